Source: an optimization exercise on an open RTL-to-GDS flow (aim: small area, a short achievable clock period and few clock cycles per item). Production flows keep margins and buffers that such runs may drop.
RTL that was checked went through simulation tests only; none was proved equivalent to the original.
Order is by start time. A run may have started before the one above it ended, and the first run may already hold edits.
Not every run is shown, and edits may drop behaviour that the tests do not exercise.
Function not checked in runs 5 to 8 and 11 to 15: the RTL went through the layout flow alone.
The clock cells of runs 24 to 37 come from the design's own scripts or RTL, not from TritonCTS.
The clock port is modelled as an ideal driver, which makes a skipped or thinned clock tree look cheaper than it is; a real chip needs a root buffer or a tree.
No activity file was given, so power comes from the tool's default toggle rates.

==> flow/design.v <==
`default_nettype none
package ssmt_pkg;
  localparam int unsigned OP_W           = 2;
  localparam int unsigned VALUE_W        = 16;
  localparam int unsigned COUNT_W        = 5;
  localparam int unsigned DEF_CAPACITY   = 16;
  localparam int unsigned DEF_ELEM_WIDTH = 16;
  typedef enum logic [OP_W-1:0] {
    OP_INSERT = 2'd0,
    OP_DELETE = 2'd1,
    OP_QUERY  = 2'd2,
    OP_CLEAR  = 2'd3
  } ssmt_op_e;
  typedef struct packed {
    logic ins_en;
    logic del_en;
  } ssmt_ctl_t;
endpackage
`default_nettype wire
`default_nettype none
module ssmt_cell #(
  parameter int unsigned IDX        = 0,
  parameter int unsigned CNT_W      = ssmt_pkg::COUNT_W,
  parameter int unsigned ELEM_WIDTH = ssmt_pkg::DEF_ELEM_WIDTH
) (
  input  wire logic                   clk_i,
  input  wire ssmt_pkg::ssmt_ctl_t    ctl_i,
  input  wire logic [CNT_W-1:0]       count_i,
  input  wire logic [ELEM_WIDTH-1:0]  elem_i,
  input  wire logic [ELEM_WIDTH-1:0]  nbr_i,
  input  wire logic                   hit_i,
  output logic                        hit_o,
  output logic [ELEM_WIDTH-1:0]       entry_o
);
  logic [ELEM_WIDTH-1:0] entry_q;
  logic                  valid;
  logic                  match;
  logic                  at_tail;
  assign valid   = CNT_W'(IDX) < count_i;
  assign match   = valid && (entry_q == elem_i);
  assign hit_o   = hit_i || match;
  assign at_tail = CNT_W'(IDX) == count_i;
  assign entry_o = entry_q;
  always_ff @(posedge clk_i) begin
    if (ctl_i.del_en && hit_o) begin
      entry_q <= nbr_i;
    end else if (ctl_i.ins_en && at_tail) begin
      entry_q <= elem_i;
    end
  end
endmodule
`default_nettype wire
`default_nettype none
module small_set_membership_table #(
  parameter int unsigned CAPACITY   = ssmt_pkg::DEF_CAPACITY,
  parameter int unsigned ELEM_WIDTH = ssmt_pkg::DEF_ELEM_WIDTH
) (
  input  wire logic                          clk_i,
  input  wire logic                          rst_ni,
  input  wire logic                          start_i,
  output logic                               busy_o,
  input  wire logic [ssmt_pkg::OP_W-1:0]     op_i,
  input  wire logic [ssmt_pkg::VALUE_W-1:0]  value_i,
  output logic                               valid_o,
  output logic                               was_member_o,
  output logic [ssmt_pkg::COUNT_W-1:0]       count_o,
  output logic                               empty_res_o,
  output logic                               full_res_o,
  output logic                               rejected_o
);
  localparam int unsigned CNT_W = $clog2(CAPACITY + 1);
  logic [CNT_W-1:0]      count_q, count_d;
  logic                  valid_q;
  logic                  was_q, empty_q, full_q, rej_q;
  logic [ssmt_pkg::COUNT_W-1:0]    cnt_res_q;
  logic                  rej_d;
  logic                  accept;
  logic                  member;
  logic                  full_now;
  logic [ELEM_WIDTH-1:0] elem;
  ssmt_pkg::ssmt_op_e              op;
  ssmt_pkg::ssmt_ctl_t             ctl;
  logic [CAPACITY:0]       hit;
  logic [ELEM_WIDTH-1:0]   entry [CAPACITY];
  assign busy_o   = 1'b0;
  assign accept   = start_i && !busy_o;
  assign elem     = ELEM_WIDTH'(value_i);
  assign op       = ssmt_pkg::ssmt_op_e'(op_i);
  assign full_now = count_q == CNT_W'(CAPACITY);
  assign hit[0]   = 1'b0;
  assign member   = hit[CAPACITY];
  for (genvar i = 0; i < CAPACITY; i++) begin : g_cell
    logic [ELEM_WIDTH-1:0] nbr;
    if (i == CAPACITY - 1) begin : g_last
      assign nbr = entry[i];
    end else begin : g_mid
      assign nbr = entry[i+1];
    end
    ssmt_cell #(
      .IDX       (i),
      .CNT_W     (CNT_W),
      .ELEM_WIDTH(ELEM_WIDTH)
    ) u_cell (
      .clk_i  (clk_i),
      .ctl_i  (ctl),
      .count_i(count_q),
      .elem_i (elem),
      .nbr_i  (nbr),
      .hit_i  (hit[i]),
      .hit_o  (hit[i+1]),
      .entry_o(entry[i])
    );
  end
  always_comb begin
    count_d    = count_q;
    rej_d      = 1'b0;
    ctl.ins_en = 1'b0;
    ctl.del_en = 1'b0;
    if (accept) begin
      unique case (op)
        ssmt_pkg::OP_INSERT: begin
          if (!member) begin
            if (full_now) begin
              rej_d = 1'b1;
            end else begin
              ctl.ins_en = 1'b1;
              count_d    = count_q + CNT_W'(1);
            end
          end
        end
        ssmt_pkg::OP_DELETE: begin
          if (member) begin
            ctl.del_en = 1'b1;
            count_d    = count_q - CNT_W'(1);
          end
        end
        ssmt_pkg::OP_QUERY: begin
        end
        ssmt_pkg::OP_CLEAR: begin
          count_d = '0;
        end
        default: begin
        end
      endcase
    end
  end
  always_ff @(posedge clk_i or negedge rst_ni) begin
    if (!rst_ni) begin
      count_q <= '0;
      valid_q <= 1'b0;
    end else begin
      count_q <= count_d;
      valid_q <= accept;
    end
  end
  always_ff @(posedge clk_i) begin
    if (accept) begin
      was_q     <= member;
      cnt_res_q <= ssmt_pkg::COUNT_W'(count_d);
      empty_q   <= count_d == '0;
      full_q    <= count_d == CNT_W'(CAPACITY);
      rej_q     <= rej_d;
    end
  end
  assign valid_o      = valid_q;
  assign was_member_o = was_q;
  assign count_o      = cnt_res_q;
  assign empty_res_o  = empty_q;
  assign full_res_o   = full_q;
  assign rejected_o   = rej_q;
endmodule
`default_nettype wire
==> flow/run.sh <==
#!/bin/bash
# synth_recipe.tcl (not shown) runs the flow's synth.tcl, then flattens the netlist and writes it again
# the make line also repeats each setting of config.mk as NAME=value (left out here)
make -C /OpenROAD-flow-scripts/flow DESIGN_CONFIG=/design/flow/config.mk WORK_HOME=/design/flow/orfs CLKGATE_MAP_FILE= SYNTH_SCRIPT=/design/flow/synth_recipe.tcl finish
==> flow/config.mk <==
export PLATFORM = sky130hd
export DESIGN_NAME = small_set_membership_table
export DESIGN_NICKNAME = small_set_membership_table
export VERILOG_FILES = /design/flow/design.v
export SDC_FILE = /design/flow/constraint.sdc
export NUM_CORES = 4
export LEC_CHECK = 0
export CAP_MARGIN = 20
export CORE_MARGIN = 2
export CORE_UTILIZATION = 40
export SLEW_MARGIN = 20
==> flow/constraint.sdc <==
create_clock -name core_clock -period 4.0 [get_ports {clk_i}]
set_input_delay 0.8000 -clock core_clock [delete_from_list [all_inputs] [get_ports {clk_i}]]
set_output_delay 0.8000 -clock core_clock [all_outputs]
set_load 0.01 [all_outputs]
==> impl_results.html, run 1 <==
<table>
<tr><th>Metric</th><th>Value</th></tr>
<tr><th colspan="2">Run status</th></tr>
<tr><td>Outcome</td><td>finished clean</td></tr>
<tr><th colspan="2">Yosys</th></tr>
<tr><td>Number of warnings issued by yosys</td><td>18</td></tr>
<tr><td>Post-synthesis instance area</td><td>15530 sq um</td></tr>
<tr><td>Syn avg cell area</td><td>13.68 sq um</td></tr>
<tr><td>Count of flip-flops with a built-in enable after synthesis</td><td>265</td></tr>
<tr><td>Synthesized netlist cell count</td><td>1135</td></tr>
<tr><td>Synth unique cells</td><td>65</td></tr>
<tr><td>Top cell type's share of synthesized area</td><td>51.24%</td></tr>
<tr><td>Most area-consuming cells after synthesis</td><td>sky130_fd_sc_hd__edfxtp_1 (51%), sky130_fd_sc_hd__mux2_2 (14%), sky130_fd_sc_hd__xor2_1 (10%)</td></tr>
<tr><td>#FFs+latches synth</td><td>271</td></tr>
<tr><td>Portion of the post-synthesis area used by sequential elements</td><td>52.20%</td></tr>
<tr><td>Top cell type by total area after synthesis</td><td>sky130_fd_sc_hd__edfxtp_1</td></tr>
<tr><td>Syn_nets</td><td>1161</td></tr>
<tr><td>Post-synth top flop</td><td>sky130_fd_sc_hd__edfxtp_1</td></tr>
<tr><td>Share of flip-flops with an asynchronous set or reset</td><td>2.214%</td></tr>
<tr><th colspan="2">Global route</th></tr>
<tr><td>GRT Overall Usage</td><td>19.43%</td></tr>
<tr><td>Grt total ovfl</td><td>0</td></tr>
<tr><td>Via count of the first global-routing pass</td><td>9549</td></tr>
<tr><td>Antenna violations before repair</td><td>2</td></tr>
<tr><td>Maximum number of pins on one net before global-route repair</td><td>22</td></tr>
<tr><td>Global-route wire length before repair</td><td>60660 microns</td></tr>
<tr><th colspan="2">Route</th></tr>
<tr><td>Detailed router's first-iteration violation count</td><td>666</td></tr>
<tr><td>Post-route DRC</td><td>0</td></tr>
<tr><td>Post-route ant nets</td><td>0</td></tr>
<tr><td>Wirelength, routed</td><td>39150 microns</td></tr>
<tr><td>Routed length per instance</td><td>22.04 microns</td></tr>
<tr><td>Router iterations before antenna repair</td><td>5</td></tr>
<tr><td>Via count</td><td>9335</td></tr>
<tr><td>Mean number of vias per cell</td><td>5.256</td></tr>
<tr><th colspan="2">Final layout</th></tr>
<tr><td>Storage element area</td><td>8108 sq um</td></tr>
<tr><td>Post-layout net count</td><td>1261</td></tr>
<tr><td>Fraction of final layout cells with drive strength greater than 1</td><td>34.42%</td></tr>
<tr><td>Utilization after layout</td><td>47.64%</td></tr>
<tr><td>Area growth from synthesis to layout</td><td>17.99%</td></tr>
<tr><td>Design Area, Final</td><td>18330 sq um</td></tr>
<tr><td>Number of diodes</td><td>0</td></tr>
<tr><td>Final standard cell count with taps included and fillers excluded</td><td>1776</td></tr>
<tr><td>Fillcell total</td><td>3382</td></tr>
<tr><td>Total area of multi-input combinational cells</td><td>6719 sq um</td></tr>
<tr><th colspan="2">STA</th></tr>
<tr><td>Max-slew violation total from the final report</td><td>0</td></tr>
<tr><td>Clock skew</td><td>0.02176 ns</td></tr>
<tr><td>Hold violation count in the final report</td><td>0</td></tr>
<tr><td>Final setup violation count</td><td>0</td></tr>
<tr><td>Final Worst Setup Slack</td><td>0.3481 ns</td></tr>
<tr><td>Fmax achieved</td><td>0.2738 GHz</td></tr>
<tr><td>Rel. slew slack</td><td>56.56%</td></tr>
<tr><td>Setup repair after global routing missed its margin</td><td>no</td></tr>
<tr><td>Transition time at the pin with the least slew margin</td><td>0.6456 ns</td></tr>
<tr><td>Min cycle time layout</td><td>3.652 ns</td></tr>
<tr><td>Part of the cycle the worst path needs</td><td>91.30%</td></tr>
<tr><td>Worst Hold Margin</td><td>0.5281 ns</td></tr>
<tr><th colspan="2">Floorplan</th></tr>
<tr><td>Die area</td><td>40420 sq um</td></tr>
<tr><td>Row cnt</td><td>72</td></tr>
<tr><td>Core Box Area</td><td>38470 sq um</td></tr>
<tr><td>Overall die height</td><td>201.0 microns</td></tr>
<tr><td>Die width</td><td>201.0 microns</td></tr>
<tr><td>Initial core utilization</td><td>40.38%</td></tr>
<tr><td>I/O Pins</td><td>32</td></tr>
<tr><th colspan="2">Placed design</th></tr>
<tr><td>HPWL after detailed placement</td><td>28770 microns</td></tr>
<tr><td>Routability congestion estimate from global placement</td><td>0.8868</td></tr>
<tr><td>Post-DP Area</td><td>17380 sq um</td></tr>
<tr><td>DP Worst Slack</td><td>-0.1977 ns</td></tr>
<tr><td>Number of cells in the design after placement</td><td>1720</td></tr>
<tr><td>Port Buffers</td><td>30</td></tr>
<tr><th colspan="2">Worst setup path</th></tr>
<tr><td>RR Startpoint</td><td>count_q[3]$_DFF_PN0_</td></tr>
<tr><td>Worst Path Class, Setup</td><td>reg -&gt; reg</td></tr>
<tr><td>Crit start category</td><td>register</td></tr>
<tr><td>Worst EP required</td><td>4.33 ns</td></tr>
<tr><td>Biggest fanout along the worst timing path</td><td>8</td></tr>
<tr><td>Endpoint kind of the worst setup timing path</td><td>register</td></tr>
<tr><td>Register-to-register path setup slack</td><td>0.35 ns</td></tr>
<tr><td>Number of cells traversed by the worst register-to-register path</td><td>11</td></tr>
<tr><td>Endpoint of the most critical register-to-register path</td><td>full_q$_DFFE_PP_</td></tr>
<tr><td>Crit path arrival time</td><td>3.98 ns</td></tr>
<tr><th colspan="2">CTS</th></tr>
<tr><td>Cts-stage hold buffer count</td><td>0</td></tr>
<tr><td>CTS-repair resized insts</td><td>0</td></tr>
<tr><td>Clock Pin Slew Worst Setup and Hold Paths</td><td>0.06 ns</td></tr>
<tr><td>Number of sinks handled by clock tree synthesis</td><td>271</td></tr>
<tr><td>CTS tree</td><td>built</td></tr>
<tr><td>TritonCTS Buffers</td><td>31</td></tr>
<tr><td>Skew-Pair Late Insertion Delay</td><td>0.56 ns</td></tr>
<tr><td>Number of levels the H-tree was split into</td><td>1</td></tr>
<tr><td>Post-CTS Setup Repair Bufs</td><td>0</td></tr>
<tr><td>Buffer depth of the longest clock path</td><td>3</td></tr>
<tr><td>Cell chosen for the clock root</td><td>sky130_fd_sc_hd__clkbuf_16</td></tr>
<tr><th colspan="2">Run</th></tr>
<tr><td>Max-Cap Viols</td><td>0</td></tr>
<tr><th colspan="2">Power</th></tr>
<tr><td>Worst vdd rail ir drop</td><td>340.3 uV</td></tr>
<tr><td>Leakage power total</td><td>6.416 nW</td></tr>
<tr><td>Power density relative to cell area</td><td>379.1 nW/um^2</td></tr>
<tr><th colspan="2">Worst hold path</th></tr>
<tr><td>Worst hold path class</td><td>in -&gt; async</td></tr>
</table>
[where the power goes]
group	switching, W	leakage [nW]	internal (W)
sequential	0.0000712	2.47	0.00318
clock	0.00114	0.458	0.00154
combinational	0.000581	3.49	0.000441
total	0.00179	6.42	0.00516
[stage by stage]
step                TNS, ns  power (W)
global route              0   0.007197
finish                    0   0.006947
global placement    -0.2287   0.004321
CTS                       0   0.006994
floorplan            -19.35   0.003876
detailed placement   -2.985   0.004320
[synthesized netlist by cell type, types with 2 or more instances]
library cell	number
sky130_fd_sc_hd__or3_1	4
sky130_fd_sc_hd__nand2_1	35
sky130_fd_sc_hd__buf_2	25
sky130_fd_sc_hd__clkbuf_1	24
sky130_fd_sc_hd__nor4_1	52
sky130_fd_sc_hd__mux2_1	18
sky130_fd_sc_hd__buf_6	20
sky130_fd_sc_hd__nor2b_1	2
sky130_fd_sc_hd__nor2_4	2
sky130_fd_sc_hd__xor2_1	184
sky130_fd_sc_hd__mux2_4	29
sky130_fd_sc_hd__nor3_1	16
sky130_fd_sc_hd__nand2b_1	3
sky130_fd_sc_hd__o21ai_0	10
sky130_fd_sc_hd__nand3_1	18
sky130_fd_sc_hd__nand2_2	2
sky130_fd_sc_hd__nand4_1	20
sky130_fd_sc_hd__o32ai_1	3
sky130_fd_sc_hd__or4_1	2
sky130_fd_sc_hd__nor3_4	3
sky130_fd_sc_hd__a21oi_1	15
sky130_fd_sc_hd__nor2_1	12
sky130_fd_sc_hd__edfxtp_1	265
sky130_fd_sc_hd__or2_2	4
sky130_fd_sc_hd__a211oi_1	5
sky130_fd_sc_hd__nand3b_1	2
sky130_fd_sc_hd__buf_12	2
sky130_fd_sc_hd__a22o_1	2
sky130_fd_sc_hd__and2_1	3
sky130_fd_sc_hd__buf_4	17
sky130_fd_sc_hd__mux2i_1	3
sky130_fd_sc_hd__inv_1	15
sky130_fd_sc_hd__o22ai_1	3
sky130_fd_sc_hd__a21o_1	2
sky130_fd_sc_hd__dfrtp_1	6
sky130_fd_sc_hd__and3_1	5
sky130_fd_sc_hd__xnor2_1	72
sky130_fd_sc_hd__mux2_2	193
sky130_fd_sc_hd__ha_1	5
sky130_fd_sc_hd__o31ai_1	4
sky130_fd_sc_hd__buf_8	4
[cell usage in the layout (no fill, tap or decap), types with 3 or more instances in the layout]
cell type | synthesis | layout
sky130_fd_sc_hd__edfxtp_1 | 265 | 265
sky130_fd_sc_hd__ha_1 | 5 | 5
sky130_fd_sc_hd__a211oi_1 | 5 | 5
sky130_fd_sc_hd__and3_1 | 5 | 5
sky130_fd_sc_hd__nor3_1 | 16 | 15
sky130_fd_sc_hd__clkbuf_16 | 0 | 31
sky130_fd_sc_hd__buf_2 | 25 | 16
sky130_fd_sc_hd__buf_4 | 17 | 76
sky130_fd_sc_hd__nand2b_1 | 3 | 3
sky130_fd_sc_hd__mux2_4 | 29 | 29
sky130_fd_sc_hd__dfrtp_1 | 6 | 6
sky130_fd_sc_hd__a21oi_1 | 15 | 15
sky130_fd_sc_hd__xor2_1 | 184 | 184
sky130_fd_sc_hd__nor4_1 | 52 | 52
sky130_fd_sc_hd__o31ai_2 | 0 | 3
sky130_fd_sc_hd__nand2_1 | 35 | 35
sky130_fd_sc_hd__clkinv_1 | 0 | 9
sky130_fd_sc_hd__nor3_4 | 3 | 3
sky130_fd_sc_hd__nor2_1 | 12 | 12
sky130_fd_sc_hd__clkinv_2 | 0 | 6
sky130_fd_sc_hd__clkdlybuf4s50_1 | 0 | 14
sky130_fd_sc_hd__buf_12 | 2 | 53
sky130_fd_sc_hd__mux2_1 | 18 | 18
sky130_fd_sc_hd__mux2i_1 | 3 | 3
sky130_fd_sc_hd__and2_1 | 3 | 3
sky130_fd_sc_hd__xnor2_1 | 72 | 72
sky130_fd_sc_hd__or3_1 | 4 | 4
sky130_fd_sc_hd__nand3_1 | 18 | 18
sky130_fd_sc_hd__or2_2 | 4 | 4
sky130_fd_sc_hd__o32ai_1 | 3 | 3
sky130_fd_sc_hd__inv_1 | 15 | 15
sky130_fd_sc_hd__nand4_1 | 20 | 20
sky130_fd_sc_hd__o22ai_1 | 3 | 3
sky130_fd_sc_hd__o21ai_0 | 10 | 7
sky130_fd_sc_hd__clkbuf_1 | 24 | 5
sky130_fd_sc_hd__mux2_2 | 193 | 193
sky130_fd_sc_hd__o21ai_1 | 0 | 3
[state kept, by name, summed over array words and instances, names as in the netlist]
signal                 cells
cnt_res_q                  5
count_q                    5
empty_q                    1
full_q                     1
g_cell.u_cell.entry_q    256
rej_q                      1
valid_q                    1
was_q                      1
[cells by family (layout without fill, tap and decap cells)]
family	Yosys count	count (layout)	synth area share, %
flip-flops	271	271	52.20
XOR/XNOR	256	256	14.44
multiplexers	243	243	18.30
AND/OR/NAND/NOR	192	192	7.122
buffers and inverters	107	230	4.664
AO/OA/AOI/OAI	60	60	2.852
adder cells (fa/ha/maj)	5	5	0.4028
other	1	1	0.02415
[area by class of cell]
class	instances	share of cell area, %
inverters	15	0.3073
flip-flops and latches	271	44.24
clock buffers	36	4.336
clock inverters	20	0.8057
repair buffers	159	10.11
well taps	518	3.537
multi-input cells	757	36.67
[critical path: stages (launching register included)]
cell and delay [ns]:
sky130_fd_sc_hd__dfrtp_1 0.51, sky130_fd_sc_hd__buf_4 0.23, sky130_fd_sc_hd__nor3_4 0.33, sky130_fd_sc_hd__o21ai_0 0.15
sky130_fd_sc_hd__nand2_1 0.10, sky130_fd_sc_hd__o2bb2ai_2 0.10, sky130_fd_sc_hd__or4_1 0.65, sky130_fd_sc_hd__buf_4 0.21
sky130_fd_sc_hd__or2_2 0.31, sky130_fd_sc_hd__nor3_2 0.26, sky130_fd_sc_hd__o32ai_1 0.19, sky130_fd_sc_hd__nor4b_1 0.39
[layer usage]
metal / wire [microns] / vias to the layer above / GRT usage [%]
li1: - / 4374 / -
met1: 18350 / 4730 / 27.75
met2: 18320 / 174 / 31.20
met3: 1439 / 53 / 2.646
met4: 1013 / 4 / 4.974
met5: 28 / - / 0
[worst max path at each step]
stage                     slack, ns                                endpoint  cells after the start                  from
after global placement        -0.09                        full_q$_DFFE_PP_                     13            value_i[6]
after CTS                      0.24                        full_q$_DFFE_PP_                     11  count_q[3]$_DFF_PN0_
after detailed placement      -0.20                        full_q$_DFFE_PP_                     13            value_i[6]
final                          0.35                        full_q$_DFFE_PP_                     11  count_q[3]$_DFF_PN0_
after global routing           0.18                        full_q$_DFFE_PP_                     10  count_q[1]$_DFF_PN0_
after floorplan               -0.40  g_cell[10].u_cell.entry_q[0]$_DFFE_PP_                     12           value_i[11]
Testbench counts, summed over its fixed seeds: cycles 32,008, items 32,000.
==> run 2, diff against run 1 <==
==> flow/design.v (replaced) <==
`default_nettype none
package ssmt_pkg;
  localparam int unsigned OP_W           = 2;
  localparam int unsigned VALUE_W        = 16;
  localparam int unsigned COUNT_W        = 5;
  localparam int unsigned DEF_CAPACITY   = 16;
  localparam int unsigned DEF_ELEM_WIDTH = 16;
  typedef enum logic [OP_W-1:0] {
    OP_INSERT = 2'd0,
    OP_DELETE = 2'd1,
    OP_QUERY  = 2'd2,
    OP_CLEAR  = 2'd3
  } ssmt_op_e;
  typedef struct packed {
    logic ins_en;
    logic del_en;
  } ssmt_ctl_t;
endpackage
`default_nettype wire
`default_nettype none
module ssmt_cell #(
  parameter int unsigned ELEM_WIDTH = ssmt_pkg::DEF_ELEM_WIDTH
) (
  input  wire logic                   clk_i,
  input  wire logic                   we_i,      
  input  wire logic [ELEM_WIDTH-1:0]  wdata_i,   
  input  wire logic [ELEM_WIDTH-1:0]  cmp_i,     
  output logic                        match_o    
);
  logic [ELEM_WIDTH-1:0] entry_q;
  assign match_o = (entry_q == cmp_i);
  always_ff @(posedge clk_i) begin
    if (we_i) begin
      entry_q <= wdata_i;
    end
  end
endmodule
`default_nettype wire
`default_nettype none
module small_set_membership_table #(
  parameter int unsigned CAPACITY   = ssmt_pkg::DEF_CAPACITY,
  parameter int unsigned ELEM_WIDTH = ssmt_pkg::DEF_ELEM_WIDTH
) (
  input  wire logic                          clk_i,
  input  wire logic                          rst_ni,
  input  wire logic                          start_i,
  output logic                               busy_o,
  input  wire logic [ssmt_pkg::OP_W-1:0]     op_i,
  input  wire logic [ssmt_pkg::VALUE_W-1:0]  value_i,
  output logic                               valid_o,
  output logic                               was_member_o,
  output logic [ssmt_pkg::COUNT_W-1:0]       count_o,
  output logic                               empty_res_o,
  output logic                               full_res_o,
  output logic                               rejected_o
);
  localparam int unsigned CNT_W = $clog2(CAPACITY + 1);
  logic                    s1_vld_q;
  logic [ssmt_pkg::OP_W-1:0] s1_op_q;
  logic [ELEM_WIDTH-1:0]   s1_val_q;
  logic                    s2_vld_q;
  logic [ssmt_pkg::OP_W-1:0] s2_op_q;
  logic [ELEM_WIDTH-1:0]   s2_val_q;
  logic [CAPACITY-1:0]     s2_match_q, s2_match_d;
  logic [CAPACITY-1:0]     valid_q, valid_d;
  logic [CNT_W-1:0]        count_q, count_d;
  logic [CAPACITY-1:0]     free_slot;      
  logic [CAPACITY-1:0]     raw_match;
  logic                    fwd_eq;
  logic                    valid_res_q;
  logic                    was_q, empty_q, full_q, rej_q;
  logic [ssmt_pkg::COUNT_W-1:0] cnt_res_q;
  assign busy_o = 1'b0;
  always_ff @(posedge clk_i or negedge rst_ni) begin
    if (!rst_ni) begin
      s1_vld_q <= 1'b0;
    end else begin
      s1_vld_q <= start_i;
    end
  end
  always_ff @(posedge clk_i) begin
    s1_op_q  <= op_i;
    s1_val_q <= ELEM_WIDTH'(value_i);
  end
  always_comb begin
    logic seen_free;
    seen_free = 1'b0;
    for (int i = 0; i < CAPACITY; i++) begin
      free_slot[i] = !valid_q[i] && !seen_free;
      seen_free    = seen_free || !valid_q[i];
    end
  end
  for (genvar i = 0; i < CAPACITY; i++) begin : g_cell
    ssmt_cell #(
      .ELEM_WIDTH(ELEM_WIDTH)
    ) u_cell (
      .clk_i  (clk_i),
      .we_i   (free_slot[i]),
      .wdata_i(s2_val_q),
      .cmp_i  (s1_val_q),
      .match_o(raw_match[i])
    );
  end
  assign fwd_eq     = (s1_val_q == s2_val_q);
  assign s2_match_d = (free_slot & {CAPACITY{fwd_eq}}) | (~free_slot & raw_match);
  always_ff @(posedge clk_i or negedge rst_ni) begin
    if (!rst_ni) begin
      s2_vld_q <= 1'b0;
    end else begin
      s2_vld_q <= s1_vld_q;
    end
  end
  always_ff @(posedge clk_i) begin
    s2_op_q    <= s1_op_q;
    s2_val_q   <= s1_val_q;
    s2_match_q <= s2_match_d;
  end
  logic [CAPACITY-1:0] hit;
  logic                member;
  logic                full_now;
  logic                rej_d;
  logic                ins_ok;
  logic                del_ok;
  logic                clr;
  assign hit      = s2_match_q & valid_q;
  assign member   = |hit;
  assign full_now = count_q == CNT_W'(CAPACITY);
  assign ins_ok   = s2_vld_q && (s2_op_q == ssmt_pkg::OP_INSERT) && !member && !full_now;
  assign rej_d    = s2_vld_q && (s2_op_q == ssmt_pkg::OP_INSERT) && !member && full_now;
  assign del_ok   = s2_vld_q && (s2_op_q == ssmt_pkg::OP_DELETE) && member;
  assign clr      = s2_vld_q && (s2_op_q == ssmt_pkg::OP_CLEAR);
  always_comb begin
    valid_d = valid_q;
    count_d = count_q;
    if (clr) begin
      valid_d = '0;
      count_d = '0;
    end else if (ins_ok) begin
      valid_d = valid_q | free_slot;
      count_d = count_q + CNT_W'(1);
    end else if (del_ok) begin
      valid_d = valid_q & ~hit;
      count_d = count_q - CNT_W'(1);
    end
  end
  always_ff @(posedge clk_i or negedge rst_ni) begin
    if (!rst_ni) begin
      valid_q     <= '0;
      count_q     <= '0;
      valid_res_q <= 1'b0;
    end else begin
      valid_q     <= valid_d;
      count_q     <= count_d;
      valid_res_q <= s2_vld_q;
    end
  end
  always_ff @(posedge clk_i) begin
    if (s2_vld_q) begin
      was_q     <= member;
      cnt_res_q <= ssmt_pkg::COUNT_W'(count_d);
      empty_q   <= count_d == '0;
      full_q    <= count_d == CNT_W'(CAPACITY);
      rej_q     <= rej_d;
    end
  end
  assign valid_o      = valid_res_q;
  assign was_member_o = was_q;
  assign count_o      = cnt_res_q;
  assign empty_res_o  = empty_q;
  assign full_res_o   = full_q;
  assign rejected_o   = rej_q;
endmodule
`default_nettype wire
==> impl_results.html, run 2 <==
<table>
<tr><th>Metric</th><th>Value</th></tr>
<tr><th colspan="2">CTS</th></tr>
<tr><td>Cell chosen for the clock root</td><td>sky130_fd_sc_hd__clkbuf_16</td></tr>
<tr><td>Clock Pin Slew Worst Setup and Hold Paths</td><td>0.06 ns (about the same)</td></tr>
<tr><td>CTS tree</td><td>built</td></tr>
<tr><td>Buffer depth of the longest clock path</td><td>3 (unchanged)</td></tr>
<tr><td>CTS-repair resized insts</td><td>0 (unchanged)</td></tr>
<tr><td>TritonCTS Buffers</td><td>38 (+23%)</td></tr>
<tr><td>Post-CTS Setup Repair Bufs</td><td>0 (unchanged)</td></tr>
<tr><td>Number of levels the H-tree was split into</td><td>2 (+1)</td></tr>
<tr><td>Number of sinks handled by clock tree synthesis</td><td>341 (+26%)</td></tr>
<tr><td>Skew-Pair Late Insertion Delay</td><td>0.55 ns (about the same)</td></tr>
<tr><td>Cts-stage hold buffer count</td><td>0 (unchanged)</td></tr>
<tr><th colspan="2">Floorplan</th></tr>
<tr><td>Die width</td><td>189.8 microns (-5.6%)</td></tr>
<tr><td>I/O Pins</td><td>32 (unchanged)</td></tr>
<tr><td>Overall die height</td><td>189.8 microns (-5.6%)</td></tr>
<tr><td>Row cnt</td><td>68 (-5.6%)</td></tr>
<tr><td>Initial core utilization</td><td>40.28% (-0.097 points)</td></tr>
<tr><td>Core Box Area</td><td>34290 sq um (-11%)</td></tr>
<tr><td>Die area</td><td>36030 sq um (-11%)</td></tr>
<tr><th colspan="2">Final layout</th></tr>
<tr><td>Most frequent cells in the layout</td><td>sky130_fd_sc_hd__edfxtp_1 (265), sky130_fd_sc_hd__xor2_1 (257), sky130_fd_sc_hd__nor4_1 (66), sky130_fd_sc_hd__buf_4 (53), sky130_fd_sc_hd__dfxtp_1 (52)</td></tr>
<tr><td>Fillcell total</td><td>2962 (-12%)</td></tr>
<tr><td>Design Area, Final</td><td>16100 sq um (-12%)</td></tr>
<tr><td>Final standard cell count with taps included and fillers excluded</td><td>1484 (-16%)</td></tr>
<tr><td>Area growth from synthesis to layout</td><td>16.55%</td></tr>
<tr><td>Most common library cell in the layout ignoring fill and taps</td><td>sky130_fd_sc_hd__edfxtp_1</td></tr>
<tr><td>Largest register by flop count</td><td>g_cell.u_cell.entry_q</td></tr>
<tr><td>Fraction of final layout cells with drive strength greater than 1</td><td>12.05% (-22 points)</td></tr>
<tr><td>Number of diodes</td><td>0 (unchanged)</td></tr>
<tr><td>Number of flip-flops in the largest register</td><td>256 (unchanged)</td></tr>
<tr><td>Post-layout net count</td><td>1023 (-19%)</td></tr>
<tr><th colspan="2">Yosys</th></tr>
<tr><td>Top cell type's share of synthesized area</td><td>57.62% (+6.4 points)</td></tr>
<tr><td>#FFs+latches synth</td><td>341 (+26%)</td></tr>
<tr><td>Synthesized netlist cell count</td><td>922 (-19%)</td></tr>
<tr><td>Portion of the post-synthesis area used by sequential elements</td><td>69.51% (+17 points)</td></tr>
<tr><td>Post-synth top flop</td><td>sky130_fd_sc_hd__edfxtp_1</td></tr>
<tr><td>Synth top cells by count</td><td>sky130_fd_sc_hd__edfxtp_1 (265), sky130_fd_sc_hd__xor2_1 (257), sky130_fd_sc_hd__nor4_1 (67)</td></tr>
<tr><td>Post-synthesis instance area</td><td>13810 sq um (-11%)</td></tr>
<tr><td>Syn_nets</td><td>945 (-19%)</td></tr>
<tr><td>Most used standard cell by instance count after synthesis</td><td>sky130_fd_sc_hd__edfxtp_1</td></tr>
<tr><td>Most area-consuming cells after synthesis</td><td>sky130_fd_sc_hd__edfxtp_1 (58%), sky130_fd_sc_hd__xor2_1 (16%), sky130_fd_sc_hd__dfxtp_1 (7.5%)</td></tr>
<tr><td>Syn avg cell area</td><td>14.98 sq um (+9.5%)</td></tr>
<tr><td>Synth unique cells</td><td>48 (-26%)</td></tr>
<tr><td>Count of flip-flops with a built-in enable after synthesis</td><td>265 (unchanged)</td></tr>
<tr><td>Share of flip-flops with an asynchronous set or reset</td><td>7.038% (+4.8 points)</td></tr>
<tr><td>Number of warnings issued by yosys</td><td>2 (-16)</td></tr>
<tr><td>Top cell type by total area after synthesis</td><td>sky130_fd_sc_hd__edfxtp_1</td></tr>
<tr><th colspan="2">Worst setup path</th></tr>
<tr><td>Biggest fanout along the worst timing path</td><td>17 (+9)</td></tr>
<tr><td>Worst Path Class, Setup</td><td>reg -&gt; reg</td></tr>
<tr><td>Buffering stage count on the worst path with inverters included</td><td>0 (-2)</td></tr>
<tr><td>Endpoint kind of the worst setup timing path</td><td>register</td></tr>
<tr><td>Worst path slowest cell</td><td>sky130_fd_sc_hd__and2b_1</td></tr>
<tr><td>Kind of cell with the highest combined delay on the critical path</td><td>simple AND/OR/NAND/NOR gates</td></tr>
<tr><td>Crit path arrival time</td><td>2.75 ns (-1.23 ns)</td></tr>
<tr><td>Crit path largest cell delay</td><td>0.66 ns (about the same)</td></tr>
<tr><td>Worst EP required</td><td>4.16 ns (-0.17 ns)</td></tr>
<tr><td>Cell Chain, Critical Path</td><td>nand3_2 -&gt; nor4_2 -&gt; and2_0 -&gt; and2b_1</td></tr>
<tr><td>Crit start category</td><td>register</td></tr>
<tr><th colspan="2">Placed design</th></tr>
<tr><td>Post-DP Area</td><td>14880 sq um (-14%)</td></tr>
<tr><td>Routability congestion estimate from global placement</td><td>0.8011 (-9.7%)</td></tr>
<tr><td>Number of cells in the design after placement</td><td>1415 (-18%)</td></tr>
<tr><td>DP Worst Slack</td><td>1.452 ns (+1.650 ns)</td></tr>
<tr><td>Port Buffers</td><td>30 (unchanged)</td></tr>
<tr><td>HPWL after detailed placement</td><td>20160 microns (-30%)</td></tr>
<tr><th colspan="2">Run status</th></tr>
<tr><td>Outcome</td><td>finished clean</td></tr>
<tr><th colspan="2">Global route</th></tr>
<tr><td>Maximum number of pins on one net before global-route repair</td><td>25 (+14%)</td></tr>
<tr><td>Grt total ovfl</td><td>0 (unchanged)</td></tr>
<tr><td>GRT Overall Usage</td><td>19.71% (+0.28 points)</td></tr>
<tr><td>Via count of the first global-routing pass</td><td>7581 (-21%)</td></tr>
<tr><td>Antenna violations before repair</td><td>1 (-1)</td></tr>
<tr><td>Global-route wire length before repair</td><td>50890 microns (-16%)</td></tr>
<tr><th colspan="2">STA</th></tr>
<tr><td>Max-slew violation total from the final report</td><td>0 (unchanged)</td></tr>
<tr><td>Transition time at the pin with the least slew margin</td><td>1.020 ns (+0.3745 ns)</td></tr>
<tr><td>Part of the cycle the worst path needs</td><td>64.81% (-26 points)</td></tr>
<tr><td>Rel. slew slack</td><td>31.90% (-25 points)</td></tr>
<tr><td>Final setup violation count</td><td>0 (unchanged)</td></tr>
<tr><td>Setup repair after global routing missed its margin</td><td>no</td></tr>
<tr><td>Worst Hold Margin</td><td>0.3297 ns (-0.1984 ns)</td></tr>
<tr><td>Fmax achieved</td><td>0.3858 GHz (+41%)</td></tr>
<tr><td>Clock skew</td><td>0.02638 ns (+0.004622 ns)</td></tr>
<tr><td>Summed negative setup slack over all endpoints</td><td>0 ns (unchanged)</td></tr>
<tr><td>Hold violation count in the final report</td><td>0 (unchanged)</td></tr>
<tr><td>Min cycle time layout</td><td>2.592 ns (-1.060 ns)</td></tr>
<tr><td>Final Worst Setup Slack</td><td>1.408 ns (+1.060 ns)</td></tr>
<tr><th colspan="2">Power</th></tr>
<tr><td>Power density relative to cell area</td><td>489.0 nW/um^2 (+29%)</td></tr>
<tr><td>Worst vdd rail ir drop</td><td>318.3 uV (-6.5%)</td></tr>
<tr><td>Leakage power total</td><td>5.651 nW (-12%)</td></tr>
<tr><td>Sequential share of power</td><td>51.2% (+4.4 points)</td></tr>
<tr><td>Sw Ratio</td><td>22.80% (-2.9 points)</td></tr>
<tr><td>Switching power</td><td>0.001795 W (+0.39%)</td></tr>
<tr><td>Internal power of the cells</td><td>0.006076 W (+18%)</td></tr>
<tr><td>Comb pwr share</td><td>5.9% (-8.8 points)</td></tr>
<tr><td>Clock network power share</td><td>42.9% (+4.5 points)</td></tr>
<tr><th colspan="2">Route</th></tr>
<tr><td>Post-route DRC</td><td>0 (unchanged)</td></tr>
<tr><td>Mean number of vias per cell</td><td>5.234 (-0.43%)</td></tr>
<tr><td>Routed length per instance</td><td>23.45 microns (+6.4%)</td></tr>
<tr><td>Via count</td><td>7767 (-17%)</td></tr>
<tr><td>Detailed router's first-iteration violation count</td><td>672 (+0.90%)</td></tr>
<tr><td>Router iterations before antenna repair</td><td>5 (unchanged)</td></tr>
<tr><td>Wirelength, routed</td><td>34800 microns (-11%)</td></tr>
<tr><td>Post-route ant nets</td><td>0 (unchanged)</td></tr>
<tr><th colspan="2">Worst hold path</th></tr>
<tr><td>Worst hold path class</td><td>reg -&gt; reg</td></tr>
<tr><th colspan="2">Run</th></tr>
<tr><td>Max-Cap Viols</td><td>0 (unchanged)</td></tr>
</table>
run 2: changes by cell type after synthesis, sizes merged, moves of 12 or more:
cell | before | now
mux2 | 240 | 1
xor2 | 184 | 257
xnor2 | 72 | 17
dfxtp | 0 | 52
buf | 68 | 22
dfrtp | 6 | 24
nor4 | 52 | 69
nand3 | 18 | 34
nor3 | 20 | 4
mux2i | 3 | 15
run 2: power by group through the flow:
stage	combinational [W]	clock (W)	sequential [W]
after floorplan	0.000279	0	0.00407
after global placement	0.000471	0	0.00410
after detailed placement	0.000469	0	0.00410
after CTS	0.000473	0.00343	0.00403
after global routing	0.000506	0.00359	0.00404
final	0.000468	0.00337	0.00403
run 2: worst paths after layout:
kind / startpoint / end / slack, ns / cells after the start
worst max-delay path: valid_q[0]$_DFFE_PN0P_ / g_cell[12].u_cell.entry_q[15]$_DFFE_PP_ / 1.41 / 4
worst min register to register: s1_op_q[0]$_DFF_P_ / s2_op_q[0]$_DFF_P_ / 0.33 / 0
min in group asynchronous: rst_ni / valid_q[4]$_DFFE_PN0P_ / 0.65 / 2
worst min-delay path: s1_op_q[0]$_DFF_P_ / s2_op_q[0]$_DFF_P_ / 0.33 / 0
max in group asynchronous: rst_ni / count_q[3]$_DFF_PN0_ / 3.09 / 2
worst max register to register: valid_q[0]$_DFFE_PN0P_ / g_cell[12].u_cell.entry_q[15]$_DFFE_PP_ / 1.41 / 4
run 2: per-layer routing:
layer / track usage [%] / up-vias / wire, microns
met5: 0 / - / 0
met4: 6.052 / 0 / 832
met3: 2.933 / 60 / 2175
met2: 30.84 / 256 / 16140
met1: 28.50 / 3946 / 15650
li1: - / 3505 / -
run 2: through the flow:
step | total power (W) | utilization [%]
final | 0.007871 | 46.95
after global routing | 0.008130 | 46.95
after CTS | 0.007933 | 46.95
after detailed placement | 0.004573 | 43.40
after global placement | 0.004569 | 43.40
after floorplan | 0.004344 | -
run 2: layout make-up:
class	instances	area, sq um	share of cell area [%]
well taps	455	569.3	3.537
clock inverters	17	132.6	0.8239
flip-flops and latches	341	9599	59.63
repair buffers	83	698.2	4.337
clock buffers	52	1084	6.731
inverters	5	18.77	0.1166
multi-input cells	531	3995	24.82
run 2: kinds of logic (layout without fill, tap and decap cells):
kind of cell / after synthesis / count (layout) / synth area share, %
multiplexers: 16 / 16 / 1.169
other: 1 / 1 / 0.02715
AO/OA/AOI/OAI: 38 / 38 / 1.839
buffers and inverters: 50 / 157 / 1.685
adder cells (fa/ha/maj): 2 / 2 / 0.1812
XOR/XNOR: 274 / 274 / 17.38
AND/OR/NAND/NOR: 200 / 200 / 8.217
flip-flops: 341 / 341 / 69.51
Testbench counts for the RTL of run 2, summed over its fixed seeds: cycles 32,024, items 32,000.
==> run 3, diff against run 2 <==
--- a/flow/config.mk
+++ b/flow/config.mk
@@ -5,7 +5,10 @@
 export SDC_FILE = /design/flow/constraint.sdc
 export NUM_CORES = 4
 export LEC_CHECK = 0
+export ABC_CLOCK_PERIOD_IN_PS = 1700
 export CAP_MARGIN = 20
 export CORE_MARGIN = 2
-export CORE_UTILIZATION = 40
+export CORE_UTILIZATION = 60
+export PLACE_DENSITY = 0.75
+export SETUP_SLACK_MARGIN = 2.3
 export SLEW_MARGIN = 20
==> impl_results.html, run 3 <==
<table>
<tr><th>Metric</th><th>Value</th></tr>
<tr><th colspan="2">Run status</th></tr>
<tr><td>Outcome</td><td>finished clean</td></tr>
<tr><th colspan="2">Yosys</th></tr>
<tr><td>Top cell type by total area after synthesis</td><td>sky130_fd_sc_hd__edfxtp_1</td></tr>
<tr><td>Syn_nets</td><td>945 (unchanged)</td></tr>
<tr><td>Simple-gate portion of the synthesized area</td><td>8.217% (unchanged)</td></tr>
<tr><td>Portion of the post-synthesis area used by sequential elements</td><td>69.51% (unchanged)</td></tr>
<tr><td>Most used standard cell by instance count after synthesis</td><td>sky130_fd_sc_hd__edfxtp_1</td></tr>
<tr><td>Count of flip-flops with a built-in enable after synthesis</td><td>265 (unchanged)</td></tr>
<tr><td>Share of flip-flops with an asynchronous set or reset</td><td>7.038% (unchanged)</td></tr>
<tr><td>Synth top cells by count</td><td>sky130_fd_sc_hd__edfxtp_1 (265), sky130_fd_sc_hd__xor2_1 (257), sky130_fd_sc_hd__nor4_1 (67)</td></tr>
<tr><td>Syn avg cell area</td><td>14.98 sq um (unchanged)</td></tr>
<tr><td>Fraction of the mapped netlist area in adder cells</td><td>0.1812% (unchanged)</td></tr>
<tr><td>Synthesized-area fraction occupied by ao, oa, aoi and oai cells</td><td>1.839% (unchanged)</td></tr>
<tr><td>Post-synth top flop</td><td>sky130_fd_sc_hd__edfxtp_1</td></tr>
<tr><td>Top cell type's share of synthesized area</td><td>57.62% (unchanged)</td></tr>
<tr><td>Post-synthesis instance area</td><td>13810 sq um (unchanged)</td></tr>
<tr><td>Combinational family with the most area after synthesis</td><td>XOR/XNOR gates</td></tr>
<tr><td>Most area-consuming cells after synthesis</td><td>sky130_fd_sc_hd__edfxtp_1 (58%), sky130_fd_sc_hd__xor2_1 (16%), sky130_fd_sc_hd__dfxtp_1 (7.5%)</td></tr>
<tr><td>Synthesized netlist cell count</td><td>922 (unchanged)</td></tr>
<tr><td>Synth unique cells</td><td>48 (unchanged)</td></tr>
<tr><td>XOR/XNOR share of the synthesized area</td><td>17.38% (unchanged)</td></tr>
<tr><td>Number of warnings issued by yosys</td><td>2 (unchanged)</td></tr>
<tr><td>Multiplexer fraction of the synthesized cell area</td><td>1.169% (unchanged)</td></tr>
<tr><td>#FFs+latches synth</td><td>341 (unchanged)</td></tr>
<tr><th colspan="2">Placed design</th></tr>
<tr><td>Port Buffers</td><td>30 (unchanged)</td></tr>
<tr><td>Post-DP Area</td><td>14710 sq um (-1.1%)</td></tr>
<tr><td>HPWL after detailed placement</td><td>20970 microns (+4.0%)</td></tr>
<tr><td>Routability congestion estimate from global placement</td><td>0.8451 (+5.5%)</td></tr>
<tr><th colspan="2">Worst hold path</th></tr>
<tr><td>Worst hold path class</td><td>in -&gt; async</td></tr>
<tr><th colspan="2">Power</th></tr>
<tr><td>Power density relative to cell area</td><td>441.3 nW/um^2 (-9.7%)</td></tr>
<tr><td>Worst vdd rail ir drop</td><td>425.5 uV (+34%)</td></tr>
<tr><td>Leakage power total</td><td>6.419 nW (+14%)</td></tr>
<tr><th colspan="2">Final layout</th></tr>
<tr><td>Area growth from synthesis to layout</td><td>29.41%</td></tr>
<tr><td>Total area of multi-input combinational cells</td><td>4669 sq um (+17%)</td></tr>
<tr><td>Fillcell total</td><td>1150 (-61%)</td></tr>
<tr><td>Design Area, Final</td><td>17870 sq um (+11%)</td></tr>
<tr><td>Number of flip-flops in the largest register</td><td>256 (unchanged)</td></tr>
<tr><td>Most frequent cells in the layout</td><td>sky130_fd_sc_hd__edfxtp_1 (265), sky130_fd_sc_hd__xor2_1 (257), sky130_fd_sc_hd__buf_4 (86), sky130_fd_sc_hd__nor4_1 (36), sky130_fd_sc_hd__clkbuf_16 (36)</td></tr>
<tr><td>Fraction of final layout cells with drive strength greater than 1</td><td>32.12% (+20 points)</td></tr>
<tr><td>Largest register by flop count</td><td>g_cell.u_cell.entry_q</td></tr>
<tr><td>Post-layout net count</td><td>1120 (+9.5%)</td></tr>
<tr><td>Storage element area</td><td>9689 sq um (+0.94%)</td></tr>
<tr><td>Most common library cell in the layout ignoring fill and taps</td><td>sky130_fd_sc_hd__edfxtp_1</td></tr>
<tr><th colspan="2">Worst setup path</th></tr>
<tr><td>Crit path arrival time</td><td>2.51 ns (-0.24 ns)</td></tr>
<tr><td>Worst EP required</td><td>4.44 ns (+0.28 ns)</td></tr>
<tr><td>Number of cells traversed by the worst register-to-register path</td><td>9 (+5)</td></tr>
<tr><td>Crit. Startpoint</td><td>valid_q[4]$_DFFE_PN0P_</td></tr>
<tr><td>RR Startpoint</td><td>valid_q[4]$_DFFE_PN0P_</td></tr>
<tr><td>Endpoint kind of the worst setup timing path</td><td>register</td></tr>
<tr><td>Crit start category</td><td>register</td></tr>
<tr><td>Timing endpoint of the critical path</td><td>s2_match_q[11]$_DFF_P_</td></tr>
<tr><td>Endpoint of the most critical register-to-register path</td><td>s2_match_q[11]$_DFF_P_</td></tr>
<tr><td>Biggest fanout along the worst timing path</td><td>8 (-9)</td></tr>
<tr><td>Worst Path Class, Setup</td><td>reg -&gt; reg</td></tr>
<tr><td>Register-to-register path setup slack</td><td>1.93 ns (+0.52 ns)</td></tr>
<tr><th colspan="2">CTS</th></tr>
<tr><td>Clock Pin Slew Worst Setup and Hold Paths</td><td>0.07 ns (about the same)</td></tr>
<tr><td>Skew-Pair Late Insertion Delay</td><td>0.53 ns (-0.02 ns)</td></tr>
<tr><td>Buffer depth of the longest clock path</td><td>3 (unchanged)</td></tr>
<tr><td>Cell chosen for the clock root</td><td>sky130_fd_sc_hd__clkbuf_16</td></tr>
<tr><td>CTS tree</td><td>built</td></tr>
<tr><td>Number of sinks handled by clock tree synthesis</td><td>341 (unchanged)</td></tr>
<tr><td>TritonCTS Buffers</td><td>35 (-7.9%)</td></tr>
<tr><td>Cts-stage hold buffer count</td><td>0 (unchanged)</td></tr>
<tr><td>Number of levels the H-tree was split into</td><td>2 (unchanged)</td></tr>
<tr><th colspan="2">Route</th></tr>
<tr><td>Detailed router's first-iteration violation count</td><td>1088 (+62%)</td></tr>
<tr><td>Mean number of vias per cell</td><td>6.316 (+21%)</td></tr>
<tr><td>Wirelength, routed</td><td>40500 microns (+16%)</td></tr>
<tr><td>Routed length per instance</td><td>28.72 microns (+22%)</td></tr>
<tr><td>Router iterations before antenna repair</td><td>5 (unchanged)</td></tr>
<tr><td>Post-route ant nets</td><td>0 (unchanged)</td></tr>
<tr><td>Post-route DRC</td><td>0 (unchanged)</td></tr>
<tr><td>Via count</td><td>8905 (+15%)</td></tr>
<tr><th colspan="2">Global route</th></tr>
<tr><td>Antenna violations before repair</td><td>2 (+1)</td></tr>
<tr><td>Via count of the first global-routing pass</td><td>8465 (+12%)</td></tr>
<tr><td>Grt total ovfl</td><td>0 (unchanged)</td></tr>
<tr><td>GRT Overall Usage</td><td>31.86% (+12 points)</td></tr>
<tr><td>Maximum number of pins on one net before global-route repair</td><td>25 (unchanged)</td></tr>
<tr><td>Global-route wire length before repair</td><td>55390 microns (+8.8%)</td></tr>
<tr><th colspan="2">Floorplan</th></tr>
<tr><td>Die width</td><td>155.7 microns (-18%)</td></tr>
<tr><td>I/O Pins</td><td>32 (unchanged)</td></tr>
<tr><td>Initial core utilization</td><td>61.00% (+21 points)</td></tr>
<tr><td>Core Box Area</td><td>22640 sq um (-34%)</td></tr>
<tr><td>Die area</td><td>24250 sq um (-33%)</td></tr>
<tr><td>Overall die height</td><td>155.7 microns (-18%)</td></tr>
<tr><td>Row cnt</td><td>55 (-19%)</td></tr>
<tr><th colspan="2">STA</th></tr>
<tr><td>Max-slew violation total from the final report</td><td>0 (unchanged)</td></tr>
<tr><td>Setup repair after global routing missed its margin</td><td>yes</td></tr>
<tr><td>Fmax achieved</td><td>0.4833 GHz (+25%)</td></tr>
<tr><td>Transition time at the pin with the least slew margin</td><td>0.7310 ns (-0.2891 ns)</td></tr>
<tr><td>Final setup violation count</td><td>0 (unchanged)</td></tr>
<tr><td>Hold violation count in the final report</td><td>0 (unchanged)</td></tr>
<tr><td>Summed negative setup slack over all endpoints</td><td>0 ns (unchanged)</td></tr>
<tr><td>Min cycle time layout</td><td>2.069 ns (-0.5231 ns)</td></tr>
<tr><td>Part of the cycle the worst path needs</td><td>51.73% (-13 points)</td></tr>
<tr><td>Rel. slew slack</td><td>51.26% (+19 points)</td></tr>
<tr><td>Clock skew</td><td>0.02775 ns (+0.001363 ns)</td></tr>
<tr><th colspan="2">Run</th></tr>
<tr><td>Max-Cap Viols</td><td>0 (unchanged)</td></tr>
</table>
==> run 3: cell counts after synthesis <==
Identical to the previous run, type by type.
==> run 3: worst min-delay path by stage <==
stage                  startpoint                      end  slack, ns  cells past startpoint
2_1_floorplan  s1_op_q[0]$_DFF_P_       s2_op_q[0]$_DFF_P_       0.31                      0
3_3_place_gp   s1_op_q[0]$_DFF_P_       s2_op_q[0]$_DFF_P_       0.31                      0
3_5_place_dp   s1_op_q[1]$_DFF_P_       s2_op_q[1]$_DFF_P_       0.32                      0
4_1_cts                    rst_ni  valid_q[12]$_DFFE_PN0P_       0.29                      1
5_1_grt                    rst_ni  valid_q[13]$_DFFE_PN0P_       0.33                      1
6_report                   rst_ni  valid_q[13]$_DFFE_PN0P_       0.28                      1
==> run 3: final cells by class <==
class	instances	share of cell area, %
Antenna cell	1	0.01400
Clock buffer	48	5.517
Clock inverter	16	0.7981
Inverter	5	0.1960
Multi-Input combinational cell	532	26.13
Sequential cell	341	54.21
Tap cell	285	1.995
Timing Repair Buffer	181	11.08
Timing Repair inverter	1	0.06301
==> run 3: repair_timing <==
item,in CTS,in global routing
endpoints found under the setup margin,228,242
setup buffers,54,48
pin swaps,25,27
cloned,11,2
hold endpoints to repair,0,0
resized for setup,186,74
==> run 3: through the flow <==
stage	hold WS, ns	instances	power [W]	utilization (%)	worst slack (ns)
finish	0.2831	1410	0.007887	78.94	1.931
global route	0.3279	1409	0.008055	78.93	1.897
CTS	0.2938	1359	0.007762	75.57	2.026
detailed placement	0.3164	1230	0.004567	64.98	1.361
global placement	0.3136	1230	0.004560	64.98	1.364
floorplan	0.3096	922	0.004357	-	1.953
==> run 3: critical path: stages, from the launching register on <==
cell and delay, ns:
sky130_fd_sc_hd__dfrtp_2 0.44, sky130_fd_sc_hd__nand3_4 0.12, sky130_fd_sc_hd__buf_6 0.14, sky130_fd_sc_hd__nor3_4 0.23, sky130_fd_sc_hd__nand3_2 0.15, sky130_fd_sc_hd__nor3b_4 0.28, sky130_fd_sc_hd__buf_4 0.16, sky130_fd_sc_hd__buf_6 0.11
sky130_fd_sc_hd__buf_16 0.13, sky130_fd_sc_hd__mux2i_1 0.21
==> run 3: kinds of logic after synthesis <==
group / after synthesis
flops: 341
xor+xnor: 274
simple gates: 200
buf+inv: 50
compound gates: 38
mux: 16
fa+ha+maj: 2
other cells: 1
==> run 3: report_power, final <==
group	switching (W)	total (W)	leakage [nW]	internal [W]
clock	0.00136	0.00323	0.564	0.00187
sequential	0.0000962	0.00402	3.15	0.00393
combinational	0.000379	0.000636	2.70	0.000258
total	0.00184	0.00789	6.42	0.00605
==> run 3: layer usage <==
metal  vias to the layer above  track usage (%)  routed length, microns
met1                      4452            44.94                   15260
met4                         0            11.40                    1694
met2                       621            49.60                   18880
met5                         -                0                       0
li1                       3703                -                       -
met3                       129            6.889                    4668
==> run 4, diff against run 3 <==
--- a/flow/config.mk
+++ b/flow/config.mk
@@ -8,7 +8,6 @@
 export ABC_CLOCK_PERIOD_IN_PS = 1700
 export CAP_MARGIN = 20
 export CORE_MARGIN = 2
-export CORE_UTILIZATION = 60
-export PLACE_DENSITY = 0.75
+export CORE_UTILIZATION = 40
 export SETUP_SLACK_MARGIN = 2.3
 export SLEW_MARGIN = 20
==> impl_results.html, run 4 <==
<table>
<tr><th>Metric</th><th>Value</th></tr>
<tr><th colspan="2">STA</th></tr>
<tr><td>Hold violation count in the final report</td><td>0 (unchanged)</td></tr>
<tr><td>Max-slew violation total from the final report</td><td>0 (unchanged)</td></tr>
<tr><td>Fmax achieved</td><td>0.4771 GHz (-1.3%)</td></tr>
<tr><td>Clock skew</td><td>0.02342 ns (-0.004331 ns)</td></tr>
<tr><td>Final setup violation count</td><td>0 (unchanged)</td></tr>
<tr><td>Summed negative setup slack over all endpoints</td><td>0 ns (unchanged)</td></tr>
<tr><td>Part of the cycle the worst path needs</td><td>52.40% (+0.67 points)</td></tr>
<tr><td>Min cycle time layout</td><td>2.096 ns (+0.02697 ns)</td></tr>
<tr><td>Rel. slew slack</td><td>55.55% (+4.3 points)</td></tr>
<tr><td>Worst Hold Margin</td><td>0.2941 ns (+0.01102 ns)</td></tr>
<tr><td>Setup repair after global routing missed its margin</td><td>yes</td></tr>
<tr><td>Transition time at the pin with the least slew margin</td><td>0.6667 ns (-0.06434 ns)</td></tr>
<tr><th colspan="2">Power</th></tr>
<tr><td>Switching power</td><td>0.001830 W (-0.39%)</td></tr>
<tr><td>Total chip power</td><td>0.008092 W (+2.6%)</td></tr>
<tr><td>Leakage power total</td><td>6.408 nW (-0.17%)</td></tr>
<tr><td>Clock network power share</td><td>43.0% (+2.1 points)</td></tr>
<tr><td>Worst vdd rail ir drop</td><td>288.7 uV (-32%)</td></tr>
<tr><td>Sequential share of power</td><td>49.4% (-1.6 points)</td></tr>
<tr><td>Internal power of the cells</td><td>0.006262 W (+3.5%)</td></tr>
<tr><td>Sw Ratio</td><td>22.61% (-0.68 points)</td></tr>
<tr><td>Power density relative to cell area</td><td>452.1 nW/um^2 (+2.4%)</td></tr>
<tr><td>Comb pwr share</td><td>7.6% (-0.5 points)</td></tr>
<tr><th colspan="2">CTS</th></tr>
<tr><td>Cell chosen for the clock root</td><td>sky130_fd_sc_hd__clkbuf_16</td></tr>
<tr><td>Skew-Pair Late Insertion Delay</td><td>0.54 ns (about the same)</td></tr>
<tr><td>Cts-stage hold buffer count</td><td>0 (unchanged)</td></tr>
<tr><td>Buffer depth of the longest clock path</td><td>3 (unchanged)</td></tr>
<tr><td>Number of levels the H-tree was split into</td><td>2 (unchanged)</td></tr>
<tr><td>TritonCTS Buffers</td><td>38 (+8.6%)</td></tr>
<tr><td>Clock Pin Slew Worst Setup and Hold Paths</td><td>0.06 ns (about the same)</td></tr>
<tr><td>CTS tree</td><td>built</td></tr>
<tr><td>Number of sinks handled by clock tree synthesis</td><td>341 (unchanged)</td></tr>
<tr><th colspan="2">Worst setup path</th></tr>
<tr><td>Buffering stage count on the worst path with inverters included</td><td>3 (-1)</td></tr>
<tr><td>Cell Chain, Critical Path</td><td>a22oi_1 -&gt; nand2_1 -&gt; nor4_4 -&gt; buf_4 -&gt; buf_8 -&gt; buf_6 -&gt; o41ai_4 -&gt; nor4_2</td></tr>
<tr><td>Timing endpoint of the critical path</td><td>empty_q$_DFFE_PP_</td></tr>
<tr><td>Worst EP required</td><td>4.35 ns (-0.09 ns)</td></tr>
<tr><td>Register-to-register path setup slack</td><td>1.90 ns (-0.03 ns)</td></tr>
<tr><td>Worst path slowest cell</td><td>sky130_fd_sc_hd__dfrtp_2</td></tr>
<tr><td>RR Startpoint</td><td>valid_q[10]$_DFFE_PN0P_</td></tr>
<tr><td>Number of cells traversed by the worst register-to-register path</td><td>8 (-1)</td></tr>
<tr><td>Crit path largest cell delay</td><td>0.40 ns (-0.04 ns)</td></tr>
<tr><td>Total number of cells along the worst setup path</td><td>8 (-1)</td></tr>
<tr><td>Endpoint of the most critical register-to-register path</td><td>empty_q$_DFFE_PP_</td></tr>
<tr><td>Kind of cell with the highest combined delay on the critical path</td><td>simple AND/OR/NAND/NOR gates</td></tr>
<tr><td>Worst Path Class, Setup</td><td>reg -&gt; reg</td></tr>
<tr><td>Crit. Startpoint</td><td>valid_q[10]$_DFFE_PN0P_</td></tr>
<tr><td>Crit path arrival time</td><td>2.45 ns (-0.06 ns)</td></tr>
<tr><td>Crit start category</td><td>register</td></tr>
<tr><td>Endpoint kind of the worst setup timing path</td><td>register</td></tr>
<tr><td>Biggest fanout along the worst timing path</td><td>8 (unchanged)</td></tr>
<tr><th colspan="2">Floorplan</th></tr>
<tr><td>Initial core utilization</td><td>40.28% (-21 points)</td></tr>
<tr><td>Core Box Area</td><td>34290 sq um (+51%)</td></tr>
<tr><td>Die width</td><td>189.8 microns (+22%)</td></tr>
<tr><td>Row cnt</td><td>68 (+24%)</td></tr>
<tr><td>I/O Pins</td><td>32 (unchanged)</td></tr>
<tr><td>Die area</td><td>36030 sq um (+49%)</td></tr>
<tr><td>Overall die height</td><td>189.8 microns (+22%)</td></tr>
<tr><th colspan="2">Yosys</th></tr>
<tr><td>Multiplexer fraction of the synthesized cell area</td><td>1.169% (unchanged)</td></tr>
<tr><td>Syn_nets</td><td>945 (unchanged)</td></tr>
<tr><td>Top cell type by total area after synthesis</td><td>sky130_fd_sc_hd__edfxtp_1</td></tr>
<tr><td>Syn avg cell area</td><td>14.98 sq um (unchanged)</td></tr>
<tr><td>Synth unique cells</td><td>48 (unchanged)</td></tr>
<tr><td>Simple-gate portion of the synthesized area</td><td>8.217% (unchanged)</td></tr>
<tr><td>Synthesized netlist cell count</td><td>922 (unchanged)</td></tr>
<tr><td>Post-synthesis instance area</td><td>13810 sq um (unchanged)</td></tr>
<tr><td>Fraction of the mapped netlist area in adder cells</td><td>0.1812% (unchanged)</td></tr>
<tr><td>XOR/XNOR share of the synthesized area</td><td>17.38% (unchanged)</td></tr>
<tr><td>Most area-consuming cells after synthesis</td><td>sky130_fd_sc_hd__edfxtp_1 (58%), sky130_fd_sc_hd__xor2_1 (16%), sky130_fd_sc_hd__dfxtp_1 (7.5%)</td></tr>
<tr><td>Count of flip-flops with a built-in enable after synthesis</td><td>265 (unchanged)</td></tr>
<tr><td>Number of warnings issued by yosys</td><td>2 (unchanged)</td></tr>
<tr><td>Most used standard cell by instance count after synthesis</td><td>sky130_fd_sc_hd__edfxtp_1</td></tr>
<tr><td>#FFs+latches synth</td><td>341 (unchanged)</td></tr>
<tr><td>Post-synth top flop</td><td>sky130_fd_sc_hd__edfxtp_1</td></tr>
<tr><td>Top cell type's share of synthesized area</td><td>57.62% (unchanged)</td></tr>
<tr><td>Share of flip-flops with an asynchronous set or reset</td><td>7.038% (unchanged)</td></tr>
<tr><td>Combinational family with the most area after synthesis</td><td>XOR/XNOR gates</td></tr>
<tr><td>Portion of the post-synthesis area used by sequential elements</td><td>69.51% (unchanged)</td></tr>
<tr><td>Synth top cells by count</td><td>sky130_fd_sc_hd__edfxtp_1 (265), sky130_fd_sc_hd__xor2_1 (257), sky130_fd_sc_hd__nor4_1 (67)</td></tr>
<tr><td>Synthesized-area fraction occupied by ao, oa, aoi and oai cells</td><td>1.839% (unchanged)</td></tr>
<tr><th colspan="2">Global route</th></tr>
<tr><td>Via count of the first global-routing pass</td><td>8277 (-2.2%)</td></tr>
<tr><td>Global-route wire length before repair</td><td>54570 microns (-1.5%)</td></tr>
<tr><td>GRT Overall Usage</td><td>21.11% (-11 points)</td></tr>
<tr><td>Antenna violations before repair</td><td>1 (-1)</td></tr>
<tr><td>Maximum number of pins on one net before global-route repair</td><td>25 (unchanged)</td></tr>
<tr><td>Grt total ovfl</td><td>0 (unchanged)</td></tr>
<tr><th colspan="2">Route</th></tr>
<tr><td>Routed length per instance</td><td>24.29 microns (-15%)</td></tr>
<tr><td>Mean number of vias per cell</td><td>5.290 (-16%)</td></tr>
<tr><td>Wirelength, routed</td><td>38380 microns (-5.2%)</td></tr>
<tr><td>Router iterations before antenna repair</td><td>4 (-1)</td></tr>
<tr><td>Detailed router's first-iteration violation count</td><td>648 (-40%)</td></tr>
<tr><td>Post-route DRC</td><td>0 (unchanged)</td></tr>
<tr><td>Post-route ant nets</td><td>0 (unchanged)</td></tr>
<tr><td>Via count</td><td>8358 (-6.1%)</td></tr>
<tr><th colspan="2">Final layout</th></tr>
<tr><td>Fraction of final layout cells with drive strength greater than 1</td><td>27.82% (-4.3 points)</td></tr>
<tr><td>Post-layout net count</td><td>1118 (-0.18%)</td></tr>
<tr><td>Area growth from synthesis to layout</td><td>29.60%</td></tr>
<tr><td>Most frequent cells in the layout</td><td>sky130_fd_sc_hd__edfxtp_1 (265), sky130_fd_sc_hd__xor2_1 (257), sky130_fd_sc_hd__buf_4 (87), sky130_fd_sc_hd__nor4_1 (51), sky130_fd_sc_hd__dfxtp_1 (42)</td></tr>
<tr><td>Utilization after layout</td><td>52.20% (-27 points)</td></tr>
<tr><td>Number of flip-flops in the largest register</td><td>256 (unchanged)</td></tr>
<tr><td>Most common library cell in the layout ignoring fill and taps</td><td>sky130_fd_sc_hd__edfxtp_1</td></tr>
<tr><td>Design Area, Final</td><td>17900 sq um (+0.15%)</td></tr>
<tr><td>Fillcell total</td><td>2777 (+140%)</td></tr>
<tr><td>Number of diodes</td><td>0 (-1)</td></tr>
<tr><td>Largest register by flop count</td><td>g_cell.u_cell.entry_q</td></tr>
<tr><th colspan="2">Placed design</th></tr>
<tr><td>Post-DP Area</td><td>14910 sq um (+1.4%)</td></tr>
<tr><td>Port Buffers</td><td>30 (unchanged)</td></tr>
<tr><td>Routability congestion estimate from global placement</td><td>0.8025 (-5.0%)</td></tr>
<tr><td>HPWL after detailed placement</td><td>19720 microns (-6.0%)</td></tr>
<tr><th colspan="2">Worst hold path</th></tr>
<tr><td>Worst hold path class</td><td>in -&gt; async</td></tr>
<tr><th colspan="2">Run status</th></tr>
<tr><td>Outcome</td><td>finished clean</td></tr>
<tr><th colspan="2">Run</th></tr>
<tr><td>Max-Cap Viols</td><td>0 (unchanged)</td></tr>
</table>
## run 4: cell counts after synthesis
Identical to the previous run, type by type.
## run 4: worst min-delay path by stage
stage | end | slack, ns | depth (start not counted)
finish | valid_q[15]$_DFFE_PN0P_ | 0.29 | 1
global route | valid_q[15]$_DFFE_PN0P_ | 0.31 | 1
CTS | valid_q[15]$_DFFE_PN0P_ | 0.29 | 1
detailed placement | s2_op_q[0]$_DFF_P_ | 0.32 | 0
global placement | s2_op_q[1]$_DFF_P_ | 0.32 | 0
floorplan | s2_op_q[0]$_DFF_P_ | 0.31 | 0
## run 4: per-layer routing
metal / vias up / share of wire [%] / track usage [%]
met4: 0 / 3.0 / 7.245
met3: 69 / 6.1 / 4.317
met1: 4274 / 42 / 28.50
met2: 304 / 48 / 34.12
met5: - / 0 / 0
li1: 3711 / - / -
## run 4: what timing repair did
item,in CTS,in global routing
resized for setup,150,67
gates cloned,6,5
endpoints found under the setup margin,216,223
setup buffers,71,28
pin swaps,32,25
## run 4: cells by family after synthesis
group | after synthesis
AOI/OAI and AO/OA | 38
xor gates and xnor gates | 274
adders and majority gates | 2
buffers and inverters | 50
DFF | 341
muxes | 16
other | 1
and+or+nand+nor | 200
## run 4: per-stage QoR
step	setup slack [ns]	instances
2_1_floorplan	1.953	922
3_3_place_gp	1.438	1400
3_5_place_dp	1.411	1400
4_1_cts	2.074	1547
5_1_grt	1.737	1580
6_report	1.904	1580
## run 4: area by class of cell
cell class	instances	area, sq um	share of cell area, %
sequential	341	9642	53.87
multi-input combinational	531	4476	25.01
timing repair buffer	177	1913	10.69
clock buffer	61	1139	6.361
tap	455	569.3	3.181
clock inverter	9	113.9	0.6361
inverter	5	35.03	0.1957
timing repair inverter	1	11.26	0.06292
## run 4: power groups by stage
stage	clock network (W)	registers (W)	logic, W
2_1_floorplan	0	0.00407	0.000290
3_3_place_gp	0	0.00408	0.000492
3_5_place_dp	0	0.00408	0.000494
4_1_cts	0.00352	0.00400	0.000572
5_1_grt	0.00369	0.00400	0.000658
6_report	0.00348	0.00399	0.000618
==> run 5, diff against run 4 <==
--- a/flow/design.v
+++ b/flow/design.v
@@ -64,7 +64,7 @@
   logic [CAPACITY-1:0]     s2_match_q, s2_match_d;
   logic [CAPACITY-1:0]     valid_q, valid_d;
   logic [CNT_W-1:0]        count_q, count_d;
-  logic [CAPACITY-1:0]     free_slot;      
+  logic [CAPACITY-1:0]     free_q, free_d;  
   logic [CAPACITY-1:0]     raw_match;
   logic                    fwd_eq;
   logic                    valid_res_q;
@@ -82,27 +82,27 @@
     s1_op_q  <= op_i;
     s1_val_q <= ELEM_WIDTH'(value_i);
   end
-  always_comb begin
-    logic seen_free;
-    seen_free = 1'b0;
+  function automatic logic [CAPACITY-1:0] lowest_free(input logic [CAPACITY-1:0] used);
+    logic seen;
+    seen = 1'b0;
     for (int i = 0; i < CAPACITY; i++) begin
-      free_slot[i] = !valid_q[i] && !seen_free;
-      seen_free    = seen_free || !valid_q[i];
+      lowest_free[i] = !used[i] && !seen;
+      seen           = seen || !used[i];
     end
-  end
+  endfunction
   for (genvar i = 0; i < CAPACITY; i++) begin : g_cell
     ssmt_cell #(
       .ELEM_WIDTH(ELEM_WIDTH)
     ) u_cell (
       .clk_i  (clk_i),
-      .we_i   (free_slot[i]),
+      .we_i   (free_q[i]),
       .wdata_i(s2_val_q),
       .cmp_i  (s1_val_q),
       .match_o(raw_match[i])
     );
   end
   assign fwd_eq     = (s1_val_q == s2_val_q);
-  assign s2_match_d = (free_slot & {CAPACITY{fwd_eq}}) | (~free_slot & raw_match);
+  assign s2_match_d = (free_q & {CAPACITY{fwd_eq}}) | (~free_q & raw_match);
   always_ff @(posedge clk_i or negedge rst_ni) begin
     if (!rst_ni) begin
       s2_vld_q <= 1'b0;
@@ -129,39 +129,58 @@
   assign rej_d    = s2_vld_q && (s2_op_q == ssmt_pkg::OP_INSERT) && !member && full_now;
   assign del_ok   = s2_vld_q && (s2_op_q == ssmt_pkg::OP_DELETE) && member;
   assign clr      = s2_vld_q && (s2_op_q == ssmt_pkg::OP_CLEAR);
+  logic [CNT_W-1:0]    cnt_inc, cnt_dec;
+  logic [CAPACITY-1:0] free_ins, free_del;
+  logic                empty_d, full_d;
+  assign cnt_inc  = count_q + CNT_W'(1);
+  assign cnt_dec  = count_q - CNT_W'(1);
+  assign free_ins = lowest_free(valid_q | free_q);
+  assign free_del = lowest_free(valid_q & ~hit);
   always_comb begin
     valid_d = valid_q;
     count_d = count_q;
+    free_d  = free_q;
+    empty_d = count_q == '0;
+    full_d  = full_now;
     if (clr) begin
       valid_d = '0;
       count_d = '0;
+      free_d  = CAPACITY'(1);
+      empty_d = 1'b1;
+      full_d  = 1'b0;
     end else if (ins_ok) begin
-      valid_d = valid_q | free_slot;
-      count_d = count_q + CNT_W'(1);
+      valid_d = valid_q | free_q;
+      count_d = cnt_inc;
+      free_d  = free_ins;
+      empty_d = 1'b0;
+      full_d  = count_q == CNT_W'(CAPACITY - 1);
     end else if (del_ok) begin
       valid_d = valid_q & ~hit;
-      count_d = count_q - CNT_W'(1);
+      count_d = cnt_dec;
+      free_d  = free_del;
+      empty_d = count_q == CNT_W'(1);
+      full_d  = 1'b0;
     end
   end
   always_ff @(posedge clk_i or negedge rst_ni) begin
     if (!rst_ni) begin
       valid_q     <= '0;
       count_q     <= '0;
+      free_q      <= CAPACITY'(1);
       valid_res_q <= 1'b0;
     end else begin
       valid_q     <= valid_d;
       count_q     <= count_d;
+      free_q      <= free_d;
       valid_res_q <= s2_vld_q;
     end
   end
   always_ff @(posedge clk_i) begin
-    if (s2_vld_q) begin
-      was_q     <= member;
-      cnt_res_q <= ssmt_pkg::COUNT_W'(count_d);
-      empty_q   <= count_d == '0;
-      full_q    <= count_d == CNT_W'(CAPACITY);
-      rej_q     <= rej_d;
-    end
+    was_q     <= member;
+    cnt_res_q <= ssmt_pkg::COUNT_W'(count_d);
+    empty_q   <= empty_d;
+    full_q    <= full_d;
+    rej_q     <= rej_d;
   end
   assign valid_o      = valid_res_q;
   assign was_member_o = was_q;
--- a/flow/config.mk
+++ b/flow/config.mk
@@ -5,9 +5,8 @@
 export SDC_FILE = /design/flow/constraint.sdc
 export NUM_CORES = 4
 export LEC_CHECK = 0
-export ABC_CLOCK_PERIOD_IN_PS = 1700
 export CAP_MARGIN = 20
 export CORE_MARGIN = 2
 export CORE_UTILIZATION = 40
-export SETUP_SLACK_MARGIN = 2.3
+export SETUP_SLACK_MARGIN = 2.2
 export SLEW_MARGIN = 20
==> impl_results.html, run 5 <==
<table>
<tr><th>Metric</th><th>Value</th></tr>
<tr><th colspan="2">Yosys</th></tr>
<tr><td>Synth top cells by count</td><td>sky130_fd_sc_hd__edfxtp_1 (256), sky130_fd_sc_hd__xor2_1 (256), sky130_fd_sc_hd__nor4_1 (67)</td></tr>
<tr><td>Post-synth top flop</td><td>sky130_fd_sc_hd__edfxtp_1</td></tr>
<tr><td>Synthesized netlist cell count</td><td>1013 (+9.9%)</td></tr>
<tr><td>Top cell type by total area after synthesis</td><td>sky130_fd_sc_hd__edfxtp_1</td></tr>
<tr><td>Number of warnings issued by yosys</td><td>2 (unchanged)</td></tr>
<tr><td>Share of flip-flops with an asynchronous set or reset</td><td>11.20% (+4.2 points)</td></tr>
<tr><td>Post-synthesis instance area</td><td>14500 sq um (+5.0%)</td></tr>
<tr><td>#FFs+latches synth</td><td>357 (+4.7%)</td></tr>
<tr><td>Syn avg cell area</td><td>14.31 sq um (-4.4%)</td></tr>
<tr><td>Top cell type's share of synthesized area</td><td>53.02% (-4.6 points)</td></tr>
<tr><td>Most area-consuming cells after synthesis</td><td>sky130_fd_sc_hd__edfxtp_1 (53%), sky130_fd_sc_hd__xor2_1 (15%), sky130_fd_sc_hd__dfxtp_1 (8.4%)</td></tr>
<tr><td>Portion of the post-synthesis area used by sequential elements</td><td>68.35% (-1.2 points)</td></tr>
<tr><td>Synth unique cells</td><td>49 (+2.1%)</td></tr>
<tr><td>Syn_nets</td><td>1038 (+9.8%)</td></tr>
<tr><td>Count of flip-flops with a built-in enable after synthesis</td><td>256 (-3.4%)</td></tr>
<tr><th colspan="2">Worst setup path</th></tr>
<tr><td>Worst path slowest cell</td><td>sky130_fd_sc_hd__dfrtp_2</td></tr>
<tr><td>RR Startpoint</td><td>valid_q[15]$_DFFE_PN0P_</td></tr>
<tr><td>Buffering stage count on the worst path with inverters included</td><td>3 (unchanged)</td></tr>
<tr><td>Crit. Startpoint</td><td>valid_q[15]$_DFFE_PN0P_</td></tr>
<tr><td>Crit path arrival time</td><td>2.57 ns (+0.12 ns)</td></tr>
<tr><td>Endpoint kind of the worst setup timing path</td><td>register</td></tr>
<tr><td>Register-to-register path setup slack</td><td>1.86 ns (-0.05 ns)</td></tr>
<tr><td>Cell Chain, Critical Path</td><td>a22oi_2 -&gt; nand2_2 -&gt; nor4_4 -&gt; bufinv_8 -&gt; nor2_4 -&gt; buf_6 -&gt; buf_16 -&gt; a21oi_1 -&gt; a211oi_1</td></tr>
<tr><td>Worst Path Class, Setup</td><td>reg -&gt; reg</td></tr>
<tr><td>Kind of cell with the highest combined delay on the critical path</td><td>simple AND/OR/NAND/NOR gates</td></tr>
<tr><td>Worst EP required</td><td>4.43 ns (+0.08 ns)</td></tr>
<tr><td>Crit path largest cell delay</td><td>0.45 ns (+0.05 ns)</td></tr>
<tr><td>Crit start category</td><td>register</td></tr>
<tr><td>Biggest fanout along the worst timing path</td><td>7 (-1)</td></tr>
<tr><th colspan="2">Power</th></tr>
<tr><td>Internal power of the cells</td><td>0.007058 W (+13%)</td></tr>
<tr><td>Sequential share of power</td><td>51.8% (+2.4 points)</td></tr>
<tr><td>Worst vdd rail ir drop</td><td>410.6 uV (+42%)</td></tr>
<tr><td>Leakage power total</td><td>6.683 nW (+4.3%)</td></tr>
<tr><td>Power density relative to cell area</td><td>526.8 nW/um^2 (+17%)</td></tr>
<tr><td>Comb pwr share</td><td>13.5% (+5.9 points)</td></tr>
<tr><td>Sw Ratio</td><td>26.84% (+4.2 points)</td></tr>
<tr><td>Switching power</td><td>0.002590 W (+42%)</td></tr>
<tr><td>Clock network power share</td><td>34.6% (-8.4 points)</td></tr>
<tr><th colspan="2">STA</th></tr>
<tr><td>Setup repair after global routing missed its margin</td><td>yes</td></tr>
<tr><td>Fmax achieved</td><td>0.4668 GHz (-2.1%)</td></tr>
<tr><td>Rel. slew slack</td><td>33.27% (-22 points)</td></tr>
<tr><td>Summed negative setup slack over all endpoints</td><td>0 ns (unchanged)</td></tr>
<tr><td>Clock skew</td><td>0.02406 ns (+0.0006428 ns)</td></tr>
<tr><td>Part of the cycle the worst path needs</td><td>53.55% (+1.1 points)</td></tr>
<tr><td>Max-slew violation total from the final report</td><td>0 (unchanged)</td></tr>
<tr><td>Min cycle time layout</td><td>2.142 ns (+0.04588 ns)</td></tr>
<tr><td>Transition time at the pin with the least slew margin</td><td>1.001 ns (+0.3342 ns)</td></tr>
<tr><td>Hold violation count in the final report</td><td>0 (unchanged)</td></tr>
<tr><td>Final setup violation count</td><td>0 (unchanged)</td></tr>
<tr><th colspan="2">CTS</th></tr>
<tr><td>Cell chosen for the clock root</td><td>sky130_fd_sc_hd__clkbuf_16</td></tr>
<tr><td>Number of levels the H-tree was split into</td><td>2 (unchanged)</td></tr>
<tr><td>Cts-stage hold buffer count</td><td>0 (unchanged)</td></tr>
<tr><td>Buffer depth of the longest clock path</td><td>3 (unchanged)</td></tr>
<tr><td>Clock Pin Slew Worst Setup and Hold Paths</td><td>0.06 ns (about the same)</td></tr>
<tr><td>Number of sinks handled by clock tree synthesis</td><td>357 (+4.7%)</td></tr>
<tr><td>Skew-Pair Late Insertion Delay</td><td>0.53 ns (about the same)</td></tr>
<tr><td>CTS tree</td><td>built</td></tr>
<tr><td>TritonCTS Buffers</td><td>39 (+2.6%)</td></tr>
<tr><th colspan="2">Placed design</th></tr>
<tr><td>Post-DP Area</td><td>15550 sq um (+4.3%)</td></tr>
<tr><td>Port Buffers</td><td>30 (unchanged)</td></tr>
<tr><td>HPWL after detailed placement</td><td>22160 microns (+12%)</td></tr>
<tr><td>Number of cells in the design after placement</td><td>1503 (+7.4%)</td></tr>
<tr><td>Routability congestion estimate from global placement</td><td>0.8462 (+5.4%)</td></tr>
<tr><th colspan="2">Global route</th></tr>
<tr><td>Maximum number of pins on one net before global-route repair</td><td>41 (+64%)</td></tr>
<tr><td>Grt total ovfl</td><td>0 (unchanged)</td></tr>
<tr><td>Antenna violations before repair</td><td>0 (-1)</td></tr>
<tr><td>Via count of the first global-routing pass</td><td>8599 (+3.9%)</td></tr>
<tr><td>GRT Overall Usage</td><td>20.70% (-0.41 points)</td></tr>
<tr><td>Global-route wire length before repair</td><td>57480 microns (+5.3%)</td></tr>
<tr><th colspan="2">Final layout</th></tr>
<tr><td>Number of flip-flops in the largest register</td><td>256 (unchanged)</td></tr>
<tr><td>Area growth from synthesis to layout</td><td>26.29%</td></tr>
<tr><td>Fraction of final layout cells with drive strength greater than 1</td><td>24.03% (-3.8 points)</td></tr>
<tr><td>Total area of multi-input combinational cells</td><td>4903 sq um (+9.6%)</td></tr>
<tr><td>Most frequent cells in the layout</td><td>sky130_fd_sc_hd__xor2_1 (256), sky130_fd_sc_hd__edfxtp_1 (256), sky130_fd_sc_hd__buf_4 (69), sky130_fd_sc_hd__nor4_1 (58), sky130_fd_sc_hd__dfxtp_1 (49)</td></tr>
<tr><td>Largest register by flop count</td><td>g_cell.u_cell.entry_q</td></tr>
<tr><td>Design Area, Final</td><td>18310 sq um (+2.3%)</td></tr>
<tr><td>Final standard cell count with taps included and fillers excluded</td><td>1651 (+4.5%)</td></tr>
<tr><td>Post-layout net count</td><td>1186 (+6.1%)</td></tr>
<tr><td>Number of diodes</td><td>0 (unchanged)</td></tr>
<tr><td>Storage element area</td><td>9967 sq um (+3.4%)</td></tr>
<tr><td>Fillcell total</td><td>2943 (+6.0%)</td></tr>
<tr><th colspan="2">Floorplan</th></tr>
<tr><td>Core Box Area</td><td>35660 sq um (+4.0%)</td></tr>
<tr><td>Die width</td><td>194.4 microns (+2.4%)</td></tr>
<tr><td>Row cnt</td><td>69 (+1.5%)</td></tr>
<tr><td>Overall die height</td><td>194.4 microns (+2.4%)</td></tr>
<tr><td>Die area</td><td>37790 sq um (+4.9%)</td></tr>
<tr><td>Initial core utilization</td><td>40.67% (+0.39 points)</td></tr>
<tr><td>I/O Pins</td><td>32 (unchanged)</td></tr>
<tr><th colspan="2">Route</th></tr>
<tr><td>Routed length per instance</td><td>24.25 microns (-0.17%)</td></tr>
<tr><td>Post-route DRC</td><td>0 (unchanged)</td></tr>
<tr><td>Detailed router's first-iteration violation count</td><td>965 (+49%)</td></tr>
<tr><td>Mean number of vias per cell</td><td>5.439 (+2.8%)</td></tr>
<tr><td>Router iterations before antenna repair</td><td>17 (+13)</td></tr>
<tr><td>Via count</td><td>8979 (+7.4%)</td></tr>
<tr><td>Post-route ant nets</td><td>0 (unchanged)</td></tr>
<tr><td>Wirelength, routed</td><td>40030 microns (+4.3%)</td></tr>
<tr><th colspan="2">Run</th></tr>
<tr><td>Max-Cap Viols</td><td>0 (unchanged)</td></tr>
<tr><th colspan="2">Worst hold path</th></tr>
<tr><td>Worst hold path class</td><td>reg -&gt; reg</td></tr>
<tr><td>Startpoint of the lowest-slack hold path</td><td>s1_op_q[1]$_DFF_P_</td></tr>
<tr><th colspan="2">Run status</th></tr>
<tr><td>Outcome</td><td>finished clean</td></tr>
</table>
run 5: what timing repair did:
action	in CTS	in global routing
pin swaps	42	42
resized for setup	152	92
setup buffers	37	35
endpoints found under the setup margin	71	63
gates cloned	3	3
run 5: worst reg2reg max path, cell delays in order (launching register included):
cell                       delay, ns
sky130_fd_sc_hd__dfrtp_2        0.45
sky130_fd_sc_hd__a22oi_2        0.18
sky130_fd_sc_hd__nand2_2        0.10
sky130_fd_sc_hd__nor4_4         0.31
sky130_fd_sc_hd__bufinv_8       0.25
sky130_fd_sc_hd__nor2_4         0.23
sky130_fd_sc_hd__buf_6          0.16
sky130_fd_sc_hd__buf_16         0.12
sky130_fd_sc_hd__a21oi_1        0.06
sky130_fd_sc_hd__a211oi_1       0.18
run 5: metal layers:
| layer | vias up | global-route usage [%] | routed length, microns |
|---|---|---|---|
| met1 | 4572 | 30.52 | 17840 |
| li1 | 4011 | - | - |
| met2 | 335 | 32.93 | 18650 |
| met3 | 61 | 2.724 | 2849 |
| met4 | 0 | 4.274 | 683 |
| met5 | - | 0 | 0 |
run 5: area by class of cell:
type	instances	area share, %
clock buffers	59	5.903
clock inverters	11	0.4851
inverters	10	0.2801
multi-input cells	602	26.78
flip-flops and latches	357	54.43
well taps	461	3.150
repair buffers	151	8.978
run 5: cells by family after synthesis:
family / count (synthesis) / share of synthesized area [%]
AOI/OAI and AO/OA: 96 / 4.340
xor gates and xnor gates: 274 / 16.55
adders and majority gates: 4 / 0.3452
buffers and inverters: 55 / 1.596
DFF: 357 / 68.35
muxes: 3 / 0.2071
other: 1 / 0.02586
and+or+nand+nor: 223 / 8.586
run 5: path summary, 6_finish.rpt:
| path | endpoint | cells after the start |
|---|---|---|
| max | valid_q[4]$_DFFE_PN0P_ | 9 |
| min | s2_op_q[1]$_DFF_P_ | 0 |
| max reg2reg | valid_q[4]$_DFFE_PN0P_ | 9 |
| min reg2reg | s2_op_q[1]$_DFF_P_ | 0 |
| max in group asynchronous | free_q[1]$_DFFE_PN0P_ | 1 |
| min in group asynchronous | count_q[3]$_DFF_PN0_ | 1 |
run 5: per-stage QoR:
step | util (%) | hold slack (ns) | worst slack [ns] | power (W)
CTS | 49.15 | 0.3265 | 1.914 | 0.009532
detailed placement | 43.62 | 0.3121 | 1.443 | 0.006104
finish | 51.36 | 0.3261 | 1.858 | 0.009648
global route | 51.36 | 0.3414 | 1.743 | 0.01002
floorplan | - | 0.3096 | 2.041 | 0.005628
global placement | 43.62 | 0.3098 | 1.466 | 0.006083
run 5: power by group through the flow:
| stage | Sequential, W | Combinational [W] | Clock, W |
|---|---|---|---|
| 2_1_floorplan | 0.00501 | 0.000619 | 0 |
| 3_3_place_gp | 0.00506 | 0.00102 | 0 |
| 3_5_place_dp | 0.00507 | 0.00103 | 0 |
| 4_1_cts | 0.00498 | 0.00116 | 0.00339 |
| 5_1_grt | 0.00506 | 0.00142 | 0.00355 |
| 6_report | 0.00500 | 0.00130 | 0.00334 |
==> run 6, diff against run 5 <==
--- a/flow/design.v
+++ b/flow/design.v
@@ -23,15 +23,14 @@
 ) (
   input  wire logic                   clk_i,
   input  wire logic                   we_i,      
-  input  wire logic [ELEM_WIDTH-1:0]  wdata_i,   
-  input  wire logic [ELEM_WIDTH-1:0]  cmp_i,     
+  input  wire logic [ELEM_WIDTH-1:0]  elem_i,    
   output logic                        match_o    
 );
   logic [ELEM_WIDTH-1:0] entry_q;
-  assign match_o = (entry_q == cmp_i);
+  assign match_o = (entry_q == elem_i);
   always_ff @(posedge clk_i) begin
     if (we_i) begin
-      entry_q <= wdata_i;
+      entry_q <= elem_i;
     end
   end
 endmodule
@@ -55,18 +54,13 @@
   output logic                               rejected_o
 );
   localparam int unsigned CNT_W = $clog2(CAPACITY + 1);
-  logic                    s1_vld_q;
+  logic                      s1_vld_q;
   logic [ssmt_pkg::OP_W-1:0] s1_op_q;
-  logic [ELEM_WIDTH-1:0]   s1_val_q;
-  logic                    s2_vld_q;
-  logic [ssmt_pkg::OP_W-1:0] s2_op_q;
-  logic [ELEM_WIDTH-1:0]   s2_val_q;
-  logic [CAPACITY-1:0]     s2_match_q, s2_match_d;
+  logic [ELEM_WIDTH-1:0]     s1_val_q;
   logic [CAPACITY-1:0]     valid_q, valid_d;
   logic [CNT_W-1:0]        count_q, count_d;
-  logic [CAPACITY-1:0]     free_q, free_d;  
+  logic [CAPACITY-1:0]     free_q, free_d;   
   logic [CAPACITY-1:0]     raw_match;
-  logic                    fwd_eq;
   logic                    valid_res_q;
   logic                    was_q, empty_q, full_q, rej_q;
   logic [ssmt_pkg::COUNT_W-1:0] cnt_res_q;
@@ -96,24 +90,9 @@
     ) u_cell (
       .clk_i  (clk_i),
       .we_i   (free_q[i]),
-      .wdata_i(s2_val_q),
-      .cmp_i  (s1_val_q),
+      .elem_i (s1_val_q),
       .match_o(raw_match[i])
     );
-  end
-  assign fwd_eq     = (s1_val_q == s2_val_q);
-  assign s2_match_d = (free_q & {CAPACITY{fwd_eq}}) | (~free_q & raw_match);
-  always_ff @(posedge clk_i or negedge rst_ni) begin
-    if (!rst_ni) begin
-      s2_vld_q <= 1'b0;
-    end else begin
-      s2_vld_q <= s1_vld_q;
-    end
-  end
-  always_ff @(posedge clk_i) begin
-    s2_op_q    <= s1_op_q;
-    s2_val_q   <= s1_val_q;
-    s2_match_q <= s2_match_d;
   end
   logic [CAPACITY-1:0] hit;
   logic                member;
@@ -122,13 +101,13 @@
   logic                ins_ok;
   logic                del_ok;
   logic                clr;
-  assign hit      = s2_match_q & valid_q;
+  assign hit      = raw_match & valid_q;
   assign member   = |hit;
   assign full_now = count_q == CNT_W'(CAPACITY);
-  assign ins_ok   = s2_vld_q && (s2_op_q == ssmt_pkg::OP_INSERT) && !member && !full_now;
-  assign rej_d    = s2_vld_q && (s2_op_q == ssmt_pkg::OP_INSERT) && !member && full_now;
-  assign del_ok   = s2_vld_q && (s2_op_q == ssmt_pkg::OP_DELETE) && member;
-  assign clr      = s2_vld_q && (s2_op_q == ssmt_pkg::OP_CLEAR);
+  assign ins_ok   = s1_vld_q && (s1_op_q == ssmt_pkg::OP_INSERT) && !member && !full_now;
+  assign rej_d    = s1_vld_q && (s1_op_q == ssmt_pkg::OP_INSERT) && !member && full_now;
+  assign del_ok   = s1_vld_q && (s1_op_q == ssmt_pkg::OP_DELETE) && member;
+  assign clr      = s1_vld_q && (s1_op_q == ssmt_pkg::OP_CLEAR);
   logic [CNT_W-1:0]    cnt_inc, cnt_dec;
   logic [CAPACITY-1:0] free_ins, free_del;
   logic                empty_d, full_d;
@@ -172,7 +151,7 @@
       valid_q     <= valid_d;
       count_q     <= count_d;
       free_q      <= free_d;
-      valid_res_q <= s2_vld_q;
+      valid_res_q <= s1_vld_q;
     end
   end
   always_ff @(posedge clk_i) begin
==> impl_results.html, run 6 <==
<table>
<tr><th>Metric</th><th>Value</th></tr>
<tr><th colspan="2">STA</th></tr>
<tr><td>Summed negative setup slack over all endpoints</td><td>0 ns (unchanged)</td></tr>
<tr><td>Worst Hold Margin</td><td>0.4374 ns (+0.1113 ns)</td></tr>
<tr><td>Hold violation count in the final report</td><td>0 (unchanged)</td></tr>
<tr><td>Fmax achieved</td><td>0.3409 GHz (-27%)</td></tr>
<tr><td>Transition time at the pin with the least slew margin</td><td>0.9557 ns (-0.04523 ns)</td></tr>
<tr><td>Min cycle time layout</td><td>2.934 ns (+0.7917 ns)</td></tr>
<tr><td>Final setup violation count</td><td>0 (unchanged)</td></tr>
<tr><td>Rel. slew slack</td><td>36.29% (+3.0 points)</td></tr>
<tr><td>Part of the cycle the worst path needs</td><td>73.34% (+20 points)</td></tr>
<tr><td>Clock skew</td><td>0.01608 ns (-0.007980 ns)</td></tr>
<tr><td>Setup repair after global routing missed its margin</td><td>yes</td></tr>
<tr><td>Max-slew violation total from the final report</td><td>0 (unchanged)</td></tr>
<tr><th colspan="2">Route</th></tr>
<tr><td>Router iterations before antenna repair</td><td>5 (-12)</td></tr>
<tr><td>Post-route ant nets</td><td>0 (unchanged)</td></tr>
<tr><td>Mean number of vias per cell</td><td>5.443 (about the same)</td></tr>
<tr><td>Routed length per instance</td><td>24.24 microns (about the same)</td></tr>
<tr><td>Detailed router's first-iteration violation count</td><td>810 (-16%)</td></tr>
<tr><td>Post-route DRC</td><td>0 (unchanged)</td></tr>
<tr><td>Wirelength, routed</td><td>39290 microns (-1.8%)</td></tr>
<tr><td>Via count</td><td>8823 (-1.7%)</td></tr>
<tr><th colspan="2">Floorplan</th></tr>
<tr><td>I/O Pins</td><td>32 (unchanged)</td></tr>
<tr><td>Row cnt</td><td>68 (-1.4%)</td></tr>
<tr><td>Overall die height</td><td>191.0 microns (-1.8%)</td></tr>
<tr><td>Initial core utilization</td><td>40.57% (-0.094 points)</td></tr>
<tr><td>Core Box Area</td><td>34460 sq um (-3.4%)</td></tr>
<tr><td>Die width</td><td>191.0 microns (-1.8%)</td></tr>
<tr><td>Die area</td><td>36460 sq um (-3.5%)</td></tr>
<tr><th colspan="2">Worst setup path</th></tr>
<tr><td>Worst Path Class, Setup</td><td>reg -&gt; reg</td></tr>
<tr><td>Crit path arrival time</td><td>3.38 ns (+0.81 ns)</td></tr>
<tr><td>Cell Chain, Critical Path</td><td>buf_12 -&gt; buf_6 -&gt; xor2_2 -&gt; nor4_2 -&gt; nand4_1 -&gt; o22ai_1 -&gt; or4_4 -&gt; nor3_4 -&gt; buf_6 -&gt; buf_4 -&gt; and3_1 -&gt; a221o_1</td></tr>
<tr><td>Buffering stage count on the worst path with inverters included</td><td>4 (+1)</td></tr>
<tr><td>Crit path largest cell delay</td><td>0.58 ns (+0.13 ns)</td></tr>
<tr><td>Worst path slowest cell</td><td>sky130_fd_sc_hd__or4_4</td></tr>
<tr><td>Biggest fanout along the worst timing path</td><td>7 (unchanged)</td></tr>
<tr><td>Worst EP required</td><td>4.45 ns (+0.02 ns)</td></tr>
<tr><td>Crit start category</td><td>register</td></tr>
<tr><td>Library cell appearing most often on the critical path</td><td>sky130_fd_sc_hd__buf_6</td></tr>
<tr><td>Endpoint kind of the worst setup timing path</td><td>register</td></tr>
<tr><td>Kind of cell with the highest combined delay on the critical path</td><td>simple AND/OR/NAND/NOR gates</td></tr>
<tr><th colspan="2">CTS</th></tr>
<tr><td>Skew-Pair Late Insertion Delay</td><td>0.52 ns (about the same)</td></tr>
<tr><td>Cts-stage hold buffer count</td><td>0 (unchanged)</td></tr>
<tr><td>Buffer depth of the longest clock path</td><td>3 (unchanged)</td></tr>
<tr><td>Cell chosen for the clock root</td><td>sky130_fd_sc_hd__clkbuf_16</td></tr>
<tr><td>Clock Pin Slew Worst Setup and Hold Paths</td><td>0.06 ns (about the same)</td></tr>
<tr><td>TritonCTS Buffers</td><td>36 (-7.7%)</td></tr>
<tr><td>Number of levels the H-tree was split into</td><td>2 (unchanged)</td></tr>
<tr><td>Number of sinks handled by clock tree synthesis</td><td>322 (-9.8%)</td></tr>
<tr><td>CTS tree</td><td>built</td></tr>
<tr><th colspan="2">Yosys</th></tr>
<tr><td>Post-synth top flop</td><td>sky130_fd_sc_hd__edfxtp_1</td></tr>
<tr><td>Synth unique cells</td><td>70 (+43%)</td></tr>
<tr><td>Top cell type by total area after synthesis</td><td>sky130_fd_sc_hd__edfxtp_1</td></tr>
<tr><td>Portion of the post-synthesis area used by sequential elements</td><td>65.84% (-2.5 points)</td></tr>
<tr><td>Share of flip-flops with an asynchronous set or reset</td><td>12.11% (+0.91 points)</td></tr>
<tr><td>XOR/XNOR share of the synthesized area</td><td>16.04% (-0.51 points)</td></tr>
<tr><td>Fraction of the mapped netlist area in adder cells</td><td>0.3580% (+0.013 points)</td></tr>
<tr><td>Count of flip-flops with a built-in enable after synthesis</td><td>256 (unchanged)</td></tr>
<tr><td>#FFs+latches synth</td><td>322 (-9.8%)</td></tr>
<tr><td>Syn avg cell area</td><td>14.49 sq um (+1.2%)</td></tr>
<tr><td>Synthesized netlist cell count</td><td>965 (-4.7%)</td></tr>
<tr><td>Post-synthesis instance area</td><td>13980 sq um (-3.6%)</td></tr>
<tr><td>Synthesized-area fraction occupied by ao, oa, aoi and oai cells</td><td>5.110% (+0.77 points)</td></tr>
<tr><td>Syn_nets</td><td>990 (-4.6%)</td></tr>
<tr><td>Most area-consuming cells after synthesis</td><td>sky130_fd_sc_hd__edfxtp_1 (55%), sky130_fd_sc_hd__xor2_1 (13%), sky130_fd_sc_hd__dfrtp_1 (6.8%)</td></tr>
<tr><td>Number of warnings issued by yosys</td><td>2 (unchanged)</td></tr>
<tr><td>Most used standard cell by instance count after synthesis</td><td>sky130_fd_sc_hd__edfxtp_1</td></tr>
<tr><td>Top cell type's share of synthesized area</td><td>54.98% (+2.0 points)</td></tr>
<tr><td>Synth top cells by count</td><td>sky130_fd_sc_hd__edfxtp_1 (256), sky130_fd_sc_hd__xor2_1 (208), sky130_fd_sc_hd__nor4_1 (59)</td></tr>
<tr><td>Combinational family with the most area after synthesis</td><td>XOR/XNOR gates</td></tr>
<tr><td>Simple-gate portion of the synthesized area</td><td>8.663% (+0.077 points)</td></tr>
<tr><td>Multiplexer fraction of the synthesized cell area</td><td>0.5101% (+0.30 points)</td></tr>
<tr><th colspan="2">Final layout</th></tr>
<tr><td>Most frequent cells in the layout</td><td>sky130_fd_sc_hd__edfxtp_1 (256), sky130_fd_sc_hd__xor2_1 (191), sky130_fd_sc_hd__buf_4 (88), sky130_fd_sc_hd__xnor2_1 (47)</td></tr>
<tr><td>Number of diodes</td><td>0 (unchanged)</td></tr>
<tr><td>Utilization after layout</td><td>51.86% (+0.50 points)</td></tr>
<tr><td>Most common library cell in the layout ignoring fill and taps</td><td>sky130_fd_sc_hd__edfxtp_1</td></tr>
<tr><td>Number of flip-flops in the largest register</td><td>256 (unchanged)</td></tr>
<tr><td>Fraction of final layout cells with drive strength greater than 1</td><td>27.10% (+3.1 points)</td></tr>
<tr><td>Fillcell total</td><td>2849 (-3.2%)</td></tr>
<tr><td>Largest register by flop count</td><td>g_cell.u_cell.entry_q</td></tr>
<tr><td>Area growth from synthesis to layout</td><td>27.81%</td></tr>
<tr><td>Post-layout net count</td><td>1163 (-1.9%)</td></tr>
<tr><th colspan="2">Power</th></tr>
<tr><td>Total chip power</td><td>0.008146 W (-16%)</td></tr>
<tr><td>Worst vdd rail ir drop</td><td>271.4 uV (-34%)</td></tr>
<tr><td>Sw Ratio</td><td>25.35% (-1.5 points)</td></tr>
<tr><td>Switching power</td><td>0.002065 W (-20%)</td></tr>
<tr><td>Sequential share of power</td><td>50.4% (-1.4 points)</td></tr>
<tr><td>Leakage power total</td><td>6.456 nW (-3.4%)</td></tr>
<tr><td>Comb pwr share</td><td>12.0% (-1.5 points)</td></tr>
<tr><td>Internal power of the cells</td><td>0.006081 W (-14%)</td></tr>
<tr><td>Clock network power share</td><td>37.6% (+3.0 points)</td></tr>
<tr><td>Power density relative to cell area</td><td>455.9 nW/um^2 (-13%)</td></tr>
<tr><th colspan="2">Placed design</th></tr>
<tr><td>Port Buffers</td><td>30 (unchanged)</td></tr>
<tr><td>Routability congestion estimate from global placement</td><td>0.8922 (+5.4%)</td></tr>
<tr><td>HPWL after detailed placement</td><td>19340 microns (-13%)</td></tr>
<tr><th colspan="2">Global route</th></tr>
<tr><td>Maximum number of pins on one net before global-route repair</td><td>40 (-2.4%)</td></tr>
<tr><td>Via count of the first global-routing pass</td><td>8782 (+2.1%)</td></tr>
<tr><td>Global-route wire length before repair</td><td>57470 microns (about the same)</td></tr>
<tr><td>Antenna violations before repair</td><td>1 (+1)</td></tr>
<tr><td>GRT Overall Usage</td><td>21.81% (+1.1 points)</td></tr>
<tr><td>Grt total ovfl</td><td>0 (unchanged)</td></tr>
<tr><th colspan="2">Run status</th></tr>
<tr><td>Outcome</td><td>finished clean</td></tr>
<tr><th colspan="2">Worst hold path</th></tr>
<tr><td>Worst hold path class</td><td>in -&gt; async</td></tr>
<tr><th colspan="2">Run</th></tr>
<tr><td>Max-Cap Viols</td><td>0 (unchanged)</td></tr>
</table>
-- run 6: layer usage --
| layer | wire length, microns | track usage [%] |
|---|---|---|
| met4 | 896 | 6.023 |
| met1 | 17380 | 30.87 |
| met3 | 2276 | 3.396 |
| met2 | 18740 | 34.94 |
| met5 | 0 | 0 |
-- run 6: area by class of cell --
| cell class | count | area (sq um) | share of cell area, % |
|---|---|---|---|
| Timing Repair Buffer | 180 | 1992 | 11.15 |
| Sequential cell | 322 | 9274 | 51.90 |
| Tap cell | 455 | 569.3 | 3.186 |
| Inverter | 25 | 93.84 | 0.5251 |
| Multi-Input combinational cell | 573 | 4853 | 27.16 |
| Clock buffer | 50 | 994.7 | 5.566 |
| Clock inverter | 16 | 92.59 | 0.5181 |
-- run 6: worst paths after layout --
kind | slack, ns | cells after the start | endpoint | start
min | 0.44 | 1 | valid_res_q$_DFF_PN0_ | rst_ni
max in group asynchronous | 2.90 | 1 | free_q[4]$_DFFE_PN0P_ | rst_ni
max reg2reg | 1.07 | 12 | free_q[5]$_DFFE_PN0P_ | s1_val_q[15]$_DFF_P_
min reg2reg | 0.54 | 0 | valid_res_q$_DFF_PN0_ | s1_vld_q$_DFF_PN0_
min in group core_clock | 0.54 | 0 | valid_res_q$_DFF_PN0_ | s1_vld_q$_DFF_PN0_
max | 1.07 | 12 | free_q[5]$_DFFE_PN0P_ | s1_val_q[15]$_DFF_P_
-- run 6: kinds of logic (layout without fill, tap and decap cells) --
family | after synthesis | after routing
buffers and inverters | 70 | 271
flip-flops | 322 | 322
other | 1 | 1
AO/OA/AOI/OAI | 91 | 91
AND/OR/NAND/NOR | 214 | 214
multiplexers | 7 | 7
adder cells (fa/ha/maj) | 4 | 4
XOR/XNOR | 256 | 256
-- run 6: through the flow --
stage | worst slack [ns] | instances | instance area, sq um
2_1_floorplan | 1.368 | 965 | 14220
3_3_place_gp | 0.5683 | 1424 | 14730
3_5_place_dp | 0.5365 | 1424 | 14730
4_1_cts | 1.181 | 1610 | 17540
5_1_grt | 1.007 | 1621 | 17870
6_report | 1.066 | 1621 | 17870
-- run 6: timing repair --
action	4_1_cts	5_1_grt
cloned	3	0
endpoints found under the setup margin	56	47
gates resized for setup	115	44
pin swaps	31	16
hold endpoints to repair	0	0
setup buffers	117	11
-- run 6: power by group through the flow --
stage          Sequential (W)  Clock (W)  Combinational (W)
3_3_place_gp          0.00424          0           0.000621
2_1_floorplan         0.00414          0           0.000478
5_1_grt               0.00414    0.00325            0.00104
6_report              0.00411    0.00306           0.000974
4_1_cts               0.00410    0.00312           0.000935
3_5_place_dp          0.00426          0           0.000625
-- run 6: worst register-to-register path, delay by kind of cell (launching register included) --
| family | cells | cell delay, ns |
|---|---|---|
| AND/OR/NAND/NOR | 5 | 1.37 |
| flip-flops | 1 | 0.47 |
| AO/OA/AOI/OAI | 2 | 0.26 |
| buffers and inverters | 4 | 0.63 |
| XOR/XNOR | 1 | 0.15 |
==> run 7, diff against run 6 <==
--- a/flow/design.v
+++ b/flow/design.v
@@ -23,14 +23,15 @@
 ) (
   input  wire logic                   clk_i,
   input  wire logic                   we_i,      
-  input  wire logic [ELEM_WIDTH-1:0]  elem_i,    
+  input  wire logic [ELEM_WIDTH-1:0]  wdata_i,   
+  input  wire logic [ELEM_WIDTH-1:0]  cmp_i,     
   output logic                        match_o    
 );
   logic [ELEM_WIDTH-1:0] entry_q;
-  assign match_o = (entry_q == elem_i);
+  assign match_o = (entry_q == cmp_i);
   always_ff @(posedge clk_i) begin
     if (we_i) begin
-      entry_q <= elem_i;
+      entry_q <= wdata_i;
     end
   end
 endmodule
@@ -54,9 +55,18 @@
   output logic                               rejected_o
 );
   localparam int unsigned CNT_W = $clog2(CAPACITY + 1);
-  logic                      s1_vld_q;
-  logic [ssmt_pkg::OP_W-1:0] s1_op_q;
-  logic [ELEM_WIDTH-1:0]     s1_val_q;
+  logic                      y_vld_q;
+  logic [ssmt_pkg::OP_W-1:0] y_op_q;
+  logic [ELEM_WIDTH-1:0]     y_val_q;
+  logic [CAPACITY-1:0]       y_match_q, y_match_d;
+  logic                      u_vld_q;
+  logic [ssmt_pkg::OP_W-1:0] u_op_q;
+  logic [ELEM_WIDTH-1:0]     u_val_q;
+  logic [CAPACITY-1:0]       u_match_q, u_match_d;
+  logic                      u_pre_q;        
+  logic                      u_same_q;       
+  logic                      u_post_q;       
+  logic                      u_clr_q;        
   logic [CAPACITY-1:0]     valid_q, valid_d;
   logic [CNT_W-1:0]        count_q, count_d;
   logic [CAPACITY-1:0]     free_q, free_d;   
@@ -65,17 +75,6 @@
   logic                    was_q, empty_q, full_q, rej_q;
   logic [ssmt_pkg::COUNT_W-1:0] cnt_res_q;
   assign busy_o = 1'b0;
-  always_ff @(posedge clk_i or negedge rst_ni) begin
-    if (!rst_ni) begin
-      s1_vld_q <= 1'b0;
-    end else begin
-      s1_vld_q <= start_i;
-    end
-  end
-  always_ff @(posedge clk_i) begin
-    s1_op_q  <= op_i;
-    s1_val_q <= ELEM_WIDTH'(value_i);
-  end
   function automatic logic [CAPACITY-1:0] lowest_free(input logic [CAPACITY-1:0] used);
     logic seen;
     seen = 1'b0;
@@ -90,24 +89,59 @@
     ) u_cell (
       .clk_i  (clk_i),
       .we_i   (free_q[i]),
-      .elem_i (s1_val_q),
+      .wdata_i(u_val_q),
+      .cmp_i  (ELEM_WIDTH'(value_i)),
       .match_o(raw_match[i])
     );
+  end
+  assign y_match_d = (free_q & {CAPACITY{ELEM_WIDTH'(value_i) == u_val_q}})
+                   | (~free_q & raw_match);
+  always_ff @(posedge clk_i or negedge rst_ni) begin
+    if (!rst_ni) begin
+      y_vld_q <= 1'b0;
+    end else begin
+      y_vld_q <= start_i;
+    end
+  end
+  always_ff @(posedge clk_i) begin
+    y_op_q    <= op_i;
+    y_val_q   <= ELEM_WIDTH'(value_i);
+    y_match_q <= y_match_d;
+  end
+  logic y_same;
+  assign y_same    = y_val_q == u_val_q;
+  assign u_match_d = (free_q & {CAPACITY{y_same}}) | (~free_q & y_match_q);
+  always_ff @(posedge clk_i or negedge rst_ni) begin
+    if (!rst_ni) begin
+      u_vld_q <= 1'b0;
+    end else begin
+      u_vld_q <= y_vld_q;
+    end
+  end
+  always_ff @(posedge clk_i) begin
+    u_op_q    <= y_op_q;
+    u_val_q   <= y_val_q;
+    u_match_q <= u_match_d;
+    u_pre_q   <= |(y_match_q & valid_q);
+    u_same_q  <= y_same && u_vld_q;
   end
   logic [CAPACITY-1:0] hit;
   logic                member;
   logic                full_now;
+  logic                is_ins, is_del, is_qry, is_clr;
   logic                rej_d;
   logic                ins_ok;
-  logic                del_ok;
-  logic                clr;
-  assign hit      = raw_match & valid_q;
-  assign member   = |hit;
+  logic                post_d;
+  assign is_ins   = u_vld_q && (u_op_q == ssmt_pkg::OP_INSERT);
+  assign is_del   = u_vld_q && (u_op_q == ssmt_pkg::OP_DELETE);
+  assign is_qry   = u_vld_q && (u_op_q == ssmt_pkg::OP_QUERY);
+  assign is_clr   = u_vld_q && (u_op_q == ssmt_pkg::OP_CLEAR);
+  assign hit      = u_match_q & valid_q;
+  assign member   = u_same_q ? u_post_q : (u_pre_q && !u_clr_q);
   assign full_now = count_q == CNT_W'(CAPACITY);
-  assign ins_ok   = s1_vld_q && (s1_op_q == ssmt_pkg::OP_INSERT) && !member && !full_now;
-  assign rej_d    = s1_vld_q && (s1_op_q == ssmt_pkg::OP_INSERT) && !member && full_now;
-  assign del_ok   = s1_vld_q && (s1_op_q == ssmt_pkg::OP_DELETE) && member;
-  assign clr      = s1_vld_q && (s1_op_q == ssmt_pkg::OP_CLEAR);
+  assign ins_ok   = is_ins && !member && !full_now;
+  assign rej_d    = is_ins && !member && full_now;
+  assign post_d   = (is_ins && !(full_now && !member)) || (is_qry && member);
   logic [CNT_W-1:0]    cnt_inc, cnt_dec;
   logic [CAPACITY-1:0] free_ins, free_del;
   logic                empty_d, full_d;
@@ -121,7 +155,7 @@
     free_d  = free_q;
     empty_d = count_q == '0;
     full_d  = full_now;
-    if (clr) begin
+    if (is_clr) begin
       valid_d = '0;
       count_d = '0;
       free_d  = CAPACITY'(1);
@@ -133,7 +167,7 @@
       free_d  = free_ins;
       empty_d = 1'b0;
       full_d  = count_q == CNT_W'(CAPACITY - 1);
-    end else if (del_ok) begin
+    end else if (is_del && member) begin
       valid_d = valid_q & ~hit;
       count_d = cnt_dec;
       free_d  = free_del;
@@ -151,8 +185,12 @@
       valid_q     <= valid_d;
       count_q     <= count_d;
       free_q      <= free_d;
-      valid_res_q <= s1_vld_q;
-    end
+      valid_res_q <= u_vld_q;
+    end
+  end
+  always_ff @(posedge clk_i) begin
+    u_post_q <= post_d;
+    u_clr_q  <= is_clr;
   end
   always_ff @(posedge clk_i) begin
     was_q     <= member;
==> impl_results.html, run 7 <==
<table>
<tr><th>Metric</th><th>Value</th></tr>
<tr><th colspan="2">Route</th></tr>
<tr><td>Via count</td><td>9484 (+7.5%)</td></tr>
<tr><td>Detailed router's first-iteration violation count</td><td>957 (+18%)</td></tr>
<tr><td>Router iterations before antenna repair</td><td>5 (unchanged)</td></tr>
<tr><td>Post-route DRC</td><td>0 (unchanged)</td></tr>
<tr><td>Wirelength, routed</td><td>41970 microns (+6.8%)</td></tr>
<tr><td>Mean number of vias per cell</td><td>5.361 (-1.5%)</td></tr>
<tr><td>Post-route ant nets</td><td>0 (unchanged)</td></tr>
<tr><td>Routed length per instance</td><td>23.72 microns (-2.1%)</td></tr>
<tr><th colspan="2">Final layout</th></tr>
<tr><td>Largest register by flop count</td><td>g_cell.u_cell.entry_q</td></tr>
<tr><td>Most common library cell in the layout ignoring fill and taps</td><td>sky130_fd_sc_hd__xor2_1</td></tr>
<tr><td>Post-layout net count</td><td>1250 (+7.5%)</td></tr>
<tr><td>Number of diodes</td><td>0 (unchanged)</td></tr>
<tr><td>Utilization after layout</td><td>50.98% (-0.88 points)</td></tr>
<tr><td>Fraction of final layout cells with drive strength greater than 1</td><td>26.47% (-0.63 points)</td></tr>
<tr><td>Number of flip-flops in the largest register</td><td>256 (unchanged)</td></tr>
<tr><td>Area growth from synthesis to layout</td><td>25.13%</td></tr>
<tr><td>Most frequent cells in the layout</td><td>sky130_fd_sc_hd__xor2_1 (258), sky130_fd_sc_hd__edfxtp_1 (256), sky130_fd_sc_hd__buf_4 (78), sky130_fd_sc_hd__dfxtp_1 (71), sky130_fd_sc_hd__nor4_1 (54)</td></tr>
<tr><td>Design Area, Final</td><td>19290 sq um (+8.0%)</td></tr>
<tr><th colspan="2">Placed design</th></tr>
<tr><td>Routability congestion estimate from global placement</td><td>0.7883 (-12%)</td></tr>
<tr><td>Post-DP Area</td><td>16580 sq um (+13%)</td></tr>
<tr><td>Port Buffers</td><td>30 (unchanged)</td></tr>
<tr><td>DP Worst Slack</td><td>0.7962 ns (+0.2597 ns)</td></tr>
<tr><td>HPWL after detailed placement</td><td>23890 microns (+24%)</td></tr>
<tr><th colspan="2">CTS</th></tr>
<tr><td>Skew-Pair Late Insertion Delay</td><td>0.56 ns (+0.04 ns)</td></tr>
<tr><td>CTS tree</td><td>built</td></tr>
<tr><td>Buffer depth of the longest clock path</td><td>3 (unchanged)</td></tr>
<tr><td>TritonCTS Buffers</td><td>41 (+14%)</td></tr>
<tr><td>Cts-stage hold buffer count</td><td>0 (unchanged)</td></tr>
<tr><td>Cell chosen for the clock root</td><td>sky130_fd_sc_hd__clkbuf_16</td></tr>
<tr><td>Clock Pin Slew Worst Setup and Hold Paths</td><td>0.06 ns (about the same)</td></tr>
<tr><td>Number of sinks handled by clock tree synthesis</td><td>377 (+17%)</td></tr>
<tr><td>Number of levels the H-tree was split into</td><td>2 (unchanged)</td></tr>
<tr><th colspan="2">Worst setup path</th></tr>
<tr><td>Buffering stage count on the worst path with inverters included</td><td>0 (-4)</td></tr>
<tr><td>Crit start category</td><td>register</td></tr>
<tr><td>Worst EP required</td><td>4.46 ns (about the same)</td></tr>
<tr><td>Worst Path Class, Setup</td><td>reg -&gt; reg</td></tr>
<tr><td>Biggest fanout along the worst timing path</td><td>10 (+3)</td></tr>
<tr><td>Endpoint kind of the worst setup timing path</td><td>register</td></tr>
<tr><td>Worst path slowest cell</td><td>sky130_fd_sc_hd__nor2b_2</td></tr>
<tr><td>Crit path largest cell delay</td><td>0.57 ns (about the same)</td></tr>
<tr><td>Kind of cell with the highest combined delay on the critical path</td><td>simple AND/OR/NAND/NOR gates</td></tr>
<tr><td>Crit path arrival time</td><td>2.46 ns (-0.92 ns)</td></tr>
<tr><td>Cell Chain, Critical Path</td><td>nor2b_2 -&gt; nand4b_1 -&gt; or4_1 -&gt; o211ai_1</td></tr>
<tr><th colspan="2">Global route</th></tr>
<tr><td>Antenna violations before repair</td><td>0 (-1)</td></tr>
<tr><td>Via count of the first global-routing pass</td><td>9193 (+4.7%)</td></tr>
<tr><td>Grt total ovfl</td><td>0 (unchanged)</td></tr>
<tr><td>Global-route wire length before repair</td><td>61130 microns (+6.4%)</td></tr>
<tr><td>GRT Overall Usage</td><td>20.60% (-1.2 points)</td></tr>
<tr><td>Maximum number of pins on one net before global-route repair</td><td>41 (+2.5%)</td></tr>
<tr><th colspan="2">Yosys</th></tr>
<tr><td>Number of warnings issued by yosys</td><td>2 (unchanged)</td></tr>
<tr><td>Post-synth top flop</td><td>sky130_fd_sc_hd__edfxtp_1</td></tr>
<tr><td>Most area-consuming cells after synthesis</td><td>sky130_fd_sc_hd__edfxtp_1 (50%), sky130_fd_sc_hd__xor2_1 (15%), sky130_fd_sc_hd__dfxtp_1 (11%)</td></tr>
<tr><td>Multiplexer fraction of the synthesized cell area</td><td>1.234% (+0.72 points)</td></tr>
<tr><td>Top cell type by total area after synthesis</td><td>sky130_fd_sc_hd__edfxtp_1</td></tr>
<tr><td>Synth unique cells</td><td>68 (-2.9%)</td></tr>
<tr><td>Simple-gate portion of the synthesized area</td><td>8.448% (-0.21 points)</td></tr>
<tr><td>Synthesized netlist cell count</td><td>1078 (+12%)</td></tr>
<tr><td>Synth top cells by count</td><td>sky130_fd_sc_hd__xor2_1 (258), sky130_fd_sc_hd__edfxtp_1 (256), sky130_fd_sc_hd__dfxtp_1 (81)</td></tr>
<tr><td>XOR/XNOR share of the synthesized area</td><td>16.47% (+0.44 points)</td></tr>
<tr><td>Synthesized-area fraction occupied by ao, oa, aoi and oai cells</td><td>4.934% (-0.18 points)</td></tr>
<tr><td>Share of flip-flops with an asynchronous set or reset</td><td>10.61% (-1.5 points)</td></tr>
<tr><td>Count of flip-flops with a built-in enable after synthesis</td><td>256 (unchanged)</td></tr>
<tr><td>Most used standard cell by instance count after synthesis</td><td>sky130_fd_sc_hd__xor2_1</td></tr>
<tr><td>Combinational family with the most area after synthesis</td><td>XOR/XNOR gates</td></tr>
<tr><td>Syn_nets</td><td>1103 (+11%)</td></tr>
<tr><td>#FFs+latches synth</td><td>377 (+17%)</td></tr>
<tr><td>Top cell type's share of synthesized area</td><td>49.86% (-5.1 points)</td></tr>
<tr><td>Portion of the post-synthesis area used by sequential elements</td><td>66.88% (+1.0 points)</td></tr>
<tr><td>Syn avg cell area</td><td>14.30 sq um (-1.3%)</td></tr>
<tr><td>Fraction of the mapped netlist area in adder cells</td><td>0.3246% (-0.033 points)</td></tr>
<tr><td>Post-synthesis instance area</td><td>15420 sq um (+10%)</td></tr>
<tr><th colspan="2">Floorplan</th></tr>
<tr><td>Initial core utilization</td><td>40.74% (+0.17 points)</td></tr>
<tr><td>Core Box Area</td><td>37840 sq um (+9.8%)</td></tr>
<tr><td>I/O Pins</td><td>32 (unchanged)</td></tr>
<tr><td>Row cnt</td><td>71 (+4.4%)</td></tr>
<tr><td>Die width</td><td>200.3 microns (+4.9%)</td></tr>
<tr><td>Overall die height</td><td>200.3 microns (+4.9%)</td></tr>
<tr><td>Die area</td><td>40130 sq um (+10%)</td></tr>
<tr><th colspan="2">Power</th></tr>
<tr><td>Total chip power</td><td>0.009638 W (+18%)</td></tr>
<tr><td>Worst vdd rail ir drop</td><td>381.1 uV (+40%)</td></tr>
<tr><td>Leakage power total</td><td>6.957 nW (+7.8%)</td></tr>
<tr><td>Power density relative to cell area</td><td>499.6 nW/um^2 (+9.6%)</td></tr>
<tr><th colspan="2">STA</th></tr>
<tr><td>Clock skew</td><td>0.01800 ns (+0.001919 ns)</td></tr>
<tr><td>Rel. slew slack</td><td>28.82% (-7.5 points)</td></tr>
<tr><td>Final setup violation count</td><td>0 (unchanged)</td></tr>
<tr><td>Max-slew violation total from the final report</td><td>0 (unchanged)</td></tr>
<tr><td>Setup repair after global routing missed its margin</td><td>yes</td></tr>
<tr><td>Summed negative setup slack over all endpoints</td><td>0 ns (unchanged)</td></tr>
<tr><td>Fmax achieved</td><td>0.4979 GHz (+46%)</td></tr>
<tr><td>Final Worst Setup Slack</td><td>1.992 ns (+0.9254 ns)</td></tr>
<tr><td>Min cycle time layout</td><td>2.008 ns (-0.9253 ns)</td></tr>
<tr><td>Transition time at the pin with the least slew margin</td><td>1.068 ns (+0.1120 ns)</td></tr>
<tr><td>Hold violation count in the final report</td><td>0 (unchanged)</td></tr>
<tr><td>Part of the cycle the worst path needs</td><td>50.21% (-23 points)</td></tr>
<tr><th colspan="2">Worst hold path</th></tr>
<tr><td>Worst hold path class</td><td>in -&gt; async</td></tr>
<tr><th colspan="2">Run status</th></tr>
<tr><td>Outcome</td><td>finished clean</td></tr>
<tr><th colspan="2">Run</th></tr>
<tr><td>Max-Cap Viols</td><td>0 (unchanged)</td></tr>
</table>
==> run 7: cell count changes after synthesis, sizes merged, moves of 15 or more <==
cell,delta
xnor2,-16
dfxtp,+54
mux2,+15
o21ai,+28
xor2,+50
inv,-16
==> run 7: through the flow <==
step           instances  hold slack, ns
2_1_floorplan       1078          0.3096
3_3_place_gp        1616          0.3125
3_5_place_dp        1616          0.3146
4_1_cts             1725          0.3419
5_1_grt             1769          0.1504
6_report            1769          0.1466
==> run 7: final cells by class <==
cell class                 instances  area, sq um
timing repair buffer             150         1559
multi-input combinational        645         5330
tap                              511        639.4
inverter                          10        41.29
fill                            3243        18550
clock buffer                      63         1221
clock inverter                    13        148.9
sequential                       377        10350
==> run 7: final timing paths <==
| check | from | endpoint | slack [ns] | cells past startpoint |
|---|---|---|---|---|
| setup / recovery | u_vld_q$_DFF_PN0_ | free_q[6]$_DFFE_PN0P_ | 1.99 | 4 |
| hold / removal | rst_ni | free_q[6]$_DFFE_PN0P_ | 0.15 | 1 |
| setup reg to reg | u_vld_q$_DFF_PN0_ | free_q[6]$_DFFE_PN0P_ | 1.99 | 4 |
| hold reg to reg | y_op_q[0]$_DFF_P_ | u_op_q[0]$_DFF_P_ | 0.33 | 0 |
| max in group asynchronous | rst_ni | free_q[0]$_DFFE_PN1P_ | 3.32 | 2 |
| min in group core_clock | y_op_q[0]$_DFF_P_ | u_op_q[0]$_DFF_P_ | 0.33 | 0 |
==> run 7: what timing repair did <==
action,4_1_cts,5_1_grt
endpoints found under the setup margin,84,65
gates resized for setup,198,100
pin swaps,22,16
setup buffers,31,43
cloned,2,0
==> run 7: cells by family after synthesis <==
logic type	count (synthesis)
DFF	377
xor gates and xnor gates	290
and+or+nand+nor	217
AOI/OAI and AO/OA	115
buffers and inverters	57
muxes	17
adders and majority gates	4
other	1
==> run 7: metal layers <==
layer,up-vias,wire (microns),GRT usage [%],share of wire (%)
met3,56,2158,2.668,5.1
met5,-,0,0,0
li1,4261,-,-,-
met4,0,987,6.508,2.4
met2,310,19940,33.01,48
met1,4857,18880,29.21,45
==> run 7: power breakdown <==
part / switching (W) / internal (W) / leakage (nW) / total, W
clock network: 0.00155 / 0.00225 / 0.668 / 0.00380
registers: 0.000246 / 0.00451 / 3.53 / 0.00475
logic: 0.000610 / 0.000475 / 2.76 / 0.00109
==> run 8, diff against run 7 <==
--- a/flow/config.mk
+++ b/flow/config.mk
@@ -8,5 +8,7 @@
 export CAP_MARGIN = 20
 export CORE_MARGIN = 2
 export CORE_UTILIZATION = 40
+export CTS_CLUSTER_DIAMETER = 120
+export CTS_CLUSTER_SIZE = 30
 export SETUP_SLACK_MARGIN = 2.2
 export SLEW_MARGIN = 20
==> impl_results.html, run 8 <==
<table>
<tr><th>Metric</th><th>Value</th></tr>
<tr><th colspan="2">Run status</th></tr>
<tr><td>Outcome</td><td>finished clean</td></tr>
<tr><th colspan="2">Yosys</th></tr>
<tr><td>XOR/XNOR share of the synthesized area</td><td>16.47% (unchanged)</td></tr>
<tr><td>#FFs+latches synth</td><td>377 (unchanged)</td></tr>
<tr><td>Number of warnings issued by yosys</td><td>2 (unchanged)</td></tr>
<tr><td>Portion of the post-synthesis area used by sequential elements</td><td>66.88% (unchanged)</td></tr>
<tr><td>Combinational family with the most area after synthesis</td><td>XOR/XNOR gates</td></tr>
<tr><td>Multiplexer fraction of the synthesized cell area</td><td>1.234% (unchanged)</td></tr>
<tr><td>Simple-gate portion of the synthesized area</td><td>8.448% (unchanged)</td></tr>
<tr><td>Synthesized-area fraction occupied by ao, oa, aoi and oai cells</td><td>4.934% (unchanged)</td></tr>
<tr><td>Top cell type by total area after synthesis</td><td>sky130_fd_sc_hd__edfxtp_1</td></tr>
<tr><td>Most used standard cell by instance count after synthesis</td><td>sky130_fd_sc_hd__xor2_1</td></tr>
<tr><td>Post-synthesis instance area</td><td>15420 sq um (unchanged)</td></tr>
<tr><td>Syn_nets</td><td>1103 (unchanged)</td></tr>
<tr><td>Share of flip-flops with an asynchronous set or reset</td><td>10.61% (unchanged)</td></tr>
<tr><td>Count of flip-flops with a built-in enable after synthesis</td><td>256 (unchanged)</td></tr>
<tr><td>Most area-consuming cells after synthesis</td><td>sky130_fd_sc_hd__edfxtp_1 (50%), sky130_fd_sc_hd__xor2_1 (15%), sky130_fd_sc_hd__dfxtp_1 (11%)</td></tr>
<tr><td>Fraction of the mapped netlist area in adder cells</td><td>0.3246% (unchanged)</td></tr>
<tr><td>Synth top cells by count</td><td>sky130_fd_sc_hd__xor2_1 (258), sky130_fd_sc_hd__edfxtp_1 (256), sky130_fd_sc_hd__dfxtp_1 (81)</td></tr>
<tr><td>Top cell type's share of synthesized area</td><td>49.86% (unchanged)</td></tr>
<tr><td>Synthesized netlist cell count</td><td>1078 (unchanged)</td></tr>
<tr><td>Syn avg cell area</td><td>14.30 sq um (unchanged)</td></tr>
<tr><td>Post-synth top flop</td><td>sky130_fd_sc_hd__edfxtp_1</td></tr>
<tr><td>Synth unique cells</td><td>68 (unchanged)</td></tr>
<tr><th colspan="2">CTS</th></tr>
<tr><td>Clock Pin Slew Worst Setup and Hold Paths</td><td>0.12 ns (+0.06 ns)</td></tr>
<tr><td>Number of levels the H-tree was split into</td><td>1 (-1)</td></tr>
<tr><td>Cts-stage hold buffer count</td><td>0 (unchanged)</td></tr>
<tr><td>TritonCTS Buffers</td><td>16 (-61%)</td></tr>
<tr><td>CTS tree</td><td>built</td></tr>
<tr><td>Cell chosen for the clock root</td><td>sky130_fd_sc_hd__clkbuf_16</td></tr>
<tr><td>Number of sinks handled by clock tree synthesis</td><td>377 (unchanged)</td></tr>
<tr><td>Skew-Pair Late Insertion Delay</td><td>0.54 ns (-0.02 ns)</td></tr>
<tr><td>Buffer depth of the longest clock path</td><td>3 (unchanged)</td></tr>
<tr><th colspan="2">Power</th></tr>
<tr><td>Total chip power</td><td>0.007841 W (-19%)</td></tr>
<tr><td>Leakage power total</td><td>6.580 nW (-5.4%)</td></tr>
<tr><td>Power density relative to cell area</td><td>423.2 nW/um^2 (-15%)</td></tr>
<tr><td>Worst vdd rail ir drop</td><td>335.1 uV (-12%)</td></tr>
<tr><th colspan="2">Final layout</th></tr>
<tr><td>Area growth from synthesis to layout</td><td>20.18%</td></tr>
<tr><td>Number of diodes</td><td>0 (unchanged)</td></tr>
<tr><td>Fraction of final layout cells with drive strength greater than 1</td><td>25.72% (-0.75 points)</td></tr>
<tr><td>Storage element area</td><td>10360 sq um (+0.11%)</td></tr>
<tr><td>Fillcell total</td><td>3294 (+1.6%)</td></tr>
<tr><td>Most common library cell in the layout ignoring fill and taps</td><td>sky130_fd_sc_hd__xor2_1</td></tr>
<tr><td>Most frequent cells in the layout</td><td>sky130_fd_sc_hd__xor2_1 (258), sky130_fd_sc_hd__edfxtp_1 (256), sky130_fd_sc_hd__buf_4 (79), sky130_fd_sc_hd__dfxtp_1 (64), sky130_fd_sc_hd__nor4_1 (55)</td></tr>
<tr><td>Total area of multi-input combinational cells</td><td>5378 sq um (+0.89%)</td></tr>
<tr><td>Utilization after layout</td><td>48.96% (-2.0 points)</td></tr>
<tr><td>Largest register by flop count</td><td>g_cell.u_cell.entry_q</td></tr>
<tr><td>Post-layout net count</td><td>1232 (-1.4%)</td></tr>
<tr><td>Design Area, Final</td><td>18530 sq um (-4.0%)</td></tr>
<tr><td>Number of flip-flops in the largest register</td><td>256 (unchanged)</td></tr>
<tr><th colspan="2">Global route</th></tr>
<tr><td>Antenna violations before repair</td><td>0 (unchanged)</td></tr>
<tr><td>Maximum number of pins on one net before global-route repair</td><td>41 (unchanged)</td></tr>
<tr><td>GRT Overall Usage</td><td>20.04% (-0.56 points)</td></tr>
<tr><td>Global-route wire length before repair</td><td>59940 microns (-2.0%)</td></tr>
<tr><td>Via count of the first global-routing pass</td><td>9026 (-1.8%)</td></tr>
<tr><td>Grt total ovfl</td><td>0 (unchanged)</td></tr>
<tr><th colspan="2">Worst setup path</th></tr>
<tr><td>Crit path largest cell delay</td><td>0.41 ns (-0.16 ns)</td></tr>
<tr><td>Worst EP required</td><td>4.47 ns (about the same)</td></tr>
<tr><td>Biggest fanout along the worst timing path</td><td>5 (-5)</td></tr>
<tr><td>Worst Path Class, Setup</td><td>reg -&gt; reg</td></tr>
<tr><td>Endpoint kind of the worst setup timing path</td><td>register</td></tr>
<tr><td>Crit start category</td><td>register</td></tr>
<tr><td>Register-to-register path setup slack</td><td>2.00 ns (about the same)</td></tr>
<tr><td>Cell Chain, Critical Path</td><td>inv_2 -&gt; ha_4 -&gt; and4bb_4 -&gt; nor4_4 -&gt; buf_4 -&gt; buf_4 -&gt; buf_4 -&gt; o21a_2 -&gt; o311a_1</td></tr>
<tr><td>RR Startpoint</td><td>count_q[0]$_DFF_PN0_</td></tr>
<tr><td>Number of cells traversed by the worst register-to-register path</td><td>9 (+5)</td></tr>
<tr><td>Worst path slowest cell</td><td>sky130_fd_sc_hd__dfrtp_1</td></tr>
<tr><td>Endpoint of the most critical register-to-register path</td><td>free_q[0]$_DFFE_PN1P_</td></tr>
<tr><td>Crit path arrival time</td><td>2.47 ns (about the same)</td></tr>
<tr><td>Library cell appearing most often on the critical path</td><td>sky130_fd_sc_hd__buf_4</td></tr>
<tr><th colspan="2">Route</th></tr>
<tr><td>Post-route ant nets</td><td>0 (unchanged)</td></tr>
<tr><td>Mean number of vias per cell</td><td>5.404 (+0.80%)</td></tr>
<tr><td>Wirelength, routed</td><td>41310 microns (-1.6%)</td></tr>
<tr><td>Router iterations before antenna repair</td><td>5 (unchanged)</td></tr>
<tr><td>Post-route DRC</td><td>0 (unchanged)</td></tr>
<tr><td>Detailed router's first-iteration violation count</td><td>835 (-13%)</td></tr>
<tr><td>Routed length per instance</td><td>23.91 microns (+0.77%)</td></tr>
<tr><td>Via count</td><td>9338 (-1.5%)</td></tr>
<tr><th colspan="2">STA</th></tr>
<tr><td>Hold violation count in the final report</td><td>0 (unchanged)</td></tr>
<tr><td>Final setup violation count</td><td>0 (unchanged)</td></tr>
<tr><td>Part of the cycle the worst path needs</td><td>49.96% (-0.25 points)</td></tr>
<tr><td>Max-slew violation total from the final report</td><td>0 (unchanged)</td></tr>
<tr><td>Rel. slew slack</td><td>23.62% (-5.2 points)</td></tr>
<tr><td>Transition time at the pin with the least slew margin</td><td>1.146 ns (+0.07806 ns)</td></tr>
<tr><td>Min cycle time layout</td><td>1.998 ns (-0.009930 ns)</td></tr>
<tr><td>Clock skew</td><td>0.03753 ns (+0.01953 ns)</td></tr>
<tr><td>Final Worst Setup Slack</td><td>2.002 ns (+0.009930 ns)</td></tr>
<tr><td>Setup repair after global routing missed its margin</td><td>yes</td></tr>
<tr><td>Summed negative setup slack over all endpoints</td><td>0 ns (unchanged)</td></tr>
<tr><td>Fmax achieved</td><td>0.5004 GHz (+0.50%)</td></tr>
<tr><th colspan="2">Placed design</th></tr>
<tr><td>Port Buffers</td><td>30 (unchanged)</td></tr>
<tr><td>HPWL after detailed placement</td><td>23890 microns (unchanged)</td></tr>
<tr><td>Post-DP Area</td><td>16580 sq um (unchanged)</td></tr>
<tr><td>Routability congestion estimate from global placement</td><td>0.7883 (unchanged)</td></tr>
<tr><td>DP Worst Slack</td><td>0.7962 ns (unchanged)</td></tr>
<tr><th colspan="2">Floorplan</th></tr>
<tr><td>Overall die height</td><td>200.3 microns (unchanged)</td></tr>
<tr><td>Die width</td><td>200.3 microns (unchanged)</td></tr>
<tr><td>Row cnt</td><td>71 (unchanged)</td></tr>
<tr><td>Die area</td><td>40130 sq um (unchanged)</td></tr>
<tr><td>I/O Pins</td><td>32 (unchanged)</td></tr>
<tr><td>Initial core utilization</td><td>40.74% (unchanged)</td></tr>
<tr><td>Core Box Area</td><td>37840 sq um (unchanged)</td></tr>
<tr><th colspan="2">Run</th></tr>
<tr><td>Max-Cap Viols</td><td>0 (unchanged)</td></tr>
<tr><th colspan="2">Worst hold path</th></tr>
<tr><td>Worst hold path class</td><td>in -&gt; async</td></tr>
</table>
==> run 8: per-layer routing <==
metal	wire, microns	share of wire [%]	vias to the layer above	global-route usage (%)
li1	-	-	4191	-
met1	18530	45	4820	28.46
met2	19730	48	280	32.95
met3	1987	4.8	47	1.920
met4	1059	2.6	0	5.529
met5	0	0	-	0
==> run 8: timing repair <==
| item | 4_1_cts | 5_1_grt |
|---|---|---|
| resized for setup | 212 | 115 |
| endpoints found under the setup margin | 86 | 70 |
| setup buffers | 31 | 50 |
| pin swaps | 22 | 22 |
| hold endpoints to repair | 0 | 0 |
| cloned | 3 | 0 |
==> run 8: how the worst max path moves through the flow <==
| stage | endpoint | startpoint | cells past startpoint |
|---|---|---|---|
| finish | free_q[0]$_DFFE_PN1P_ | count_q[0]$_DFF_PN0_ | 9 |
| global route | free_q[6]$_DFFE_PN0P_ | count_q[1]$_DFF_PN0_ | 8 |
| CTS | valid_q[15]$_DFFE_PN0P_ | count_q[1]$_DFF_PN0_ | 8 |
| detailed placement | y_match_q[4]$_DFF_P_ | value_i[7] | 6 |
| global placement | y_match_q[4]$_DFF_P_ | value_i[7] | 6 |
| floorplan | y_match_q[13]$_DFF_P_ | value_i[4] | 7 |
==> run 8: layout make-up <==
type                            count  share of cell area (%)
Clock buffer                       26                   2.363
Clock inverter                      2                  0.1756
Inverter                           10                  0.2093
Multi-Input combinational cell    645                   29.02
Sequential cell                   377                   55.93
Tap cell                          511                   3.451
Timing Repair Buffer              157                   8.846
==> run 8: power breakdown <==
group	switching, W	internal [W]	total, W
clock network	0.00121	0.000783	0.00200
logic	0.000612	0.000492	0.00110
registers	0.000243	0.00450	0.00474
==> run 8: worst max-delay path: cells and delay by family, from the launching register on <==
kind	cells	cell delay (ns)
AO/OA/AOI/OAI	2	0.56
buffers and inverters	4	0.49
flip-flops	1	0.41
AND/OR/NAND/NOR	2	0.33
adder cells (fa/ha/maj)	1	0.13
==> run 8: kinds of logic after synthesis <==
| family | count (synthesis) |
|---|---|
| other | 1 |
| XOR/XNOR | 290 |
| buffers and inverters | 57 |
| multiplexers | 17 |
| flip-flops | 377 |
| adder cells (fa/ha/maj) | 4 |
| AO/OA/AOI/OAI | 115 |
| AND/OR/NAND/NOR | 217 |
==> run 8: metrics by stage <==
| stage | hold slack (ns) | std cells |
|---|---|---|
| CTS | 0.3513 | 1678 |
| finish | 0.2489 | 1728 |
| floorplan | 0.3096 | 1078 |
| global placement | 0.3125 | 1616 |
| detailed placement | 0.3146 | 1616 |
| global route | 0.2904 | 1728 |
==> run 9, diff against run 8 <==
--- a/flow/design.v
+++ b/flow/design.v
@@ -69,10 +69,11 @@
   logic                      u_clr_q;        
   logic [CAPACITY-1:0]     valid_q, valid_d;
   logic [CNT_W-1:0]        count_q, count_d;
+  logic                    full_q;           
   logic [CAPACITY-1:0]     free_q, free_d;   
   logic [CAPACITY-1:0]     raw_match;
   logic                    valid_res_q;
-  logic                    was_q, empty_q, full_q, rej_q;
+  logic                    was_q, empty_q, full_res_q, rej_q;
   logic [ssmt_pkg::COUNT_W-1:0] cnt_res_q;
   assign busy_o = 1'b0;
   function automatic logic [CAPACITY-1:0] lowest_free(input logic [CAPACITY-1:0] used);
@@ -138,7 +139,7 @@
   assign is_clr   = u_vld_q && (u_op_q == ssmt_pkg::OP_CLEAR);
   assign hit      = u_match_q & valid_q;
   assign member   = u_same_q ? u_post_q : (u_pre_q && !u_clr_q);
-  assign full_now = count_q == CNT_W'(CAPACITY);
+  assign full_now = full_q;
   assign ins_ok   = is_ins && !member && !full_now;
   assign rej_d    = is_ins && !member && full_now;
   assign post_d   = (is_ins && !(full_now && !member)) || (is_qry && member);
@@ -180,10 +181,12 @@
       valid_q     <= '0;
       count_q     <= '0;
       free_q      <= CAPACITY'(1);
+      full_q      <= 1'b0;
       valid_res_q <= 1'b0;
     end else begin
       valid_q     <= valid_d;
       count_q     <= count_d;
+      full_q      <= full_d;
       free_q      <= free_d;
       valid_res_q <= u_vld_q;
     end
@@ -196,14 +199,14 @@
     was_q     <= member;
     cnt_res_q <= ssmt_pkg::COUNT_W'(count_d);
     empty_q   <= empty_d;
-    full_q    <= full_d;
+    full_res_q <= full_d;
     rej_q     <= rej_d;
   end
   assign valid_o      = valid_res_q;
   assign was_member_o = was_q;
   assign count_o      = cnt_res_q;
   assign empty_res_o  = empty_q;
-  assign full_res_o   = full_q;
+  assign full_res_o   = full_res_q;
   assign rejected_o   = rej_q;
 endmodule
 `default_nettype wire
--- a/flow/config.mk
+++ b/flow/config.mk
@@ -8,7 +8,7 @@
 export CAP_MARGIN = 20
 export CORE_MARGIN = 2
 export CORE_UTILIZATION = 40
-export CTS_CLUSTER_DIAMETER = 120
-export CTS_CLUSTER_SIZE = 30
-export SETUP_SLACK_MARGIN = 2.2
+export CTS_CLUSTER_DIAMETER = 100
+export CTS_CLUSTER_SIZE = 24
+export SETUP_SLACK_MARGIN = 1.9
 export SLEW_MARGIN = 20
==> impl_results.html, run 9 <==
<table>
<tr><th>Metric</th><th>Value</th></tr>
<tr><th colspan="2">STA</th></tr>
<tr><td>Part of the cycle the worst path needs</td><td>51.06% (+1.1 points)</td></tr>
<tr><td>Hold violation count in the final report</td><td>0 (unchanged)</td></tr>
<tr><td>Rel. slew slack</td><td>33.07% (+9.5 points)</td></tr>
<tr><td>Fmax achieved</td><td>0.4896 GHz (-2.2%)</td></tr>
<tr><td>Final setup violation count</td><td>0 (unchanged)</td></tr>
<tr><td>Clock skew</td><td>0.02824 ns (-0.009284 ns)</td></tr>
<tr><td>Max-slew violation total from the final report</td><td>0 (unchanged)</td></tr>
<tr><td>Setup repair after global routing missed its margin</td><td>yes</td></tr>
<tr><td>Min cycle time layout</td><td>2.042 ns (+0.04403 ns)</td></tr>
<tr><td>Summed negative setup slack over all endpoints</td><td>0 ns (unchanged)</td></tr>
<tr><td>Final Worst Setup Slack</td><td>1.958 ns (-0.04403 ns)</td></tr>
<tr><td>Transition time at the pin with the least slew margin</td><td>1.004 ns (-0.1418 ns)</td></tr>
<tr><td>Worst Hold Margin</td><td>0.2611 ns (+0.01218 ns)</td></tr>
<tr><th colspan="2">Yosys</th></tr>
<tr><td>Top cell type by total area after synthesis</td><td>sky130_fd_sc_hd__edfxtp_1</td></tr>
<tr><td>Top cell type's share of synthesized area</td><td>49.44% (-0.43 points)</td></tr>
<tr><td>Post-synth top flop</td><td>sky130_fd_sc_hd__edfxtp_1</td></tr>
<tr><td>Number of warnings issued by yosys</td><td>2 (unchanged)</td></tr>
<tr><td>Synthesized netlist cell count</td><td>1092 (+1.3%)</td></tr>
<tr><td>#FFs+latches synth</td><td>378 (+0.27%)</td></tr>
<tr><td>Synth top cells by count</td><td>sky130_fd_sc_hd__xor2_1 (257), sky130_fd_sc_hd__edfxtp_1 (256), sky130_fd_sc_hd__dfxtp_1 (81)</td></tr>
<tr><td>Most area-consuming cells after synthesis</td><td>sky130_fd_sc_hd__edfxtp_1 (49%), sky130_fd_sc_hd__xor2_1 (14%), sky130_fd_sc_hd__dfxtp_1 (10%)</td></tr>
<tr><td>Syn_nets</td><td>1118 (+1.4%)</td></tr>
<tr><td>Share of flip-flops with an asynchronous set or reset</td><td>10.85% (+0.24 points)</td></tr>
<tr><td>Count of flip-flops with a built-in enable after synthesis</td><td>256 (unchanged)</td></tr>
<tr><td>Synth unique cells</td><td>68 (unchanged)</td></tr>
<tr><td>Portion of the post-synthesis area used by sequential elements</td><td>66.47% (-0.41 points)</td></tr>
<tr><td>Syn avg cell area</td><td>14.24 sq um (-0.43%)</td></tr>
<tr><td>Most used standard cell by instance count after synthesis</td><td>sky130_fd_sc_hd__xor2_1</td></tr>
<tr><td>Post-synthesis instance area</td><td>15550 sq um (+0.86%)</td></tr>
<tr><th colspan="2">Route</th></tr>
<tr><td>Router iterations before antenna repair</td><td>6 (+1)</td></tr>
<tr><td>Routed length per instance</td><td>24.37 microns (+1.9%)</td></tr>
<tr><td>Detailed router's first-iteration violation count</td><td>1048 (+26%)</td></tr>
<tr><td>Post-route DRC</td><td>0 (unchanged)</td></tr>
<tr><td>Wirelength, routed</td><td>41310 microns (about the same)</td></tr>
<tr><td>Mean number of vias per cell</td><td>5.424 (+0.37%)</td></tr>
<tr><td>Post-route ant nets</td><td>0 (unchanged)</td></tr>
<tr><td>Via count</td><td>9194 (-1.5%)</td></tr>
<tr><th colspan="2">Floorplan</th></tr>
<tr><td>Die area</td><td>40470 sq um (+0.84%)</td></tr>
<tr><td>Core Box Area</td><td>38470 sq um (+1.6%)</td></tr>
<tr><td>Overall die height</td><td>201.2 microns (+0.42%)</td></tr>
<tr><td>Die width</td><td>201.2 microns (+0.42%)</td></tr>
<tr><td>Row cnt</td><td>72 (+1.4%)</td></tr>
<tr><td>Initial core utilization</td><td>40.42% (-0.32 points)</td></tr>
<tr><td>I/O Pins</td><td>32 (unchanged)</td></tr>
<tr><th colspan="2">Global route</th></tr>
<tr><td>GRT Overall Usage</td><td>20.36% (+0.32 points)</td></tr>
<tr><td>Antenna violations before repair</td><td>0 (unchanged)</td></tr>
<tr><td>Grt total ovfl</td><td>0 (unchanged)</td></tr>
<tr><td>Maximum number of pins on one net before global-route repair</td><td>42 (+2.4%)</td></tr>
<tr><td>Via count of the first global-routing pass</td><td>9183 (+1.7%)</td></tr>
<tr><td>Global-route wire length before repair</td><td>61240 microns (+2.2%)</td></tr>
<tr><th colspan="2">Worst setup path</th></tr>
<tr><td>Register-to-register path setup slack</td><td>2.00 ns (about the same)</td></tr>
<tr><td>Crit start category</td><td>input port</td></tr>
<tr><td>Crit path arrival time</td><td>2.51 ns (+0.04 ns)</td></tr>
<tr><td>Cell Chain, Critical Path</td><td>clkdlybuf4s50_1 -&gt; buf_8 -&gt; buf_4 -&gt; xor2_1 -&gt; nor4_1 -&gt; nand4_1 -&gt; o21ai_1</td></tr>
<tr><td>Kind of cell with the highest combined delay on the critical path</td><td>buffers and inverters</td></tr>
<tr><td>Biggest fanout along the worst timing path</td><td>7 (+2)</td></tr>
<tr><td>Crit path largest cell delay</td><td>0.46 ns (+0.05 ns)</td></tr>
<tr><td>Worst EP required</td><td>4.47 ns (about the same)</td></tr>
<tr><td>Endpoint kind of the worst setup timing path</td><td>register</td></tr>
<tr><td>Worst path slowest cell</td><td>sky130_fd_sc_hd__clkdlybuf4s50_1</td></tr>
<tr><td>Worst Path Class, Setup</td><td>in -&gt; reg</td></tr>
<tr><td>Buffering stage count on the worst path with inverters included</td><td>3 (-1)</td></tr>
<tr><th colspan="2">Power</th></tr>
<tr><td>Leakage power total</td><td>6.256 nW (-4.9%)</td></tr>
<tr><td>Total chip power</td><td>0.007540 W (-3.8%)</td></tr>
<tr><td>Power density relative to cell area</td><td>430.2 nW/um^2 (+1.7%)</td></tr>
<tr><td>Worst vdd rail ir drop</td><td>266.5 uV (-20%)</td></tr>
<tr><th colspan="2">Placed design</th></tr>
<tr><td>HPWL after detailed placement</td><td>26100 microns (+9.3%)</td></tr>
<tr><td>Post-DP Area</td><td>16700 sq um (+0.67%)</td></tr>
<tr><td>Routability congestion estimate from global placement</td><td>0.8258 (+4.8%)</td></tr>
<tr><td>Port Buffers</td><td>30 (unchanged)</td></tr>
<tr><td>DP Worst Slack</td><td>0.8434 ns (+0.04723 ns)</td></tr>
<tr><th colspan="2">CTS</th></tr>
<tr><td>Cell chosen for the clock root</td><td>sky130_fd_sc_hd__clkbuf_16</td></tr>
<tr><td>Buffer depth of the longest clock path</td><td>3 (unchanged)</td></tr>
<tr><td>Number of levels the H-tree was split into</td><td>1 (unchanged)</td></tr>
<tr><td>TritonCTS Buffers</td><td>19 (+3)</td></tr>
<tr><td>Number of sinks handled by clock tree synthesis</td><td>378 (+0.27%)</td></tr>
<tr><td>Clock Pin Slew Worst Setup and Hold Paths</td><td>0.10 ns (-0.02 ns)</td></tr>
<tr><td>CTS tree</td><td>built</td></tr>
<tr><td>Skew-Pair Late Insertion Delay</td><td>0.53 ns (about the same)</td></tr>
<tr><th colspan="2">Worst hold path</th></tr>
<tr><td>Worst hold path class</td><td>in -&gt; async</td></tr>
<tr><th colspan="2">Final layout</th></tr>
<tr><td>Most common library cell in the layout ignoring fill and taps</td><td>sky130_fd_sc_hd__xor2_1</td></tr>
<tr><td>Fraction of final layout cells with drive strength greater than 1</td><td>13.18% (-13 points)</td></tr>
<tr><td>Post-layout net count</td><td>1189 (-3.5%)</td></tr>
<tr><td>Area growth from synthesis to layout</td><td>12.73%</td></tr>
<tr><td>Design Area, Final</td><td>17530 sq um (-5.4%)</td></tr>
<tr><td>Number of flip-flops in the largest register</td><td>256 (unchanged)</td></tr>
<tr><td>Largest register by flop count</td><td>g_cell.u_cell.entry_q</td></tr>
<tr><td>Most frequent cells in the layout</td><td>sky130_fd_sc_hd__xor2_1 (257), sky130_fd_sc_hd__edfxtp_1 (256), sky130_fd_sc_hd__dfxtp_1 (73), sky130_fd_sc_hd__nor4_1 (61), sky130_fd_sc_hd__buf_4 (58)</td></tr>
<tr><th colspan="2">Run</th></tr>
<tr><td>Max-Cap Viols</td><td>0 (unchanged)</td></tr>
<tr><th colspan="2">Run status</th></tr>
<tr><td>Outcome</td><td>finished clean</td></tr>
</table>
[run 9: cell count changes in the layout (fill, tap and decap cells not counted), sizes merged, moves of 5 or more]
cell | previous run | this run
nand2b | 10 | 4
dlygate4sd2 | 1 | 11
a31oi | 2 | 9
nand3 | 6 | 16
a32oi | 7 | 1
o21ai | 37 | 30
clkdlybuf4s15 | 2 | 7
buf | 143 | 73
[run 9: per-layer routing]
metal	up-vias	share of wire [%]	track usage, %
li1	4135	-	-
met1	4712	45	28.90
met2	298	47	33.24
met3	49	6.0	3.126
met4	0	2.2	4.286
met5	-	0	0
[run 9: worst register-to-register path, cell delays in order, from the launching register on]
cell	delay [ns]
sky130_fd_sc_hd__dfxtp_1	0.35
sky130_fd_sc_hd__or3b_1	0.38
sky130_fd_sc_hd__and4_4	0.23
sky130_fd_sc_hd__buf_6	0.18
sky130_fd_sc_hd__nor3b_4	0.34
sky130_fd_sc_hd__a31oi_1	0.14
sky130_fd_sc_hd__a211oi_1	0.27
[run 9: area by class of cell]
cell class | count | area, sq um
antenna | 1 | 2.502
inverter | 11 | 45.04
fill | 3484 | 20940
clock inverter | 2 | 17.52
tap | 518 | 648.1
multi-input combinational | 651 | 4986
sequential | 378 | 10360
timing repair buffer | 102 | 948.4
clock buffer | 32 | 524.3
[run 9: logic make-up after synthesis]
family,share of synthesized area (%)
other cells,0.02412
simple gates,8.755
compound gates,4.780
flops,66.47
xor+xnor,16.33
buf+inv,1.875
fa+ha+maj,0.4023
mux,1.360
[run 9: power by group]
part / leakage (nW) / switching (W) / internal, W / total [W]
sequential: 3.58 / 0.000172 / 0.00444 / 0.00461
clock: 0.258 / 0.00120 / 0.000914 / 0.00212
combinational: 2.42 / 0.000501 / 0.000311 / 0.000811
total: 6.26 / 0.00187 / 0.00567 / 0.00754
[run 9: final timing paths]
check | start | end | cells past startpoint
min in group core_clock | y_op_q[1]$_DFF_P_ | u_op_q[1]$_DFF_P_ | 0
hold reg to reg | y_op_q[1]$_DFF_P_ | u_op_q[1]$_DFF_P_ | 0
setup reg to reg | u_pre_q$_DFF_P_ | free_q[13]$_DFFE_PN0P_ | 6
max in group asynchronous | rst_ni | free_q[10]$_DFFE_PN0P_ | 1
setup / recovery | value_i[2] | y_match_q[7]$_DFF_P_ | 7
hold / removal | rst_ni | valid_q[3]$_DFFE_PN0P_ | 1
[run 9: per-stage QoR]
stage | std cells | util [%]
floorplan | 1092 | -
global placement | 1645 | 43.40
detailed placement | 1645 | 43.40
CTS | 1687 | 45.23
global route | 1694 | 45.56
finish | 1695 | 45.57
[run 9: repair_timing]
item / CTS / global route
pin swaps: 1 / 3
endpoints found under the hold margin: 0 / 0
setup buffers: 7 / 7
gates cloned: 1 / 0
hold buffers: 0 / 0
endpoints found under the setup margin: 76 / 49
resized for setup: 64 / 28
Testbench counts for the RTL of run 9, summed over its fixed seeds: cycles 32,024, items 32,000.
==> run 10, diff against run 9 <==
--- a/flow/config.mk
+++ b/flow/config.mk
@@ -10,5 +10,5 @@
 export CORE_UTILIZATION = 40
 export CTS_CLUSTER_DIAMETER = 100
 export CTS_CLUSTER_SIZE = 24
-export SETUP_SLACK_MARGIN = 1.9
+export SETUP_SLACK_MARGIN = 2.15
 export SLEW_MARGIN = 20
==> impl_results.html, run 10 <==
<table>
<tr><th>Metric</th><th>Value</th></tr>
<tr><th colspan="2">Run status</th></tr>
<tr><td>Outcome</td><td>finished clean</td></tr>
<tr><th colspan="2">Yosys</th></tr>
<tr><td>Post-synth top flop</td><td>sky130_fd_sc_hd__edfxtp_1</td></tr>
<tr><td>Synthesized netlist cell count</td><td>1092 (unchanged)</td></tr>
<tr><td>Number of warnings issued by yosys</td><td>2 (unchanged)</td></tr>
<tr><td>Post-synthesis instance area</td><td>15550 sq um (unchanged)</td></tr>
<tr><td>Synth top cells by count</td><td>sky130_fd_sc_hd__xor2_1 (257), sky130_fd_sc_hd__edfxtp_1 (256), sky130_fd_sc_hd__dfxtp_1 (81)</td></tr>
<tr><td>Most area-consuming cells after synthesis</td><td>sky130_fd_sc_hd__edfxtp_1 (49%), sky130_fd_sc_hd__xor2_1 (14%), sky130_fd_sc_hd__dfxtp_1 (10%)</td></tr>
<tr><td>Share of flip-flops with an asynchronous set or reset</td><td>10.85% (unchanged)</td></tr>
<tr><td>Most used standard cell by instance count after synthesis</td><td>sky130_fd_sc_hd__xor2_1</td></tr>
<tr><td>Count of flip-flops with a built-in enable after synthesis</td><td>256 (unchanged)</td></tr>
<tr><td>Synth unique cells</td><td>68 (unchanged)</td></tr>
<tr><td>Portion of the post-synthesis area used by sequential elements</td><td>66.47% (unchanged)</td></tr>
<tr><td>#FFs+latches synth</td><td>378 (unchanged)</td></tr>
<tr><td>Syn_nets</td><td>1118 (unchanged)</td></tr>
<tr><td>Top cell type by total area after synthesis</td><td>sky130_fd_sc_hd__edfxtp_1</td></tr>
<tr><td>Syn avg cell area</td><td>14.24 sq um (unchanged)</td></tr>
<tr><td>Top cell type's share of synthesized area</td><td>49.44% (unchanged)</td></tr>
<tr><th colspan="2">Final layout</th></tr>
<tr><td>Area growth from synthesis to layout</td><td>15.53%</td></tr>
<tr><td>Most common library cell in the layout ignoring fill and taps</td><td>sky130_fd_sc_hd__xor2_1</td></tr>
<tr><td>Fraction of final layout cells with drive strength greater than 1</td><td>19.80% (+6.6 points)</td></tr>
<tr><td>Number of flip-flops in the largest register</td><td>256 (unchanged)</td></tr>
<tr><td>Design Area, Final</td><td>17960 sq um (+2.5%)</td></tr>
<tr><td>Utilization after layout</td><td>46.70% (+1.1 points)</td></tr>
<tr><td>Most frequent cells in the layout</td><td>sky130_fd_sc_hd__xor2_1 (257), sky130_fd_sc_hd__edfxtp_1 (256), sky130_fd_sc_hd__dfxtp_1 (69), sky130_fd_sc_hd__buf_4 (68), sky130_fd_sc_hd__nor4_1 (52)</td></tr>
<tr><td>Post-layout net count</td><td>1220 (+2.6%)</td></tr>
<tr><td>Largest register by flop count</td><td>g_cell.u_cell.entry_q</td></tr>
<tr><td>Number of diodes</td><td>0 (-1)</td></tr>
<tr><th colspan="2">Worst setup path</th></tr>
<tr><td>Endpoint kind of the worst setup timing path</td><td>register</td></tr>
<tr><td>Worst Path Class, Setup</td><td>reg -&gt; reg</td></tr>
<tr><td>Endpoint of the most critical register-to-register path</td><td>free_q[12]$_DFFE_PN0P_</td></tr>
<tr><td>Crit path largest cell delay</td><td>0.39 ns (-0.07 ns)</td></tr>
<tr><td>Cell Chain, Critical Path</td><td>nor3b_2 -&gt; o211a_4 -&gt; nor2_4 -&gt; buf_4 -&gt; or3_1 -&gt; nand3_1</td></tr>
<tr><td>Kind of cell with the highest combined delay on the critical path</td><td>simple AND/OR/NAND/NOR gates</td></tr>
<tr><td>Crit path arrival time</td><td>2.32 ns (-0.19 ns)</td></tr>
<tr><td>Worst EP required</td><td>4.46 ns (about the same)</td></tr>
<tr><td>RR Startpoint</td><td>u_clr_q$_DFF_P_</td></tr>
<tr><td>Biggest fanout along the worst timing path</td><td>12 (+5)</td></tr>
<tr><td>Number of cells traversed by the worst register-to-register path</td><td>6 (unchanged)</td></tr>
<tr><td>Crit start category</td><td>register</td></tr>
<tr><td>Buffering stage count on the worst path with inverters included</td><td>1 (-2)</td></tr>
<tr><td>Register-to-register path setup slack</td><td>2.14 ns (+0.14 ns)</td></tr>
<tr><td>Worst path slowest cell</td><td>sky130_fd_sc_hd__nor3b_2</td></tr>
<tr><th colspan="2">STA</th></tr>
<tr><td>Fmax achieved</td><td>0.5387 GHz (+10%)</td></tr>
<tr><td>Summed negative setup slack over all endpoints</td><td>0 ns (unchanged)</td></tr>
<tr><td>Worst Hold Margin</td><td>0.2589 ns (-0.002228 ns)</td></tr>
<tr><td>Min cycle time layout</td><td>1.856 ns (-0.1860 ns)</td></tr>
<tr><td>Clock skew</td><td>0.01188 ns (-0.01637 ns)</td></tr>
<tr><td>Setup repair after global routing missed its margin</td><td>yes</td></tr>
<tr><td>Part of the cycle the worst path needs</td><td>46.41% (-4.6 points)</td></tr>
<tr><td>Hold violation count in the final report</td><td>0 (unchanged)</td></tr>
<tr><td>Final setup violation count</td><td>0 (unchanged)</td></tr>
<tr><td>Max-slew violation total from the final report</td><td>0 (unchanged)</td></tr>
<tr><td>Rel. slew slack</td><td>32.93% (-0.14 points)</td></tr>
<tr><td>Transition time at the pin with the least slew margin</td><td>1.006 ns (+0.002031 ns)</td></tr>
<tr><th colspan="2">CTS</th></tr>
<tr><td>Number of sinks handled by clock tree synthesis</td><td>378 (unchanged)</td></tr>
<tr><td>Clock Pin Slew Worst Setup and Hold Paths</td><td>0.09 ns (about the same)</td></tr>
<tr><td>Cell chosen for the clock root</td><td>sky130_fd_sc_hd__clkbuf_16</td></tr>
<tr><td>Buffer depth of the longest clock path</td><td>3 (unchanged)</td></tr>
<tr><td>CTS tree</td><td>built</td></tr>
<tr><td>Skew-Pair Late Insertion Delay</td><td>0.53 ns (about the same)</td></tr>
<tr><td>Cts-stage hold buffer count</td><td>0 (unchanged)</td></tr>
<tr><td>TritonCTS Buffers</td><td>19 (unchanged)</td></tr>
<tr><td>Number of levels the H-tree was split into</td><td>1 (unchanged)</td></tr>
<tr><th colspan="2">Global route</th></tr>
<tr><td>GRT Overall Usage</td><td>20.81% (+0.46 points)</td></tr>
<tr><td>Antenna violations before repair</td><td>1 (+1)</td></tr>
<tr><td>Global-route wire length before repair</td><td>62220 microns (+1.6%)</td></tr>
<tr><td>Maximum number of pins on one net before global-route repair</td><td>42 (unchanged)</td></tr>
<tr><td>Via count of the first global-routing pass</td><td>9216 (+0.36%)</td></tr>
<tr><td>Grt total ovfl</td><td>0 (unchanged)</td></tr>
<tr><th colspan="2">Floorplan</th></tr>
<tr><td>Die area</td><td>40470 sq um (unchanged)</td></tr>
<tr><td>Initial core utilization</td><td>40.42% (unchanged)</td></tr>
<tr><td>Row cnt</td><td>72 (unchanged)</td></tr>
<tr><td>Die width</td><td>201.2 microns (unchanged)</td></tr>
<tr><td>I/O Pins</td><td>32 (unchanged)</td></tr>
<tr><td>Core Box Area</td><td>38470 sq um (unchanged)</td></tr>
<tr><td>Overall die height</td><td>201.2 microns (unchanged)</td></tr>
<tr><th colspan="2">Run</th></tr>
<tr><td>Max-Cap Viols</td><td>0 (unchanged)</td></tr>
<tr><th colspan="2">Power</th></tr>
<tr><td>Worst vdd rail ir drop</td><td>251.9 uV (-5.5%)</td></tr>
<tr><td>Total chip power</td><td>0.007626 W (+1.1%)</td></tr>
<tr><td>Leakage power total</td><td>6.427 nW (+2.7%)</td></tr>
<tr><td>Power density relative to cell area</td><td>424.5 nW/um^2 (-1.3%)</td></tr>
<tr><th colspan="2">Route</th></tr>
<tr><td>Post-route DRC</td><td>0 (unchanged)</td></tr>
<tr><td>Post-route ant nets</td><td>0 (unchanged)</td></tr>
<tr><td>Router iterations before antenna repair</td><td>5 (-1)</td></tr>
<tr><td>Via count</td><td>9451 (+2.8%)</td></tr>
<tr><td>Wirelength, routed</td><td>42900 microns (+3.9%)</td></tr>
<tr><td>Mean number of vias per cell</td><td>5.479 (+1.0%)</td></tr>
<tr><td>Routed length per instance</td><td>24.87 microns (+2.1%)</td></tr>
<tr><td>Detailed router's first-iteration violation count</td><td>1039 (-0.86%)</td></tr>
<tr><th colspan="2">Worst hold path</th></tr>
<tr><td>Worst hold path class</td><td>in -&gt; async</td></tr>
<tr><th colspan="2">Placed design</th></tr>
<tr><td>Port Buffers</td><td>30 (unchanged)</td></tr>
<tr><td>Routability congestion estimate from global placement</td><td>0.8420 (+2.0%)</td></tr>
<tr><td>HPWL after detailed placement</td><td>25980 microns (-0.46%)</td></tr>
<tr><td>Post-DP Area</td><td>16700 sq um (about the same)</td></tr>
</table>
## run 10: changes by cell type in the layout (fill, tap and decap cells not counted), moves of 5 or more
cell,previous run,this run
sky130_fd_sc_hd__buf_6,7,24
sky130_fd_sc_hd__dfrtp_1,38,27
sky130_fd_sc_hd__dlygate4sd2_1,11,1
sky130_fd_sc_hd__xnor2_1,33,28
sky130_fd_sc_hd__buf_4,58,68
sky130_fd_sc_hd__xnor2_2,0,5
sky130_fd_sc_hd__nor4_1,61,52
sky130_fd_sc_hd__buf_2,0,18
sky130_fd_sc_hd__dfrtp_4,0,5
sky130_fd_sc_hd__dfrtp_2,2,8
sky130_fd_sc_hd__nor4_2,5,15
## run 10: what timing repair did
action | 4_1_cts | 5_1_grt
setup buffers | 24 | 21
pin swaps | 9 | 15
gates resized for setup | 161 | 45
endpoints found under the hold margin | 0 | 0
setup endpoints to repair | 86 | 41
gates cloned | 3 | 0
## run 10: cell families after synthesis
logic type,after synthesis,share of synthesized area [%]
flops,378,66.47
xor+xnor,290,16.33
simple gates,221,8.755
compound gates,115,4.780
buf+inv,63,1.875
mux,19,1.360
fa+ha+maj,5,0.4023
other cells,1,0.02412
## run 10: worst register-to-register path, stage by stage, from the launching register on
cell,delay [ns]
sky130_fd_sc_hd__dfxtp_2,0.34
sky130_fd_sc_hd__nor3b_2,0.39
sky130_fd_sc_hd__o211a_4,0.35
sky130_fd_sc_hd__nor2_4,0.08
sky130_fd_sc_hd__buf_4,0.18
sky130_fd_sc_hd__or3_1,0.37
sky130_fd_sc_hd__nand3_1,0.08
## run 10: per-stage QoR
step / cells / setup slack, ns
5_1_grt: 1725 / 2.107
3_5_place_dp: 1643 / 0.8806
3_3_place_gp: 1643 / 0.8411
2_1_floorplan: 1092 / 1.951
6_report: 1725 / 2.144
4_1_cts: 1704 / 2.105
## run 10: worst max-delay path by stage
stage / slack, ns / depth (start not counted) / start / endpoint
2_1_floorplan: 1.95 / 7 / value_i[5] / y_match_q[12]$_DFF_P_
3_3_place_gp: 0.84 / 6 / value_i[1] / y_match_q[7]$_DFF_P_
3_5_place_dp: 0.88 / 6 / value_i[1] / y_match_q[7]$_DFF_P_
4_1_cts: 2.11 / 5 / u_match_q[0]$_DFF_P_ / free_q[6]$_DFFE_PN0P_
5_1_grt: 2.11 / 6 / u_clr_q$_DFF_P_ / free_q[12]$_DFFE_PN0P_
6_report: 2.14 / 6 / u_clr_q$_DFF_P_ / free_q[12]$_DFFE_PN0P_
## run 10: area by class of cell
| type | count | area (sq um) |
|---|---|---|
| inverter | 11 | 41.29 |
| fill | 3420 | 20500 |
| timing repair buffer | 132 | 1197 |
| sequential | 378 | 10390 |
| clock inverter | 2 | 17.52 |
| multi-input combinational | 652 | 5145 |
| clock buffer | 32 | 524.3 |
| tap | 518 | 648.1 |
## run 10: layer usage
| layer | global-route usage [%] | vias to the layer above | part of all wire [%] |
|---|---|---|---|
| met4 | 5.344 | 0 | 2.6 |
| met5 | 0 | - | 0 |
| met1 | 29.35 | 4848 | 43 |
| met3 | 2.818 | 60 | 6.7 |
| met2 | 34.07 | 351 | 47 |
| li1 | - | 4192 | - |
## run 10: report_power, final
group	switching (W)	total (W)	internal (W)	leakage (nW)
registers	0.000168	0.00461	0.00444	3.56
clock network	0.00121	0.00213	0.000914	0.258
logic	0.000543	0.000888	0.000344	2.61
total	0.00192	0.00763	0.00570	6.43
==> run 11, diff against run 10 <==
--- a/flow/design.v
+++ b/flow/design.v
@@ -55,10 +55,16 @@
   output logic                               rejected_o
 );
   localparam int unsigned CNT_W = $clog2(CAPACITY + 1);
+  logic                      x_vld_q;
+  logic [ssmt_pkg::OP_W-1:0] x_op_q;
+  logic [ELEM_WIDTH-1:0]     x_val_q;
   logic                      y_vld_q;
   logic [ssmt_pkg::OP_W-1:0] y_op_q;
   logic [ELEM_WIDTH-1:0]     y_val_q;
-  logic [CAPACITY-1:0]       y_match_q, y_match_d;
+  logic [CAPACITY-1:0]       y_raw_q;        
+  logic [CAPACITY-1:0]       y_wslot_q;      
+  logic                      y_weq_q;        
+  logic                      y_same_q;       
   logic                      u_vld_q;
   logic [ssmt_pkg::OP_W-1:0] u_op_q;
   logic [ELEM_WIDTH-1:0]     u_val_q;
@@ -66,7 +72,6 @@
   logic                      u_pre_q;        
   logic                      u_same_q;       
   logic                      u_post_q;       
-  logic                      u_clr_q;        
   logic [CAPACITY-1:0]     valid_q, valid_d;
   logic [CNT_W-1:0]        count_q, count_d;
   logic                    full_q;           
@@ -84,6 +89,17 @@
       seen           = seen || !used[i];
     end
   endfunction
+  always_ff @(posedge clk_i or negedge rst_ni) begin
+    if (!rst_ni) begin
+      x_vld_q <= 1'b0;
+    end else begin
+      x_vld_q <= start_i;
+    end
+  end
+  always_ff @(posedge clk_i) begin
+    x_op_q  <= op_i;
+    x_val_q <= ELEM_WIDTH'(value_i);
+  end
   for (genvar i = 0; i < CAPACITY; i++) begin : g_cell
     ssmt_cell #(
       .ELEM_WIDTH(ELEM_WIDTH)
@@ -91,27 +107,28 @@
       .clk_i  (clk_i),
       .we_i   (free_q[i]),
       .wdata_i(u_val_q),
-      .cmp_i  (ELEM_WIDTH'(value_i)),
+      .cmp_i  (x_val_q),
       .match_o(raw_match[i])
     );
   end
-  assign y_match_d = (free_q & {CAPACITY{ELEM_WIDTH'(value_i) == u_val_q}})
-                   | (~free_q & raw_match);
   always_ff @(posedge clk_i or negedge rst_ni) begin
     if (!rst_ni) begin
       y_vld_q <= 1'b0;
     end else begin
-      y_vld_q <= start_i;
-    end
-  end
-  always_ff @(posedge clk_i) begin
-    y_op_q    <= op_i;
-    y_val_q   <= ELEM_WIDTH'(value_i);
-    y_match_q <= y_match_d;
-  end
-  logic y_same;
-  assign y_same    = y_val_q == u_val_q;
-  assign u_match_d = (free_q & {CAPACITY{y_same}}) | (~free_q & y_match_q);
+      y_vld_q <= x_vld_q;
+    end
+  end
+  always_ff @(posedge clk_i) begin
+    y_op_q    <= x_op_q;
+    y_val_q   <= x_val_q;
+    y_raw_q   <= raw_match;
+    y_wslot_q <= free_q;
+    y_weq_q   <= x_val_q == u_val_q;
+    y_same_q  <= (x_val_q == y_val_q) && y_vld_q;
+  end
+  logic [CAPACITY-1:0] y_match;    
+  assign y_match   = (y_wslot_q & {CAPACITY{y_weq_q}}) | (~y_wslot_q & y_raw_q);
+  assign u_match_d = (free_q & {CAPACITY{y_same_q}}) | (~free_q & y_match);
   always_ff @(posedge clk_i or negedge rst_ni) begin
     if (!rst_ni) begin
       u_vld_q <= 1'b0;
@@ -123,26 +140,26 @@
     u_op_q    <= y_op_q;
     u_val_q   <= y_val_q;
     u_match_q <= u_match_d;
-    u_pre_q   <= |(y_match_q & valid_q);
-    u_same_q  <= y_same && u_vld_q;
+    u_pre_q   <= |(y_match & valid_q) && !(u_vld_q && (u_op_q == ssmt_pkg::OP_CLEAR));
+    u_same_q  <= y_same_q;
   end
   logic [CAPACITY-1:0] hit;
   logic                member;
-  logic                full_now;
   logic                is_ins, is_del, is_qry, is_clr;
   logic                rej_d;
   logic                ins_ok;
+  logic                del_ok;
   logic                post_d;
   assign is_ins   = u_vld_q && (u_op_q == ssmt_pkg::OP_INSERT);
   assign is_del   = u_vld_q && (u_op_q == ssmt_pkg::OP_DELETE);
   assign is_qry   = u_vld_q && (u_op_q == ssmt_pkg::OP_QUERY);
   assign is_clr   = u_vld_q && (u_op_q == ssmt_pkg::OP_CLEAR);
   assign hit      = u_match_q & valid_q;
-  assign member   = u_same_q ? u_post_q : (u_pre_q && !u_clr_q);
-  assign full_now = full_q;
-  assign ins_ok   = is_ins && !member && !full_now;
-  assign rej_d    = is_ins && !member && full_now;
-  assign post_d   = (is_ins && !(full_now && !member)) || (is_qry && member);
+  assign member   = u_same_q ? u_post_q : u_pre_q;
+  assign ins_ok   = is_ins && !full_q && !member;
+  assign del_ok   = is_del && member;
+  assign rej_d    = is_ins && full_q && !member;
+  assign post_d   = (is_ins && !(full_q && !member)) || (is_qry && member);
   logic [CNT_W-1:0]    cnt_inc, cnt_dec;
   logic [CAPACITY-1:0] free_ins, free_del;
   logic                empty_d, full_d;
@@ -155,7 +172,7 @@
     count_d = count_q;
     free_d  = free_q;
     empty_d = count_q == '0;
-    full_d  = full_now;
+    full_d  = full_q;
     if (is_clr) begin
       valid_d = '0;
       count_d = '0;
@@ -168,7 +185,7 @@
       free_d  = free_ins;
       empty_d = 1'b0;
       full_d  = count_q == CNT_W'(CAPACITY - 1);
-    end else if (is_del && member) begin
+    end else if (del_ok) begin
       valid_d = valid_q & ~hit;
       count_d = cnt_dec;
       free_d  = free_del;
@@ -180,8 +197,8 @@
     if (!rst_ni) begin
       valid_q     <= '0;
       count_q     <= '0;
+      full_q      <= 1'b0;
       free_q      <= CAPACITY'(1);
-      full_q      <= 1'b0;
       valid_res_q <= 1'b0;
     end else begin
       valid_q     <= valid_d;
@@ -193,14 +210,13 @@
   end
   always_ff @(posedge clk_i) begin
     u_post_q <= post_d;
-    u_clr_q  <= is_clr;
-  end
-  always_ff @(posedge clk_i) begin
-    was_q     <= member;
-    cnt_res_q <= ssmt_pkg::COUNT_W'(count_d);
-    empty_q   <= empty_d;
+  end
+  always_ff @(posedge clk_i) begin
+    was_q      <= member;
+    cnt_res_q  <= ssmt_pkg::COUNT_W'(count_d);
+    empty_q    <= empty_d;
     full_res_q <= full_d;
-    rej_q     <= rej_d;
+    rej_q      <= rej_d;
   end
   assign valid_o      = valid_res_q;
   assign was_member_o = was_q;
==> impl_results.html, run 11 <==
<table>
<tr><th>Metric</th><th>Value</th></tr>
<tr><th colspan="2">CTS</th></tr>
<tr><td>CTS tree</td><td>built</td></tr>
<tr><td>Skew-Pair Late Insertion Delay</td><td>0.53 ns (about the same)</td></tr>
<tr><td>Cell chosen for the clock root</td><td>sky130_fd_sc_hd__clkbuf_16</td></tr>
<tr><td>Buffer depth of the longest clock path</td><td>3 (unchanged)</td></tr>
<tr><td>Number of levels the H-tree was split into</td><td>1 (unchanged)</td></tr>
<tr><td>Cts-stage hold buffer count</td><td>0 (unchanged)</td></tr>
<tr><td>Number of sinks handled by clock tree synthesis</td><td>414 (+9.5%)</td></tr>
<tr><td>TritonCTS Buffers</td><td>21 (+2)</td></tr>
<tr><td>Clock Pin Slew Worst Setup and Hold Paths</td><td>0.10 ns (about the same)</td></tr>
<tr><th colspan="2">STA</th></tr>
<tr><td>Max-slew violation total from the final report</td><td>0 (unchanged)</td></tr>
<tr><td>Transition time at the pin with the least slew margin</td><td>1.032 ns (+0.02556 ns)</td></tr>
<tr><td>Rel. slew slack</td><td>31.23% (-1.7 points)</td></tr>
<tr><td>Clock skew</td><td>0.02060 ns (+0.008725 ns)</td></tr>
<tr><td>Summed negative setup slack over all endpoints</td><td>0 ns (unchanged)</td></tr>
<tr><td>Setup repair after global routing missed its margin</td><td>yes</td></tr>
<tr><td>Part of the cycle the worst path needs</td><td>46.03% (-0.38 points)</td></tr>
<tr><td>Hold violation count in the final report</td><td>0 (unchanged)</td></tr>
<tr><td>Min cycle time layout</td><td>1.841 ns (-0.01514 ns)</td></tr>
<tr><td>Fmax achieved</td><td>0.5431 GHz (+0.82%)</td></tr>
<tr><td>Final setup violation count</td><td>0 (unchanged)</td></tr>
<tr><th colspan="2">Final layout</th></tr>
<tr><td>Largest register by flop count</td><td>g_cell.u_cell.entry_q</td></tr>
<tr><td>Number of diodes</td><td>0 (unchanged)</td></tr>
<tr><td>Most common library cell in the layout ignoring fill and taps</td><td>sky130_fd_sc_hd__xnor2_1</td></tr>
<tr><td>Area growth from synthesis to layout</td><td>11.34%</td></tr>
<tr><td>Utilization after layout</td><td>45.20% (-1.5 points)</td></tr>
<tr><td>Most frequent cells in the layout</td><td>sky130_fd_sc_hd__xnor2_1 (286), sky130_fd_sc_hd__edfxtp_1 (256), sky130_fd_sc_hd__dfxtp_1 (97), sky130_fd_sc_hd__nand4_1 (75), sky130_fd_sc_hd__buf_4 (44)</td></tr>
<tr><td>Post-layout net count</td><td>1184 (-3.0%)</td></tr>
<tr><td>Design Area, Final</td><td>18000 sq um (+0.20%)</td></tr>
<tr><td>Number of flip-flops in the largest register</td><td>256 (unchanged)</td></tr>
<tr><td>Fraction of final layout cells with drive strength greater than 1</td><td>13.82% (-6.0 points)</td></tr>
<tr><td>Final standard cell count with taps included and fillers excluded</td><td>1697 (-1.6%)</td></tr>
<tr><th colspan="2">Placed design</th></tr>
<tr><td>Number of cells in the design after placement</td><td>1641 (-0.12%)</td></tr>
<tr><td>Post-DP Area</td><td>17130 sq um (+2.6%)</td></tr>
<tr><td>Routability congestion estimate from global placement</td><td>0.8607 (+2.2%)</td></tr>
<tr><td>HPWL after detailed placement</td><td>24040 microns (-7.5%)</td></tr>
<tr><td>Port Buffers</td><td>30 (unchanged)</td></tr>
<tr><th colspan="2">Power</th></tr>
<tr><td>Sw Ratio</td><td>23.26% (-2.0 points)</td></tr>
<tr><td>Total chip power</td><td>0.007819 W (+2.5%)</td></tr>
<tr><td>Sequential share of power</td><td>62.4% (+1.9 points)</td></tr>
<tr><td>Clock network power share</td><td>29.9% (+2.0 points)</td></tr>
<tr><td>Worst vdd rail ir drop</td><td>245.5 uV (-2.5%)</td></tr>
<tr><td>Comb pwr share</td><td>7.6% (-4.0 points)</td></tr>
<tr><td>Leakage power total</td><td>5.771 nW (-10%)</td></tr>
<tr><td>Internal power of the cells</td><td>0.006001 W (+5.2%)</td></tr>
<tr><td>Switching power</td><td>0.001819 W (-5.4%)</td></tr>
<tr><td>Power density relative to cell area</td><td>434.4 nW/um^2 (+2.3%)</td></tr>
<tr><th colspan="2">Global route</th></tr>
<tr><td>Global-route wire length before repair</td><td>57300 microns (-7.9%)</td></tr>
<tr><td>Maximum number of pins on one net before global-route repair</td><td>43 (+2.4%)</td></tr>
<tr><td>Antenna violations before repair</td><td>3 (+2)</td></tr>
<tr><td>Grt total ovfl</td><td>0 (unchanged)</td></tr>
<tr><td>Via count of the first global-routing pass</td><td>8701 (-5.6%)</td></tr>
<tr><td>GRT Overall Usage</td><td>18.48% (-2.3 points)</td></tr>
<tr><th colspan="2">Yosys</th></tr>
<tr><td>Most area-consuming cells after synthesis</td><td>sky130_fd_sc_hd__edfxtp_1 (48%), sky130_fd_sc_hd__xnor2_1 (15%), sky130_fd_sc_hd__dfxtp_1 (14%)</td></tr>
<tr><td>Synth unique cells</td><td>62 (-8.8%)</td></tr>
<tr><td>Portion of the post-synthesis area used by sequential elements</td><td>68.42% (+2.0 points)</td></tr>
<tr><td>Count of flip-flops with a built-in enable after synthesis</td><td>256 (unchanged)</td></tr>
<tr><td>Share of flip-flops with an asynchronous set or reset</td><td>10.14% (-0.70 points)</td></tr>
<tr><td>Most used standard cell by instance count after synthesis</td><td>sky130_fd_sc_hd__xnor2_1</td></tr>
<tr><td>Number of warnings issued by yosys</td><td>2 (unchanged)</td></tr>
<tr><td>Syn avg cell area</td><td>14.66 sq um (+2.9%)</td></tr>
<tr><td>Synthesized netlist cell count</td><td>1103 (+1.0%)</td></tr>
<tr><td>Synth top cells by count</td><td>sky130_fd_sc_hd__xnor2_1 (286), sky130_fd_sc_hd__edfxtp_1 (256), sky130_fd_sc_hd__dfxtp_1 (116)</td></tr>
<tr><td>Syn_nets</td><td>1129 (+0.98%)</td></tr>
<tr><td>Post-synth top flop</td><td>sky130_fd_sc_hd__edfxtp_1</td></tr>
<tr><td>#FFs+latches synth</td><td>414 (+9.5%)</td></tr>
<tr><td>Top cell type by total area after synthesis</td><td>sky130_fd_sc_hd__edfxtp_1</td></tr>
<tr><td>Top cell type's share of synthesized area</td><td>47.55% (-1.9 points)</td></tr>
<tr><td>Post-synthesis instance area</td><td>16170 sq um (+4.0%)</td></tr>
<tr><th colspan="2">Worst setup path</th></tr>
<tr><td>Worst Path Class, Setup</td><td>reg -&gt; reg</td></tr>
<tr><td>Timing endpoint of the critical path</td><td>free_q[8]$_DFFE_PN0P_</td></tr>
<tr><td>Crit. Startpoint</td><td>u_same_q$_DFF_P_</td></tr>
<tr><td>Endpoint of the most critical register-to-register path</td><td>free_q[8]$_DFFE_PN0P_</td></tr>
<tr><td>RR Startpoint</td><td>u_same_q$_DFF_P_</td></tr>
<tr><td>Register-to-register path setup slack</td><td>2.16 ns (+0.02 ns)</td></tr>
<tr><td>Worst EP required</td><td>4.46 ns (about the same)</td></tr>
<tr><td>Number of cells traversed by the worst register-to-register path</td><td>6 (unchanged)</td></tr>
<tr><td>Crit start category</td><td>register</td></tr>
<tr><td>Endpoint kind of the worst setup timing path</td><td>register</td></tr>
<tr><td>Crit path arrival time</td><td>2.30 ns (-0.02 ns)</td></tr>
<tr><td>Biggest fanout along the worst timing path</td><td>8 (-4)</td></tr>
<tr><th colspan="2">Floorplan</th></tr>
<tr><td>Initial core utilization</td><td>40.60% (+0.17 points)</td></tr>
<tr><td>I/O Pins</td><td>32 (unchanged)</td></tr>
<tr><td>Row cnt</td><td>73 (+1.4%)</td></tr>
<tr><td>Core Box Area</td><td>39820 sq um (+3.5%)</td></tr>
<tr><td>Die width</td><td>205.0 microns (+1.9%)</td></tr>
<tr><td>Die area</td><td>42040 sq um (+3.9%)</td></tr>
<tr><td>Overall die height</td><td>205.0 microns (+1.9%)</td></tr>
<tr><th colspan="2">Route</th></tr>
<tr><td>Detailed router's first-iteration violation count</td><td>866 (-17%)</td></tr>
<tr><td>Post-route DRC</td><td>0 (unchanged)</td></tr>
<tr><td>Mean number of vias per cell</td><td>5.202 (-5.1%)</td></tr>
<tr><td>Routed length per instance</td><td>22.57 microns (-9.3%)</td></tr>
<tr><td>Router iterations before antenna repair</td><td>7 (+2)</td></tr>
<tr><td>Via count</td><td>8827 (-6.6%)</td></tr>
<tr><td>Wirelength, routed</td><td>38300 microns (-11%)</td></tr>
<tr><td>Post-route ant nets</td><td>0 (unchanged)</td></tr>
<tr><th colspan="2">Run</th></tr>
<tr><td>Max-Cap Viols</td><td>0 (unchanged)</td></tr>
<tr><th colspan="2">Run status</th></tr>
<tr><td>Outcome</td><td>finished clean</td></tr>
<tr><th colspan="2">Worst hold path</th></tr>
<tr><td>Worst hold path class</td><td>in -&gt; async</td></tr>
</table>
-- run 11: cells by family (layout without fill, tap and decap cells) --
logic type / after synthesis / count (layout) / share of synthesized area, %
flops: 414 / 414 / 68.42
xor+xnor: 291 / 291 / 15.77
simple gates: 214 / 215 / 7.701
compound gates: 90 / 90 / 3.723
buf+inv: 54 / 122 / 1.548
mux: 34 / 34 / 2.430
fa+ha+maj: 5 / 5 / 0.3870
other cells: 1 / 1 / 0.02320
-- run 11: through the flow --
stage	hold WS [ns]	worst slack, ns
after global placement	0.3104	1.579
after CTS	0.3408	2.157
after global routing	0.2921	2.077
after floorplan	0.3096	2.181
final	0.2536	2.159
after detailed placement	0.3171	1.522
-- run 11: area by class of cell --
cell class	instances	area [sq um]
Timing Repair Buffer	76	614.3
Clock inverter	1	20.02
Multi-Input combinational cell	636	4977
Sequential cell	414	11110
Fill cell	3594	21820
Tap cell	525	656.9
Inverter	9	36.28
Clock buffer	36	581.8
-- run 11: power by group through the flow --
stage	Clock, W	Combinational (W)	Sequential (W)
2_1_floorplan	0	0.000366	0.00493
4_1_cts	0.00241	0.000593	0.00489
3_3_place_gp	0	0.000557	0.00499
3_5_place_dp	0	0.000558	0.00500
5_1_grt	0.00254	0.000649	0.00491
6_report	0.00234	0.000597	0.00488
-- run 11: worst min-delay path by stage --
stage                 startpoint                      to  slack (ns)  depth (start not counted)
2_1_floorplan  y_op_q[0]$_DFF_P_       u_op_q[0]$_DFF_P_        0.31                          0
3_3_place_gp   y_op_q[1]$_DFF_P_       u_op_q[1]$_DFF_P_        0.31                          0
3_5_place_dp   x_op_q[0]$_DFF_P_       y_op_q[0]$_DFF_P_        0.32                          0
4_1_cts        x_op_q[0]$_DFF_P_       y_op_q[0]$_DFF_P_        0.34                          0
5_1_grt                   rst_ni  valid_q[9]$_DFFE_PN0P_        0.29                          1
6_report                  rst_ni  valid_q[5]$_DFFE_PN0P_        0.25                          1
-- run 11: timing repair --
| item | CTS | global route |
|---|---|---|
| endpoints found under the setup margin | 72 | 26 |
| pin swaps | 3 | 2 |
| cloned | 1 | 0 |
| setup buffers | 13 | 5 |
| resized for setup | 78 | 17 |
-- run 11: worst max-delay path: stages (launching register included) --
cell and delay [ns]:
sky130_fd_sc_hd__dfxtp_2 0.36, sky130_fd_sc_hd__mux2i_4 0.28, sky130_fd_sc_hd__inv_4 0.11, sky130_fd_sc_hd__nor4_4 0.22
sky130_fd_sc_hd__nor2_1 0.13, sky130_fd_sc_hd__or4_1 0.53, sky130_fd_sc_hd__o21ai_1 0.15
-- run 11: routing by layer --
layer  wire, microns  GRT usage, %  part of all wire [%]  vias up
met4             633         3.340                   1.7        0
met2           18180         30.07                    47      216
met3            1737         1.798                   4.5       32
met1           17750         27.15                    46     4492
li1                -             -                     -     4087
met5               0             0                     0        -
==> run 12, diff against run 11 <==
--- a/flow/config.mk
+++ b/flow/config.mk
@@ -10,5 +10,5 @@
 export CORE_UTILIZATION = 40
 export CTS_CLUSTER_DIAMETER = 100
 export CTS_CLUSTER_SIZE = 24
-export SETUP_SLACK_MARGIN = 2.15
+export SETUP_SLACK_MARGIN = 2.0
 export SLEW_MARGIN = 20
==> impl_results.html, run 12 <==
<table>
<tr><th>Metric</th><th>Value</th></tr>
<tr><th colspan="2">Run status</th></tr>
<tr><td>Outcome</td><td>finished clean</td></tr>
<tr><th colspan="2">Global route</th></tr>
<tr><td>GRT Overall Usage</td><td>18.33% (-0.14 points)</td></tr>
<tr><td>Via count of the first global-routing pass</td><td>8648 (-0.61%)</td></tr>
<tr><td>Global-route wire length before repair</td><td>56860 microns (-0.78%)</td></tr>
<tr><td>Antenna violations before repair</td><td>3 (unchanged)</td></tr>
<tr><td>Maximum number of pins on one net before global-route repair</td><td>43 (unchanged)</td></tr>
<tr><td>Grt total ovfl</td><td>0 (unchanged)</td></tr>
<tr><th colspan="2">Power</th></tr>
<tr><td>Total chip power</td><td>0.007799 W (-0.26%)</td></tr>
<tr><td>Leakage power total</td><td>5.715 nW (-0.98%)</td></tr>
<tr><td>Power density relative to cell area</td><td>436.9 nW/um^2 (+0.58%)</td></tr>
<tr><td>Worst vdd rail ir drop</td><td>247.1 uV (+0.66%)</td></tr>
<tr><th colspan="2">Yosys</th></tr>
<tr><td>#FFs+latches synth</td><td>414 (unchanged)</td></tr>
<tr><td>Top cell type's share of synthesized area</td><td>47.55% (unchanged)</td></tr>
<tr><td>Most area-consuming cells after synthesis</td><td>sky130_fd_sc_hd__edfxtp_1 (48%), sky130_fd_sc_hd__xnor2_1 (15%), sky130_fd_sc_hd__dfxtp_1 (14%)</td></tr>
<tr><td>Synth top cells by count</td><td>sky130_fd_sc_hd__xnor2_1 (286), sky130_fd_sc_hd__edfxtp_1 (256), sky130_fd_sc_hd__dfxtp_1 (116)</td></tr>
<tr><td>Most used standard cell by instance count after synthesis</td><td>sky130_fd_sc_hd__xnor2_1</td></tr>
<tr><td>Syn_nets</td><td>1129 (unchanged)</td></tr>
<tr><td>Portion of the post-synthesis area used by sequential elements</td><td>68.42% (unchanged)</td></tr>
<tr><td>Post-synthesis instance area</td><td>16170 sq um (unchanged)</td></tr>
<tr><td>Top cell type by total area after synthesis</td><td>sky130_fd_sc_hd__edfxtp_1</td></tr>
<tr><td>Post-synth top flop</td><td>sky130_fd_sc_hd__edfxtp_1</td></tr>
<tr><td>Count of flip-flops with a built-in enable after synthesis</td><td>256 (unchanged)</td></tr>
<tr><td>Number of warnings issued by yosys</td><td>2 (unchanged)</td></tr>
<tr><td>Syn avg cell area</td><td>14.66 sq um (unchanged)</td></tr>
<tr><td>Synthesized netlist cell count</td><td>1103 (unchanged)</td></tr>
<tr><td>Share of flip-flops with an asynchronous set or reset</td><td>10.14% (unchanged)</td></tr>
<tr><td>Synth unique cells</td><td>62 (unchanged)</td></tr>
<tr><th colspan="2">CTS</th></tr>
<tr><td>Skew-Pair Late Insertion Delay</td><td>0.53 ns (about the same)</td></tr>
<tr><td>Number of sinks handled by clock tree synthesis</td><td>414 (unchanged)</td></tr>
<tr><td>TritonCTS Buffers</td><td>21 (unchanged)</td></tr>
<tr><td>Buffer depth of the longest clock path</td><td>3 (unchanged)</td></tr>
<tr><td>Cell chosen for the clock root</td><td>sky130_fd_sc_hd__clkbuf_16</td></tr>
<tr><td>Clock Pin Slew Worst Setup and Hold Paths</td><td>0.10 ns (about the same)</td></tr>
<tr><td>CTS tree</td><td>built</td></tr>
<tr><td>Number of levels the H-tree was split into</td><td>1 (unchanged)</td></tr>
<tr><th colspan="2">Worst setup path</th></tr>
<tr><td>Endpoint of the most critical register-to-register path</td><td>free_q[6]$_DFFE_PN0P_</td></tr>
<tr><td>Worst Path Class, Setup</td><td>reg -&gt; reg</td></tr>
<tr><td>Crit. Startpoint</td><td>u_same_q$_DFF_P_</td></tr>
<tr><td>Timing endpoint of the critical path</td><td>free_q[6]$_DFFE_PN0P_</td></tr>
<tr><td>Crit path arrival time</td><td>2.41 ns (+0.11 ns)</td></tr>
<tr><td>Biggest fanout along the worst timing path</td><td>12 (+4)</td></tr>
<tr><td>Worst EP required</td><td>4.44 ns (-0.02 ns)</td></tr>
<tr><td>Number of cells traversed by the worst register-to-register path</td><td>6 (unchanged)</td></tr>
<tr><td>Register-to-register path setup slack</td><td>2.02 ns (-0.14 ns)</td></tr>
<tr><td>RR Startpoint</td><td>u_same_q$_DFF_P_</td></tr>
<tr><td>Crit start category</td><td>register</td></tr>
<tr><td>Endpoint kind of the worst setup timing path</td><td>register</td></tr>
<tr><th colspan="2">Floorplan</th></tr>
<tr><td>Initial core utilization</td><td>40.60% (unchanged)</td></tr>
<tr><td>Row cnt</td><td>73 (unchanged)</td></tr>
<tr><td>Overall die height</td><td>205.0 microns (unchanged)</td></tr>
<tr><td>I/O Pins</td><td>32 (unchanged)</td></tr>
<tr><td>Die area</td><td>42040 sq um (unchanged)</td></tr>
<tr><td>Core Box Area</td><td>39820 sq um (unchanged)</td></tr>
<tr><td>Die width</td><td>205.0 microns (unchanged)</td></tr>
<tr><th colspan="2">STA</th></tr>
<tr><td>Fmax achieved</td><td>0.5051 GHz (-7.0%)</td></tr>
<tr><td>Max-slew violation total from the final report</td><td>0 (unchanged)</td></tr>
<tr><td>Part of the cycle the worst path needs</td><td>49.50% (+3.5 points)</td></tr>
<tr><td>Transition time at the pin with the least slew margin</td><td>1.025 ns (-0.006593 ns)</td></tr>
<tr><td>Worst Hold Margin</td><td>0.2511 ns (-0.002523 ns)</td></tr>
<tr><td>Summed negative setup slack over all endpoints</td><td>0 ns (unchanged)</td></tr>
<tr><td>Clock skew</td><td>0.02155 ns (+0.0009470 ns)</td></tr>
<tr><td>Rel. slew slack</td><td>31.67% (+0.44 points)</td></tr>
<tr><td>Min cycle time layout</td><td>1.980 ns (+0.1385 ns)</td></tr>
<tr><td>Final setup violation count</td><td>0 (unchanged)</td></tr>
<tr><td>Setup repair after global routing missed its margin</td><td>yes</td></tr>
<tr><td>Hold violation count in the final report</td><td>0 (unchanged)</td></tr>
<tr><th colspan="2">Route</th></tr>
<tr><td>Router iterations before antenna repair</td><td>5 (-2)</td></tr>
<tr><td>Mean number of vias per cell</td><td>5.240 (+0.73%)</td></tr>
<tr><td>Routed length per instance</td><td>22.54 microns (-0.11%)</td></tr>
<tr><td>Post-route ant nets</td><td>0 (unchanged)</td></tr>
<tr><td>Wirelength, routed</td><td>37980 microns (-0.81%)</td></tr>
<tr><td>Via count</td><td>8829 (+0.023%)</td></tr>
<tr><td>Post-route DRC</td><td>0 (unchanged)</td></tr>
<tr><td>Detailed router's first-iteration violation count</td><td>911 (+5.2%)</td></tr>
<tr><th colspan="2">Final layout</th></tr>
<tr><td>Design Area, Final</td><td>17850 sq um (-0.83%)</td></tr>
<tr><td>Most frequent cells in the layout</td><td>sky130_fd_sc_hd__xnor2_1 (286), sky130_fd_sc_hd__edfxtp_1 (256), sky130_fd_sc_hd__dfxtp_1 (102), sky130_fd_sc_hd__nand4_1 (75), sky130_fd_sc_hd__dfrtp_1 (36)</td></tr>
<tr><td>Most common library cell in the layout ignoring fill and taps</td><td>sky130_fd_sc_hd__xnor2_1</td></tr>
<tr><td>Number of diodes</td><td>0 (unchanged)</td></tr>
<tr><td>Largest register by flop count</td><td>g_cell.u_cell.entry_q</td></tr>
<tr><td>Number of flip-flops in the largest register</td><td>256 (unchanged)</td></tr>
<tr><td>Final standard cell count with taps included and fillers excluded</td><td>1685 (-0.71%)</td></tr>
<tr><td>Post-layout net count</td><td>1172 (-1.0%)</td></tr>
<tr><td>Area growth from synthesis to layout</td><td>10.42%</td></tr>
<tr><td>Fraction of final layout cells with drive strength greater than 1</td><td>10.95% (-2.9 points)</td></tr>
<tr><th colspan="2">Placed design</th></tr>
<tr><td>HPWL after detailed placement</td><td>24040 microns (unchanged)</td></tr>
<tr><td>Routability congestion estimate from global placement</td><td>0.8607 (unchanged)</td></tr>
<tr><td>Post-DP Area</td><td>17130 sq um (unchanged)</td></tr>
<tr><td>Number of cells in the design after placement</td><td>1641 (unchanged)</td></tr>
<tr><td>Port Buffers</td><td>30 (unchanged)</td></tr>
<tr><th colspan="2">Run</th></tr>
<tr><td>Max-Cap Viols</td><td>0 (unchanged)</td></tr>
<tr><th colspan="2">Worst hold path</th></tr>
<tr><td>Worst hold path class</td><td>in -&gt; async</td></tr>
</table>
==> run 12: power by group <==
part | total, W | switching, W | internal, W | leakage (nW)
clock network | 0.00234 | 0.00133 | 0.00101 | 0.286
logic | 0.000567 | 0.000304 | 0.000264 | 1.58
registers | 0.00489 | 0.000181 | 0.00471 | 3.85
total | 0.00780 | 0.00181 | 0.00599 | 5.71
==> run 12: cell type report <==
type                            instances  area, sq um
Clock inverter                          1        20.02
Clock buffer                           36        581.8
Timing Repair Buffer                   65        555.5
Fill cell                            3605        21970
Inverter                                9        36.28
Sequential cell                       414        11090
Tap cell                              525        656.9
Multi-Input combinational cell        635         4908
==> run 12: repair_timing <==
| action | 4_1_cts | 5_1_grt |
|---|---|---|
| setup buffers | 5 | 2 |
| cloned | 0 | 0 |
| resized for setup | 28 | 14 |
| hold buffers | 0 | 0 |
| endpoints found under the setup margin | 59 | 19 |
| pin swaps | 1 | 2 |
==> run 12: kinds of logic after synthesis <==
group	Yosys count	synth area share [%]
AO/OA/AOI/OAI	90	3.723
XOR/XNOR	291	15.77
adder cells (fa/ha/maj)	5	0.3870
buffers and inverters	54	1.548
flip-flops	414	68.42
multiplexers	34	2.430
other	1	0.02320
AND/OR/NAND/NOR	214	7.701
==> run 12: how the worst min path moves through the flow <==
stage | start | endpoint
CTS | x_op_q[0]$_DFF_P_ | y_op_q[0]$_DFF_P_
global placement | y_op_q[1]$_DFF_P_ | u_op_q[1]$_DFF_P_
finish | rst_ni | valid_q[9]$_DFFE_PN0P_
floorplan | y_op_q[0]$_DFF_P_ | u_op_q[0]$_DFF_P_
global route | rst_ni | free_q[10]$_DFFE_PN0P_
detailed placement | x_op_q[0]$_DFF_P_ | y_op_q[0]$_DFF_P_
==> run 12: critical path, cell delays in order (launching register included) <==
cell and delay (ns):
sky130_fd_sc_hd__dfxtp_1 0.38, sky130_fd_sc_hd__mux2i_4 0.30, sky130_fd_sc_hd__inv_4 0.09, sky130_fd_sc_hd__or4_4 0.59
sky130_fd_sc_hd__nand2_8 0.15, sky130_fd_sc_hd__o2111ai_1 0.13, sky130_fd_sc_hd__o31ai_1 0.25
==> run 12: metrics by stage <==
stage / worst slack [ns] / util, %
final: 2.020 / 44.83
after global routing: 1.954 / 44.83
after CTS: 2.007 / 44.68
after detailed placement: 1.522 / 43.01
after global placement: 1.579 / 43.01
after floorplan: 2.181 / -
==> run 12: per-layer routing <==
metal	track usage [%]	part of all wire, %	up-vias
li1	-	-	4062
met5	0	0	-
met1	27.03	46	4491
met2	29.62	47	238
met4	3.469	1.9	0
met3	1.829	5.1	38
==> run 13, diff against run 12 <==
--- a/flow/config.mk
+++ b/flow/config.mk
@@ -10,5 +10,5 @@
 export CORE_UTILIZATION = 40
 export CTS_CLUSTER_DIAMETER = 100
 export CTS_CLUSTER_SIZE = 24
-export SETUP_SLACK_MARGIN = 2.0
+export SETUP_SLACK_MARGIN = 1.9
 export SLEW_MARGIN = 20
==> impl_results.html, run 13 <==
<table>
<tr><th>Metric</th><th>Value</th></tr>
<tr><th colspan="2">Placed design</th></tr>
<tr><td>Routability congestion estimate from global placement</td><td>0.8607 (unchanged)</td></tr>
<tr><td>HPWL after detailed placement</td><td>24040 microns (unchanged)</td></tr>
<tr><td>Port Buffers</td><td>30 (unchanged)</td></tr>
<tr><th colspan="2">Worst hold path</th></tr>
<tr><td>Worst hold path class</td><td>in -&gt; async</td></tr>
<tr><th colspan="2">STA</th></tr>
<tr><td>Min cycle time layout</td><td>2.035 ns (+0.05485 ns)</td></tr>
<tr><td>Transition time at the pin with the least slew margin</td><td>1.034 ns (+0.009148 ns)</td></tr>
<tr><td>Hold violation count in the final report</td><td>0 (unchanged)</td></tr>
<tr><td>Fmax achieved</td><td>0.4915 GHz (-2.7%)</td></tr>
<tr><td>Clock skew</td><td>0.02298 ns (+0.001427 ns)</td></tr>
<tr><td>Rel. slew slack</td><td>31.06% (-0.61 points)</td></tr>
<tr><td>Final setup violation count</td><td>0 (unchanged)</td></tr>
<tr><td>Worst Hold Margin</td><td>0.2420 ns (-0.009119 ns)</td></tr>
<tr><td>Setup repair after global routing missed its margin</td><td>no</td></tr>
<tr><td>Max-slew violation total from the final report</td><td>0 (unchanged)</td></tr>
<tr><td>Part of the cycle the worst path needs</td><td>50.87% (+1.4 points)</td></tr>
<tr><td>Summed negative setup slack over all endpoints</td><td>0 ns (unchanged)</td></tr>
<tr><th colspan="2">Yosys</th></tr>
<tr><td>Synthesized netlist cell count</td><td>1103 (unchanged)</td></tr>
<tr><td>Most used standard cell by instance count after synthesis</td><td>sky130_fd_sc_hd__xnor2_1</td></tr>
<tr><td>Top cell type's share of synthesized area</td><td>47.55% (unchanged)</td></tr>
<tr><td>Post-synthesis instance area</td><td>16170 sq um (unchanged)</td></tr>
<tr><td>Synth unique cells</td><td>62 (unchanged)</td></tr>
<tr><td>Syn_nets</td><td>1129 (unchanged)</td></tr>
<tr><td>Count of flip-flops with a built-in enable after synthesis</td><td>256 (unchanged)</td></tr>
<tr><td>Synth top cells by count</td><td>sky130_fd_sc_hd__xnor2_1 (286), sky130_fd_sc_hd__edfxtp_1 (256), sky130_fd_sc_hd__dfxtp_1 (116)</td></tr>
<tr><td>#FFs+latches synth</td><td>414 (unchanged)</td></tr>
<tr><td>Top cell type by total area after synthesis</td><td>sky130_fd_sc_hd__edfxtp_1</td></tr>
<tr><td>Post-synth top flop</td><td>sky130_fd_sc_hd__edfxtp_1</td></tr>
<tr><td>Number of warnings issued by yosys</td><td>2 (unchanged)</td></tr>
<tr><td>Portion of the post-synthesis area used by sequential elements</td><td>68.42% (unchanged)</td></tr>
<tr><td>Syn avg cell area</td><td>14.66 sq um (unchanged)</td></tr>
<tr><td>Most area-consuming cells after synthesis</td><td>sky130_fd_sc_hd__edfxtp_1 (48%), sky130_fd_sc_hd__xnor2_1 (15%), sky130_fd_sc_hd__dfxtp_1 (14%)</td></tr>
<tr><td>Share of flip-flops with an asynchronous set or reset</td><td>10.14% (unchanged)</td></tr>
<tr><th colspan="2">Worst setup path</th></tr>
<tr><td>Crit path arrival time</td><td>2.41 ns (about the same)</td></tr>
<tr><td>RR Startpoint</td><td>x_val_q[4]$_DFF_P_</td></tr>
<tr><td>Worst EP required</td><td>4.37 ns (-0.07 ns)</td></tr>
<tr><td>Biggest fanout along the worst timing path</td><td>14 (+2)</td></tr>
<tr><td>Worst Path Class, Setup</td><td>reg -&gt; reg</td></tr>
<tr><td>Crit. Startpoint</td><td>x_val_q[4]$_DFF_P_</td></tr>
<tr><td>Crit start category</td><td>register</td></tr>
<tr><td>Endpoint kind of the worst setup timing path</td><td>register</td></tr>
<tr><th colspan="2">Final layout</th></tr>
<tr><td>Area growth from synthesis to layout</td><td>10.26%</td></tr>
<tr><td>Fillcell total</td><td>3612 (+0.19%)</td></tr>
<tr><td>Utilization after layout</td><td>44.76% (-0.063 points)</td></tr>
<tr><td>Most frequent cells in the layout</td><td>sky130_fd_sc_hd__xnor2_1 (286), sky130_fd_sc_hd__edfxtp_1 (256), sky130_fd_sc_hd__dfxtp_1 (106), sky130_fd_sc_hd__nand4_1 (75), sky130_fd_sc_hd__dfrtp_1 (38)</td></tr>
<tr><td>Post-layout net count</td><td>1172 (unchanged)</td></tr>
<tr><td>Largest register by flop count</td><td>g_cell.u_cell.entry_q</td></tr>
<tr><td>Most common library cell in the layout ignoring fill and taps</td><td>sky130_fd_sc_hd__xnor2_1</td></tr>
<tr><td>Total area of multi-input combinational cells</td><td>4895 sq um (-0.28%)</td></tr>
<tr><td>Number of diodes</td><td>0 (unchanged)</td></tr>
<tr><td>Storage element area</td><td>11080 sq um (about the same)</td></tr>
<tr><td>Number of flip-flops in the largest register</td><td>256 (unchanged)</td></tr>
<tr><td>Fraction of final layout cells with drive strength greater than 1</td><td>10.26% (-0.69 points)</td></tr>
<tr><th colspan="2">Power</th></tr>
<tr><td>Power density relative to cell area</td><td>437.5 nW/um^2 (+0.14%)</td></tr>
<tr><td>Worst vdd rail ir drop</td><td>247.9 uV (+0.30%)</td></tr>
<tr><td>Total chip power</td><td>0.007800 W (about the same)</td></tr>
<tr><td>Leakage power total</td><td>5.721 nW (+0.12%)</td></tr>
<tr><th colspan="2">Route</th></tr>
<tr><td>Wirelength, routed</td><td>37990 microns (about the same)</td></tr>
<tr><td>Routed length per instance</td><td>22.55 microns (about the same)</td></tr>
<tr><td>Via count</td><td>8790 (-0.44%)</td></tr>
<tr><td>Mean number of vias per cell</td><td>5.217 (-0.44%)</td></tr>
<tr><td>Detailed router's first-iteration violation count</td><td>827 (-9.2%)</td></tr>
<tr><td>Router iterations before antenna repair</td><td>4 (-1)</td></tr>
<tr><td>Post-route DRC</td><td>0 (unchanged)</td></tr>
<tr><td>Post-route ant nets</td><td>0 (unchanged)</td></tr>
<tr><th colspan="2">Run</th></tr>
<tr><td>Max-Cap Viols</td><td>0 (unchanged)</td></tr>
<tr><th colspan="2">Floorplan</th></tr>
<tr><td>I/O Pins</td><td>32 (unchanged)</td></tr>
<tr><td>Die area</td><td>42040 sq um (unchanged)</td></tr>
<tr><td>Core Box Area</td><td>39820 sq um (unchanged)</td></tr>
<tr><td>Overall die height</td><td>205.0 microns (unchanged)</td></tr>
<tr><td>Die width</td><td>205.0 microns (unchanged)</td></tr>
<tr><td>Row cnt</td><td>73 (unchanged)</td></tr>
<tr><td>Initial core utilization</td><td>40.60% (unchanged)</td></tr>
<tr><th colspan="2">Global route</th></tr>
<tr><td>Maximum number of pins on one net before global-route repair</td><td>43 (unchanged)</td></tr>
<tr><td>GRT Overall Usage</td><td>18.28% (-0.056 points)</td></tr>
<tr><td>Via count of the first global-routing pass</td><td>8636 (-0.14%)</td></tr>
<tr><td>Grt total ovfl</td><td>0 (unchanged)</td></tr>
<tr><td>Global-route wire length before repair</td><td>56750 microns (-0.18%)</td></tr>
<tr><td>Antenna violations before repair</td><td>3 (unchanged)</td></tr>
<tr><th colspan="2">CTS</th></tr>
<tr><td>Number of sinks handled by clock tree synthesis</td><td>414 (unchanged)</td></tr>
<tr><td>TritonCTS Buffers</td><td>21 (unchanged)</td></tr>
<tr><td>Buffer depth of the longest clock path</td><td>3 (unchanged)</td></tr>
<tr><td>Clock Pin Slew Worst Setup and Hold Paths</td><td>0.10 ns (about the same)</td></tr>
<tr><td>CTS tree</td><td>built</td></tr>
<tr><td>Cell chosen for the clock root</td><td>sky130_fd_sc_hd__clkbuf_16</td></tr>
<tr><td>Skew-Pair Late Insertion Delay</td><td>0.54 ns (about the same)</td></tr>
<tr><td>Cts-stage hold buffer count</td><td>0 (unchanged)</td></tr>
<tr><td>Number of levels the H-tree was split into</td><td>1 (unchanged)</td></tr>
<tr><th colspan="2">Run status</th></tr>
<tr><td>Outcome</td><td>finished clean</td></tr>
</table>
## run 13: changes by cell type in the layout (fill, tap and decap cells not counted)
cell / before / now
sky130_fd_sc_hd__dfxtp_2: 14 / 10
sky130_fd_sc_hd__nor4bb_2: 1 / 0
sky130_fd_sc_hd__nor4bb_1: 0 / 1
sky130_fd_sc_hd__nor2_4: 1 / 0
sky130_fd_sc_hd__clkdlybuf4s15_1: 3 / 0
sky130_fd_sc_hd__dfxtp_1: 102 / 106
sky130_fd_sc_hd__dfrtp_1: 36 / 38
sky130_fd_sc_hd__nor2_1: 30 / 31
sky130_fd_sc_hd__dfrtp_2: 4 / 2
sky130_fd_sc_hd__dlygate4sd2_1: 7 / 10
## run 13: path summary, 6_finish.rpt
check / endpoint / slack, ns / cells after the start
worst max-delay path: y_raw_q[2]$_DFF_P_ / 1.97 / 3
worst min-delay path: valid_q[9]$_DFFE_PN0P_ / 0.24 / 1
worst max register to register: y_raw_q[2]$_DFF_P_ / 1.97 / 3
worst min register to register: y_op_q[1]$_DFF_P_ / 0.33 / 0
max in group asynchronous: free_q[3]$_DFFE_PN0P_ / 3.33 / 1
min in group core_clock: y_op_q[1]$_DFF_P_ / 0.33 / 0
## run 13: cells by family (layout without fill, tap and decap cells)
kind of cell | after synthesis | in the layout | synth area share, %
AOI/OAI and AO/OA | 90 | 90 | 3.723
DFF | 414 | 414 | 68.42
other | 1 | 1 | 0.02320
muxes | 34 | 34 | 2.430
and+or+nand+nor | 214 | 214 | 7.701
adders and majority gates | 5 | 5 | 0.3870
buffers and inverters | 54 | 111 | 1.548
xor gates and xnor gates | 291 | 291 | 15.77
## run 13: layer usage
layer,up-vias,part of all wire [%],track usage [%]
met5,-,0,0
met4,0,1.7,3.314
met2,214,47,29.71
met1,4479,47,26.86
met3,34,4.1,1.814
li1,4063,-,-
## run 13: through the flow
| stage | cell area, sq um | setup WS (ns) | std cells |
|---|---|---|---|
| final | 17830 | 1.965 | 1685 |
| after global routing | 17830 | 1.919 | 1685 |
| after CTS | 17750 | 1.911 | 1680 |
| after detailed placement | 17130 | 1.522 | 1641 |
| after global placement | 17130 | 1.579 | 1641 |
| after floorplan | 16170 | 2.181 | 1103 |
## run 13: cell type report
cell class / count / area share [%]
sequential: 414 / 62.18
inverter: 9 / 0.2036
clock buffer: 36 / 3.264
clock inverter: 1 / 0.1123
tap: 525 / 3.685
timing repair buffer: 65 / 3.095
multi-input combinational: 635 / 27.46
## run 13: report_power, final
group / switching (W) / internal, W
Sequential: 0.000181 / 0.00471
Combinational: 0.000303 / 0.000263
Clock: 0.00133 / 0.00101
## run 13: worst max-delay path, stage by stage (launching register included)
cell and delay (ns):
sky130_fd_sc_hd__dfxtp_1 0.98, sky130_fd_sc_hd__xnor2_1 0.22, sky130_fd_sc_hd__nand4_1 0.17, sky130_fd_sc_hd__nor4_1 0.50
## run 13: what timing repair did
item,CTS,global route
resized for setup,21,9
endpoints found under the setup margin,45,12
pin swaps,1,2
gates cloned,0,0
setup buffers,2,5
==> run 14, diff against run 13 <==
--- a/flow/config.mk
+++ b/flow/config.mk
@@ -10,5 +10,5 @@
 export CORE_UTILIZATION = 40
 export CTS_CLUSTER_DIAMETER = 100
 export CTS_CLUSTER_SIZE = 24
-export SETUP_SLACK_MARGIN = 1.9
+export SETUP_SLACK_MARGIN = 2.3
 export SLEW_MARGIN = 20
==> impl_results.html, run 14 <==
<table>
<tr><th>Metric</th><th>Value</th></tr>
<tr><th colspan="2">Run status</th></tr>
<tr><td>Outcome</td><td>finished clean</td></tr>
<tr><th colspan="2">Final layout</th></tr>
<tr><td>Post-layout net count</td><td>1214 (+3.6%)</td></tr>
<tr><td>Most frequent cells in the layout</td><td>sky130_fd_sc_hd__xnor2_1 (286), sky130_fd_sc_hd__edfxtp_1 (256), sky130_fd_sc_hd__dfxtp_1 (88), sky130_fd_sc_hd__nand4_1 (75), sky130_fd_sc_hd__buf_4 (56)</td></tr>
<tr><td>Fillcell total</td><td>3516 (-2.7%)</td></tr>
<tr><td>Number of flip-flops in the largest register</td><td>256 (unchanged)</td></tr>
<tr><td>Largest register by flop count</td><td>g_cell.u_cell.entry_q</td></tr>
<tr><td>Number of diodes</td><td>0 (unchanged)</td></tr>
<tr><td>Area growth from synthesis to layout</td><td>15.24%</td></tr>
<tr><td>Fraction of final layout cells with drive strength greater than 1</td><td>20.30% (+10 points)</td></tr>
<tr><td>Most common library cell in the layout ignoring fill and taps</td><td>sky130_fd_sc_hd__xnor2_1</td></tr>
<tr><th colspan="2">Worst setup path</th></tr>
<tr><td>Biggest fanout along the worst timing path</td><td>1 (-13)</td></tr>
<tr><td>Crit path largest cell delay</td><td>0.37 ns (-0.61 ns)</td></tr>
<tr><td>RR Startpoint</td><td>u_same_q$_DFF_P_</td></tr>
<tr><td>Buffering stage count on the worst path with inverters included</td><td>1 (+1)</td></tr>
<tr><td>Crit start category</td><td>register</td></tr>
<tr><td>Crit. Startpoint</td><td>valid_res_q$_DFF_PN0_</td></tr>
<tr><td>Worst Path Class, Setup</td><td>reg -&gt; out</td></tr>
<tr><td>Cell Chain, Critical Path</td><td>buf_2</td></tr>
<tr><td>Worst path slowest cell</td><td>sky130_fd_sc_hd__dfrtp_1</td></tr>
<tr><td>Crit path arrival time</td><td>1.03 ns (-1.38 ns)</td></tr>
<tr><td>Endpoint kind of the worst setup timing path</td><td>output pin</td></tr>
<tr><td>Worst EP required</td><td>3.20 ns (-1.17 ns)</td></tr>
<tr><td>Kind of cell with the highest combined delay on the critical path</td><td>flip-flops</td></tr>
<tr><th colspan="2">Floorplan</th></tr>
<tr><td>Core Box Area</td><td>39820 sq um (unchanged)</td></tr>
<tr><td>Overall die height</td><td>205.0 microns (unchanged)</td></tr>
<tr><td>Initial core utilization</td><td>40.60% (unchanged)</td></tr>
<tr><td>I/O Pins</td><td>32 (unchanged)</td></tr>
<tr><td>Die area</td><td>42040 sq um (unchanged)</td></tr>
<tr><td>Row cnt</td><td>73 (unchanged)</td></tr>
<tr><td>Die width</td><td>205.0 microns (unchanged)</td></tr>
<tr><th colspan="2">Route</th></tr>
<tr><td>Post-route DRC</td><td>0 (unchanged)</td></tr>
<tr><td>Wirelength, routed</td><td>39340 microns (+3.6%)</td></tr>
<tr><td>Mean number of vias per cell</td><td>5.251 (+0.66%)</td></tr>
<tr><td>Via count</td><td>9069 (+3.2%)</td></tr>
<tr><td>Router iterations before antenna repair</td><td>5 (+1)</td></tr>
<tr><td>Post-route ant nets</td><td>0 (unchanged)</td></tr>
<tr><td>Detailed router's first-iteration violation count</td><td>837 (+1.2%)</td></tr>
<tr><td>Routed length per instance</td><td>22.78 microns (+1.0%)</td></tr>
<tr><th colspan="2">STA</th></tr>
<tr><td>Clock skew</td><td>0.02534 ns (+0.002369 ns)</td></tr>
<tr><td>Part of the cycle the worst path needs</td><td>45.84% (-5.0 points)</td></tr>
<tr><td>Fmax achieved</td><td>0.5453 GHz (+11%)</td></tr>
<tr><td>Setup repair after global routing missed its margin</td><td>yes</td></tr>
<tr><td>Final setup violation count</td><td>0 (unchanged)</td></tr>
<tr><td>Rel. slew slack</td><td>34.47% (+3.4 points)</td></tr>
<tr><td>Summed negative setup slack over all endpoints</td><td>0 ns (unchanged)</td></tr>
<tr><td>Max-slew violation total from the final report</td><td>0 (unchanged)</td></tr>
<tr><td>Transition time at the pin with the least slew margin</td><td>0.9830 ns (-0.05113 ns)</td></tr>
<tr><td>Min cycle time layout</td><td>1.834 ns (-0.2010 ns)</td></tr>
<tr><td>Hold violation count in the final report</td><td>0 (unchanged)</td></tr>
<tr><th colspan="2">Power</th></tr>
<tr><td>Leakage power total</td><td>6.015 nW (+5.1%)</td></tr>
<tr><td>Total chip power</td><td>0.007888 W (+1.1%)</td></tr>
<tr><td>Worst vdd rail ir drop</td><td>376.4 uV (+52%)</td></tr>
<tr><td>Power density relative to cell area</td><td>423.4 nW/um^2 (-3.2%)</td></tr>
<tr><th colspan="2">Yosys</th></tr>
<tr><td>Synth unique cells</td><td>62 (unchanged)</td></tr>
<tr><td>Top cell type's share of synthesized area</td><td>47.55% (unchanged)</td></tr>
<tr><td>Portion of the post-synthesis area used by sequential elements</td><td>68.42% (unchanged)</td></tr>
<tr><td>Synth top cells by count</td><td>sky130_fd_sc_hd__xnor2_1 (286), sky130_fd_sc_hd__edfxtp_1 (256), sky130_fd_sc_hd__dfxtp_1 (116)</td></tr>
<tr><td>Top cell type by total area after synthesis</td><td>sky130_fd_sc_hd__edfxtp_1</td></tr>
<tr><td>Most area-consuming cells after synthesis</td><td>sky130_fd_sc_hd__edfxtp_1 (48%), sky130_fd_sc_hd__xnor2_1 (15%), sky130_fd_sc_hd__dfxtp_1 (14%)</td></tr>
<tr><td>#FFs+latches synth</td><td>414 (unchanged)</td></tr>
<tr><td>Syn_nets</td><td>1129 (unchanged)</td></tr>
<tr><td>Number of warnings issued by yosys</td><td>2 (unchanged)</td></tr>
<tr><td>Share of flip-flops with an asynchronous set or reset</td><td>10.14% (unchanged)</td></tr>
<tr><td>Synthesized netlist cell count</td><td>1103 (unchanged)</td></tr>
<tr><td>Post-synthesis instance area</td><td>16170 sq um (unchanged)</td></tr>
<tr><td>Post-synth top flop</td><td>sky130_fd_sc_hd__edfxtp_1</td></tr>
<tr><td>Most used standard cell by instance count after synthesis</td><td>sky130_fd_sc_hd__xnor2_1</td></tr>
<tr><td>Count of flip-flops with a built-in enable after synthesis</td><td>256 (unchanged)</td></tr>
<tr><td>Syn avg cell area</td><td>14.66 sq um (unchanged)</td></tr>
<tr><th colspan="2">Global route</th></tr>
<tr><td>Via count of the first global-routing pass</td><td>8857 (+2.6%)</td></tr>
<tr><td>Global-route wire length before repair</td><td>58000 microns (+2.2%)</td></tr>
<tr><td>Antenna violations before repair</td><td>0 (-3)</td></tr>
<tr><td>Grt total ovfl</td><td>0 (unchanged)</td></tr>
<tr><td>GRT Overall Usage</td><td>18.66% (+0.39 points)</td></tr>
<tr><td>Maximum number of pins on one net before global-route repair</td><td>43 (unchanged)</td></tr>
<tr><th colspan="2">Placed design</th></tr>
<tr><td>Routability congestion estimate from global placement</td><td>0.8232 (-4.4%)</td></tr>
<tr><td>HPWL after detailed placement</td><td>23690 microns (-1.5%)</td></tr>
<tr><td>Port Buffers</td><td>30 (unchanged)</td></tr>
<tr><th colspan="2">Run</th></tr>
<tr><td>Max-Cap Viols</td><td>0 (unchanged)</td></tr>
<tr><th colspan="2">CTS</th></tr>
<tr><td>Skew-Pair Late Insertion Delay</td><td>0.53 ns (about the same)</td></tr>
<tr><td>TritonCTS Buffers</td><td>21 (unchanged)</td></tr>
<tr><td>Buffer depth of the longest clock path</td><td>3 (unchanged)</td></tr>
<tr><td>Number of levels the H-tree was split into</td><td>1 (unchanged)</td></tr>
<tr><td>CTS tree</td><td>built</td></tr>
<tr><td>Cell chosen for the clock root</td><td>sky130_fd_sc_hd__clkbuf_16</td></tr>
<tr><td>Clock Pin Slew Worst Setup and Hold Paths</td><td>0.10 ns (about the same)</td></tr>
<tr><td>Number of sinks handled by clock tree synthesis</td><td>414 (unchanged)</td></tr>
<tr><th colspan="2">Worst hold path</th></tr>
<tr><td>Worst hold path class</td><td>in -&gt; async</td></tr>
</table>
[run 14: worst paths after layout]
check	end	slack (ns)	cells past startpoint
worst max-delay path	valid_o	2.17	1
worst min-delay path	valid_q[12]$_DFFE_PN0P_	0.26	1
worst max register to register	free_q[6]$_DFFE_PN0P_	2.23	6
worst min register to register	u_op_q[0]$_DFF_P_	0.33	0
max in group asynchronous	free_q[3]$_DFFE_PN0P_	3.30	1
min in group core_clock	u_op_q[0]$_DFF_P_	0.33	0
[run 14: power by group]
group	switching (W)	internal, W	total (W)
clock network	0.00132	0.00101	0.00234
logic	0.000338	0.000309	0.000647
registers	0.000190	0.00471	0.00490
total	0.00185	0.00604	0.00789
[run 14: cell type report]
| cell class | count | area, sq um | area share [%] |
|---|---|---|---|
| multi-input cells | 637 | 5230 | 28.07 |
| flip-flops and latches | 414 | 11160 | 59.89 |
| clock buffers | 36 | 581.8 | 3.123 |
| inverters | 9 | 36.28 | 0.1948 |
| clock inverters | 1 | 20.02 | 0.1075 |
| well taps | 525 | 656.9 | 3.526 |
| repair buffers | 105 | 948.4 | 5.091 |
[run 14: cell families (layout without fill, tap and decap cells)]
| logic type | after synthesis | after routing | synth area share (%) |
|---|---|---|---|
| compound gates | 90 | 90 | 3.723 |
| buf+inv | 54 | 151 | 1.548 |
| fa+ha+maj | 5 | 5 | 0.3870 |
| other cells | 1 | 1 | 0.02320 |
| flops | 414 | 414 | 68.42 |
| mux | 34 | 34 | 2.430 |
| simple gates | 214 | 216 | 7.701 |
| xor+xnor | 291 | 291 | 15.77 |
[run 14: timing repair]
action                     4_1_cts  5_1_grt
pin swaps                       10       21
resized for setup              129       55
setup buffers                   23       26
setup endpoints to repair       70       51
hold buffers                     0        0
cloned                           1        1
[run 14: layer usage]
layer	routed length [microns]	global-route usage [%]
met1	17920	27.09
met2	18900	30.45
met5	0	0
met4	824	3.983
met3	1689	1.845
[run 14: stage by stage]
| step | area [sq um] | utilization [%] | hold slack, ns | std cells | setup slack, ns |
|---|---|---|---|---|---|
| global route | 18630 | 46.78 | 0.2912 | 1727 | 2.119 |
| CTS | 18180 | 45.65 | 0.3335 | 1700 | 2.144 |
| global placement | 17120 | 43.00 | 0.3117 | 1639 | 1.720 |
| finish | 18630 | 46.78 | 0.2570 | 1727 | 2.166 |
| detailed placement | 17120 | 43.00 | 0.3132 | 1639 | 1.693 |
| floorplan | 16190 | - | 0.3096 | 1103 | 2.292 |
==> run 15, diff against run 14 <==
--- a/flow/config.mk
+++ b/flow/config.mk
@@ -10,5 +10,5 @@
 export CORE_UTILIZATION = 40
 export CTS_CLUSTER_DIAMETER = 100
 export CTS_CLUSTER_SIZE = 24
-export SETUP_SLACK_MARGIN = 2.3
+export SETUP_SLACK_MARGIN = 2.6
 export SLEW_MARGIN = 20
==> impl_results.html, run 15 <==
<table>
<tr><th>Metric</th><th>Value</th></tr>
<tr><th colspan="2">Final layout</th></tr>
<tr><td>Area growth from synthesis to layout</td><td>23.92%</td></tr>
<tr><td>Post-layout net count</td><td>1270 (+4.6%)</td></tr>
<tr><td>Number of diodes</td><td>0 (unchanged)</td></tr>
<tr><td>Final standard cell count with taps included and fillers excluded</td><td>1783 (+3.2%)</td></tr>
<tr><td>Most common library cell in the layout ignoring fill and taps</td><td>sky130_fd_sc_hd__edfxtp_1</td></tr>
<tr><td>Fillcell total</td><td>3373 (-4.1%)</td></tr>
<tr><td>Most frequent cells in the layout</td><td>sky130_fd_sc_hd__edfxtp_1 (256), sky130_fd_sc_hd__xnor2_1 (245), sky130_fd_sc_hd__dfxtp_1 (84), sky130_fd_sc_hd__nand4_1 (75), sky130_fd_sc_hd__buf_4 (65)</td></tr>
<tr><td>Number of flip-flops in the largest register</td><td>256 (unchanged)</td></tr>
<tr><td>Largest register by flop count</td><td>g_cell.u_cell.entry_q</td></tr>
<tr><td>Fraction of final layout cells with drive strength greater than 1</td><td>29.17% (+8.9 points)</td></tr>
<tr><th colspan="2">Floorplan</th></tr>
<tr><td>Initial core utilization</td><td>40.60% (unchanged)</td></tr>
<tr><td>Core Box Area</td><td>39820 sq um (unchanged)</td></tr>
<tr><td>Overall die height</td><td>205.0 microns (unchanged)</td></tr>
<tr><td>I/O Pins</td><td>32 (unchanged)</td></tr>
<tr><td>Die area</td><td>42040 sq um (unchanged)</td></tr>
<tr><td>Row cnt</td><td>73 (unchanged)</td></tr>
<tr><td>Die width</td><td>205.0 microns (unchanged)</td></tr>
<tr><th colspan="2">Route</th></tr>
<tr><td>Wirelength, routed</td><td>42100 microns (+7.0%)</td></tr>
<tr><td>Mean number of vias per cell</td><td>5.305 (+1.0%)</td></tr>
<tr><td>Post-route DRC</td><td>0 (unchanged)</td></tr>
<tr><td>Router iterations before antenna repair</td><td>5 (unchanged)</td></tr>
<tr><td>Via count</td><td>9459 (+4.3%)</td></tr>
<tr><td>Detailed router's first-iteration violation count</td><td>828 (-1.1%)</td></tr>
<tr><td>Post-route ant nets</td><td>0 (unchanged)</td></tr>
<tr><td>Routed length per instance</td><td>23.61 microns (+3.7%)</td></tr>
<tr><th colspan="2">CTS</th></tr>
<tr><td>Clock Pin Slew Worst Setup and Hold Paths</td><td>0.10 ns (about the same)</td></tr>
<tr><td>Cell chosen for the clock root</td><td>sky130_fd_sc_hd__clkbuf_16</td></tr>
<tr><td>Buffer depth of the longest clock path</td><td>3 (unchanged)</td></tr>
<tr><td>TritonCTS Buffers</td><td>21 (unchanged)</td></tr>
<tr><td>Skew-Pair Late Insertion Delay</td><td>0.54 ns (about the same)</td></tr>
<tr><td>Number of sinks handled by clock tree synthesis</td><td>414 (unchanged)</td></tr>
<tr><td>Cts-stage hold buffer count</td><td>0 (unchanged)</td></tr>
<tr><td>CTS tree</td><td>built</td></tr>
<tr><td>Number of levels the H-tree was split into</td><td>1 (unchanged)</td></tr>
<tr><th colspan="2">Worst setup path</th></tr>
<tr><td>Worst path slowest cell</td><td>sky130_fd_sc_hd__or4_4</td></tr>
<tr><td>Crit start category</td><td>register</td></tr>
<tr><td>Crit path arrival time</td><td>2.32 ns (+1.29 ns)</td></tr>
<tr><td>Worst EP required</td><td>4.47 ns (+1.27 ns)</td></tr>
<tr><td>Number of cells traversed by the worst register-to-register path</td><td>7 (+1)</td></tr>
<tr><td>Worst Path Class, Setup</td><td>reg -&gt; reg</td></tr>
<tr><td>RR Startpoint</td><td>u_same_q$_DFF_P_</td></tr>
<tr><td>Cell Chain, Critical Path</td><td>mux2i_4 -&gt; inv_4 -&gt; nor4_4 -&gt; buf_12 -&gt; nor2_4 -&gt; or4_4 -&gt; o21ai_2</td></tr>
<tr><td>Endpoint of the most critical register-to-register path</td><td>free_q[8]$_DFFE_PN0P_</td></tr>
<tr><td>Crit. Startpoint</td><td>u_same_q$_DFF_P_</td></tr>
<tr><td>Endpoint kind of the worst setup timing path</td><td>register</td></tr>
<tr><td>Register-to-register path setup slack</td><td>2.15 ns (-0.08 ns)</td></tr>
<tr><td>Crit path largest cell delay</td><td>0.48 ns (+0.11 ns)</td></tr>
<tr><td>Timing endpoint of the critical path</td><td>free_q[8]$_DFFE_PN0P_</td></tr>
<tr><td>Biggest fanout along the worst timing path</td><td>4 (+3)</td></tr>
<tr><th colspan="2">Yosys</th></tr>
<tr><td>Synthesized netlist cell count</td><td>1103 (unchanged)</td></tr>
<tr><td>Post-synthesis instance area</td><td>16170 sq um (unchanged)</td></tr>
<tr><td>Top cell type's share of synthesized area</td><td>47.55% (unchanged)</td></tr>
<tr><td>Top cell type by total area after synthesis</td><td>sky130_fd_sc_hd__edfxtp_1</td></tr>
<tr><td>Syn_nets</td><td>1129 (unchanged)</td></tr>
<tr><td>Syn avg cell area</td><td>14.66 sq um (unchanged)</td></tr>
<tr><td>Number of warnings issued by yosys</td><td>2 (unchanged)</td></tr>
<tr><td>Synth top cells by count</td><td>sky130_fd_sc_hd__xnor2_1 (286), sky130_fd_sc_hd__edfxtp_1 (256), sky130_fd_sc_hd__dfxtp_1 (116)</td></tr>
<tr><td>Portion of the post-synthesis area used by sequential elements</td><td>68.42% (unchanged)</td></tr>
<tr><td>#FFs+latches synth</td><td>414 (unchanged)</td></tr>
<tr><td>Post-synth top flop</td><td>sky130_fd_sc_hd__edfxtp_1</td></tr>
<tr><td>Synth unique cells</td><td>62 (unchanged)</td></tr>
<tr><td>Most used standard cell by instance count after synthesis</td><td>sky130_fd_sc_hd__xnor2_1</td></tr>
<tr><td>Most area-consuming cells after synthesis</td><td>sky130_fd_sc_hd__edfxtp_1 (48%), sky130_fd_sc_hd__xnor2_1 (15%), sky130_fd_sc_hd__dfxtp_1 (14%)</td></tr>
<tr><td>Count of flip-flops with a built-in enable after synthesis</td><td>256 (unchanged)</td></tr>
<tr><td>Share of flip-flops with an asynchronous set or reset</td><td>10.14% (unchanged)</td></tr>
<tr><th colspan="2">Power</th></tr>
<tr><td>Leakage power total</td><td>6.751 nW (+12%)</td></tr>
<tr><td>Total chip power</td><td>0.008054 W (+2.1%)</td></tr>
<tr><td>Power density relative to cell area</td><td>402.0 nW/um^2 (-5.1%)</td></tr>
<tr><td>Worst vdd rail ir drop</td><td>284.1 uV (-25%)</td></tr>
<tr><th colspan="2">STA</th></tr>
<tr><td>Rel. slew slack</td><td>35.70% (+1.2 points)</td></tr>
<tr><td>Min cycle time layout</td><td>1.853 ns (+0.01970 ns)</td></tr>
<tr><td>Fmax achieved</td><td>0.5395 GHz (-1.1%)</td></tr>
<tr><td>Final setup violation count</td><td>0 (unchanged)</td></tr>
<tr><td>Transition time at the pin with the least slew margin</td><td>0.9645 ns (-0.01853 ns)</td></tr>
<tr><td>Setup repair after global routing missed its margin</td><td>yes</td></tr>
<tr><td>Summed negative setup slack over all endpoints</td><td>0 ns (unchanged)</td></tr>
<tr><td>Hold violation count in the final report</td><td>0 (unchanged)</td></tr>
<tr><td>Max-slew violation total from the final report</td><td>0 (unchanged)</td></tr>
<tr><td>Part of the cycle the worst path needs</td><td>46.34% (+0.49 points)</td></tr>
<tr><td>Clock skew</td><td>0.02583 ns (+0.0004849 ns)</td></tr>
<tr><th colspan="2">Run status</th></tr>
<tr><td>Outcome</td><td>finished clean</td></tr>
<tr><th colspan="2">Global route</th></tr>
<tr><td>Via count of the first global-routing pass</td><td>9207 (+4.0%)</td></tr>
<tr><td>Maximum number of pins on one net before global-route repair</td><td>43 (unchanged)</td></tr>
<tr><td>Grt total ovfl</td><td>0 (unchanged)</td></tr>
<tr><td>Antenna violations before repair</td><td>1 (+1)</td></tr>
<tr><td>GRT Overall Usage</td><td>19.62% (+0.95 points)</td></tr>
<tr><td>Global-route wire length before repair</td><td>60530 microns (+4.4%)</td></tr>
<tr><th colspan="2">Worst hold path</th></tr>
<tr><td>Worst hold path class</td><td>reg -&gt; reg</td></tr>
<tr><th colspan="2">Placed design</th></tr>
<tr><td>Routability congestion estimate from global placement</td><td>0.8505 (+3.3%)</td></tr>
<tr><td>Number of cells in the design after placement</td><td>1639 (unchanged)</td></tr>
<tr><td>Port Buffers</td><td>30 (unchanged)</td></tr>
<tr><td>HPWL after detailed placement</td><td>24050 microns (+1.6%)</td></tr>
<tr><th colspan="2">Run</th></tr>
<tr><td>Max-Cap Viols</td><td>0 (unchanged)</td></tr>
</table>
==> run 15: worst max-delay path, delay by kind of cell, from the launching register on <==
family,cells,cell delay (ns)
simple gates,3,0.80
flops,1,0.36
mux,1,0.27
buf+inv,2,0.24
compound gates,1,0.11
==> run 15: cells by family after synthesis <==
logic type | count (synthesis) | share of synthesized area (%)
AOI/OAI and AO/OA | 90 | 3.723
xor gates and xnor gates | 291 | 15.77
adders and majority gates | 5 | 0.3870
buffers and inverters | 54 | 1.548
DFF | 414 | 68.42
muxes | 34 | 2.430
other | 1 | 0.02320
and+or+nand+nor | 214 | 7.701
==> run 15: where the power goes <==
group / leakage (nW) / internal, W / total (W) / switching [W]
Sequential: 3.84 / 0.00471 / 0.00489 / 0.000180
Clock: 0.286 / 0.00102 / 0.00235 / 0.00134
Combinational: 2.63 / 0.000411 / 0.000810 / 0.000400
==> run 15: per-stage QoR <==
stage / utilization, % / hold WS [ns] / instance area, sq um / setup slack (ns)
after global placement: 43.04 / 0.3140 / 17140 / 1.798
after detailed placement: 43.04 / 0.3121 / 17140 / 1.789
after floorplan: - / 0.3096 / 16240 / 2.292
final: 50.31 / 0.3307 / 20030 / 2.147
after CTS: 47.91 / 0.3308 / 19080 / 2.131
after global routing: 50.31 / 0.3489 / 20030 / 2.040
==> run 15: worst min-delay path by stage <==
stage,start,end,cells after the start
floorplan,y_op_q[0]$_DFF_P_,u_op_q[0]$_DFF_P_,0
global placement,y_op_q[0]$_DFF_P_,u_op_q[0]$_DFF_P_,0
detailed placement,y_op_q[0]$_DFF_P_,u_op_q[0]$_DFF_P_,0
CTS,y_op_q[0]$_DFF_P_,u_op_q[0]$_DFF_P_,0
global route,x_op_q[1]$_DFF_P_,y_op_q[1]$_DFF_P_,0
finish,y_op_q[0]$_DFF_P_,u_op_q[0]$_DFF_P_,0
==> run 15: metal layers <==
metal / up-vias / global-route usage (%) / wire length (microns)
met5: - / 0 / 0
met4: 0 / 4.060 / 1076
met3: 75 / 1.734 / 1852
met2: 287 / 32.48 / 20160
met1: 4826 / 28.27 / 19010
li1: 4271 / - / -
==> run 15: layout make-up <==
| type | instances | area [sq um] | area share [%] |
|---|---|---|---|
| Clock inverter | 1 | 20.02 | 0.09993 |
| Timing Repair Buffer | 160 | 1856 | 9.262 |
| Clock buffer | 36 | 581.8 | 2.904 |
| Inverter | 9 | 36.28 | 0.1811 |
| Tap cell | 525 | 656.9 | 3.279 |
| Sequential cell | 414 | 11180 | 55.83 |
| Multi-Input combinational cell | 638 | 5699 | 28.45 |
==> run 15: what timing repair did <==
action / CTS / global route
gates resized for setup: 197 / 118
endpoints found under the setup margin: 125 / 73
hold endpoints to repair: 0 / 0
setup buffers: 68 / 28
pin swaps: 43 / 82
cloned: 7 / 4
==> run 16, diff against run 15 <==
--- a/flow/design.v
+++ b/flow/design.v
@@ -72,6 +72,7 @@
   logic                      u_pre_q;        
   logic                      u_same_q;       
   logic                      u_post_q;       
+  logic                    init_q;
   logic [CAPACITY-1:0]     valid_q, valid_d;
   logic [CNT_W-1:0]        count_q, count_d;
   logic                    full_q;           
@@ -147,6 +148,7 @@
   logic                member;
   logic                is_ins, is_del, is_qry, is_clr;
   logic                rej_d;
+  logic                empty_set;
   logic                ins_ok;
   logic                del_ok;
   logic                post_d;
@@ -154,6 +156,7 @@
   assign is_del   = u_vld_q && (u_op_q == ssmt_pkg::OP_DELETE);
   assign is_qry   = u_vld_q && (u_op_q == ssmt_pkg::OP_QUERY);
   assign is_clr   = u_vld_q && (u_op_q == ssmt_pkg::OP_CLEAR);
+  assign empty_set = is_clr || !init_q;
   assign hit      = u_match_q & valid_q;
   assign member   = u_same_q ? u_post_q : u_pre_q;
   assign ins_ok   = is_ins && !full_q && !member;
@@ -173,7 +176,7 @@
     free_d  = free_q;
     empty_d = count_q == '0;
     full_d  = full_q;
-    if (is_clr) begin
+    if (empty_set) begin
       valid_d = '0;
       count_d = '0;
       free_d  = CAPACITY'(1);
@@ -195,18 +198,18 @@
   end
   always_ff @(posedge clk_i or negedge rst_ni) begin
     if (!rst_ni) begin
-      valid_q     <= '0;
-      count_q     <= '0;
-      full_q      <= 1'b0;
-      free_q      <= CAPACITY'(1);
+      init_q      <= 1'b0;
       valid_res_q <= 1'b0;
     end else begin
-      valid_q     <= valid_d;
-      count_q     <= count_d;
-      full_q      <= full_d;
-      free_q      <= free_d;
+      init_q      <= 1'b1;
       valid_res_q <= u_vld_q;
     end
+  end
+  always_ff @(posedge clk_i) begin
+    valid_q <= valid_d;
+    count_q <= count_d;
+    full_q  <= full_d;
+    free_q  <= free_d;
   end
   always_ff @(posedge clk_i) begin
     u_post_q <= post_d;
--- a/flow/config.mk
+++ b/flow/config.mk
@@ -5,10 +5,11 @@
 export SDC_FILE = /design/flow/constraint.sdc
 export NUM_CORES = 4
 export LEC_CHECK = 0
+export ABC_AREA = 1
 export CAP_MARGIN = 20
 export CORE_MARGIN = 2
 export CORE_UTILIZATION = 40
 export CTS_CLUSTER_DIAMETER = 100
 export CTS_CLUSTER_SIZE = 24
-export SETUP_SLACK_MARGIN = 2.6
+export SETUP_SLACK_MARGIN = 2.15
 export SLEW_MARGIN = 20
==> impl_results.html, run 16 <==
<table>
<tr><th>Metric</th><th>Value</th></tr>
<tr><th colspan="2">Yosys</th></tr>
<tr><td>Synthesized netlist cell count</td><td>1286 (+17%)</td></tr>
<tr><td>Share of flip-flops with an asynchronous set or reset</td><td>1.222% (-8.9 points)</td></tr>
<tr><td>Post-synthesis instance area</td><td>16180 sq um (about the same)</td></tr>
<tr><td>Top cell type's share of synthesized area</td><td>47.52% (about the same)</td></tr>
<tr><td>Portion of the post-synthesis area used by sequential elements</td><td>66.62% (-1.8 points)</td></tr>
<tr><td>#FFs+latches synth</td><td>409 (-1.2%)</td></tr>
<tr><td>Syn avg cell area</td><td>12.58 sq um (-14%)</td></tr>
<tr><td>Most used standard cell by instance count after synthesis</td><td>sky130_fd_sc_hd__edfxtp_1</td></tr>
<tr><td>Number of warnings issued by yosys</td><td>2 (unchanged)</td></tr>
<tr><td>Top cell type by total area after synthesis</td><td>sky130_fd_sc_hd__edfxtp_1</td></tr>
<tr><td>Post-synth top flop</td><td>sky130_fd_sc_hd__edfxtp_1</td></tr>
<tr><td>Count of flip-flops with a built-in enable after synthesis</td><td>256 (unchanged)</td></tr>
<tr><td>Syn_nets</td><td>1312 (+16%)</td></tr>
<tr><td>Most area-consuming cells after synthesis</td><td>sky130_fd_sc_hd__edfxtp_1 (48%), sky130_fd_sc_hd__dfxtp_1 (18%), sky130_fd_sc_hd__xnor2_1 (10%)</td></tr>
<tr><td>Synth unique cells</td><td>48 (-23%)</td></tr>
<tr><td>Synth top cells by count</td><td>sky130_fd_sc_hd__edfxtp_1 (256), sky130_fd_sc_hd__xnor2_1 (184), sky130_fd_sc_hd__dfxtp_1 (148)</td></tr>
<tr><th colspan="2">Floorplan</th></tr>
<tr><td>Row cnt</td><td>73 (unchanged)</td></tr>
<tr><td>Overall die height</td><td>205.1 microns (about the same)</td></tr>
<tr><td>Die width</td><td>205.1 microns (about the same)</td></tr>
<tr><td>Initial core utilization</td><td>40.62% (about the same)</td></tr>
<tr><td>I/O Pins</td><td>32 (unchanged)</td></tr>
<tr><td>Die area</td><td>42060 sq um (about the same)</td></tr>
<tr><td>Core Box Area</td><td>39820 sq um (unchanged)</td></tr>
<tr><th colspan="2">Power</th></tr>
<tr><td>Worst vdd rail ir drop</td><td>291.2 uV (+2.5%)</td></tr>
<tr><td>Power density relative to cell area</td><td>415.0 nW/um^2 (+3.2%)</td></tr>
<tr><td>Leakage power total</td><td>6.130 nW (-9.2%)</td></tr>
<tr><th colspan="2">CTS</th></tr>
<tr><td>Number of sinks handled by clock tree synthesis</td><td>409 (-1.2%)</td></tr>
<tr><td>Number of levels the H-tree was split into</td><td>1 (unchanged)</td></tr>
<tr><td>Cell chosen for the clock root</td><td>sky130_fd_sc_hd__clkbuf_16</td></tr>
<tr><td>Buffer depth of the longest clock path</td><td>3 (unchanged)</td></tr>
<tr><td>Cts-stage hold buffer count</td><td>0 (unchanged)</td></tr>
<tr><td>Skew-Pair Late Insertion Delay</td><td>0.53 ns (about the same)</td></tr>
<tr><td>CTS tree</td><td>built</td></tr>
<tr><td>TritonCTS Buffers</td><td>21 (unchanged)</td></tr>
<tr><td>Clock Pin Slew Worst Setup and Hold Paths</td><td>0.10 ns (about the same)</td></tr>
<tr><th colspan="2">Final layout</th></tr>
<tr><td>Largest register by flop count</td><td>g_cell.u_cell.entry_q</td></tr>
<tr><td>Post-layout net count</td><td>1392 (+9.6%)</td></tr>
<tr><td>Fraction of final layout cells with drive strength greater than 1</td><td>17.61% (-12 points)</td></tr>
<tr><td>Final standard cell count with taps included and fillers excluded</td><td>1905 (+6.8%)</td></tr>
<tr><td>Number of diodes</td><td>0 (unchanged)</td></tr>
<tr><td>Number of flip-flops in the largest register</td><td>256 (unchanged)</td></tr>
<tr><td>Design Area, Final</td><td>18370 sq um (-8.3%)</td></tr>
<tr><td>Most frequent cells in the layout</td><td>sky130_fd_sc_hd__edfxtp_1 (256), sky130_fd_sc_hd__xnor2_1 (184), sky130_fd_sc_hd__nand2_1 (133), sky130_fd_sc_hd__dfxtp_1 (112), sky130_fd_sc_hd__buf_4 (65)</td></tr>
<tr><td>Most common library cell in the layout ignoring fill and taps</td><td>sky130_fd_sc_hd__edfxtp_1</td></tr>
<tr><td>Area growth from synthesis to layout</td><td>13.57%</td></tr>
<tr><th colspan="2">Worst setup path</th></tr>
<tr><td>Buffering stage count on the worst path with inverters included</td><td>1 (-1)</td></tr>
<tr><td>Crit path largest cell delay</td><td>0.34 ns (-0.14 ns)</td></tr>
<tr><td>Kind of cell with the highest combined delay on the critical path</td><td>simple AND/OR/NAND/NOR gates</td></tr>
<tr><td>Crit path arrival time</td><td>2.37 ns (+0.05 ns)</td></tr>
<tr><td>Crit start category</td><td>register</td></tr>
<tr><td>Biggest fanout along the worst timing path</td><td>4 (unchanged)</td></tr>
<tr><td>Worst EP required</td><td>4.47 ns (about the same)</td></tr>
<tr><td>Worst path slowest cell</td><td>sky130_fd_sc_hd__dfxtp_2</td></tr>
<tr><td>Endpoint kind of the worst setup timing path</td><td>register</td></tr>
<tr><td>Worst Path Class, Setup</td><td>reg -&gt; reg</td></tr>
<tr><td>Cell Chain, Critical Path</td><td>inv_2 -&gt; nand2_2 -&gt; nand2_2 -&gt; nor2_2 -&gt; nand4_1 -&gt; nor2_2 -&gt; nand4_2 -&gt; nor2_2 -&gt; nand4_1 -&gt; nor2_1 -&gt; nor2_1 -&gt; nor2_2</td></tr>
<tr><td>Library cell appearing most often on the critical path</td><td>sky130_fd_sc_hd__nor2_2</td></tr>
<tr><th colspan="2">Global route</th></tr>
<tr><td>Via count of the first global-routing pass</td><td>9371 (+1.8%)</td></tr>
<tr><td>Maximum number of pins on one net before global-route repair</td><td>33 (-23%)</td></tr>
<tr><td>Antenna violations before repair</td><td>1 (unchanged)</td></tr>
<tr><td>Grt total ovfl</td><td>0 (unchanged)</td></tr>
<tr><td>GRT Overall Usage</td><td>18.49% (-1.1 points)</td></tr>
<tr><td>Global-route wire length before repair</td><td>58260 microns (-3.8%)</td></tr>
<tr><th colspan="2">Run</th></tr>
<tr><td>Max-Cap Viols</td><td>0 (unchanged)</td></tr>
<tr><th colspan="2">STA</th></tr>
<tr><td>Final setup violation count</td><td>0 (unchanged)</td></tr>
<tr><td>Transition time at the pin with the least slew margin</td><td>1.039 ns (+0.07417 ns)</td></tr>
<tr><td>Hold violation count in the final report</td><td>0 (unchanged)</td></tr>
<tr><td>Final Worst Setup Slack</td><td>2.104 ns (-0.04249 ns)</td></tr>
<tr><td>Min cycle time layout</td><td>1.896 ns (+0.04249 ns)</td></tr>
<tr><td>Setup repair after global routing missed its margin</td><td>yes</td></tr>
<tr><td>Max-slew violation total from the final report</td><td>0 (unchanged)</td></tr>
<tr><td>Worst Hold Margin</td><td>0.3345 ns (+0.003748 ns)</td></tr>
<tr><td>Fmax achieved</td><td>0.5275 GHz (-2.2%)</td></tr>
<tr><td>Summed negative setup slack over all endpoints</td><td>0 ns (unchanged)</td></tr>
<tr><td>Clock skew</td><td>0.02936 ns (+0.003533 ns)</td></tr>
<tr><td>Rel. slew slack</td><td>30.66% (-5.0 points)</td></tr>
<tr><td>Part of the cycle the worst path needs</td><td>47.40% (+1.1 points)</td></tr>
<tr><th colspan="2">Placed design</th></tr>
<tr><td>DP Worst Slack</td><td>1.352 ns (-0.4375 ns)</td></tr>
<tr><td>Post-DP Area</td><td>17150 sq um (about the same)</td></tr>
<tr><td>Number of cells in the design after placement</td><td>1826 (+11%)</td></tr>
<tr><td>HPWL after detailed placement</td><td>24510 microns (+1.9%)</td></tr>
<tr><td>Routability congestion estimate from global placement</td><td>0.8226 (-3.3%)</td></tr>
<tr><td>Port Buffers</td><td>30 (unchanged)</td></tr>
<tr><th colspan="2">Route</th></tr>
<tr><td>Wirelength, routed</td><td>39690 microns (-5.7%)</td></tr>
<tr><td>Post-route DRC</td><td>0 (unchanged)</td></tr>
<tr><td>Routed length per instance</td><td>20.83 microns (-12%)</td></tr>
<tr><td>Via count</td><td>9935 (+5.0%)</td></tr>
<tr><td>Mean number of vias per cell</td><td>5.215 (-1.7%)</td></tr>
<tr><td>Router iterations before antenna repair</td><td>5 (unchanged)</td></tr>
<tr><td>Detailed router's first-iteration violation count</td><td>903 (+9.1%)</td></tr>
<tr><td>Post-route ant nets</td><td>0 (unchanged)</td></tr>
<tr><th colspan="2">Run status</th></tr>
<tr><td>Outcome</td><td>finished clean</td></tr>
<tr><th colspan="2">Worst hold path</th></tr>
<tr><td>Worst hold path class</td><td>reg -&gt; reg</td></tr>
</table>
-- run 16: repair_timing --
action,in CTS,in global routing
setup endpoints to repair,61,39
endpoints found under the hold margin,0,0
resized for setup,104,40
setup buffers,15,22
pin swaps,0,17
gates cloned,1,4
-- run 16: logic make-up (layout without fill, tap and decap cells) --
logic type      count (synthesis)  count (layout)  synth area share [%]
flops                         409             409                 66.62
simple gates                  384             384                 12.18
xor+xnor                      223             223                 12.07
compound gates                139             139                 5.345
buf+inv                       124             218                 3.349
fa+ha+maj                       5               5                0.3868
other cells                     2               2               0.04643
-- run 16: metrics by stage --
stage / utilization (%) / power (W)
after global routing: 46.13 / 0.007892
after floorplan: - / 0.005137
after detailed placement: 43.05 / 0.005344
after global placement: 43.05 / 0.005338
after CTS: 45.19 / 0.007649
final: 46.13 / 0.007623
-- run 16: final timing paths --
path	from	end	slack (ns)	cells after the start
setup / recovery	valid_q[0]$_SDFFE_PP0P_	free_q[15]$_SDFFE_PP0P_	2.10	12
min in group asynchronous	rst_ni	u_vld_q$_DFF_PN0_	0.48	1
hold / removal	y_op_q[1]$_DFF_P_	u_op_q[1]$_DFF_P_	0.33	0
max in group asynchronous	rst_ni	y_vld_q$_DFF_PN0_	3.34	1
setup reg to reg	valid_q[0]$_SDFFE_PP0P_	free_q[15]$_SDFFE_PP0P_	2.10	12
hold reg to reg	y_op_q[1]$_DFF_P_	u_op_q[1]$_DFF_P_	0.33	0
-- run 16: cell type report --
type	instances	area (sq um)
fill	3581	21450
tap	525	656.9
sequential	409	10850
timing repair inverter	2	13.76
clock buffer	36	581.8
multi-input combinational	753	4956
timing repair buffer	108	967.2
inverter	71	311.5
clock inverter	1	30.03
-- run 16: per-layer routing --
metal / part of all wire, % / wire [microns] / GRT usage, % / vias up
met5: 0 / 0 / 0 / -
met2: 45 / 17980 / 29.13 / 297
met1: 46 / 18280 / 26.70 / 4953
met4: 1.7 / 674 / 3.983 / 0
met3: 6.9 / 2754 / 3.341 / 38
li1: - / - / - / 4647
-- run 16: power by group --
| part | internal (W) | switching, W |
|---|---|---|
| combinational | 0.000235 | 0.000318 |
| sequential | 0.00462 | 0.000125 |
| clock | 0.00102 | 0.00131 |
| total | 0.00587 | 0.00176 |
Testbench counts for the RTL of run 16, summed over its fixed seeds: cycles 32,032, items 32,000.
==> run 17, diff against run 16 <==
--- a/flow/config.mk
+++ b/flow/config.mk
@@ -5,7 +5,6 @@
 export SDC_FILE = /design/flow/constraint.sdc
 export NUM_CORES = 4
 export LEC_CHECK = 0
-export ABC_AREA = 1
 export CAP_MARGIN = 20
 export CORE_MARGIN = 2
 export CORE_UTILIZATION = 40
==> impl_results.html, run 17 <==
<table>
<tr><th>Metric</th><th>Value</th></tr>
<tr><th colspan="2">Run status</th></tr>
<tr><td>Outcome</td><td>finished clean</td></tr>
<tr><th colspan="2">CTS</th></tr>
<tr><td>CTS tree</td><td>built</td></tr>
<tr><td>Clock Pin Slew Worst Setup and Hold Paths</td><td>0.10 ns (about the same)</td></tr>
<tr><td>Number of sinks handled by clock tree synthesis</td><td>409 (unchanged)</td></tr>
<tr><td>TritonCTS Buffers</td><td>21 (unchanged)</td></tr>
<tr><td>Skew-Pair Late Insertion Delay</td><td>0.53 ns (about the same)</td></tr>
<tr><td>Buffer depth of the longest clock path</td><td>3 (unchanged)</td></tr>
<tr><td>Number of levels the H-tree was split into</td><td>1 (unchanged)</td></tr>
<tr><td>Cts-stage hold buffer count</td><td>0 (unchanged)</td></tr>
<tr><td>Cell chosen for the clock root</td><td>sky130_fd_sc_hd__clkbuf_16</td></tr>
<tr><th colspan="2">Worst hold path</th></tr>
<tr><td>Count of cells along the worst hold path</td><td>0 (unchanged)</td></tr>
<tr><td>Worst hold path class</td><td>reg -&gt; reg</td></tr>
<tr><th colspan="2">Worst setup path</th></tr>
<tr><td>Number of cells traversed by the worst register-to-register path</td><td>4 (-8)</td></tr>
<tr><td>Cell Chain, Critical Path</td><td>buf_6</td></tr>
<tr><td>Biggest fanout along the worst timing path</td><td>6 (+2)</td></tr>
<tr><td>Crit path largest cell delay</td><td>0.40 ns (+0.06 ns)</td></tr>
<tr><td>Worst EP required</td><td>3.20 ns (-1.27 ns)</td></tr>
<tr><td>Worst path slowest cell</td><td>sky130_fd_sc_hd__dfxtp_4</td></tr>
<tr><td>Crit path arrival time</td><td>1.04 ns (-1.33 ns)</td></tr>
<tr><td>Kind of cell with the highest combined delay on the critical path</td><td>flip-flops</td></tr>
<tr><td>Buffering stage count on the worst path with inverters included</td><td>1 (unchanged)</td></tr>
<tr><td>Total number of cells along the worst setup path</td><td>1 (-11)</td></tr>
<tr><td>Endpoint kind of the worst setup timing path</td><td>output pin</td></tr>
<tr><td>Crit start category</td><td>register</td></tr>
<tr><td>Worst Path Class, Setup</td><td>reg -&gt; out</td></tr>
<tr><th colspan="2">Route</th></tr>
<tr><td>Via count</td><td>9039 (-9.0%)</td></tr>
<tr><td>Mean number of vias per cell</td><td>5.237 (+0.42%)</td></tr>
<tr><td>Post-route DRC</td><td>0 (unchanged)</td></tr>
<tr><td>Wirelength, routed</td><td>39870 microns (+0.47%)</td></tr>
<tr><td>Detailed router's first-iteration violation count</td><td>793 (-12%)</td></tr>
<tr><td>Post-route ant nets</td><td>0 (unchanged)</td></tr>
<tr><td>Routed length per instance</td><td>23.10 microns (+11%)</td></tr>
<tr><td>Router iterations before antenna repair</td><td>8 (+3)</td></tr>
<tr><th colspan="2">STA</th></tr>
<tr><td>Min cycle time layout</td><td>1.836 ns (-0.05955 ns)</td></tr>
<tr><td>Setup repair after global routing missed its margin</td><td>yes</td></tr>
<tr><td>Rel. slew slack</td><td>29.65% (-1.0 points)</td></tr>
<tr><td>Hold violation count in the final report</td><td>0 (unchanged)</td></tr>
<tr><td>Clock skew</td><td>0.02751 ns (-0.001851 ns)</td></tr>
<tr><td>Transition time at the pin with the least slew margin</td><td>1.054 ns (+0.01515 ns)</td></tr>
<tr><td>Fmax achieved</td><td>0.5446 GHz (+3.2%)</td></tr>
<tr><td>Final Worst Setup Slack</td><td>2.164 ns (+0.05955 ns)</td></tr>
<tr><td>Summed negative setup slack over all endpoints</td><td>0 ns (unchanged)</td></tr>
<tr><td>Final setup violation count</td><td>0 (unchanged)</td></tr>
<tr><td>Max-slew violation total from the final report</td><td>0 (unchanged)</td></tr>
<tr><td>Part of the cycle the worst path needs</td><td>45.91% (-1.5 points)</td></tr>
<tr><th colspan="2">Final layout</th></tr>
<tr><td>Fraction of final layout cells with drive strength greater than 1</td><td>15.73% (-1.9 points)</td></tr>
<tr><td>Number of flip-flops in the largest register</td><td>256 (unchanged)</td></tr>
<tr><td>Post-layout net count</td><td>1220 (-12%)</td></tr>
<tr><td>Most frequent cells in the layout</td><td>sky130_fd_sc_hd__xnor2_1 (286), sky130_fd_sc_hd__edfxtp_1 (256), sky130_fd_sc_hd__dfxtp_1 (116), sky130_fd_sc_hd__nand4_1 (75), sky130_fd_sc_hd__buf_4 (59)</td></tr>
<tr><td>Largest register by flop count</td><td>g_cell.u_cell.entry_q</td></tr>
<tr><td>Area growth from synthesis to layout</td><td>13.18%</td></tr>
<tr><td>Number of diodes</td><td>0 (unchanged)</td></tr>
<tr><td>Most common library cell in the layout ignoring fill and taps</td><td>sky130_fd_sc_hd__xnor2_1</td></tr>
<tr><td>Fillcell total</td><td>3494 (-2.4%)</td></tr>
<tr><th colspan="2">Placed design</th></tr>
<tr><td>DP Worst Slack</td><td>1.722 ns (+0.3705 ns)</td></tr>
<tr><td>Port Buffers</td><td>30 (unchanged)</td></tr>
<tr><td>Routability congestion estimate from global placement</td><td>0.8032 (-2.4%)</td></tr>
<tr><td>HPWL after detailed placement</td><td>22990 microns (-6.2%)</td></tr>
<tr><th colspan="2">Yosys</th></tr>
<tr><td>Count of flip-flops with a built-in enable after synthesis</td><td>256 (unchanged)</td></tr>
<tr><td>Syn avg cell area</td><td>14.22 sq um (+13%)</td></tr>
<tr><td>Portion of the post-synthesis area used by sequential elements</td><td>67.85% (+1.2 points)</td></tr>
<tr><td>Most area-consuming cells after synthesis</td><td>sky130_fd_sc_hd__edfxtp_1 (48%), sky130_fd_sc_hd__dfxtp_1 (19%), sky130_fd_sc_hd__xnor2_1 (16%)</td></tr>
<tr><td>Top cell type's share of synthesized area</td><td>48.41% (+0.88 points)</td></tr>
<tr><td>Post-synthesis instance area</td><td>15880 sq um (-1.8%)</td></tr>
<tr><td>Share of flip-flops with an asynchronous set or reset</td><td>1.222% (unchanged)</td></tr>
<tr><td>Syn_nets</td><td>1143 (-13%)</td></tr>
<tr><td>Most used standard cell by instance count after synthesis</td><td>sky130_fd_sc_hd__xnor2_1</td></tr>
<tr><td>Number of warnings issued by yosys</td><td>2 (unchanged)</td></tr>
<tr><td>#FFs+latches synth</td><td>409 (unchanged)</td></tr>
<tr><td>Synth top cells by count</td><td>sky130_fd_sc_hd__xnor2_1 (286), sky130_fd_sc_hd__edfxtp_1 (256), sky130_fd_sc_hd__dfxtp_1 (148)</td></tr>
<tr><td>Post-synth top flop</td><td>sky130_fd_sc_hd__edfxtp_1</td></tr>
<tr><td>Synth unique cells</td><td>57 (+19%)</td></tr>
<tr><td>Synthesized netlist cell count</td><td>1117 (-13%)</td></tr>
<tr><td>Top cell type by total area after synthesis</td><td>sky130_fd_sc_hd__edfxtp_1</td></tr>
<tr><th colspan="2">Global route</th></tr>
<tr><td>Grt total ovfl</td><td>0 (unchanged)</td></tr>
<tr><td>Met1 Usage GRT</td><td>27.43% (+0.73 points)</td></tr>
<tr><td>GRT Overall Usage</td><td>19.42% (+0.93 points)</td></tr>
<tr><td>Antenna violations before repair</td><td>1 (unchanged)</td></tr>
<tr><td>Via count of the first global-routing pass</td><td>8882 (-5.2%)</td></tr>
<tr><td>Met3 GRT Util</td><td>2.461% (-0.88 points)</td></tr>
<tr><td>Global-route layer with the greatest usage</td><td>met2</td></tr>
<tr><td>Global-route wire length before repair</td><td>58770 microns (+0.88%)</td></tr>
<tr><td>Routing usage on met2</td><td>32.28% (+3.2 points)</td></tr>
<tr><td>Maximum number of pins on one net before global-route repair</td><td>27 (-18%)</td></tr>
<tr><th colspan="2">Floorplan</th></tr>
<tr><td>Die area</td><td>41310 sq um (-1.8%)</td></tr>
<tr><td>Initial core utilization</td><td>40.81% (+0.19 points)</td></tr>
<tr><td>Core Box Area</td><td>38920 sq um (-2.3%)</td></tr>
<tr><td>I/O Pins</td><td>32 (unchanged)</td></tr>
<tr><td>Row cnt</td><td>72 (-1.4%)</td></tr>
<tr><td>Overall die height</td><td>203.3 microns (-0.90%)</td></tr>
<tr><td>Die width</td><td>203.3 microns (-0.90%)</td></tr>
<tr><th colspan="2">Power</th></tr>
<tr><td>Worst vdd rail ir drop</td><td>337.9 uV (+16%)</td></tr>
<tr><td>Power density relative to cell area</td><td>420.8 nW/um^2 (+1.4%)</td></tr>
<tr><td>Leakage power total</td><td>5.684 nW (-7.3%)</td></tr>
<tr><th colspan="2">Run</th></tr>
<tr><td>Max-Cap Viols</td><td>0 (unchanged)</td></tr>
</table>
-- run 17: cells by family (layout without fill, tap and decap cells) --
logic type / count (synthesis) / in the layout / share of synthesized area, %
AOI/OAI and AO/OA: 83 / 83 / 3.278
DFF: 409 / 409 / 67.85
and+or+nand+nor: 237 / 237 / 8.249
muxes: 36 / 37 / 2.561
xor gates and xnor gates: 292 / 292 / 16.10
buffers and inverters: 53 / 143 / 1.513
other: 2 / 2 / 0.04729
adders and majority gates: 5 / 5 / 0.3939
-- run 17: cell type report --
| class | instances | area, sq um | share of cell area, % |
|---|---|---|---|
| multi-input cells | 656 | 4977 | 27.69 |
| inverters | 8 | 30.03 | 0.1671 |
| clock buffers | 36 | 581.8 | 3.237 |
| well taps | 518 | 648.1 | 3.606 |
| flip-flops and latches | 409 | 10860 | 60.42 |
| repair buffers | 98 | 845.8 | 4.706 |
| clock inverters | 1 | 30.03 | 0.1671 |
-- run 17: worst register-to-register path: stages, from the launching register on --
cell and delay, ns:
sky130_fd_sc_hd__dfxtp_1 0.52, sky130_fd_sc_hd__mux2_2 0.40, sky130_fd_sc_hd__a22oi_1 0.35, sky130_fd_sc_hd__nand4_1 0.20, sky130_fd_sc_hd__o21a_1 0.22
-- run 17: where the power goes --
group / total, W / internal, W / switching, W
clock network: 0.00234 / 0.00102 / 0.00133
logic: 0.000509 / 0.000223 / 0.000285
registers: 0.00471 / 0.00459 / 0.000116
-- run 17: layer usage --
layer  vias to the layer above  part of all wire, %
li1                       4139                    -
met2                       288                   48
met4                         0                  1.9
met3                        49                  6.4
met5                         -                    0
met1                      4563                   44
-- run 17: through the flow --
step	hold slack, ns	total power [W]	utilization, %	area [sq um]	cells
after detailed placement	0.3194	0.005300	43.40	16890	1654
after global placement	0.3132	0.005295	43.40	16890	1654
after CTS	0.3368	0.007612	45.68	17780	1713
final	0.3351	0.007563	46.18	17970	1726
after global routing	0.3405	0.007798	46.18	17970	1726
after floorplan	0.3096	0.005088	-	15890	1117
-- run 17: final timing paths --
check,start,to,slack [ns]
min in group asynchronous,rst_ni,x_vld_q$_DFF_PN0_,0.47
worst min register to register,x_op_q[1]$_DFF_P_,y_op_q[1]$_DFF_P_,0.34
worst min-delay path,x_op_q[1]$_DFF_P_,y_op_q[1]$_DFF_P_,0.34
worst max-delay path,full_q$_SDFFE_PP0P_,full_res_o,2.16
worst max register to register,y_weq_q$_DFF_P_,u_pre_q$_DFF_P_,2.21
max in group asynchronous,rst_ni,u_vld_q$_DFF_PN0_,3.33
-- run 17: what timing repair did --
item	CTS	global route
resized for setup	81	23
gates cloned	2	0
endpoints found under the setup margin	60	29
pin swaps	3	6
setup buffers	20	13
==> run 18, diff against run 17 <==
--- a/flow/config.mk
+++ b/flow/config.mk
@@ -10,5 +10,6 @@
 export CORE_UTILIZATION = 40
 export CTS_CLUSTER_DIAMETER = 100
 export CTS_CLUSTER_SIZE = 24
+export PLACE_DENSITY = 0.8
 export SETUP_SLACK_MARGIN = 2.15
 export SLEW_MARGIN = 20
==> impl_results.html, run 18 <==
<table>
<tr><th>Metric</th><th>Value</th></tr>
<tr><th colspan="2">Route</th></tr>
<tr><td>Routed length per instance</td><td>22.11 microns (-4.3%)</td></tr>
<tr><td>Mean number of vias per cell</td><td>5.391 (+2.9%)</td></tr>
<tr><td>Via count</td><td>9234 (+2.2%)</td></tr>
<tr><td>Post-route ant nets</td><td>0 (unchanged)</td></tr>
<tr><td>Detailed router's first-iteration violation count</td><td>992 (+25%)</td></tr>
<tr><td>Router iterations before antenna repair</td><td>5 (-3)</td></tr>
<tr><td>Post-route DRC</td><td>0 (unchanged)</td></tr>
<tr><td>Wirelength, routed</td><td>37880 microns (-5.0%)</td></tr>
<tr><th colspan="2">STA</th></tr>
<tr><td>Summed negative setup slack over all endpoints</td><td>0 ns (unchanged)</td></tr>
<tr><td>Setup repair after global routing missed its margin</td><td>yes</td></tr>
<tr><td>Hold violation count in the final report</td><td>0 (unchanged)</td></tr>
<tr><td>Transition time at the pin with the least slew margin</td><td>1.012 ns (-0.04151 ns)</td></tr>
<tr><td>Fmax achieved</td><td>0.5361 GHz (-1.6%)</td></tr>
<tr><td>Min cycle time layout</td><td>1.865 ns (+0.02912 ns)</td></tr>
<tr><td>Part of the cycle the worst path needs</td><td>46.64% (+0.73 points)</td></tr>
<tr><td>Rel. slew slack</td><td>32.35% (+2.7 points)</td></tr>
<tr><td>Max-slew violation total from the final report</td><td>0 (unchanged)</td></tr>
<tr><td>Clock skew</td><td>0.02656 ns (-0.0009563 ns)</td></tr>
<tr><td>Final setup violation count</td><td>0 (unchanged)</td></tr>
<tr><td>Final Worst Setup Slack</td><td>2.135 ns (-0.02912 ns)</td></tr>
<tr><th colspan="2">Placed design</th></tr>
<tr><td>Port Buffers</td><td>30 (unchanged)</td></tr>
<tr><td>DP Worst Slack</td><td>1.705 ns (-0.01747 ns)</td></tr>
<tr><td>Routability congestion estimate from global placement</td><td>0.8595 (+7.0%)</td></tr>
<tr><td>HPWL after detailed placement</td><td>22690 microns (-1.3%)</td></tr>
<tr><th colspan="2">Global route</th></tr>
<tr><td>Grt total ovfl</td><td>0 (unchanged)</td></tr>
<tr><td>Global-route wire length before repair</td><td>55680 microns (-5.3%)</td></tr>
<tr><td>Via count of the first global-routing pass</td><td>8840 (-0.47%)</td></tr>
<tr><td>GRT Overall Usage</td><td>18.09% (-1.3 points)</td></tr>
<tr><td>Antenna violations before repair</td><td>0 (-1)</td></tr>
<tr><td>Maximum number of pins on one net before global-route repair</td><td>27 (unchanged)</td></tr>
<tr><th colspan="2">CTS</th></tr>
<tr><td>Skew-Pair Late Insertion Delay</td><td>0.55 ns (+0.02 ns)</td></tr>
<tr><td>Number of sinks handled by clock tree synthesis</td><td>409 (unchanged)</td></tr>
<tr><td>CTS tree</td><td>built</td></tr>
<tr><td>Cell chosen for the clock root</td><td>sky130_fd_sc_hd__clkbuf_16</td></tr>
<tr><td>Cts-stage hold buffer count</td><td>0 (unchanged)</td></tr>
<tr><td>Clock Pin Slew Worst Setup and Hold Paths</td><td>0.10 ns (about the same)</td></tr>
<tr><td>Buffer depth of the longest clock path</td><td>3 (unchanged)</td></tr>
<tr><td>Number of levels the H-tree was split into</td><td>1 (unchanged)</td></tr>
<tr><td>TritonCTS Buffers</td><td>21 (unchanged)</td></tr>
<tr><th colspan="2">Power</th></tr>
<tr><td>Comb pwr share</td><td>5.9% (-0.8 points)</td></tr>
<tr><td>Clock network power share</td><td>30.9% (about the same)</td></tr>
<tr><td>Internal power of the cells</td><td>0.005832 W (about the same)</td></tr>
<tr><td>Leakage power total</td><td>5.602 nW (-1.4%)</td></tr>
<tr><td>Worst vdd rail ir drop</td><td>332.5 uV (-1.6%)</td></tr>
<tr><td>Sequential share of power</td><td>63.2% (+0.9 points)</td></tr>
<tr><td>Sw Ratio</td><td>22.67% (-0.18 points)</td></tr>
<tr><td>Power density relative to cell area</td><td>422.7 nW/um^2 (+0.45%)</td></tr>
<tr><td>Switching power</td><td>0.001710 W (-1.1%)</td></tr>
<tr><th colspan="2">Yosys</th></tr>
<tr><td>Share of flip-flops with an asynchronous set or reset</td><td>1.222% (unchanged)</td></tr>
<tr><td>Post-synth top flop</td><td>sky130_fd_sc_hd__edfxtp_1</td></tr>
<tr><td>Synthesized-area fraction occupied by ao, oa, aoi and oai cells</td><td>3.278% (unchanged)</td></tr>
<tr><td>Post-synthesis instance area</td><td>15880 sq um (unchanged)</td></tr>
<tr><td>Number of warnings issued by yosys</td><td>2 (unchanged)</td></tr>
<tr><td>Multiplexer fraction of the synthesized cell area</td><td>2.561% (unchanged)</td></tr>
<tr><td>Synth top cells by count</td><td>sky130_fd_sc_hd__xnor2_1 (286), sky130_fd_sc_hd__edfxtp_1 (256), sky130_fd_sc_hd__dfxtp_1 (148)</td></tr>
<tr><td>Synth unique cells</td><td>57 (unchanged)</td></tr>
<tr><td>Portion of the post-synthesis area used by sequential elements</td><td>67.85% (unchanged)</td></tr>
<tr><td>Top cell type by total area after synthesis</td><td>sky130_fd_sc_hd__edfxtp_1</td></tr>
<tr><td>Most area-consuming cells after synthesis</td><td>sky130_fd_sc_hd__edfxtp_1 (48%), sky130_fd_sc_hd__dfxtp_1 (19%), sky130_fd_sc_hd__xnor2_1 (16%)</td></tr>
<tr><td>Count of flip-flops with a built-in enable after synthesis</td><td>256 (unchanged)</td></tr>
<tr><td>Combinational family with the most area after synthesis</td><td>XOR/XNOR gates</td></tr>
<tr><td>#FFs+latches synth</td><td>409 (unchanged)</td></tr>
<tr><td>Synthesized netlist cell count</td><td>1117 (unchanged)</td></tr>
<tr><td>Fraction of the mapped netlist area in adder cells</td><td>0.3939% (unchanged)</td></tr>
<tr><td>Most used standard cell by instance count after synthesis</td><td>sky130_fd_sc_hd__xnor2_1</td></tr>
<tr><td>Top cell type's share of synthesized area</td><td>48.41% (unchanged)</td></tr>
<tr><td>Simple-gate portion of the synthesized area</td><td>8.249% (unchanged)</td></tr>
<tr><td>Syn avg cell area</td><td>14.22 sq um (unchanged)</td></tr>
<tr><td>XOR/XNOR share of the synthesized area</td><td>16.10% (unchanged)</td></tr>
<tr><td>Syn_nets</td><td>1143 (unchanged)</td></tr>
<tr><th colspan="2">Final layout</th></tr>
<tr><td>Post-layout net count</td><td>1206 (-1.1%)</td></tr>
<tr><td>Utilization after layout</td><td>45.85% (-0.34 points)</td></tr>
<tr><td>Most frequent cells in the layout</td><td>sky130_fd_sc_hd__xnor2_1 (286), sky130_fd_sc_hd__edfxtp_1 (256), sky130_fd_sc_hd__dfxtp_1 (106), sky130_fd_sc_hd__nand4_1 (75), sky130_fd_sc_hd__nand2_1 (55)</td></tr>
<tr><td>Largest register by flop count</td><td>g_cell.u_cell.entry_q</td></tr>
<tr><td>Number of flip-flops in the largest register</td><td>256 (unchanged)</td></tr>
<tr><td>Fillcell total</td><td>3345 (-4.3%)</td></tr>
<tr><td>Fraction of final layout cells with drive strength greater than 1</td><td>15.65% (-0.080 points)</td></tr>
<tr><td>Area growth from synthesis to layout</td><td>12.35%</td></tr>
<tr><td>Number of diodes</td><td>0 (unchanged)</td></tr>
<tr><td>Most common library cell in the layout ignoring fill and taps</td><td>sky130_fd_sc_hd__xnor2_1</td></tr>
<tr><th colspan="2">Worst setup path</th></tr>
<tr><td>Biggest fanout along the worst timing path</td><td>11 (+5)</td></tr>
<tr><td>Crit start category</td><td>register</td></tr>
<tr><td>Worst EP required</td><td>4.48 ns (+1.28 ns)</td></tr>
<tr><td>Endpoint kind of the worst setup timing path</td><td>register</td></tr>
<tr><td>Crit path arrival time</td><td>2.35 ns (+1.31 ns)</td></tr>
<tr><td>Worst Path Class, Setup</td><td>reg -&gt; reg</td></tr>
<tr><th colspan="2">Floorplan</th></tr>
<tr><td>Core Box Area</td><td>38920 sq um (unchanged)</td></tr>
<tr><td>Row cnt</td><td>72 (unchanged)</td></tr>
<tr><td>Die width</td><td>203.3 microns (unchanged)</td></tr>
<tr><td>I/O Pins</td><td>32 (unchanged)</td></tr>
<tr><td>Initial core utilization</td><td>40.81% (unchanged)</td></tr>
<tr><td>Die area</td><td>41310 sq um (unchanged)</td></tr>
<tr><td>Overall die height</td><td>203.3 microns (unchanged)</td></tr>
<tr><th colspan="2">Worst hold path</th></tr>
<tr><td>Worst hold path class</td><td>reg -&gt; reg</td></tr>
<tr><th colspan="2">Run status</th></tr>
<tr><td>Outcome</td><td>finished clean</td></tr>
<tr><th colspan="2">Run</th></tr>
<tr><td>Max-Cap Viols</td><td>0 (unchanged)</td></tr>
</table>
[run 18: cell counts after synthesis]
No cell type changed its count.
[run 18: metal layers]
metal  vias to the layer above  share of wire, %  global-route usage, %
met1                      4568                41                  25.40
li1                       4110                 -                      -
met5                         -                 0                      0
met4                         0               2.3                  4.432
met3                        60                11                  3.707
met2                       496                46                  28.83
[run 18: cell families (layout without fill, tap and decap cells)]
logic type | Yosys count | count (layout)
other cells | 2 | 2
mux | 36 | 36
xor+xnor | 292 | 292
simple gates | 237 | 237
fa+ha+maj | 5 | 5
compound gates | 83 | 83
flops | 409 | 409
buf+inv | 53 | 131
[run 18: area by class of cell]
type                    instances  area [sq um]  area share [%]
multi-input cells             655          4947           27.73
flip-flops and latches        409         10880           60.95
clock inverters                 2         38.79          0.2174
repair buffers                 85         720.7           4.039
well taps                     518         648.1           3.633
clock buffers                  36         581.8           3.261
inverters                       8         30.03          0.1683
[run 18: power groups by stage]
stage | Sequential, W | Clock [W] | Combinational, W
4_1_cts | 0.00477 | 0.00235 | 0.000436
3_5_place_dp | 0.00488 | 0 | 0.000412
2_1_floorplan | 0.00479 | 0 | 0.000301
5_1_grt | 0.00478 | 0.00249 | 0.000478
6_report | 0.00476 | 0.00233 | 0.000449
3_3_place_gp | 0.00487 | 0 | 0.000405
[run 18: worst max-delay path: stages, from the launching register on]
cell                      delay [ns]
sky130_fd_sc_hd__dfrtp_1        0.42
sky130_fd_sc_hd__or4b_4         0.52
sky130_fd_sc_hd__mux2i_2        0.28
sky130_fd_sc_hd__buf_6          0.20
sky130_fd_sc_hd__nor2_1         0.05
sky130_fd_sc_hd__a221o_1        0.26
sky130_fd_sc_hd__nand2_1        0.07
[run 18: worst paths after layout]
| kind | slack (ns) | depth (start not counted) | to | startpoint |
|---|---|---|---|---|
| max in group asynchronous | 3.34 | 1 | init_q$_DFF_PN0_ | rst_ni |
| worst max register to register | 2.13 | 6 | free_q[0]$_SDFFE_PP1P_ | u_vld_q$_DFF_PN0_ |
| worst min register to register | 0.33 | 0 | y_op_q[0]$_DFF_P_ | x_op_q[0]$_DFF_P_ |
| worst max-delay path | 2.13 | 6 | free_q[0]$_SDFFE_PP1P_ | u_vld_q$_DFF_PN0_ |
| worst min-delay path | 0.33 | 0 | y_op_q[0]$_DFF_P_ | x_op_q[0]$_DFF_P_ |
| min in group asynchronous | 0.46 | 1 | x_vld_q$_DFF_PN0_ | rst_ni |
[run 18: what timing repair did]
| item | CTS | global route |
|---|---|---|
| hold endpoints to repair | 0 | 0 |
| cloned | 0 | 1 |
| pin swaps | 2 | 7 |
| setup buffers | 16 | 8 |
| resized for setup | 87 | 27 |
| endpoints found under the setup margin | 61 | 30 |
[run 18: metrics by stage]
step                power, W  cell area (sq um)  hold slack [ns]  cells
floorplan           0.005088              15890           0.3096   1117
detailed placement  0.005289              16860           0.3138   1650
global placement    0.005275              16860           0.3145   1650
global route        0.007748              17840           0.3419   1713
CTS                 0.007549              17680           0.3361   1704
finish              0.007542              17840           0.3347   1713
==> run 19, diff against run 18 <==
--- a/flow/config.mk
+++ b/flow/config.mk
@@ -9,7 +9,6 @@
 export CORE_MARGIN = 2
 export CORE_UTILIZATION = 40
 export CTS_CLUSTER_DIAMETER = 100
-export CTS_CLUSTER_SIZE = 24
-export PLACE_DENSITY = 0.8
+export CTS_CLUSTER_SIZE = 30
 export SETUP_SLACK_MARGIN = 2.15
 export SLEW_MARGIN = 20
==> impl_results.html, run 19 <==
<table>
<tr><th>Metric</th><th>Value</th></tr>
<tr><th colspan="2">Placed design</th></tr>
<tr><td>Post-DP Area</td><td>16890 sq um (+0.19%)</td></tr>
<tr><td>HPWL after detailed placement</td><td>22990 microns (+1.3%)</td></tr>
<tr><td>DP Worst Slack</td><td>1.722 ns (+0.01747 ns)</td></tr>
<tr><td>Port Buffers</td><td>30 (unchanged)</td></tr>
<tr><td>Routability congestion estimate from global placement</td><td>0.8032 (-6.6%)</td></tr>
<tr><th colspan="2">Final layout</th></tr>
<tr><td>Most common library cell in the layout ignoring fill and taps</td><td>sky130_fd_sc_hd__xnor2_1</td></tr>
<tr><td>Storage element area</td><td>10860 sq um (-0.18%)</td></tr>
<tr><td>Design Area, Final</td><td>17960 sq um (+0.65%)</td></tr>
<tr><td>Fillcell total</td><td>3500 (+4.6%)</td></tr>
<tr><td>Total area of multi-input combinational cells</td><td>5000 sq um (+1.1%)</td></tr>
<tr><td>Number of flip-flops in the largest register</td><td>256 (unchanged)</td></tr>
<tr><td>Fraction of final layout cells with drive strength greater than 1</td><td>16.54% (+0.89 points)</td></tr>
<tr><td>Largest register by flop count</td><td>g_cell.u_cell.entry_q</td></tr>
<tr><td>Area growth from synthesis to layout</td><td>13.08%</td></tr>
<tr><td>Post-layout net count</td><td>1224 (+1.5%)</td></tr>
<tr><td>Most frequent cells in the layout</td><td>sky130_fd_sc_hd__xnor2_1 (286), sky130_fd_sc_hd__edfxtp_1 (256), sky130_fd_sc_hd__dfxtp_1 (118), sky130_fd_sc_hd__nand4_1 (75), sky130_fd_sc_hd__buf_4 (62)</td></tr>
<tr><td>Utilization after layout</td><td>46.14% (+0.30 points)</td></tr>
<tr><td>Number of diodes</td><td>0 (unchanged)</td></tr>
<tr><th colspan="2">Route</th></tr>
<tr><td>Wirelength, routed</td><td>39790 microns (+5.1%)</td></tr>
<tr><td>Router iterations before antenna repair</td><td>5 (unchanged)</td></tr>
<tr><td>Post-route ant nets</td><td>0 (unchanged)</td></tr>
<tr><td>Via count</td><td>9073 (-1.7%)</td></tr>
<tr><td>Mean number of vias per cell</td><td>5.254 (-2.5%)</td></tr>
<tr><td>Detailed router's first-iteration violation count</td><td>985 (-0.71%)</td></tr>
<tr><td>Routed length per instance</td><td>23.04 microns (+4.2%)</td></tr>
<tr><td>Post-route DRC</td><td>0 (unchanged)</td></tr>
<tr><th colspan="2">Power</th></tr>
<tr><td>Worst vdd rail ir drop</td><td>261.0 uV (-22%)</td></tr>
<tr><td>Leakage power total</td><td>5.671 nW (+1.2%)</td></tr>
<tr><td>Power density relative to cell area</td><td>408.4 nW/um^2 (-3.4%)</td></tr>
<tr><th colspan="2">Yosys</th></tr>
<tr><td>Synth top cells by count</td><td>sky130_fd_sc_hd__xnor2_1 (286), sky130_fd_sc_hd__edfxtp_1 (256), sky130_fd_sc_hd__dfxtp_1 (148)</td></tr>
<tr><td>Synthesized netlist cell count</td><td>1117 (unchanged)</td></tr>
<tr><td>Count of flip-flops with a built-in enable after synthesis</td><td>256 (unchanged)</td></tr>
<tr><td>Top cell type's share of synthesized area</td><td>48.41% (unchanged)</td></tr>
<tr><td>Top cell type by total area after synthesis</td><td>sky130_fd_sc_hd__edfxtp_1</td></tr>
<tr><td>Post-synthesis instance area</td><td>15880 sq um (unchanged)</td></tr>
<tr><td>Number of warnings issued by yosys</td><td>2 (unchanged)</td></tr>
<tr><td>Most used standard cell by instance count after synthesis</td><td>sky130_fd_sc_hd__xnor2_1</td></tr>
<tr><td>Synth unique cells</td><td>57 (unchanged)</td></tr>
<tr><td>Syn_nets</td><td>1143 (unchanged)</td></tr>
<tr><td>#FFs+latches synth</td><td>409 (unchanged)</td></tr>
<tr><td>Post-synth top flop</td><td>sky130_fd_sc_hd__edfxtp_1</td></tr>
<tr><td>Syn avg cell area</td><td>14.22 sq um (unchanged)</td></tr>
<tr><td>Portion of the post-synthesis area used by sequential elements</td><td>67.85% (unchanged)</td></tr>
<tr><td>Most area-consuming cells after synthesis</td><td>sky130_fd_sc_hd__edfxtp_1 (48%), sky130_fd_sc_hd__dfxtp_1 (19%), sky130_fd_sc_hd__xnor2_1 (16%)</td></tr>
<tr><td>Share of flip-flops with an asynchronous set or reset</td><td>1.222% (unchanged)</td></tr>
<tr><th colspan="2">CTS</th></tr>
<tr><td>Buffer depth of the longest clock path</td><td>3 (unchanged)</td></tr>
<tr><td>Number of levels the H-tree was split into</td><td>1 (unchanged)</td></tr>
<tr><td>Cell chosen for the clock root</td><td>sky130_fd_sc_hd__clkbuf_16</td></tr>
<tr><td>Clock Pin Slew Worst Setup and Hold Paths</td><td>0.11 ns (about the same)</td></tr>
<tr><td>Number of sinks handled by clock tree synthesis</td><td>409 (unchanged)</td></tr>
<tr><td>Cts-stage hold buffer count</td><td>0 (unchanged)</td></tr>
<tr><td>Skew-Pair Late Insertion Delay</td><td>0.55 ns (about the same)</td></tr>
<tr><td>TritonCTS Buffers</td><td>17 (-19%)</td></tr>
<tr><td>CTS tree</td><td>built</td></tr>
<tr><th colspan="2">Worst setup path</th></tr>
<tr><td>Number of cells traversed by the worst register-to-register path</td><td>4 (-2)</td></tr>
<tr><td>Worst Path Class, Setup</td><td>reg -&gt; out</td></tr>
<tr><td>RR Startpoint</td><td>y_weq_q$_DFF_P_</td></tr>
<tr><td>Worst path slowest cell</td><td>sky130_fd_sc_hd__dfrtp_1</td></tr>
<tr><td>Kind of cell with the highest combined delay on the critical path</td><td>flip-flops</td></tr>
<tr><td>Endpoint of the most critical register-to-register path</td><td>u_pre_q$_DFF_P_</td></tr>
<tr><td>Crit path arrival time</td><td>1.05 ns (-1.30 ns)</td></tr>
<tr><td>Buffering stage count on the worst path with inverters included</td><td>1 (unchanged)</td></tr>
<tr><td>Crit path largest cell delay</td><td>0.38 ns (-0.14 ns)</td></tr>
<tr><td>Endpoint kind of the worst setup timing path</td><td>output pin</td></tr>
<tr><td>Biggest fanout along the worst timing path</td><td>1 (-10)</td></tr>
<tr><td>Cell Chain, Critical Path</td><td>buf_2</td></tr>
<tr><td>Crit start category</td><td>register</td></tr>
<tr><td>Register-to-register path setup slack</td><td>2.18 ns (+0.05 ns)</td></tr>
<tr><td>Worst EP required</td><td>3.20 ns (-1.28 ns)</td></tr>
<tr><th colspan="2">STA</th></tr>
<tr><td>Min cycle time layout</td><td>1.850 ns (-0.01532 ns)</td></tr>
<tr><td>Part of the cycle the worst path needs</td><td>46.25% (-0.38 points)</td></tr>
<tr><td>Rel. slew slack</td><td>27.58% (-4.8 points)</td></tr>
<tr><td>Summed negative setup slack over all endpoints</td><td>0 ns (unchanged)</td></tr>
<tr><td>Fmax achieved</td><td>0.5405 GHz (+0.83%)</td></tr>
<tr><td>Setup repair after global routing missed its margin</td><td>yes</td></tr>
<tr><td>Final setup violation count</td><td>0 (unchanged)</td></tr>
<tr><td>Hold violation count in the final report</td><td>0 (unchanged)</td></tr>
<tr><td>Clock skew</td><td>0.02379 ns (-0.002761 ns)</td></tr>
<tr><td>Max-slew violation total from the final report</td><td>0 (unchanged)</td></tr>
<tr><td>Final Worst Setup Slack</td><td>2.150 ns (+0.01532 ns)</td></tr>
<tr><td>Transition time at the pin with the least slew margin</td><td>1.085 ns (+0.07259 ns)</td></tr>
<tr><th colspan="2">Global route</th></tr>
<tr><td>Via count of the first global-routing pass</td><td>8973 (+1.5%)</td></tr>
<tr><td>Maximum number of pins on one net before global-route repair</td><td>32 (+19%)</td></tr>
<tr><td>Antenna violations before repair</td><td>1 (+1)</td></tr>
<tr><td>Grt total ovfl</td><td>0 (unchanged)</td></tr>
<tr><td>Global-route wire length before repair</td><td>58840 microns (+5.7%)</td></tr>
<tr><td>GRT Overall Usage</td><td>19.45% (+1.4 points)</td></tr>
<tr><th colspan="2">Floorplan</th></tr>
<tr><td>Initial core utilization</td><td>40.81% (unchanged)</td></tr>
<tr><td>I/O Pins</td><td>32 (unchanged)</td></tr>
<tr><td>Die width</td><td>203.3 microns (unchanged)</td></tr>
<tr><td>Die area</td><td>41310 sq um (unchanged)</td></tr>
<tr><td>Core Box Area</td><td>38920 sq um (unchanged)</td></tr>
<tr><td>Overall die height</td><td>203.3 microns (unchanged)</td></tr>
<tr><td>Row cnt</td><td>72 (unchanged)</td></tr>
<tr><th colspan="2">Worst hold path</th></tr>
<tr><td>Startpoint of the lowest-slack hold path</td><td>x_op_q[1]$_DFF_P_</td></tr>
<tr><td>Count of cells along the worst hold path</td><td>0 (unchanged)</td></tr>
<tr><td>Worst hold path class</td><td>reg -&gt; reg</td></tr>
<tr><td>Min-Delay Endpoint</td><td>y_op_q[1]$_DFF_P_</td></tr>
<tr><th colspan="2">Run status</th></tr>
<tr><td>Outcome</td><td>finished clean</td></tr>
<tr><th colspan="2">Run</th></tr>
<tr><td>Max-Cap Viols</td><td>0 (unchanged)</td></tr>
</table>
[run 19: cell counts after synthesis]
Identical to the previous run, type by type.
[run 19: timing repair]
action | 4_1_cts | 5_1_grt
setup endpoints to repair | 60 | 37
resized for setup | 85 | 32
setup buffers | 23 | 18
pin swaps | 4 | 15
cloned | 2 | 0
[run 19: worst reg2reg max path: stages, from the launching register on]
cell	delay (ns)
sky130_fd_sc_hd__dfxtp_1	0.54
sky130_fd_sc_hd__mux2_2	0.42
sky130_fd_sc_hd__a22oi_1	0.36
sky130_fd_sc_hd__nand4_1	0.21
sky130_fd_sc_hd__o21a_1	0.22
[run 19: cells by family (layout without fill, tap and decap cells)]
logic type                 after synthesis  after routing  synth area share (%)
AOI/OAI and AO/OA                       83             83                 3.278
and+or+nand+nor                        237            237                 8.249
other                                    2              2               0.04729
xor gates and xnor gates               292            292                 16.10
buffers and inverters                   53            144                 1.513
DFF                                    409            409                 67.85
adders and majority gates                5              5                0.3939
muxes                                   36             37                 2.561
[run 19: metal layers]
layer	routed length [microns]	GRT usage, %
met1	17840	27.62
met2	18820	32.26
met3	2278	2.237
met4	845	4.145
met5	0	0
[run 19: cell type report]
type	instances	share of cell area, %
sequential	409	60.45
multi-input combinational	656	27.84
timing repair buffer	106	5.191
tap	518	3.609
clock buffer	28	2.599
inverter	8	0.1672
clock inverter	2	0.1394
[run 19: worst max path at each step]
stage                                       start                       to  cells past startpoint
after floorplan            free_q[2]$_SDFFE_PP0P_  free_q[12]$_SDFFE_PP0P_                      5
after global placement        full_q$_SDFFE_PP0P_   free_q[0]$_SDFFE_PP1P_                      5
after detailed placement      full_q$_SDFFE_PP0P_   free_q[0]$_SDFFE_PP1P_                      5
after CTS                 count_q[0]$_SDFFE_PP0P_               count_o[0]                      1
after global routing        valid_res_q$_DFF_PN0_                  valid_o                      1
final                       valid_res_q$_DFF_PN0_                  valid_o                      1
[run 19: power by group]
part           leakage, nW  internal (W)  switching, W  total (W)
registers             3.63       0.00460      0.000117    0.00471
logic                 1.80      0.000226      0.000284   0.000511
clock network        0.234      0.000830       0.00128    0.00211
[run 19: through the flow]
step	std cells	power (W)	hold slack [ns]
floorplan	1117	0.005088	0.3096
global placement	1654	0.005295	0.3132
detailed placement	1654	0.005300	0.3194
CTS	1709	0.007376	0.3414
global route	1727	0.007566	0.3453
finish	1727	0.007333	0.3381
==> run 20, diff against run 19 <==
--- a/flow/config.mk
+++ b/flow/config.mk
@@ -9,6 +9,6 @@
 export CORE_MARGIN = 2
 export CORE_UTILIZATION = 40
 export CTS_CLUSTER_DIAMETER = 100
-export CTS_CLUSTER_SIZE = 30
-export SETUP_SLACK_MARGIN = 2.15
+export CTS_CLUSTER_SIZE = 24
+export SETUP_SLACK_MARGIN = 2.1
 export SLEW_MARGIN = 20
==> impl_results.html, run 20 <==
<table>
<tr><th>Metric</th><th>Value</th></tr>
<tr><th colspan="2">Yosys</th></tr>
<tr><td>Most area-consuming cells after synthesis</td><td>sky130_fd_sc_hd__edfxtp_1 (48%), sky130_fd_sc_hd__dfxtp_1 (19%), sky130_fd_sc_hd__xnor2_1 (16%)</td></tr>
<tr><td>Most used standard cell by instance count after synthesis</td><td>sky130_fd_sc_hd__xnor2_1</td></tr>
<tr><td>Portion of the post-synthesis area used by sequential elements</td><td>67.85% (unchanged)</td></tr>
<tr><td>Synth top cells by count</td><td>sky130_fd_sc_hd__xnor2_1 (286), sky130_fd_sc_hd__edfxtp_1 (256), sky130_fd_sc_hd__dfxtp_1 (148)</td></tr>
<tr><td>Post-synth top flop</td><td>sky130_fd_sc_hd__edfxtp_1</td></tr>
<tr><td>Share of flip-flops with an asynchronous set or reset</td><td>1.222% (unchanged)</td></tr>
<tr><td>Post-synthesis instance area</td><td>15880 sq um (unchanged)</td></tr>
<tr><td>#FFs+latches synth</td><td>409 (unchanged)</td></tr>
<tr><td>Synth unique cells</td><td>57 (unchanged)</td></tr>
<tr><td>Synthesized netlist cell count</td><td>1117 (unchanged)</td></tr>
<tr><td>Count of flip-flops with a built-in enable after synthesis</td><td>256 (unchanged)</td></tr>
<tr><td>Number of warnings issued by yosys</td><td>2 (unchanged)</td></tr>
<tr><td>Syn avg cell area</td><td>14.22 sq um (unchanged)</td></tr>
<tr><td>Syn_nets</td><td>1143 (unchanged)</td></tr>
<tr><td>Top cell type by total area after synthesis</td><td>sky130_fd_sc_hd__edfxtp_1</td></tr>
<tr><td>Top cell type's share of synthesized area</td><td>48.41% (unchanged)</td></tr>
<tr><th colspan="2">Worst hold path</th></tr>
<tr><td>Worst hold path class</td><td>reg -&gt; reg</td></tr>
<tr><th colspan="2">STA</th></tr>
<tr><td>Hold violation count in the final report</td><td>0 (unchanged)</td></tr>
<tr><td>Part of the cycle the worst path needs</td><td>46.42% (+0.16 points)</td></tr>
<tr><td>Summed negative setup slack over all endpoints</td><td>0 ns (unchanged)</td></tr>
<tr><td>Final setup violation count</td><td>0 (unchanged)</td></tr>
<tr><td>Fmax achieved</td><td>0.5386 GHz (-0.35%)</td></tr>
<tr><td>Setup repair after global routing missed its margin</td><td>no</td></tr>
<tr><td>Min cycle time layout</td><td>1.857 ns (+0.006450 ns)</td></tr>
<tr><td>Clock skew</td><td>0.02616 ns (+0.002362 ns)</td></tr>
<tr><td>Rel. slew slack</td><td>28.20% (+0.62 points)</td></tr>
<tr><td>Max-slew violation total from the final report</td><td>0 (unchanged)</td></tr>
<tr><td>Transition time at the pin with the least slew margin</td><td>1.076 ns (-0.009342 ns)</td></tr>
<tr><th colspan="2">Final layout</th></tr>
<tr><td>Most frequent cells in the layout</td><td>sky130_fd_sc_hd__xnor2_1 (286), sky130_fd_sc_hd__edfxtp_1 (256), sky130_fd_sc_hd__dfxtp_1 (115), sky130_fd_sc_hd__nand4_1 (75), sky130_fd_sc_hd__buf_4 (58)</td></tr>
<tr><td>Area growth from synthesis to layout</td><td>12.68%</td></tr>
<tr><td>Number of flip-flops in the largest register</td><td>256 (unchanged)</td></tr>
<tr><td>Post-layout net count</td><td>1217 (-0.57%)</td></tr>
<tr><td>Number of diodes</td><td>0 (unchanged)</td></tr>
<tr><td>Most common library cell in the layout ignoring fill and taps</td><td>sky130_fd_sc_hd__xnor2_1</td></tr>
<tr><td>Fillcell total</td><td>3506 (+0.17%)</td></tr>
<tr><td>Design Area, Final</td><td>17890 sq um (-0.36%)</td></tr>
<tr><td>Largest register by flop count</td><td>g_cell.u_cell.entry_q</td></tr>
<tr><td>Fraction of final layout cells with drive strength greater than 1</td><td>15.68% (-0.86 points)</td></tr>
<tr><th colspan="2">Power</th></tr>
<tr><td>Leakage power total</td><td>5.656 nW (-0.27%)</td></tr>
<tr><td>Worst vdd rail ir drop</td><td>343.9 uV (+32%)</td></tr>
<tr><td>Power density relative to cell area</td><td>422.3 nW/um^2 (+3.4%)</td></tr>
<tr><th colspan="2">Placed design</th></tr>
<tr><td>Routability congestion estimate from global placement</td><td>0.8032 (unchanged)</td></tr>
<tr><td>Port Buffers</td><td>30 (unchanged)</td></tr>
<tr><td>Post-DP Area</td><td>16890 sq um (unchanged)</td></tr>
<tr><td>HPWL after detailed placement</td><td>22990 microns (unchanged)</td></tr>
<tr><th colspan="2">CTS</th></tr>
<tr><td>Skew-Pair Late Insertion Delay</td><td>0.53 ns (-0.02 ns)</td></tr>
<tr><td>Number of sinks handled by clock tree synthesis</td><td>409 (unchanged)</td></tr>
<tr><td>Number of levels the H-tree was split into</td><td>1 (unchanged)</td></tr>
<tr><td>Cts-stage hold buffer count</td><td>0 (unchanged)</td></tr>
<tr><td>TritonCTS Buffers</td><td>21 (+4)</td></tr>
<tr><td>Buffer depth of the longest clock path</td><td>3 (unchanged)</td></tr>
<tr><td>Cell chosen for the clock root</td><td>sky130_fd_sc_hd__clkbuf_16</td></tr>
<tr><td>Clock Pin Slew Worst Setup and Hold Paths</td><td>0.10 ns (about the same)</td></tr>
<tr><td>CTS tree</td><td>built</td></tr>
<tr><th colspan="2">Global route</th></tr>
<tr><td>Grt total ovfl</td><td>0 (unchanged)</td></tr>
<tr><td>Antenna violations before repair</td><td>1 (unchanged)</td></tr>
<tr><td>GRT Overall Usage</td><td>19.15% (-0.30 points)</td></tr>
<tr><td>Via count of the first global-routing pass</td><td>8787 (-2.1%)</td></tr>
<tr><td>Maximum number of pins on one net before global-route repair</td><td>27 (-16%)</td></tr>
<tr><td>Global-route wire length before repair</td><td>57930 microns (-1.5%)</td></tr>
<tr><th colspan="2">Floorplan</th></tr>
<tr><td>Initial core utilization</td><td>40.81% (unchanged)</td></tr>
<tr><td>I/O Pins</td><td>32 (unchanged)</td></tr>
<tr><td>Overall die height</td><td>203.3 microns (unchanged)</td></tr>
<tr><td>Die area</td><td>41310 sq um (unchanged)</td></tr>
<tr><td>Die width</td><td>203.3 microns (unchanged)</td></tr>
<tr><td>Core Box Area</td><td>38920 sq um (unchanged)</td></tr>
<tr><td>Row cnt</td><td>72 (unchanged)</td></tr>
<tr><th colspan="2">Worst setup path</th></tr>
<tr><td>Register-to-register path setup slack</td><td>2.14 ns (-0.04 ns)</td></tr>
<tr><td>Worst path slowest cell</td><td>sky130_fd_sc_hd__or4b_4</td></tr>
<tr><td>Kind of cell with the highest combined delay on the critical path</td><td>simple AND/OR/NAND/NOR gates</td></tr>
<tr><td>Crit path arrival time</td><td>2.28 ns (+1.23 ns)</td></tr>
<tr><td>Crit start category</td><td>register</td></tr>
<tr><td>Buffering stage count on the worst path with inverters included</td><td>1 (unchanged)</td></tr>
<tr><td>Biggest fanout along the worst timing path</td><td>11 (+10)</td></tr>
<tr><td>Crit path largest cell delay</td><td>0.61 ns (+0.23 ns)</td></tr>
<tr><td>Worst EP required</td><td>4.43 ns (+1.23 ns)</td></tr>
<tr><td>Worst Path Class, Setup</td><td>reg -&gt; reg</td></tr>
<tr><td>Cell Chain, Critical Path</td><td>or4b_4 -&gt; nor2_4 -&gt; buf_12 -&gt; nor3b_1 -&gt; a221oi_1 -&gt; nor2_1</td></tr>
<tr><td>Endpoint kind of the worst setup timing path</td><td>register</td></tr>
<tr><th colspan="2">Route</th></tr>
<tr><td>Detailed router's first-iteration violation count</td><td>842 (-15%)</td></tr>
<tr><td>Routed length per instance</td><td>23.12 microns (+0.36%)</td></tr>
<tr><td>Post-route DRC</td><td>0 (unchanged)</td></tr>
<tr><td>Via count</td><td>9022 (-0.56%)</td></tr>
<tr><td>Router iterations before antenna repair</td><td>5 (unchanged)</td></tr>
<tr><td>Post-route ant nets</td><td>0 (unchanged)</td></tr>
<tr><td>Wirelength, routed</td><td>39840 microns (+0.13%)</td></tr>
<tr><td>Mean number of vias per cell</td><td>5.236 (-0.33%)</td></tr>
<tr><th colspan="2">Run</th></tr>
<tr><td>Max-Cap Viols</td><td>0 (unchanged)</td></tr>
<tr><th colspan="2">Run status</th></tr>
<tr><td>Outcome</td><td>finished clean</td></tr>
</table>
[run 20: final timing paths]
kind,endpoint,start,depth (start not counted)
worst max-delay path,free_q[6]$_SDFFE_PP0P_,u_op_q[0]$_DFF_P_,6
worst min-delay path,y_op_q[1]$_DFF_P_,x_op_q[1]$_DFF_P_,0
worst max register to register,free_q[6]$_SDFFE_PP0P_,u_op_q[0]$_DFF_P_,6
worst min register to register,y_op_q[1]$_DFF_P_,x_op_q[1]$_DFF_P_,0
max in group asynchronous,u_vld_q$_DFF_PN0_,rst_ni,1
min in group asynchronous,x_vld_q$_DFF_PN0_,rst_ni,1
[run 20: report_power, final]
| group | internal [W] | switching (W) |
|---|---|---|
| registers | 0.00460 | 0.000117 |
| clock network | 0.00102 | 0.00132 |
| logic | 0.000218 | 0.000284 |
| total | 0.00583 | 0.00173 |
[run 20: per-stage QoR]
step | setup slack (ns) | util [%] | total power, W | hold WS [ns] | instances
floorplan | 2.164 | - | 0.005088 | 0.3096 | 1117
global placement | 1.724 | 43.40 | 0.005295 | 0.3132 | 1654
detailed placement | 1.722 | 43.40 | 0.005300 | 0.3194 | 1654
CTS | 1.939 | 45.37 | 0.007604 | 0.3368 | 1703
global route | 2.028 | 45.98 | 0.007792 | 0.3404 | 1723
finish | 2.143 | 45.98 | 0.007556 | 0.3351 | 1723
[run 20: layer usage]
layer | share of wire [%] | track usage (%) | up-vias
met5 | 0 | 0 | -
met4 | 2.0 | 4.119 | 0
met1 | 45 | 27.30 | 4577
met2 | 47 | 31.64 | 260
li1 | - | - | 4137
met3 | 5.2 | 2.173 | 48
[run 20: kinds of logic (layout without fill, tap and decap cells)]
family	Yosys count	in the layout	share of synthesized area (%)
simple gates	237	237	8.249
compound gates	83	83	3.278
other cells	2	2	0.04729
flops	409	409	67.85
buf+inv	53	139	1.513
xor+xnor	292	292	16.10
mux	36	38	2.561
fa+ha+maj	5	5	0.3939
[run 20: area by class of cell]
type	count	area, sq um	share of cell area, %
flip-flops and latches	409	10850	60.63
multi-input cells	657	4980	27.83
repair buffers	94	775.7	4.335
well taps	518	648.1	3.622
clock buffers	36	581.8	3.252
clock inverters	1	30.03	0.1678
inverters	8	30.03	0.1678
[run 20: what timing repair did]
| action | 4_1_cts | 5_1_grt |
|---|---|---|
| setup buffers | 12 | 17 |
| pin swaps | 0 | 4 |
| cloned | 0 | 3 |
| gates resized for setup | 68 | 27 |
| endpoints found under the setup margin | 57 | 25 |
| endpoints found under the hold margin | 0 | 0 |
==> run 21, diff against run 20 <==
--- a/flow/design.v
+++ b/flow/design.v
@@ -76,7 +76,7 @@
   logic [CAPACITY-1:0]     valid_q, valid_d;
   logic [CNT_W-1:0]        count_q, count_d;
   logic                    full_q;           
-  logic [CAPACITY-1:0]     free_q, free_d;   
+  logic [CAPACITY-1:0]     free;             
   logic [CAPACITY-1:0]     raw_match;
   logic                    valid_res_q;
   logic                    was_q, empty_q, full_res_q, rej_q;
@@ -90,6 +90,7 @@
       seen           = seen || !used[i];
     end
   endfunction
+  assign free = lowest_free(valid_q);
   always_ff @(posedge clk_i or negedge rst_ni) begin
     if (!rst_ni) begin
       x_vld_q <= 1'b0;
@@ -106,7 +107,7 @@
       .ELEM_WIDTH(ELEM_WIDTH)
     ) u_cell (
       .clk_i  (clk_i),
-      .we_i   (free_q[i]),
+      .we_i   (free[i]),
       .wdata_i(u_val_q),
       .cmp_i  (x_val_q),
       .match_o(raw_match[i])
@@ -123,13 +124,13 @@
     y_op_q    <= x_op_q;
     y_val_q   <= x_val_q;
     y_raw_q   <= raw_match;
-    y_wslot_q <= free_q;
+    y_wslot_q <= free;
     y_weq_q   <= x_val_q == u_val_q;
     y_same_q  <= (x_val_q == y_val_q) && y_vld_q;
   end
   logic [CAPACITY-1:0] y_match;    
   assign y_match   = (y_wslot_q & {CAPACITY{y_weq_q}}) | (~y_wslot_q & y_raw_q);
-  assign u_match_d = (free_q & {CAPACITY{y_same_q}}) | (~free_q & y_match);
+  assign u_match_d = (free & {CAPACITY{y_same_q}}) | (~free & y_match);
   always_ff @(posedge clk_i or negedge rst_ni) begin
     if (!rst_ni) begin
       u_vld_q <= 1'b0;
@@ -164,34 +165,27 @@
   assign rej_d    = is_ins && full_q && !member;
   assign post_d   = (is_ins && !(full_q && !member)) || (is_qry && member);
   logic [CNT_W-1:0]    cnt_inc, cnt_dec;
-  logic [CAPACITY-1:0] free_ins, free_del;
   logic                empty_d, full_d;
   assign cnt_inc  = count_q + CNT_W'(1);
   assign cnt_dec  = count_q - CNT_W'(1);
-  assign free_ins = lowest_free(valid_q | free_q);
-  assign free_del = lowest_free(valid_q & ~hit);
   always_comb begin
     valid_d = valid_q;
     count_d = count_q;
-    free_d  = free_q;
     empty_d = count_q == '0;
     full_d  = full_q;
     if (empty_set) begin
       valid_d = '0;
       count_d = '0;
-      free_d  = CAPACITY'(1);
       empty_d = 1'b1;
       full_d  = 1'b0;
     end else if (ins_ok) begin
-      valid_d = valid_q | free_q;
+      valid_d = valid_q | free;
       count_d = cnt_inc;
-      free_d  = free_ins;
       empty_d = 1'b0;
       full_d  = count_q == CNT_W'(CAPACITY - 1);
     end else if (del_ok) begin
       valid_d = valid_q & ~hit;
       count_d = cnt_dec;
-      free_d  = free_del;
       empty_d = count_q == CNT_W'(1);
       full_d  = 1'b0;
     end
@@ -209,7 +203,6 @@
     valid_q <= valid_d;
     count_q <= count_d;
     full_q  <= full_d;
-    free_q  <= free_d;
   end
   always_ff @(posedge clk_i) begin
     u_post_q <= post_d;
--- a/flow/config.mk
+++ b/flow/config.mk
@@ -10,5 +10,5 @@
 export CORE_UTILIZATION = 40
 export CTS_CLUSTER_DIAMETER = 100
 export CTS_CLUSTER_SIZE = 24
-export SETUP_SLACK_MARGIN = 2.1
+export SETUP_SLACK_MARGIN = 2.15
 export SLEW_MARGIN = 20
==> impl_results.html, run 21 <==
<table>
<tr><th>Metric</th><th>Value</th></tr>
<tr><th colspan="2">Route</th></tr>
<tr><td>Post-route DRC</td><td>0 (unchanged)</td></tr>
<tr><td>Post-route ant nets</td><td>0 (unchanged)</td></tr>
<tr><td>Router iterations before antenna repair</td><td>5 (unchanged)</td></tr>
<tr><td>Routed length per instance</td><td>23.67 microns (+2.4%)</td></tr>
<tr><td>Via count</td><td>8313 (-7.9%)</td></tr>
<tr><td>Mean number of vias per cell</td><td>5.238 (about the same)</td></tr>
<tr><td>Detailed router's first-iteration violation count</td><td>807 (-4.2%)</td></tr>
<tr><td>Wirelength, routed</td><td>37570 microns (-5.7%)</td></tr>
<tr><th colspan="2">Worst setup path</th></tr>
<tr><td>Crit start category</td><td>register</td></tr>
<tr><td>Endpoint kind of the worst setup timing path</td><td>register</td></tr>
<tr><td>Worst Path Class, Setup</td><td>reg -&gt; reg</td></tr>
<tr><td>Biggest fanout along the worst timing path</td><td>8 (-3)</td></tr>
<tr><td>Worst EP required</td><td>4.24 ns (-0.19 ns)</td></tr>
<tr><td>Crit path arrival time</td><td>2.09 ns (-0.19 ns)</td></tr>
<tr><td>Register-to-register path setup slack</td><td>2.15 ns (about the same)</td></tr>
<tr><th colspan="2">STA</th></tr>
<tr><td>Clock skew</td><td>0.02606 ns (-0.00009870 ns)</td></tr>
<tr><td>Setup repair after global routing missed its margin</td><td>yes</td></tr>
<tr><td>Fmax achieved</td><td>0.5412 GHz (+0.48%)</td></tr>
<tr><td>Summed negative setup slack over all endpoints</td><td>0 ns (unchanged)</td></tr>
<tr><td>Final setup violation count</td><td>0 (unchanged)</td></tr>
<tr><td>Transition time at the pin with the least slew margin</td><td>0.9218 ns (-0.1537 ns)</td></tr>
<tr><td>Min cycle time layout</td><td>1.848 ns (-0.008780 ns)</td></tr>
<tr><td>Hold violation count in the final report</td><td>0 (unchanged)</td></tr>
<tr><td>Part of the cycle the worst path needs</td><td>46.20% (-0.22 points)</td></tr>
<tr><td>Max-slew violation total from the final report</td><td>0 (unchanged)</td></tr>
<tr><td>Rel. slew slack</td><td>38.46% (+10 points)</td></tr>
<tr><th colspan="2">CTS</th></tr>
<tr><td>Cell chosen for the clock root</td><td>sky130_fd_sc_hd__clkbuf_16</td></tr>
<tr><td>CTS tree</td><td>built</td></tr>
<tr><td>Cts-stage hold buffer count</td><td>0 (unchanged)</td></tr>
<tr><td>Number of sinks handled by clock tree synthesis</td><td>393 (-3.9%)</td></tr>
<tr><td>Number of levels the H-tree was split into</td><td>1 (unchanged)</td></tr>
<tr><td>TritonCTS Buffers</td><td>20 (-4.8%)</td></tr>
<tr><td>Clock Pin Slew Worst Setup and Hold Paths</td><td>0.10 ns (about the same)</td></tr>
<tr><td>Buffer depth of the longest clock path</td><td>3 (unchanged)</td></tr>
<tr><td>Skew-Pair Late Insertion Delay</td><td>0.54 ns (about the same)</td></tr>
<tr><th colspan="2">Yosys</th></tr>
<tr><td>Most area-consuming cells after synthesis</td><td>sky130_fd_sc_hd__edfxtp_1 (51%), sky130_fd_sc_hd__dfxtp_1 (18%), sky130_fd_sc_hd__xnor2_1 (17%)</td></tr>
<tr><td>Most used standard cell by instance count after synthesis</td><td>sky130_fd_sc_hd__xnor2_1</td></tr>
<tr><td>Synth unique cells</td><td>55 (-3.5%)</td></tr>
<tr><td>Synth top cells by count</td><td>sky130_fd_sc_hd__xnor2_1 (284), sky130_fd_sc_hd__edfxtp_1 (256), sky130_fd_sc_hd__dfxtp_1 (132)</td></tr>
<tr><td>Number of warnings issued by yosys</td><td>2 (unchanged)</td></tr>
<tr><td>#FFs+latches synth</td><td>393 (-3.9%)</td></tr>
<tr><td>Syn_nets</td><td>1035 (-9.4%)</td></tr>
<tr><td>Portion of the post-synthesis area used by sequential elements</td><td>69.50% (+1.6 points)</td></tr>
<tr><td>Share of flip-flops with an asynchronous set or reset</td><td>1.272% (+0.050 points)</td></tr>
<tr><td>Post-synth top flop</td><td>sky130_fd_sc_hd__edfxtp_1</td></tr>
<tr><td>Post-synthesis instance area</td><td>15040 sq um (-5.3%)</td></tr>
<tr><td>Top cell type by total area after synthesis</td><td>sky130_fd_sc_hd__edfxtp_1</td></tr>
<tr><td>Syn avg cell area</td><td>14.91 sq um (+4.9%)</td></tr>
<tr><td>Top cell type's share of synthesized area</td><td>51.10% (+2.7 points)</td></tr>
<tr><td>Count of flip-flops with a built-in enable after synthesis</td><td>256 (unchanged)</td></tr>
<tr><td>Synthesized netlist cell count</td><td>1009 (-9.7%)</td></tr>
<tr><th colspan="2">Global route</th></tr>
<tr><td>GRT Overall Usage</td><td>19.49% (+0.33 points)</td></tr>
<tr><td>Global-route wire length before repair</td><td>54770 microns (-5.5%)</td></tr>
<tr><td>Antenna violations before repair</td><td>1 (unchanged)</td></tr>
<tr><td>Via count of the first global-routing pass</td><td>8252 (-6.1%)</td></tr>
<tr><td>Maximum number of pins on one net before global-route repair</td><td>26 (-3.7%)</td></tr>
<tr><td>Grt total ovfl</td><td>0 (unchanged)</td></tr>
<tr><th colspan="2">Final layout</th></tr>
<tr><td>Post-layout net count</td><td>1125 (-7.6%)</td></tr>
<tr><td>Most common library cell in the layout ignoring fill and taps</td><td>sky130_fd_sc_hd__xnor2_1</td></tr>
<tr><td>Number of flip-flops in the largest register</td><td>256 (unchanged)</td></tr>
<tr><td>Storage element area</td><td>10540 sq um (-2.8%)</td></tr>
<tr><td>Fillcell total</td><td>3287 (-6.2%)</td></tr>
<tr><td>Most frequent cells in the layout</td><td>sky130_fd_sc_hd__xnor2_1 (284), sky130_fd_sc_hd__edfxtp_1 (256), sky130_fd_sc_hd__dfxtp_1 (100), sky130_fd_sc_hd__nand4_1 (76), sky130_fd_sc_hd__buf_4 (64)</td></tr>
<tr><td>Area growth from synthesis to layout</td><td>14.92%</td></tr>
<tr><td>Final standard cell count with taps included and fillers excluded</td><td>1587 (-7.9%)</td></tr>
<tr><td>Largest register by flop count</td><td>g_cell.u_cell.entry_q</td></tr>
<tr><td>Fraction of final layout cells with drive strength greater than 1</td><td>17.34% (+1.7 points)</td></tr>
<tr><td>Total area of multi-input combinational cells</td><td>4484 sq um (-9.9%)</td></tr>
<tr><td>Number of diodes</td><td>0 (unchanged)</td></tr>
<tr><th colspan="2">Floorplan</th></tr>
<tr><td>Die area</td><td>39170 sq um (-5.2%)</td></tr>
<tr><td>Core Box Area</td><td>37310 sq um (-4.1%)</td></tr>
<tr><td>Initial core utilization</td><td>40.32% (-0.49 points)</td></tr>
<tr><td>Die width</td><td>197.9 microns (-2.6%)</td></tr>
<tr><td>Row cnt</td><td>71 (-1.4%)</td></tr>
<tr><td>I/O Pins</td><td>32 (unchanged)</td></tr>
<tr><td>Overall die height</td><td>197.9 microns (-2.6%)</td></tr>
<tr><th colspan="2">Placed design</th></tr>
<tr><td>Number of cells in the design after placement</td><td>1507 (-8.9%)</td></tr>
<tr><td>Routability congestion estimate from global placement</td><td>0.9216 (+15%)</td></tr>
<tr><td>HPWL after detailed placement</td><td>23380 microns (+1.7%)</td></tr>
<tr><td>Port Buffers</td><td>30 (unchanged)</td></tr>
<tr><th colspan="2">Run</th></tr>
<tr><td>Max-Cap Viols</td><td>0 (unchanged)</td></tr>
<tr><th colspan="2">Run status</th></tr>
<tr><td>Outcome</td><td>finished clean</td></tr>
<tr><th colspan="2">Power</th></tr>
<tr><td>Worst vdd rail ir drop</td><td>339.8 uV (-1.2%)</td></tr>
<tr><td>Leakage power total</td><td>5.450 nW (-3.6%)</td></tr>
<tr><td>Power density relative to cell area</td><td>409.8 nW/um^2 (-3.0%)</td></tr>
<tr><th colspan="2">Worst hold path</th></tr>
<tr><td>Worst hold path class</td><td>reg -&gt; reg</td></tr>
</table>
run 21: cell count changes in the layout (fill, tap and decap cells not counted), sizes merged, moves of 13 or more:
| cell | delta |
|---|---|
| nand3 | +16 |
| a21oi | -13 |
| o21ai | -16 |
| nand2 | -36 |
| dfxtp | -16 |
| buf | +16 |
run 21: area by class of cell:
class	instances	share of cell area (%)
tap	474	3.431
timing repair buffer	111	5.993
clock inverter	1	0.09409
sequential	393	60.97
multi-input combinational	563	25.94
clock buffer	35	3.344
inverter	10	0.2316
run 21: timing repair:
| action | in CTS | in global routing |
|---|---|---|
| gates cloned | 0 | 2 |
| setup endpoints to repair | 243 | 116 |
| setup buffers | 21 | 21 |
| pin swaps | 10 | 10 |
| resized for setup | 77 | 28 |
run 21: critical path, stage by stage (launching register included):
cell and delay [ns]:
sky130_fd_sc_hd__dfxtp_4 0.37, sky130_fd_sc_hd__nand4_4 0.15, sky130_fd_sc_hd__or4_4 0.58, sky130_fd_sc_hd__nor3_4 0.27, sky130_fd_sc_hd__buf_6 0.19
run 21: power breakdown:
group	switching, W	internal, W
combinational	0.000207	0.000171
clock	0.00124	0.00100
sequential	0.000107	0.00436
total	0.00155	0.00553
run 21: stage by stage:
step / worst slack [ns] / power, W / util [%] / hold WS (ns) / instance area [sq um]
CTS: 1.674 / 0.007143 / 45.53 / 0.3344 / 16990
global route: 2.115 / 0.007312 / 46.33 / 0.3433 / 17290
finish: 2.152 / 0.007084 / 46.33 / 0.3334 / 17290
detailed placement: 1.611 / 0.004940 / 43.15 / 0.3121 / 16100
global placement: 1.663 / 0.004935 / 43.15 / 0.3171 / 16100
floorplan: 1.912 / 0.004747 / - / 0.3096 / 15140
run 21: layer usage:
| layer | up-vias | GRT usage [%] | share of wire, % | wire length [microns] |
|---|---|---|---|---|
| met2 | 193 | 32.29 | 48 | 18150 |
| met5 | - | 0 | 0 | 0 |
| met3 | 75 | 2.708 | 4.5 | 1673 |
| li1 | 3794 | - | - | - |
| met4 | 0 | 6.516 | 3.2 | 1212 |
| met1 | 4251 | 26.45 | 44 | 16530 |
run 21: final timing paths:
path | cells after the start | from | end
setup / recovery | 4 | valid_q[6]$_SDFFE_PP0P_ | g_cell[13].u_cell.entry_q[14]$_DFFE_PP_
hold / removal | 0 | x_op_q[0]$_DFF_P_ | y_op_q[0]$_DFF_P_
setup reg to reg | 4 | valid_q[6]$_SDFFE_PP0P_ | g_cell[13].u_cell.entry_q[14]$_DFFE_PP_
hold reg to reg | 0 | x_op_q[0]$_DFF_P_ | y_op_q[0]$_DFF_P_
max in group asynchronous | 1 | rst_ni | y_vld_q$_DFF_PN0_
min in group asynchronous | 1 | rst_ni | init_q$_DFF_PN0_
run 21: kinds of logic (layout without fill, tap and decap cells):
logic type / after synthesis / count (layout) / synth area share (%)
DFF: 393 / 393 / 69.50
xor gates and xnor gates: 288 / 288 / 16.77
and+or+nand+nor: 194 / 194 / 7.660
buffers and inverters: 53 / 157 / 1.522
AOI/OAI and AO/OA: 45 / 45 / 1.938
muxes: 29 / 29 / 2.146
adders and majority gates: 5 / 5 / 0.4159
other: 2 / 2 / 0.04992
Testbench counts for the RTL of run 21, summed over its fixed seeds: cycles 32,032, items 32,000.
==> run 22, diff against run 21 <==
--- a/flow/design.v
+++ b/flow/design.v
@@ -75,7 +75,7 @@
   logic                    init_q;
   logic [CAPACITY-1:0]     valid_q, valid_d;
   logic [CNT_W-1:0]        count_q, count_d;
-  logic                    full_q;           
+  logic                    full_now;         
   logic [CAPACITY-1:0]     free;             
   logic [CAPACITY-1:0]     raw_match;
   logic                    valid_res_q;
@@ -158,12 +158,13 @@
   assign is_qry   = u_vld_q && (u_op_q == ssmt_pkg::OP_QUERY);
   assign is_clr   = u_vld_q && (u_op_q == ssmt_pkg::OP_CLEAR);
   assign empty_set = is_clr || !init_q;
+  assign full_now   = count_q[CNT_W-1];
   assign hit      = u_match_q & valid_q;
   assign member   = u_same_q ? u_post_q : u_pre_q;
-  assign ins_ok   = is_ins && !full_q && !member;
+  assign ins_ok   = is_ins && !full_now && !member;
   assign del_ok   = is_del && member;
-  assign rej_d    = is_ins && full_q && !member;
-  assign post_d   = (is_ins && !(full_q && !member)) || (is_qry && member);
+  assign rej_d    = is_ins && full_now && !member;
+  assign post_d   = (is_ins && !(full_now && !member)) || (is_qry && member);
   logic [CNT_W-1:0]    cnt_inc, cnt_dec;
   logic                empty_d, full_d;
   assign cnt_inc  = count_q + CNT_W'(1);
@@ -172,7 +173,7 @@
     valid_d = valid_q;
     count_d = count_q;
     empty_d = count_q == '0;
-    full_d  = full_q;
+    full_d  = full_now;
     if (empty_set) begin
       valid_d = '0;
       count_d = '0;
@@ -202,7 +203,6 @@
   always_ff @(posedge clk_i) begin
     valid_q <= valid_d;
     count_q <= count_d;
-    full_q  <= full_d;
   end
   always_ff @(posedge clk_i) begin
     u_post_q <= post_d;
==> impl_results.html, run 22 <==
<table>
<tr><th>Metric</th><th>Value</th></tr>
<tr><th colspan="2">Run status</th></tr>
<tr><td>Outcome</td><td>finished clean</td></tr>
<tr><th colspan="2">CTS</th></tr>
<tr><td>Buffer depth of the longest clock path</td><td>3 (unchanged)</td></tr>
<tr><td>Number of sinks handled by clock tree synthesis</td><td>393 (unchanged)</td></tr>
<tr><td>TritonCTS Buffers</td><td>20 (unchanged)</td></tr>
<tr><td>Number of levels the H-tree was split into</td><td>1 (unchanged)</td></tr>
<tr><td>Clock Pin Slew Worst Setup and Hold Paths</td><td>0.10 ns (about the same)</td></tr>
<tr><td>Cell chosen for the clock root</td><td>sky130_fd_sc_hd__clkbuf_16</td></tr>
<tr><td>CTS tree</td><td>built</td></tr>
<tr><td>Skew-Pair Late Insertion Delay</td><td>0.54 ns (about the same)</td></tr>
<tr><th colspan="2">Floorplan</th></tr>
<tr><td>Row cnt</td><td>71 (unchanged)</td></tr>
<tr><td>Overall die height</td><td>198.3 microns (+0.17%)</td></tr>
<tr><td>Core Box Area</td><td>37400 sq um (+0.24%)</td></tr>
<tr><td>Die area</td><td>39310 sq um (+0.34%)</td></tr>
<tr><td>I/O Pins</td><td>32 (unchanged)</td></tr>
<tr><td>Initial core utilization</td><td>40.36% (+0.041 points)</td></tr>
<tr><td>Die width</td><td>198.3 microns (+0.17%)</td></tr>
<tr><th colspan="2">Final layout</th></tr>
<tr><td>Fillcell total</td><td>3303 (+0.49%)</td></tr>
<tr><td>Number of flip-flops in the largest register</td><td>256 (unchanged)</td></tr>
<tr><td>Largest register by flop count</td><td>g_cell.u_cell.entry_q</td></tr>
<tr><td>Storage element area</td><td>10500 sq um (-0.37%)</td></tr>
<tr><td>Area growth from synthesis to layout</td><td>13.75%</td></tr>
<tr><td>Most common library cell in the layout ignoring fill and taps</td><td>sky130_fd_sc_hd__xnor2_1</td></tr>
<tr><td>Number of diodes</td><td>0 (unchanged)</td></tr>
<tr><td>Total area of multi-input combinational cells</td><td>4541 sq um (+1.3%)</td></tr>
<tr><td>Fraction of final layout cells with drive strength greater than 1</td><td>17.13% (-0.21 points)</td></tr>
<tr><td>Post-layout net count</td><td>1092 (-2.9%)</td></tr>
<tr><td>Most frequent cells in the layout</td><td>sky130_fd_sc_hd__xnor2_1 (284), sky130_fd_sc_hd__edfxtp_1 (256), sky130_fd_sc_hd__dfxtp_1 (105), sky130_fd_sc_hd__nand4_1 (73), sky130_fd_sc_hd__buf_4 (51)</td></tr>
<tr><td>Utilization after layout</td><td>45.91% (-0.42 points)</td></tr>
<tr><th colspan="2">Placed design</th></tr>
<tr><td>Routability congestion estimate from global placement</td><td>0.8523 (-7.5%)</td></tr>
<tr><td>Port Buffers</td><td>30 (unchanged)</td></tr>
<tr><td>HPWL after detailed placement</td><td>23160 microns (-0.97%)</td></tr>
<tr><th colspan="2">Worst hold path</th></tr>
<tr><td>Startpoint of the lowest-slack hold path</td><td>x_op_q[0]$_DFF_P_</td></tr>
<tr><td>Count of cells along the worst hold path</td><td>0 (unchanged)</td></tr>
<tr><td>Min-Delay Endpoint</td><td>y_op_q[0]$_DFF_P_</td></tr>
<tr><td>Worst hold path class</td><td>reg -&gt; reg</td></tr>
<tr><th colspan="2">Worst setup path</th></tr>
<tr><td>Endpoint of the most critical register-to-register path</td><td>g_cell[10].u_cell.entry_q[4]$_DFFE_PP_</td></tr>
<tr><td>Crit path largest cell delay</td><td>0.39 ns (-0.19 ns)</td></tr>
<tr><td>Worst EP required</td><td>3.20 ns (-1.04 ns)</td></tr>
<tr><td>Crit path arrival time</td><td>1.05 ns (-1.04 ns)</td></tr>
<tr><td>Cell Chain, Critical Path</td><td>clkbuf_2</td></tr>
<tr><td>Worst Path Class, Setup</td><td>reg -&gt; out</td></tr>
<tr><td>Number of cells traversed by the worst register-to-register path</td><td>4 (unchanged)</td></tr>
<tr><td>RR Startpoint</td><td>valid_q[0]$_SDFFE_PP0P_</td></tr>
<tr><td>Biggest fanout along the worst timing path</td><td>7 (-1)</td></tr>
<tr><td>Endpoint kind of the worst setup timing path</td><td>output pin</td></tr>
<tr><td>Register-to-register path setup slack</td><td>2.20 ns (+0.05 ns)</td></tr>
<tr><td>Buffering stage count on the worst path with inverters included</td><td>1 (unchanged)</td></tr>
<tr><td>Crit start category</td><td>register</td></tr>
<tr><td>Worst path slowest cell</td><td>sky130_fd_sc_hd__dfxtp_4</td></tr>
<tr><td>Kind of cell with the highest combined delay on the critical path</td><td>flip-flops</td></tr>
<tr><th colspan="2">Power</th></tr>
<tr><td>Sequential share of power</td><td>63.2% (+0.2 points)</td></tr>
<tr><td>Clock network power share</td><td>31.4% (-0.2 points)</td></tr>
<tr><td>Worst vdd rail ir drop</td><td>285.5 uV (-16%)</td></tr>
<tr><td>Internal power of the cells</td><td>0.005503 W (-0.52%)</td></tr>
<tr><td>Power density relative to cell area</td><td>411.9 nW/um^2 (+0.52%)</td></tr>
<tr><td>Sw Ratio</td><td>22.20% (+0.27 points)</td></tr>
<tr><td>Leakage power total</td><td>5.312 nW (-2.5%)</td></tr>
<tr><td>Comb pwr share</td><td>5.4% (about the same)</td></tr>
<tr><td>Switching power</td><td>0.001570 W (+1.1%)</td></tr>
<tr><th colspan="2">Route</th></tr>
<tr><td>Via count</td><td>8161 (-1.8%)</td></tr>
<tr><td>Routed length per instance</td><td>23.43 microns (-1.0%)</td></tr>
<tr><td>Wirelength, routed</td><td>37270 microns (-0.78%)</td></tr>
<tr><td>Detailed router's first-iteration violation count</td><td>821 (+1.7%)</td></tr>
<tr><td>Post-route ant nets</td><td>0 (unchanged)</td></tr>
<tr><td>Router iterations before antenna repair</td><td>6 (+1)</td></tr>
<tr><td>Mean number of vias per cell</td><td>5.129 (-2.1%)</td></tr>
<tr><td>Post-route DRC</td><td>0 (unchanged)</td></tr>
<tr><th colspan="2">STA</th></tr>
<tr><td>Hold violation count in the final report</td><td>0 (unchanged)</td></tr>
<tr><td>Max-slew violation total from the final report</td><td>0 (unchanged)</td></tr>
<tr><td>Rel. slew slack</td><td>44.37% (+5.9 points)</td></tr>
<tr><td>Part of the cycle the worst path needs</td><td>46.26% (+0.060 points)</td></tr>
<tr><td>Setup repair after global routing missed its margin</td><td>yes</td></tr>
<tr><td>Summed negative setup slack over all endpoints</td><td>0 ns (unchanged)</td></tr>
<tr><td>Final setup violation count</td><td>0 (unchanged)</td></tr>
<tr><td>Worst Hold Margin</td><td>0.3404 ns (+0.006955 ns)</td></tr>
<tr><td>Fmax achieved</td><td>0.5405 GHz (-0.13%)</td></tr>
<tr><td>Clock skew</td><td>0.02660 ns (+0.0005468 ns)</td></tr>
<tr><td>Transition time at the pin with the least slew margin</td><td>0.8336 ns (-0.08819 ns)</td></tr>
<tr><td>Min cycle time layout</td><td>1.850 ns (+0.002380 ns)</td></tr>
<tr><th colspan="2">Yosys</th></tr>
<tr><td>Synth unique cells</td><td>54 (-1.8%)</td></tr>
<tr><td>Fraction of the mapped netlist area in adder cells</td><td>0.4145% (-0.0014 points)</td></tr>
<tr><td>#FFs+latches synth</td><td>393 (unchanged)</td></tr>
<tr><td>Most used standard cell by instance count after synthesis</td><td>sky130_fd_sc_hd__xnor2_1</td></tr>
<tr><td>Synthesized-area fraction occupied by ao, oa, aoi and oai cells</td><td>2.031% (+0.093 points)</td></tr>
<tr><td>Post-synthesis instance area</td><td>15090 sq um (+0.34%)</td></tr>
<tr><td>Simple-gate portion of the synthesized area</td><td>7.245% (-0.42 points)</td></tr>
<tr><td>Top cell type by total area after synthesis</td><td>sky130_fd_sc_hd__edfxtp_1</td></tr>
<tr><td>Syn avg cell area</td><td>15.17 sq um (+1.8%)</td></tr>
<tr><td>XOR/XNOR share of the synthesized area</td><td>16.71% (-0.057 points)</td></tr>
<tr><td>Synth top cells by count</td><td>sky130_fd_sc_hd__xnor2_1 (284), sky130_fd_sc_hd__edfxtp_1 (256), sky130_fd_sc_hd__dfxtp_1 (132)</td></tr>
<tr><td>Most area-consuming cells after synthesis</td><td>sky130_fd_sc_hd__edfxtp_1 (51%), sky130_fd_sc_hd__dfxtp_1 (18%), sky130_fd_sc_hd__xnor2_1 (16%)</td></tr>
<tr><td>Number of warnings issued by yosys</td><td>2 (unchanged)</td></tr>
<tr><td>Count of flip-flops with a built-in enable after synthesis</td><td>256 (unchanged)</td></tr>
<tr><td>Portion of the post-synthesis area used by sequential elements</td><td>69.26% (-0.24 points)</td></tr>
<tr><td>Multiplexer fraction of the synthesized cell area</td><td>2.586% (+0.44 points)</td></tr>
<tr><td>Synthesized netlist cell count</td><td>995 (-1.4%)</td></tr>
<tr><td>Post-synth top flop</td><td>sky130_fd_sc_hd__edfxtp_1</td></tr>
<tr><td>Syn_nets</td><td>1021 (-1.4%)</td></tr>
<tr><td>Share of flip-flops with an asynchronous set or reset</td><td>1.272% (unchanged)</td></tr>
<tr><td>Top cell type's share of synthesized area</td><td>50.93% (-0.17 points)</td></tr>
<tr><td>Combinational family with the most area after synthesis</td><td>XOR/XNOR gates</td></tr>
<tr><th colspan="2">Run</th></tr>
<tr><td>Max-Cap Viols</td><td>0 (unchanged)</td></tr>
<tr><th colspan="2">Global route</th></tr>
<tr><td>Maximum number of pins on one net before global-route repair</td><td>26 (unchanged)</td></tr>
<tr><td>Global-route wire length before repair</td><td>53810 microns (-1.7%)</td></tr>
<tr><td>GRT Overall Usage</td><td>19.16% (-0.32 points)</td></tr>
<tr><td>Antenna violations before repair</td><td>0 (-1)</td></tr>
<tr><td>Via count of the first global-routing pass</td><td>7871 (-4.6%)</td></tr>
<tr><td>Grt total ovfl</td><td>0 (unchanged)</td></tr>
</table>
[run 22: worst max path at each step]
stage | start | endpoint | slack [ns] | cells past startpoint
finish | count_q[3]$_SDFFE_PP0P_ | count_o[3] | 2.15 | 1
global route | count_q[3]$_SDFFE_PP0P_ | count_o[3] | 2.11 | 1
CTS | count_q[3]$_SDFFE_PP0P_ | count_o[3] | 1.97 | 1
detailed placement | valid_q[2]$_SDFFE_PP0P_ | u_match_q[12]$_DFF_P_ | 1.61 | 4
global placement | valid_q[2]$_SDFFE_PP0P_ | u_match_q[10]$_DFF_P_ | 1.67 | 4
floorplan | valid_q[0]$_SDFFE_PP0P_ | u_match_q[10]$_DFF_P_ | 2.03 | 6
[run 22: stage by stage]
stage | power, W | cells | instance area (sq um) | worst slack (ns)
2_1_floorplan | 0.004749 | 995 | 15210 | 2.026
3_3_place_gp | 0.004942 | 1528 | 16180 | 1.673
3_5_place_dp | 0.004945 | 1528 | 16180 | 1.605
4_1_cts | 0.007135 | 1585 | 17060 | 1.969
5_1_grt | 0.007302 | 1591 | 17170 | 2.111
6_report | 0.007073 | 1591 | 17170 | 2.150
[run 22: kinds of logic after synthesis]
logic type | count (synthesis)
xor gates and xnor gates | 288
and+or+nand+nor | 181
buffers and inverters | 51
muxes | 34
AOI/OAI and AO/OA | 41
other | 2
adders and majority gates | 5
DFF | 393
[run 22: cell type report]
cell class                      count  area share [%]
Multi-Input combinational cell    552           26.44
Timing Repair Buffer               93           5.108
Clock buffer                       33           3.199
Tap cell                          511           3.724
Clock inverter                      3          0.2186
Sequential cell                   393           61.16
Inverter                            6          0.1457
[run 22: power groups by stage]
stage | clock network [W] | logic, W | registers, W
after floorplan | 0 | 0.000251 | 0.00450
after global placement | 0 | 0.000374 | 0.00457
after detailed placement | 0 | 0.000375 | 0.00457
after CTS | 0.00228 | 0.000383 | 0.00448
after global routing | 0.00241 | 0.000411 | 0.00448
final | 0.00222 | 0.000381 | 0.00447
[run 22: timing repair]
action,CTS,global route
setup endpoints to repair,278,47
hold buffers,0,0
resized for setup,70,15
setup buffers,21,5
cloned,0,1
pin swaps,11,6
[run 22: layer usage]
metal	part of all wire [%]	up-vias	GRT usage (%)
li1	-	3726	-
met1	47	4173	28.13
met2	46	220	30.77
met3	4.6	42	1.840
met4	2.5	0	4.456
met5	0	-	0
Testbench counts for the RTL of run 22, summed over its fixed seeds: cycles 32,032, items 32,000.
==> run 23, diff against run 22 <==
--- a/flow/design.v
+++ b/flow/design.v
@@ -55,9 +55,6 @@
   output logic                               rejected_o
 );
   localparam int unsigned CNT_W = $clog2(CAPACITY + 1);
-  logic                      x_vld_q;
-  logic [ssmt_pkg::OP_W-1:0] x_op_q;
-  logic [ELEM_WIDTH-1:0]     x_val_q;
   logic                      y_vld_q;
   logic [ssmt_pkg::OP_W-1:0] y_op_q;
   logic [ELEM_WIDTH-1:0]     y_val_q;
@@ -91,17 +88,6 @@
     end
   endfunction
   assign free = lowest_free(valid_q);
-  always_ff @(posedge clk_i or negedge rst_ni) begin
-    if (!rst_ni) begin
-      x_vld_q <= 1'b0;
-    end else begin
-      x_vld_q <= start_i;
-    end
-  end
-  always_ff @(posedge clk_i) begin
-    x_op_q  <= op_i;
-    x_val_q <= ELEM_WIDTH'(value_i);
-  end
   for (genvar i = 0; i < CAPACITY; i++) begin : g_cell
     ssmt_cell #(
       .ELEM_WIDTH(ELEM_WIDTH)
@@ -109,7 +95,7 @@
       .clk_i  (clk_i),
       .we_i   (free[i]),
       .wdata_i(u_val_q),
-      .cmp_i  (x_val_q),
+      .cmp_i  (ELEM_WIDTH'(value_i)),
       .match_o(raw_match[i])
     );
   end
@@ -117,16 +103,16 @@
     if (!rst_ni) begin
       y_vld_q <= 1'b0;
     end else begin
-      y_vld_q <= x_vld_q;
-    end
-  end
-  always_ff @(posedge clk_i) begin
-    y_op_q    <= x_op_q;
-    y_val_q   <= x_val_q;
+      y_vld_q <= start_i;
+    end
+  end
+  always_ff @(posedge clk_i) begin
+    y_op_q    <= op_i;
+    y_val_q   <= ELEM_WIDTH'(value_i);
     y_raw_q   <= raw_match;
     y_wslot_q <= free;
-    y_weq_q   <= x_val_q == u_val_q;
-    y_same_q  <= (x_val_q == y_val_q) && y_vld_q;
+    y_weq_q   <= ELEM_WIDTH'(value_i) == u_val_q;
+    y_same_q  <= (ELEM_WIDTH'(value_i) == y_val_q) && y_vld_q;
   end
   logic [CAPACITY-1:0] y_match;    
   assign y_match   = (y_wslot_q & {CAPACITY{y_weq_q}}) | (~y_wslot_q & y_raw_q);
==> impl_results.html, run 23 <==
<table>
<tr><th>Metric</th><th>Value</th></tr>
<tr><th colspan="2">Placed design</th></tr>
<tr><td>HPWL after detailed placement</td><td>20880 microns (-9.8%)</td></tr>
<tr><td>DP Worst Slack</td><td>1.216 ns (-0.3896 ns)</td></tr>
<tr><td>Port Buffers</td><td>30 (unchanged)</td></tr>
<tr><td>Routability congestion estimate from global placement</td><td>0.7650 (-10%)</td></tr>
<tr><th colspan="2">Final layout</th></tr>
<tr><td>Largest register by flop count</td><td>g_cell.u_cell.entry_q</td></tr>
<tr><td>Post-layout net count</td><td>1093 (+0.092%)</td></tr>
<tr><td>Most frequent cells in the layout</td><td>sky130_fd_sc_hd__xnor2_1 (284), sky130_fd_sc_hd__edfxtp_1 (256), sky130_fd_sc_hd__dfxtp_1 (101), sky130_fd_sc_hd__nand4_1 (73), sky130_fd_sc_hd__buf_4 (53)</td></tr>
<tr><td>Fraction of final layout cells with drive strength greater than 1</td><td>18.06% (+0.93 points)</td></tr>
<tr><td>Number of diodes</td><td>0 (unchanged)</td></tr>
<tr><td>Most common library cell in the layout ignoring fill and taps</td><td>sky130_fd_sc_hd__xnor2_1</td></tr>
<tr><td>Number of flip-flops in the largest register</td><td>256 (unchanged)</td></tr>
<tr><td>Fillcell total</td><td>3241 (-1.9%)</td></tr>
<tr><td>Area growth from synthesis to layout</td><td>15.78%</td></tr>
<tr><th colspan="2">Yosys</th></tr>
<tr><td>Top cell type by total area after synthesis</td><td>sky130_fd_sc_hd__edfxtp_1</td></tr>
<tr><td>Simple-gate portion of the synthesized area</td><td>7.435% (+0.19 points)</td></tr>
<tr><td>Post-synth top flop</td><td>sky130_fd_sc_hd__edfxtp_1</td></tr>
<tr><td>Syn_nets</td><td>1002 (-1.9%)</td></tr>
<tr><td>Share of flip-flops with an asynchronous set or reset</td><td>1.070% (-0.20 points)</td></tr>
<tr><td>XOR/XNOR share of the synthesized area</td><td>17.15% (+0.44 points)</td></tr>
<tr><td>Count of flip-flops with a built-in enable after synthesis</td><td>256 (unchanged)</td></tr>
<tr><td>Most used standard cell by instance count after synthesis</td><td>sky130_fd_sc_hd__xnor2_1</td></tr>
<tr><td>Fraction of the mapped netlist area in adder cells</td><td>0.4253% (+0.011 points)</td></tr>
<tr><td>#FFs+latches synth</td><td>374 (-4.8%)</td></tr>
<tr><td>Portion of the post-synthesis area used by sequential elements</td><td>68.46% (-0.81 points)</td></tr>
<tr><td>Synth top cells by count</td><td>sky130_fd_sc_hd__xnor2_1 (284), sky130_fd_sc_hd__edfxtp_1 (256), sky130_fd_sc_hd__dfxtp_1 (114)</td></tr>
<tr><td>Most area-consuming cells after synthesis</td><td>sky130_fd_sc_hd__edfxtp_1 (52%), sky130_fd_sc_hd__xnor2_1 (17%), sky130_fd_sc_hd__dfxtp_1 (16%)</td></tr>
<tr><td>Synth unique cells</td><td>54 (unchanged)</td></tr>
<tr><td>Combinational family with the most area after synthesis</td><td>XOR/XNOR gates</td></tr>
<tr><td>Multiplexer fraction of the synthesized cell area</td><td>2.654% (+0.068 points)</td></tr>
<tr><td>Post-synthesis instance area</td><td>14710 sq um (-2.6%)</td></tr>
<tr><td>Top cell type's share of synthesized area</td><td>52.26% (+1.3 points)</td></tr>
<tr><td>Number of warnings issued by yosys</td><td>2 (unchanged)</td></tr>
<tr><td>Synthesized-area fraction occupied by ao, oa, aoi and oai cells</td><td>2.084% (+0.053 points)</td></tr>
<tr><td>Syn avg cell area</td><td>15.07 sq um (-0.66%)</td></tr>
<tr><td>Synthesized netlist cell count</td><td>976 (-1.9%)</td></tr>
<tr><th colspan="2">CTS</th></tr>
<tr><td>Number of sinks handled by clock tree synthesis</td><td>374 (-4.8%)</td></tr>
<tr><td>Number of levels the H-tree was split into</td><td>1 (unchanged)</td></tr>
<tr><td>Cts-stage hold buffer count</td><td>0 (unchanged)</td></tr>
<tr><td>Skew-Pair Late Insertion Delay</td><td>0.54 ns (about the same)</td></tr>
<tr><td>Clock Pin Slew Worst Setup and Hold Paths</td><td>0.09 ns (about the same)</td></tr>
<tr><td>TritonCTS Buffers</td><td>19 (-5.0%)</td></tr>
<tr><td>Cell chosen for the clock root</td><td>sky130_fd_sc_hd__clkbuf_16</td></tr>
<tr><td>CTS tree</td><td>built</td></tr>
<tr><td>Buffer depth of the longest clock path</td><td>3 (unchanged)</td></tr>
<tr><th colspan="2">Route</th></tr>
<tr><td>Wire length on met2</td><td>17510 microns (+1.9%)</td></tr>
<tr><td>Post-route ant nets</td><td>0 (unchanged)</td></tr>
<tr><td>Post-route DRC</td><td>0 (unchanged)</td></tr>
<tr><td>Wire length on met3</td><td>1832 microns (+7.4%)</td></tr>
<tr><td>Mean number of vias per cell</td><td>5.277 (+2.9%)</td></tr>
<tr><td>Routed length per instance</td><td>23.46 microns (+0.14%)</td></tr>
<tr><td>Via count</td><td>8169 (+0.098%)</td></tr>
<tr><td>Wirelength, routed</td><td>36320 microns (-2.6%)</td></tr>
<tr><td>Detailed router's first-iteration violation count</td><td>510 (-38%)</td></tr>
<tr><td>Met1 Wirelength</td><td>16160 microns (-7.5%)</td></tr>
<tr><td>Uppermost metal layer occupied by signal nets</td><td>met4</td></tr>
<tr><td>Router iterations before antenna repair</td><td>5 (-1)</td></tr>
<tr><th colspan="2">STA</th></tr>
<tr><td>Clock skew</td><td>0.01604 ns (-0.01056 ns)</td></tr>
<tr><td>Rel. slew slack</td><td>32.87% (-11 points)</td></tr>
<tr><td>Part of the cycle the worst path needs</td><td>45.66% (-0.59 points)</td></tr>
<tr><td>Fmax achieved</td><td>0.5475 GHz (+1.3%)</td></tr>
<tr><td>Final setup violation count</td><td>0 (unchanged)</td></tr>
<tr><td>Hold violation count in the final report</td><td>0 (unchanged)</td></tr>
<tr><td>Max-slew violation total from the final report</td><td>0 (unchanged)</td></tr>
<tr><td>Transition time at the pin with the least slew margin</td><td>1.006 ns (+0.1720 ns)</td></tr>
<tr><td>Min cycle time layout</td><td>1.826 ns (-0.02379 ns)</td></tr>
<tr><td>Setup repair after global routing missed its margin</td><td>yes</td></tr>
<tr><td>Final Worst Setup Slack</td><td>2.174 ns (+0.02379 ns)</td></tr>
<tr><td>Summed negative setup slack over all endpoints</td><td>0 ns (unchanged)</td></tr>
<tr><th colspan="2">Power</th></tr>
<tr><td>Worst vdd rail ir drop</td><td>307.0 uV (+7.5%)</td></tr>
<tr><td>Leakage power total</td><td>5.306 nW (-0.12%)</td></tr>
<tr><td>Power density relative to cell area</td><td>397.9 nW/um^2 (-3.4%)</td></tr>
<tr><th colspan="2">Worst setup path</th></tr>
<tr><td>Kind of cell with the highest combined delay on the critical path</td><td>flip-flops</td></tr>
<tr><td>Worst Path Class, Setup</td><td>reg -&gt; out</td></tr>
<tr><td>Worst EP required</td><td>3.20 ns (about the same)</td></tr>
<tr><td>Cell Chain, Critical Path</td><td>buf_6</td></tr>
<tr><td>Biggest fanout along the worst timing path</td><td>1 (-6)</td></tr>
<tr><td>Endpoint kind of the worst setup timing path</td><td>output pin</td></tr>
<tr><td>Register-to-register path setup slack</td><td>2.21 ns (about the same)</td></tr>
<tr><td>Crit path largest cell delay</td><td>0.38 ns (about the same)</td></tr>
<tr><td>Worst path slowest cell</td><td>sky130_fd_sc_hd__dfrtp_1</td></tr>
<tr><td>Buffering stage count on the worst path with inverters included</td><td>1 (unchanged)</td></tr>
<tr><td>Crit start category</td><td>register</td></tr>
<tr><td>Crit path arrival time</td><td>1.03 ns (-0.02 ns)</td></tr>
<tr><th colspan="2">Worst hold path</th></tr>
<tr><td>Worst hold path class</td><td>reg -&gt; reg</td></tr>
<tr><th colspan="2">Floorplan</th></tr>
<tr><td>Die width</td><td>195.8 microns (-1.3%)</td></tr>
<tr><td>Overall die height</td><td>195.8 microns (-1.3%)</td></tr>
<tr><td>Initial core utilization</td><td>40.37% (about the same)</td></tr>
<tr><td>Row cnt</td><td>70 (-1.4%)</td></tr>
<tr><td>Core Box Area</td><td>36430 sq um (-2.6%)</td></tr>
<tr><td>I/O Pins</td><td>32 (unchanged)</td></tr>
<tr><td>Die area</td><td>38320 sq um (-2.5%)</td></tr>
<tr><th colspan="2">Global route</th></tr>
<tr><td>Antenna violations before repair</td><td>1 (+1)</td></tr>
<tr><td>Grt total ovfl</td><td>0 (unchanged)</td></tr>
<tr><td>Maximum number of pins on one net before global-route repair</td><td>26 (unchanged)</td></tr>
<tr><td>GRT Overall Usage</td><td>18.89% (-0.27 points)</td></tr>
<tr><td>Via count of the first global-routing pass</td><td>7973 (+1.3%)</td></tr>
<tr><td>Global-route wire length before repair</td><td>52600 microns (-2.3%)</td></tr>
<tr><th colspan="2">Run status</th></tr>
<tr><td>Outcome</td><td>finished clean</td></tr>
<tr><th colspan="2">Run</th></tr>
<tr><td>Max-Cap Viols</td><td>0 (unchanged)</td></tr>
</table>
## run 23: changes by cell type after synthesis, sizes merged
cell / change
dfrtp: -1
dfxtp: -18
## run 23: cells by family after synthesis
kind of cell	after synthesis
DFF	374
and+or+nand+nor	181
xor gates and xnor gates	288
other	2
adders and majority gates	5
AOI/OAI and AO/OA	41
buffers and inverters	51
muxes	34
## run 23: routing by layer
layer  track usage [%]  vias up
met5                 0        -
met4             4.265        0
met3             2.476       49
met2             31.39      212
met1             26.60     4204
li1                  -     3704
## run 23: worst paths after layout
check / start / endpoint / depth (start not counted)
setup / recovery: valid_res_q$_DFF_PN0_ / valid_o / 1
hold / removal: y_op_q[0]$_DFF_P_ / u_op_q[0]$_DFF_P_ / 0
setup reg to reg: valid_q[0]$_SDFFE_PP0P_ / u_match_q[10]$_DFF_P_ / 5
hold reg to reg: y_op_q[0]$_DFF_P_ / u_op_q[0]$_DFF_P_ / 0
max in group asynchronous: rst_ni / valid_res_q$_DFF_PN0_ / 1
min in group asynchronous: rst_ni / init_q$_DFF_PN0_ / 1
## run 23: area by class of cell
| class | instances | area (sq um) | share of cell area [%] |
|---|---|---|---|
| clock buffers | 32 | 524.3 | 3.078 |
| well taps | 468 | 585.6 | 3.438 |
| repair buffers | 115 | 1224 | 7.185 |
| multi-input cells | 551 | 4544 | 26.68 |
| clock inverters | 2 | 20.02 | 0.1176 |
| inverters | 6 | 28.78 | 0.1690 |
| flip-flops and latches | 374 | 10100 | 59.33 |
## run 23: what timing repair did
action | 4_1_cts | 5_1_grt
setup buffers | 27 | 26
pin swaps | 10 | 8
endpoints found under the hold margin | 0 | 0
endpoints found under the setup margin | 279 | 41
resized for setup | 84 | 31
## run 23: through the flow
step / hold WS, ns / utilization [%] / cells / instance area, sq um / total power (W)
3_5_place_dp: 0.3121 / 43.14 / 1461 / 15720 / 0.004719
4_1_cts: 0.3473 / 45.78 / 1522 / 16680 / 0.006820
2_1_floorplan: 0.3096 / - / 976 / 14830 / 0.004544
5_1_grt: 0.3601 / 46.74 / 1548 / 17030 / 0.007001
3_3_place_gp: 0.3185 / 43.14 / 1461 / 15720 / 0.004717
6_report: 0.3466 / 46.74 / 1548 / 17030 / 0.006776
## run 23: power breakdown
part	switching, W	internal [W]	total (W)
sequential	0.0000494	0.00416	0.00421
clock	0.00120	0.000917	0.00211
combinational	0.000256	0.000195	0.000452
total	0.00150	0.00527	0.00678
Testbench counts for the RTL of run 23, summed over its fixed seeds: cycles 32,024, items 32,000.
==> run 24, diff against run 23 <==
==> flow/flow/run.sh (new file) <==
#!/bin/bash
# The standard layout, with two changes: plain buf_4 cells as the port
# buffers, and a shallow balanced clock tree (flow/mcts.tcl) in place of
# TritonCTS. Synthesis and every other step are the standard ones.
set -euo pipefail
work=$(pwd)
export BUFFER_PORTS_ARGS="-buffer_cell sky130_fd_sc_hd__buf_4"
export PRE_CTS_TCL="$work/flow/mcts.tcl"
bash standard.sh > "$work/standard_flow.log" 2>&1
==> flow/flow/mcts.tcl (new file) <==
# PRE_CTS_TCL hook: replaces TritonCTS with a shallow balanced clock tree.
#
# The clock port drives COLS column buffers; each column buffer drives ROWS
# leaf buffers; each leaf buffer drives an equal share of the clock pins.
# Sinks are split into COLS columns of equal count by x, and each column
# into ROWS groups of equal count by y, so every register sees the same
# two buffers and a similar load. cts.tcl goes on as usual afterwards
# (legalization, timing repair).

rename clock_tree_synthesis __tritoncts_unused

proc clock_tree_synthesis { args } {
  set cols 4
  set rows 5
  set db [ord::get_db]
  set block [ord::get_db_block]
  set bufm [$db findMaster sky130_fd_sc_hd__clkbuf_16]
  set clknet [$block findNet clk_i]

  set sinks {}
  foreach it [$clknet getITerms] {
    if { [$it isInputSignal] } {
      set b [[$it getInst] getBBox]
      lappend sinks [list $it [expr { ([$b xMin] + [$b xMax]) / 2 }] \
        [expr { ([$b yMin] + [$b yMax]) / 2 }]]
    }
  }
  set n [llength $sinks]
  puts "mcts: $n clock sinks, $cols columns of $rows leaves"

  set by_x [lsort -integer -index 1 $sinks]
  set leaf 0
  for { set c 0 } { $c < $cols } { incr c } {
    set lo [expr { $c * $n / $cols }]
    set hi [expr { ($c + 1) * $n / $cols }]
    set col [lsort -integer -index 2 [lrange $by_x $lo [expr { $hi - 1 }]]]
    set m [llength $col]

    set mid [odb::dbInst_create $block $bufm "mcts_col_$c"]
    set midnet [odb::dbNet_create $block "mcts_colnet_$c"]
    $midnet setSigType CLOCK
    [$mid findITerm A] connect $clknet
    [$mid findITerm X] connect $midnet
    set mx 0
    set my 0

    for { set r 0 } { $r < $rows } { incr r } {
      set glo [expr { $r * $m / $rows }]
      set ghi [expr { ($r + 1) * $m / $rows }]
      set grp [lrange $col $glo [expr { $ghi - 1 }]]
      set sx 0
      set sy 0
      foreach s $grp {
        incr sx [lindex $s 1]
        incr sy [lindex $s 2]
      }
      set k [llength $grp]
      set lx [expr { $sx / $k }]
      set ly [expr { $sy / $k }]
      set lb [odb::dbInst_create $block $bufm "mcts_leaf_$leaf"]
      set lnet [odb::dbNet_create $block "mcts_leafnet_$leaf"]
      $lnet setSigType CLOCK
      [$lb findITerm A] connect $midnet
      [$lb findITerm X] connect $lnet
      $lb setLocation $lx $ly
      $lb setPlacementStatus PLACED
      foreach s $grp {
        set it [lindex $s 0]
        $it disconnect
        $it connect $lnet
      }
      incr mx $lx
      incr my $ly
      incr leaf
    }
    $mid setLocation [expr { $mx / $rows }] [expr { $my / $rows }]
    $mid setPlacementStatus PLACED
  }
  set_propagated_clock [all_clocks]
}
==> flow/standard.sh (new file) <==
#!/bin/bash
# synth_recipe.tcl (not shown) runs the flow's synth.tcl, then flattens the netlist and writes it again
# the make line also repeats each setting of config.mk as NAME=value (left out here)
make -C /OpenROAD-flow-scripts/flow DESIGN_CONFIG=/design/flow/config.mk WORK_HOME=/design/flow/orfs CLKGATE_MAP_FILE= SYNTH_SCRIPT=/design/flow/synth_recipe.tcl "${@:-finish}"
--- a/flow/config.mk
+++ b/flow/config.mk
@@ -10,5 +10,5 @@
 export CORE_UTILIZATION = 40
 export CTS_CLUSTER_DIAMETER = 100
 export CTS_CLUSTER_SIZE = 24
-export SETUP_SLACK_MARGIN = 2.15
+export SETUP_SLACK_MARGIN = 2.3
 export SLEW_MARGIN = 20
removed: flow/run.sh
==> impl_results.html, run 24 <==
<table>
<tr><th>Metric</th><th>Value</th></tr>
<tr><th colspan="2">Power</th></tr>
<tr><td>Leakage power total</td><td>5.490 nW (+3.5%)</td></tr>
<tr><td>Power density relative to cell area</td><td>395.1 nW/um^2 (-0.70%)</td></tr>
<tr><td>Worst vdd rail ir drop</td><td>270.2 uV (-12%)</td></tr>
<tr><td>Total chip power</td><td>0.006882 W (+1.6%)</td></tr>
<tr><th colspan="2">Yosys</th></tr>
<tr><td>Synth unique cells</td><td>54 (unchanged)</td></tr>
<tr><td>Number of warnings issued by yosys</td><td>2 (unchanged)</td></tr>
<tr><td>Syn avg cell area</td><td>15.07 sq um (unchanged)</td></tr>
<tr><td>Portion of the post-synthesis area used by sequential elements</td><td>68.46% (unchanged)</td></tr>
<tr><td>Synthesized netlist cell count</td><td>976 (unchanged)</td></tr>
<tr><td>Post-synthesis instance area</td><td>14710 sq um (unchanged)</td></tr>
<tr><td>Count of flip-flops with a built-in enable after synthesis</td><td>256 (unchanged)</td></tr>
<tr><td>Share of flip-flops with an asynchronous set or reset</td><td>1.070% (unchanged)</td></tr>
<tr><td>#FFs+latches synth</td><td>374 (unchanged)</td></tr>
<tr><td>Syn_nets</td><td>1002 (unchanged)</td></tr>
<tr><td>Most used standard cell by instance count after synthesis</td><td>sky130_fd_sc_hd__xnor2_1</td></tr>
<tr><td>Top cell type by total area after synthesis</td><td>sky130_fd_sc_hd__edfxtp_1</td></tr>
<tr><td>Top cell type's share of synthesized area</td><td>52.26% (unchanged)</td></tr>
<tr><td>Post-synth top flop</td><td>sky130_fd_sc_hd__edfxtp_1</td></tr>
<tr><td>Most area-consuming cells after synthesis</td><td>sky130_fd_sc_hd__edfxtp_1 (52%), sky130_fd_sc_hd__xnor2_1 (17%), sky130_fd_sc_hd__dfxtp_1 (16%)</td></tr>
<tr><td>Synth top cells by count</td><td>sky130_fd_sc_hd__xnor2_1 (284), sky130_fd_sc_hd__edfxtp_1 (256), sky130_fd_sc_hd__dfxtp_1 (114)</td></tr>
<tr><th colspan="2">Final layout</th></tr>
<tr><td>Fraction of final layout cells with drive strength greater than 1</td><td>22.94% (+4.9 points)</td></tr>
<tr><td>Most frequent cells in the layout</td><td>sky130_fd_sc_hd__xnor2_1 (284), sky130_fd_sc_hd__edfxtp_1 (256), sky130_fd_sc_hd__dfxtp_1 (86), sky130_fd_sc_hd__nand4_1 (73), sky130_fd_sc_hd__buf_4 (67)</td></tr>
<tr><td>Post-layout net count</td><td>1109 (+1.5%)</td></tr>
<tr><td>Number of diodes</td><td>0 (unchanged)</td></tr>
<tr><td>Number of flip-flops in the largest register</td><td>256 (unchanged)</td></tr>
<tr><td>Largest register by flop count</td><td>g_cell.u_cell.entry_q</td></tr>
<tr><td>Most common library cell in the layout ignoring fill and taps</td><td>sky130_fd_sc_hd__xnor2_1</td></tr>
<tr><td>Utilization after layout</td><td>47.81% (+1.1 points)</td></tr>
<tr><td>Area growth from synthesis to layout</td><td>18.42%</td></tr>
<tr><th colspan="2">Route</th></tr>
<tr><td>Mean number of vias per cell</td><td>5.306 (+0.55%)</td></tr>
<tr><td>Post-route DRC</td><td>0 (unchanged)</td></tr>
<tr><td>Detailed router's first-iteration violation count</td><td>853 (+67%)</td></tr>
<tr><td>Routed length per instance</td><td>24.56 microns (+4.7%)</td></tr>
<tr><td>Router iterations before antenna repair</td><td>5 (unchanged)</td></tr>
<tr><td>Post-route ant nets</td><td>0 (unchanged)</td></tr>
<tr><td>Wirelength, routed</td><td>38040 microns (+4.8%)</td></tr>
<tr><td>Via count</td><td>8219 (+0.61%)</td></tr>
<tr><th colspan="2">Placed design</th></tr>
<tr><td>HPWL after detailed placement</td><td>20080 microns (-3.8%)</td></tr>
<tr><td>Port Buffers</td><td>30 (unchanged)</td></tr>
<tr><td>DP Worst Slack</td><td>1.589 ns (+0.3735 ns)</td></tr>
<tr><td>Routability congestion estimate from global placement</td><td>0.8154 (+6.6%)</td></tr>
<tr><th colspan="2">Floorplan</th></tr>
<tr><td>Overall die height</td><td>195.8 microns (unchanged)</td></tr>
<tr><td>Core Box Area</td><td>36430 sq um (unchanged)</td></tr>
<tr><td>Die width</td><td>195.8 microns (unchanged)</td></tr>
<tr><td>Row cnt</td><td>70 (unchanged)</td></tr>
<tr><td>I/O Pins</td><td>32 (unchanged)</td></tr>
<tr><td>Die area</td><td>38320 sq um (unchanged)</td></tr>
<tr><td>Initial core utilization</td><td>40.37% (unchanged)</td></tr>
<tr><th colspan="2">STA</th></tr>
<tr><td>Fmax achieved</td><td>0.5346 GHz (-2.4%)</td></tr>
<tr><td>Worst Hold Margin</td><td>0.2477 ns (-0.09893 ns)</td></tr>
<tr><td>Hold violation count in the final report</td><td>0 (unchanged)</td></tr>
<tr><td>Transition time at the pin with the least slew margin</td><td>0.9451 ns (-0.06053 ns)</td></tr>
<tr><td>Summed negative setup slack over all endpoints</td><td>0 ns (unchanged)</td></tr>
<tr><td>Min cycle time layout</td><td>1.871 ns (+0.04417 ns)</td></tr>
<tr><td>Max-slew violation total from the final report</td><td>0 (unchanged)</td></tr>
<tr><td>Part of the cycle the worst path needs</td><td>46.76% (+1.1 points)</td></tr>
<tr><td>Rel. slew slack</td><td>36.91% (+4.0 points)</td></tr>
<tr><td>Final setup violation count</td><td>0 (unchanged)</td></tr>
<tr><td>Setup repair after global routing missed its margin</td><td>yes</td></tr>
<tr><td>Final Worst Setup Slack</td><td>2.129 ns (-0.04417 ns)</td></tr>
<tr><td>Clock skew</td><td>0.01200 ns (-0.004045 ns)</td></tr>
<tr><th colspan="2">Worst setup path</th></tr>
<tr><td>Worst EP required</td><td>4.22 ns (+1.02 ns)</td></tr>
<tr><td>Worst Path Class, Setup</td><td>reg -&gt; reg</td></tr>
<tr><td>Crit path arrival time</td><td>2.09 ns (+1.06 ns)</td></tr>
<tr><td>Endpoint kind of the worst setup timing path</td><td>register</td></tr>
<tr><td>Crit start category</td><td>register</td></tr>
<tr><td>Biggest fanout along the worst timing path</td><td>5 (+4)</td></tr>
<tr><th colspan="2">Global route</th></tr>
<tr><td>Via count of the first global-routing pass</td><td>8052 (+0.99%)</td></tr>
<tr><td>Antenna violations before repair</td><td>0 (-1)</td></tr>
<tr><td>Grt total ovfl</td><td>0 (unchanged)</td></tr>
<tr><td>Global-route wire length before repair</td><td>54530 microns (+3.7%)</td></tr>
<tr><td>Maximum number of pins on one net before global-route repair</td><td>20 (-23%)</td></tr>
<tr><td>GRT Overall Usage</td><td>19.43% (+0.54 points)</td></tr>
<tr><th colspan="2">CTS</th></tr>
<tr><td>Clock Pin Slew Worst Setup and Hold Paths</td><td>0.08 ns (about the same)</td></tr>
<tr><td>Skew-Pair Late Insertion Delay</td><td>0.33 ns (-0.21 ns)</td></tr>
<tr><th colspan="2">Run status</th></tr>
<tr><td>Outcome</td><td>finished clean</td></tr>
<tr><th colspan="2">Run</th></tr>
<tr><td>Max-Cap Viols</td><td>0 (unchanged)</td></tr>
<tr><th colspan="2">Worst hold path</th></tr>
<tr><td>Worst hold path class</td><td>in -&gt; async</td></tr>
</table>
## run 24: cells by family (layout without fill, tap and decap cells)
kind of cell,Yosys count,in the layout,synth area share (%)
adders and majority gates,5,5,0.4253
buffers and inverters,51,155,1.744
DFF,374,374,68.46
xor gates and xnor gates,288,288,17.15
other,2,2,0.05106
and+or+nand+nor,181,182,7.435
muxes,34,34,2.654
AOI/OAI and AO/OA,41,41,2.084
## run 24: path summary, 6_finish.rpt
kind,cells after the start,end,start,slack [ns]
setup / recovery,7,u_match_q[12]$_DFF_P_,valid_q[3]$_SDFFE_PP0P_,2.13
hold / removal,1,valid_res_q$_DFF_PN0_,rst_ni,0.25
setup reg to reg,7,u_match_q[12]$_DFF_P_,valid_q[3]$_SDFFE_PP0P_,2.13
hold reg to reg,0,u_op_q[0]$_DFF_P_,y_op_q[0]$_DFF_P_,0.34
max in group asynchronous,1,u_vld_q$_DFF_PN0_,rst_ni,3.65
min in group core_clock,0,u_op_q[0]$_DFF_P_,y_op_q[0]$_DFF_P_,0.34
## run 24: critical path, cell delays in order (launching register included)
cell,delay (ns)
sky130_fd_sc_hd__dfxtp_4,0.35
sky130_fd_sc_hd__and4_4,0.25
sky130_fd_sc_hd__buf_6,0.12
sky130_fd_sc_hd__nand3_4,0.12
sky130_fd_sc_hd__buf_4,0.19
sky130_fd_sc_hd__nor3b_4,0.26
sky130_fd_sc_hd__buf_6,0.18
sky130_fd_sc_hd__mux2_4,0.29
## run 24: per-stage QoR
step	cell area, sq um	instances
after CTS	17080	1529
final	17420	1549
after global routing	17420	1549
after global placement	15460	1438
after floorplan	14940	976
after detailed placement	15470	1438
## run 24: what timing repair did
| action | CTS | global route |
|---|---|---|
| cloned | 9 | 3 |
| gates resized for setup | 77 | 35 |
| pin swaps | 16 | 14 |
| setup buffers | 58 | 17 |
| hold buffers | 0 | 0 |
| endpoints found under the setup margin | 261 | 168 |
## run 24: metal layers
layer	track usage, %	vias up	wire [microns]
met1	27.83	4265	17180
met3	1.066	48	1316
met2	33.02	181	18690
met5	0	-	0
li1	-	3725	-
met4	4.097	0	862
## run 24: cell type report
class	instances	area, sq um
Fill cell	3165	19020
Inverter	6	25.02
Tap cell	468	585.6
Buffer	24	600.6
Timing Repair Buffer	125	1476
Multi-Input combinational cell	552	4603
Sequential cell	374	10130
## run 24: where the power goes
part	leakage, nW	internal [W]	total (W)	switching [W]
Combinational	1.88	0.000173	0.000407	0.000234
Clock	0.296	0.00107	0.00224	0.00116
Sequential	3.32	0.00416	0.00424	0.0000758
==> run 25, diff against run 24 <==
--- a/flow/config.mk
+++ b/flow/config.mk
@@ -10,5 +10,5 @@
 export CORE_UTILIZATION = 40
 export CTS_CLUSTER_DIAMETER = 100
 export CTS_CLUSTER_SIZE = 24
-export SETUP_SLACK_MARGIN = 2.3
+export SETUP_SLACK_MARGIN = 2.45
 export SLEW_MARGIN = 20
==> impl_results.html, run 25 <==
<table>
<tr><th>Metric</th><th>Value</th></tr>
<tr><th colspan="2">STA</th></tr>
<tr><td>Hold violation count in the final report</td><td>0 (unchanged)</td></tr>
<tr><td>Part of the cycle the worst path needs</td><td>45.78% (-0.98 points)</td></tr>
<tr><td>Max-slew violation total from the final report</td><td>0 (unchanged)</td></tr>
<tr><td>Transition time at the pin with the least slew margin</td><td>0.8531 ns (-0.09197 ns)</td></tr>
<tr><td>Final Worst Setup Slack</td><td>2.169 ns (+0.03924 ns)</td></tr>
<tr><td>Setup repair after global routing missed its margin</td><td>yes</td></tr>
<tr><td>Min cycle time layout</td><td>1.831 ns (-0.03924 ns)</td></tr>
<tr><td>Clock skew</td><td>0.01469 ns (+0.002694 ns)</td></tr>
<tr><td>Rel. slew slack</td><td>43.05% (+6.1 points)</td></tr>
<tr><td>Fmax achieved</td><td>0.5460 GHz (+2.1%)</td></tr>
<tr><td>Summed negative setup slack over all endpoints</td><td>0 ns (unchanged)</td></tr>
<tr><td>Final setup violation count</td><td>0 (unchanged)</td></tr>
<tr><th colspan="2">Yosys</th></tr>
<tr><td>Syn avg cell area</td><td>15.07 sq um (unchanged)</td></tr>
<tr><td>Post-synthesis instance area</td><td>14710 sq um (unchanged)</td></tr>
<tr><td>Most used standard cell by instance count after synthesis</td><td>sky130_fd_sc_hd__xnor2_1</td></tr>
<tr><td>#FFs+latches synth</td><td>374 (unchanged)</td></tr>
<tr><td>Synth top cells by count</td><td>sky130_fd_sc_hd__xnor2_1 (284), sky130_fd_sc_hd__edfxtp_1 (256), sky130_fd_sc_hd__dfxtp_1 (114)</td></tr>
<tr><td>Share of flip-flops with an asynchronous set or reset</td><td>1.070% (unchanged)</td></tr>
<tr><td>Number of warnings issued by yosys</td><td>2 (unchanged)</td></tr>
<tr><td>Portion of the post-synthesis area used by sequential elements</td><td>68.46% (unchanged)</td></tr>
<tr><td>Top cell type's share of synthesized area</td><td>52.26% (unchanged)</td></tr>
<tr><td>Post-synth top flop</td><td>sky130_fd_sc_hd__edfxtp_1</td></tr>
<tr><td>XOR/XNOR share of the synthesized area</td><td>17.15% (unchanged)</td></tr>
<tr><td>Synthesized netlist cell count</td><td>976 (unchanged)</td></tr>
<tr><td>Syn_nets</td><td>1002 (unchanged)</td></tr>
<tr><td>Synthesized-area fraction occupied by ao, oa, aoi and oai cells</td><td>2.084% (unchanged)</td></tr>
<tr><td>Multiplexer fraction of the synthesized cell area</td><td>2.654% (unchanged)</td></tr>
<tr><td>Count of flip-flops with a built-in enable after synthesis</td><td>256 (unchanged)</td></tr>
<tr><td>Combinational family with the most area after synthesis</td><td>XOR/XNOR gates</td></tr>
<tr><td>Fraction of the mapped netlist area in adder cells</td><td>0.4253% (unchanged)</td></tr>
<tr><td>Top cell type by total area after synthesis</td><td>sky130_fd_sc_hd__edfxtp_1</td></tr>
<tr><td>Most area-consuming cells after synthesis</td><td>sky130_fd_sc_hd__edfxtp_1 (52%), sky130_fd_sc_hd__xnor2_1 (17%), sky130_fd_sc_hd__dfxtp_1 (16%)</td></tr>
<tr><td>Synth unique cells</td><td>54 (unchanged)</td></tr>
<tr><td>Simple-gate portion of the synthesized area</td><td>7.435% (unchanged)</td></tr>
<tr><th colspan="2">Floorplan</th></tr>
<tr><td>Die width</td><td>195.8 microns (unchanged)</td></tr>
<tr><td>Core Box Area</td><td>36430 sq um (unchanged)</td></tr>
<tr><td>Initial core utilization</td><td>40.37% (unchanged)</td></tr>
<tr><td>Overall die height</td><td>195.8 microns (unchanged)</td></tr>
<tr><td>Row cnt</td><td>70 (unchanged)</td></tr>
<tr><td>Die area</td><td>38320 sq um (unchanged)</td></tr>
<tr><td>I/O Pins</td><td>32 (unchanged)</td></tr>
<tr><th colspan="2">CTS</th></tr>
<tr><td>Skew-Pair Late Insertion Delay</td><td>0.33 ns (about the same)</td></tr>
<tr><td>Clock Pin Slew Worst Setup and Hold Paths</td><td>0.08 ns (about the same)</td></tr>
<tr><td>Cts-stage hold buffer count</td><td>0 (unchanged)</td></tr>
<tr><th colspan="2">Placed design</th></tr>
<tr><td>Post-DP Area</td><td>16140 sq um (+4.4%)</td></tr>
<tr><td>Routability congestion estimate from global placement</td><td>0.8499 (+4.2%)</td></tr>
<tr><td>DP Worst Slack</td><td>1.610 ns (+0.02050 ns)</td></tr>
<tr><td>HPWL after detailed placement</td><td>20600 microns (+2.6%)</td></tr>
<tr><td>Port Buffers</td><td>30 (unchanged)</td></tr>
<tr><td>Number of cells in the design after placement</td><td>1440 (+0.14%)</td></tr>
<tr><th colspan="2">Worst setup path</th></tr>
<tr><td>Library cell appearing most often on the critical path</td><td>sky130_fd_sc_hd__buf_6</td></tr>
<tr><td>Biggest fanout along the worst timing path</td><td>5 (unchanged)</td></tr>
<tr><td>Number of cells traversed by the worst register-to-register path</td><td>8 (+1)</td></tr>
<tr><td>Worst EP required</td><td>4.04 ns (-0.18 ns)</td></tr>
<tr><td>Crit start category</td><td>register</td></tr>
<tr><td>RR Startpoint</td><td>valid_q[0]$_SDFFE_PP0P_</td></tr>
<tr><td>Endpoint of the most critical register-to-register path</td><td>g_cell[10].u_cell.entry_q[3]$_DFFE_PP_</td></tr>
<tr><td>Crit path arrival time</td><td>1.87 ns (-0.22 ns)</td></tr>
<tr><td>Cell Chain, Critical Path</td><td>and4_4 -&gt; buf_6 -&gt; nand3_4 -&gt; buf_12 -&gt; nor3b_4 -&gt; buf_6 -&gt; buf_6 -&gt; buf_16</td></tr>
<tr><td>Crit path largest cell delay</td><td>0.36 ns (about the same)</td></tr>
<tr><td>Buffering stage count on the worst path with inverters included</td><td>5 (+2)</td></tr>
<tr><td>Worst path slowest cell</td><td>sky130_fd_sc_hd__dfxtp_4</td></tr>
<tr><td>Register-to-register path setup slack</td><td>2.17 ns (+0.04 ns)</td></tr>
<tr><td>Endpoint kind of the worst setup timing path</td><td>register</td></tr>
<tr><td>Kind of cell with the highest combined delay on the critical path</td><td>buffers and inverters</td></tr>
<tr><td>Worst Path Class, Setup</td><td>reg -&gt; reg</td></tr>
<tr><th colspan="2">Final layout</th></tr>
<tr><td>Total area of multi-input combinational cells</td><td>5296 sq um (+15%)</td></tr>
<tr><td>Fillcell total</td><td>2992 (-5.5%)</td></tr>
<tr><td>Largest register by flop count</td><td>g_cell.u_cell.entry_q</td></tr>
<tr><td>Utilization after layout</td><td>50.66% (+2.9 points)</td></tr>
<tr><td>Design Area, Final</td><td>18460 sq um (+6.0%)</td></tr>
<tr><td>Most frequent cells in the layout</td><td>sky130_fd_sc_hd__edfxtp_1 (256), sky130_fd_sc_hd__xnor2_1 (198), sky130_fd_sc_hd__xnor2_2 (86), sky130_fd_sc_hd__dfxtp_1 (79), sky130_fd_sc_hd__nand4_1 (73)</td></tr>
<tr><td>Number of diodes</td><td>0 (unchanged)</td></tr>
<tr><td>Fraction of final layout cells with drive strength greater than 1</td><td>32.97% (+10 points)</td></tr>
<tr><td>Final standard cell count with taps included and fillers excluded</td><td>1563 (+0.90%)</td></tr>
<tr><td>Number of flip-flops in the largest register</td><td>256 (unchanged)</td></tr>
<tr><td>Area growth from synthesis to layout</td><td>25.48%</td></tr>
<tr><td>Post-layout net count</td><td>1123 (+1.3%)</td></tr>
<tr><td>Most common library cell in the layout ignoring fill and taps</td><td>sky130_fd_sc_hd__edfxtp_1</td></tr>
<tr><td>Storage element area</td><td>10150 sq um (+0.19%)</td></tr>
<tr><th colspan="2">Power</th></tr>
<tr><td>Leakage power total</td><td>6.114 nW (+11%)</td></tr>
<tr><td>Power density relative to cell area</td><td>374.8 nW/um^2 (-5.1%)</td></tr>
<tr><td>Worst vdd rail ir drop</td><td>412.5 uV (+53%)</td></tr>
<tr><th colspan="2">Worst hold path</th></tr>
<tr><td>Worst hold path class</td><td>in -&gt; async</td></tr>
<tr><th colspan="2">Run</th></tr>
<tr><td>Max-Cap Viols</td><td>0 (unchanged)</td></tr>
<tr><th colspan="2">Global route</th></tr>
<tr><td>Antenna violations before repair</td><td>0 (unchanged)</td></tr>
<tr><td>GRT Overall Usage</td><td>19.60% (+0.17 points)</td></tr>
<tr><td>Via count of the first global-routing pass</td><td>8265 (+2.6%)</td></tr>
<tr><td>Maximum number of pins on one net before global-route repair</td><td>20 (unchanged)</td></tr>
<tr><td>Grt total ovfl</td><td>0 (unchanged)</td></tr>
<tr><td>Global-route wire length before repair</td><td>54970 microns (+0.80%)</td></tr>
<tr><th colspan="2">Route</th></tr>
<tr><td>Post-route DRC</td><td>0 (unchanged)</td></tr>
<tr><td>Mean number of vias per cell</td><td>5.366 (+1.1%)</td></tr>
<tr><td>Detailed router's first-iteration violation count</td><td>775 (-9.1%)</td></tr>
<tr><td>Via count</td><td>8387 (+2.0%)</td></tr>
<tr><td>Post-route ant nets</td><td>0 (unchanged)</td></tr>
<tr><td>Routed length per instance</td><td>24.25 microns (-1.3%)</td></tr>
<tr><td>Wirelength, routed</td><td>37900 microns (-0.38%)</td></tr>
<tr><td>Router iterations before antenna repair</td><td>5 (unchanged)</td></tr>
<tr><th colspan="2">Run status</th></tr>
<tr><td>Outcome</td><td>finished clean</td></tr>
</table>
## run 25: logic make-up (layout without fill, tap and decap cells)
family                     count (synthesis)  in the layout
muxes                                     34             34
buffers and inverters                     51            169
adders and majority gates                  5              5
and+or+nand+nor                          181            182
DFF                                      374            374
AOI/OAI and AO/OA                         41             41
xor gates and xnor gates                 288            288
other                                      2              2
## run 25: area by class of cell
type,count,share of cell area [%]
plain buffers,24,3.254
multi-input cells,552,28.69
well taps,468,3.172
inverters,6,0.1695
flip-flops and latches,374,54.97
repair buffers,139,9.741
## run 25: metal layers
layer	GRT usage, %	up-vias	part of all wire [%]
met5	0	-	0
met4	4.574	0	3.1
met3	1.186	57	4.5
met2	32.76	262	47
met1	28.31	4277	45
li1	-	3791	-
## run 25: worst max-delay path by stage
stage / cells past startpoint / end / slack, ns / from
after CTS: 8 / g_cell[14].u_cell.entry_q[10]$_DFFE_PP_ / 2.17 / valid_q[3]$_SDFFE_PP0P_
after global routing: 8 / g_cell[10].u_cell.entry_q[15]$_DFFE_PP_ / 2.13 / valid_q[0]$_SDFFE_PP0P_
after detailed placement: 4 / g_cell[15].u_cell.entry_q[11]$_DFFE_PP_ / 1.61 / valid_q[1]$_SDFFE_PP0P_
after global placement: 4 / u_match_q[10]$_DFF_P_ / 1.64 / valid_q[1]$_SDFFE_PP0P_
final: 8 / g_cell[10].u_cell.entry_q[3]$_DFFE_PP_ / 2.17 / valid_q[0]$_SDFFE_PP0P_
after floorplan: 6 / g_cell[15].u_cell.entry_q[0]$_DFFE_PP_ / 2.04 / valid_q[0]$_SDFFE_PP0P_
## run 25: report_power, final
| group | leakage (nW) | internal (W) | switching, W |
|---|---|---|---|
| combinational | 2.50 | 0.000211 | 0.000257 |
| sequential | 3.32 | 0.00416 | 0.0000692 |
| clock | 0.296 | 0.00107 | 0.00115 |
## run 25: what timing repair did
| item | in CTS | in global routing |
|---|---|---|
| gates cloned | 10 | 2 |
| resized for setup | 137 | 31 |
| endpoints found under the setup margin | 302 | 210 |
| setup buffers | 72 | 15 |
| pin swaps | 17 | 12 |
## run 25: per-stage QoR
stage                     power (W)  hold slack (ns)
after global placement     0.004751           0.3396
after CTS                  0.006952           0.2475
final                      0.006918           0.2548
after global routing       0.007118           0.2493
after detailed placement   0.004756           0.3296
after floorplan            0.004642           0.3096
## run 25: worst reg2reg max path, stage by stage (launching register included)
cell and delay, ns:
sky130_fd_sc_hd__dfxtp_4 0.36, sky130_fd_sc_hd__and4_4 0.26, sky130_fd_sc_hd__buf_6 0.11, sky130_fd_sc_hd__nand3_4 0.08, sky130_fd_sc_hd__buf_12 0.16, sky130_fd_sc_hd__nor3b_4 0.18, sky130_fd_sc_hd__buf_6 0.17, sky130_fd_sc_hd__buf_6 0.12
sky130_fd_sc_hd__buf_16 0.11
==> run 26, diff against run 25 <==
--- a/flow/design.v
+++ b/flow/design.v
@@ -93,7 +93,7 @@
       .ELEM_WIDTH(ELEM_WIDTH)
     ) u_cell (
       .clk_i  (clk_i),
-      .we_i   (free[i]),
+      .we_i   (!valid_q[i]),
       .wdata_i(u_val_q),
       .cmp_i  (ELEM_WIDTH'(value_i)),
       .match_o(raw_match[i])
@@ -110,13 +110,13 @@
     y_op_q    <= op_i;
     y_val_q   <= ELEM_WIDTH'(value_i);
     y_raw_q   <= raw_match;
-    y_wslot_q <= free;
+    y_wslot_q <= ~valid_q;
     y_weq_q   <= ELEM_WIDTH'(value_i) == u_val_q;
     y_same_q  <= (ELEM_WIDTH'(value_i) == y_val_q) && y_vld_q;
   end
   logic [CAPACITY-1:0] y_match;    
   assign y_match   = (y_wslot_q & {CAPACITY{y_weq_q}}) | (~y_wslot_q & y_raw_q);
-  assign u_match_d = (free & {CAPACITY{y_same_q}}) | (~free & y_match);
+  assign u_match_d = (~valid_q & {CAPACITY{y_same_q}}) | (valid_q & y_match);
   always_ff @(posedge clk_i or negedge rst_ni) begin
     if (!rst_ni) begin
       u_vld_q <= 1'b0;
--- a/flow/config.mk
+++ b/flow/config.mk
@@ -10,5 +10,5 @@
 export CORE_UTILIZATION = 40
 export CTS_CLUSTER_DIAMETER = 100
 export CTS_CLUSTER_SIZE = 24
-export SETUP_SLACK_MARGIN = 2.45
+export SETUP_SLACK_MARGIN = 2.15
 export SLEW_MARGIN = 20
==> impl_results.html, run 26 <==
<table>
<tr><th>Metric</th><th>Value</th></tr>
<tr><th colspan="2">Worst setup path</th></tr>
<tr><td>Register-to-register path setup slack</td><td>2.24 ns (+0.07 ns)</td></tr>
<tr><td>Crit start category</td><td>input port</td></tr>
<tr><td>Biggest fanout along the worst timing path</td><td>19 (+14)</td></tr>
<tr><td>Endpoint of the most critical register-to-register path</td><td>valid_q[15]$_SDFFE_PP0P_</td></tr>
<tr><td>Worst EP required</td><td>4.20 ns (+0.16 ns)</td></tr>
<tr><td>Worst Path Class, Setup</td><td>in -&gt; reg</td></tr>
<tr><td>Crit path arrival time</td><td>1.99 ns (+0.12 ns)</td></tr>
<tr><td>Buffering stage count on the worst path with inverters included</td><td>1 (-4)</td></tr>
<tr><td>Number of cells traversed by the worst register-to-register path</td><td>4 (-4)</td></tr>
<tr><td>Endpoint kind of the worst setup timing path</td><td>register</td></tr>
<tr><td>Kind of cell with the highest combined delay on the critical path</td><td>simple AND/OR/NAND/NOR gates</td></tr>
<tr><td>Crit path largest cell delay</td><td>0.43 ns (+0.07 ns)</td></tr>
<tr><td>Worst path slowest cell</td><td>sky130_fd_sc_hd__nor4_2</td></tr>
<tr><td>RR Startpoint</td><td>count_q[4]$_SDFFE_PP0P_</td></tr>
<tr><td>Cell Chain, Critical Path</td><td>buf_4 -&gt; xnor2_1 -&gt; nand4_1 -&gt; nor4_2</td></tr>
<tr><th colspan="2">STA</th></tr>
<tr><td>Part of the cycle the worst path needs</td><td>44.80% (-0.98 points)</td></tr>
<tr><td>Summed negative setup slack over all endpoints</td><td>0 ns (unchanged)</td></tr>
<tr><td>Min cycle time layout</td><td>1.792 ns (-0.03921 ns)</td></tr>
<tr><td>Max-slew violation total from the final report</td><td>0 (unchanged)</td></tr>
<tr><td>Worst Hold Margin</td><td>0.2499 ns (-0.004866 ns)</td></tr>
<tr><td>Final setup violation count</td><td>0 (unchanged)</td></tr>
<tr><td>Rel. slew slack</td><td>40.23% (-2.8 points)</td></tr>
<tr><td>Transition time at the pin with the least slew margin</td><td>0.8955 ns (+0.04240 ns)</td></tr>
<tr><td>Clock skew</td><td>0.01645 ns (+0.001758 ns)</td></tr>
<tr><td>Setup repair after global routing missed its margin</td><td>yes</td></tr>
<tr><td>Hold violation count in the final report</td><td>0 (unchanged)</td></tr>
<tr><td>Fmax achieved</td><td>0.5580 GHz (+2.2%)</td></tr>
<tr><th colspan="2">Route</th></tr>
<tr><td>Wirelength, routed</td><td>32410 microns (-14%)</td></tr>
<tr><td>Post-route ant nets</td><td>0 (unchanged)</td></tr>
<tr><td>Routed length per instance</td><td>22.05 microns (-9.1%)</td></tr>
<tr><td>Mean number of vias per cell</td><td>5.081 (-5.3%)</td></tr>
<tr><td>Detailed router's first-iteration violation count</td><td>466 (-40%)</td></tr>
<tr><td>Router iterations before antenna repair</td><td>7 (+2)</td></tr>
<tr><td>Post-route DRC</td><td>0 (unchanged)</td></tr>
<tr><td>Via count</td><td>7469 (-11%)</td></tr>
<tr><th colspan="2">Global route</th></tr>
<tr><td>Via count of the first global-routing pass</td><td>7390 (-11%)</td></tr>
<tr><td>Global-route wire length before repair</td><td>48270 microns (-12%)</td></tr>
<tr><td>Antenna violations before repair</td><td>0 (unchanged)</td></tr>
<tr><td>Grt total ovfl</td><td>0 (unchanged)</td></tr>
<tr><td>Maximum number of pins on one net before global-route repair</td><td>21 (+5.0%)</td></tr>
<tr><td>GRT Overall Usage</td><td>16.90% (-2.7 points)</td></tr>
<tr><th colspan="2">Floorplan</th></tr>
<tr><td>Row cnt</td><td>69 (-1.4%)</td></tr>
<tr><td>Core Box Area</td><td>35660 sq um (-2.1%)</td></tr>
<tr><td>Initial core utilization</td><td>40.66% (+0.29 points)</td></tr>
<tr><td>Die width</td><td>194.4 microns (-0.71%)</td></tr>
<tr><td>I/O Pins</td><td>32 (unchanged)</td></tr>
<tr><td>Die area</td><td>37780 sq um (-1.4%)</td></tr>
<tr><td>Overall die height</td><td>194.4 microns (-0.71%)</td></tr>
<tr><th colspan="2">Final layout</th></tr>
<tr><td>Post-layout net count</td><td>1037 (-7.7%)</td></tr>
<tr><td>Final standard cell count with taps included and fillers excluded</td><td>1470 (-6.0%)</td></tr>
<tr><td>Number of flip-flops in the largest register</td><td>256 (unchanged)</td></tr>
<tr><td>Fillcell total</td><td>3122 (+4.3%)</td></tr>
<tr><td>Most frequent cells in the layout</td><td>sky130_fd_sc_hd__xnor2_1 (284), sky130_fd_sc_hd__edfxtp_1 (256), sky130_fd_sc_hd__dfxtp_1 (114), sky130_fd_sc_hd__nand4_1 (78), sky130_fd_sc_hd__buf_4 (40)</td></tr>
<tr><td>Number of diodes</td><td>0 (unchanged)</td></tr>
<tr><td>Largest register by flop count</td><td>g_cell.u_cell.entry_q</td></tr>
<tr><td>Area growth from synthesis to layout</td><td>10.08%</td></tr>
<tr><td>Design Area, Final</td><td>15960 sq um (-14%)</td></tr>
<tr><td>Total area of multi-input combinational cells</td><td>4214 sq um (-20%)</td></tr>
<tr><td>Fraction of final layout cells with drive strength greater than 1</td><td>10.21% (-23 points)</td></tr>
<tr><td>Most common library cell in the layout ignoring fill and taps</td><td>sky130_fd_sc_hd__xnor2_1</td></tr>
<tr><td>Storage element area</td><td>10070 sq um (-0.74%)</td></tr>
<tr><th colspan="2">Yosys</th></tr>
<tr><td>Count of flip-flops with a built-in enable after synthesis</td><td>256 (unchanged)</td></tr>
<tr><td>Post-synth top flop</td><td>sky130_fd_sc_hd__edfxtp_1</td></tr>
<tr><td>Number of warnings issued by yosys</td><td>2 (unchanged)</td></tr>
<tr><td>Share of flip-flops with an asynchronous set or reset</td><td>1.070% (unchanged)</td></tr>
<tr><td>Synthesized netlist cell count</td><td>980 (+0.41%)</td></tr>
<tr><td>Most area-consuming cells after synthesis</td><td>sky130_fd_sc_hd__edfxtp_1 (53%), sky130_fd_sc_hd__xnor2_1 (17%), sky130_fd_sc_hd__dfxtp_1 (16%)</td></tr>
<tr><td>Synth top cells by count</td><td>sky130_fd_sc_hd__xnor2_1 (284), sky130_fd_sc_hd__edfxtp_1 (256), sky130_fd_sc_hd__dfxtp_1 (114)</td></tr>
<tr><td>Top cell type by total area after synthesis</td><td>sky130_fd_sc_hd__edfxtp_1</td></tr>
<tr><td>Syn avg cell area</td><td>14.79 sq um (-1.8%)</td></tr>
<tr><td>Top cell type's share of synthesized area</td><td>53.03% (+0.77 points)</td></tr>
<tr><td>Portion of the post-synthesis area used by sequential elements</td><td>69.46% (+1.0 points)</td></tr>
<tr><td>Syn_nets</td><td>1006 (+0.40%)</td></tr>
<tr><td>Synth unique cells</td><td>43 (-20%)</td></tr>
<tr><td>#FFs+latches synth</td><td>374 (unchanged)</td></tr>
<tr><td>Post-synthesis instance area</td><td>14500 sq um (-1.4%)</td></tr>
<tr><td>Most used standard cell by instance count after synthesis</td><td>sky130_fd_sc_hd__xnor2_1</td></tr>
<tr><th colspan="2">Run</th></tr>
<tr><td>Max-Cap Viols</td><td>0 (unchanged)</td></tr>
<tr><th colspan="2">Placed design</th></tr>
<tr><td>HPWL after detailed placement</td><td>19850 microns (-3.6%)</td></tr>
<tr><td>Post-DP Area</td><td>15170 sq um (-6.0%)</td></tr>
<tr><td>Port Buffers</td><td>30 (unchanged)</td></tr>
<tr><td>Routability congestion estimate from global placement</td><td>0.7874 (-7.4%)</td></tr>
<tr><td>Number of cells in the design after placement</td><td>1439 (-0.069%)</td></tr>
<tr><th colspan="2">Power</th></tr>
<tr><td>Leakage power total</td><td>5.308 nW (-13%)</td></tr>
<tr><td>Power density relative to cell area</td><td>444.5 nW/um^2 (+19%)</td></tr>
<tr><td>Worst vdd rail ir drop</td><td>281.4 uV (-32%)</td></tr>
<tr><th colspan="2">CTS</th></tr>
<tr><td>Clock Pin Slew Worst Setup and Hold Paths</td><td>0.08 ns (about the same)</td></tr>
<tr><td>Skew-Pair Late Insertion Delay</td><td>0.32 ns (about the same)</td></tr>
<tr><th colspan="2">Run status</th></tr>
<tr><td>Outcome</td><td>finished clean</td></tr>
<tr><th colspan="2">Worst hold path</th></tr>
<tr><td>Worst hold path class</td><td>in -&gt; async</td></tr>
</table>
==> run 26: cell count changes in the layout (fill, tap and decap cells not counted), moves of 17 or more <==
| cell | delta |
|---|---|
| sky130_fd_sc_hd__buf_12 | -30 |
| sky130_fd_sc_hd__dfxtp_1 | +35 |
| sky130_fd_sc_hd__mux2i_1 | +17 |
| sky130_fd_sc_hd__buf_4 | -17 |
| sky130_fd_sc_hd__dfxtp_2 | -22 |
| sky130_fd_sc_hd__xnor2_2 | -86 |
| sky130_fd_sc_hd__mux2_2 | -22 |
| sky130_fd_sc_hd__a21oi_1 | +22 |
| sky130_fd_sc_hd__buf_6 | -32 |
| sky130_fd_sc_hd__xnor2_1 | +86 |
| sky130_fd_sc_hd__nor2_1 | +17 |
==> run 26: worst max path at each step <==
stage / end / slack (ns) / startpoint / cells past startpoint
finish: y_raw_q[10]$_DFF_P_ / 2.21 / value_i[5] / 4
global route: u_pre_q$_DFF_P_ / 2.09 / y_weq_q$_DFF_P_ / 4
CTS: u_pre_q$_DFF_P_ / 2.06 / valid_q[13]$_SDFFE_PP0P_ / 4
detailed placement: y_raw_q[3]$_DFF_P_ / 1.67 / value_i[8] / 4
global placement: y_raw_q[3]$_DFF_P_ / 1.74 / value_i[8] / 4
floorplan: y_raw_q[10]$_DFF_P_ / 2.15 / value_i[12] / 5
==> run 26: repair_timing <==
action	CTS	global route
setup buffers	0	4
hold buffers	0	0
gates cloned	0	3
setup endpoints to repair	6	12
gates resized for setup	9	24
==> run 26: cell type report <==
type                    instances  share of cell area, %
plain buffers                  24                  3.764
inverters                      21                 0.8233
multi-input cells             543                  26.41
flip-flops and latches        374                  63.11
well taps                     461                  3.615
repair buffers                 44                  2.188
repair inverters                3                0.09409
==> run 26: metrics by stage <==
step / total power, W / util (%) / worst slack [ns]
finish: 0.007094 / 44.76 / 2.208
global route: 0.007321 / 44.76 / 2.094
CTS: 0.007149 / 44.35 / 2.063
detailed placement: 0.004969 / 42.54 / 1.668
global placement: 0.004966 / 42.54 / 1.741
floorplan: 0.004811 / - / 2.153
==> run 26: where the power goes <==
part | leakage [nW] | internal (W) | total, W | switching, W
registers | 3.69 | 0.00429 | 0.00439 | 0.0000964
logic | 1.33 | 0.000231 | 0.000495 | 0.000264
clock network | 0.296 | 0.00107 | 0.00221 | 0.00114
==> run 26: routing by layer <==
layer / global-route usage (%) / routed length, microns
met5: 0 / 0
met4: 4.558 / 1234
met3: 0.5726 / 753
met2: 29.26 / 15870
met1: 23.52 / 14550
==> run 26: worst register-to-register path, cell delays in order, from the launching register on <==
cell	delay [ns]
sky130_fd_sc_hd__dfxtp_1	0.36
sky130_fd_sc_hd__or4b_4	0.61
sky130_fd_sc_hd__nor2_2	0.36
sky130_fd_sc_hd__nand4_1	0.18
sky130_fd_sc_hd__a21oi_1	0.17
==> run 26: cell families after synthesis <==
family          synth area share (%)
compound gates                 2.814
xor+xnor                       17.40
fa+ha+maj                     0.4316
buf+inv                        1.968
flops                          69.46
mux                            1.459
other cells                  0.05181
simple gates                   6.413
Testbench counts for the RTL of run 26, summed over its fixed seeds: cycles 32,024, items 32,000.
==> run 27, diff against run 26 <==
--- a/flow/design.v
+++ b/flow/design.v
@@ -93,7 +93,7 @@
       .ELEM_WIDTH(ELEM_WIDTH)
     ) u_cell (
       .clk_i  (clk_i),
-      .we_i   (!valid_q[i]),
+      .we_i   (free[i]),
       .wdata_i(u_val_q),
       .cmp_i  (ELEM_WIDTH'(value_i)),
       .match_o(raw_match[i])
@@ -110,13 +110,13 @@
     y_op_q    <= op_i;
     y_val_q   <= ELEM_WIDTH'(value_i);
     y_raw_q   <= raw_match;
-    y_wslot_q <= ~valid_q;
+    y_wslot_q <= free;
     y_weq_q   <= ELEM_WIDTH'(value_i) == u_val_q;
     y_same_q  <= (ELEM_WIDTH'(value_i) == y_val_q) && y_vld_q;
   end
   logic [CAPACITY-1:0] y_match;    
   assign y_match   = (y_wslot_q & {CAPACITY{y_weq_q}}) | (~y_wslot_q & y_raw_q);
-  assign u_match_d = (~valid_q & {CAPACITY{y_same_q}}) | (valid_q & y_match);
+  assign u_match_d = (free & {CAPACITY{y_same_q}}) | (~free & y_match);
   always_ff @(posedge clk_i or negedge rst_ni) begin
     if (!rst_ni) begin
       u_vld_q <= 1'b0;
==> impl_results.html, run 27 <==
<table>
<tr><th>Metric</th><th>Value</th></tr>
<tr><th colspan="2">Run status</th></tr>
<tr><td>Outcome</td><td>finished clean</td></tr>
<tr><th colspan="2">Floorplan</th></tr>
<tr><td>Initial core utilization</td><td>40.37% (-0.29 points)</td></tr>
<tr><td>Die area</td><td>38320 sq um (+1.4%)</td></tr>
<tr><td>I/O Pins</td><td>32 (unchanged)</td></tr>
<tr><td>Die width</td><td>195.8 microns (+0.72%)</td></tr>
<tr><td>Overall die height</td><td>195.8 microns (+0.72%)</td></tr>
<tr><td>Core Box Area</td><td>36430 sq um (+2.2%)</td></tr>
<tr><td>Row cnt</td><td>70 (+1.4%)</td></tr>
<tr><th colspan="2">STA</th></tr>
<tr><td>Clock skew</td><td>0.01127 ns (-0.005182 ns)</td></tr>
<tr><td>Part of the cycle the worst path needs</td><td>45.82% (+1.0 points)</td></tr>
<tr><td>Hold violation count in the final report</td><td>0 (unchanged)</td></tr>
<tr><td>Rel. slew slack</td><td>30.10% (-10 points)</td></tr>
<tr><td>Summed negative setup slack over all endpoints</td><td>0 ns (unchanged)</td></tr>
<tr><td>Min cycle time layout</td><td>1.833 ns (+0.04058 ns)</td></tr>
<tr><td>Fmax achieved</td><td>0.5456 GHz (-2.2%)</td></tr>
<tr><td>Max-slew violation total from the final report</td><td>0 (unchanged)</td></tr>
<tr><td>Final setup violation count</td><td>0 (unchanged)</td></tr>
<tr><td>Setup repair after global routing missed its margin</td><td>no</td></tr>
<tr><td>Transition time at the pin with the least slew margin</td><td>1.047 ns (+0.1516 ns)</td></tr>
<tr><th colspan="2">Yosys</th></tr>
<tr><td>Syn avg cell area</td><td>15.07 sq um (+1.9%)</td></tr>
<tr><td>Post-synth top flop</td><td>sky130_fd_sc_hd__edfxtp_1</td></tr>
<tr><td>Synth top cells by count</td><td>sky130_fd_sc_hd__xnor2_1 (284), sky130_fd_sc_hd__edfxtp_1 (256), sky130_fd_sc_hd__dfxtp_1 (114)</td></tr>
<tr><td>Count of flip-flops with a built-in enable after synthesis</td><td>256 (unchanged)</td></tr>
<tr><td>Most used standard cell by instance count after synthesis</td><td>sky130_fd_sc_hd__xnor2_1</td></tr>
<tr><td>Top cell type's share of synthesized area</td><td>52.26% (-0.77 points)</td></tr>
<tr><td>Syn_nets</td><td>1002 (-0.40%)</td></tr>
<tr><td>Share of flip-flops with an asynchronous set or reset</td><td>1.070% (unchanged)</td></tr>
<tr><td>Synthesized netlist cell count</td><td>976 (-0.41%)</td></tr>
<tr><td>Post-synthesis instance area</td><td>14710 sq um (+1.5%)</td></tr>
<tr><td>Top cell type by total area after synthesis</td><td>sky130_fd_sc_hd__edfxtp_1</td></tr>
<tr><td>Synth unique cells</td><td>54 (+26%)</td></tr>
<tr><td>Portion of the post-synthesis area used by sequential elements</td><td>68.46% (-1.0 points)</td></tr>
<tr><td>#FFs+latches synth</td><td>374 (unchanged)</td></tr>
<tr><td>Number of warnings issued by yosys</td><td>2 (unchanged)</td></tr>
<tr><td>Most area-consuming cells after synthesis</td><td>sky130_fd_sc_hd__edfxtp_1 (52%), sky130_fd_sc_hd__xnor2_1 (17%), sky130_fd_sc_hd__dfxtp_1 (16%)</td></tr>
<tr><th colspan="2">Final layout</th></tr>
<tr><td>Most common library cell in the layout ignoring fill and taps</td><td>sky130_fd_sc_hd__xnor2_1</td></tr>
<tr><td>Storage element area</td><td>10080 sq um (+0.12%)</td></tr>
<tr><td>Number of diodes</td><td>0 (unchanged)</td></tr>
<tr><td>Fillcell total</td><td>3271 (+4.8%)</td></tr>
<tr><td>Area growth from synthesis to layout</td><td>11.84%</td></tr>
<tr><td>Number of flip-flops in the largest register</td><td>256 (unchanged)</td></tr>
<tr><td>Total area of multi-input combinational cells</td><td>4521 sq um (+7.3%)</td></tr>
<tr><td>Most frequent cells in the layout</td><td>sky130_fd_sc_hd__xnor2_1 (284), sky130_fd_sc_hd__edfxtp_1 (256), sky130_fd_sc_hd__dfxtp_1 (105), sky130_fd_sc_hd__nand4_1 (73), sky130_fd_sc_hd__buf_4 (47)</td></tr>
<tr><td>Post-layout net count</td><td>1045 (+0.77%)</td></tr>
<tr><td>Largest register by flop count</td><td>g_cell.u_cell.entry_q</td></tr>
<tr><td>Final standard cell count with taps included and fillers excluded</td><td>1485 (+1.0%)</td></tr>
<tr><td>Fraction of final layout cells with drive strength greater than 1</td><td>15.24% (+5.0 points)</td></tr>
<tr><th colspan="2">Worst setup path</th></tr>
<tr><td>Worst EP required</td><td>4.21 ns (about the same)</td></tr>
<tr><td>Crit path arrival time</td><td>2.04 ns (+0.05 ns)</td></tr>
<tr><td>Register-to-register path setup slack</td><td>2.17 ns (-0.07 ns)</td></tr>
<tr><td>Biggest fanout along the worst timing path</td><td>7 (-12)</td></tr>
<tr><td>Endpoint kind of the worst setup timing path</td><td>register</td></tr>
<tr><td>Worst Path Class, Setup</td><td>reg -&gt; reg</td></tr>
<tr><td>Crit start category</td><td>register</td></tr>
<tr><th colspan="2">Placed design</th></tr>
<tr><td>HPWL after detailed placement</td><td>20560 microns (+3.6%)</td></tr>
<tr><td>Port Buffers</td><td>30 (unchanged)</td></tr>
<tr><td>Number of cells in the design after placement</td><td>1444 (+0.35%)</td></tr>
<tr><td>Routability congestion estimate from global placement</td><td>0.8637 (+9.7%)</td></tr>
<tr><th colspan="2">Route</th></tr>
<tr><td>Post-route ant nets</td><td>0 (unchanged)</td></tr>
<tr><td>Router iterations before antenna repair</td><td>7 (unchanged)</td></tr>
<tr><td>Mean number of vias per cell</td><td>5.393 (+6.1%)</td></tr>
<tr><td>Post-route DRC</td><td>0 (unchanged)</td></tr>
<tr><td>Via count</td><td>8008 (+7.2%)</td></tr>
<tr><td>Wirelength, routed</td><td>35700 microns (+10%)</td></tr>
<tr><td>Detailed router's first-iteration violation count</td><td>711 (+53%)</td></tr>
<tr><td>Routed length per instance</td><td>24.04 microns (+9.0%)</td></tr>
<tr><th colspan="2">Global route</th></tr>
<tr><td>Antenna violations before repair</td><td>0 (unchanged)</td></tr>
<tr><td>Maximum number of pins on one net before global-route repair</td><td>20 (-4.8%)</td></tr>
<tr><td>GRT Overall Usage</td><td>18.46% (+1.6 points)</td></tr>
<tr><td>Global-route wire length before repair</td><td>52320 microns (+8.4%)</td></tr>
<tr><td>Grt total ovfl</td><td>0 (unchanged)</td></tr>
<tr><td>Via count of the first global-routing pass</td><td>7814 (+5.7%)</td></tr>
<tr><th colspan="2">CTS</th></tr>
<tr><td>Cts-stage hold buffer count</td><td>0 (unchanged)</td></tr>
<tr><td>Clock Pin Slew Worst Setup and Hold Paths</td><td>0.08 ns (about the same)</td></tr>
<tr><td>Skew-Pair Late Insertion Delay</td><td>0.32 ns (about the same)</td></tr>
<tr><th colspan="2">Run</th></tr>
<tr><td>Max-Cap Viols</td><td>0 (unchanged)</td></tr>
<tr><th colspan="2">Power</th></tr>
<tr><td>Worst vdd rail ir drop</td><td>306.0 uV (+8.7%)</td></tr>
<tr><td>Power density relative to cell area</td><td>415.8 nW/um^2 (-6.5%)</td></tr>
<tr><td>Total chip power</td><td>0.006840 W (-3.6%)</td></tr>
<tr><td>Leakage power total</td><td>5.036 nW (-5.1%)</td></tr>
<tr><th colspan="2">Worst hold path</th></tr>
<tr><td>Worst hold path class</td><td>in -&gt; async</td></tr>
</table>
## run 27: layout make-up
type	instances	share of cell area (%)
Sequential cell	374	61.29
Multi-Input combinational cell	551	27.48
Timing Repair Buffer	62	3.864
Buffer	24	3.651
Tap cell	468	3.559
Inverter	6	0.1521
## run 27: worst max-delay path, cell delays in order, from the launching register on
cell	delay, ns
sky130_fd_sc_hd__dfxtp_1	0.42
sky130_fd_sc_hd__and4_2	0.33
sky130_fd_sc_hd__nand3_4	0.22
sky130_fd_sc_hd__nor4_2	0.38
sky130_fd_sc_hd__mux2_2	0.37
## run 27: where the power goes
part	total, W	internal, W	switching [W]
clock	0.00222	0.00107	0.00114
sequential	0.00422	0.00417	0.0000597
combinational	0.000400	0.000155	0.000244
## run 27: worst paths after layout
kind,start,end,depth (start not counted)
max,valid_q[6]$_SDFFE_PP0P_,u_match_q[15]$_DFF_P_,4
min,rst_ni,y_vld_q$_DFF_PN0_,1
max reg2reg,valid_q[6]$_SDFFE_PP0P_,u_match_q[15]$_DFF_P_,4
min reg2reg,y_op_q[1]$_DFF_P_,u_op_q[1]$_DFF_P_,0
max in group asynchronous,rst_ni,valid_res_q$_DFF_PN0_,1
min in group core_clock,y_op_q[1]$_DFF_P_,u_op_q[1]$_DFF_P_,0
## run 27: cell families after synthesis
logic type | Yosys count | synth area share, %
buffers and inverters | 51 | 1.744
XOR/XNOR | 288 | 17.15
flip-flops | 374 | 68.46
multiplexers | 34 | 2.654
adder cells (fa/ha/maj) | 5 | 0.4253
other | 2 | 0.05106
AND/OR/NAND/NOR | 181 | 7.435
AO/OA/AOI/OAI | 41 | 2.084
## run 27: repair_timing
action | CTS | global route
resized for setup | 11 | 11
pin swaps | 10 | 3
setup endpoints to repair | 251 | 119
hold endpoints to repair | 0 | 0
setup buffers | 16 | 1
## run 27: metrics by stage
step	hold WS (ns)	setup slack [ns]	cell area, sq um	utilization, %
4_1_cts	0.2486	2.100	16410	45.03
2_1_floorplan	0.3096	2.026	14830	-
5_1_grt	0.2489	2.144	16450	45.15
3_3_place_gp	0.3173	1.700	15500	42.55
6_report	0.2538	2.167	16450	45.15
3_5_place_dp	0.3135	1.656	15500	42.55
## run 27: per-layer routing
| metal | share of wire [%] | GRT usage (%) |
|---|---|---|
| met1 | 47 | 27.54 |
| met3 | 3.7 | 0.8595 |
| met4 | 2.3 | 3.451 |
| met2 | 47 | 30.38 |
| met5 | 0 | 0 |
Testbench counts for the RTL of run 27, summed over its fixed seeds: cycles 32,024, items 32,000.
==> run 28, diff against run 27 <==
--- a/flow/design.v
+++ b/flow/design.v
@@ -93,7 +93,7 @@
       .ELEM_WIDTH(ELEM_WIDTH)
     ) u_cell (
       .clk_i  (clk_i),
-      .we_i   (free[i]),
+      .we_i   (!valid_q[i]),
       .wdata_i(u_val_q),
       .cmp_i  (ELEM_WIDTH'(value_i)),
       .match_o(raw_match[i])
@@ -110,13 +110,13 @@
     y_op_q    <= op_i;
     y_val_q   <= ELEM_WIDTH'(value_i);
     y_raw_q   <= raw_match;
-    y_wslot_q <= free;
+    y_wslot_q <= ~valid_q;
     y_weq_q   <= ELEM_WIDTH'(value_i) == u_val_q;
     y_same_q  <= (ELEM_WIDTH'(value_i) == y_val_q) && y_vld_q;
   end
   logic [CAPACITY-1:0] y_match;    
   assign y_match   = (y_wslot_q & {CAPACITY{y_weq_q}}) | (~y_wslot_q & y_raw_q);
-  assign u_match_d = (free & {CAPACITY{y_same_q}}) | (~free & y_match);
+  assign u_match_d = (~valid_q & {CAPACITY{y_same_q}}) | (valid_q & y_match);
   always_ff @(posedge clk_i or negedge rst_ni) begin
     if (!rst_ni) begin
       u_vld_q <= 1'b0;
--- a/flow/config.mk
+++ b/flow/config.mk
@@ -8,7 +8,5 @@
 export CAP_MARGIN = 20
 export CORE_MARGIN = 2
 export CORE_UTILIZATION = 40
-export CTS_CLUSTER_DIAMETER = 100
-export CTS_CLUSTER_SIZE = 24
-export SETUP_SLACK_MARGIN = 2.15
+export SETUP_SLACK_MARGIN = 2.25
 export SLEW_MARGIN = 20
==> impl_results.html, run 28 <==
<table>
<tr><th>Metric</th><th>Value</th></tr>
<tr><th colspan="2">Global route</th></tr>
<tr><td>Maximum number of pins on one net before global-route repair</td><td>21 (+5.0%)</td></tr>
<tr><td>Global-route wire length before repair</td><td>49420 microns (-5.5%)</td></tr>
<tr><td>GRT Overall Usage</td><td>17.36% (-1.1 points)</td></tr>
<tr><td>Via count of the first global-routing pass</td><td>7645 (-2.2%)</td></tr>
<tr><td>Grt total ovfl</td><td>0 (unchanged)</td></tr>
<tr><td>Antenna violations before repair</td><td>0 (unchanged)</td></tr>
<tr><th colspan="2">Final layout</th></tr>
<tr><td>Largest register by flop count</td><td>g_cell.u_cell.entry_q</td></tr>
<tr><td>Area growth from synthesis to layout</td><td>11.99%</td></tr>
<tr><td>Number of flip-flops in the largest register</td><td>256 (unchanged)</td></tr>
<tr><td>Fraction of final layout cells with drive strength greater than 1</td><td>13.07% (-2.2 points)</td></tr>
<tr><td>Post-layout net count</td><td>1053 (+0.77%)</td></tr>
<tr><td>Number of diodes</td><td>0 (unchanged)</td></tr>
<tr><td>Fillcell total</td><td>3131 (-4.3%)</td></tr>
<tr><td>Most common library cell in the layout ignoring fill and taps</td><td>sky130_fd_sc_hd__xnor2_1</td></tr>
<tr><td>Most frequent cells in the layout</td><td>sky130_fd_sc_hd__xnor2_1 (284), sky130_fd_sc_hd__edfxtp_1 (256), sky130_fd_sc_hd__dfxtp_1 (109), sky130_fd_sc_hd__nand4_1 (78), sky130_fd_sc_hd__buf_4 (48)</td></tr>
<tr><th colspan="2">Run</th></tr>
<tr><td>Max-Cap Viols</td><td>0 (unchanged)</td></tr>
<tr><th colspan="2">CTS</th></tr>
<tr><td>Skew-Pair Late Insertion Delay</td><td>0.33 ns (about the same)</td></tr>
<tr><td>Clock Pin Slew Worst Setup and Hold Paths</td><td>0.08 ns (about the same)</td></tr>
<tr><th colspan="2">Worst setup path</th></tr>
<tr><td>Cell Chain, Critical Path</td><td>buf_16 -&gt; xor2_2 -&gt; nor4_2 -&gt; nand4_1 -&gt; nor4_2</td></tr>
<tr><td>Number of cells traversed by the worst register-to-register path</td><td>1 (-3)</td></tr>
<tr><td>Crit. Startpoint</td><td>value_i[14]</td></tr>
<tr><td>Crit path largest cell delay</td><td>0.38 ns (-0.04 ns)</td></tr>
<tr><td>Timing endpoint of the critical path</td><td>y_same_q$_DFF_P_</td></tr>
<tr><td>Total number of cells along the worst setup path</td><td>5 (+1)</td></tr>
<tr><td>Worst EP required</td><td>4.22 ns (about the same)</td></tr>
<tr><td>Biggest fanout along the worst timing path</td><td>4 (-3)</td></tr>
<tr><td>Register-to-register path setup slack</td><td>2.27 ns (+0.11 ns)</td></tr>
<tr><td>Crit path arrival time</td><td>1.94 ns (-0.10 ns)</td></tr>
<tr><td>Endpoint of the most critical register-to-register path</td><td>g_cell[7].u_cell.entry_q[1]$_DFFE_PN_</td></tr>
<tr><td>Kind of cell with the highest combined delay on the critical path</td><td>simple AND/OR/NAND/NOR gates</td></tr>
<tr><td>Worst path slowest cell</td><td>sky130_fd_sc_hd__nor4_2</td></tr>
<tr><td>RR Startpoint</td><td>valid_q[7]$_SDFFE_PP0P_</td></tr>
<tr><td>Crit start category</td><td>input port</td></tr>
<tr><td>Worst Path Class, Setup</td><td>in -&gt; reg</td></tr>
<tr><td>Library cell appearing most often on the critical path</td><td>sky130_fd_sc_hd__nor4_2</td></tr>
<tr><td>Buffering stage count on the worst path with inverters included</td><td>1 (+1)</td></tr>
<tr><td>Endpoint kind of the worst setup timing path</td><td>register</td></tr>
<tr><th colspan="2">Yosys</th></tr>
<tr><td>Most area-consuming cells after synthesis</td><td>sky130_fd_sc_hd__edfxtp_1 (53%), sky130_fd_sc_hd__xnor2_1 (17%), sky130_fd_sc_hd__dfxtp_1 (16%)</td></tr>
<tr><td>Most used standard cell by instance count after synthesis</td><td>sky130_fd_sc_hd__xnor2_1</td></tr>
<tr><td>Count of flip-flops with a built-in enable after synthesis</td><td>256 (unchanged)</td></tr>
<tr><td>Synthesized netlist cell count</td><td>980 (+0.41%)</td></tr>
<tr><td>#FFs+latches synth</td><td>374 (unchanged)</td></tr>
<tr><td>Number of warnings issued by yosys</td><td>2 (unchanged)</td></tr>
<tr><td>Syn avg cell area</td><td>14.79 sq um (-1.8%)</td></tr>
<tr><td>Post-synth top flop</td><td>sky130_fd_sc_hd__edfxtp_1</td></tr>
<tr><td>Synth top cells by count</td><td>sky130_fd_sc_hd__xnor2_1 (284), sky130_fd_sc_hd__edfxtp_1 (256), sky130_fd_sc_hd__dfxtp_1 (114)</td></tr>
<tr><td>Top cell type by total area after synthesis</td><td>sky130_fd_sc_hd__edfxtp_1</td></tr>
<tr><td>Top cell type's share of synthesized area</td><td>53.03% (+0.77 points)</td></tr>
<tr><td>Portion of the post-synthesis area used by sequential elements</td><td>69.46% (+1.0 points)</td></tr>
<tr><td>Syn_nets</td><td>1006 (+0.40%)</td></tr>
<tr><td>Post-synthesis instance area</td><td>14500 sq um (-1.4%)</td></tr>
<tr><td>Synth unique cells</td><td>43 (-20%)</td></tr>
<tr><td>Share of flip-flops with an asynchronous set or reset</td><td>1.070% (unchanged)</td></tr>
<tr><th colspan="2">Route</th></tr>
<tr><td>Mean number of vias per cell</td><td>5.103 (-5.4%)</td></tr>
<tr><td>Wirelength, routed</td><td>33350 microns (-6.6%)</td></tr>
<tr><td>Post-route ant nets</td><td>0 (unchanged)</td></tr>
<tr><td>Via count</td><td>7583 (-5.3%)</td></tr>
<tr><td>Post-route DRC</td><td>0 (unchanged)</td></tr>
<tr><td>Detailed router's first-iteration violation count</td><td>480 (-32%)</td></tr>
<tr><td>Router iterations before antenna repair</td><td>5 (-2)</td></tr>
<tr><td>Routed length per instance</td><td>22.44 microns (-6.6%)</td></tr>
<tr><th colspan="2">Floorplan</th></tr>
<tr><td>Core Box Area</td><td>35660 sq um (-2.1%)</td></tr>
<tr><td>Row cnt</td><td>69 (-1.4%)</td></tr>
<tr><td>I/O Pins</td><td>32 (unchanged)</td></tr>
<tr><td>Die area</td><td>37780 sq um (-1.4%)</td></tr>
<tr><td>Overall die height</td><td>194.4 microns (-0.71%)</td></tr>
<tr><td>Die width</td><td>194.4 microns (-0.71%)</td></tr>
<tr><td>Initial core utilization</td><td>40.66% (+0.29 points)</td></tr>
<tr><th colspan="2">STA</th></tr>
<tr><td>Transition time at the pin with the least slew margin</td><td>0.9329 ns (-0.1142 ns)</td></tr>
<tr><td>Hold violation count in the final report</td><td>0 (unchanged)</td></tr>
<tr><td>Summed negative setup slack over all endpoints</td><td>0 ns (unchanged)</td></tr>
<tr><td>Setup repair after global routing missed its margin</td><td>yes</td></tr>
<tr><td>Fmax achieved</td><td>0.5788 GHz (+6.1%)</td></tr>
<tr><td>Final Worst Setup Slack</td><td>2.272 ns (+0.1051 ns)</td></tr>
<tr><td>Max-slew violation total from the final report</td><td>0 (unchanged)</td></tr>
<tr><td>Final setup violation count</td><td>0 (unchanged)</td></tr>
<tr><td>Part of the cycle the worst path needs</td><td>43.19% (-2.6 points)</td></tr>
<tr><td>Rel. slew slack</td><td>37.72% (+7.6 points)</td></tr>
<tr><td>Clock skew</td><td>0.01239 ns (+0.001122 ns)</td></tr>
<tr><td>Min cycle time layout</td><td>1.728 ns (-0.1051 ns)</td></tr>
<tr><th colspan="2">Power</th></tr>
<tr><td>Power density relative to cell area</td><td>439.2 nW/um^2 (+5.6%)</td></tr>
<tr><td>Total chip power</td><td>0.007131 W (+4.3%)</td></tr>
<tr><td>Leakage power total</td><td>5.413 nW (+7.5%)</td></tr>
<tr><td>Worst vdd rail ir drop</td><td>188.9 uV (-38%)</td></tr>
<tr><th colspan="2">Placed design</th></tr>
<tr><td>DP Worst Slack</td><td>1.710 ns (+0.05364 ns)</td></tr>
<tr><td>HPWL after detailed placement</td><td>20360 microns (-0.96%)</td></tr>
<tr><td>Routability congestion estimate from global placement</td><td>0.7666 (-11%)</td></tr>
<tr><td>Port Buffers</td><td>30 (unchanged)</td></tr>
<tr><th colspan="2">Worst hold path</th></tr>
<tr><td>Worst hold path class</td><td>in -&gt; async</td></tr>
<tr><th colspan="2">Run status</th></tr>
<tr><td>Outcome</td><td>finished clean</td></tr>
</table>
==> run 28: cell count changes in the layout (fill, tap and decap cells not counted), moves of 7 or more <==
cell	before	now
sky130_fd_sc_hd__nor2_1	10	24
sky130_fd_sc_hd__a22oi_1	11	1
sky130_fd_sc_hd__nand3_1	18	8
sky130_fd_sc_hd__mux2i_1	3	18
sky130_fd_sc_hd__nor4_2	1	10
sky130_fd_sc_hd__a21o_1	0	12
sky130_fd_sc_hd__buf_6	2	9
sky130_fd_sc_hd__clkinvlp_4	0	14
sky130_fd_sc_hd__nor4_1	21	13
sky130_fd_sc_hd__mux2_2	25	1
sky130_fd_sc_hd__buf_12	13	0
sky130_fd_sc_hd__o22ai_1	2	9
sky130_fd_sc_hd__a21oi_1	8	29
==> run 28: what timing repair did <==
| item | in CTS | in global routing |
|---|---|---|
| endpoints found under the hold margin | 0 | 0 |
| pin swaps | 6 | 3 |
| setup endpoints to repair | 23 | 28 |
| setup buffers | 12 | 8 |
| hold buffers | 0 | 0 |
| resized for setup | 41 | 27 |
| cloned | 2 | 1 |
==> run 28: worst min path at each step <==
stage                                 start                     to  slack (ns)
after floorplan           y_op_q[0]$_DFF_P_      u_op_q[0]$_DFF_P_        0.31
after global placement    y_op_q[1]$_DFF_P_      u_op_q[1]$_DFF_P_        0.31
after detailed placement  y_op_q[1]$_DFF_P_      u_op_q[1]$_DFF_P_        0.31
after CTS                            rst_ni      y_vld_q$_DFF_PN0_        0.25
after global routing                 rst_ni  valid_res_q$_DFF_PN0_        0.25
final                                rst_ni      u_vld_q$_DFF_PN0_        0.26
==> run 28: final cells by class <==
cell class	instances	area, sq um	share of cell area, %
Timing Repair inverter	3	15.01	0.09249
Multi-Input combinational cell	543	4287	26.40
Buffer	24	600.6	3.699
Sequential cell	374	10080	62.07
Tap cell	461	576.8	3.553
Timing Repair Buffer	60	544.3	3.353
Inverter	21	133.9	0.8247
==> run 28: metrics by stage <==
step,instances,utilization [%],hold WS [ns],area [sq um]
detailed placement,1439,42.54,0.3128,15170
CTS,1477,45.04,0.2489,16060
floorplan,980,-,0.3096,14570
finish,1486,45.53,0.2560,16230
global route,1486,45.53,0.2541,16230
global placement,1439,42.54,0.3114,15170
==> run 28: metal layers <==
metal | track usage (%) | vias to the layer above | share of wire, % | wire length (microns)
met5 | 0 | - | 0 | 0
met4 | 5.670 | 0 | 3.7 | 1233
met3 | 0.7635 | 52 | 2.8 | 925
met1 | 22.99 | 3817 | 43 | 14460
met2 | 30.83 | 136 | 50 | 16730
li1 | - | 3578 | - | -
==> run 28: cell families after synthesis <==
logic type,Yosys count,synth area share [%]
buf+inv,63,1.968
simple gates,162,6.413
other cells,2,0.05181
compound gates,65,2.814
flops,374,69.46
mux,21,1.459
fa+ha+maj,5,0.4316
xor+xnor,288,17.40
==> run 28: power breakdown <==
group          leakage, nW  total (W)  switching (W)  internal (W)
combinational         1.43   0.000515       0.000268      0.000247
sequential            3.69    0.00439      0.0000998       0.00429
clock                0.296    0.00223        0.00115       0.00107
Testbench counts for the RTL of run 28, summed over its fixed seeds: cycles 32,024, items 32,000.
==> run 29, diff against run 28 <==
--- a/flow/config.mk
+++ b/flow/config.mk
@@ -8,5 +8,5 @@
 export CAP_MARGIN = 20
 export CORE_MARGIN = 2
 export CORE_UTILIZATION = 40
-export SETUP_SLACK_MARGIN = 2.25
+export SETUP_SLACK_MARGIN = 2.45
 export SLEW_MARGIN = 20
==> impl_results.html, run 29 <==
<table>
<tr><th>Metric</th><th>Value</th></tr>
<tr><th colspan="2">Run status</th></tr>
<tr><td>Outcome</td><td>finished clean</td></tr>
<tr><th colspan="2">Final layout</th></tr>
<tr><td>Fraction of final layout cells with drive strength greater than 1</td><td>24.76% (+12 points)</td></tr>
<tr><td>Most frequent cells in the layout</td><td>sky130_fd_sc_hd__edfxtp_1 (256), sky130_fd_sc_hd__xnor2_1 (216), sky130_fd_sc_hd__dfxtp_1 (95), sky130_fd_sc_hd__nand4_1 (78), sky130_fd_sc_hd__xnor2_2 (62)</td></tr>
<tr><td>Number of diodes</td><td>0 (unchanged)</td></tr>
<tr><td>Largest register by flop count</td><td>g_cell.u_cell.entry_q</td></tr>
<tr><td>Utilization after layout</td><td>49.11% (+3.6 points)</td></tr>
<tr><td>Post-layout net count</td><td>1090 (+3.5%)</td></tr>
<tr><td>Fillcell total</td><td>2978 (-4.9%)</td></tr>
<tr><td>Most common library cell in the layout ignoring fill and taps</td><td>sky130_fd_sc_hd__edfxtp_1</td></tr>
<tr><td>Number of flip-flops in the largest register</td><td>256 (unchanged)</td></tr>
<tr><td>Total area of multi-input combinational cells</td><td>4938 sq um (+15%)</td></tr>
<tr><td>Area growth from synthesis to layout</td><td>20.80%</td></tr>
<tr><td>Storage element area</td><td>10110 sq um (+0.28%)</td></tr>
<tr><th colspan="2">Worst setup path</th></tr>
<tr><td>Crit path largest cell delay</td><td>0.60 ns (+0.22 ns)</td></tr>
<tr><td>Kind of cell with the highest combined delay on the critical path</td><td>simple AND/OR/NAND/NOR gates</td></tr>
<tr><td>Endpoint of the most critical register-to-register path</td><td>count_q[0]$_SDFFE_PP0P_</td></tr>
<tr><td>Crit path arrival time</td><td>1.85 ns (-0.09 ns)</td></tr>
<tr><td>Cell Chain, Critical Path</td><td>or4b_4 -&gt; or2_4 -&gt; buf_4 -&gt; a21oi_2 -&gt; nor3_1</td></tr>
<tr><td>Worst Path Class, Setup</td><td>reg -&gt; reg</td></tr>
<tr><td>RR Startpoint</td><td>u_op_q[1]$_DFF_P_</td></tr>
<tr><td>Crit start category</td><td>register</td></tr>
<tr><td>Register-to-register path setup slack</td><td>2.34 ns (+0.07 ns)</td></tr>
<tr><td>Buffering stage count on the worst path with inverters included</td><td>1 (unchanged)</td></tr>
<tr><td>Endpoint kind of the worst setup timing path</td><td>register</td></tr>
<tr><td>Worst path slowest cell</td><td>sky130_fd_sc_hd__or4b_4</td></tr>
<tr><td>Biggest fanout along the worst timing path</td><td>4 (unchanged)</td></tr>
<tr><td>Worst EP required</td><td>4.20 ns (-0.02 ns)</td></tr>
<tr><td>Number of cells traversed by the worst register-to-register path</td><td>5 (+4)</td></tr>
<tr><th colspan="2">STA</th></tr>
<tr><td>Transition time at the pin with the least slew margin</td><td>0.8378 ns (-0.09519 ns)</td></tr>
<tr><td>Fmax achieved</td><td>0.6031 GHz (+4.2%)</td></tr>
<tr><td>Part of the cycle the worst path needs</td><td>41.45% (-1.7 points)</td></tr>
<tr><td>Final setup violation count</td><td>0 (unchanged)</td></tr>
<tr><td>Rel. slew slack</td><td>44.09% (+6.4 points)</td></tr>
<tr><td>Min cycle time layout</td><td>1.658 ns (-0.06950 ns)</td></tr>
<tr><td>Summed negative setup slack over all endpoints</td><td>0 ns (unchanged)</td></tr>
<tr><td>Clock skew</td><td>0.01634 ns (+0.003953 ns)</td></tr>
<tr><td>Max-slew violation total from the final report</td><td>0 (unchanged)</td></tr>
<tr><td>Hold violation count in the final report</td><td>0 (unchanged)</td></tr>
<tr><td>Setup repair after global routing missed its margin</td><td>yes</td></tr>
<tr><th colspan="2">Yosys</th></tr>
<tr><td>Count of flip-flops with a built-in enable after synthesis</td><td>256 (unchanged)</td></tr>
<tr><td>Number of warnings issued by yosys</td><td>2 (unchanged)</td></tr>
<tr><td>Syn avg cell area</td><td>14.79 sq um (unchanged)</td></tr>
<tr><td>Post-synthesis instance area</td><td>14500 sq um (unchanged)</td></tr>
<tr><td>Post-synth top flop</td><td>sky130_fd_sc_hd__edfxtp_1</td></tr>
<tr><td>Synthesized netlist cell count</td><td>980 (unchanged)</td></tr>
<tr><td>Portion of the post-synthesis area used by sequential elements</td><td>69.46% (unchanged)</td></tr>
<tr><td>Syn_nets</td><td>1006 (unchanged)</td></tr>
<tr><td>Synth unique cells</td><td>43 (unchanged)</td></tr>
<tr><td>Share of flip-flops with an asynchronous set or reset</td><td>1.070% (unchanged)</td></tr>
<tr><td>Most area-consuming cells after synthesis</td><td>sky130_fd_sc_hd__edfxtp_1 (53%), sky130_fd_sc_hd__xnor2_1 (17%), sky130_fd_sc_hd__dfxtp_1 (16%)</td></tr>
<tr><td>Top cell type by total area after synthesis</td><td>sky130_fd_sc_hd__edfxtp_1</td></tr>
<tr><td>Top cell type's share of synthesized area</td><td>53.03% (unchanged)</td></tr>
<tr><td>#FFs+latches synth</td><td>374 (unchanged)</td></tr>
<tr><td>Synth top cells by count</td><td>sky130_fd_sc_hd__xnor2_1 (284), sky130_fd_sc_hd__edfxtp_1 (256), sky130_fd_sc_hd__dfxtp_1 (114)</td></tr>
<tr><td>Most used standard cell by instance count after synthesis</td><td>sky130_fd_sc_hd__xnor2_1</td></tr>
<tr><th colspan="2">Route</th></tr>
<tr><td>Router iterations before antenna repair</td><td>4 (-1)</td></tr>
<tr><td>Detailed router's first-iteration violation count</td><td>549 (+14%)</td></tr>
<tr><td>Routed length per instance</td><td>23.15 microns (+3.1%)</td></tr>
<tr><td>Post-route ant nets</td><td>0 (unchanged)</td></tr>
<tr><td>Post-route DRC</td><td>0 (unchanged)</td></tr>
<tr><td>Mean number of vias per cell</td><td>5.185 (+1.6%)</td></tr>
<tr><td>Wirelength, routed</td><td>35250 microns (+5.7%)</td></tr>
<tr><td>Via count</td><td>7897 (+4.1%)</td></tr>
<tr><th colspan="2">Run</th></tr>
<tr><td>Max-Cap Viols</td><td>0 (unchanged)</td></tr>
<tr><th colspan="2">Placed design</th></tr>
<tr><td>Port Buffers</td><td>30 (unchanged)</td></tr>
<tr><td>Routability congestion estimate from global placement</td><td>0.7605 (-0.80%)</td></tr>
<tr><td>HPWL after detailed placement</td><td>20420 microns (+0.29%)</td></tr>
<tr><th colspan="2">Floorplan</th></tr>
<tr><td>Initial core utilization</td><td>40.66% (unchanged)</td></tr>
<tr><td>Die width</td><td>194.4 microns (unchanged)</td></tr>
<tr><td>I/O Pins</td><td>32 (unchanged)</td></tr>
<tr><td>Die area</td><td>37780 sq um (unchanged)</td></tr>
<tr><td>Overall die height</td><td>194.4 microns (unchanged)</td></tr>
<tr><td>Row cnt</td><td>69 (unchanged)</td></tr>
<tr><td>Core Box Area</td><td>35660 sq um (unchanged)</td></tr>
<tr><th colspan="2">Power</th></tr>
<tr><td>Leakage power total</td><td>6.138 nW (+13%)</td></tr>
<tr><td>Power density relative to cell area</td><td>415.1 nW/um^2 (-5.5%)</td></tr>
<tr><td>Worst vdd rail ir drop</td><td>187.3 uV (-0.87%)</td></tr>
<tr><th colspan="2">Global route</th></tr>
<tr><td>Via count of the first global-routing pass</td><td>8059 (+5.4%)</td></tr>
<tr><td>GRT Overall Usage</td><td>18.46% (+1.1 points)</td></tr>
<tr><td>Global-route wire length before repair</td><td>52280 microns (+5.8%)</td></tr>
<tr><td>Maximum number of pins on one net before global-route repair</td><td>20 (-4.8%)</td></tr>
<tr><td>Grt total ovfl</td><td>0 (unchanged)</td></tr>
<tr><td>Antenna violations before repair</td><td>0 (unchanged)</td></tr>
<tr><th colspan="2">CTS</th></tr>
<tr><td>Clock Pin Slew Worst Setup and Hold Paths</td><td>0.08 ns (about the same)</td></tr>
<tr><td>Skew-Pair Late Insertion Delay</td><td>0.33 ns (about the same)</td></tr>
<tr><td>Cts-stage hold buffer count</td><td>0 (unchanged)</td></tr>
<tr><th colspan="2">Worst hold path</th></tr>
<tr><td>Worst hold path class</td><td>in -&gt; async</td></tr>
</table>
## run 29: cell counts after synthesis
No cell type changed its count.
## run 29: worst reg2reg max path: stages (launching register included)
cell,delay [ns]
sky130_fd_sc_hd__dfxtp_4,0.35
sky130_fd_sc_hd__or4b_4,0.60
sky130_fd_sc_hd__or2_4,0.30
sky130_fd_sc_hd__buf_4,0.14
sky130_fd_sc_hd__a21oi_2,0.10
sky130_fd_sc_hd__nor3_1,0.05
## run 29: metrics by stage
step                      setup slack, ns  total power [W]  instances  hold slack (ns)  instance area, sq um
final                               2.342         0.007269       1523           0.2546                 17510
after global routing                2.286         0.007481       1523           0.2475                 17510
after CTS                           2.178         0.007264       1514           0.2477                 17030
after detailed placement            1.583         0.005037       1445           0.3161                 15610
after global placement              1.574         0.005030       1445           0.3124                 15610
after floorplan                     2.374         0.004913        980           0.3095                 15300
## run 29: final cells by class
cell class	count	area share, %
plain buffers	24	3.430
inverters	21	0.7859
multi-input cells	543	28.20
flip-flops and latches	374	57.71
well taps	461	3.294
repair buffers	97	6.495
repair inverters	3	0.08574
## run 29: how the worst max path moves through the flow
stage | startpoint | end | slack (ns) | cells after the start
2_1_floorplan | value_i[8] | y_same_q$_DFF_P_ | 2.37 | 5
3_3_place_gp | value_i[8] | y_same_q$_DFF_P_ | 1.57 | 5
3_5_place_dp | value_i[8] | y_same_q$_DFF_P_ | 1.58 | 5
4_1_cts | value_i[14] | y_same_q$_DFF_P_ | 2.18 | 5
5_1_grt | u_op_q[1]$_DFF_P_ | count_q[3]$_SDFFE_PP0P_ | 2.29 | 4
6_report | u_op_q[1]$_DFF_P_ | count_q[0]$_SDFFE_PP0P_ | 2.34 | 5
## run 29: routing by layer
layer  share of wire (%)  wire length [microns]  global-route usage, %
met5                   0                      0                      0
met4                 3.5                   1229                  5.470
met3                 2.8                   1003                 0.8850
met2                  49                  17220                  31.76
met1                  45                  15800                  25.52
## run 29: cell families after synthesis
logic type / Yosys count / share of synthesized area, %
flip-flops: 374 / 69.46
XOR/XNOR: 288 / 17.40
AND/OR/NAND/NOR: 162 / 6.413
AO/OA/AOI/OAI: 65 / 2.814
buffers and inverters: 63 / 1.968
multiplexers: 21 / 1.459
adder cells (fa/ha/maj): 5 / 0.4316
other: 2 / 0.05181
## run 29: what timing repair did
action | 4_1_cts | 5_1_grt
resized for setup | 106 | 72
pin swaps | 22 | 30
setup endpoints to repair | 52 | 50
cloned | 3 | 1
hold endpoints to repair | 0 | 0
setup buffers | 42 | 8
## run 29: power breakdown
part	total [W]	switching [W]	leakage, nW	internal (W)
Sequential	0.00438	0.0000961	3.70	0.00429
Combinational	0.000656	0.000322	2.15	0.000334
Clock	0.00223	0.00115	0.296	0.00107
Total	0.00727	0.00157	6.14	0.00570
==> run 30, diff against run 29 <==
--- a/flow/config.mk
+++ b/flow/config.mk
@@ -8,5 +8,5 @@
 export CAP_MARGIN = 20
 export CORE_MARGIN = 2
 export CORE_UTILIZATION = 40
-export SETUP_SLACK_MARGIN = 2.45
+export SETUP_SLACK_MARGIN = 2.6
 export SLEW_MARGIN = 20
==> impl_results.html, run 30 <==
<table>
<tr><th>Metric</th><th>Value</th></tr>
<tr><th colspan="2">Yosys</th></tr>
<tr><td>Synth top cells by count</td><td>sky130_fd_sc_hd__xnor2_1 (284), sky130_fd_sc_hd__edfxtp_1 (256), sky130_fd_sc_hd__dfxtp_1 (114)</td></tr>
<tr><td>Most area-consuming cells after synthesis</td><td>sky130_fd_sc_hd__edfxtp_1 (53%), sky130_fd_sc_hd__xnor2_1 (17%), sky130_fd_sc_hd__dfxtp_1 (16%)</td></tr>
<tr><td>Portion of the post-synthesis area used by sequential elements</td><td>69.46% (unchanged)</td></tr>
<tr><td>Post-synthesis instance area</td><td>14500 sq um (unchanged)</td></tr>
<tr><td>Most used standard cell by instance count after synthesis</td><td>sky130_fd_sc_hd__xnor2_1</td></tr>
<tr><td>#FFs+latches synth</td><td>374 (unchanged)</td></tr>
<tr><td>Synth unique cells</td><td>43 (unchanged)</td></tr>
<tr><td>Syn_nets</td><td>1006 (unchanged)</td></tr>
<tr><td>Post-synth top flop</td><td>sky130_fd_sc_hd__edfxtp_1</td></tr>
<tr><td>Top cell type by total area after synthesis</td><td>sky130_fd_sc_hd__edfxtp_1</td></tr>
<tr><td>Top cell type's share of synthesized area</td><td>53.03% (unchanged)</td></tr>
<tr><td>Syn avg cell area</td><td>14.79 sq um (unchanged)</td></tr>
<tr><td>Count of flip-flops with a built-in enable after synthesis</td><td>256 (unchanged)</td></tr>
<tr><td>Number of warnings issued by yosys</td><td>2 (unchanged)</td></tr>
<tr><td>Share of flip-flops with an asynchronous set or reset</td><td>1.070% (unchanged)</td></tr>
<tr><td>Synthesized netlist cell count</td><td>980 (unchanged)</td></tr>
<tr><th colspan="2">Route</th></tr>
<tr><td>Routed length per instance</td><td>24.30 microns (+5.0%)</td></tr>
<tr><td>Post-route ant nets</td><td>0 (unchanged)</td></tr>
<tr><td>Detailed router's first-iteration violation count</td><td>717 (+31%)</td></tr>
<tr><td>Mean number of vias per cell</td><td>5.273 (+1.7%)</td></tr>
<tr><td>Post-route DRC</td><td>0 (unchanged)</td></tr>
<tr><td>Router iterations before antenna repair</td><td>5 (+1)</td></tr>
<tr><td>Via count</td><td>8279 (+4.8%)</td></tr>
<tr><td>Wirelength, routed</td><td>38150 microns (+8.2%)</td></tr>
<tr><th colspan="2">Final layout</th></tr>
<tr><td>Most frequent cells in the layout</td><td>sky130_fd_sc_hd__edfxtp_1 (256), sky130_fd_sc_hd__xnor2_1 (159), sky130_fd_sc_hd__xnor2_2 (116), sky130_fd_sc_hd__dfxtp_1 (94), sky130_fd_sc_hd__nand4_1 (78)</td></tr>
<tr><td>Fillcell total</td><td>2835 (-4.8%)</td></tr>
<tr><td>Fraction of final layout cells with drive strength greater than 1</td><td>34.66% (+9.9 points)</td></tr>
<tr><td>Largest register by flop count</td><td>g_cell.u_cell.entry_q</td></tr>
<tr><td>Area growth from synthesis to layout</td><td>29.22%</td></tr>
<tr><td>Most common library cell in the layout ignoring fill and taps</td><td>sky130_fd_sc_hd__edfxtp_1</td></tr>
<tr><td>Post-layout net count</td><td>1136 (+4.2%)</td></tr>
<tr><td>Number of flip-flops in the largest register</td><td>256 (unchanged)</td></tr>
<tr><th colspan="2">STA</th></tr>
<tr><td>Final Worst Setup Slack</td><td>2.277 ns (-0.06532 ns)</td></tr>
<tr><td>Worst Hold Margin</td><td>0.2560 ns (+0.001442 ns)</td></tr>
<tr><td>Clock skew</td><td>0.01779 ns (+0.001445 ns)</td></tr>
<tr><td>Min cycle time layout</td><td>1.723 ns (+0.06532 ns)</td></tr>
<tr><td>Transition time at the pin with the least slew margin</td><td>0.8213 ns (-0.01641 ns)</td></tr>
<tr><td>Max-slew violation total from the final report</td><td>0 (unchanged)</td></tr>
<tr><td>Rel. slew slack</td><td>45.18% (+1.1 points)</td></tr>
<tr><td>Setup repair after global routing missed its margin</td><td>yes</td></tr>
<tr><td>Part of the cycle the worst path needs</td><td>43.09% (+1.6 points)</td></tr>
<tr><td>Fmax achieved</td><td>0.5802 GHz (-3.8%)</td></tr>
<tr><td>Final setup violation count</td><td>0 (unchanged)</td></tr>
<tr><td>Summed negative setup slack over all endpoints</td><td>0 ns (unchanged)</td></tr>
<tr><td>Hold violation count in the final report</td><td>0 (unchanged)</td></tr>
<tr><th colspan="2">Worst hold path</th></tr>
<tr><td>Worst hold path class</td><td>in -&gt; async</td></tr>
<tr><th colspan="2">Placed design</th></tr>
<tr><td>HPWL after detailed placement</td><td>20060 microns (-1.8%)</td></tr>
<tr><td>DP Worst Slack</td><td>1.711 ns (+0.1279 ns)</td></tr>
<tr><td>Routability congestion estimate from global placement</td><td>0.7573 (-0.42%)</td></tr>
<tr><td>Port Buffers</td><td>30 (unchanged)</td></tr>
<tr><th colspan="2">Floorplan</th></tr>
<tr><td>Die area</td><td>37780 sq um (unchanged)</td></tr>
<tr><td>Overall die height</td><td>194.4 microns (unchanged)</td></tr>
<tr><td>Initial core utilization</td><td>40.66% (unchanged)</td></tr>
<tr><td>Die width</td><td>194.4 microns (unchanged)</td></tr>
<tr><td>I/O Pins</td><td>32 (unchanged)</td></tr>
<tr><td>Core Box Area</td><td>35660 sq um (unchanged)</td></tr>
<tr><td>Row cnt</td><td>69 (unchanged)</td></tr>
<tr><th colspan="2">Global route</th></tr>
<tr><td>Grt total ovfl</td><td>0 (unchanged)</td></tr>
<tr><td>Antenna violations before repair</td><td>0 (unchanged)</td></tr>
<tr><td>Via count of the first global-routing pass</td><td>8192 (+1.7%)</td></tr>
<tr><td>Global-route wire length before repair</td><td>54170 microns (+3.6%)</td></tr>
<tr><td>GRT Overall Usage</td><td>19.33% (+0.87 points)</td></tr>
<tr><td>Maximum number of pins on one net before global-route repair</td><td>20 (unchanged)</td></tr>
<tr><th colspan="2">Worst setup path</th></tr>
<tr><td>Crit. Startpoint</td><td>count_q[4]$_SDFFE_PP0P_</td></tr>
<tr><td>Biggest fanout along the worst timing path</td><td>2 (-2)</td></tr>
<tr><td>Number of cells traversed by the worst register-to-register path</td><td>6 (+1)</td></tr>
<tr><td>Worst EP required</td><td>3.20 ns (-1.00 ns)</td></tr>
<tr><td>RR Startpoint</td><td>count_q[4]$_SDFFE_PP0P_</td></tr>
<tr><td>Endpoint of the most critical register-to-register path</td><td>valid_q[5]$_SDFFE_PP0P_</td></tr>
<tr><td>Timing endpoint of the critical path</td><td>count_o[4]</td></tr>
<tr><td>Crit path arrival time</td><td>0.92 ns (-0.93 ns)</td></tr>
<tr><td>Register-to-register path setup slack</td><td>2.31 ns (-0.03 ns)</td></tr>
<tr><td>Worst Path Class, Setup</td><td>reg -&gt; out</td></tr>
<tr><td>Crit start category</td><td>register</td></tr>
<tr><td>Endpoint kind of the worst setup timing path</td><td>output pin</td></tr>
<tr><th colspan="2">Power</th></tr>
<tr><td>Power density relative to cell area</td><td>397.0 nW/um^2 (-4.4%)</td></tr>
<tr><td>Leakage power total</td><td>6.799 nW (+11%)</td></tr>
<tr><td>Worst vdd rail ir drop</td><td>213.5 uV (+14%)</td></tr>
<tr><th colspan="2">CTS</th></tr>
<tr><td>Skew-Pair Late Insertion Delay</td><td>0.33 ns (about the same)</td></tr>
<tr><td>Clock Pin Slew Worst Setup and Hold Paths</td><td>0.08 ns (about the same)</td></tr>
<tr><td>Cts-stage hold buffer count</td><td>0 (unchanged)</td></tr>
<tr><th colspan="2">Run</th></tr>
<tr><td>Max-Cap Viols</td><td>0 (unchanged)</td></tr>
<tr><th colspan="2">Run status</th></tr>
<tr><td>Outcome</td><td>finished clean</td></tr>
</table>
==> run 30: cell counts after synthesis <==
No cell type changed its count.
==> run 30: per-layer routing <==
metal / global-route usage (%) / up-vias / share of wire, %
met5: 0 / - / 0
met4: 5.897 / 0 / 3.4
met3: 1.666 / 62 / 4.6
met2: 32.45 / 222 / 49
met1: 26.86 / 4212 / 43
li1: - / 3783 / -
==> run 30: what timing repair did <==
item | CTS | global route
gates resized for setup | 204 | 95
endpoints found under the setup margin | 97 | 171
gates cloned | 6 | 2
pin swaps | 68 | 79
setup buffers | 60 | 35
==> run 30: metrics by stage <==
| step | area (sq um) | power (W) | util [%] | std cells |
|---|---|---|---|---|
| global route | 18730 | 0.007634 | 52.53 | 1569 |
| detailed placement | 15630 | 0.005035 | 43.83 | 1442 |
| floorplan | 15340 | 0.004914 | - | 980 |
| finish | 18730 | 0.007436 | 52.54 | 1570 |
| global placement | 15630 | 0.005027 | 43.83 | 1442 |
| CTS | 17860 | 0.007366 | 50.09 | 1532 |
==> run 30: logic make-up (layout without fill, tap and decap cells) <==
family | after synthesis | in the layout | synth area share (%)
AOI/OAI and AO/OA | 65 | 65 | 2.814
xor gates and xnor gates | 288 | 288 | 17.40
adders and majority gates | 5 | 5 | 0.4316
buffers and inverters | 63 | 191 | 1.968
DFF | 374 | 374 | 69.46
muxes | 21 | 21 | 1.459
other | 2 | 3 | 0.05181
and+or+nand+nor | 162 | 162 | 6.413
==> run 30: worst min path at each step <==
stage | from | to | slack [ns]
after floorplan | y_op_q[1]$_DFF_P_ | u_op_q[1]$_DFF_P_ | 0.31
after global placement | y_op_q[1]$_DFF_P_ | u_op_q[1]$_DFF_P_ | 0.31
after detailed placement | y_op_q[0]$_DFF_P_ | u_op_q[0]$_DFF_P_ | 0.31
after CTS | rst_ni | y_vld_q$_DFF_PN0_ | 0.25
after global routing | rst_ni | y_vld_q$_DFF_PN0_ | 0.26
final | rst_ni | init_q$_DFF_PN0_ | 0.26
==> run 30: cell type report <==
| cell class | count | area (sq um) | area share (%) |
|---|---|---|---|
| buffer | 24 | 600.6 | 3.206 |
| multi-input combinational | 543 | 5479 | 29.25 |
| timing repair inverter | 3 | 22.52 | 0.1202 |
| inverter | 21 | 137.6 | 0.7348 |
| sequential | 374 | 10110 | 53.96 |
| timing repair buffer | 143 | 1805 | 9.639 |
| antenna | 1 | 2.502 | 0.01336 |
| tap | 461 | 576.8 | 3.079 |
==> run 30: report_power, final <==
part           internal [W]  switching, W  leakage [nW]  total, W
sequential          0.00429      0.000120          3.70   0.00441
clock               0.00107       0.00117         0.296   0.00224
combinational      0.000434      0.000350          2.81  0.000784
total               0.00580       0.00164          6.80   0.00744
==> run 30: worst max-delay path: stages, from the launching register on <==
cell	delay (ns)
sky130_fd_sc_hd__dfxtp_4	0.35
sky130_fd_sc_hd__buf_4	0.14
sky130_fd_sc_hd__buf_6	0.11
==> run 31, diff against run 30 <==
--- a/flow/config.mk
+++ b/flow/config.mk
@@ -8,5 +8,5 @@
 export CAP_MARGIN = 20
 export CORE_MARGIN = 2
 export CORE_UTILIZATION = 40
-export SETUP_SLACK_MARGIN = 2.6
+export SETUP_SLACK_MARGIN = 2.35
 export SLEW_MARGIN = 20
==> impl_results.html, run 31 <==
<table>
<tr><th>Metric</th><th>Value</th></tr>
<tr><th colspan="2">Final layout</th></tr>
<tr><td>Post-layout net count</td><td>1064 (-6.3%)</td></tr>
<tr><td>Total area of multi-input combinational cells</td><td>4300 sq um (-22%)</td></tr>
<tr><td>Area growth from synthesis to layout</td><td>13.75%</td></tr>
<tr><td>Storage element area</td><td>10100 sq um (-0.11%)</td></tr>
<tr><td>Number of flip-flops in the largest register</td><td>256 (unchanged)</td></tr>
<tr><td>Fillcell total</td><td>3131 (+10%)</td></tr>
<tr><td>Most frequent cells in the layout</td><td>sky130_fd_sc_hd__xnor2_1 (282), sky130_fd_sc_hd__edfxtp_1 (256), sky130_fd_sc_hd__dfxtp_1 (99), sky130_fd_sc_hd__nand4_1 (78), sky130_fd_sc_hd__buf_4 (49)</td></tr>
<tr><td>Largest register by flop count</td><td>g_cell.u_cell.entry_q</td></tr>
<tr><td>Design Area, Final</td><td>16490 sq um (-12%)</td></tr>
<tr><td>Fraction of final layout cells with drive strength greater than 1</td><td>14.96% (-20 points)</td></tr>
<tr><td>Most common library cell in the layout ignoring fill and taps</td><td>sky130_fd_sc_hd__xnor2_1</td></tr>
<tr><td>Number of diodes</td><td>0 (-1)</td></tr>
<tr><th colspan="2">Yosys</th></tr>
<tr><td>Count of flip-flops with a built-in enable after synthesis</td><td>256 (unchanged)</td></tr>
<tr><td>Syn_nets</td><td>1006 (unchanged)</td></tr>
<tr><td>Number of warnings issued by yosys</td><td>2 (unchanged)</td></tr>
<tr><td>Top cell type's share of synthesized area</td><td>53.03% (unchanged)</td></tr>
<tr><td>Post-synth top flop</td><td>sky130_fd_sc_hd__edfxtp_1</td></tr>
<tr><td>Post-synthesis instance area</td><td>14500 sq um (unchanged)</td></tr>
<tr><td>Synth unique cells</td><td>43 (unchanged)</td></tr>
<tr><td>Synth top cells by count</td><td>sky130_fd_sc_hd__xnor2_1 (284), sky130_fd_sc_hd__edfxtp_1 (256), sky130_fd_sc_hd__dfxtp_1 (114)</td></tr>
<tr><td>Portion of the post-synthesis area used by sequential elements</td><td>69.46% (unchanged)</td></tr>
<tr><td>#FFs+latches synth</td><td>374 (unchanged)</td></tr>
<tr><td>Top cell type by total area after synthesis</td><td>sky130_fd_sc_hd__edfxtp_1</td></tr>
<tr><td>Share of flip-flops with an asynchronous set or reset</td><td>1.070% (unchanged)</td></tr>
<tr><td>Most area-consuming cells after synthesis</td><td>sky130_fd_sc_hd__edfxtp_1 (53%), sky130_fd_sc_hd__xnor2_1 (17%), sky130_fd_sc_hd__dfxtp_1 (16%)</td></tr>
<tr><td>Synthesized netlist cell count</td><td>980 (unchanged)</td></tr>
<tr><td>Syn avg cell area</td><td>14.79 sq um (unchanged)</td></tr>
<tr><td>Most used standard cell by instance count after synthesis</td><td>sky130_fd_sc_hd__xnor2_1</td></tr>
<tr><th colspan="2">Floorplan</th></tr>
<tr><td>Die area</td><td>37780 sq um (unchanged)</td></tr>
<tr><td>Die width</td><td>194.4 microns (unchanged)</td></tr>
<tr><td>I/O Pins</td><td>32 (unchanged)</td></tr>
<tr><td>Initial core utilization</td><td>40.66% (unchanged)</td></tr>
<tr><td>Overall die height</td><td>194.4 microns (unchanged)</td></tr>
<tr><td>Core Box Area</td><td>35660 sq um (unchanged)</td></tr>
<tr><td>Row cnt</td><td>69 (unchanged)</td></tr>
<tr><th colspan="2">Global route</th></tr>
<tr><td>Grt total ovfl</td><td>0 (unchanged)</td></tr>
<tr><td>GRT Overall Usage</td><td>17.40% (-1.9 points)</td></tr>
<tr><td>Via count of the first global-routing pass</td><td>7851 (-4.2%)</td></tr>
<tr><td>Maximum number of pins on one net before global-route repair</td><td>21 (+5.0%)</td></tr>
<tr><td>Antenna violations before repair</td><td>0 (unchanged)</td></tr>
<tr><td>Global-route wire length before repair</td><td>49700 microns (-8.3%)</td></tr>
<tr><th colspan="2">Placed design</th></tr>
<tr><td>Post-DP Area</td><td>15170 sq um (-2.9%)</td></tr>
<tr><td>Routability congestion estimate from global placement</td><td>0.7644 (+0.94%)</td></tr>
<tr><td>HPWL after detailed placement</td><td>20050 microns (about the same)</td></tr>
<tr><td>Port Buffers</td><td>30 (unchanged)</td></tr>
<tr><th colspan="2">Power</th></tr>
<tr><td>Leakage power total</td><td>5.538 nW (-19%)</td></tr>
<tr><td>Worst vdd rail ir drop</td><td>287.9 uV (+35%)</td></tr>
<tr><td>Power density relative to cell area</td><td>432.8 nW/um^2 (+9.0%)</td></tr>
<tr><th colspan="2">Run</th></tr>
<tr><td>Max-Cap Viols</td><td>0 (unchanged)</td></tr>
<tr><th colspan="2">STA</th></tr>
<tr><td>Max-slew violation total from the final report</td><td>0 (unchanged)</td></tr>
<tr><td>Summed negative setup slack over all endpoints</td><td>0 ns (unchanged)</td></tr>
<tr><td>Part of the cycle the worst path needs</td><td>41.09% (-2.0 points)</td></tr>
<tr><td>Min cycle time layout</td><td>1.644 ns (-0.07972 ns)</td></tr>
<tr><td>Transition time at the pin with the least slew margin</td><td>0.7771 ns (-0.04426 ns)</td></tr>
<tr><td>Clock skew</td><td>0.01723 ns (-0.0005567 ns)</td></tr>
<tr><td>Setup repair after global routing missed its margin</td><td>yes</td></tr>
<tr><td>Rel. slew slack</td><td>48.14% (+3.0 points)</td></tr>
<tr><td>Final setup violation count</td><td>0 (unchanged)</td></tr>
<tr><td>Fmax achieved</td><td>0.6084 GHz (+4.9%)</td></tr>
<tr><td>Hold violation count in the final report</td><td>0 (unchanged)</td></tr>
<tr><th colspan="2">Worst setup path</th></tr>
<tr><td>Crit start category</td><td>register</td></tr>
<tr><td>Crit path arrival time</td><td>1.90 ns (+0.98 ns)</td></tr>
<tr><td>Worst Path Class, Setup</td><td>reg -&gt; reg</td></tr>
<tr><td>Endpoint of the most critical register-to-register path</td><td>valid_q[10]$_SDFFE_PP0P_</td></tr>
<tr><td>Biggest fanout along the worst timing path</td><td>4 (+2)</td></tr>
<tr><td>Endpoint kind of the worst setup timing path</td><td>register</td></tr>
<tr><td>Register-to-register path setup slack</td><td>2.36 ns (+0.05 ns)</td></tr>
<tr><td>RR Startpoint</td><td>u_op_q[1]$_DFF_P_</td></tr>
<tr><td>Worst EP required</td><td>4.25 ns (+1.05 ns)</td></tr>
<tr><td>Number of cells traversed by the worst register-to-register path</td><td>5 (-1)</td></tr>
<tr><th colspan="2">Route</th></tr>
<tr><td>Router iterations before antenna repair</td><td>5 (unchanged)</td></tr>
<tr><td>Uppermost metal layer occupied by signal nets</td><td>met4</td></tr>
<tr><td>Routed length per instance</td><td>21.90 microns (-9.9%)</td></tr>
<tr><td>Met1 Wirelength</td><td>14560 microns (-12%)</td></tr>
<tr><td>Wire length on met2</td><td>16320 microns (-12%)</td></tr>
<tr><td>Mean number of vias per cell</td><td>5.092 (-3.4%)</td></tr>
<tr><td>Detailed router's first-iteration violation count</td><td>543 (-24%)</td></tr>
<tr><td>Wire length on met3</td><td>782 microns (-55%)</td></tr>
<tr><td>Wirelength, routed</td><td>32780 microns (-14%)</td></tr>
<tr><td>Post-route DRC</td><td>0 (unchanged)</td></tr>
<tr><td>Via count</td><td>7623 (-7.9%)</td></tr>
<tr><td>Post-route ant nets</td><td>0 (unchanged)</td></tr>
<tr><th colspan="2">CTS</th></tr>
<tr><td>Skew-Pair Late Insertion Delay</td><td>0.33 ns (about the same)</td></tr>
<tr><td>Clock Pin Slew Worst Setup and Hold Paths</td><td>0.08 ns (about the same)</td></tr>
<tr><td>Cts-stage hold buffer count</td><td>0 (unchanged)</td></tr>
<tr><th colspan="2">Run status</th></tr>
<tr><td>Outcome</td><td>finished clean</td></tr>
<tr><th colspan="2">Worst hold path</th></tr>
<tr><td>Worst hold path class</td><td>in -&gt; async</td></tr>
</table>
## run 31: cell counts after synthesis
No cell type changed its count.
## run 31: worst max path at each step
stage / start / cells past startpoint / slack (ns) / to
3_3_place_gp: value_i[2] / 5 / 1.74 / y_same_q$_DFF_P_
3_5_place_dp: value_i[13] / 4 / 1.77 / y_raw_q[0]$_DFF_P_
4_1_cts: y_weq_q$_DFF_P_ / 4 / 2.28 / u_pre_q$_DFF_P_
6_report: u_op_q[1]$_DFF_P_ / 5 / 2.36 / valid_q[10]$_SDFFE_PP0P_
2_1_floorplan: value_i[8] / 5 / 2.35 / y_same_q$_DFF_P_
5_1_grt: valid_q[5]$_SDFFE_PP0P_ / 4 / 2.27 / u_pre_q$_DFF_P_
## run 31: final cells by class
cell class / instances / share of cell area (%)
Buffer: 24 / 3.642
Sequential cell: 374 / 61.23
Inverter: 21 / 0.8347
Timing Repair Buffer: 71 / 4.613
Tap cell: 461 / 3.498
Multi-Input combinational cell: 543 / 26.08
Timing Repair inverter: 3 / 0.1062
## run 31: routing by layer
layer	global-route usage, %	up-vias
met1	23.37	3869
met3	0.7461	45
met5	0	-
met4	4.729	0
met2	30.98	108
li1	-	3601
## run 31: through the flow
stage | hold WS (ns) | util (%) | worst slack, ns | total power, W | instances
CTS | 0.2482 | 45.58 | 2.281 | 0.007175 | 1484
detailed placement | 0.3164 | 42.54 | 1.768 | 0.004972 | 1439
floorplan | 0.3096 | - | 2.348 | 0.004840 | 980
global route | 0.2545 | 46.25 | 2.273 | 0.007383 | 1497
finish | 0.2591 | 46.25 | 2.356 | 0.007137 | 1497
global placement | 0.3125 | 42.54 | 1.743 | 0.004965 | 1439
## run 31: what timing repair did
item                                   in CTS  in global routing
resized for setup                          72                 28
setup buffers                              18                 13
endpoints found under the hold margin       0                  0
setup endpoints to repair                  32                 37
cloned                                      3                  0
pin swaps                                  11                 12
## run 31: cell families after synthesis
| logic type | share of synthesized area [%] |
|---|---|
| other cells | 0.05181 |
| mux | 1.459 |
| buf+inv | 1.968 |
| flops | 69.46 |
| compound gates | 2.814 |
| fa+ha+maj | 0.4316 |
| simple gates | 6.413 |
| xor+xnor | 17.40 |
## run 31: power by group
group	switching, W	internal (W)	total, W
combinational	0.000272	0.000269	0.000541
sequential	0.0000982	0.00429	0.00439
clock	0.00113	0.00107	0.00221
total	0.00150	0.00563	0.00714
## run 31: worst max-delay path, cell delays in order, from the launching register on
cell	delay (ns)
sky130_fd_sc_hd__dfxtp_4	0.35
sky130_fd_sc_hd__or4b_4	0.56
sky130_fd_sc_hd__buf_4	0.17
sky130_fd_sc_hd__nor4_4	0.21
sky130_fd_sc_hd__nand4_1	0.14
sky130_fd_sc_hd__a21oi_1	0.14
==> run 32, diff against run 31 <==
--- a/flow/flow/mcts.tcl
+++ b/flow/flow/mcts.tcl
@@ -1,7 +1,8 @@
 # PRE_CTS_TCL hook: replaces TritonCTS with a shallow balanced clock tree.
 #
-# The clock port drives COLS column buffers; each column buffer drives ROWS
-# leaf buffers; each leaf buffer drives an equal share of the clock pins.
+# The clock port drives COLS column buffers (clkbuf_16); each column buffer
+# drives ROWS leaf buffers (clkbuf_8); each leaf buffer drives an equal share
+# of the clock pins.
 # Sinks are split into COLS columns of equal count by x, and each column
 # into ROWS groups of equal count by y, so every register sees the same
 # two buffers and a similar load. cts.tcl goes on as usual afterwards
@@ -15,6 +16,7 @@
   set db [ord::get_db]
   set block [ord::get_db_block]
   set bufm [$db findMaster sky130_fd_sc_hd__clkbuf_16]
+  set leafm [$db findMaster sky130_fd_sc_hd__clkbuf_8]
   set clknet [$block findNet clk_i]
 
   set sinks {}
@@ -57,7 +59,7 @@
       set k [llength $grp]
       set lx [expr { $sx / $k }]
       set ly [expr { $sy / $k }]
-      set lb [odb::dbInst_create $block $bufm "mcts_leaf_$leaf"]
+      set lb [odb::dbInst_create $block $leafm "mcts_leaf_$leaf"]
       set lnet [odb::dbNet_create $block "mcts_leafnet_$leaf"]
       $lnet setSigType CLOCK
       [$lb findITerm A] connect $midnet
==> impl_results.html, run 32 <==
<table>
<tr><th>Metric</th><th>Value</th></tr>
<tr><th colspan="2">Final layout</th></tr>
<tr><td>Utilization after layout</td><td>45.64% (-0.61 points)</td></tr>
<tr><td>Most common library cell in the layout ignoring fill and taps</td><td>sky130_fd_sc_hd__xnor2_1</td></tr>
<tr><td>Largest register by flop count</td><td>g_cell.u_cell.entry_q</td></tr>
<tr><td>Post-layout net count</td><td>1075 (+1.0%)</td></tr>
<tr><td>Fraction of final layout cells with drive strength greater than 1</td><td>15.95% (+0.99 points)</td></tr>
<tr><td>Number of diodes</td><td>0 (unchanged)</td></tr>
<tr><td>Design Area, Final</td><td>16270 sq um (-1.3%)</td></tr>
<tr><td>Total area of multi-input combinational cells</td><td>4292 sq um (-0.20%)</td></tr>
<tr><td>Storage element area</td><td>10100 sq um (about the same)</td></tr>
<tr><td>Area growth from synthesis to layout</td><td>12.25%</td></tr>
<tr><td>Most frequent cells in the layout</td><td>sky130_fd_sc_hd__xnor2_1 (284), sky130_fd_sc_hd__edfxtp_1 (256), sky130_fd_sc_hd__dfxtp_1 (99), sky130_fd_sc_hd__nand4_1 (78), sky130_fd_sc_hd__buf_4 (61)</td></tr>
<tr><td>Fillcell total</td><td>3162 (+0.99%)</td></tr>
<tr><td>Number of flip-flops in the largest register</td><td>256 (unchanged)</td></tr>
<tr><th colspan="2">Yosys</th></tr>
<tr><td>Top cell type by total area after synthesis</td><td>sky130_fd_sc_hd__edfxtp_1</td></tr>
<tr><td>Post-synth top flop</td><td>sky130_fd_sc_hd__edfxtp_1</td></tr>
<tr><td>Synth top cells by count</td><td>sky130_fd_sc_hd__xnor2_1 (284), sky130_fd_sc_hd__edfxtp_1 (256), sky130_fd_sc_hd__dfxtp_1 (114)</td></tr>
<tr><td>Most used standard cell by instance count after synthesis</td><td>sky130_fd_sc_hd__xnor2_1</td></tr>
<tr><td>Count of flip-flops with a built-in enable after synthesis</td><td>256 (unchanged)</td></tr>
<tr><td>Top cell type's share of synthesized area</td><td>53.03% (unchanged)</td></tr>
<tr><td>Number of warnings issued by yosys</td><td>2 (unchanged)</td></tr>
<tr><td>Post-synthesis instance area</td><td>14500 sq um (unchanged)</td></tr>
<tr><td>#FFs+latches synth</td><td>374 (unchanged)</td></tr>
<tr><td>Syn avg cell area</td><td>14.79 sq um (unchanged)</td></tr>
<tr><td>Synth unique cells</td><td>43 (unchanged)</td></tr>
<tr><td>Synthesized netlist cell count</td><td>980 (unchanged)</td></tr>
<tr><td>Most area-consuming cells after synthesis</td><td>sky130_fd_sc_hd__edfxtp_1 (53%), sky130_fd_sc_hd__xnor2_1 (17%), sky130_fd_sc_hd__dfxtp_1 (16%)</td></tr>
<tr><td>Portion of the post-synthesis area used by sequential elements</td><td>69.46% (unchanged)</td></tr>
<tr><td>Syn_nets</td><td>1006 (unchanged)</td></tr>
<tr><td>Share of flip-flops with an asynchronous set or reset</td><td>1.070% (unchanged)</td></tr>
<tr><th colspan="2">Run</th></tr>
<tr><td>Max-Cap Viols</td><td>0 (unchanged)</td></tr>
<tr><th colspan="2">Worst setup path</th></tr>
<tr><td>Register-to-register path setup slack</td><td>2.34 ns (about the same)</td></tr>
<tr><td>Crit start category</td><td>input port</td></tr>
<tr><td>Kind of cell with the highest combined delay on the critical path</td><td>simple AND/OR/NAND/NOR gates</td></tr>
<tr><td>Endpoint kind of the worst setup timing path</td><td>register</td></tr>
<tr><td>Biggest fanout along the worst timing path</td><td>11 (+7)</td></tr>
<tr><td>Worst path slowest cell</td><td>sky130_fd_sc_hd__nand4_1</td></tr>
<tr><td>Endpoint of the most critical register-to-register path</td><td>valid_q[10]$_SDFFE_PP0P_</td></tr>
<tr><td>Crit path largest cell delay</td><td>0.31 ns (-0.25 ns)</td></tr>
<tr><td>Cell Chain, Critical Path</td><td>buf_16 -&gt; buf_4 -&gt; xnor2_1 -&gt; nand4_1 -&gt; nor4_2</td></tr>
<tr><td>Worst Path Class, Setup</td><td>in -&gt; reg</td></tr>
<tr><td>Crit path arrival time</td><td>1.88 ns (-0.02 ns)</td></tr>
<tr><td>Worst EP required</td><td>4.23 ns (-0.02 ns)</td></tr>
<tr><td>Buffering stage count on the worst path with inverters included</td><td>2 (+1)</td></tr>
<tr><td>Number of cells traversed by the worst register-to-register path</td><td>5 (unchanged)</td></tr>
<tr><td>RR Startpoint</td><td>u_op_q[1]$_DFF_P_</td></tr>
<tr><th colspan="2">Global route</th></tr>
<tr><td>GRT Overall Usage</td><td>17.29% (-0.12 points)</td></tr>
<tr><td>Via count of the first global-routing pass</td><td>7821 (-0.38%)</td></tr>
<tr><td>Global-route wire length before repair</td><td>49450 microns (-0.50%)</td></tr>
<tr><td>Grt total ovfl</td><td>0 (unchanged)</td></tr>
<tr><td>Antenna violations before repair</td><td>0 (unchanged)</td></tr>
<tr><td>Maximum number of pins on one net before global-route repair</td><td>21 (unchanged)</td></tr>
<tr><th colspan="2">Route</th></tr>
<tr><td>Detailed router's first-iteration violation count</td><td>523 (-3.7%)</td></tr>
<tr><td>Router iterations before antenna repair</td><td>5 (unchanged)</td></tr>
<tr><td>Post-route DRC</td><td>0 (unchanged)</td></tr>
<tr><td>Via count</td><td>7630 (+0.092%)</td></tr>
<tr><td>Wirelength, routed</td><td>32550 microns (-0.71%)</td></tr>
<tr><td>Mean number of vias per cell</td><td>5.060 (-0.64%)</td></tr>
<tr><td>Routed length per instance</td><td>21.58 microns (-1.4%)</td></tr>
<tr><td>Post-route ant nets</td><td>0 (unchanged)</td></tr>
<tr><th colspan="2">STA</th></tr>
<tr><td>Clock skew</td><td>0.02247 ns (+0.005244 ns)</td></tr>
<tr><td>Final setup violation count</td><td>0 (unchanged)</td></tr>
<tr><td>Setup repair after global routing missed its margin</td><td>yes</td></tr>
<tr><td>Max-slew violation total from the final report</td><td>0 (unchanged)</td></tr>
<tr><td>Hold violation count in the final report</td><td>0 (unchanged)</td></tr>
<tr><td>Min cycle time layout</td><td>1.657 ns (+0.01353 ns)</td></tr>
<tr><td>Summed negative setup slack over all endpoints</td><td>0 ns (unchanged)</td></tr>
<tr><td>Transition time at the pin with the least slew margin</td><td>0.7771 ns (-0.00001872 ns)</td></tr>
<tr><td>Rel. slew slack</td><td>48.14% (about the same)</td></tr>
<tr><td>Part of the cycle the worst path needs</td><td>41.43% (+0.34 points)</td></tr>
<tr><td>Fmax achieved</td><td>0.6034 GHz (-0.82%)</td></tr>
<tr><th colspan="2">Floorplan</th></tr>
<tr><td>Core Box Area</td><td>35660 sq um (unchanged)</td></tr>
<tr><td>Overall die height</td><td>194.4 microns (unchanged)</td></tr>
<tr><td>Die area</td><td>37780 sq um (unchanged)</td></tr>
<tr><td>Initial core utilization</td><td>40.66% (unchanged)</td></tr>
<tr><td>I/O Pins</td><td>32 (unchanged)</td></tr>
<tr><td>Row cnt</td><td>69 (unchanged)</td></tr>
<tr><td>Die width</td><td>194.4 microns (unchanged)</td></tr>
<tr><th colspan="2">Placed design</th></tr>
<tr><td>HPWL after detailed placement</td><td>20050 microns (unchanged)</td></tr>
<tr><td>Port Buffers</td><td>30 (unchanged)</td></tr>
<tr><td>Routability congestion estimate from global placement</td><td>0.7644 (unchanged)</td></tr>
<tr><td>Post-DP Area</td><td>15170 sq um (unchanged)</td></tr>
<tr><th colspan="2">Power</th></tr>
<tr><td>Switching power</td><td>0.001432 W (-4.8%)</td></tr>
<tr><td>Internal power of the cells</td><td>0.005191 W (-7.8%)</td></tr>
<tr><td>Worst vdd rail ir drop</td><td>215.1 uV (-25%)</td></tr>
<tr><td>Sequential share of power</td><td>66.2% (+4.7 points)</td></tr>
<tr><td>Leakage power total</td><td>5.435 nW (-1.9%)</td></tr>
<tr><td>Sw Ratio</td><td>21.62% (+0.53 points)</td></tr>
<tr><td>Clock network power share</td><td>25.8% (-5.1 points)</td></tr>
<tr><td>Comb pwr share</td><td>8.0% (+0.4 points)</td></tr>
<tr><td>Power density relative to cell area</td><td>407.0 nW/um^2 (-5.9%)</td></tr>
<tr><th colspan="2">CTS</th></tr>
<tr><td>Clock Pin Slew Worst Setup and Hold Paths</td><td>0.11 ns (+0.03 ns)</td></tr>
<tr><td>Skew-Pair Late Insertion Delay</td><td>0.34 ns (about the same)</td></tr>
<tr><td>Cts-stage hold buffer count</td><td>0 (unchanged)</td></tr>
<tr><th colspan="2">Run status</th></tr>
<tr><td>Outcome</td><td>finished clean</td></tr>
<tr><th colspan="2">Worst hold path</th></tr>
<tr><td>Worst hold path class</td><td>in -&gt; async</td></tr>
</table>
## run 32: per-stage QoR
stage | total power [W] | std cells | hold slack, ns | setup WS [ns]
floorplan | 0.004840 | 980 | 0.3096 | 2.348
global placement | 0.004965 | 1439 | 0.3125 | 1.743
detailed placement | 0.004972 | 1439 | 0.3164 | 1.768
CTS | 0.006658 | 1477 | 0.2314 | 2.279
global route | 0.006874 | 1508 | 0.2327 | 2.260
finish | 0.006623 | 1508 | 0.2516 | 2.343
## run 32: worst max-delay path by stage
stage	cells after the start	to	from	slack, ns
6_report	5	y_raw_q[2]$_DFF_P_	value_i[14]	2.34
5_1_grt	4	u_pre_q$_DFF_P_	valid_q[5]$_SDFFE_PP0P_	2.26
2_1_floorplan	5	y_same_q$_DFF_P_	value_i[8]	2.35
3_5_place_dp	4	y_raw_q[0]$_DFF_P_	value_i[13]	1.77
4_1_cts	4	u_pre_q$_DFF_P_	y_weq_q$_DFF_P_	2.28
3_3_place_gp	5	y_same_q$_DFF_P_	value_i[2]	1.74
## run 32: cell families after synthesis
logic type,share of synthesized area [%]
DFF,69.46
xor gates and xnor gates,17.40
and+or+nand+nor,6.413
AOI/OAI and AO/OA,2.814
buffers and inverters,1.968
muxes,1.459
adders and majority gates,0.4316
other,0.05181
## run 32: worst register-to-register path: stages, from the launching register on
cell                      delay (ns)
sky130_fd_sc_hd__dfxtp_4        0.36
sky130_fd_sc_hd__or4b_4         0.57
sky130_fd_sc_hd__buf_4          0.17
sky130_fd_sc_hd__nor4_4         0.21
sky130_fd_sc_hd__nand4_1        0.14
sky130_fd_sc_hd__a21oi_1        0.14
## run 32: repair_timing
action / in CTS / in global routing
gates cloned: 3 / 0
pin swaps: 5 / 10
setup endpoints to repair: 33 / 33
setup buffers: 11 / 31
resized for setup: 63 / 35
## run 32: cell type report
class	instances	area share (%)
Sequential cell	374	62.06
Tap cell	461	3.545
Multi-Input combinational cell	543	26.37
Buffer	24	2.307
Inverter	21	0.8458
Timing Repair inverter	3	0.1077
Timing Repair Buffer	82	4.760
## run 32: per-layer routing
layer  track usage, %  part of all wire [%]
met1            23.12                    44
met2            30.75                    50
met3           0.7808                   2.3
met4            4.900                   3.7
met5                0                     0
## run 32: power groups by stage
stage / combinational [W] / sequential (W) / clock, W
finish: 0.000532 / 0.00439 / 0.00171
global route: 0.000578 / 0.00441 / 0.00189
CTS: 0.000512 / 0.00439 / 0.00176
detailed placement: 0.000492 / 0.00448 / 0
global placement: 0.000490 / 0.00448 / 0
floorplan: 0.000381 / 0.00446 / 0
==> run 33, diff against run 32 <==
--- a/flow/flow/mcts.tcl
+++ b/flow/flow/mcts.tcl
@@ -1,8 +1,7 @@
 # PRE_CTS_TCL hook: replaces TritonCTS with a shallow balanced clock tree.
 #
-# The clock port drives COLS column buffers (clkbuf_16); each column buffer
-# drives ROWS leaf buffers (clkbuf_8); each leaf buffer drives an equal share
-# of the clock pins.
+# The clock port drives COLS column buffers; each column buffer drives ROWS
+# leaf buffers; each leaf buffer drives an equal share of the clock pins.
 # Sinks are split into COLS columns of equal count by x, and each column
 # into ROWS groups of equal count by y, so every register sees the same
 # two buffers and a similar load. cts.tcl goes on as usual afterwards
@@ -16,7 +15,6 @@
   set db [ord::get_db]
   set block [ord::get_db_block]
   set bufm [$db findMaster sky130_fd_sc_hd__clkbuf_16]
-  set leafm [$db findMaster sky130_fd_sc_hd__clkbuf_8]
   set clknet [$block findNet clk_i]
 
   set sinks {}
@@ -59,7 +57,7 @@
       set k [llength $grp]
       set lx [expr { $sx / $k }]
       set ly [expr { $sy / $k }]
-      set lb [odb::dbInst_create $block $leafm "mcts_leaf_$leaf"]
+      set lb [odb::dbInst_create $block $bufm "mcts_leaf_$leaf"]
       set lnet [odb::dbNet_create $block "mcts_leafnet_$leaf"]
       $lnet setSigType CLOCK
       [$lb findITerm A] connect $midnet
--- a/flow/config.mk
+++ b/flow/config.mk
@@ -8,5 +8,5 @@
 export CAP_MARGIN = 20
 export CORE_MARGIN = 2
 export CORE_UTILIZATION = 40
-export SETUP_SLACK_MARGIN = 2.35
+export SETUP_SLACK_MARGIN = 2.3
 export SLEW_MARGIN = 20
==> impl_results.html, run 33 <==
<table>
<tr><th>Metric</th><th>Value</th></tr>
<tr><th colspan="2">Run status</th></tr>
<tr><td>Outcome</td><td>finished clean</td></tr>
<tr><th colspan="2">Worst hold path</th></tr>
<tr><td>Worst hold path class</td><td>in -&gt; async</td></tr>
<tr><th colspan="2">Worst setup path</th></tr>
<tr><td>Crit path arrival time</td><td>0.94 ns (-0.94 ns)</td></tr>
<tr><td>Library cell appearing most often on the critical path</td><td>sky130_fd_sc_hd__buf_4</td></tr>
<tr><td>Cell Chain, Critical Path</td><td>buf_4 -&gt; buf_4</td></tr>
<tr><td>Biggest fanout along the worst timing path</td><td>4 (-7)</td></tr>
<tr><td>Crit path largest cell delay</td><td>0.36 ns (+0.05 ns)</td></tr>
<tr><td>Number of cells traversed by the worst register-to-register path</td><td>4 (-1)</td></tr>
<tr><td>RR Startpoint</td><td>count_q[4]$_SDFFE_PP0P_</td></tr>
<tr><td>Buffering stage count on the worst path with inverters included</td><td>2 (unchanged)</td></tr>
<tr><td>Worst path slowest cell</td><td>sky130_fd_sc_hd__dfxtp_4</td></tr>
<tr><td>Worst EP required</td><td>3.20 ns (-1.03 ns)</td></tr>
<tr><td>Endpoint kind of the worst setup timing path</td><td>output pin</td></tr>
<tr><td>Crit start category</td><td>register</td></tr>
<tr><td>Worst Path Class, Setup</td><td>reg -&gt; out</td></tr>
<tr><td>Kind of cell with the highest combined delay on the critical path</td><td>flip-flops</td></tr>
<tr><td>Register-to-register path setup slack</td><td>2.30 ns (-0.04 ns)</td></tr>
<tr><td>Endpoint of the most critical register-to-register path</td><td>count_q[3]$_SDFFE_PP0P_</td></tr>
<tr><th colspan="2">Floorplan</th></tr>
<tr><td>Core Box Area</td><td>35660 sq um (unchanged)</td></tr>
<tr><td>Die width</td><td>194.4 microns (unchanged)</td></tr>
<tr><td>Row cnt</td><td>69 (unchanged)</td></tr>
<tr><td>Overall die height</td><td>194.4 microns (unchanged)</td></tr>
<tr><td>Die area</td><td>37780 sq um (unchanged)</td></tr>
<tr><td>I/O Pins</td><td>32 (unchanged)</td></tr>
<tr><td>Initial core utilization</td><td>40.66% (unchanged)</td></tr>
<tr><th colspan="2">STA</th></tr>
<tr><td>Part of the cycle the worst path needs</td><td>43.50% (+2.1 points)</td></tr>
<tr><td>Summed negative setup slack over all endpoints</td><td>0 ns (unchanged)</td></tr>
<tr><td>Rel. slew slack</td><td>46.25% (-1.9 points)</td></tr>
<tr><td>Fmax achieved</td><td>0.5748 GHz (-4.7%)</td></tr>
<tr><td>Setup repair after global routing missed its margin</td><td>yes</td></tr>
<tr><td>Worst Hold Margin</td><td>0.2543 ns (+0.002679 ns)</td></tr>
<tr><td>Clock skew</td><td>0.01847 ns (-0.004003 ns)</td></tr>
<tr><td>Max-slew violation total from the final report</td><td>0 (unchanged)</td></tr>
<tr><td>Transition time at the pin with the least slew margin</td><td>0.8053 ns (+0.02825 ns)</td></tr>
<tr><td>Final setup violation count</td><td>0 (unchanged)</td></tr>
<tr><td>Min cycle time layout</td><td>1.740 ns (+0.08262 ns)</td></tr>
<tr><td>Hold violation count in the final report</td><td>0 (unchanged)</td></tr>
<tr><th colspan="2">Power</th></tr>
<tr><td>Comb pwr share</td><td>7.5% (-0.5 points)</td></tr>
<tr><td>Power density relative to cell area</td><td>429.4 nW/um^2 (+5.5%)</td></tr>
<tr><td>Sequential share of power</td><td>61.6% (-4.6 points)</td></tr>
<tr><td>Leakage power total</td><td>5.627 nW (+3.5%)</td></tr>
<tr><td>Switching power</td><td>0.001500 W (+4.8%)</td></tr>
<tr><td>Clock network power share</td><td>30.9% (+5.1 points)</td></tr>
<tr><td>Worst vdd rail ir drop</td><td>304.5 uV (+42%)</td></tr>
<tr><td>Internal power of the cells</td><td>0.005631 W (+8.5%)</td></tr>
<tr><td>Sw Ratio</td><td>21.04% (-0.58 points)</td></tr>
<tr><th colspan="2">Route</th></tr>
<tr><td>Post-route DRC</td><td>0 (unchanged)</td></tr>
<tr><td>Mean number of vias per cell</td><td>5.052 (-0.15%)</td></tr>
<tr><td>Post-route ant nets</td><td>0 (unchanged)</td></tr>
<tr><td>Router iterations before antenna repair</td><td>7 (+2)</td></tr>
<tr><td>Detailed router's first-iteration violation count</td><td>549 (+5.0%)</td></tr>
<tr><td>Wirelength, routed</td><td>33070 microns (+1.6%)</td></tr>
<tr><td>Via count</td><td>7730 (+1.3%)</td></tr>
<tr><td>Routed length per instance</td><td>21.62 microns (+0.16%)</td></tr>
<tr><th colspan="2">Run</th></tr>
<tr><td>Max-Cap Viols</td><td>0 (unchanged)</td></tr>
<tr><th colspan="2">Yosys</th></tr>
<tr><td>Post-synthesis instance area</td><td>14500 sq um (unchanged)</td></tr>
<tr><td>Post-synth top flop</td><td>sky130_fd_sc_hd__edfxtp_1</td></tr>
<tr><td>#FFs+latches synth</td><td>374 (unchanged)</td></tr>
<tr><td>Syn avg cell area</td><td>14.79 sq um (unchanged)</td></tr>
<tr><td>Synth unique cells</td><td>43 (unchanged)</td></tr>
<tr><td>Top cell type by total area after synthesis</td><td>sky130_fd_sc_hd__edfxtp_1</td></tr>
<tr><td>Count of flip-flops with a built-in enable after synthesis</td><td>256 (unchanged)</td></tr>
<tr><td>Syn_nets</td><td>1006 (unchanged)</td></tr>
<tr><td>Number of warnings issued by yosys</td><td>2 (unchanged)</td></tr>
<tr><td>Most area-consuming cells after synthesis</td><td>sky130_fd_sc_hd__edfxtp_1 (53%), sky130_fd_sc_hd__xnor2_1 (17%), sky130_fd_sc_hd__dfxtp_1 (16%)</td></tr>
<tr><td>Synth top cells by count</td><td>sky130_fd_sc_hd__xnor2_1 (284), sky130_fd_sc_hd__edfxtp_1 (256), sky130_fd_sc_hd__dfxtp_1 (114)</td></tr>
<tr><td>Synthesized netlist cell count</td><td>980 (unchanged)</td></tr>
<tr><td>Most used standard cell by instance count after synthesis</td><td>sky130_fd_sc_hd__xnor2_1</td></tr>
<tr><td>Share of flip-flops with an asynchronous set or reset</td><td>1.070% (unchanged)</td></tr>
<tr><td>Portion of the post-synthesis area used by sequential elements</td><td>69.46% (unchanged)</td></tr>
<tr><td>Top cell type's share of synthesized area</td><td>53.03% (unchanged)</td></tr>
<tr><th colspan="2">CTS</th></tr>
<tr><td>Skew-Pair Late Insertion Delay</td><td>0.33 ns (about the same)</td></tr>
<tr><td>Clock Pin Slew Worst Setup and Hold Paths</td><td>0.08 ns (-0.03 ns)</td></tr>
<tr><td>Cts-stage hold buffer count</td><td>0 (unchanged)</td></tr>
<tr><th colspan="2">Placed design</th></tr>
<tr><td>Port Buffers</td><td>30 (unchanged)</td></tr>
<tr><td>Routability congestion estimate from global placement</td><td>0.7602 (-0.55%)</td></tr>
<tr><td>HPWL after detailed placement</td><td>19760 microns (-1.4%)</td></tr>
<tr><th colspan="2">Final layout</th></tr>
<tr><td>Area growth from synthesis to layout</td><td>14.58%</td></tr>
<tr><td>Total area of multi-input combinational cells</td><td>4262 sq um (-0.70%)</td></tr>
<tr><td>Utilization after layout</td><td>46.58% (+0.95 points)</td></tr>
<tr><td>Most frequent cells in the layout</td><td>sky130_fd_sc_hd__xnor2_1 (284), sky130_fd_sc_hd__edfxtp_1 (256), sky130_fd_sc_hd__dfxtp_1 (97), sky130_fd_sc_hd__buf_4 (86), sky130_fd_sc_hd__nand4_1 (78)</td></tr>
<tr><td>Number of flip-flops in the largest register</td><td>256 (unchanged)</td></tr>
<tr><td>Most common library cell in the layout ignoring fill and taps</td><td>sky130_fd_sc_hd__xnor2_1</td></tr>
<tr><td>Fillcell total</td><td>3115 (-1.5%)</td></tr>
<tr><td>Post-layout net count</td><td>1096 (+2.0%)</td></tr>
<tr><td>Largest register by flop count</td><td>g_cell.u_cell.entry_q</td></tr>
<tr><td>Storage element area</td><td>10090 sq um (about the same)</td></tr>
<tr><td>Fraction of final layout cells with drive strength greater than 1</td><td>17.32% (+1.4 points)</td></tr>
<tr><th colspan="2">Global route</th></tr>
<tr><td>Antenna violations before repair</td><td>0 (unchanged)</td></tr>
<tr><td>GRT Overall Usage</td><td>16.99% (-0.30 points)</td></tr>
<tr><td>Global-route wire length before repair</td><td>48470 microns (-2.0%)</td></tr>
<tr><td>Maximum number of pins on one net before global-route repair</td><td>21 (unchanged)</td></tr>
<tr><td>Grt total ovfl</td><td>0 (unchanged)</td></tr>
<tr><td>Via count of the first global-routing pass</td><td>7436 (-4.9%)</td></tr>
</table>
## run 33: power groups by stage
stage / sequential [W] / combinational (W) / clock, W
after floorplan: 0.00446 / 0.000366 / 0
after global placement: 0.00448 / 0.000483 / 0
after detailed placement: 0.00448 / 0.000486 / 0
after CTS: 0.00439 / 0.000496 / 0.00225
after global routing: 0.00441 / 0.000579 / 0.00237
final: 0.00439 / 0.000533 / 0.00221
## run 33: layer usage
layer,vias up,global-route usage [%],share of wire [%]
li1,3658,-,-
met1,3899,23.41,44
met2,132,29.74,50
met3,41,0.6247,2.7
met4,0,4.359,3.0
met5,-,0,0
## run 33: worst register-to-register path: stages, from the launching register on
cell and delay (ns):
sky130_fd_sc_hd__dfxtp_4 0.36, sky130_fd_sc_hd__or4b_4 0.60, sky130_fd_sc_hd__or2_4 0.32, sky130_fd_sc_hd__o22ai_4 0.16, sky130_fd_sc_hd__mux2i_1 0.19
## run 33: logic make-up (layout without fill, tap and decap cells)
kind of cell / after synthesis / count (layout) / synth area share, %
compound gates: 65 / 65 / 2.814
xor+xnor: 288 / 288 / 17.40
fa+ha+maj: 5 / 5 / 0.4316
buf+inv: 63 / 151 / 1.968
flops: 374 / 374 / 69.46
mux: 21 / 21 / 1.459
other cells: 2 / 3 / 0.05181
simple gates: 162 / 162 / 6.413
## run 33: worst max-delay path by stage
stage	start	endpoint	depth (start not counted)
2_1_floorplan	value_i[2]	y_raw_q[0]$_DFF_P_	5
3_3_place_gp	value_i[2]	y_same_q$_DFF_P_	5
5_1_grt	count_q[4]$_SDFFE_PP0P_	count_q[3]$_SDFFE_PP0P_	4
6_report	count_q[4]$_SDFFE_PP0P_	count_o[4]	2
3_5_place_dp	value_i[2]	y_same_q$_DFF_P_	5
4_1_cts	u_same_q$_DFF_P_	valid_q[10]$_SDFFE_PP0P_	5
## run 33: cell type report
type / instances / share of cell area [%]
inverter: 21 / 0.8286
sequential: 374 / 60.78
antenna: 1 / 0.01507
timing repair buffer: 103 / 5.544
buffer: 24 / 3.616
multi-input combinational: 543 / 25.66
timing repair inverter: 3 / 0.09040
tap: 461 / 3.473
## run 33: repair_timing
item,in CTS,in global routing
setup buffers,5,58
cloned,3,1
gates resized for setup,39,41
pin swaps,2,10
setup endpoints to repair,18,37
## run 33: metrics by stage
stage	area [sq um]	std cells	setup WS (ns)	power [W]
6_report	16610	1530	2.260	0.007132
5_1_grt	16610	1529	2.198	0.007364
4_1_cts	15950	1470	2.238	0.007143
3_5_place_dp	15160	1438	1.725	0.004969
3_3_place_gp	15160	1438	1.764	0.004962
2_1_floorplan	14600	980	2.300	0.004825
==> run 34, diff against run 33 <==
--- a/flow/config.mk
+++ b/flow/config.mk
@@ -8,5 +8,5 @@
 export CAP_MARGIN = 20
 export CORE_MARGIN = 2
 export CORE_UTILIZATION = 40
-export SETUP_SLACK_MARGIN = 2.3
+export SETUP_SLACK_MARGIN = 2.4
 export SLEW_MARGIN = 20
==> impl_results.html, run 34 <==
<table>
<tr><th>Metric</th><th>Value</th></tr>
<tr><th colspan="2">Route</th></tr>
<tr><td>Detailed router's first-iteration violation count</td><td>594 (+8.2%)</td></tr>
<tr><td>Post-route ant nets</td><td>0 (unchanged)</td></tr>
<tr><td>Via count</td><td>7704 (-0.34%)</td></tr>
<tr><td>Post-route DRC</td><td>0 (unchanged)</td></tr>
<tr><td>Routed length per instance</td><td>21.97 microns (+1.6%)</td></tr>
<tr><td>Router iterations before antenna repair</td><td>5 (-2)</td></tr>
<tr><td>Wirelength, routed</td><td>33260 microns (+0.57%)</td></tr>
<tr><td>Mean number of vias per cell</td><td>5.089 (+0.72%)</td></tr>
<tr><th colspan="2">Final layout</th></tr>
<tr><td>Post-layout net count</td><td>1081 (-1.4%)</td></tr>
<tr><td>Fillcell total</td><td>3038 (-2.5%)</td></tr>
<tr><td>Number of flip-flops in the largest register</td><td>256 (unchanged)</td></tr>
<tr><td>Design Area, Final</td><td>16820 sq um (+1.3%)</td></tr>
<tr><td>Storage element area</td><td>10100 sq um (about the same)</td></tr>
<tr><td>Fraction of final layout cells with drive strength greater than 1</td><td>19.66% (+2.3 points)</td></tr>
<tr><td>Number of diodes</td><td>0 (-1)</td></tr>
<tr><td>Largest register by flop count</td><td>g_cell.u_cell.entry_q</td></tr>
<tr><td>Most common library cell in the layout ignoring fill and taps</td><td>sky130_fd_sc_hd__edfxtp_1</td></tr>
<tr><td>Total area of multi-input combinational cells</td><td>4508 sq um (+5.8%)</td></tr>
<tr><td>Most frequent cells in the layout</td><td>sky130_fd_sc_hd__edfxtp_1 (256), sky130_fd_sc_hd__xnor2_1 (254), sky130_fd_sc_hd__dfxtp_1 (96), sky130_fd_sc_hd__nand4_1 (78), sky130_fd_sc_hd__buf_4 (63)</td></tr>
<tr><td>Final standard cell count with taps included and fillers excluded</td><td>1514 (-1.0%)</td></tr>
<tr><td>Area growth from synthesis to layout</td><td>16.05%</td></tr>
<tr><th colspan="2">STA</th></tr>
<tr><td>Setup repair after global routing missed its margin</td><td>yes</td></tr>
<tr><td>Rel. slew slack</td><td>45.93% (-0.32 points)</td></tr>
<tr><td>Clock skew</td><td>0.01209 ns (-0.006379 ns)</td></tr>
<tr><td>Transition time at the pin with the least slew margin</td><td>0.8102 ns (+0.004849 ns)</td></tr>
<tr><td>Fmax achieved</td><td>0.5979 GHz (+4.0%)</td></tr>
<tr><td>Min cycle time layout</td><td>1.673 ns (-0.06722 ns)</td></tr>
<tr><td>Part of the cycle the worst path needs</td><td>41.82% (-1.7 points)</td></tr>
<tr><td>Summed negative setup slack over all endpoints</td><td>0 ns (unchanged)</td></tr>
<tr><td>Final setup violation count</td><td>0 (unchanged)</td></tr>
<tr><td>Final Worst Setup Slack</td><td>2.327 ns (+0.06722 ns)</td></tr>
<tr><td>Hold violation count in the final report</td><td>0 (unchanged)</td></tr>
<tr><td>Max-slew violation total from the final report</td><td>0 (unchanged)</td></tr>
<tr><th colspan="2">Yosys</th></tr>
<tr><td>Count of flip-flops with a built-in enable after synthesis</td><td>256 (unchanged)</td></tr>
<tr><td>Number of warnings issued by yosys</td><td>2 (unchanged)</td></tr>
<tr><td>Syn avg cell area</td><td>14.79 sq um (unchanged)</td></tr>
<tr><td>Share of flip-flops with an asynchronous set or reset</td><td>1.070% (unchanged)</td></tr>
<tr><td>Most area-consuming cells after synthesis</td><td>sky130_fd_sc_hd__edfxtp_1 (53%), sky130_fd_sc_hd__xnor2_1 (17%), sky130_fd_sc_hd__dfxtp_1 (16%)</td></tr>
<tr><td>Post-synth top flop</td><td>sky130_fd_sc_hd__edfxtp_1</td></tr>
<tr><td>Portion of the post-synthesis area used by sequential elements</td><td>69.46% (unchanged)</td></tr>
<tr><td>Simple-gate portion of the synthesized area</td><td>6.413% (unchanged)</td></tr>
<tr><td>Synthesized-area fraction occupied by ao, oa, aoi and oai cells</td><td>2.814% (unchanged)</td></tr>
<tr><td>XOR/XNOR share of the synthesized area</td><td>17.40% (unchanged)</td></tr>
<tr><td>Top cell type's share of synthesized area</td><td>53.03% (unchanged)</td></tr>
<tr><td>Post-synthesis instance area</td><td>14500 sq um (unchanged)</td></tr>
<tr><td>Most used standard cell by instance count after synthesis</td><td>sky130_fd_sc_hd__xnor2_1</td></tr>
<tr><td>Fraction of the mapped netlist area in adder cells</td><td>0.4316% (unchanged)</td></tr>
<tr><td>Combinational family with the most area after synthesis</td><td>XOR/XNOR gates</td></tr>
<tr><td>Synth top cells by count</td><td>sky130_fd_sc_hd__xnor2_1 (284), sky130_fd_sc_hd__edfxtp_1 (256), sky130_fd_sc_hd__dfxtp_1 (114)</td></tr>
<tr><td>Multiplexer fraction of the synthesized cell area</td><td>1.459% (unchanged)</td></tr>
<tr><td>Synthesized netlist cell count</td><td>980 (unchanged)</td></tr>
<tr><td>Syn_nets</td><td>1006 (unchanged)</td></tr>
<tr><td>Synth unique cells</td><td>43 (unchanged)</td></tr>
<tr><td>#FFs+latches synth</td><td>374 (unchanged)</td></tr>
<tr><td>Top cell type by total area after synthesis</td><td>sky130_fd_sc_hd__edfxtp_1</td></tr>
<tr><th colspan="2">Placed design</th></tr>
<tr><td>Routability congestion estimate from global placement</td><td>0.7619 (+0.22%)</td></tr>
<tr><td>Number of cells in the design after placement</td><td>1436 (-0.14%)</td></tr>
<tr><td>DP Worst Slack</td><td>1.857 ns (+0.1322 ns)</td></tr>
<tr><td>HPWL after detailed placement</td><td>20110 microns (+1.8%)</td></tr>
<tr><td>Port Buffers</td><td>30 (unchanged)</td></tr>
<tr><td>Post-DP Area</td><td>15370 sq um (+1.4%)</td></tr>
<tr><th colspan="2">Floorplan</th></tr>
<tr><td>Die area</td><td>37780 sq um (unchanged)</td></tr>
<tr><td>Core Box Area</td><td>35660 sq um (unchanged)</td></tr>
<tr><td>I/O Pins</td><td>32 (unchanged)</td></tr>
<tr><td>Die width</td><td>194.4 microns (unchanged)</td></tr>
<tr><td>Overall die height</td><td>194.4 microns (unchanged)</td></tr>
<tr><td>Initial core utilization</td><td>40.66% (unchanged)</td></tr>
<tr><td>Row cnt</td><td>69 (unchanged)</td></tr>
<tr><th colspan="2">Worst setup path</th></tr>
<tr><td>Biggest fanout along the worst timing path</td><td>4 (unchanged)</td></tr>
<tr><td>Endpoint kind of the worst setup timing path</td><td>register</td></tr>
<tr><td>Crit path arrival time</td><td>1.92 ns (+0.98 ns)</td></tr>
<tr><td>Crit start category</td><td>register</td></tr>
<tr><td>Worst EP required</td><td>4.24 ns (+1.04 ns)</td></tr>
<tr><td>Worst Path Class, Setup</td><td>reg -&gt; reg</td></tr>
<tr><th colspan="2">Run status</th></tr>
<tr><td>Outcome</td><td>finished clean</td></tr>
<tr><th colspan="2">Run</th></tr>
<tr><td>Max-Cap Viols</td><td>0 (unchanged)</td></tr>
<tr><th colspan="2">Power</th></tr>
<tr><td>Leakage power total</td><td>5.764 nW (+2.4%)</td></tr>
<tr><td>Total chip power</td><td>0.007168 W (+0.51%)</td></tr>
<tr><td>Worst vdd rail ir drop</td><td>211.6 uV (-31%)</td></tr>
<tr><td>Power density relative to cell area</td><td>426.1 nW/um^2 (-0.77%)</td></tr>
<tr><th colspan="2">CTS</th></tr>
<tr><td>Skew-Pair Late Insertion Delay</td><td>0.32 ns (about the same)</td></tr>
<tr><td>Cts-stage hold buffer count</td><td>0 (unchanged)</td></tr>
<tr><td>Clock Pin Slew Worst Setup and Hold Paths</td><td>0.08 ns (about the same)</td></tr>
<tr><th colspan="2">Global route</th></tr>
<tr><td>Maximum number of pins on one net before global-route repair</td><td>21 (unchanged)</td></tr>
<tr><td>Via count of the first global-routing pass</td><td>7565 (+1.7%)</td></tr>
<tr><td>GRT Overall Usage</td><td>17.35% (+0.36 points)</td></tr>
<tr><td>Global-route wire length before repair</td><td>49290 microns (+1.7%)</td></tr>
<tr><td>Antenna violations before repair</td><td>0 (unchanged)</td></tr>
<tr><td>Grt total ovfl</td><td>0 (unchanged)</td></tr>
<tr><th colspan="2">Worst hold path</th></tr>
<tr><td>Worst hold path class</td><td>in -&gt; async</td></tr>
</table>
-- run 34: cell counts after synthesis --
No cell type changed its count.
-- run 34: area by class of cell --
| type | instances | share of cell area [%] |
|---|---|---|
| sequential | 374 | 60.06 |
| multi-input combinational | 543 | 26.80 |
| timing repair buffer | 88 | 5.251 |
| buffer | 24 | 3.570 |
| tap | 461 | 3.429 |
| inverter | 21 | 0.8032 |
| timing repair inverter | 3 | 0.08925 |
-- run 34: kinds of logic (layout without fill, tap and decap cells) --
group,after synthesis,in the layout
AO/OA/AOI/OAI,65,65
XOR/XNOR,288,288
adder cells (fa/ha/maj),5,5
buffers and inverters,63,136
flip-flops,374,374
multiplexers,21,21
other,2,2
AND/OR/NAND/NOR,162,162
-- run 34: worst max-delay path, stage by stage, from the launching register on --
cell and delay (ns):
sky130_fd_sc_hd__dfxtp_2 0.34, sky130_fd_sc_hd__or4b_4 0.59, sky130_fd_sc_hd__or2_4 0.29, sky130_fd_sc_hd__o22ai_4 0.16, sky130_fd_sc_hd__mux2i_1 0.21
-- run 34: power by group --
part           internal, W  leakage (nW)  switching, W
logic             0.000291          1.77      0.000263
registers          0.00429          3.69      0.000113
clock network      0.00107         0.296       0.00114
-- run 34: metrics by stage --
step	hold WS (ns)	util, %
2_1_floorplan	0.3096	-
3_3_place_gp	0.3106	43.11
3_5_place_dp	0.3136	43.11
4_1_cts	0.2423	45.77
5_1_grt	0.2424	47.18
6_report	0.2537	47.18
-- run 34: what timing repair did --
item | CTS | global route
setup buffers | 11 | 39
endpoints found under the setup margin | 36 | 53
gates cloned | 3 | 1
gates resized for setup | 67 | 44
pin swaps | 6 | 15
-- run 34: layer usage --
| metal | GRT usage (%) | share of wire [%] | up-vias |
|---|---|---|---|
| met5 | 0 | 0 | - |
| met1 | 23.13 | 43 | 3880 |
| li1 | - | - | 3633 |
| met4 | 6.838 | 5.0 | 0 |
| met3 | 0.7114 | 2.2 | 59 |
| met2 | 30.14 | 50 | 132 |
-- run 34: worst paths after layout --
check	cells after the start	to	from	slack (ns)
worst max-delay path	4	count_q[3]$_SDFFE_PP0P_	u_op_q[0]$_DFF_P_	2.33
worst min-delay path	1	valid_res_q$_DFF_PN0_	rst_ni	0.25
min in group core_clock	0	u_op_q[1]$_DFF_P_	y_op_q[1]$_DFF_P_	0.33
worst min register to register	0	u_op_q[1]$_DFF_P_	y_op_q[1]$_DFF_P_	0.33
max in group asynchronous	1	init_q$_DFF_PN0_	rst_ni	3.65
worst max register to register	4	count_q[3]$_SDFFE_PP0P_	u_op_q[0]$_DFF_P_	2.33
==> run 35, diff against run 34 <==
--- a/flow/flow/mcts.tcl
+++ b/flow/flow/mcts.tcl
@@ -11,7 +11,7 @@
 
 proc clock_tree_synthesis { args } {
   set cols 4
-  set rows 5
+  set rows 4
   set db [ord::get_db]
   set block [ord::get_db_block]
   set bufm [$db findMaster sky130_fd_sc_hd__clkbuf_16]
--- a/flow/config.mk
+++ b/flow/config.mk
@@ -8,5 +8,5 @@
 export CAP_MARGIN = 20
 export CORE_MARGIN = 2
 export CORE_UTILIZATION = 40
-export SETUP_SLACK_MARGIN = 2.4
+export SETUP_SLACK_MARGIN = 2.35
 export SLEW_MARGIN = 20
==> impl_results.html, run 35 <==
<table>
<tr><th>Metric</th><th>Value</th></tr>
<tr><th colspan="2">STA</th></tr>
<tr><td>Hold violation count in the final report</td><td>0 (unchanged)</td></tr>
<tr><td>Max-slew violation total from the final report</td><td>0 (unchanged)</td></tr>
<tr><td>Transition time at the pin with the least slew margin</td><td>0.7836 ns (-0.02652 ns)</td></tr>
<tr><td>Part of the cycle the worst path needs</td><td>41.46% (-0.36 points)</td></tr>
<tr><td>Summed negative setup slack over all endpoints</td><td>0 ns (unchanged)</td></tr>
<tr><td>Fmax achieved</td><td>0.6030 GHz (+0.86%)</td></tr>
<tr><td>Rel. slew slack</td><td>47.70% (+1.8 points)</td></tr>
<tr><td>Min cycle time layout</td><td>1.658 ns (-0.01433 ns)</td></tr>
<tr><td>Final setup violation count</td><td>0 (unchanged)</td></tr>
<tr><td>Clock skew</td><td>0.01570 ns (+0.003608 ns)</td></tr>
<tr><td>Setup repair after global routing missed its margin</td><td>yes</td></tr>
<tr><th colspan="2">Floorplan</th></tr>
<tr><td>Core Box Area</td><td>35660 sq um (unchanged)</td></tr>
<tr><td>Die width</td><td>194.4 microns (unchanged)</td></tr>
<tr><td>I/O Pins</td><td>32 (unchanged)</td></tr>
<tr><td>Overall die height</td><td>194.4 microns (unchanged)</td></tr>
<tr><td>Die area</td><td>37780 sq um (unchanged)</td></tr>
<tr><td>Initial core utilization</td><td>40.66% (unchanged)</td></tr>
<tr><td>Row cnt</td><td>69 (unchanged)</td></tr>
<tr><th colspan="2">Final layout</th></tr>
<tr><td>Number of diodes</td><td>0 (unchanged)</td></tr>
<tr><td>Storage element area</td><td>10100 sq um (about the same)</td></tr>
<tr><td>Most common library cell in the layout ignoring fill and taps</td><td>sky130_fd_sc_hd__xnor2_1</td></tr>
<tr><td>Post-layout net count</td><td>1061 (-1.9%)</td></tr>
<tr><td>Fraction of final layout cells with drive strength greater than 1</td><td>14.91% (-4.8 points)</td></tr>
<tr><td>Final standard cell count with taps included and fillers excluded</td><td>1494 (-1.3%)</td></tr>
<tr><td>Number of flip-flops in the largest register</td><td>256 (unchanged)</td></tr>
<tr><td>Fillcell total</td><td>3137 (+3.3%)</td></tr>
<tr><td>Largest register by flop count</td><td>g_cell.u_cell.entry_q</td></tr>
<tr><td>Area growth from synthesis to layout</td><td>13.19%</td></tr>
<tr><td>Total area of multi-input combinational cells</td><td>4303 sq um (-4.6%)</td></tr>
<tr><td>Most frequent cells in the layout</td><td>sky130_fd_sc_hd__xnor2_1 (281), sky130_fd_sc_hd__edfxtp_1 (256), sky130_fd_sc_hd__dfxtp_1 (97), sky130_fd_sc_hd__nand4_1 (78), sky130_fd_sc_hd__buf_4 (48)</td></tr>
<tr><th colspan="2">Route</th></tr>
<tr><td>Post-route ant nets</td><td>0 (unchanged)</td></tr>
<tr><td>Routed length per instance</td><td>21.95 microns (about the same)</td></tr>
<tr><td>Wirelength, routed</td><td>32800 microns (-1.4%)</td></tr>
<tr><td>Post-route DRC</td><td>0 (unchanged)</td></tr>
<tr><td>Via count</td><td>7604 (-1.3%)</td></tr>
<tr><td>Detailed router's first-iteration violation count</td><td>500 (-16%)</td></tr>
<tr><td>Router iterations before antenna repair</td><td>4 (-1)</td></tr>
<tr><td>Mean number of vias per cell</td><td>5.090 (about the same)</td></tr>
<tr><th colspan="2">Worst setup path</th></tr>
<tr><td>Crit path largest cell delay</td><td>0.57 ns (-0.02 ns)</td></tr>
<tr><td>Worst path slowest cell</td><td>sky130_fd_sc_hd__or4b_4</td></tr>
<tr><td>Worst Path Class, Setup</td><td>reg -&gt; reg</td></tr>
<tr><td>Biggest fanout along the worst timing path</td><td>4 (unchanged)</td></tr>
<tr><td>Cell Chain, Critical Path</td><td>or4b_4 -&gt; buf_4 -&gt; nor4_4 -&gt; nand4_1 -&gt; a21oi_1</td></tr>
<tr><td>Worst EP required</td><td>4.26 ns (+0.02 ns)</td></tr>
<tr><td>Endpoint of the most critical register-to-register path</td><td>valid_q[10]$_SDFFE_PP0P_</td></tr>
<tr><td>Total number of cells along the worst setup path</td><td>5 (+1)</td></tr>
<tr><td>Kind of cell with the highest combined delay on the critical path</td><td>simple AND/OR/NAND/NOR gates</td></tr>
<tr><td>Number of cells traversed by the worst register-to-register path</td><td>5 (+1)</td></tr>
<tr><td>Register-to-register path setup slack</td><td>2.34 ns (about the same)</td></tr>
<tr><td>Endpoint kind of the worst setup timing path</td><td>register</td></tr>
<tr><td>Crit path arrival time</td><td>1.91 ns (about the same)</td></tr>
<tr><td>Crit start category</td><td>register</td></tr>
<tr><td>Buffering stage count on the worst path with inverters included</td><td>1 (+1)</td></tr>
<tr><td>RR Startpoint</td><td>u_op_q[1]$_DFF_P_</td></tr>
<tr><th colspan="2">Run</th></tr>
<tr><td>Max-Cap Viols</td><td>0 (unchanged)</td></tr>
<tr><th colspan="2">Yosys</th></tr>
<tr><td>Most area-consuming cells after synthesis</td><td>sky130_fd_sc_hd__edfxtp_1 (53%), sky130_fd_sc_hd__xnor2_1 (17%), sky130_fd_sc_hd__dfxtp_1 (16%)</td></tr>
<tr><td>Synth top cells by count</td><td>sky130_fd_sc_hd__xnor2_1 (284), sky130_fd_sc_hd__edfxtp_1 (256), sky130_fd_sc_hd__dfxtp_1 (114)</td></tr>
<tr><td>Most used standard cell by instance count after synthesis</td><td>sky130_fd_sc_hd__xnor2_1</td></tr>
<tr><td>Share of flip-flops with an asynchronous set or reset</td><td>1.070% (unchanged)</td></tr>
<tr><td>Syn avg cell area</td><td>14.79 sq um (unchanged)</td></tr>
<tr><td>Syn_nets</td><td>1006 (unchanged)</td></tr>
<tr><td>Count of flip-flops with a built-in enable after synthesis</td><td>256 (unchanged)</td></tr>
<tr><td>Post-synthesis instance area</td><td>14500 sq um (unchanged)</td></tr>
<tr><td>#FFs+latches synth</td><td>374 (unchanged)</td></tr>
<tr><td>Top cell type by total area after synthesis</td><td>sky130_fd_sc_hd__edfxtp_1</td></tr>
<tr><td>Portion of the post-synthesis area used by sequential elements</td><td>69.46% (unchanged)</td></tr>
<tr><td>Top cell type's share of synthesized area</td><td>53.03% (unchanged)</td></tr>
<tr><td>Post-synth top flop</td><td>sky130_fd_sc_hd__edfxtp_1</td></tr>
<tr><td>Number of warnings issued by yosys</td><td>2 (unchanged)</td></tr>
<tr><td>Synthesized netlist cell count</td><td>980 (unchanged)</td></tr>
<tr><td>Synth unique cells</td><td>43 (unchanged)</td></tr>
<tr><th colspan="2">Run status</th></tr>
<tr><td>Outcome</td><td>finished clean</td></tr>
<tr><th colspan="2">CTS</th></tr>
<tr><td>Skew-Pair Late Insertion Delay</td><td>0.32 ns (about the same)</td></tr>
<tr><td>Clock Pin Slew Worst Setup and Hold Paths</td><td>0.09 ns (about the same)</td></tr>
<tr><th colspan="2">Placed design</th></tr>
<tr><td>Routability congestion estimate from global placement</td><td>0.7644 (+0.33%)</td></tr>
<tr><td>Port Buffers</td><td>30 (unchanged)</td></tr>
<tr><td>Number of cells in the design after placement</td><td>1439 (+0.21%)</td></tr>
<tr><td>HPWL after detailed placement</td><td>20050 microns (-0.32%)</td></tr>
<tr><th colspan="2">Global route</th></tr>
<tr><td>GRT Overall Usage</td><td>17.29% (-0.066 points)</td></tr>
<tr><td>Global-route wire length before repair</td><td>49380 microns (+0.18%)</td></tr>
<tr><td>Grt total ovfl</td><td>0 (unchanged)</td></tr>
<tr><td>Antenna violations before repair</td><td>0 (unchanged)</td></tr>
<tr><td>Maximum number of pins on one net before global-route repair</td><td>25 (+19%)</td></tr>
<tr><td>Via count of the first global-routing pass</td><td>7829 (+3.5%)</td></tr>
<tr><th colspan="2">Worst hold path</th></tr>
<tr><td>Worst hold path class</td><td>in -&gt; async</td></tr>
<tr><th colspan="2">Power</th></tr>
<tr><td>Power density relative to cell area</td><td>422.6 nW/um^2 (-0.81%)</td></tr>
<tr><td>Worst vdd rail ir drop</td><td>204.9 uV (-3.2%)</td></tr>
<tr><td>Leakage power total</td><td>5.503 nW (-4.5%)</td></tr>
</table>
[run 35: cell types whose count changed in the layout (fill, tap and decap cells not counted), moves of 3 or more]
cell and change:
sky130_fd_sc_hd__a21oi_1 +3, sky130_fd_sc_hd__a21oi_2 -3, sky130_fd_sc_hd__buf_4 -15, sky130_fd_sc_hd__clkbuf_16 -5
sky130_fd_sc_hd__xnor2_1 +27, sky130_fd_sc_hd__xnor2_2 -27
[run 35: layout make-up]
type,instances,area share [%]
inverter,21,0.8388
sequential,374,61.56
timing repair buffer,72,4.705
timing repair inverter,3,0.1068
multi-input combinational,543,26.22
buffer,20,3.050
tap,461,3.515
[run 35: logic make-up (layout without fill, tap and decap cells)]
| family | Yosys count | after routing | synth area share [%] |
|---|---|---|---|
| other | 2 | 2 | 0.05181 |
| adder cells (fa/ha/maj) | 5 | 5 | 0.4316 |
| AND/OR/NAND/NOR | 162 | 162 | 6.413 |
| flip-flops | 374 | 374 | 69.46 |
| multiplexers | 21 | 21 | 1.459 |
| XOR/XNOR | 288 | 288 | 17.40 |
| AO/OA/AOI/OAI | 65 | 65 | 2.814 |
| buffers and inverters | 63 | 116 | 1.968 |
[run 35: how the worst max path moves through the flow]
stage	end	startpoint	slack (ns)
floorplan	y_same_q$_DFF_P_	value_i[8]	2.35
global placement	y_same_q$_DFF_P_	value_i[2]	1.74
detailed placement	y_raw_q[0]$_DFF_P_	value_i[13]	1.77
CTS	u_pre_q$_DFF_P_	y_weq_q$_DFF_P_	2.29
global route	u_pre_q$_DFF_P_	valid_q[5]$_SDFFE_PP0P_	2.27
finish	valid_q[10]$_SDFFE_PP0P_	u_op_q[1]$_DFF_P_	2.34
[run 35: what timing repair did]
item                                    CTS  global route
pin swaps                                13            13
gates resized for setup                  73            31
endpoints found under the setup margin   33            46
gates cloned                              3             0
hold buffers                              0             0
setup buffers                            19            13
[run 35: metrics by stage]
| stage | cell area [sq um] | hold WS (ns) | power, W | worst slack [ns] | utilization, % |
|---|---|---|---|---|---|
| final | 16410 | 0.2561 | 0.006934 | 2.342 | 46.02 |
| after global routing | 16410 | 0.2470 | 0.007156 | 2.270 | 46.02 |
| after CTS | 16160 | 0.2436 | 0.006972 | 2.287 | 45.32 |
| after detailed placement | 15170 | 0.3164 | 0.004972 | 1.768 | 42.54 |
| after global placement | 15170 | 0.3125 | 0.004965 | 1.743 | 42.54 |
| after floorplan | 14730 | 0.3096 | 0.004840 | 2.348 | - |
[run 35: layer usage]
layer | wire (microns) | GRT usage, % | up-vias | part of all wire (%)
li1 | - | - | 3594 | -
met1 | 14400 | 23.06 | 3861 | 44
met2 | 16560 | 31.07 | 108 | 50
met3 | 780 | 0.7288 | 41 | 2.4
met4 | 1058 | 4.444 | 0 | 3.2
met5 | 0 | 0 | - | 0
[run 35: report_power, final]
group / switching [W] / internal, W
clock network: 0.00110 / 0.000903
registers: 0.0000987 / 0.00429
logic: 0.000271 / 0.000270
total: 0.00147 / 0.00546
==> run 36, diff against run 35 <==
--- a/flow/flow/mcts.tcl
+++ b/flow/flow/mcts.tcl
@@ -11,7 +11,7 @@
 
 proc clock_tree_synthesis { args } {
   set cols 4
-  set rows 4
+  set rows 5
   set db [ord::get_db]
   set block [ord::get_db_block]
   set bufm [$db findMaster sky130_fd_sc_hd__clkbuf_16]
--- a/flow/config.mk
+++ b/flow/config.mk
@@ -7,6 +7,6 @@
 export LEC_CHECK = 0
 export CAP_MARGIN = 20
 export CORE_MARGIN = 2
-export CORE_UTILIZATION = 40
+export CORE_UTILIZATION = 50
 export SETUP_SLACK_MARGIN = 2.35
 export SLEW_MARGIN = 20
==> impl_results.html, run 36 <==
<table>
<tr><th>Metric</th><th>Value</th></tr>
<tr><th colspan="2">Placed design</th></tr>
<tr><td>HPWL after detailed placement</td><td>20350 microns (+1.5%)</td></tr>
<tr><td>Routability congestion estimate from global placement</td><td>0.7997 (+4.6%)</td></tr>
<tr><td>Port Buffers</td><td>30 (unchanged)</td></tr>
<tr><th colspan="2">Final layout</th></tr>
<tr><td>Fraction of final layout cells with drive strength greater than 1</td><td>13.31% (-1.6 points)</td></tr>
<tr><td>Number of flip-flops in the largest register</td><td>256 (unchanged)</td></tr>
<tr><td>Number of diodes</td><td>0 (unchanged)</td></tr>
<tr><td>Fillcell total</td><td>2287 (-27%)</td></tr>
<tr><td>Most common library cell in the layout ignoring fill and taps</td><td>sky130_fd_sc_hd__xnor2_1</td></tr>
<tr><td>Post-layout net count</td><td>1057 (-0.38%)</td></tr>
<tr><td>Largest register by flop count</td><td>g_cell.u_cell.entry_q</td></tr>
<tr><td>Area growth from synthesis to layout</td><td>11.32%</td></tr>
<tr><td>Most frequent cells in the layout</td><td>sky130_fd_sc_hd__xnor2_1 (284), sky130_fd_sc_hd__edfxtp_1 (256), sky130_fd_sc_hd__dfxtp_1 (107), sky130_fd_sc_hd__nand4_1 (78), sky130_fd_sc_hd__buf_4 (47)</td></tr>
<tr><th colspan="2">Worst setup path</th></tr>
<tr><td>Crit. Startpoint</td><td>valid_q[9]$_SDFFE_PP0P_</td></tr>
<tr><td>Crit start category</td><td>register</td></tr>
<tr><td>Worst path slowest cell</td><td>sky130_fd_sc_hd__dfxtp_1</td></tr>
<tr><td>Buffering stage count on the worst path with inverters included</td><td>1 (unchanged)</td></tr>
<tr><td>Crit path arrival time</td><td>1.95 ns (+0.04 ns)</td></tr>
<tr><td>Biggest fanout along the worst timing path</td><td>6 (+2)</td></tr>
<tr><td>Worst EP required</td><td>4.24 ns (-0.02 ns)</td></tr>
<tr><td>Endpoint of the most critical register-to-register path</td><td>valid_q[15]$_SDFFE_PP0P_</td></tr>
<tr><td>Timing endpoint of the critical path</td><td>valid_q[15]$_SDFFE_PP0P_</td></tr>
<tr><td>Cell Chain, Critical Path</td><td>clkinvlp_4 -&gt; nor4_2 -&gt; nand4_1 -&gt; a21oi_1</td></tr>
<tr><td>RR Startpoint</td><td>valid_q[9]$_SDFFE_PP0P_</td></tr>
<tr><td>Endpoint kind of the worst setup timing path</td><td>register</td></tr>
<tr><td>Number of cells traversed by the worst register-to-register path</td><td>4 (-1)</td></tr>
<tr><td>Crit path largest cell delay</td><td>0.58 ns (about the same)</td></tr>
<tr><td>Total number of cells along the worst setup path</td><td>4 (-1)</td></tr>
<tr><td>Worst Path Class, Setup</td><td>reg -&gt; reg</td></tr>
<tr><td>Kind of cell with the highest combined delay on the critical path</td><td>simple AND/OR/NAND/NOR gates</td></tr>
<tr><td>Register-to-register path setup slack</td><td>2.29 ns (-0.05 ns)</td></tr>
<tr><th colspan="2">STA</th></tr>
<tr><td>Final setup violation count</td><td>0 (unchanged)</td></tr>
<tr><td>Rel. slew slack</td><td>44.91% (-2.8 points)</td></tr>
<tr><td>Min cycle time layout</td><td>1.708 ns (+0.05008 ns)</td></tr>
<tr><td>Hold violation count in the final report</td><td>0 (unchanged)</td></tr>
<tr><td>Transition time at the pin with the least slew margin</td><td>0.8255 ns (+0.04183 ns)</td></tr>
<tr><td>Fmax achieved</td><td>0.5853 GHz (-2.9%)</td></tr>
<tr><td>Part of the cycle the worst path needs</td><td>42.71% (+1.3 points)</td></tr>
<tr><td>Setup repair after global routing missed its margin</td><td>yes</td></tr>
<tr><td>Summed negative setup slack over all endpoints</td><td>0 ns (unchanged)</td></tr>
<tr><td>Clock skew</td><td>0.01306 ns (-0.002640 ns)</td></tr>
<tr><td>Max-slew violation total from the final report</td><td>0 (unchanged)</td></tr>
<tr><th colspan="2">Yosys</th></tr>
<tr><td>Synthesized netlist cell count</td><td>980 (unchanged)</td></tr>
<tr><td>Top cell type by total area after synthesis</td><td>sky130_fd_sc_hd__edfxtp_1</td></tr>
<tr><td>Synth unique cells</td><td>43 (unchanged)</td></tr>
<tr><td>Post-synthesis instance area</td><td>14500 sq um (unchanged)</td></tr>
<tr><td>Syn avg cell area</td><td>14.79 sq um (unchanged)</td></tr>
<tr><td>Most area-consuming cells after synthesis</td><td>sky130_fd_sc_hd__edfxtp_1 (53%), sky130_fd_sc_hd__xnor2_1 (17%), sky130_fd_sc_hd__dfxtp_1 (16%)</td></tr>
<tr><td>Portion of the post-synthesis area used by sequential elements</td><td>69.46% (unchanged)</td></tr>
<tr><td>Share of flip-flops with an asynchronous set or reset</td><td>1.070% (unchanged)</td></tr>
<tr><td>Count of flip-flops with a built-in enable after synthesis</td><td>256 (unchanged)</td></tr>
<tr><td>Synth top cells by count</td><td>sky130_fd_sc_hd__xnor2_1 (284), sky130_fd_sc_hd__edfxtp_1 (256), sky130_fd_sc_hd__dfxtp_1 (114)</td></tr>
<tr><td>Syn_nets</td><td>1006 (unchanged)</td></tr>
<tr><td>Top cell type's share of synthesized area</td><td>53.03% (unchanged)</td></tr>
<tr><td>Post-synth top flop</td><td>sky130_fd_sc_hd__edfxtp_1</td></tr>
<tr><td>Number of warnings issued by yosys</td><td>2 (unchanged)</td></tr>
<tr><td>Most used standard cell by instance count after synthesis</td><td>sky130_fd_sc_hd__xnor2_1</td></tr>
<tr><td>#FFs+latches synth</td><td>374 (unchanged)</td></tr>
<tr><th colspan="2">Power</th></tr>
<tr><td>Total chip power</td><td>0.007093 W (+2.3%)</td></tr>
<tr><td>Comb pwr share</td><td>7.1% (-0.7 points)</td></tr>
<tr><td>Clock network power share</td><td>31.0% (+2.1 points)</td></tr>
<tr><td>Sequential share of power</td><td>61.9% (-1.4 points)</td></tr>
<tr><td>Worst vdd rail ir drop</td><td>282.0 uV (+38%)</td></tr>
<tr><td>Switching power</td><td>0.001491 W (+1.2%)</td></tr>
<tr><td>Internal power of the cells</td><td>0.005602 W (+2.6%)</td></tr>
<tr><td>Leakage power total</td><td>5.402 nW (-1.8%)</td></tr>
<tr><td>Sw Ratio</td><td>21.02% (-0.22 points)</td></tr>
<tr><td>Power density relative to cell area</td><td>439.5 nW/um^2 (+4.0%)</td></tr>
<tr><th colspan="2">Route</th></tr>
<tr><td>Post-route DRC</td><td>0 (unchanged)</td></tr>
<tr><td>Via count</td><td>7679 (+0.99%)</td></tr>
<tr><td>Post-route ant nets</td><td>0 (unchanged)</td></tr>
<tr><td>Router iterations before antenna repair</td><td>4 (unchanged)</td></tr>
<tr><td>Detailed router's first-iteration violation count</td><td>587 (+17%)</td></tr>
<tr><td>Mean number of vias per cell</td><td>5.435 (+6.8%)</td></tr>
<tr><td>Wirelength, routed</td><td>33250 microns (+1.4%)</td></tr>
<tr><td>Routed length per instance</td><td>23.53 microns (+7.2%)</td></tr>
<tr><th colspan="2">Floorplan</th></tr>
<tr><td>Die area</td><td>30370 sq um (-20%)</td></tr>
<tr><td>I/O Pins</td><td>32 (unchanged)</td></tr>
<tr><td>Row cnt</td><td>62 (-10%)</td></tr>
<tr><td>Initial core utilization</td><td>50.64% (+10 points)</td></tr>
<tr><td>Overall die height</td><td>174.3 microns (-10%)</td></tr>
<tr><td>Core Box Area</td><td>28630 sq um (-20%)</td></tr>
<tr><td>Die width</td><td>174.3 microns (-10%)</td></tr>
<tr><th colspan="2">Global route</th></tr>
<tr><td>Maximum number of pins on one net before global-route repair</td><td>21 (-16%)</td></tr>
<tr><td>Grt total ovfl</td><td>0 (unchanged)</td></tr>
<tr><td>Antenna violations before repair</td><td>0 (unchanged)</td></tr>
<tr><td>Via count of the first global-routing pass</td><td>7561 (-3.4%)</td></tr>
<tr><td>Global-route wire length before repair</td><td>49310 microns (-0.14%)</td></tr>
<tr><td>GRT Overall Usage</td><td>21.81% (+4.5 points)</td></tr>
<tr><th colspan="2">Worst hold path</th></tr>
<tr><td>Worst hold path class</td><td>in -&gt; async</td></tr>
<tr><th colspan="2">Run status</th></tr>
<tr><td>Outcome</td><td>finished clean</td></tr>
<tr><th colspan="2">CTS</th></tr>
<tr><td>Skew-Pair Late Insertion Delay</td><td>0.33 ns (about the same)</td></tr>
<tr><td>Clock Pin Slew Worst Setup and Hold Paths</td><td>0.08 ns (about the same)</td></tr>
<tr><th colspan="2">Run</th></tr>
<tr><td>Max-Cap Viols</td><td>0 (unchanged)</td></tr>
</table>
run 36: cell type report:
| cell class | instances | area, sq um | area share, % |
|---|---|---|---|
| timing repair inverter | 3 | 22.52 | 0.1396 |
| tap | 384 | 480.5 | 2.977 |
| multi-input combinational | 543 | 4258 | 26.38 |
| inverter | 21 | 137.6 | 0.8528 |
| sequential | 374 | 10080 | 62.48 |
| buffer | 24 | 600.6 | 3.722 |
| timing repair buffer | 64 | 555.5 | 3.442 |
run 36: kinds of logic (layout without fill, tap and decap cells):
| family | count (synthesis) | count (layout) | synth area share, % |
|---|---|---|---|
| adder cells (fa/ha/maj) | 5 | 5 | 0.4316 |
| flip-flops | 374 | 374 | 69.46 |
| XOR/XNOR | 288 | 288 | 17.40 |
| multiplexers | 21 | 21 | 1.459 |
| buffers and inverters | 63 | 112 | 1.968 |
| AO/OA/AOI/OAI | 65 | 65 | 2.814 |
| AND/OR/NAND/NOR | 162 | 162 | 6.413 |
| other | 2 | 2 | 0.05181 |
run 36: routing by layer:
layer  wire, microns  global-route usage [%]  up-vias  share of wire, %
met3             782                  0.9405       53               2.4
met2           16220                   37.12      136                49
met1           15050                   30.85     3893                45
li1                -                       -     3597                 -
met5               0                       0        -                 0
met4            1202                   5.952        0               3.6
run 36: metrics by stage:
stage	hold slack, ns	cells	worst slack (ns)	util, %	area (sq um)
after global placement	0.3157	1362	1.863	52.65	15070
after CTS	0.2545	1396	2.311	55.62	15920
after detailed placement	0.3121	1362	1.840	52.65	15070
final	0.2580	1413	2.292	56.38	16140
after global routing	0.2553	1413	2.239	56.38	16140
after floorplan	0.3096	980	2.348	-	14730
run 36: worst min-delay path by stage:
stage	end	cells past startpoint	startpoint	slack, ns
3_3_place_gp	u_op_q[1]$_DFF_P_	0	y_op_q[1]$_DFF_P_	0.32
6_report	init_q$_DFF_PN0_	1	rst_ni	0.26
3_5_place_dp	u_op_q[1]$_DFF_P_	0	y_op_q[1]$_DFF_P_	0.31
4_1_cts	init_q$_DFF_PN0_	1	rst_ni	0.25
5_1_grt	y_vld_q$_DFF_PN0_	1	rst_ni	0.26
2_1_floorplan	u_op_q[0]$_DFF_P_	0	y_op_q[0]$_DFF_P_	0.31
run 36: power by group through the flow:
stage,Clock [W],Sequential [W],Combinational [W]
final,0.00220,0.00439,0.000501
after detailed placement,0,0.00448,0.000491
after global placement,0,0.00448,0.000491
after global routing,0.00236,0.00441,0.000543
after CTS,0.00225,0.00439,0.000503
after floorplan,0,0.00446,0.000381
run 36: worst reg2reg max path: stages, from the launching register on:
cell and delay (ns):
sky130_fd_sc_hd__dfxtp_1 0.58, sky130_fd_sc_hd__clkinvlp_4 0.23, sky130_fd_sc_hd__nor4_2 0.43, sky130_fd_sc_hd__nand4_1 0.21, sky130_fd_sc_hd__a21oi_1 0.18
run 36: what timing repair did:
item                                    CTS  global route
resized for setup                        49            22
setup buffers                             7            17
endpoints found under the setup margin   32            54
pin swaps                                 4             6
cloned                                    3             0
hold buffers                              0             0
==> run 37, diff against run 36 <==
--- a/flow/flow/mcts.tcl
+++ b/flow/flow/mcts.tcl
@@ -11,7 +11,7 @@
 
 proc clock_tree_synthesis { args } {
   set cols 4
-  set rows 5
+  set rows 8
   set db [ord::get_db]
   set block [ord::get_db_block]
   set bufm [$db findMaster sky130_fd_sc_hd__clkbuf_16]
--- a/flow/config.mk
+++ b/flow/config.mk
@@ -7,6 +7,6 @@
 export LEC_CHECK = 0
 export CAP_MARGIN = 20
 export CORE_MARGIN = 2
-export CORE_UTILIZATION = 50
+export CORE_UTILIZATION = 40
 export SETUP_SLACK_MARGIN = 2.35
 export SLEW_MARGIN = 20
==> impl_results.html, run 37 <==
<table>
<tr><th>Metric</th><th>Value</th></tr>
<tr><th colspan="2">Power</th></tr>
<tr><td>Sequential share of power</td><td>56.8% (-5.1 points)</td></tr>
<tr><td>Power density relative to cell area</td><td>462.5 nW/um^2 (+5.2%)</td></tr>
<tr><td>Leakage power total</td><td>5.661 nW (+4.8%)</td></tr>
<tr><td>Switching power</td><td>0.001597 W (+7.1%)</td></tr>
<tr><td>Comb pwr share</td><td>6.8% (-0.3 points)</td></tr>
<tr><td>Worst vdd rail ir drop</td><td>305.9 uV (+8.5%)</td></tr>
<tr><td>Sw Ratio</td><td>20.64% (-0.39 points)</td></tr>
<tr><td>Internal power of the cells</td><td>0.006142 W (+9.6%)</td></tr>
<tr><td>Clock network power share</td><td>36.4% (+5.4 points)</td></tr>
<tr><th colspan="2">STA</th></tr>
<tr><td>Max-slew violation total from the final report</td><td>0 (unchanged)</td></tr>
<tr><td>Rel. slew slack</td><td>48.25% (+3.3 points)</td></tr>
<tr><td>Fmax achieved</td><td>0.5886 GHz (+0.55%)</td></tr>
<tr><td>Transition time at the pin with the least slew margin</td><td>0.7754 ns (-0.05012 ns)</td></tr>
<tr><td>Final setup violation count</td><td>0 (unchanged)</td></tr>
<tr><td>Summed negative setup slack over all endpoints</td><td>0 ns (unchanged)</td></tr>
<tr><td>Part of the cycle the worst path needs</td><td>42.48% (-0.23 points)</td></tr>
<tr><td>Setup repair after global routing missed its margin</td><td>yes</td></tr>
<tr><td>Clock skew</td><td>0.01373 ns (+0.0006750 ns)</td></tr>
<tr><td>Min cycle time layout</td><td>1.699 ns (-0.009320 ns)</td></tr>
<tr><td>Hold violation count in the final report</td><td>0 (unchanged)</td></tr>
<tr><th colspan="2">Final layout</th></tr>
<tr><td>Most common library cell in the layout ignoring fill and taps</td><td>sky130_fd_sc_hd__xnor2_1</td></tr>
<tr><td>Post-layout net count</td><td>1083 (+2.5%)</td></tr>
<tr><td>Area growth from synthesis to layout</td><td>15.43%</td></tr>
<tr><td>Storage element area</td><td>10090 sq um (+0.11%)</td></tr>
<tr><td>Largest register by flop count</td><td>g_cell.u_cell.entry_q</td></tr>
<tr><td>Most frequent cells in the layout</td><td>sky130_fd_sc_hd__xnor2_1 (284), sky130_fd_sc_hd__edfxtp_1 (256), sky130_fd_sc_hd__dfxtp_1 (100), sky130_fd_sc_hd__nand4_1 (78), sky130_fd_sc_hd__buf_4 (61)</td></tr>
<tr><td>Fillcell total</td><td>3106 (+36%)</td></tr>
<tr><td>Utilization after layout</td><td>46.93% (-9.4 points)</td></tr>
<tr><td>Number of flip-flops in the largest register</td><td>256 (unchanged)</td></tr>
<tr><td>Total area of multi-input combinational cells</td><td>4283 sq um (+0.59%)</td></tr>
<tr><td>Fraction of final layout cells with drive strength greater than 1</td><td>16.49% (+3.2 points)</td></tr>
<tr><td>Number of diodes</td><td>0 (unchanged)</td></tr>
<tr><th colspan="2">Route</th></tr>
<tr><td>Met1 Wirelength</td><td>14650 microns (-2.6%)</td></tr>
<tr><td>Router iterations before antenna repair</td><td>5 (+1)</td></tr>
<tr><td>Wire length on met3</td><td>732 microns (-6.4%)</td></tr>
<tr><td>Detailed router's first-iteration violation count</td><td>477 (-19%)</td></tr>
<tr><td>Mean number of vias per cell</td><td>5.090 (-6.3%)</td></tr>
<tr><td>Post-route ant nets</td><td>0 (unchanged)</td></tr>
<tr><td>Uppermost metal layer occupied by signal nets</td><td>met4</td></tr>
<tr><td>Wire length on met2</td><td>16370 microns (+0.89%)</td></tr>
<tr><td>Via count</td><td>7716 (+0.48%)</td></tr>
<tr><td>Post-route DRC</td><td>0 (unchanged)</td></tr>
<tr><td>Routed length per instance</td><td>21.65 microns (-8.0%)</td></tr>
<tr><td>Wirelength, routed</td><td>32830 microns (-1.3%)</td></tr>
<tr><th colspan="2">Placed design</th></tr>
<tr><td>Routability congestion estimate from global placement</td><td>0.7644 (-4.4%)</td></tr>
<tr><td>Port Buffers</td><td>30 (unchanged)</td></tr>
<tr><td>HPWL after detailed placement</td><td>20050 microns (-1.5%)</td></tr>
<tr><th colspan="2">Worst setup path</th></tr>
<tr><td>Crit path arrival time</td><td>1.96 ns (about the same)</td></tr>
<tr><td>Biggest fanout along the worst timing path</td><td>4 (-2)</td></tr>
<tr><td>Worst Path Class, Setup</td><td>reg -&gt; reg</td></tr>
<tr><td>Crit start category</td><td>register</td></tr>
<tr><td>Number of cells traversed by the worst register-to-register path</td><td>4 (unchanged)</td></tr>
<tr><td>Worst EP required</td><td>4.26 ns (+0.02 ns)</td></tr>
<tr><td>Endpoint kind of the worst setup timing path</td><td>register</td></tr>
<tr><th colspan="2">Yosys</th></tr>
<tr><td>Post-synth top flop</td><td>sky130_fd_sc_hd__edfxtp_1</td></tr>
<tr><td>Most area-consuming cells after synthesis</td><td>sky130_fd_sc_hd__edfxtp_1 (53%), sky130_fd_sc_hd__xnor2_1 (17%), sky130_fd_sc_hd__dfxtp_1 (16%)</td></tr>
<tr><td>Synthesized netlist cell count</td><td>980 (unchanged)</td></tr>
<tr><td>Synth unique cells</td><td>43 (unchanged)</td></tr>
<tr><td>#FFs+latches synth</td><td>374 (unchanged)</td></tr>
<tr><td>Portion of the post-synthesis area used by sequential elements</td><td>69.46% (unchanged)</td></tr>
<tr><td>Top cell type's share of synthesized area</td><td>53.03% (unchanged)</td></tr>
<tr><td>Number of warnings issued by yosys</td><td>2 (unchanged)</td></tr>
<tr><td>Post-synthesis instance area</td><td>14500 sq um (unchanged)</td></tr>
<tr><td>Top cell type by total area after synthesis</td><td>sky130_fd_sc_hd__edfxtp_1</td></tr>
<tr><td>Most used standard cell by instance count after synthesis</td><td>sky130_fd_sc_hd__xnor2_1</td></tr>
<tr><td>Syn_nets</td><td>1006 (unchanged)</td></tr>
<tr><td>Count of flip-flops with a built-in enable after synthesis</td><td>256 (unchanged)</td></tr>
<tr><td>Share of flip-flops with an asynchronous set or reset</td><td>1.070% (unchanged)</td></tr>
<tr><td>Synth top cells by count</td><td>sky130_fd_sc_hd__xnor2_1 (284), sky130_fd_sc_hd__edfxtp_1 (256), sky130_fd_sc_hd__dfxtp_1 (114)</td></tr>
<tr><td>Syn avg cell area</td><td>14.79 sq um (unchanged)</td></tr>
<tr><th colspan="2">CTS</th></tr>
<tr><td>Skew-Pair Late Insertion Delay</td><td>0.34 ns (about the same)</td></tr>
<tr><td>Clock Pin Slew Worst Setup and Hold Paths</td><td>0.06 ns (-0.02 ns)</td></tr>
<tr><td>Cts-stage hold buffer count</td><td>0 (unchanged)</td></tr>
<tr><th colspan="2">Global route</th></tr>
<tr><td>Global-route wire length before repair</td><td>49560 microns (+0.50%)</td></tr>
<tr><td>Grt total ovfl</td><td>0 (unchanged)</td></tr>
<tr><td>GRT Overall Usage</td><td>17.31% (-4.5 points)</td></tr>
<tr><td>Maximum number of pins on one net before global-route repair</td><td>21 (unchanged)</td></tr>
<tr><td>Via count of the first global-routing pass</td><td>7864 (+4.0%)</td></tr>
<tr><td>Antenna violations before repair</td><td>0 (unchanged)</td></tr>
<tr><th colspan="2">Floorplan</th></tr>
<tr><td>Die area</td><td>37780 sq um (+24%)</td></tr>
<tr><td>Die width</td><td>194.4 microns (+12%)</td></tr>
<tr><td>Row cnt</td><td>69 (+11%)</td></tr>
<tr><td>I/O Pins</td><td>32 (unchanged)</td></tr>
<tr><td>Core Box Area</td><td>35660 sq um (+25%)</td></tr>
<tr><td>Overall die height</td><td>194.4 microns (+12%)</td></tr>
<tr><td>Initial core utilization</td><td>40.66% (-10 points)</td></tr>
<tr><th colspan="2">Run status</th></tr>
<tr><td>Outcome</td><td>finished clean</td></tr>
<tr><th colspan="2">Worst hold path</th></tr>
<tr><td>Worst hold path class</td><td>in -&gt; async</td></tr>
<tr><th colspan="2">Run</th></tr>
<tr><td>Max-Cap Viols</td><td>0 (unchanged)</td></tr>
</table>
-- run 37: per-layer routing --
layer	GRT usage (%)	vias to the layer above
li1	-	3639
met1	23.18	3898
met2	30.94	130
met3	0.7461	49
met4	4.587	0
met5	0	-
-- run 37: cell type report --
| type | instances | share of cell area [%] |
|---|---|---|
| repair buffers | 78 | 4.359 |
| well taps | 461 | 3.447 |
| repair inverters | 3 | 0.1047 |
| inverters | 21 | 0.7851 |
| multi-input cells | 543 | 25.59 |
| plain buffers | 36 | 5.384 |
| flip-flops and latches | 374 | 60.33 |
-- run 37: logic make-up (layout without fill, tap and decap cells) --
| logic type | after synthesis | after routing | synth area share [%] |
|---|---|---|---|
| flip-flops | 374 | 374 | 69.46 |
| XOR/XNOR | 288 | 288 | 17.40 |
| AND/OR/NAND/NOR | 162 | 162 | 6.413 |
| AO/OA/AOI/OAI | 65 | 65 | 2.814 |
| buffers and inverters | 63 | 138 | 1.968 |
| multiplexers | 21 | 21 | 1.459 |
| adder cells (fa/ha/maj) | 5 | 5 | 0.4316 |
| other | 2 | 2 | 0.05181 |
-- run 37: timing repair --
| item | 4_1_cts | 5_1_grt |
|---|---|---|
| pin swaps | 3 | 8 |
| setup endpoints to repair | 30 | 29 |
| setup buffers | 7 | 31 |
| cloned | 3 | 0 |
| gates resized for setup | 57 | 32 |
-- run 37: per-stage QoR --
step	cells	hold slack, ns	area (sq um)	total power [W]	worst slack (ns)
2_1_floorplan	980	0.3096	14730	0.004840	2.348
6_report	1516	0.2538	16730	0.007739	2.301
3_5_place_dp	1439	0.3164	15170	0.004972	1.768
5_1_grt	1516	0.2476	16730	0.007991	2.266
3_3_place_gp	1439	0.3125	15170	0.004965	1.743
4_1_cts	1485	0.2425	16340	0.007770	2.291
-- run 37: power by group through the flow --
| stage | combinational [W] | clock, W | sequential, W |
|---|---|---|---|
| 6_report | 0.000529 | 0.00282 | 0.00439 |
| 3_5_place_dp | 0.000492 | 0 | 0.00448 |
| 5_1_grt | 0.000574 | 0.00300 | 0.00441 |
| 4_1_cts | 0.000508 | 0.00286 | 0.00440 |
| 2_1_floorplan | 0.000381 | 0 | 0.00446 |
| 3_3_place_gp | 0.000490 | 0 | 0.00448 |
-- run 37: path summary, 6_finish.rpt --
| path | startpoint | end | slack, ns |
|---|---|---|---|
| hold / removal | rst_ni | y_vld_q$_DFF_PN0_ | 0.25 |
| hold reg to reg | y_op_q[1]$_DFF_P_ | u_op_q[1]$_DFF_P_ | 0.32 |
| max in group asynchronous | rst_ni | init_q$_DFF_PN0_ | 3.65 |
| min in group core_clock | y_op_q[1]$_DFF_P_ | u_op_q[1]$_DFF_P_ | 0.32 |
| setup / recovery | count_q[4]$_SDFFE_PP0P_ | count_q[3]$_SDFFE_PP0P_ | 2.30 |
| setup reg to reg | count_q[4]$_SDFFE_PP0P_ | count_q[3]$_SDFFE_PP0P_ | 2.30 |
-- run 37: critical path, cell delays in order (launching register included) --
cell                      delay, ns
sky130_fd_sc_hd__dfxtp_4       0.35
sky130_fd_sc_hd__or4b_4        0.60
sky130_fd_sc_hd__or2_4         0.29
sky130_fd_sc_hd__o22ai_2       0.19
sky130_fd_sc_hd__mux2i_1       0.19

## re-timing with driven ports
In the flow no input, the clock included, has a driving cell. The finished layouts below were timed again as built, in two steps.
Step 1 sets driving cells, clkbuf_16 on the clock port and buf_2 on the other inputs (assumed; they add their load-dependent delay and slew).
Step 2 adds t to the input delays and takes it off the output delays; t is the mean of the earliest and latest rising clock arrival at the registers after step 1. Input paths then give back, and output paths get back, about the clock's delay inside the block.
Three values: ideal ports, drivers, drivers and shift; two values: the first two.
run | t, ns | setup WS [ns] | hold slack, ns | worst setup path after step 2 | clock arrival spread, ns
run 1 | 0.599 | 0.348 / 0.348 / -0.134 | 0.528 / 0.501 / 0.592 | input to register | 0.022 / 0.022
run 2 | 0.589 | 1.408 / 1.408 / 1.408 | 0.330 / 0.330 / 0.330 | register to register | 0.026 / 0.027
run 3 | 0.559 | 1.931 / 1.931 / 1.931 | 0.283 / 0.257 / 0.336 | register to register | 0.029 / 0.029
run 4 | 0.585 | 1.904 / 1.904 / 1.904 | 0.294 / 0.266 / 0.333 | register to register | 0.026 / 0.027
run 5 | 0.568 | 1.858 / 1.858 / 1.858 | 0.326 / 0.326 / 0.326 | register to register | 0.024 / 0.024
run 6 | 0.569 | 1.066 / 1.066 / 1.066 | 0.437 / 0.407 / 0.536 | register to register | 0.017 / 0.016
run 7 | 0.602 | 1.992 / 1.992 / 1.667 | 0.147 / 0.113 / 0.332 | input to register | 0.021 / 0.022
run 8 | 0.578 | 2.002 / 2.002 / 1.695 | 0.249 / 0.220 / 0.338 | input to register | 0.039 / 0.038
run 9 | 0.571 | 1.958 / 1.976 / 1.417 | 0.261 / 0.238 / 0.335 | input to register | 0.033 / 0.033
run 10 | 0.580 | 2.144 / 2.105 / 1.598 | 0.259 / 0.238 / 0.334 | input to register | 0.012 / 0.012
run 11 | 0.574 | 2.159 / 2.127 / 2.159 | 0.254 / 0.224 / 0.333 | register to register | 0.022 / 0.022
run 12 | 0.572 | 2.020 / 1.996 / 2.020 | 0.251 / 0.223 / 0.334 | register to register | 0.022 / 0.022
run 13 | 0.575 | 1.965 / 1.965 / 1.965 | 0.242 / 0.214 / 0.330 | register to register | 0.023 / 0.023
run 14 | 0.571 | 2.166 / 2.115 / 2.229 | 0.257 / 0.230 / 0.331 | register to register | 0.029 / 0.029
run 15 | 0.577 | 2.147 / 2.106 / 2.147 | 0.331 / 0.331 / 0.331 | register to register | 0.027 / 0.027
run 16 | 0.574 | 2.104 / 2.104 / 2.104 | 0.334 / 0.334 / 0.334 | register to register | 0.030 / 0.029
run 17 | 0.575 | 2.164 / 2.110 / 2.211 | 0.335 / 0.335 / 0.335 | register to register | 0.030 / 0.031
run 18 | 0.580 | 2.135 / 2.099 / 2.135 | 0.335 / 0.335 / 0.335 | register to register | 0.027 / 0.026
run 19 | 0.586 | 2.150 / 2.099 / 2.176 | 0.338 / 0.338 / 0.338 | register to register | 0.026 / 0.026
run 20 | 0.575 | 2.143 / 2.092 / 2.143 | 0.335 / 0.335 / 0.335 | register to register | 0.031 / 0.031
run 21 | 0.582 | 2.152 / 2.119 / 2.152 | 0.333 / 0.333 / 0.333 | register to register | 0.026 / 0.026
run 22 | 0.583 | 2.150 / 2.098 / 2.204 | 0.340 / 0.340 / 0.340 | register to register | 0.029 / 0.029
run 23 | 0.577 | 2.174 / 2.124 / 1.643 | 0.347 / 0.347 / 0.347 | input to register | 0.019 / 0.018
run 24 | 0.412 | 2.129 / 2.129 / 1.958 | 0.248 / 0.185 / 0.336 | input to register | 0.013 / 0.013
run 25 | 0.403 | 2.169 / 2.169 / 2.078 | 0.255 / 0.200 / 0.338 | input to register | 0.018 / 0.017
run 26 | 0.406 | 2.208 / 2.182 / 1.836 | 0.250 / 0.195 / 0.331 | input to register | 0.018 / 0.017
run 27 | 0.404 | 2.167 / 2.156 / 1.961 | 0.254 / 0.203 / 0.335 | input to register | 0.013 / 0.013
run 28 | 0.408 | 2.272 / 2.232 / 1.877 | 0.256 / 0.194 / 0.321 | input to register | 0.013 / 0.013
run 29 | 0.418 | 2.342 / 2.289 / 1.974 | 0.255 / 0.185 / 0.333 | input to register | 0.017 / 0.018
run 30 | 0.412 | 2.277 / 2.186 / 2.027 | 0.256 / 0.191 / 0.332 | input to register | 0.018 / 0.018
run 31 | 0.412 | 2.356 / 2.271 / 2.012 | 0.259 / 0.199 / 0.324 | input to register | 0.019 / 0.018
run 32 | 0.416 | 2.343 / 2.284 / 1.953 | 0.252 / 0.192 / 0.324 | input to register | 0.023 / 0.023
run 33 | 0.409 | 2.260 / 2.170 / 1.894 | 0.254 / 0.191 / 0.332 | input to register | 0.020 / 0.020
run 34 | 0.405 | 2.327 / 2.289 / 2.003 | 0.254 / 0.194 / 0.327 | input to register | 0.013 / 0.014
run 35 | 0.408 | 2.342 / 2.273 / 1.993 | 0.256 / 0.200 / 0.318 | input to register | 0.017 / 0.017
run 36 | 0.402 | 2.292 / 2.253 / 2.023 | 0.258 / 0.197 / 0.321 | input to register | 0.018 / 0.017
run 37 | 0.417 | 2.301 / 2.283 / 1.950 | 0.254 / 0.201 / 0.318 | input to register | 0.015 / 0.015
Met with ideal ports but missed after step 2: setup timing in run 1. For run 10, which loses most, drivers alone change the setup slack by -0.039 ns; drivers and shift together by -0.546 ns.
